This design comes from an exercise in tuning for small area and a short achievable clock period on the open sky130 flow, not from production work.
RTL that was checked went through simulation tests only; none was proved equivalent to the original.
The runs stand in the order in which they began. Some may have run side by side, so a run need not build on the results above it, and the first need not be the original design.
Some runs may be left out. An edit can pass the tests and still lose a function that they never use.
Only the layout flow was run in runs 2 to 8, 19, 20, 25, 28, 31, 33 and 35 to 38; the RTL was not checked for function there.
Power figures rest on the tool's default switching activity, not on a simulated workload.

**config.mk**
```make
export PLATFORM = sky130hd
export DESIGN_NAME = wedge_fitter
export DESIGN_NICKNAME = wedge_fitter
export VERILOG_FILES = /design/flow/design.v
export SDC_FILE = /design/flow/constraint.sdc
export NUM_CORES = 4
export LEC_CHECK = 0
export CAP_MARGIN = 20
export CORE_MARGIN = 2
export CORE_UTILIZATION = 40
export SLEW_MARGIN = 20
```
**constraint.sdc**
```tcl
create_clock -name core_clock -period 6.5 [get_ports {clock}]
set_input_delay 1.3000 -clock core_clock [delete_from_list [all_inputs] [get_ports {clock}]]
set_output_delay 1.3000 -clock core_clock [all_outputs]
set_load 0.01 [all_outputs]
```
**design.v**
```verilog
`timescale 1ns/1ps
module word_fifo #(
	parameter int WIDTH = 23,
	parameter int DEPTH = 16,
	parameter int AFULL_LEVEL = 12
) (
	input logic clock,
	input logic reset,
	input logic push,
	input logic [WIDTH-1:0] din,
	output logic full,
	output logic almost_full,
	output logic overflow,
	output logic out_valid,
	input logic out_ready,
	output logic [WIDTH-1:0] dout,
	output logic empty
);
	localparam int PTR_WIDTH = $clog2(DEPTH);
	localparam int CNT_WIDTH = $clog2(DEPTH + 1);
	logic [WIDTH-1:0] mem [DEPTH];
	logic [PTR_WIDTH-1:0] wr_ptr;
	logic [PTR_WIDTH-1:0] rd_ptr;
	logic [CNT_WIDTH-1:0] count;
	logic do_push;
	logic do_pop;
	assign do_push = push && !full;
	assign do_pop = out_valid && out_ready;
	assign full = (count == CNT_WIDTH'(DEPTH));
	assign almost_full = (count >= CNT_WIDTH'(AFULL_LEVEL));
	assign empty = (count == '0);
	assign overflow = push && full;  
	assign out_valid = !empty;
	assign dout = mem[rd_ptr];
	always_ff @(posedge clock)
	begin
		if (do_push)
			mem[wr_ptr] <= din;
	end
	always_ff @(posedge clock)
	begin
		if (reset)
		begin
			wr_ptr <= '0;
			rd_ptr <= '0;
			count <= '0;
		end
		else
		begin
			if (do_push)
				wr_ptr <= (wr_ptr == PTR_WIDTH'(DEPTH - 1)) ? '0 : wr_ptr + 1'b1;
			if (do_pop)
				rd_ptr <= (rd_ptr == PTR_WIDTH'(DEPTH - 1)) ? '0 : rd_ptr + 1'b1;
			if (do_push && !do_pop)
				count <= count + 1'b1;
			else if (do_pop && !do_push)
				count <= count - 1'b1;
		end
	end
endmodule
`timescale 1ns/1ps
module fitter_control (
	input logic clock,
	input logic reset,
	input logic in_valid,
	output logic in_ready,
	input logic [22:0] in_word,  
	output logic start_road,
	output logic [20:0] road_id,
	output logic cand_valid,
	output logic [12:0] cand_chisq,
	output logic [7:0] cand_track,
	output logic cand_last,
	input logic decision_valid,
	input logic pass,
	output logic track_push,
	input logic track_full,
	input logic track_empty,
	output logic ee_valid,
	output logic [22:0] ee_word,
	input logic ee_ready,
	input logic formatter_busy,
	output logic invalid_road
);
	localparam int WORD_WIDTH = 23;
	localparam int ROADID_WIDTH = WORD_WIDTH - 2;  
	localparam int CHISQ_WIDTH = 13;
	localparam int TRACK_WIDTH = 8;
	localparam int PARITY_BIT = 8;
	localparam int EE_BIT = WORD_WIDTH - 1;  
	localparam int EP_BIT = WORD_WIDTH - 2;  
	localparam int IN_DEPTH = 16;
	localparam int OUT_DEPTH = 16;
	localparam int TRACK_DEPTH = 8;  
	localparam int HOLD_LEVEL = IN_DEPTH - 4;  
	localparam int BEST_WIDTH = ROADID_WIDTH + CHISQ_WIDTH + TRACK_WIDTH;
	localparam int STATUS_WIDTH = 5;
	typedef enum logic [1:0] {idle, in_road, wait_drain} ctl_state_t;
	ctl_state_t state;
	ctl_state_t state_next;
	logic drained;
	logic word_ee;
	logic word_ep;
	assign word_ee = in_word[EE_BIT];
	assign word_ep = in_word[EP_BIT];
	assign road_id = in_word[ROADID_WIDTH-1:0];
	assign cand_chisq = in_word[TRACK_WIDTH +: CHISQ_WIDTH];
	assign cand_track = in_word[TRACK_WIDTH-1:0];
	assign cand_last = word_ep;
	assign ee_word = in_word;
	assign track_push = decision_valid && pass;
	assign drained = track_empty && !formatter_busy && !decision_valid;
	always_comb
	begin
		state_next = state;
		in_ready = 1'b0;
		start_road = 1'b0;
		cand_valid = 1'b0;
		ee_valid = 1'b0;
		invalid_road = 1'b0;
		case (state)
			idle:
			begin
				if (in_valid && word_ee)
					state_next = wait_drain;  
				else if (in_valid && !track_full)
				begin
					in_ready = 1'b1;
					if (word_ep)
						invalid_road = 1'b1;  
					else
					begin
						start_road = 1'b1;
						state_next = in_road;
					end
				end
			end
			in_road:
			begin
				if (in_valid && word_ee)
				begin
					invalid_road = 1'b1;  
					state_next = wait_drain;
				end
				else if (in_valid && !track_full)
				begin
					in_ready = 1'b1;
					cand_valid = 1'b1;
					if (word_ep)
						state_next = idle;
				end
			end
			wait_drain:
			begin
				ee_valid = in_valid && drained;
				if (ee_valid && ee_ready)
				begin
					in_ready = 1'b1;
					state_next = idle;
				end
			end
			default: state_next = idle;
		endcase
	end
	always_ff @(posedge clock)
	begin
		if (reset)
			state <= idle;
		else
			state <= state_next;
	end
endmodule
`timescale 1ns/1ps
module chisq_compare (
	input logic clock,
	input logic reset,
	input logic start_road,
	input logic [20:0] road_id,
	input logic cand_valid,
	input logic [12:0] cand_chisq,
	input logic [7:0] cand_track,
	input logic cand_last,
	input logic nocut,
	input logic [12:0] chi2cut_value,
	output logic decision_valid,
	output logic pass,
	output logic [41:0] best  
);
	localparam int WORD_WIDTH = 23;
	localparam int ROADID_WIDTH = WORD_WIDTH - 2;  
	localparam int CHISQ_WIDTH = 13;
	localparam int TRACK_WIDTH = 8;
	localparam int PARITY_BIT = 8;
	localparam int EE_BIT = WORD_WIDTH - 1;  
	localparam int EP_BIT = WORD_WIDTH - 2;  
	localparam int IN_DEPTH = 16;
	localparam int OUT_DEPTH = 16;
	localparam int TRACK_DEPTH = 8;  
	localparam int HOLD_LEVEL = IN_DEPTH - 4;  
	localparam int BEST_WIDTH = ROADID_WIDTH + CHISQ_WIDTH + TRACK_WIDTH;
	localparam int STATUS_WIDTH = 5;
	logic [ROADID_WIDTH-1:0] cur_road;
	logic [CHISQ_WIDTH-1:0] best_chisq;
	logic [TRACK_WIDTH-1:0] best_track;
	logic [CHISQ_WIDTH-1:0] next_chisq;
	logic [TRACK_WIDTH-1:0] next_track;
	logic have_cand;
	logic take;
	assign take = !have_cand || (cand_chisq < best_chisq);
	assign next_chisq = take ? cand_chisq : best_chisq;
	assign next_track = take ? cand_track : best_track;
	always_ff @(posedge clock)
	begin
		if (reset)
		begin
			have_cand <= 1'b0;
			decision_valid <= 1'b0;
		end
		else
		begin
			decision_valid <= cand_valid && cand_last;
			if (start_road)
				have_cand <= 1'b0;
			else if (cand_valid)
				have_cand <= 1'b1;
		end
	end
	always_ff @(posedge clock)
	begin
		if (start_road)
			cur_road <= road_id;
		if (cand_valid)
		begin
			best_chisq <= next_chisq;
			best_track <= next_track;
		end
		if (cand_valid && cand_last)
		begin
			best <= {cur_road, next_chisq, next_track};
			pass <= nocut || (next_chisq <= chi2cut_value);  
		end
	end
endmodule
`timescale 1ns/1ps
module track_formatter (
	input logic clock,
	input logic reset,
	input logic trk_valid,
	output logic trk_ready,
	input logic [41:0] trk,  
	input logic ee_valid,
	output logic ee_ready,
	input logic [22:0] ee_word,
	output logic busy,
	output logic out_push,
	output logic [22:0] out_word,
	input logic out_full
);
	localparam int WORD_WIDTH = 23;
	localparam int ROADID_WIDTH = WORD_WIDTH - 2;  
	localparam int CHISQ_WIDTH = 13;
	localparam int TRACK_WIDTH = 8;
	localparam int PARITY_BIT = 8;
	localparam int EE_BIT = WORD_WIDTH - 1;  
	localparam int EP_BIT = WORD_WIDTH - 2;  
	localparam int IN_DEPTH = 16;
	localparam int OUT_DEPTH = 16;
	localparam int TRACK_DEPTH = 8;  
	localparam int HOLD_LEVEL = IN_DEPTH - 4;  
	localparam int BEST_WIDTH = ROADID_WIDTH + CHISQ_WIDTH + TRACK_WIDTH;
	localparam int STATUS_WIDTH = 5;
	typedef enum logic [1:0] {idle, track_word, end_event} fmt_state_t;
	fmt_state_t state;
	fmt_state_t state_next;
	logic [WORD_WIDTH-1:0] ee_hold;
	logic parity;  
	logic [ROADID_WIDTH-1:0] trk_road_id;
	logic [CHISQ_WIDTH+TRACK_WIDTH-1:0] trk_fit;
	assign trk_road_id = trk[CHISQ_WIDTH+TRACK_WIDTH +: ROADID_WIDTH];
	assign trk_fit = trk[CHISQ_WIDTH+TRACK_WIDTH-1:0];
	assign busy = (state != idle);
	always_comb
	begin
		state_next = state;
		trk_ready = 1'b0;
		ee_ready = 1'b0;
		out_push = 1'b0;
		out_word = '0;
		case (state)
			idle:
			begin
				out_word[ROADID_WIDTH-1:0] = trk_road_id;  
				if (trk_valid)
				begin
					out_push = !out_full;
					if (!out_full)
						state_next = track_word;
				end
				else if (ee_valid)
				begin
					ee_ready = 1'b1;
					state_next = end_event;
				end
			end
			track_word:
			begin
				out_word[EP_BIT] = 1'b1;
				out_word[ROADID_WIDTH-1:0] = trk_fit;
				if (!out_full)
				begin
					out_push = 1'b1;
					trk_ready = 1'b1;  
					state_next = idle;
				end
			end
			end_event:
			begin
				out_word = ee_hold;
				out_word[PARITY_BIT] = parity;
				if (!out_full)
				begin
					out_push = 1'b1;
					state_next = idle;
				end
			end
			default: state_next = idle;
		endcase
	end
	always_ff @(posedge clock)
	begin
		if (reset)
		begin
			state <= idle;
			parity <= 1'b0;
		end
		else
		begin
			state <= state_next;
			if (out_push && state == end_event)
				parity <= 1'b0;
			else if (out_push)
				parity <= parity ^ (^out_word);
		end
	end
	always_ff @(posedge clock)
	begin
		if (ee_valid && ee_ready)
			ee_hold <= ee_word;
	end
endmodule
`timescale 1ns/1ps
module status_flags (
	input logic clock,
	input logic clear_status,
	input logic in_overflow,
	input logic out_overflow,
	input logic invalid_road,
	input logic in_empty,
	input logic out_empty,
	output logic [4:0] status  
);
	logic in_overflow_seen;
	logic out_overflow_seen;
	logic invalid_seen;
	always_ff @(posedge clock)
	begin
		if (clear_status)
		begin
			in_overflow_seen <= 1'b0;
			out_overflow_seen <= 1'b0;
			invalid_seen <= 1'b0;
		end
		else
		begin
			in_overflow_seen <= in_overflow_seen | in_overflow;
			out_overflow_seen <= out_overflow_seen | out_overflow;
			invalid_seen <= invalid_seen | invalid_road;
		end
	end
	assign status = {in_overflow_seen, out_overflow_seen, invalid_seen, in_empty, out_empty};
endmodule
`timescale 1ns/1ps
module wedge_fitter (
	input logic clock,
	input logic reset,
	input logic clear_status,
	input logic [22:0] data_in,  
	input logic ds,
	output logic hold,
	input logic out_re,
	output logic [22:0] data_out,  
	output logic out_valid,
	output logic out_empty,
	input logic nocut,
	input logic [12:0] chi2cut_value,
	output logic [4:0] wedge_status  
);
	localparam int WORD_WIDTH = 23;
	localparam int ROADID_WIDTH = WORD_WIDTH - 2;  
	localparam int CHISQ_WIDTH = 13;
	localparam int TRACK_WIDTH = 8;
	localparam int PARITY_BIT = 8;
	localparam int EE_BIT = WORD_WIDTH - 1;  
	localparam int EP_BIT = WORD_WIDTH - 2;  
	localparam int IN_DEPTH = 16;
	localparam int OUT_DEPTH = 16;
	localparam int TRACK_DEPTH = 8;  
	localparam int HOLD_LEVEL = IN_DEPTH - 4;  
	localparam int BEST_WIDTH = ROADID_WIDTH + CHISQ_WIDTH + TRACK_WIDTH;
	localparam int STATUS_WIDTH = 5;
	logic in_valid;
	logic in_ready;
	logic [WORD_WIDTH-1:0] in_word;
	logic in_overflow;
	logic in_empty;
	logic start_road;
	logic [ROADID_WIDTH-1:0] road_id;
	logic cand_valid;
	logic [CHISQ_WIDTH-1:0] cand_chisq;
	logic [TRACK_WIDTH-1:0] cand_track;
	logic cand_last;
	logic decision_valid;
	logic pass;
	logic [BEST_WIDTH-1:0] best;
	logic track_push;
	logic track_full;
	logic track_empty;
	logic trk_valid;
	logic trk_ready;
	logic [BEST_WIDTH-1:0] trk;
	logic ee_valid;
	logic ee_ready;
	logic [WORD_WIDTH-1:0] ee_word;
	logic formatter_busy;
	logic invalid_road;
	logic out_push;
	logic [WORD_WIDTH-1:0] out_word;
	logic out_full;
	logic out_overflow;
	logic out_fifo_valid;
	logic [WORD_WIDTH-1:0] out_fifo_word;
	word_fifo #(
		.WIDTH(WORD_WIDTH),
		.DEPTH(IN_DEPTH),
		.AFULL_LEVEL(HOLD_LEVEL)
	) u_fifo_in (
		.clock(clock),
		.reset(reset),
		.push(ds),
		.din(data_in),
		.full(),
		.almost_full(hold),
		.overflow(in_overflow),
		.out_valid(in_valid),
		.out_ready(in_ready),
		.dout(in_word),
		.empty(in_empty)
	);
	fitter_control u_fitter_control (
		.clock(clock),
		.reset(reset),
		.in_valid(in_valid),
		.in_ready(in_ready),
		.in_word(in_word),
		.start_road(start_road),
		.road_id(road_id),
		.cand_valid(cand_valid),
		.cand_chisq(cand_chisq),
		.cand_track(cand_track),
		.cand_last(cand_last),
		.decision_valid(decision_valid),
		.pass(pass),
		.track_push(track_push),
		.track_full(track_full),
		.track_empty(track_empty),
		.ee_valid(ee_valid),
		.ee_word(ee_word),
		.ee_ready(ee_ready),
		.formatter_busy(formatter_busy),
		.invalid_road(invalid_road)
	);
	chisq_compare u_chisq_compare (
		.clock(clock),
		.reset(reset),
		.start_road(start_road),
		.road_id(road_id),
		.cand_valid(cand_valid),
		.cand_chisq(cand_chisq),
		.cand_track(cand_track),
		.cand_last(cand_last),
		.nocut(nocut),
		.chi2cut_value(chi2cut_value),
		.decision_valid(decision_valid),
		.pass(pass),
		.best(best)
	);
	word_fifo #(
		.WIDTH(BEST_WIDTH),
		.DEPTH(TRACK_DEPTH),
		.AFULL_LEVEL(TRACK_DEPTH)
	) u_fifo_track (
		.clock(clock),
		.reset(reset),
		.push(track_push),
		.din(best),
		.full(track_full),
		.almost_full(),
		.overflow(),
		.out_valid(trk_valid),
		.out_ready(trk_ready),
		.dout(trk),
		.empty(track_empty)
	);
	track_formatter u_track_formatter (
		.clock(clock),
		.reset(reset),
		.trk_valid(trk_valid),
		.trk_ready(trk_ready),
		.trk(trk),
		.ee_valid(ee_valid),
		.ee_ready(ee_ready),
		.ee_word(ee_word),
		.busy(formatter_busy),
		.out_push(out_push),
		.out_word(out_word),
		.out_full(out_full)
	);
	word_fifo #(
		.WIDTH(WORD_WIDTH),
		.DEPTH(OUT_DEPTH),
		.AFULL_LEVEL(OUT_DEPTH)
	) u_fifo_out (
		.clock(clock),
		.reset(reset),
		.push(out_push),
		.din(out_word),
		.full(out_full),
		.almost_full(),
		.overflow(out_overflow),
		.out_valid(out_fifo_valid),
		.out_ready(out_re),
		.dout(out_fifo_word),
		.empty(out_empty)
	);
	always_ff @(posedge clock)
	begin
		if (reset)
			out_valid <= 1'b0;
		else
			out_valid <= out_fifo_valid && out_re;
	end
	always_ff @(posedge clock)
	begin
		if (out_fifo_valid && out_re)
			data_out <= out_fifo_word;
	end
	status_flags u_status_flags (
		.clock(clock),
		.clear_status(clear_status || reset),  
		.in_overflow(in_overflow),
		.out_overflow(out_overflow),
		.invalid_road(invalid_road),
		.in_empty(in_empty),
		.out_empty(out_empty),
		.status(wedge_status)
	);
endmodule
```
**run.sh**
```bash
#!/bin/bash
# synth_recipe.tcl (not shown) runs the flow's synth.tcl, then flattens the netlist and writes it again
# the make line also repeats each setting of config.mk as NAME=value (left out here)
make -C /OpenROAD-flow-scripts/flow DESIGN_CONFIG=/design/flow/config.mk WORK_HOME=/design/flow/orfs CLKGATE_MAP_FILE= SYNTH_SCRIPT=/design/flow/synth_recipe.tcl finish
```
==> impl_metrics.toml, run 1 <==
[run_status]
outcome = "finished clean"

[synthesis]
syn_nets = 2290
ys_types = 46
ys_top_cells_by_area = "edfxtp_1 (75%), mux4_2 (15%), dfxtp_1 (2.2%), ha_1 (1.4%), mux2_2 (0.98%)"
yosysWarnings = 8
yosysTopAreaCellShare_pct = 74.67
yosysTopAreaCell = "edfxtp_1"
yosysSeqAreaShare_pct = 76.90
syn_inst = 2191
synth.avg_cell_area_um2 = 22.06
synth_seq_cells = 1256
synth.cell_area_um2 = 48340

[route]
ant_nets = 0
vias = 22280
dr_wl_met3_mm = 6.476
wirelength_mm = 107.6
met2WireLength_mm = 53.48
first_pass_iters = 6
wl_per_cell_um = 26.36
top_layer_used = "met5"
drcViolationCount = 0
via_per_inst = 5.454
dr.first_iter.drc_count = 2445
routedLengthMet1_mm = 44.87

[timing]
final_hold_viol_count = 0
rsz0062_at_grt = "false"
tightest_slew_ns = 1.049
layout_min_cycle_time_ns = 5.862
tns_ns = 0
min_period_over_period_pct = 90.18
clock_skew_ns = 0.02532
slew-limit-headroom_pct = 29.82
slew_viol_final = 0
fmax_ghz = 0.1706
final.setup.worst_slack_ns = 0.6383
setup_viol = 0

[die]
die_h_um = 351.6
die_w_um = 351.6
die_area_um2 = 123600
ios = 73
rows = 127
start_util_pct = 40.29
core_um2 = 120000

[min_path]
min_from = "u_chisq_compare.cur_road[2]"
holdPathEnd = "u_chisq_compare.best[23]"
worstHoldPathCells = 0
hp-class = "register to register"

[power]
swShare_pct = 25.85
power.total_mw = 20.54
p_sw_mw = 5.308
p_leak_nw = 17.21
ir_drop_v = 0.0002968
seq_power_share_pct = 48.2
internal-power_mw = 15.23
comb_power_share_pct = 17.2
powerDensity_nw_per_um2 = 369.7
power_frac_clock_pct = 34.7

[placement]
dpl.hpwl_mm = 62.37
gp_congestion = 0.8040
placed_cells_incl_taps = 3850
portBuffers = 72
pre_cts_slack_ns = 0.5947

[global_route]
grt_use_total_pct = 17.65
grt_max_degree = 60
grt_pass1_wl_mm = 156.6
gr-total-overflow = 0
grt_antenna_before_repair = 5
grt_pass1_vias = 23360

[clock_tree]
clkLatencyLatePin_ns = 0.74
cts.clk_slew.worst_paths_ns = 0.06
post-cts-setup-buffers = 0
cts_inserted_buffers = 130
cts_buffer_depth = 3
ctsHoldBuffers = 0
post_cts_resize_count = 0
cts_tree = "built"
clock-sinks = 1256
h-tree-depth = 4
cts_root_buffer = "clkbuf_16"

[critical_path]
rr_endpoint = "u_chisq_compare.pass"
worst_ep_required_time_ns = 7.08
arrival_ns = 6.44
crit_path_start_kind = "register"
reg2regPathDepth = 23
r2r_setup_slack_ns = 0.64
path_class = "register to register"
cp_max_fo = 34
crit_path_end_kind = "register"

[finish]
final_cell_mix = "edfxtp_1 (1202), mux4_2 (314), clkbuf_16 (132)"
layout_commonest_cell = "edfxtp_1"
finalNonFillerCells = 4084
final_nets = 2469
drive_gt1_share_pct = 26.84
areaGrowthSynthToFinish_pct = 14.91

[run]
maxCapViolations = 0
## cells by family (layout without fill, tap and decap cells)
kind of cell | count (synthesis) | in the layout | synth area share [%]
XOR/XNOR | 37 | 37 | 0.7843
AND/OR/NAND/NOR | 206 | 206 | 1.946
multiplexers | 376 | 376 | 16.03
AO/OA/AOI/OAI | 111 | 111 | 1.530
flip-flops | 1256 | 1256 | 76.90
adder cells (fa/ha/maj) | 57 | 57 | 1.522
other | 0 | 2 | 0
buffers and inverters | 148 | 427 | 1.281
## critical path: stages (launching register included)
cell and delay (ns):
dfxtp_4 0.60, buf_12 0.35, mux4_2 0.53, mux4_2 0.56, ha_1 0.33, o21a_1 0.11
o21a_1 0.16, o21ai_1 0.11, nand2b_1 0.08, a21oi_1 0.15, nor3_1 0.06, o31a_1 0.30
buf_4 0.25, mux2_2 0.35, ha_1 0.30, o21a_1 0.12, o21a_1 0.16, o21ai_0 0.15
a21oi_1 0.10, o31a_1 0.27, o21a_1 0.16, o21a_1 0.16, o21a_1 0.15, o21ai_0 0.14
## flip-flops by register name, indices dropped and copies added (netlist names), 5 cells and up, named ones only
register,count
u_chisq_compare.best,42
u_fifo_out.count,5
u_fifo_in.mem,368
u_fifo_track.mem,336
u_chisq_compare.cur_road,21
u_fifo_in.count,5
u_chisq_compare.best_track,8
data_out,23
u_track_formatter.ee_hold,22
u_chisq_compare.best_chisq,13
u_fifo_out.mem,368
## metrics by stage
| step | hold slack [ns] | utilization [%] | cell area [um^2] |
|---|---|---|---|
| 2_1_floorplan | 0.4003 | - | 48340 |
| 6_report | 0.4160 | 46.30 | 55550 |
| 4_1_cts | 0.4152 | 46.30 | 55540 |
| 3_3_place_gp | 0.4030 | 42.88 | 51450 |
| 3_5_place_dp | 0.4045 | 42.88 | 51450 |
| 5_1_grt | 0.4340 | 46.30 | 55540 |
## cell type report
cell class / count / area [um^2]
clock buffers: 167 / 3475
fillers: 9756 / 64420
diodes: 2 / 5.005
inverters: 47 / 176.4
repair buffers: 148 / 1336
well taps: 1612 / 2017
flip-flops and latches: 1256 / 37200
multi-input cells: 787 / 10720
clock inverters: 65 / 620.6
## power by group through the flow
stage                     Clock (mW)  Sequential (mW)  Combinational, mW
final                           7.12             9.89               3.53
after global routing            7.57             9.93               3.81
after CTS                       7.26             9.89               3.57
after detailed placement           0             10.1               3.56
after global placement             0             10.0               3.47
after floorplan                    0             9.90               2.39
## worst max path at each step
| stage | end | slack (ns) | startpoint |
|---|---|---|---|
| floorplan | u_chisq_compare.pass | 0.10 | register |
| global placement | u_chisq_compare.pass | 0.58 | register |
| detailed placement | u_chisq_compare.pass | 0.59 | register |
| CTS | u_chisq_compare.pass | 0.60 | register |
| global route | u_chisq_compare.pass | 0.32 | register |
| finish | u_chisq_compare.pass | 0.64 | register |
## cell usage after synthesis (all sizes together)
cell type / instances
a222oi: 15
a211oi: 1
mux2i: 16
buf: 41
nor2b: 15
edfxtp: 1202
xor2: 16
mux4: 314
and2: 4
fa: 3
a22oi: 8
nor2: 89
o221ai: 1
or3: 5
dfxtp: 54
xnor2: 17
o31a: 2
nor4: 4
ha: 54
xnor3: 4
o21ai: 18
o21a: 11
a21boi: 5
or4: 1
inv: 47
nand3: 6
a31oi: 1
nor4b: 1
nor3b: 2
nor3: 27
nand2: 37
a21o: 9
nand4: 6
nand2b: 9
o311ai: 1
mux2: 46
clkbuf: 60
a21oi: 37
a311oi: 2
## per-layer routing
metal / global-route usage [%] / vias up
li1: - / 9476
met1: 23.99 / 11920
met2: 29.01 / 713
met3: 3.238 / 163
met4: 5.547 / 4
met5: 0 / -
==> run 2: changes to the inputs <==
==> design.v (replaced) <==
`timescale 1ns/1ps
module wedge_fitter (
	input logic clock,
	input logic reset,
	input logic clear_status,
	input logic [22:0] data_in,  
	input logic ds,
	output logic hold,
	input logic out_re,
	output logic [22:0] data_out,  
	output logic out_valid,
	output logic out_empty,
	input logic nocut,
	input logic [12:0] chi2cut_value,
	output logic [4:0] wedge_status  
);
	logic [22:0] H;
	logic [22:0] S [15];
	logic [3:0] s_rd, s_wr;
	logic [4:0] i_cnt;
	logic i_empty, i_one, i_full;
	logic push_i, pop_i, s_push, s_pop;
	logic [4:0] i_cnt_next;
	assign push_i = ds && !i_full;
	assign s_push = push_i && !i_empty && !(pop_i && i_one);
	assign s_pop = pop_i && !i_empty && !i_one;
	always_ff @(posedge clock)
	begin
		if (push_i)
			S[s_wr] <= data_in;
	end
	always_ff @(posedge clock)
	begin
		if (pop_i)
			H <= (i_empty || i_one) ? data_in : S[s_rd];
		else if (i_empty)
			H <= data_in;
	end
	always_comb
	begin
		i_cnt_next = i_cnt;
		if (push_i && !pop_i)
			i_cnt_next = i_cnt + 5'd1;
		else if (pop_i && !push_i)
			i_cnt_next = i_cnt - 5'd1;
	end
	always_ff @(posedge clock)
	begin
		if (reset)
		begin
			s_rd <= '0;
			s_wr <= '0;
			i_cnt <= '0;
			i_empty <= 1'b1;
			i_one <= 1'b0;
			i_full <= 1'b0;
			hold <= 1'b0;
		end
		else
		begin
			if (s_push)
				s_wr <= (s_wr == 4'd14) ? 4'd0 : s_wr + 4'd1;
			if (s_pop)
				s_rd <= (s_rd == 4'd14) ? 4'd0 : s_rd + 4'd1;
			i_cnt <= i_cnt_next;
			i_empty <= (i_cnt_next == 5'd0);
			i_one <= (i_cnt_next == 5'd1);
			i_full <= (i_cnt_next == 5'd16);
			hold <= (i_cnt_next >= 5'd12);
		end
	end
	localparam logic [1:0] C_IDLE = 2'd0, C_ROAD = 2'd1, C_WAIT = 2'd2;
	logic [1:0] c_state, c_state_next;
	logic w_ee, w_ep;
	logic t_empty, t_full;
	logic f_idle;
	logic dv;  
	logic drained;
	logic start_road, cand_valid, handoff, invalid_road;
	assign w_ee = H[22];
	assign w_ep = H[21];
	assign drained = t_empty && f_idle && !dv;
	always_comb
	begin
		c_state_next = c_state;
		pop_i = 1'b0;
		start_road = 1'b0;
		cand_valid = 1'b0;
		handoff = 1'b0;
		invalid_road = 1'b0;
		case (c_state)
			C_IDLE:
			begin
				if (!i_empty && w_ee)
					c_state_next = C_WAIT;
				else if (!i_empty && !t_full)
				begin
					pop_i = 1'b1;
					if (w_ep)
						invalid_road = 1'b1;
					else
					begin
						start_road = 1'b1;
						c_state_next = C_ROAD;
					end
				end
			end
			C_ROAD:
			begin
				if (!i_empty && w_ee)
				begin
					invalid_road = 1'b1;
					c_state_next = C_WAIT;
				end
				else if (!i_empty && !t_full)
				begin
					pop_i = 1'b1;
					cand_valid = 1'b1;
					if (w_ep)
						c_state_next = C_IDLE;
				end
			end
			C_WAIT:
			begin
				if (!i_empty && drained)
				begin
					handoff = 1'b1;
					pop_i = 1'b1;
					c_state_next = C_IDLE;
				end
			end
			default: c_state_next = C_IDLE;
		endcase
	end
	always_ff @(posedge clock)
	begin
		if (reset)
			c_state <= C_IDLE;
		else
			c_state <= c_state_next;
	end
	logic [20:0] cur_road;
	logic cur_par;
	logic [12:0] best_chisq;
	logic best_par;
	logic have_cand;
	logic take;
	logic par_h;
	logic pass_r;
	logic tpar_r;
	assign par_h = ^H[20:0];
	assign take = !have_cand || (H[20:8] < best_chisq);
	always_ff @(posedge clock)
	begin
		if (start_road)
		begin
			cur_road <= H[20:0];
			cur_par <= par_h;
		end
		if (cand_valid && take)
		begin
			best_chisq <= H[20:8];
			best_par <= par_h;
		end
		if (cand_valid && w_ep)
		begin
			pass_r <= nocut || (take ? (H[20:8] <= chi2cut_value) : (best_chisq <= chi2cut_value));
			tpar_r <= !(cur_par ^ (take ? par_h : best_par));
		end
	end
	always_ff @(posedge clock)
	begin
		if (reset)
		begin
			have_cand <= 1'b0;
			dv <= 1'b0;
		end
		else
		begin
			dv <= cand_valid && w_ep;
			if (start_road)
				have_cand <= 1'b0;
			else if (cand_valid)
				have_cand <= 1'b1;
		end
	end
	logic [20:0] T_road [8];
	logic [20:0] T_fit [8];
	logic [2:0] t_rd, t_wr;
	logic [3:0] t_cnt, t_cnt_next;
	logic t_push, t_pop;
	assign t_push = dv && pass_r;
	always_ff @(posedge clock)
	begin
		if (cand_valid)
			T_road[t_wr] <= cur_road;
		if (cand_valid && take)
			T_fit[t_wr] <= H[20:0];
	end
	always_comb
	begin
		t_cnt_next = t_cnt;
		if (t_push && !t_pop)
			t_cnt_next = t_cnt + 4'd1;
		else if (t_pop && !t_push)
			t_cnt_next = t_cnt - 4'd1;
	end
	always_ff @(posedge clock)
	begin
		if (reset)
		begin
			t_rd <= '0;
			t_wr <= '0;
			t_cnt <= '0;
			t_empty <= 1'b1;
			t_full <= 1'b0;
		end
		else
		begin
			if (t_push)
				t_wr <= t_wr + 3'd1;
			if (t_pop)
				t_rd <= t_rd + 3'd1;
			t_cnt <= t_cnt_next;
			t_empty <= (t_cnt_next == 4'd0);
			t_full <= (t_cnt_next == 4'd8);
		end
	end
	logic acc;
	logic [21:0] ee_hold;  
	always_ff @(posedge clock)
	begin
		if (reset || handoff)
			acc <= 1'b0;
		else if (t_push)
			acc <= acc ^ tpar_r;
	end
	always_ff @(posedge clock)
	begin
		if (handoff)
			ee_hold <= {H[21:9], acc, H[7:0]};
	end
	localparam logic [1:0] F_IDLE = 2'd0, F_TRK = 2'd1, F_EE = 2'd2;
	logic [1:0] f_state, f_state_next;
	logic o_full, o_empty;
	logic o_push, o_pop;
	logic [22:0] out_word;
	assign f_idle = (f_state == F_IDLE);
	always_comb
	begin
		f_state_next = f_state;
		o_push = 1'b0;
		t_pop = 1'b0;
		case (f_state)
			F_IDLE:
			begin
				if (!t_empty)
				begin
					if (!o_full)
					begin
						o_push = 1'b1;
						f_state_next = F_TRK;
					end
				end
				else if (handoff)
					f_state_next = F_EE;
			end
			F_TRK:
			begin
				if (!o_full)
				begin
					o_push = 1'b1;
					t_pop = 1'b1;
					f_state_next = F_IDLE;
				end
			end
			F_EE:
			begin
				if (!o_full)
				begin
					o_push = 1'b1;
					f_state_next = F_IDLE;
				end
			end
			default: f_state_next = F_IDLE;
		endcase
	end
	always_comb
	begin
		case (f_state)
			F_IDLE: out_word = {2'b00, T_road[t_rd]};
			F_TRK: out_word = {2'b01, T_fit[t_rd]};
			default: out_word = {1'b1, ee_hold};
		endcase
	end
	always_ff @(posedge clock)
	begin
		if (reset)
			f_state <= F_IDLE;
		else
			f_state <= f_state_next;
	end
	logic [22:0] O [16];
	logic [3:0] o_rd, o_wr;
	logic [4:0] o_cnt, o_cnt_next;
	assign o_pop = out_re && !o_empty;
	always_ff @(posedge clock)
	begin
		if (!o_full)
			O[o_wr] <= out_word;
	end
	always_comb
	begin
		o_cnt_next = o_cnt;
		if (o_push && !o_pop)
			o_cnt_next = o_cnt + 5'd1;
		else if (o_pop && !o_push)
			o_cnt_next = o_cnt - 5'd1;
	end
	always_ff @(posedge clock)
	begin
		if (reset)
		begin
			o_rd <= '0;
			o_wr <= '0;
			o_cnt <= '0;
			o_empty <= 1'b1;
			o_full <= 1'b0;
			out_valid <= 1'b0;
		end
		else
		begin
			if (o_push)
				o_wr <= o_wr + 4'd1;
			if (o_pop)
				o_rd <= o_rd + 4'd1;
			o_cnt <= o_cnt_next;
			o_empty <= (o_cnt_next == 5'd0);
			o_full <= (o_cnt_next == 5'd16);
			out_valid <= o_pop;
		end
	end
	always_ff @(posedge clock)
	begin
		data_out <= O[o_rd];
	end
	assign out_empty = o_empty;
	logic in_ovf_seen, invalid_seen;
	always_ff @(posedge clock)
	begin
		if (clear_status || reset)
		begin
			in_ovf_seen <= 1'b0;
			invalid_seen <= 1'b0;
		end
		else
		begin
			in_ovf_seen <= in_ovf_seen | (ds && i_full);
			invalid_seen <= invalid_seen | invalid_road;
		end
	end
	assign wedge_status = {in_ovf_seen, 1'b0, invalid_seen, i_empty, o_empty};
endmodule
==> impl_metrics.toml, run 2 <==
[run_status]
outcome = "finished clean"

[placement]
dpl.hpwl_mm = 59.61
pre_cts_slack_ns = 2.667
gp_congestion = 0.7944
portBuffers = 71
placed_cells_incl_taps = 3876

[synthesis]
yosysMostFrequentCell = "edfxtp_1"
ys_types = 71
yosysTopAreaCell = "edfxtp_1"
yosysWarnings = 1
synth_seq_cells = 1216
syn_inst = 2319
synth.avg_cell_area_um2 = 20.39
synthArstFlopShare_pct = 0
yosysTopAreaCellShare_pct = 71.90
synth_ff_type = "edfxtp_1"
yosysSeqAreaShare_pct = 75.45
synth_common_cells = "edfxtp_1 (1132), mux4_2 (291), nand2_1 (167)"
syn_nets = 2415
synth_enable_flop_cells = 1132
ys_top_cells_by_area = "edfxtp_1 (72%), mux4_2 (14%), dfxtp_1 (3.6%), ha_1 (1.4%), nand2_1 (1.3%)"
synth.cell_area_um2 = 47280

[finish]
final_nets = 2558
drive_gt1_share_pct = 25.79
seqCellArea_um2 = 35700
fin_util_pct = 45.96
num-fill-cells = 9763
areaGrowthSynthToFinish_pct = 14.33
finalNonFillerCells = 4105
final_cell_mix = "edfxtp_1 (1132), mux4_2 (291), nand2_1 (167)"
multiInputGateArea_um2 = 11140
largest_register_ffs = 368
max_flop_register = "O"
top_regs = "O (368), S (345)"
layout_commonest_cell = "edfxtp_1"

[route]
wl_per_cell_um = 25.44
first_pass_iters = 7
vias = 22470
ant_nets = 0
wirelength_mm = 104.4
drcViolationCount = 0
via_per_inst = 5.474
dr.first_iter.drc_count = 2004

[power]
p_leak_nw = 16.94
powerDensity_nw_per_um2 = 395.0
power.total_mw = 21.35
ir_drop_v = 0.0002524

[clock_tree]
cts_tree = "built"
cts_root_buffer = "clkbuf_16"
cts_inserted_buffers = 120
h-tree-depth = 3
post_cts_resize_count = 0
clkLatencyLatePin_ns = 0.73
clock-sinks = 1216
cts.clk_slew.worst_paths_ns = 0.06
cts_buffer_depth = 3
ctsHoldBuffers = 0
post-cts-setup-buffers = 0

[timing]
tightest_slew_ns = 1.016
setup_viol = 0
final_hold_viol_count = 0
slew_viol_final = 0
clock_skew_ns = 0.04937
min_period_over_period_pct = 58.20
final.setup.worst_slack_ns = 2.717
fmax_ghz = 0.2643
layout_min_cycle_time_ns = 3.783
slew-limit-headroom_pct = 31.87
tns_ns = 0
rsz0062_at_grt = "false"

[global_route]
grt_antenna_before_repair = 3
grt_use_total_pct = 17.38
grt_pass1_wl_mm = 155.7
grt_max_degree = 62
grt_pass1_vias = 23820
gr-total-overflow = 0

[critical_path]
worst_ep_required_time_ns = 6.88
rr_startpoint = "H[13]"
crit_path_start = "H[13]"
crit_path_end_kind = "register"
path_class = "register to register"
crit_path_start_kind = "register"
reg2regPathDepth = 8
arrival_ns = 4.16
cp_max_fo = 14

[min_path]
hp-class = "register to register"
worstHoldPathCells = 0
min_from = "acc"

[die]
die_h_um = 347.8
rows = 126
die_w_um = 347.8
ios = 73
start_util_pct = 40.20
die_area_um2 = 121000
core_um2 = 117600

[run]
maxCapViolations = 0
-- run 2: cell types whose count changed after synthesis, moves of 21 or more --
cell,before,now
buf_2,9,30
nand2_1,37,167
o21ai_0,16,41
edfxtp_1,1202,1132
mux4_2,314,291
dfxtp_1,54,84
-- run 2: worst max-delay path, cell delays in order, from the launching register on --
cell and delay, ns:
edfxtp_1 0.84, ha_1 0.35, nand4_1 0.13, a211oi_1 0.07, nor4_1 0.28, nor2_1 0.19, or2_2 0.39, nor3_2 0.78
buf_4 0.39
-- run 2: final timing paths --
check	to	slack, ns
min	ee_hold[8]	0.44
min reg2reg	ee_hold[8]	0.44
max	T_fit[0][13]	2.72
max reg2reg	T_fit[0][13]	2.72
-- run 2: cell type report --
cell class / instances / share of cell area, %
Inverter: 40 / 0.2778
Antenna cell: 2 / 0.009259
Clock buffer: 145 / 5.845
Timing Repair Buffer: 133 / 2.167
Clock inverter: 82 / 1.484
Sequential cell: 1216 / 66.05
Tap cell: 1536 / 3.555
Multi-Input combinational cell: 951 / 20.62
-- run 2: report_power, final --
group	internal [mW]	total, mW	switching [mW]
clock	3.91	6.88	2.96
combinational	1.71	4.00	2.29
sequential	9.90	10.5	0.573
-- run 2: per-layer routing --
metal,part of all wire [%],track usage (%)
met1,41,22.67
met2,52,30.38
met3,4.9,2.501
met4,2.3,4.877
met5,0.032,0
-- run 2: logic make-up after synthesis --
logic type,count (synthesis),share of synthesized area [%]
flops,1216,75.45
mux,359,15.41
simple gates,354,3.493
buf+inv,152,1.360
compound gates,139,1.998
fa+ha+maj,54,1.429
xor+xnor,44,0.8469
other cells,1,0.007931
-- run 2: through the flow --
stage,area (um^2),hold WS [ns]
CTS,54050,0.4501
floorplan,47280,0.4280
finish,54060,0.4362
detailed placement,50090,0.4561
global placement,50090,0.4476
global route,54050,0.4601
==> run 3: changes to the inputs <==
--- a/config.mk
+++ b/config.mk
@@ -7,5 +7,5 @@
 export LEC_CHECK = 0
 export CAP_MARGIN = 20
 export CORE_MARGIN = 2
-export CORE_UTILIZATION = 40
+export CORE_UTILIZATION = 70
 export SLEW_MARGIN = 20
==> impl_metrics.toml, run 3 <==
[run_status]
outcome = "finished clean"

[die]
ios = 73
die_w_um = 263.9
rows = 95
die_h_um = 263.9
start_util_pct = 70.53
die_area_um2 = 69640
core_um2 = 67040

[power]
powerDensity_nw_per_um2 = 398.0
ir_drop_v = 0.0003775
p_leak_nw = 16.98

[finish]
areaGrowthSynthToFinish_pct = 12.43
max_flop_register = "O"
layout_commonest_cell = "edfxtp_1"
final_nets = 2568
final_cell_mix = "edfxtp_1 (1132), mux4_2 (291), nand2_1 (167)"
num-fill-cells = 3383
finish.instance_area_um2 = 53160
top_regs = "O (368), S (345)"
finalNonFillerCells = 3446
largest_register_ffs = 368
drive_gt1_share_pct = 25.66
fin_util_pct = 79.29

[route]
vias = 22750
first_pass_iters = 6
wirelength_mm = 100.1
dr.first_iter.drc_count = 2428
drcViolationCount = 0
ant_nets = 0
via_per_inst = 6.602
wl_per_cell_um = 29.06

[timing]
tns_ns = 0
setup_viol = 0
min_period_over_period_pct = 53.76
slew-limit-headroom_pct = 32.17
fmax_ghz = 0.2862
clock_skew_ns = 0.02445
slew_viol_final = 0
layout_min_cycle_time_ns = 3.494
rsz0062_at_grt = "false"
tightest_slew_ns = 1.017
final_hold_viol_count = 0

[placement]
gp_congestion = 0.8302
placed_cells_incl_taps = 3227
portBuffers = 71
place_area_um2 = 49330
dpl.hpwl_mm = 55.80

[synthesis]
synth.avg_cell_area_um2 = 20.39
synth_common_cells = "edfxtp_1 (1132), mux4_2 (291), nand2_1 (167)"
synthArstFlopShare_pct = 0
synth.cell_area_um2 = 47280
synth_enable_flop_cells = 1132
yosysWarnings = 1
yosysMostFrequentCell = "edfxtp_1"
yosysSeqAreaShare_pct = 75.45
yosysTopAreaCellShare_pct = 71.90
yosysTopAreaCell = "edfxtp_1"
ys_types = 71
ys_top_cells_by_area = "edfxtp_1 (72%), mux4_2 (14%), dfxtp_1 (3.6%), ha_1 (1.4%), nand2_1 (1.3%)"
synth_seq_cells = 1216
syn_nets = 2415
synth_ff_type = "edfxtp_1"
syn_inst = 2319

[clock_tree]
post-cts-setup-buffers = 0
post_cts_resize_count = 0
cts_buffer_depth = 3
cts.clk_slew.worst_paths_ns = 0.06
cts_root_buffer = "clkbuf_16"
ctsHoldBuffers = 0
clkLatencyLatePin_ns = 0.68
clock-sinks = 1216
h-tree-depth = 3
cts_inserted_buffers = 116
cts_tree = "built"

[global_route]
grt_antenna_before_repair = 0
grt_pass1_wl_mm = 151.1
grt_use_total_pct = 29.82
grt_pass1_vias = 24110
gr-total-overflow = 0
grt_max_degree = 68

[critical_path]
cp_max_fo = 14
crit_path_start_kind = "register"
worst_ep_required_time_ns = 6.85
arrival_ns = 3.84
path_class = "register to register"
crit_path_end_kind = "register"

[run]
maxCapViolations = 0

[min_path]
hp-class = "register to register"
==> run 3: cell counts after synthesis <==
Identical to the previous run, type by type.
==> run 3: through the flow <==
step	hold slack, ns	worst slack [ns]	total power [mW]
global placement	0.4510	2.997	14.48
finish	0.4696	3.006	21.16
global route	0.4814	2.792	21.89
CTS	0.4694	3.010	21.29
detailed placement	0.4537	2.958	14.62
floorplan	0.4280	2.655	13.10
==> run 3: report_power, final <==
| group | leakage, nW | switching, mW | total (mW) | internal (mW) |
|---|---|---|---|---|
| Combinational | 4.14 | 2.26 | 3.98 | 1.72 |
| Clock | 1.88 | 2.81 | 6.69 | 3.88 |
| Sequential | 11.0 | 0.588 | 10.5 | 9.90 |
==> run 3: cells by family after synthesis <==
kind of cell | count (synthesis) | synth area share, %
DFF | 1216 | 75.45
adders and majority gates | 54 | 1.429
AOI/OAI and AO/OA | 139 | 1.998
xor gates and xnor gates | 44 | 0.8469
other | 1 | 0.007931
and+or+nand+nor | 354 | 3.493
muxes | 359 | 15.41
buffers and inverters | 152 | 1.360
==> run 3: critical path: stages (launching register included) <==
cell	delay, ns
edfxtp_1	0.62
ha_1	0.41
a21oi_1	0.15
o21ai_0	0.13
nor4_1	0.31
nor2_1	0.21
or2_2	0.41
nor3_2	0.57
buf_4	0.37
==> run 3: layer usage <==
metal / global-route usage, % / share of wire [%]
met2: 51.60 / 53
met3: 4.111 / 7.0
met4: 8.661 / 2.2
met1: 40.59 / 37
met5: 0 / 0
==> run 3: final timing paths <==
path	startpoint	end	slack, ns	depth (start not counted)
worst max-delay path	H[20]	T_fit[1][20]	3.01	8
worst min-delay path	acc	ee_hold[8]	0.47	0
worst max register to register	H[20]	T_fit[1][20]	3.01	8
worst min register to register	acc	ee_hold[8]	0.47	0
==> run 3: final cells by class <==
type	count	area [um^2]	area share (%)
diodes	1	2.502	0.004708
inverters	40	150.1	0.2825
well taps	873	1092	2.055
clock buffers	144	3163	5.950
flip-flops and latches	1216	35700	67.16
repair buffers	147	1280	2.408
clock inverters	74	661.9	1.245
multi-input cells	951	11110	20.89
==> run 4: changes to the inputs <==
--- a/design.v
+++ b/design.v
@@ -142,6 +142,7 @@
 	logic [20:0] cur_road;
 	logic cur_par;
 	logic [12:0] best_chisq;
+	logic [7:0] best_track;
 	logic best_par;
 	logic have_cand;
 	logic take;
@@ -160,6 +161,7 @@
 		if (cand_valid && take)
 		begin
 			best_chisq <= H[20:8];
+			best_track <= H[7:0];
 			best_par <= par_h;
 		end
 		if (cand_valid && w_ep)
@@ -192,10 +194,11 @@
 	assign t_push = dv && pass_r;
 	always_ff @(posedge clock)
 	begin
-		if (cand_valid)
+		if (dv)
+		begin
 			T_road[t_wr] <= cur_road;
-		if (cand_valid && take)
-			T_fit[t_wr] <= H[20:0];
+			T_fit[t_wr] <= {best_chisq, best_track};
+		end
 	end
 	always_comb
 	begin
==> impl_metrics.toml, run 4 <==
[timing]
slew-limit-headroom_pct = 27.92
final_hold_viol_count = 0
setup_viol = 0
slew_viol_final = 0
holdWs_ns = 0.4933
tns_ns = 0
layout_min_cycle_time_ns = 3.554
clock_skew_ns = 0.01648
tightest_slew_ns = 1.079
rsz0062_at_grt = "false"
min_period_over_period_pct = 54.68
fmax_ghz = 0.2814

[power]
ir_drop_v = 0.0002893
powerDensity_nw_per_um2 = 396.8
p_leak_nw = 16.94

[synthesis]
syn_nets = 2416
yosysWarnings = 1
yosysTopAreaCellShare_pct = 72.08
ys_types = 74
yosysMostFrequentCell = "edfxtp_1"
syn_inst = 2320
synth_enable_flop_cells = 1140
synth.avg_cell_area_um2 = 20.47
ys_top_cells_by_area = "edfxtp_1 (72%), mux4_2 (14%), dfxtp_1 (3.5%), ha_1 (1.4%), nand2_1 (1.3%)"
synth_ff_type = "edfxtp_1"
synthArstFlopShare_pct = 0
yosysSeqAreaShare_pct = 75.62
yosysTopAreaCell = "edfxtp_1"
synth.cell_area_um2 = 47490
synth_common_cells = "edfxtp_1 (1140), mux4_2 (291), nand2_1 (169)"
synth_seq_cells = 1224

[clock_tree]
clock-sinks = 1224
cts_root_buffer = "clkbuf_16"
post_cts_resize_count = 0
cts.clk_slew.worst_paths_ns = 0.06
h-tree-depth = 3
ctsHoldBuffers = 0
cts_tree = "built"
clkLatencyLatePin_ns = 0.67
cts_inserted_buffers = 116
post-cts-setup-buffers = 0
cts_buffer_depth = 3

[finish]
layout_commonest_cell = "edfxtp_1"
drive_gt1_share_pct = 24.36
max_flop_register = "O"
num-fill-cells = 3291
multiInputGateArea_um2 = 11080
top_regs = "O (368), S (345)"
final_nets = 2562
final_cell_mix = "edfxtp_1 (1140), mux4_2 (291), nand2_1 (169)"
areaGrowthSynthToFinish_pct = 12.23
seqCellArea_um2 = 35940
fin_util_pct = 79.36
largest_register_ffs = 368

[critical_path]
arrival_ns = 3.83
crit_path_start_kind = "register"
crit_path_frequent_cell = "buf_4"
path_class = "register to register"
r2r_setup_slack_ns = 2.95
critPathBufInv = 2
cp_max_fo = 46
cp_cell_sequence = "buf_4 > buf_4 > mux4_2 > mux2_2 > a22oi_1 > nand2_1"
crit_slowest_cell = "dfxtp_4"
worst_ep_required_time_ns = 6.78
crit_path_end_kind = "register"
rr_endpoint = "O[11][7]"
cpLargestDelayFamily = "flip-flops"
max_stage_delay_ns = 0.95
reg2regPathDepth = 6

[die]
ios = 73
die_area_um2 = 69940
start_util_pct = 70.72
die_h_um = 264.5
die_w_um = 264.5
core_um2 = 67160
rows = 95

[route]
ant_nets = 0
wirelength_mm = 100.8
vias = 22960
drcViolationCount = 0
via_per_inst = 6.671
wl_per_cell_um = 29.29
dr.first_iter.drc_count = 2539
first_pass_iters = 5

[min_path]
holdPathEnd = "ee_hold[8]"
min_from = "acc"
worstHoldPathCells = 0
hp-class = "register to register"

[placement]
dpl.hpwl_mm = 54.43
gp_congestion = 0.8015
portBuffers = 71

[global_route]
grt_pass1_vias = 23840
grt_pass1_wl_mm = 150.6
grt_antenna_before_repair = 5
grt_max_degree = 72
gr-total-overflow = 0
grt_use_total_pct = 29.77

[run_status]
outcome = "finished clean"

[run]
maxCapViolations = 0
-- run 4: cell types whose count changed after synthesis, moves of 3 or more --
cell / change
edfxtp_1: +8
and3_1: +6
nor2b_1: +5
buf_1: +6
nor3b_1: -3
nor2_1: -4
and2_1: -8
or2_2: -3
nor3_1: -4
a21oi_1: +3
clkbuf_1: -9
-- run 4: worst reg2reg max path, stage by stage (launching register included) --
cell and delay (ns):
dfxtp_4 0.95, buf_4 0.46, buf_4 0.37, mux4_2 0.55, mux2_2 0.28, a22oi_1 0.20
nand2_1 0.36
-- run 4: cell families after synthesis --
group                    count (synthesis)  share of synthesized area (%)
AND/OR/NAND/NOR                        344                          3.385
flip-flops                            1224                          75.62
other                                    1                       0.007896
AO/OA/AOI/OAI                          146                          2.084
buffers and inverters                  150                          1.344
multiplexers                           359                          15.34
XOR/XNOR                                42                         0.7904
adder cells (fa/ha/maj)                 54                          1.423
-- run 4: report_power, final --
part | switching (mW) | total [mW] | internal, mW
combinational | 2.21 | 3.99 | 1.77
clock | 2.78 | 6.69 | 3.91
sequential | 0.619 | 10.5 | 9.85
total | 5.61 | 21.1 | 15.5
-- run 4: layout make-up --
class                   instances  share of cell area, %
inverters                      41                 0.2887
well taps                     873                  2.049
diodes                          3                0.01408
clock inverters                40                 0.8873
clock buffers                 178                  6.247
repair buffers                137                  2.291
flip-flops and latches       1224                  67.43
multi-input cells             946                  20.80
-- run 4: worst max-delay path by stage --
stage                        start          end  cells after the start
after floorplan                 dv  T_fit[0][0]                      3
after detailed placement  register      O[1][5]                      6
after CTS                 register      O[0][5]                      6
after global placement    register     O[10][5]                      6
after global routing      register      O[0][5]                      6
final                     register     O[11][7]                      6
-- run 4: metal layers --
metal	GRT usage (%)	vias up	share of wire (%)	wire length, um
li1	-	9697	-	-
met1	41.24	12150	38	38710
met2	50.81	944	52	52900
met4	8.492	0	2.3	2346
met5	0	-	0	0
met3	4.180	168	6.8	6841
-- run 4: per-stage QoR --
| stage | cells | setup slack [ns] | power [mW] | area, um^2 |
|---|---|---|---|---|
| after floorplan | 2320 | 2.600 | 13.11 | 47490 |
| after global placement | 3220 | 2.964 | 14.40 | 49460 |
| after detailed placement | 3220 | 2.868 | 14.59 | 49460 |
| after CTS | 3438 | 2.857 | 21.24 | 53260 |
| after global routing | 3441 | 2.599 | 21.86 | 53300 |
| final | 3442 | 2.946 | 21.15 | 53300 |
==> run 5: changes to the inputs <==
--- a/design.v
+++ b/design.v
@@ -29,10 +29,19 @@
 		if (push_i)
 			S[s_wr] <= data_in;
 	end
+	logic [14:0] s_rd_dec;
+	logic [22:0] s_head;
+	always_comb
+	begin
+		s_rd_dec = 15'd1 << s_rd;
+		s_head = '0;
+		for (int k = 0; k < 15; k++)
+			s_head = s_head | (S[k] & {23{s_rd_dec[k]}});
+	end
 	always_ff @(posedge clock)
 	begin
 		if (pop_i)
-			H <= (i_empty || i_one) ? data_in : S[s_rd];
+			H <= (i_empty || i_one) ? data_in : s_head;
 		else if (i_empty)
 			H <= data_in;
 	end
@@ -288,11 +297,21 @@
 			default: f_state_next = F_IDLE;
 		endcase
 	end
+	logic [7:0] t_rd_dec;
+	logic [20:0] t_head_road, t_head_fit;
 	always_comb
 	begin
+		t_rd_dec = 8'd1 << t_rd;
+		t_head_road = '0;
+		t_head_fit = '0;
+		for (int k = 0; k < 8; k++)
+		begin
+			t_head_road = t_head_road | (T_road[k] & {21{t_rd_dec[k] && f_state == F_IDLE}});
+			t_head_fit = t_head_fit | (T_fit[k] & {21{t_rd_dec[k] && f_state == F_TRK}});
+		end
 		case (f_state)
-			F_IDLE: out_word = {2'b00, T_road[t_rd]};
-			F_TRK: out_word = {2'b01, T_fit[t_rd]};
+			F_IDLE: out_word = {2'b00, t_head_road | t_head_fit};
+			F_TRK: out_word = {2'b01, t_head_road | t_head_fit};
 			default: out_word = {1'b1, ee_hold};
 		endcase
 	end
@@ -343,9 +362,18 @@
 			out_valid <= o_pop;
 		end
 	end
+	logic [15:0] o_rd_dec;
+	logic [22:0] o_head;
+	always_comb
+	begin
+		o_rd_dec = 16'd1 << o_rd;
+		o_head = '0;
+		for (int k = 0; k < 16; k++)
+			o_head = o_head | (O[k] & {23{o_rd_dec[k]}});
+	end
 	always_ff @(posedge clock)
 	begin
-		data_out <= O[o_rd];
+		data_out <= o_head;
 	end
 	assign out_empty = o_empty;
 	logic in_ovf_seen, invalid_seen;
--- a/config.mk
+++ b/config.mk
@@ -8,4 +8,5 @@
 export CAP_MARGIN = 20
 export CORE_MARGIN = 2
 export CORE_UTILIZATION = 70
+export CTS_BUF_LIST = sky130_fd_sc_hd__clkbuf_8
 export SLEW_MARGIN = 20
==> impl_metrics.toml, run 5 <==
[route]
wl_per_cell_um = 29.06
dr.first_iter.drc_count = 3673
first_pass_iters = 9
vias = 26570
wirelength_mm = 113.0
drcViolationCount = 0
ant_nets = 0
via_per_inst = 6.831

[critical_path]
crit_path_end_kind = "register"
max_stage_delay_ns = 0.52
cp_max_fo = 30
cp_cell_sequence = "inv_1 > ha_1 > or2_0 > clkinv_1 > buf_4 > a221oi_1 > nand3_1 > o22a_1"
crit_slowest_cell = "clkinv_1"
arrival_ns = 3.88
worst_ep_required_time_ns = 6.95
crit_path_start_kind = "register"
path_class = "register to register"

[finish]
layout_commonest_cell = "edfxtp_1"
finalNonFillerCells = 3889
top_regs = "O (368), S (345)"
fin_util_pct = 79.14
max_flop_register = "O"
drive_gt1_share_pct = 13.99
finish.instance_area_um2 = 51020
final_cell_mix = "edfxtp_1 (1140), a22oi_1 (299), clkbuf_8 (188)"
final_nets = 2993
largest_register_ffs = 368
areaGrowthSynthToFinish_pct = 11.96

[synthesis]
syn_nets = 2797
synth_seq_cells = 1217
yosysSeqAreaShare_pct = 78.51
synth_common_cells = "edfxtp_1 (1140), a22oi_1 (299), clkbuf_1 (116)"
syn_inst = 2689
synthArstFlopShare_pct = 0
yosysTopAreaCellShare_pct = 75.12
yosysMostFrequentCell = "edfxtp_1"
synth_enable_flop_cells = 1140
synth_ff_type = "edfxtp_1"
synth.cell_area_um2 = 45570
ys_top_cells_by_area = "edfxtp_1 (75%), a22oi_1 (4.9%), dfxtp_1 (3.4%), ha_1 (1.8%), a221oi_1 (1.5%)"
ys_types = 68
yosysWarnings = 1
yosysTopAreaCell = "edfxtp_1"
synth.avg_cell_area_um2 = 16.95

[power]
powerDensity_nw_per_um2 = 392.1
power.total_mw = 20.00
ir_drop_v = 0.0003510
seq_power_share_pct = 52.7
internal-power_mw = 14.21
swShare_pct = 28.98
p_leak_nw = 17.04
power_frac_clock_pct = 28.6
comb_power_share_pct = 18.8
p_sw_mw = 5.797

[timing]
tns_ns = 0
setup_viol = 0
final.setup.worst_slack_ns = 3.064
holdWs_ns = 0.4748
slew_viol_final = 0
rsz0062_at_grt = "false"
layout_min_cycle_time_ns = 3.436
final_hold_viol_count = 0
tightest_slew_ns = 1.104
fmax_ghz = 0.2910
slew-limit-headroom_pct = 26.13
clock_skew_ns = 0.03445
min_period_over_period_pct = 52.87

[clock_tree]
cts_buffer_depth = 3
cts_root_buffer = "clkbuf_8"
clkLatencyLatePin_ns = 0.84
post-cts-setup-buffers = 0
ctsHoldBuffers = 0
cts_tree = "built"
cts.clk_slew.worst_paths_ns = 0.06
clock-sinks = 1217
cts_inserted_buffers = 179
post_cts_resize_count = 0
h-tree-depth = 4

[die]
ios = 73
rows = 93
die_w_um = 259.1
die_h_um = 259.1
die_area_um2 = 67160
start_util_pct = 70.69
core_um2 = 64460

[global_route]
grt_use_total_pct = 34.35
grt_antenna_before_repair = 1
grt_pass1_wl_mm = 165.8
grt_max_degree = 51
grt_pass1_vias = 26860
gr-total-overflow = 0

[placement]
placed_cells_incl_taps = 3559
place_area_um2 = 47650
portBuffers = 71
dpl.hpwl_mm = 63.75
gp_congestion = 0.8055
pre_cts_slack_ns = 2.911

[min_path]
hp-class = "register to register"

[run]
maxCapViolations = 0

[run_status]
outcome = "finished clean"
run 5: logic make-up after synthesis:
group	synth area share, %
AO/OA/AOI/OAI	10.73
XOR/XNOR	0.8155
adder cells (fa/ha/maj)	1.812
buffers and inverters	1.697
flip-flops	78.51
multiplexers	1.260
other	0.008229
AND/OR/NAND/NOR	5.170
run 5: final timing paths:
kind | from | end | slack (ns) | cells past startpoint
worst min-delay path | O[8][20] | data_out[20] | 0.47 | 2
worst max-delay path | f_state[1] | O[3][14] | 3.06 | 8
worst min register to register | O[8][20] | data_out[20] | 0.47 | 2
worst max register to register | f_state[1] | O[3][14] | 3.06 | 8
run 5: cell type report:
cell class,instances,area [um^2]
repair buffers,158,1359
clock buffers,188,2587
diodes,3,7.507
flip-flops and latches,1217,35780
fillers,3502,13450
inverters,52,195.2
well taps,855,1070
multi-input cells,1277,9253
clock inverters,139,772.0
run 5: metal layers:
layer / GRT usage (%) / share of wire, %
met2: 56.02 / 49
met3: 6.844 / 11
met5: 0 / 0
met4: 14.51 / 3.7
met1: 46.07 / 36
run 5: critical path: cells and delay by family (launching register included):
kind | cells | cell delay [ns]
buffers and inverters | 3 | 1.10
DFF | 1 | 0.35
AOI/OAI and AO/OA | 2 | 0.74
adders and majority gates | 1 | 0.50
and+or+nand+nor | 2 | 0.36
run 5: power groups by stage:
stage / registers, mW / clock network [mW] / logic [mW]
2_1_floorplan: 10.5 / 0 / 2.26
3_5_place_dp: 10.7 / 0 / 3.70
6_report: 10.5 / 5.71 / 3.75
3_3_place_gp: 10.6 / 0 / 3.56
4_1_cts: 10.5 / 5.74 / 3.71
5_1_grt: 10.6 / 6.08 / 4.01
==> run 6: changes to the inputs <==
--- a/config.mk
+++ b/config.mk
@@ -8,5 +8,4 @@
 export CAP_MARGIN = 20
 export CORE_MARGIN = 2
 export CORE_UTILIZATION = 70
-export CTS_BUF_LIST = sky130_fd_sc_hd__clkbuf_8
 export SLEW_MARGIN = 20
==> impl_metrics.toml, run 6 <==
[clock_tree]
h-tree-depth = 3
cts.clk_slew.worst_paths_ns = 0.06
cts_buffer_depth = 3
post_cts_resize_count = 0
clock-sinks = 1217
clkLatencyLatePin_ns = 0.70
cts_inserted_buffers = 114
ctsHoldBuffers = 0
cts_root_buffer = "clkbuf_16"
cts_tree = "built"
post-cts-setup-buffers = 0

[route]
dr.first_iter.drc_count = 3706
ant_nets = 0
first_pass_iters = 6
drcViolationCount = 0
vias = 26400
wl_per_cell_um = 30.25
wirelength_mm = 114.1
via_per_inst = 7.001

[timing]
min_period_over_period_pct = 54.26
slew-limit-headroom_pct = 23.76
final_hold_viol_count = 0
rsz0062_at_grt = "false"
slew_viol_final = 0
tns_ns = 0
setup_viol = 0
tightest_slew_ns = 1.139
layout_min_cycle_time_ns = 3.527
final.setup.worst_slack_ns = 2.973
fmax_ghz = 0.2835
clock_skew_ns = 0.02703

[synthesis]
yosysWarnings = 1
synthArstFlopShare_pct = 0
yosysMostFrequentCell = "edfxtp_1"
synth_common_cells = "edfxtp_1 (1140), a22oi_1 (299), clkbuf_1 (116)"
synth_enable_flop_cells = 1140
synth.avg_cell_area_um2 = 16.95
yosysSeqAreaShare_pct = 78.51
syn_nets = 2797
yosysTopAreaCell = "edfxtp_1"
ys_top_cells_by_area = "edfxtp_1 (75%), a22oi_1 (4.9%), dfxtp_1 (3.4%), ha_1 (1.8%), a221oi_1 (1.5%)"
yosysTopAreaCellShare_pct = 75.12
synth.cell_area_um2 = 45570
synth_seq_cells = 1217
ys_types = 68
syn_inst = 2689
synth_ff_type = "edfxtp_1"

[power]
ir_drop_v = 0.0003673
powerDensity_nw_per_um2 = 404.2
p_leak_nw = 16.86

[finish]
finalNonFillerCells = 3771
fin_util_pct = 79.52
drive_gt1_share_pct = 12.35
areaGrowthSynthToFinish_pct = 12.49
top_regs = "O (368), S (345)"
largest_register_ffs = 368
final_nets = 2928
max_flop_register = "O"
layout_commonest_cell = "edfxtp_1"
finish.instance_area_um2 = 51260
final_cell_mix = "edfxtp_1 (1140), a22oi_1 (299), clkbuf_16 (117)"
n_antenna_cell = 0

[global_route]
grt_pass1_wl_mm = 167.1
busiest_layer = "met2"
gr-total-overflow = 0
grt_util_met1_pct = 46.23
grt_antenna_before_repair = 1
grtUsageMet2_pct = 57.65
grt_max_degree = 51
grt_use_total_pct = 34.56
grtUsageMet3_pct = 6.581
grt_pass1_vias = 26640

[run]
maxCapViolations = 0

[placement]
portBuffers = 71
pre_cts_slack_ns = 2.911
placed_cells_incl_taps = 3559
place_area_um2 = 47650
dpl.hpwl_mm = 63.75
gp_congestion = 0.8055

[die]
rows = 93
die_h_um = 259.1
die_w_um = 259.1
core_um2 = 64460
start_util_pct = 70.69
die_area_um2 = 67160
ios = 73

[run_status]
outcome = "finished clean"

[critical_path]
crit_path_end_kind = "register"
reg2regPathDepth = 8
crit_cells = 8
cp_cell_sequence = "inv_1 > ha_1 > or2_0 > clkinv_1 > buf_4 > a221oi_1 > nand4_1 > o22a_1"
worstSetupEndpoint = "O[2][4]"
cp_max_fo = 30
crit_path_start = "f_state[1]"
crit_path_start_kind = "register"
crit_slowest_cell = "clkinv_1"
path_class = "register to register"
cpLargestDelayFamily = "buffers and inverters"
max_stage_delay_ns = 0.53
r2r_setup_slack_ns = 2.97
rr_endpoint = "O[2][4]"
critPathBufInv = 3
worst_ep_required_time_ns = 6.82
rr_startpoint = "f_state[1]"
arrival_ns = 3.85

[min_path]
hp-class = "register to register"
## run 6: worst min-delay path, stage by stage, from the launching register on
cell and delay [ns]:
edfxtp_1 0.32, a22oi_1 0.06, nand4_1 0.07
## run 6: metal layers
| metal | vias to the layer above | part of all wire, % | wire length, um |
|---|---|---|---|
| li1 | 11150 | - | - |
| met1 | 13260 | 36 | 41490 |
| met2 | 1713 | 50 | 56530 |
| met3 | 280 | 11 | 12090 |
| met4 | 0 | 3.5 | 3945 |
| met5 | - | 0 | 0 |
## run 6: cells by family after synthesis
family / synth area share [%]
flops: 78.51
compound gates: 10.73
simple gates: 5.170
buf+inv: 1.697
fa+ha+maj: 1.812
mux: 1.260
xor+xnor: 0.8155
other cells: 0.008229
## run 6: stage by stage
step | hold slack [ns] | power [mW]
global placement | 0.4601 | 14.20
global route | 0.5176 | 21.33
detailed placement | 0.4643 | 14.39
CTS | 0.4561 | 20.69
floorplan | 0.4280 | 12.74
finish | 0.4712 | 20.72
## run 6: worst min path at each step
stage / depth (start not counted) / from / slack, ns / to
5_1_grt: 2 / O[4][2] / 0.52 / data_out[2]
3_5_place_dp: 2 / O[9][9] / 0.46 / data_out[9]
6_report: 2 / O[9][9] / 0.47 / data_out[9]
2_1_floorplan: 0 / acc / 0.43 / ee_hold[8]
4_1_cts: 2 / O[9][9] / 0.46 / data_out[9]
3_3_place_gp: 2 / O[9][17] / 0.46 / data_out[17]
## run 6: where the power goes
group	internal (mW)	total, mW	switching [mW]	leakage (nW)
clock network	3.61	6.41	2.80	1.77
logic	1.26	3.77	2.51	4.12
registers	10.0	10.5	0.492	11.0
## run 6: final cells by class
| cell class | count | area (um^2) |
|---|---|---|
| Inverter | 52 | 195.2 |
| Tap cell | 855 | 1070 |
| Multi-Input combinational cell | 1277 | 9253 |
| Clock buffer | 138 | 3007 |
| Clock inverter | 74 | 600.6 |
| Sequential cell | 1217 | 35780 |
| Timing Repair Buffer | 158 | 1359 |
| Fill cell | 3472 | 13210 |
==> run 7: changes to the inputs <==
--- a/config.mk
+++ b/config.mk
@@ -8,4 +8,6 @@
 export CAP_MARGIN = 20
 export CORE_MARGIN = 2
 export CORE_UTILIZATION = 70
+export CTS_BUF_LIST = sky130_fd_sc_hd__clkbuf_8
+export SETUP_SLACK_MARGIN = 3.9
 export SLEW_MARGIN = 20
==> impl_metrics.toml, run 7 <==
[power]
ir_drop_v = 0.0002755
powerDensity_nw_per_um2 = 393.7
power.total_mw = 20.48
p_leak_nw = 17.32

[synthesis]
yosysMostFrequentCell = "edfxtp_1"
synth_seq_cells = 1217
yosysWarnings = 1
yosysTopAreaCellShare_pct = 75.12
ys_top_cells_by_area = "edfxtp_1 (75%), a22oi_1 (4.9%), dfxtp_1 (3.4%), ha_1 (1.8%), a221oi_1 (1.5%)"
ys_types = 68
synth_comb_area_leader = "compound AO/OA/AOI/OAI gates"
synth_fa_ha_area_share_pct = 1.812
synthArstFlopShare_pct = 0
synthSimpleGateAreaFrac_pct = 5.170
syn_nets = 2797
synth_mux_area_share_pct = 1.260
synth_common_cells = "edfxtp_1 (1140), a22oi_1 (299), clkbuf_1 (116)"
yosysTopAreaCell = "edfxtp_1"
syn_inst = 2689
yosysSeqAreaShare_pct = 78.51
synth_enable_flop_cells = 1140
synth.cell_area_um2 = 45570
synth_ff_type = "edfxtp_1"
synth_compound_area_share_pct = 10.73
synth.avg_cell_area_um2 = 16.95
synth_xor_area_share_pct = 0.8155

[finish]
final_nets = 3037
finalNonFillerCells = 3932
layout_commonest_cell = "edfxtp_1"
top_regs = "O (368), S (345)"
fin_util_pct = 80.67
areaGrowthSynthToFinish_pct = 14.13
max_flop_register = "O"
finish.instance_area_um2 = 52010
drive_gt1_share_pct = 18.76
final_cell_mix = "edfxtp_1 (1140), a22oi_1 (299), clkbuf_8 (193)"
largest_register_ffs = 368

[critical_path]
path_class = "input pin to register"
reg2regPathDepth = 2
crit_slowest_cell = "nor2_2"
rr_startpoint = "s_wr[3]"
worstSetupEndpoint = "S[10][21]"
rr_endpoint = "S[10][21]"
cp_cell_sequence = "clkdlybuf4s50_1 > nand2b_4 > nor2_1 > nand2_2 > nor2_2"
crit_path_start = "ds"
r2r_setup_slack_ns = 3.73
crit_cells = 5
critPathBufInv = 1
crit_path_start_kind = "input pin"
cp_max_fo = 11
worst_ep_required_time_ns = 6.94
cpLargestDelayFamily = "simple AND/OR/NAND/NOR gates"
crit_path_end_kind = "register"
max_stage_delay_ns = 0.88
arrival_ns = 3.23

[timing]
tightest_slew_ns = 1.080
rsz0062_at_grt = "true"
min_period_over_period_pct = 42.97
layout_min_cycle_time_ns = 2.793
slew_viol_final = 0
setup_viol = 0
slew-limit-headroom_pct = 27.98
clock_skew_ns = 0.04341
tns_ns = 0
final_hold_viol_count = 0
fmax_ghz = 0.3580
final.setup.worst_slack_ns = 3.707
holdWs_ns = 0.4779

[clock_tree]
cts_root_buffer = "clkbuf_8"
cts.clk_slew.worst_paths_ns = 0.06
clkLatencyLatePin_ns = 0.84
cts_buffer_depth = 3
cts_tree = "built"
ctsHoldBuffers = 0
cts_inserted_buffers = 181
h-tree-depth = 4
clock-sinks = 1217

[placement]
gp_congestion = 0.8051
placed_cells_incl_taps = 3555
dpl.hpwl_mm = 62.69
place_area_um2 = 47810
portBuffers = 71
pre_cts_slack_ns = 2.530

[die]
rows = 93
core_um2 = 64460
die_w_um = 259.1
die_h_um = 259.1
ios = 73
start_util_pct = 70.69
die_area_um2 = 67160

[global_route]
gr-total-overflow = 0
grt_pass1_vias = 27240
grt_antenna_before_repair = 2
grt_use_total_pct = 35.36
grt_max_degree = 51
grt_pass1_wl_mm = 170.4

[min_path]
hp-class = "register to register"
min_from = "O[9][17]"

[route]
ant_nets = 0
vias = 27300
via_per_inst = 6.943
first_pass_iters = 7
wirelength_mm = 119.1
drcViolationCount = 0
wl_per_cell_um = 30.28
dr.first_iter.drc_count = 4084

[run_status]
outcome = "finished clean"

[run]
maxCapViolations = 0
-- run 7: kinds of logic (layout without fill, tap and decap cells) --
group                      count (synthesis)  after routing
DFF                                     1217           1217
AOI/OAI and AO/OA                        647            648
and+or+nand+nor                          471            481
buffers and inverters                    195            570
adders and majority gates                 66             66
muxes                                     52             52
xor gates and xnor gates                  40             40
other                                      1              3
-- run 7: layout make-up --
type / instances / area (um^2)
clock buffers: 193 / 2656
clock inverters: 136 / 744.5
fillers: 3364 / 12460
repair buffers: 189 / 1747
multi-input cells: 1288 / 9767
flip-flops and latches: 1217 / 35810
diodes: 2 / 5.005
well taps: 855 / 1070
inverters: 52 / 202.7
-- run 7: worst min path at each step --
stage,depth (start not counted),endpoint
2_1_floorplan,0,ee_hold[8]
3_3_place_gp,2,data_out[17]
3_5_place_dp,2,data_out[17]
4_1_cts,2,data_out[15]
5_1_grt,2,data_out[20]
6_report,2,data_out[17]
-- run 7: what timing repair did --
action / CTS / global route
resized for setup: 200 / 53
gates cloned: 7 / 4
setup buffers: 14 / 21
pin swaps: 9 / 19
endpoints found under the hold margin: 0 / 0
setup endpoints to repair: 706 / 533
-- run 7: report_power, final --
group	switching, mW	internal (mW)
Sequential	0.448	10.0
Combinational	2.69	1.45
Clock	2.86	2.98
Total	6.00	14.5
-- run 7: tightest hold or removal path, cell delays in order (launching register included) --
cell and delay, ns:
edfxtp_1 0.32, a221oi_1 0.07, nand4_1 0.06
-- run 7: per-layer routing --
metal  part of all wire [%]  global-route usage [%]  vias up
li1                       -                       -    11410
met1                     35                   46.84    13520
met2                     49                   57.95     2037
met3                     12                   7.235      333
met4                    4.4                   15.26        0
met5                      0                       0        -
==> run 8: changes to the inputs <==
--- a/config.mk
+++ b/config.mk
@@ -9,5 +9,5 @@
 export CORE_MARGIN = 2
 export CORE_UTILIZATION = 70
 export CTS_BUF_LIST = sky130_fd_sc_hd__clkbuf_8
-export SETUP_SLACK_MARGIN = 3.9
+export SETUP_SLACK_MARGIN = 3.5
 export SLEW_MARGIN = 20
==> impl_metrics.toml, run 8 <==
[route]
via_per_inst = 6.819
routedLengthMet1_mm = 41.01
dr_wl_met3_mm = 13.09
dr.first_iter.drc_count = 3727
ant_nets = 0
first_pass_iters = 6
wirelength_mm = 114.5
wl_per_cell_um = 29.32
drcViolationCount = 0
vias = 26630
top_layer_used = "met4"
met2WireLength_mm = 56.45

[synthesis]
yosysTopAreaCell = "edfxtp_1"
syn_inst = 2689
yosysMostFrequentCell = "edfxtp_1"
ys_top_cells_by_area = "edfxtp_1 (75%), a22oi_1 (4.9%), dfxtp_1 (3.4%), ha_1 (1.8%), a221oi_1 (1.5%)"
ys_types = 68
synth.cell_area_um2 = 45570
synth.avg_cell_area_um2 = 16.95
yosysSeqAreaShare_pct = 78.51
synthArstFlopShare_pct = 0
synth_ff_type = "edfxtp_1"
synth_common_cells = "edfxtp_1 (1140), a22oi_1 (299), clkbuf_1 (116)"
yosysTopAreaCellShare_pct = 75.12
syn_nets = 2797
synth_seq_cells = 1217
yosysWarnings = 1
synth_enable_flop_cells = 1140

[global_route]
grt_max_degree = 53
grt_antenna_before_repair = 3
grt_pass1_vias = 27000
grt_pass1_wl_mm = 167.5
gr-total-overflow = 0
grt_use_total_pct = 34.66

[finish]
fin_util_pct = 79.31
multiInputGateArea_um2 = 9295
drive_gt1_share_pct = 14.76
final_cell_mix = "edfxtp_1 (1140), a22oi_1 (299), clkbuf_8 (198)"
seqCellArea_um2 = 35780
areaGrowthSynthToFinish_pct = 12.20
num-fill-cells = 3467
finish.instance_area_um2 = 51130
max_flop_register = "O"
layout_commonest_cell = "edfxtp_1"
largest_register_ffs = 368
finalNonFillerCells = 3905
final_nets = 3005
top_regs = "O (368), S (345)"

[placement]
pre_cts_slack_ns = 2.605
placed_cells_incl_taps = 3563
gp_congestion = 0.8404
place_area_um2 = 47700
portBuffers = 71
dpl.hpwl_mm = 63.96

[clock_tree]
ctsHoldBuffers = 0
h-tree-depth = 4
cts_root_buffer = "clkbuf_8"
clkLatencyLatePin_ns = 0.84
cts_buffer_depth = 3
cts.clk_slew.worst_paths_ns = 0.06
cts_inserted_buffers = 181
clock-sinks = 1217
cts_tree = "built"

[timing]
final_hold_viol_count = 0
tns_ns = 0
fmax_ghz = 0.3402
setup_viol = 0
clock_skew_ns = 0.04595
final.setup.worst_slack_ns = 3.561
slew-limit-headroom_pct = 30.84
min_period_over_period_pct = 45.22
layout_min_cycle_time_ns = 2.939
slew_viol_final = 0
tightest_slew_ns = 1.037
rsz0062_at_grt = "true"

[power]
ir_drop_v = 0.0003057
p_leak_nw = 17.12
powerDensity_nw_per_um2 = 390.1

[die]
ios = 73
start_util_pct = 70.69
core_um2 = 64460
rows = 93
die_area_um2 = 67160
die_w_um = 259.1
die_h_um = 259.1

[critical_path]
worst_ep_required_time_ns = 6.94
crit_path_start_kind = "register"
rr_startpoint = "f_state[1]"
crit_path_end_kind = "register"
path_class = "register to register"
reg2regPathDepth = 8
rr_endpoint = "O[5][14]"
r2r_setup_slack_ns = 3.56
arrival_ns = 3.38
cp_max_fo = 29

[run_status]
outcome = "finished clean"

[min_path]
worstHoldPathCells = 0
min_from = "acc"
hp-class = "register to register"
holdPathEnd = "ee_hold[8]"

[run]
maxCapViolations = 0
run 8: cell counts after synthesis:
Identical to the previous run, type by type.
run 8: logic make-up (layout without fill, tap and decap cells):
logic type	after synthesis	after routing	share of synthesized area (%)
other	1	3	0.008229
muxes	52	52	1.260
buffers and inverters	195	554	1.697
AOI/OAI and AO/OA	647	647	10.73
and+or+nand+nor	471	471	5.170
xor gates and xnor gates	40	40	0.8155
DFF	1217	1217	78.51
adders and majority gates	66	66	1.812
run 8: layout make-up:
class / count / area share, %
Antenna cell: 2 / 0.009789
Clock buffer: 198 / 5.330
Clock inverter: 136 / 1.280
Inverter: 52 / 0.3842
Multi-Input combinational cell: 1277 / 18.18
Sequential cell: 1217 / 69.98
Tap cell: 855 / 2.092
Timing Repair Buffer: 168 / 2.746
run 8: per-stage QoR:
stage | total power, mW | hold slack (ns)
floorplan | 12.74 | 0.4280
global placement | 14.21 | 0.4368
detailed placement | 14.39 | 0.4471
CTS | 19.94 | 0.4595
global route | 20.62 | 0.4695
finish | 19.95 | 0.4647
run 8: critical path, stage by stage (launching register included):
cell and delay [ns]:
dfxtp_1 0.35, inv_1 0.09, ha_1 0.36, or2_0 0.24, clkinv_2 0.28, buf_4 0.36
a221oi_1 0.27, nand3_1 0.12, o22a_1 0.47
run 8: worst max path at each step:
stage,start,endpoint,cells past startpoint
after floorplan,ds,S[12][0],4
after global placement,ds,S[7][13],4
after detailed placement,ds,S[7][2],4
after CTS,ds,S[7][20],4
after global routing,s_rd[2],H[18],7
final,f_state[1],O[5][14],8
run 8: report_power, final:
group	switching [mW]	total [mW]	internal [mW]
logic	2.49	3.71	1.21
registers	0.481	10.5	10.0
clock network	2.85	5.71	2.86
total	5.83	19.9	14.1
run 8: metal layers:
layer  global-route usage [%]  vias up
li1                         -    11340
met1                    46.10    13260
met2                    56.81     1734
met3                    7.948      294
met4                    13.17        0
met5                        0        -
run 8: what timing repair did:
action | CTS | global route
setup buffers | 1 | 4
gates resized for setup | 35 | 6
endpoints found under the setup margin | 275 | 81
pin swaps | 1 | 0
==> run 9: changes to the inputs <==
--- a/design.v
+++ b/design.v
@@ -26,7 +26,7 @@
 	assign s_pop = pop_i && !i_empty && !i_one;
 	always_ff @(posedge clock)
 	begin
-		if (push_i)
+		if (!i_full)
 			S[s_wr] <= data_in;
 	end
 	logic [14:0] s_rd_dec;
@@ -297,23 +297,26 @@
 			default: f_state_next = F_IDLE;
 		endcase
 	end
-	logic [7:0] t_rd_dec;
-	logic [20:0] t_head_road, t_head_fit;
-	always_comb
+	logic [7:0] sel_road, sel_fit;
+	logic sel_ee;
+	logic [2:0] t_rd_next;
+	logic [20:0] t_head;
+	assign t_rd_next = t_pop ? t_rd + 3'd1 : t_rd;
+	always_ff @(posedge clock)
 	begin
-		t_rd_dec = 8'd1 << t_rd;
-		t_head_road = '0;
-		t_head_fit = '0;
 		for (int k = 0; k < 8; k++)
 		begin
-			t_head_road = t_head_road | (T_road[k] & {21{t_rd_dec[k] && f_state == F_IDLE}});
-			t_head_fit = t_head_fit | (T_fit[k] & {21{t_rd_dec[k] && f_state == F_TRK}});
+			sel_road[k] <= (reset || f_state_next == F_IDLE) && (reset ? (k == 0) : (t_rd_next == 3'(k)));
+			sel_fit[k] <= !reset && f_state_next == F_TRK && t_rd_next == 3'(k);
 		end
-		case (f_state)
-			F_IDLE: out_word = {2'b00, t_head_road | t_head_fit};
-			F_TRK: out_word = {2'b01, t_head_road | t_head_fit};
-			default: out_word = {1'b1, ee_hold};
-		endcase
+		sel_ee <= !reset && f_state_next == F_EE;
+	end
+	always_comb
+	begin
+		t_head = '0;
+		for (int k = 0; k < 8; k++)
+			t_head = t_head | (T_road[k] & {21{sel_road[k]}}) | (T_fit[k] & {21{sel_fit[k]}});
+		out_word = {sel_ee, sel_ee ? ee_hold[21] : (f_state == F_TRK), t_head | (ee_hold[20:0] & {21{sel_ee}})};
 	end
 	always_ff @(posedge clock)
 	begin
--- a/config.mk
+++ b/config.mk
@@ -9,5 +9,5 @@
 export CORE_MARGIN = 2
 export CORE_UTILIZATION = 70
 export CTS_BUF_LIST = sky130_fd_sc_hd__clkbuf_8
-export SETUP_SLACK_MARGIN = 3.5
+export SETUP_SLACK_MARGIN = 3.9
 export SLEW_MARGIN = 20
==> impl_metrics.toml, run 9 <==
[finish]
final_cell_mix = "edfxtp_1 (1140), clkbuf_8 (193), a22oi_1 (183)"
finish.instance_area_um2 = 51740
largest_register_ffs = 368
num-fill-cells = 3370
max_flop_register = "O"
top_regs = "O (368), S (345)"
final_nets = 2950
areaGrowthSynthToFinish_pct = 13.00
finalNonFillerCells = 3842
layout_commonest_cell = "edfxtp_1"
drive_gt1_share_pct = 17.48

[synthesis]
yosysTopAreaCellShare_pct = 74.76
synth.cell_area_um2 = 45790
synthArstFlopShare_pct = 0
synth_enable_flop_cells = 1140
yosysTopAreaCell = "edfxtp_1"
synth_common_cells = "edfxtp_1 (1140), a22oi_1 (183), a221oi_1 (135)"
yosysSeqAreaShare_pct = 78.87
synth_ff_type = "edfxtp_1"
yosysWarnings = 1
syn_nets = 2732
synth_seq_cells = 1234
yosysMostFrequentCell = "edfxtp_1"
synth.avg_cell_area_um2 = 17.42
ys_top_cells_by_area = "edfxtp_1 (75%), dfxtp_1 (4.1%), a22oi_1 (3.0%), a221oi_1 (2.6%), a22o_1 (1.9%)"
syn_inst = 2629
ys_types = 66

[power]
ir_drop_v = 0.0003488
powerDensity_nw_per_um2 = 376.6
power.total_mw = 19.49
p_leak_nw = 17.11

[route]
ant_nets = 0
dr.first_iter.drc_count = 3691
vias = 26940
wl_per_cell_um = 30.65
first_pass_iters = 6
drcViolationCount = 0
wirelength_mm = 117.8
via_per_inst = 7.013

[placement]
dpl.hpwl_mm = 64.87
placed_cells_incl_taps = 3489
gp_congestion = 0.8444
pre_cts_slack_ns = 2.914
portBuffers = 71
place_area_um2 = 47930

[critical_path]
r2r_setup_slack_ns = 3.91
cpLargestDelayFamily = "flip-flops"
path_class = "register to output port"
critPathBufInv = 2
crit_path_frequent_cell = "buf_6"
max_stage_delay_ns = 0.38
crit_path_end_kind = "output port"
worst_ep_required_time_ns = 5.20
arrival_ns = 1.41
crit_slowest_cell = "dfxtp_4"
cp_max_fo = 4
reg2regPathDepth = 4
crit_path_start_kind = "register"
rr_startpoint = "sel_ee"
rr_endpoint = "O[13][7]"
cp_cell_sequence = "buf_6 > buf_6"

[timing]
final_hold_viol_count = 0
setup_viol = 0
fmax_ghz = 0.3685
rsz0062_at_grt = "true"
layout_min_cycle_time_ns = 2.714
min_period_over_period_pct = 41.75
slew-limit-headroom_pct = 26.16
clock_skew_ns = 0.04485
slew_viol_final = 0
tns_ns = 0
final.setup.worst_slack_ns = 3.786
tightest_slew_ns = 1.106

[die]
rows = 93
ios = 73
die_h_um = 259.8
die_area_um2 = 67480
core_um2 = 64580
die_w_um = 259.8
start_util_pct = 70.91

[min_path]
hp-class = "register to register"
worstHoldPathCells = 2
min_from = "O[14][20]"
holdPathEnd = "data_out[20]"

[run]
maxCapViolations = 0

[global_route]
grt_max_degree = 55
grt_antenna_before_repair = 6
grt_pass1_wl_mm = 170.2
gr-total-overflow = 0
grt_use_total_pct = 35.28
grt_pass1_vias = 26850

[clock_tree]
cts_root_buffer = "clkbuf_8"
clkLatencyLatePin_ns = 0.85
cts_inserted_buffers = 179
h-tree-depth = 4
clock-sinks = 1234
cts.clk_slew.worst_paths_ns = 0.06
cts_tree = "built"
cts_buffer_depth = 3

[run_status]
outcome = "finished clean"
-- run 9: cell types whose count changed after synthesis, moves of 33 or more --
| cell | before | now |
|---|---|---|
| nand4_1 | 73 | 40 |
| nand2_1 | 108 | 71 |
| a221oi_1 | 78 | 135 |
| a22o_1 | 55 | 98 |
| a221o_1 | 0 | 33 |
| a22oi_1 | 299 | 183 |
-- run 9: power breakdown --
| group | leakage, nW | total, mW | switching [mW] | internal (mW) |
|---|---|---|---|---|
| sequential | 11.1 | 10.4 | 0.548 | 9.87 |
| clock | 1.93 | 5.69 | 2.86 | 2.83 |
| combinational | 4.02 | 3.39 | 2.21 | 1.17 |
| total | 17.1 | 19.5 | 5.61 | 13.9 |
-- run 9: logic make-up (layout without fill, tap and decap cells) --
group                    count (synthesis)  in the layout  synth area share, %
flip-flops                            1234           1234                78.87
AO/OA/AOI/OAI                          671            671                11.67
adder cells (fa/ha/maj)                 61             61                1.667
multiplexers                            48             48                1.150
XOR/XNOR                                41             41               0.7842
other                                    1              2             0.008189
AND/OR/NAND/NOR                        379            381                4.153
buffers and inverters                  194            549                1.697
-- run 9: layout make-up --
cell class	instances	area [um^2]	share of cell area, %
sequential	1234	36160	69.88
multi-input combinational	1203	9438	18.24
clock buffer	193	2656	5.134
timing repair buffer	183	1595	3.083
tap	855	1070	2.068
clock inverter	127	639.4	1.236
inverter	46	185.2	0.3579
antenna	1	2.502	0.004836
-- run 9: routing by layer --
metal | GRT usage [%] | part of all wire, % | up-vias
li1 | - | - | 11260
met1 | 48.13 | 36 | 13420
met2 | 55.96 | 48 | 1944
met3 | 8.762 | 13 | 311
met4 | 13.47 | 3.7 | 8
met5 | 0 | 0.044 | -
-- run 9: how the worst max path moves through the flow --
| stage | slack (ns) | to | cells past startpoint | start |
|---|---|---|---|---|
| detailed placement | 2.91 | o_full | 8 | out_re |
| CTS | 3.72 | wedge_status[0] | 2 | o_empty |
| global placement | 3.03 | pass_r | 10 | chi2cut_value[1] |
| finish | 3.79 | wedge_status[0] | 2 | o_empty |
| global route | 3.72 | wedge_status[0] | 2 | o_empty |
| floorplan | 3.69 | T_fit[7][0] | 2 | t_wr[0] |
-- run 9: repair_timing --
action / in CTS / in global routing
pin swaps: 4 / 2
setup buffers: 7 / 22
gates cloned: 2 / 1
hold buffers: 0 / 0
resized for setup: 175 / 44
endpoints found under the setup margin: 118 / 107
-- run 9: tightest hold or removal path: cells and delay by family, from the launching register on --
family           cells  cell delay [ns]
AO/OA/AOI/OAI        1             0.06
flip-flops           1             0.32
AND/OR/NAND/NOR      1             0.07
-- run 9: metrics by stage --
stage / hold slack, ns / util, %
finish: 0.4647 / 80.12
floorplan: 0.4280 / -
CTS: 0.4529 / 79.52
detailed placement: 0.4623 / 74.22
global route: 0.4799 / 80.12
global placement: 0.4549 / 74.22
==> run 10: changes to the inputs <==
--- a/config.mk
+++ b/config.mk
@@ -8,6 +8,5 @@
 export CAP_MARGIN = 20
 export CORE_MARGIN = 2
 export CORE_UTILIZATION = 70
-export CTS_BUF_LIST = sky130_fd_sc_hd__clkbuf_8
 export SETUP_SLACK_MARGIN = 3.9
 export SLEW_MARGIN = 20
==> impl_metrics.toml, run 10 <==
[clock_tree]
cts.clk_slew.worst_paths_ns = 0.06
cts_tree = "built"
clock-sinks = 1234
cts_buffer_depth = 3
cts_inserted_buffers = 116
cts_root_buffer = "clkbuf_16"
clkLatencyLatePin_ns = 0.70
ctsHoldBuffers = 0
h-tree-depth = 3

[placement]
gp_congestion = 0.8444
pre_cts_slack_ns = 2.914
portBuffers = 71
place_area_um2 = 47930
dpl.hpwl_mm = 64.87

[die]
die_area_um2 = 67480
die_h_um = 259.8
start_util_pct = 70.91
die_w_um = 259.8
rows = 93
core_um2 = 64580
ios = 73

[power]
ir_drop_v = 0.0003766
p_leak_nw = 16.99
powerDensity_nw_per_um2 = 386.5

[synthesis]
yosysMostFrequentCell = "edfxtp_1"
synth_ff_type = "edfxtp_1"
yosysTopAreaCellShare_pct = 74.76
yosysSeqAreaShare_pct = 78.87
synth.avg_cell_area_um2 = 17.42
yosysTopAreaCell = "edfxtp_1"
yosysWarnings = 1
synth.cell_area_um2 = 45790
ys_types = 66
ys_top_cells_by_area = "edfxtp_1 (75%), dfxtp_1 (4.1%), a22oi_1 (3.0%), a221oi_1 (2.6%), a22o_1 (1.9%)"
synth_common_cells = "edfxtp_1 (1140), a22oi_1 (183), a221oi_1 (135)"
syn_nets = 2732
synth_seq_cells = 1234
syn_inst = 2629
synth_enable_flop_cells = 1140
synthArstFlopShare_pct = 0

[timing]
fmax_ghz = 0.3881
rsz0062_at_grt = "true"
tightest_slew_ns = 1.066
slew-limit-headroom_pct = 28.84
layout_min_cycle_time_ns = 2.577
setup_viol = 0
slew_viol_final = 0
clock_skew_ns = 0.03919
final.setup.worst_slack_ns = 3.923
tns_ns = 0
final_hold_viol_count = 0
min_period_over_period_pct = 39.64
holdWs_ns = 0.4736

[min_path]
hp-class = "register to register"
worstHoldPathCells = 2

[finish]
largest_register_ffs = 368
final_cell_mix = "edfxtp_1 (1140), a22oi_1 (182), a221oi_1 (129)"
max_flop_register = "O"
top_regs = "O (368), S (345)"
drive_gt1_share_pct = 15.42
num-fill-cells = 3298
areaGrowthSynthToFinish_pct = 13.92
final_nets = 2892
finish.instance_area_um2 = 52170
fin_util_pct = 80.78
layout_commonest_cell = "edfxtp_1"

[critical_path]
cp_max_fo = 2
max_stage_delay_ns = 0.46
reg2regPathDepth = 5
path_class = "input pin to register"
crit_path_frequent_cell = "o21a_1"
crit_path_end_kind = "register"
worst_ep_required_time_ns = 6.92
crit_slowest_cell = "clkdlybuf4s50_1"
arrival_ns = 3.00
crit_path_start_kind = "input pin"
cp_cell_sequence = "clkdlybuf4s50_1 > ha_1 > nor2b_1 > o21a_1 > o21a_1 > o21ai_1 > a221o_1 > a31oi_1 > mux2i_1"

[global_route]
grt_max_degree = 55
grt_pass1_vias = 26680
grt_pass1_wl_mm = 171.3
gr-total-overflow = 0
grt_use_total_pct = 35.32
grt_antenna_before_repair = 5

[route]
ant_nets = 0
wirelength_mm = 118.2
dr.first_iter.drc_count = 3871
via_per_inst = 7.139
vias = 26720
first_pass_iters = 8
drcViolationCount = 0
wl_per_cell_um = 31.58

[run]
maxCapViolations = 0

[run_status]
outcome = "finished clean"
[run 10: cell count changes in the layout (fill, tap and decap cells not counted), moves of 11 or more]
cell	previous run	this run
clkbuf_16	2	118
inv_1	111	41
clkbuf_8	193	10
dfxtp_2	15	3
clkbuf_1	0	27
buf_2	15	4
dfxtp_1	73	84
dlygate4sd2_1	1	19
buf_6	20	5
[run 10: area by class of cell]
type / instances / area (um^2) / area share, %
diodes: 2 / 5.005 / 0.009594
clock buffers: 154 / 3167 / 6.070
clock inverters: 61 / 441.7 / 0.8466
inverters: 46 / 185.2 / 0.3550
multi-input cells: 1203 / 9505 / 18.22
flip-flops and latches: 1234 / 36140 / 69.29
well taps: 855 / 1070 / 2.051
repair buffers: 188 / 1649 / 3.161
[run 10: logic make-up after synthesis]
logic type,Yosys count,share of synthesized area (%)
xor gates and xnor gates,41,0.7842
buffers and inverters,194,1.697
other,1,0.008189
adders and majority gates,61,1.667
AOI/OAI and AO/OA,671,11.67
DFF,1234,78.87
and+or+nand+nor,379,4.153
muxes,48,1.150
[run 10: per-layer routing]
layer / routed length (um) / track usage, % / vias to the layer above
met3: 15020 / 7.135 / 301
li1: - / - / 11130
met2: 56610 / 56.41 / 1921
met5: 28 / 0 / -
met1: 41840 / 48.74 / 13370
met4: 4714 / 14.03 / 4
[run 10: worst paths after layout]
kind	start	endpoint	slack, ns
worst max-delay path	chi2cut_value[0]	pass_r	3.92
worst min-delay path	O[14][20]	data_out[20]	0.47
worst max register to register	sel_fit[3]	O[15][7]	3.93
worst min register to register	O[14][20]	data_out[20]	0.47
[run 10: power breakdown]
| group | total (mW) | switching, mW | internal [mW] |
|---|---|---|---|
| sequential | 10.4 | 0.562 | 9.86 |
| clock | 6.39 | 2.85 | 3.54 |
| combinational | 3.35 | 2.21 | 1.14 |
| total | 20.2 | 5.62 | 14.5 |
[run 10: metrics by stage]
step	power, mW	cells
after global routing	20.75	3742
after CTS	19.99	3713
after floorplan	12.21	2629
final	20.16	3743
after global placement	13.57	3489
after detailed placement	13.73	3489
[run 10: timing repair]
action                     CTS  global route
setup endpoints to repair  113           103
pin swaps                    5            11
gates cloned                 2             1
setup buffers                7            27
resized for setup          100            39
[run 10: critical path: cells and delay by family]
family | cells | cell delay (ns)
multiplexers | 1 | 0.10
AO/OA/AOI/OAI | 5 | 0.77
adder cells (fa/ha/maj) | 1 | 0.23
buffers and inverters | 1 | 0.46
AND/OR/NAND/NOR | 1 | 0.14
==> run 11: changes to the inputs <==
--- a/config.mk
+++ b/config.mk
@@ -8,5 +8,8 @@
 export CAP_MARGIN = 20
 export CORE_MARGIN = 2
 export CORE_UTILIZATION = 70
+export CTS_BUF_LIST = sky130_fd_sc_hd__clkbuf_8
+export CTS_CLUSTER_DIAMETER = 50
+export CTS_CLUSTER_SIZE = 20
 export SETUP_SLACK_MARGIN = 3.9
 export SLEW_MARGIN = 20
==> impl_metrics.toml, run 11 <==
[placement]
placed_cells_incl_taps = 3489
dpl.hpwl_mm = 64.87
place_area_um2 = 47930
gp_congestion = 0.8444
portBuffers = 71

[die]
core_um2 = 64580
die_w_um = 259.8
start_util_pct = 70.91
die_h_um = 259.8
ios = 73
rows = 93
die_area_um2 = 67480

[critical_path]
rr_endpoint = "O[5][7]"
reg2regPathDepth = 4
arrival_ns = 1.34
path_class = "register to output port"
crit_path_frequent_cell = "buf_6"
crit_path_start_kind = "register"
worst_ep_required_time_ns = 5.20
r2r_setup_slack_ns = 3.91
max_stage_delay_ns = 0.40
cp_max_fo = 4
rr_startpoint = "sel_ee"
crit_slowest_cell = "dfxtp_4"
crit_path_end_kind = "output port"
cp_cell_sequence = "buf_6 > buf_6"

[synthesis]
synth.cell_area_um2 = 45790
synth.avg_cell_area_um2 = 17.42
yosysWarnings = 1
syn_inst = 2629
synth_common_cells = "edfxtp_1 (1140), a22oi_1 (183), a221oi_1 (135)"
ys_types = 66
synth_seq_cells = 1234
yosysMostFrequentCell = "edfxtp_1"
yosysSeqAreaShare_pct = 78.87
yosysTopAreaCell = "edfxtp_1"
synthArstFlopShare_pct = 0
synth_ff_type = "edfxtp_1"
synth_enable_flop_cells = 1140
syn_nets = 2732
ys_top_cells_by_area = "edfxtp_1 (75%), dfxtp_1 (4.1%), a22oi_1 (3.0%), a221oi_1 (2.6%), a22o_1 (1.9%)"
yosysTopAreaCellShare_pct = 74.76

[clock_tree]
clkLatencyLatePin_ns = 0.75
cts.clk_slew.worst_paths_ns = 0.10
ctsHoldBuffers = 0
cts_root_buffer = "clkbuf_8"
cts_inserted_buffers = 94
clock-sinks = 1234
cts_buffer_depth = 3
cts_tree = "built"
h-tree-depth = 3

[timing]
clock_skew_ns = 0.04194
tightest_slew_ns = 1.064
layout_min_cycle_time_ns = 2.644
slew-limit-headroom_pct = 29.01
slew_viol_final = 0
rsz0062_at_grt = "true"
fmax_ghz = 0.3782
setup_viol = 0
tns_ns = 0
final_hold_viol_count = 0
min_period_over_period_pct = 40.68
holdWs_ns = 0.4876

[power]
p_sw_mw = 5.456
p_leak_nw = 16.33
comb_power_share_pct = 18.5
powerDensity_nw_per_um2 = 360.0
ir_drop_v = 0.0003520
swShare_pct = 29.95
internal-power_mw = 12.76
power_frac_clock_pct = 24.6
seq_power_share_pct = 56.9

[min_path]
holdPathEnd = "data_out[20]"
hp-class = "register to register"
min_from = "O[14][20]"
worstHoldPathCells = 2

[route]
wl_per_cell_um = 31.19
vias = 26330
first_pass_iters = 6
dr.first_iter.drc_count = 3883
via_per_inst = 7.099
drcViolationCount = 0
wirelength_mm = 115.7
ant_nets = 0

[finish]
largest_register_ffs = 368
final_cell_mix = "edfxtp_1 (1140), a22oi_1 (183), a221oi_1 (130)"
finish.instance_area_um2 = 50600
fin_util_pct = 78.35
layout_commonest_cell = "edfxtp_1"
top_regs = "O (368), S (345)"
final_nets = 2877
finalNonFillerCells = 3709
areaGrowthSynthToFinish_pct = 10.50
max_flop_register = "O"
drive_gt1_share_pct = 16.10
num-fill-cells = 3507

[global_route]
grt_antenna_before_repair = 4
grt_max_degree = 55
grt_use_total_pct = 34.70
grt_pass1_wl_mm = 167.9
gr-total-overflow = 0
grt_pass1_vias = 26030

[run_status]
outcome = "finished clean"

[run]
maxCapViolations = 0
==> run 11: worst max path at each step <==
stage                      endpoint  slack [ns]  cells past startpoint        startpoint
floorplan               T_fit[7][0]        3.69                      2           t_wr[0]
global route        wedge_status[1]        3.81                      1           i_empty
global placement             pass_r        3.03                     10  chi2cut_value[1]
detailed placement           o_full        2.91                      8            out_re
CTS                 wedge_status[1]        3.68                      1           i_empty
finish              wedge_status[0]        3.86                      2           o_empty
==> run 11: cells by family (layout without fill, tap and decap cells) <==
kind of cell	after synthesis	count (layout)	synth area share (%)
flip-flops	1234	1234	78.87
XOR/XNOR	41	41	0.7842
buffers and inverters	194	414	1.697
other	1	4	0.008189
adder cells (fa/ha/maj)	61	61	1.667
AND/OR/NAND/NOR	379	381	4.153
AO/OA/AOI/OAI	671	671	11.67
multiplexers	48	48	1.150
==> run 11: layout make-up <==
cell class | instances | area (um^2) | area share [%]
antenna | 3 | 7.507 | 0.01484
clock buffer | 97 | 1335 | 2.639
clock inverter | 76 | 798.3 | 1.578
inverter | 46 | 185.2 | 0.3660
multi-input combinational | 1203 | 9438 | 18.65
sequential | 1234 | 36150 | 71.45
tap | 855 | 1070 | 2.114
timing repair buffer | 195 | 1613 | 3.188
==> run 11: power by group through the flow <==
stage / sequential [mW] / combinational [mW] / clock (mW)
floorplan: 10.3 / 1.92 / 0
global placement: 10.5 / 3.04 / 0
detailed placement: 10.6 / 3.16 / 0
CTS: 10.4 / 3.14 / 4.49
global route: 10.4 / 3.61 / 4.77
finish: 10.4 / 3.37 / 4.47
==> run 11: per-layer routing <==
| metal | vias to the layer above | share of wire [%] | GRT usage [%] |
|---|---|---|---|
| li1 | 11070 | - | - |
| met1 | 13190 | 36 | 48.30 |
| met2 | 1810 | 48 | 55.45 |
| met3 | 263 | 12 | 6.852 |
| met4 | 4 | 3.8 | 13.12 |
| met5 | - | 0.026 | 0 |
==> run 11: repair_timing <==
item / 4_1_cts / 5_1_grt
setup buffers: 7 / 34
cloned: 2 / 1
pin swaps: 5 / 4
endpoints found under the setup margin: 111 / 102
gates resized for setup: 172 / 28
==> run 11: critical path: cells and delay by family (launching register included) <==
kind                   cells  cell delay (ns)
buffers and inverters      2             0.23
flip-flops                 1             0.40
==> run 11: per-stage QoR <==
stage	total power [mW]	setup WS, ns
floorplan	12.21	3.694
CTS	18.03	3.679
global route	18.80	3.805
finish	18.22	3.856
detailed placement	13.73	2.914
global placement	13.57	3.028
==> run 12: changes to the inputs <==
--- a/config.mk
+++ b/config.mk
@@ -8,8 +8,8 @@
 export CAP_MARGIN = 20
 export CORE_MARGIN = 2
 export CORE_UTILIZATION = 70
-export CTS_BUF_LIST = sky130_fd_sc_hd__clkbuf_8
-export CTS_CLUSTER_DIAMETER = 50
-export CTS_CLUSTER_SIZE = 20
+export CTS_BUF_LIST = sky130_fd_sc_hd__clkbuf_16
+export CTS_CLUSTER_DIAMETER = 60
+export CTS_CLUSTER_SIZE = 30
 export SETUP_SLACK_MARGIN = 3.9
 export SLEW_MARGIN = 20
==> impl_metrics.toml, run 12 <==
[route]
dr.first_iter.drc_count = 3827
wirelength_mm = 115.3
vias = 26300
ant_nets = 0
first_pass_iters = 10
dr_wl_met3_mm = 13.85
top_layer_used = "met5"
drcViolationCount = 0
wl_per_cell_um = 31.51
met2WireLength_mm = 55.76
routedLengthMet1_mm = 41.94
via_per_inst = 7.187

[clock_tree]
h-tree-depth = 2
cts_buffer_depth = 3
ctsHoldBuffers = 0
cts_inserted_buffers = 54
clock-sinks = 1234
cts_root_buffer = "clkbuf_16"
cts.clk_slew.worst_paths_ns = 0.11
clkLatencyLatePin_ns = 0.66
cts_tree = "built"

[synthesis]
synth_seq_cells = 1234
synth_ff_type = "edfxtp_1"
ys_types = 66
yosysTopAreaCellShare_pct = 74.76
synth.avg_cell_area_um2 = 17.42
yosysTopAreaCell = "edfxtp_1"
yosysSeqAreaShare_pct = 78.87
synth.cell_area_um2 = 45790
synth_enable_flop_cells = 1140
yosysWarnings = 1
syn_nets = 2732
synth_common_cells = "edfxtp_1 (1140), a22oi_1 (183), a221oi_1 (135)"
ys_top_cells_by_area = "edfxtp_1 (75%), dfxtp_1 (4.1%), a22oi_1 (3.0%), a221oi_1 (2.6%), a22o_1 (1.9%)"
syn_inst = 2629
yosysMostFrequentCell = "edfxtp_1"
synthArstFlopShare_pct = 0

[power]
ir_drop_v = 0.0003513
p_leak_nw = 16.32
powerDensity_nw_per_um2 = 355.8

[global_route]
grt_pass1_wl_mm = 165.7
grt_pass1_vias = 25520
grt_use_total_pct = 34.12
gr-total-overflow = 0
grt_antenna_before_repair = 3
grt_max_degree = 55

[placement]
dpl.hpwl_mm = 64.87
gp_congestion = 0.8444
placed_cells_incl_taps = 3489
portBuffers = 71

[timing]
final_hold_viol_count = 0
tightest_slew_ns = 1.146
tns_ns = 0
clock_skew_ns = 0.04231
min_period_over_period_pct = 39.67
holdWs_ns = 0.4889
slew-limit-headroom_pct = 23.53
layout_min_cycle_time_ns = 2.579
slew_viol_final = 0
setup_viol = 0
rsz0062_at_grt = "true"
fmax_ghz = 0.3878

[finish]
largest_register_ffs = 368
layout_commonest_cell = "edfxtp_1"
finalNonFillerCells = 3659
n_antenna_cell = 0
final_nets = 2868
top_regs = "O (368), S (345)"
areaGrowthSynthToFinish_pct = 10.59
final_cell_mix = "edfxtp_1 (1140), a22oi_1 (182), buf_4 (144)"
drive_gt1_share_pct = 14.41
max_flop_register = "O"

[run_status]
outcome = "finished clean"

[die]
start_util_pct = 70.91
rows = 93
die_w_um = 259.8
die_h_um = 259.8
ios = 73
core_um2 = 64580
die_area_um2 = 67480

[critical_path]
path_class = "register to register"
crit_path_end_kind = "register"
cp_max_fo = 28
arrival_ns = 2.91
crit_path_start_kind = "register"
worst_ep_required_time_ns = 6.83

[run]
maxCapViolations = 0

[min_path]
hp-class = "register to register"
==> run 12: cell counts after synthesis <==
No cell type changed its count.
==> run 12: area by class of cell <==
type	instances	area [um^2]
Sequential cell	1234	36140
Fill cell	3471	13940
Multi-Input combinational cell	1203	9544
Timing Repair Buffer	226	1936
Clock buffer	55	1376
Tap cell	855	1070
Clock inverter	40	384.1
Inverter	46	185.2
==> run 12: worst paths after layout <==
kind / cells after the start / start / slack [ns] / to
max: 4 / sel_ee / 3.92 / O[6][7]
min reg2reg: 2 / O[14][20] / 0.49 / data_out[20]
max reg2reg: 4 / sel_ee / 3.92 / O[6][7]
min: 2 / O[14][20] / 0.49 / data_out[20]
==> run 12: per-layer routing <==
| layer | track usage [%] | vias up |
|---|---|---|
| met5 | 0 | - |
| met3 | 6.170 | 232 |
| met4 | 9.930 | 4 |
| met1 | 48.21 | 13260 |
| li1 | - | 11010 |
| met2 | 55.58 | 1788 |
==> run 12: report_power, final <==
group	internal [mW]	switching (mW)	total [mW]
sequential	9.84	0.489	10.3
clock	1.71	2.41	4.11
combinational	1.26	2.32	3.57
total	12.8	5.21	18.0
==> run 12: kinds of logic (layout without fill, tap and decap cells) <==
group | count (synthesis) | after routing | synth area share, %
XOR/XNOR | 41 | 41 | 0.7842
flip-flops | 1234 | 1234 | 78.87
other | 1 | 1 | 0.008189
AND/OR/NAND/NOR | 379 | 381 | 4.153
adder cells (fa/ha/maj) | 61 | 61 | 1.667
multiplexers | 48 | 48 | 1.150
AO/OA/AOI/OAI | 671 | 671 | 11.67
buffers and inverters | 194 | 367 | 1.697
==> run 12: what timing repair did <==
| item | CTS | global route |
|---|---|---|
| setup endpoints to repair | 114 | 102 |
| setup buffers | 10 | 61 |
| pin swaps | 12 | 11 |
| cloned | 2 | 2 |
| gates resized for setup | 107 | 39 |
==> run 12: metrics by stage <==
stage	setup WS, ns	instance area (um^2)	util, %	power (mW)
floorplan	3.694	45890	-	12.21
global placement	3.028	47930	74.22	13.57
detailed placement	2.914	47930	74.22	13.73
CTS	3.794	49960	77.36	17.76
global route	3.871	50640	78.41	18.56
finish	3.921	50640	78.41	18.02
==> run 12: worst max-delay path, stage by stage (launching register included) <==
cell	delay [ns]
dfxtp_1	0.81
buf_4	0.52
a22oi_1	0.13
and3_1	0.22
nand3_1	0.57
==> run 13: changes to the inputs <==
--- a/config.mk
+++ b/config.mk
@@ -5,6 +5,7 @@
 export SDC_FILE = /design/flow/constraint.sdc
 export NUM_CORES = 4
 export LEC_CHECK = 0
+export ABC_AREA = 1
 export CAP_MARGIN = 20
 export CORE_MARGIN = 2
 export CORE_UTILIZATION = 70
==> impl_metrics.toml, run 13 <==
[timing]
layout_min_cycle_time_ns = 2.629
setup_viol = 0
clock_skew_ns = 0.02544
tns_ns = 0
slew-limit-headroom_pct = 22.11
fmax_ghz = 0.3803
final_hold_viol_count = 0
rsz0062_at_grt = "true"
slew_viol_final = 0
tightest_slew_ns = 1.167
min_period_over_period_pct = 40.45

[critical_path]
crit_path_end_kind = "register"
cp_cell_sequence = "inv_2 > nand3_1 > clkinvlp_4 > nand2_1 > nand2_1 > a21oi_1 > nand4_1 > o21ai_0 > inv_1"
worst_ep_required_time_ns = 6.93
arrival_ns = 3.06
critPathBufInv = 3
cp_max_fo = 21
crit_path_frequent_cell = "nand2_1"
crit_slowest_cell = "dfxtp_1"
path_class = "register to register"
cpLargestDelayFamily = "simple AND/OR/NAND/NOR gates"
crit_path_start_kind = "register"
max_stage_delay_ns = 0.58

[route]
via_per_inst = 6.450
wirelength_mm = 117.1
ant_nets = 0
dr.first_iter.drc_count = 3765
drcViolationCount = 0
wl_per_cell_um = 25.95
first_pass_iters = 5
vias = 29100

[synthesis]
synth_ff_type = "edfxtp_1"
yosysMostFrequentCell = "edfxtp_1"
yosysWarnings = 1
syn_inst = 3447
syn_nets = 3550
yosysSeqAreaShare_pct = 76.87
yosysTopAreaCell = "edfxtp_1"
synth_common_cells = "edfxtp_1 (1140), nand2_1 (914), inv_1 (205)"
synth_seq_cells = 1234
ys_types = 55
ys_top_cells_by_area = "edfxtp_1 (73%), nand2_1 (7.3%), dfxtp_1 (4.0%), nand3_1 (2.0%), inv_1 (1.6%)"
synth.avg_cell_area_um2 = 13.63
yosysTopAreaCellShare_pct = 72.86
synth.cell_area_um2 = 46980
synthArstFlopShare_pct = 0
synth_enable_flop_cells = 1140

[power]
seq_power_share_pct = 54.2
power_frac_clock_pct = 23.2
p_sw_mw = 6.116
comb_power_share_pct = 22.6
swShare_pct = 31.58
ir_drop_v = 0.0003205
internal-power_mw = 13.25
powerDensity_nw_per_um2 = 375.0
p_leak_nw = 18.09

[finish]
fin_util_pct = 78.13
drive_gt1_share_pct = 9.512
final_nets = 3703
num-fill-cells = 3714
max_flop_register = "O"
final_cell_mix = "edfxtp_1 (1140), nand2_1 (913), inv_1 (201)"
areaGrowthSynthToFinish_pct = 9.925
largest_register_ffs = 368
n_antenna_cell = 0
top_regs = "O (368), S (345)"
layout_commonest_cell = "edfxtp_1"

[die]
start_util_pct = 71.08
ios = 73
die_w_um = 263.1
core_um2 = 66100
die_area_um2 = 69210
die_h_um = 263.1
rows = 94

[placement]
dpl.hpwl_mm = 68.53
gp_congestion = 0.8894
portBuffers = 71

[global_route]
grt_pass1_wl_mm = 171.7
gr-total-overflow = 0
grt_use_total_pct = 33.66
grt_max_degree = 43
grt_pass1_vias = 28590
grt_antenna_before_repair = 6

[min_path]
hp-class = "register to register"

[run_status]
outcome = "finished clean"

[clock_tree]
clock-sinks = 1234
cts_tree = "built"
cts_inserted_buffers = 57
clkLatencyLatePin_ns = 0.67
cts_buffer_depth = 3
cts.clk_slew.worst_paths_ns = 0.10
h-tree-depth = 2
ctsHoldBuffers = 0
cts_root_buffer = "clkbuf_16"

[run]
maxCapViolations = 0
==> run 13: worst register-to-register path, stage by stage, from the launching register on <==
cell and delay [ns]:
dfxtp_1 0.58, inv_2 0.14, nand3_1 0.26, clkinvlp_4 0.56, nand2_1 0.30, nand2_1 0.11, a21oi_1 0.18, nand4_1 0.12
o21ai_0 0.10, inv_1 0.06
==> run 13: cell families after synthesis <==
logic type               Yosys count  share of synthesized area [%]
flip-flops                      1234                          76.87
XOR/XNOR                          12                         0.2637
AND/OR/NAND/NOR                 1441                          12.88
buffers and inverters            327                          2.828
AO/OA/AOI/OAI                    368                          5.457
adder cells (fa/ha/maj)           61                          1.624
other                              1                       0.007982
multiplexers                       3                        0.06658
==> run 13: stage by stage <==
| stage | cells | hold WS (ns) | area [um^2] | total power, mW | setup slack, ns |
|---|---|---|---|---|---|
| global route | 4512 | 0.5003 | 51650 | 20.03 | 3.734 |
| floorplan | 3447 | 0.4280 | 46990 | 12.92 | 3.798 |
| detailed placement | 4341 | 0.4578 | 48990 | 14.74 | 3.291 |
| finish | 4512 | 0.4790 | 51650 | 19.37 | 3.871 |
| CTS | 4483 | 0.4816 | 51320 | 19.15 | 3.644 |
| global placement | 4341 | 0.4552 | 48980 | 14.52 | 3.346 |
==> run 13: worst paths after layout <==
path,from,end,slack [ns],cells after the start
setup reg to reg,s_rd[3],H[22],3.87,9
hold / removal,O[7][1],data_out[1],0.48,2
setup / recovery,s_rd[3],H[22],3.87,9
hold reg to reg,O[7][1],data_out[1],0.48,2
==> run 13: layer usage <==
| layer | global-route usage, % | part of all wire (%) | up-vias | routed length [um] |
|---|---|---|---|---|
| met1 | 45.21 | 36 | 14310 | 42520 |
| li1 | - | - | 12750 | - |
| met2 | 55.33 | 48 | 1735 | 56740 |
| met5 | 0 | 0.029 | - | 34 |
| met3 | 6.454 | 11 | 304 | 13240 |
| met4 | 13.25 | 3.9 | 6 | 4544 |
==> run 13: what timing repair did <==
action	in CTS	in global routing
hold endpoints to repair	0	0
setup endpoints to repair	269	97
gates resized for setup	67	26
pin swaps	12	1
setup buffers	33	25
gates cloned	2	1
==> run 13: power groups by stage <==
stage	combinational [mW]	clock [mW]	sequential, mW
6_report	4.37	4.50	10.5
5_1_grt	4.70	4.77	10.6
4_1_cts	4.13	4.51	10.5
3_5_place_dp	3.95	0	10.8
3_3_place_gp	3.78	0	10.7
2_1_floorplan	2.43	0	10.5
==> run 13: area by class of cell <==
| type | count | area (um^2) | area share, % |
|---|---|---|---|
| sequential | 1234 | 36140 | 69.97 |
| timing repair inverter | 3 | 20.02 | 0.03876 |
| clock inverter | 48 | 569.3 | 1.102 |
| timing repair buffer | 207 | 1750 | 3.389 |
| inverter | 211 | 838.3 | 1.623 |
| clock buffer | 59 | 1476 | 2.859 |
| tap | 864 | 1081 | 2.093 |
| multi-input combinational | 1886 | 9774 | 18.93 |
==> run 14: changes to the inputs <==
--- a/config.mk
+++ b/config.mk
@@ -5,12 +5,11 @@
 export SDC_FILE = /design/flow/constraint.sdc
 export NUM_CORES = 4
 export LEC_CHECK = 0
-export ABC_AREA = 1
 export CAP_MARGIN = 20
 export CORE_MARGIN = 2
 export CORE_UTILIZATION = 70
 export CTS_BUF_LIST = sky130_fd_sc_hd__clkbuf_16
 export CTS_CLUSTER_DIAMETER = 60
 export CTS_CLUSTER_SIZE = 30
-export SETUP_SLACK_MARGIN = 3.9
+export SETUP_SLACK_MARGIN = 4.2
 export SLEW_MARGIN = 20
==> impl_metrics.toml, run 14 <==
[route]
via_per_inst = 7.293
drcViolationCount = 0
first_pass_iters = 6
wl_per_cell_um = 33.14
dr.first_iter.drc_count = 4044
vias = 27160
ant_nets = 0
wirelength_mm = 123.4

[timing]
final_hold_viol_count = 0
holdWs_ns = 0.4823
layout_min_cycle_time_ns = 2.522
rsz0062_at_grt = "true"
setup_viol = 0
tightest_slew_ns = 1.077
fmax_ghz = 0.3965
clock_skew_ns = 0.04311
slew_viol_final = 0
min_period_over_period_pct = 38.81
tns_ns = 0
slew-limit-headroom_pct = 28.11

[placement]
gp_congestion = 0.8303
place_area_um2 = 47960
portBuffers = 71
dpl.hpwl_mm = 64.49

[die]
die_area_um2 = 67480
rows = 93
ios = 73
core_um2 = 64580
die_w_um = 259.8
start_util_pct = 70.91
die_h_um = 259.8

[run]
maxCapViolations = 0

[global_route]
grt_max_degree = 54
gr-total-overflow = 0
grt_pass1_vias = 26400
grt_antenna_before_repair = 7
grt_use_total_pct = 35.98
grt_pass1_wl_mm = 173.8

[synthesis]
yosysTopAreaCellShare_pct = 74.76
yosysWarnings = 1
synth_common_cells = "edfxtp_1 (1140), a22oi_1 (183), a221oi_1 (135)"
synth.cell_area_um2 = 45790
synthArstFlopShare_pct = 0
ys_top_cells_by_area = "edfxtp_1 (75%), dfxtp_1 (4.1%), a22oi_1 (3.0%), a221oi_1 (2.6%), a22o_1 (1.9%)"
yosysMostFrequentCell = "edfxtp_1"
synth_ff_type = "edfxtp_1"
syn_inst = 2629
ys_types = 66
synth.avg_cell_area_um2 = 17.42
syn_nets = 2732
synth_seq_cells = 1234
yosysTopAreaCell = "edfxtp_1"
yosysSeqAreaShare_pct = 78.87
synth_enable_flop_cells = 1140

[clock_tree]
cts_inserted_buffers = 58
cts_tree = "built"
clkLatencyLatePin_ns = 0.70
cts.clk_slew.worst_paths_ns = 0.11
cts_buffer_depth = 3
h-tree-depth = 2
clock-sinks = 1234
ctsHoldBuffers = 0
cts_root_buffer = "clkbuf_16"

[critical_path]
critPathBufInv = 1
crit_path_end_kind = "output port"
max_stage_delay_ns = 0.38
arrival_ns = 1.22
path_class = "register to output port"
crit_slowest_cell = "dfxtp_2"
cpLargestDelayFamily = "flip-flops"
cp_max_fo = 1
crit_path_start_kind = "register"
worst_ep_required_time_ns = 5.20
cp_cell_sequence = "buf_8"

[power]
internal-power_mw = 13.41
power_frac_clock_pct = 24.1
ir_drop_v = 0.0004591
comb_power_share_pct = 22.1
p_leak_nw = 16.96
power.total_mw = 19.13
swShare_pct = 29.89
p_sw_mw = 5.718
powerDensity_nw_per_um2 = 365.2
seq_power_share_pct = 53.7

[finish]
areaGrowthSynthToFinish_pct = 14.39
layout_commonest_cell = "edfxtp_1"
max_flop_register = "O"
top_regs = "O (368), S (345)"
final_nets = 2919
drive_gt1_share_pct = 21.74
finish.instance_area_um2 = 52380
final_cell_mix = "edfxtp_1 (1140), a22oi_1 (175), buf_4 (158)"
largest_register_ffs = 368
num-fill-cells = 3192

[min_path]
hp-class = "register to register"

[run_status]
outcome = "finished clean"
==> run 14: changes by cell type after synthesis, moves of 76 or more <==
cell      change
a221oi_1     +76
a22oi_1     +156
inv_1       -159
nand2_1     -843
nand3_1     -146
==> run 14: routing by layer <==
layer	routed length (um)	up-vias	part of all wire [%]	track usage (%)
met5	35	-	0.028	0
li1	-	11140	-	-
met2	60020	1982	49	57.69
met3	15390	283	12	6.277
met1	43460	13750	35	50.63
met4	4523	6	3.7	13.22
==> run 14: kinds of logic after synthesis <==
group                    after synthesis  synth area share, %
AO/OA/AOI/OAI                        671                11.67
XOR/XNOR                              41               0.7842
adder cells (fa/ha/maj)               61                1.667
buffers and inverters                194                1.697
flip-flops                          1234                78.87
multiplexers                          48                1.150
other                                  1             0.008189
AND/OR/NAND/NOR                      379                4.153
==> run 14: layout make-up <==
type | count | area [um^2] | share of cell area (%)
Antenna cell | 3 | 7.507 | 0.01433
Sequential cell | 1234 | 36180 | 69.07
Clock buffer | 61 | 1526 | 2.914
Clock inverter | 49 | 575.6 | 1.099
Inverter | 46 | 187.7 | 0.3583
Tap cell | 855 | 1070 | 2.042
Multi-Input combinational cell | 1206 | 10300 | 19.66
Timing Repair Buffer | 270 | 2540 | 4.849
==> run 14: power groups by stage <==
stage | clock network [mW] | registers [mW] | logic [mW]
floorplan | 0 | 10.3 | 1.94
global placement | 0 | 10.5 | 3.05
detailed placement | 0 | 10.6 | 3.17
CTS | 4.60 | 10.3 | 3.75
global route | 4.88 | 10.3 | 4.43
finish | 4.62 | 10.3 | 4.23
==> run 14: worst paths after layout <==
| check | slack, ns | end | cells after the start | start |
|---|---|---|---|---|
| min | 0.48 | data_out[2] | 2 | O[0][2] |
| min reg2reg | 0.48 | data_out[2] | 2 | O[0][2] |
| max reg2reg | 4.05 | tpar_r | 8 | H[14] |
| max | 3.98 | hold | 1 | hold |
==> run 14: what timing repair did <==
action                     in CTS  in global routing
setup endpoints to repair     506                217
pin swaps                      46                 50
setup buffers                  84                 26
gates cloned                    6                  6
resized for setup             330                126
hold endpoints to repair        0                  0
==> run 14: per-stage QoR <==
step,util (%),std cells,setup slack [ns]
global placement,74.26,3489,3.051
global route,81.11,3724,3.970
finish,81.11,3724,3.978
detailed placement,74.27,3489,3.017
floorplan,-,2629,3.654
CTS,79.77,3689,3.989
==> run 14: worst min-delay path: cells and delay by family (launching register included) <==
family | cells | cell delay (ns)
flops | 1 | 0.33
compound gates | 1 | 0.06
simple gates | 1 | 0.06
==> run 15: changes to the inputs <==
--- a/config.mk
+++ b/config.mk
@@ -5,11 +5,11 @@
 export SDC_FILE = /design/flow/constraint.sdc
 export NUM_CORES = 4
 export LEC_CHECK = 0
-export CAP_MARGIN = 20
+export CAP_MARGIN = 5
 export CORE_MARGIN = 2
 export CORE_UTILIZATION = 70
 export CTS_BUF_LIST = sky130_fd_sc_hd__clkbuf_16
 export CTS_CLUSTER_DIAMETER = 60
 export CTS_CLUSTER_SIZE = 30
-export SETUP_SLACK_MARGIN = 4.2
-export SLEW_MARGIN = 20
+export SETUP_SLACK_MARGIN = 3.9
+export SLEW_MARGIN = 5
==> impl_metrics.toml, run 15 <==
[power]
p_leak_nw = 16.23
p_sw_mw = 5.202
swShare_pct = 28.93
ir_drop_v = 0.0003212
seq_power_share_pct = 57.5
power_frac_clock_pct = 23.3
comb_power_share_pct = 19.1
powerDensity_nw_per_um2 = 356.0
internal-power_mw = 12.78

[synthesis]
yosysWarnings = 1
ys_top_cells_by_area = "edfxtp_1 (75%), dfxtp_1 (4.1%), a22oi_1 (3.0%), a221oi_1 (2.6%), a22o_1 (1.9%)"
syn_inst = 2629
yosysTopAreaCell = "edfxtp_1"
synth_common_cells = "edfxtp_1 (1140), a22oi_1 (183), a221oi_1 (135)"
synth_ff_type = "edfxtp_1"
synthArstFlopShare_pct = 0
synth_seq_cells = 1234
yosysMostFrequentCell = "edfxtp_1"
yosysTopAreaCellShare_pct = 74.76
yosysSeqAreaShare_pct = 78.87
ys_types = 66
synth.avg_cell_area_um2 = 17.42
synth.cell_area_um2 = 45790
synth_enable_flop_cells = 1140
syn_nets = 2732

[finish]
layout_commonest_cell = "edfxtp_1"
final_nets = 2844
drive_gt1_share_pct = 13.72
final_cell_mix = "edfxtp_1 (1140), a22oi_1 (182), a221oi_1 (130)"
areaGrowthSynthToFinish_pct = 10.32
max_flop_register = "O"
largest_register_ffs = 368
fin_util_pct = 78.22
finish.instance_area_um2 = 50520
top_regs = "O (368), S (345)"

[die]
die_h_um = 259.8
die_w_um = 259.8
ios = 73
core_um2 = 64580
start_util_pct = 70.91
rows = 93
die_area_um2 = 67480

[route]
via_per_inst = 7.210
first_pass_iters = 9
wirelength_mm = 115.7
vias = 26240
drcViolationCount = 0
ant_nets = 0
dr.first_iter.drc_count = 3922
wl_per_cell_um = 31.79

[critical_path]
crit_path_end_kind = "register"
arrival_ns = 3.00
crit_slowest_cell = "dfxtp_4"
rr_startpoint = "s_rd[1]"
max_stage_delay_ns = 0.42
cp_cell_sequence = "and2_1 > ha_1 > buf_6 > a22oi_1 > o2bb2ai_1 > a221o_1 > a221oi_2 > a31oi_2 > a21o_1"
worst_ep_required_time_ns = 6.92
critPathBufInv = 1
cp_max_fo = 23
crit_path_start = "s_rd[1]"
path_class = "register to register"
cpLargestDelayFamily = "compound AO/OA/AOI/OAI gates"
crit_path_start_kind = "register"

[run_status]
outcome = "finished clean"

[placement]
portBuffers = 71
dpl.hpwl_mm = 64.94
gp_congestion = 0.8444
place_area_um2 = 47930
pre_cts_slack_ns = 2.915

[clock_tree]
clock-sinks = 1234
ctsHoldBuffers = 0
cts.clk_slew.worst_paths_ns = 0.11
clkLatencyLatePin_ns = 0.67
cts_inserted_buffers = 54
cts_tree = "built"
h-tree-depth = 2
cts_buffer_depth = 3
cts_root_buffer = "clkbuf_16"

[global_route]
grt_pass1_vias = 25600
grt_use_total_pct = 34.30
grt_antenna_before_repair = 5
grt_max_degree = 55
gr-total-overflow = 0
grt_pass1_wl_mm = 166.6

[min_path]
hp-class = "register to register"
min_from = "O[14][20]"

[timing]
tns_ns = 0
min_period_over_period_pct = 39.59
slew-limit-headroom_pct = 24.73
layout_min_cycle_time_ns = 2.573
fmax_ghz = 0.3886
slew_viol_final = 0
rsz0062_at_grt = "true"
final.setup.worst_slack_ns = 3.927
tightest_slew_ns = 1.128
clock_skew_ns = 0.03103
final_hold_viol_count = 0
setup_viol = 0

[run]
maxCapViolations = 0
[run 15: cell counts after synthesis]
No cell type changed its count.
[run 15: power by group through the flow]
| stage | combinational [mW] | clock (mW) | sequential (mW) |
|---|---|---|---|
| floorplan | 1.92 | 0 | 10.3 |
| global placement | 3.04 | 0 | 10.5 |
| detailed placement | 3.15 | 0 | 10.6 |
| CTS | 3.14 | 4.19 | 10.4 |
| global route | 3.65 | 4.44 | 10.4 |
| finish | 3.44 | 4.19 | 10.3 |
[run 15: repair_timing]
action	in CTS	in global routing
pin swaps	5	15
endpoints found under the setup margin	116	88
setup buffers	9	38
resized for setup	90	55
gates cloned	2	2
[run 15: final cells by class]
| type | count | area (um^2) |
|---|---|---|
| Inverter | 46 | 185.2 |
| Timing Repair Buffer | 201 | 1753 |
| Tap cell | 855 | 1070 |
| Clock buffer | 55 | 1376 |
| Clock inverter | 44 | 426.7 |
| Fill cell | 3479 | 14060 |
| Sequential cell | 1234 | 36140 |
| Multi-Input combinational cell | 1204 | 9560 |
| Antenna cell | 1 | 2.502 |
[run 15: worst register-to-register path: stages (launching register included)]
cell       delay (ns)
dfxtp_4          0.42
and2_1           0.22
ha_1             0.22
buf_6            0.21
a22oi_1          0.23
o2bb2ai_1        0.10
a221o_1          0.29
a221oi_2         0.28
a31oi_2          0.16
a21o_1           0.20
[run 15: worst paths after layout]
path | end | slack (ns) | cells past startpoint
setup reg to reg | H[19] | 3.93 | 9
setup / recovery | H[19] | 3.93 | 9
hold reg to reg | data_out[20] | 0.49 | 2
hold / removal | data_out[20] | 0.49 | 2
[run 15: logic make-up (layout without fill, tap and decap cells)]
family	after synthesis	after routing	share of synthesized area, %
other cells	1	2	0.008189
compound gates	671	671	11.67
mux	48	48	1.150
flops	1234	1234	78.87
fa+ha+maj	61	61	1.667
simple gates	379	382	4.153
buf+inv	194	346	1.697
xor+xnor	41	41	0.7842
[run 15: routing by layer]
layer / global-route usage (%) / vias to the layer above / wire (um)
met2: 56.02 / 1849 / 56470
met3: 6.287 / 247 / 13640
met4: 9.770 / 6 / 3469
met5: 0 / - / 43
met1: 48.35 / 13170 / 42090
li1: - / 10980 / -
[run 15: per-stage QoR]
stage / instances / power [mW] / hold slack, ns
6_report: 3640 / 17.98 / 0.4865
2_1_floorplan: 2629 / 12.21 / 0.4280
3_3_place_gp: 3489 / 13.57 / 0.4549
3_5_place_dp: 3489 / 13.72 / 0.4623
4_1_cts: 3599 / 17.73 / 0.4920
5_1_grt: 3640 / 18.50 / 0.5152
==> run 16: changes to the inputs <==
--- a/design.v
+++ b/design.v
@@ -16,27 +16,25 @@
 );
 	logic [22:0] H;
 	logic [22:0] S [15];
-	logic [3:0] s_rd, s_wr;
-	logic [4:0] i_cnt;
+	logic [4:0] i_cnt, i_cnt_next;
 	logic i_empty, i_one, i_full;
-	logic push_i, pop_i, s_push, s_pop;
-	logic [4:0] i_cnt_next;
+	logic push_i, pop_i;
+	logic [22:0] s_head;
 	assign push_i = ds && !i_full;
-	assign s_push = push_i && !i_empty && !(pop_i && i_one);
-	assign s_pop = pop_i && !i_empty && !i_one;
 	always_ff @(posedge clock)
 	begin
-		if (!i_full)
-			S[s_wr] <= data_in;
+		if (push_i)
+		begin
+			S[0] <= data_in;
+			for (int k = 1; k < 15; k++)
+				S[k] <= S[k-1];
+		end
 	end
-	logic [14:0] s_rd_dec;
-	logic [22:0] s_head;
 	always_comb
 	begin
-		s_rd_dec = 15'd1 << s_rd;
 		s_head = '0;
 		for (int k = 0; k < 15; k++)
-			s_head = s_head | (S[k] & {23{s_rd_dec[k]}});
+			s_head = s_head | (S[k] & {23{i_cnt == 5'(k + 2)}});
 	end
 	always_ff @(posedge clock)
 	begin
@@ -57,8 +55,6 @@
 	begin
 		if (reset)
 		begin
-			s_rd <= '0;
-			s_wr <= '0;
 			i_cnt <= '0;
 			i_empty <= 1'b1;
 			i_one <= 1'b0;
@@ -67,10 +63,6 @@
 		end
 		else
 		begin
-			if (s_push)
-				s_wr <= (s_wr == 4'd14) ? 4'd0 : s_wr + 4'd1;
-			if (s_pop)
-				s_rd <= (s_rd == 4'd14) ? 4'd0 : s_rd + 4'd1;
 			i_cnt <= i_cnt_next;
 			i_empty <= (i_cnt_next == 5'd0);
 			i_one <= (i_cnt_next == 5'd1);
@@ -197,16 +189,20 @@
 	end
 	logic [20:0] T_road [8];
 	logic [20:0] T_fit [8];
-	logic [2:0] t_rd, t_wr;
 	logic [3:0] t_cnt, t_cnt_next;
 	logic t_push, t_pop;
 	assign t_push = dv && pass_r;
 	always_ff @(posedge clock)
 	begin
-		if (dv)
+		if (t_push)
 		begin
-			T_road[t_wr] <= cur_road;
-			T_fit[t_wr] <= {best_chisq, best_track};
+			T_road[0] <= cur_road;
+			T_fit[0] <= {best_chisq, best_track};
+			for (int k = 1; k < 8; k++)
+			begin
+				T_road[k] <= T_road[k-1];
+				T_fit[k] <= T_fit[k-1];
+			end
 		end
 	end
 	always_comb
@@ -221,18 +217,12 @@
 	begin
 		if (reset)
 		begin
-			t_rd <= '0;
-			t_wr <= '0;
 			t_cnt <= '0;
 			t_empty <= 1'b1;
 			t_full <= 1'b0;
 		end
 		else
 		begin
-			if (t_push)
-				t_wr <= t_wr + 3'd1;
-			if (t_pop)
-				t_rd <= t_rd + 3'd1;
 			t_cnt <= t_cnt_next;
 			t_empty <= (t_cnt_next == 4'd0);
 			t_full <= (t_cnt_next == 4'd8);
@@ -297,17 +287,22 @@
 			default: f_state_next = F_IDLE;
 		endcase
 	end
+	always_ff @(posedge clock)
+	begin
+		if (reset)
+			f_state <= F_IDLE;
+		else
+			f_state <= f_state_next;
+	end
 	logic [7:0] sel_road, sel_fit;
 	logic sel_ee;
-	logic [2:0] t_rd_next;
 	logic [20:0] t_head;
-	assign t_rd_next = t_pop ? t_rd + 3'd1 : t_rd;
 	always_ff @(posedge clock)
 	begin
 		for (int k = 0; k < 8; k++)
 		begin
-			sel_road[k] <= (reset || f_state_next == F_IDLE) && (reset ? (k == 0) : (t_rd_next == 3'(k)));
-			sel_fit[k] <= !reset && f_state_next == F_TRK && t_rd_next == 3'(k);
+			sel_road[k] <= !reset && f_state_next == F_IDLE && t_cnt_next == 4'(k + 1);
+			sel_fit[k] <= !reset && f_state_next == F_TRK && t_cnt_next == 4'(k + 1);
 		end
 		sel_ee <= !reset && f_state_next == F_EE;
 	end
@@ -318,21 +313,18 @@
 			t_head = t_head | (T_road[k] & {21{sel_road[k]}}) | (T_fit[k] & {21{sel_fit[k]}});
 		out_word = {sel_ee, sel_ee ? ee_hold[21] : (f_state == F_TRK), t_head | (ee_hold[20:0] & {21{sel_ee}})};
 	end
-	always_ff @(posedge clock)
-	begin
-		if (reset)
-			f_state <= F_IDLE;
-		else
-			f_state <= f_state_next;
-	end
 	logic [22:0] O [16];
-	logic [3:0] o_rd, o_wr;
 	logic [4:0] o_cnt, o_cnt_next;
+	logic [22:0] o_head;
 	assign o_pop = out_re && !o_empty;
 	always_ff @(posedge clock)
 	begin
-		if (!o_full)
-			O[o_wr] <= out_word;
+		if (o_push)
+		begin
+			O[0] <= out_word;
+			for (int k = 1; k < 16; k++)
+				O[k] <= O[k-1];
+		end
 	end
 	always_comb
 	begin
@@ -346,8 +338,6 @@
 	begin
 		if (reset)
 		begin
-			o_rd <= '0;
-			o_wr <= '0;
 			o_cnt <= '0;
 			o_empty <= 1'b1;
 			o_full <= 1'b0;
@@ -355,24 +345,17 @@
 		end
 		else
 		begin
-			if (o_push)
-				o_wr <= o_wr + 4'd1;
-			if (o_pop)
-				o_rd <= o_rd + 4'd1;
 			o_cnt <= o_cnt_next;
 			o_empty <= (o_cnt_next == 5'd0);
 			o_full <= (o_cnt_next == 5'd16);
 			out_valid <= o_pop;
 		end
 	end
-	logic [15:0] o_rd_dec;
-	logic [22:0] o_head;
 	always_comb
 	begin
-		o_rd_dec = 16'd1 << o_rd;
 		o_head = '0;
 		for (int k = 0; k < 16; k++)
-			o_head = o_head | (O[k] & {23{o_rd_dec[k]}});
+			o_head = o_head | (O[k] & {23{o_cnt == 5'(k + 1)}});
 	end
 	always_ff @(posedge clock)
 	begin
==> impl_metrics.toml, run 16 <==
[finish]
layout_commonest_cell = "edfxtp_1"
areaGrowthSynthToFinish_pct = 10.35
final_cell_mix = "edfxtp_1 (1140), a22oi_1 (293), nor2_1 (90)"
max_flop_register = "O"
top_regs = "O (368), S (345)"
multiInputGateArea_um2 = 8606
final_nets = 2678
fin_util_pct = 77.94
drive_gt1_share_pct = 11.84
num-fill-cells = 3461
finalNonFillerCells = 3474
largest_register_ffs = 368
seqCellArea_um2 = 35710

[placement]
gp_congestion = 0.8567
portBuffers = 71
pre_cts_slack_ns = 2.234
dpl.hpwl_mm = 61.05
placed_cells_incl_taps = 3339

[critical_path]
critPathBufInv = 2
path_class = "input pin to register"
crit_path_start_kind = "input pin"
crit_path_end_kind = "register"
r2r_setup_slack_ns = 3.92
cp_cell_sequence = "clkdlybuf4s50_1 > inv_2 > ha_4 > nand4_1 > nor2_1 > a211oi_2 > o211ai_1 > nand2_1 > mux2_4"
cp_max_fo = 2
rr_startpoint = "o_cnt[2]"
crit_cells = 9
worst_ep_required_time_ns = 6.92
crit_slowest_cell = "clkdlybuf4s50_1"
max_stage_delay_ns = 0.47
cpLargestDelayFamily = "buffers and inverters"
reg2regPathDepth = 7
arrival_ns = 3.02
rr_endpoint = "data_out[15]"

[synthesis]
syn_nets = 2585
yosysMostFrequentCell = "edfxtp_1"
synth.cell_area_um2 = 44470
yosysWarnings = 5
ys_types = 77
synth_seq_cells = 1212
synth_xor_area_share_pct = 0.7203
yosysTopAreaCellShare_pct = 76.98
ys_top_cells_by_area = "edfxtp_1 (77%), a22oi_1 (4.9%), dfxtp_1 (3.2%), ha_1 (1.5%), a221oi_1 (1.3%)"
yosysTopAreaCell = "edfxtp_1"
syn_inst = 2488
yosysSeqAreaShare_pct = 80.22
synth_fa_ha_area_share_pct = 1.643
synthArstFlopShare_pct = 0
synth_enable_flop_cells = 1140
synth_ff_type = "edfxtp_1"
synthSimpleGateAreaFrac_pct = 4.527
synth_common_cells = "edfxtp_1 (1140), a22oi_1 (293), nor2_1 (99)"
synth.avg_cell_area_um2 = 17.87
synth_compound_area_share_pct = 10.77
synth_mux_area_share_pct = 0.5430
synth_comb_area_leader = "compound AO/OA/AOI/OAI gates"

[route]
drcViolationCount = 0
wirelength_mm = 104.5
wl_per_cell_um = 30.07
ant_nets = 0
dr.first_iter.drc_count = 3784
via_per_inst = 7.113
vias = 24710
first_pass_iters = 9

[global_route]
grt_use_total_pct = 31.69
grt_max_degree = 207
gr-total-overflow = 0
grt_pass1_wl_mm = 154.4
grt_pass1_vias = 24250
grt_antenna_before_repair = 0

[die]
start_util_pct = 70.62
rows = 92
ios = 73
die_h_um = 256.0
die_area_um2 = 65560
core_um2 = 62970
die_w_um = 256.0

[clock_tree]
clkLatencyLatePin_ns = 0.66
h-tree-depth = 2
clock-sinks = 1212
cts_tree = "built"
ctsHoldBuffers = 0
cts_inserted_buffers = 58
cts_buffer_depth = 3
cts_root_buffer = "clkbuf_16"
cts.clk_slew.worst_paths_ns = 0.12

[timing]
final_hold_viol_count = 0
final.setup.worst_slack_ns = 3.902
layout_min_cycle_time_ns = 2.598
min_period_over_period_pct = 39.97
setup_viol = 0
tightest_slew_ns = 1.225
slew-limit-headroom_pct = 18.36
rsz0062_at_grt = "true"
fmax_ghz = 0.3849
tns_ns = 0
slew_viol_final = 0
clock_skew_ns = 0.02061

[min_path]
hp-class = "register to register"
worstHoldPathCells = 0
min_from = "best_track[3]"
holdPathEnd = "T_fit[0][3]"

[power]
p_leak_nw = 16.19
powerDensity_nw_per_um2 = 450.3
ir_drop_v = 0.0003736

[run]
maxCapViolations = 0

[run_status]
outcome = "finished clean"
## run 16: cell types whose count changed in the layout (fill, tap and decap cells not counted), sizes merged, moves of 21 or more
cell	before	now
a22oi	183	293
a221oi	135	67
buf	133	81
a22o	98	61
nand4	40	75
a221o	33	1
mux2	37	5
a222oi	34	57
a31oi	28	6
dfxtp	94	72
o2bb2ai	22	1
## run 16: routing by layer
layer | part of all wire, % | up-vias | global-route usage [%]
li1 | - | 10430 | -
met1 | 37 | 12390 | 45.46
met2 | 48 | 1623 | 50.32
met3 | 11 | 268 | 5.457
met4 | 4.0 | 0 | 11.16
met5 | 0 | - | 0
## run 16: cells by family after synthesis
kind of cell,count (synthesis)
flops,1212
xor+xnor,35
compound gates,604
mux,21
simple gates,388
buf+inv,168
fa+ha+maj,59
other cells,1
## run 16: layout make-up
type | instances | share of cell area [%]
Clock buffer | 61 | 3.111
Tap cell | 846 | 2.157
Clock inverter | 45 | 1.099
Timing Repair Buffer | 149 | 2.833
Antenna cell | 1 | 0.005099
Multi-Input combinational cell | 1110 | 17.54
Sequential cell | 1212 | 72.77
Timing Repair inverter | 5 | 0.07139
Inverter | 45 | 0.4131
## run 16: where the power goes
group          leakage [nW]  switching [mW]  total, mW  internal, mW
combinational          3.79            3.20       4.82          1.62
sequential             11.4            1.27       12.7          11.4
clock                  1.03            2.54       4.56          2.02
total                  16.2            7.01       22.1          15.1
## run 16: through the flow
step | hold slack, ns | area, um^2 | total power [mW]
2_1_floorplan | 0.4003 | 44580 | 15.31
3_3_place_gp | 0.4004 | 46430 | 17.16
3_5_place_dp | 0.4045 | 46430 | 17.38
4_1_cts | 0.4298 | 48810 | 22.00
5_1_grt | 0.4363 | 49070 | 22.89
6_report | 0.4303 | 49070 | 22.10
## run 16: what timing repair did
item | 4_1_cts | 5_1_grt
setup buffers | 12 | 8
resized for setup | 101 | 52
gates cloned | 7 | 1
setup endpoints to repair | 721 | 354
pin swaps | 4 | 18
## run 16: worst reg2reg max path, cell delays in order (launching register included)
cell and delay (ns):
dfxtp_1 0.56, buf_6 0.32, nand2_1 0.30, nor2_2 0.49
buf_4 0.39, a22o_1 0.20, a221oi_1 0.06, nand4_1 0.18
## run 16: worst max path at each step
stage                           startpoint     endpoint  slack, ns
after global routing      chi2cut_value[3]       pass_r       3.87
after global placement                  ds       i_full       2.31
after detailed placement                ds       i_full       2.23
after CTS                         o_cnt[0]  data_out[7]       3.88
final                     chi2cut_value[3]       pass_r       3.90
after floorplan                         ds        i_one      -0.73
==> run 17: changes to the inputs <==
--- a/config.mk
+++ b/config.mk
@@ -11,5 +11,5 @@
 export CTS_BUF_LIST = sky130_fd_sc_hd__clkbuf_16
 export CTS_CLUSTER_DIAMETER = 60
 export CTS_CLUSTER_SIZE = 30
-export SETUP_SLACK_MARGIN = 3.9
+export SETUP_SLACK_MARGIN = 4.2
 export SLEW_MARGIN = 5
==> impl_metrics.toml, run 17 <==
[timing]
rsz0062_at_grt = "true"
setup_viol = 0
final.setup.worst_slack_ns = 4.037
layout_min_cycle_time_ns = 2.463
slew_viol_final = 0
final_hold_viol_count = 0
clock_skew_ns = 0.03212
fmax_ghz = 0.4060
min_period_over_period_pct = 37.89
tightest_slew_ns = 1.091
slew-limit-headroom_pct = 27.20

[route]
vias = 25230
via_per_inst = 7.074
ant_nets = 0
wirelength_mm = 108.1
drcViolationCount = 0
dr.first_iter.drc_count = 4011
wl_per_cell_um = 30.32
first_pass_iters = 6

[run]
maxCapViolations = 0

[die]
rows = 92
start_util_pct = 70.62
ios = 73
core_um2 = 62970
die_area_um2 = 65560
die_w_um = 256.0
die_h_um = 256.0

[placement]
gp_congestion = 0.8548
pre_cts_slack_ns = 2.276
dpl.hpwl_mm = 60.48
portBuffers = 71

[synthesis]
yosysMostFrequentCell = "edfxtp_1"
synth_ff_type = "edfxtp_1"
ys_top_cells_by_area = "edfxtp_1 (77%), a22oi_1 (4.9%), dfxtp_1 (3.2%), ha_1 (1.5%), a221oi_1 (1.3%)"
yosysTopAreaCellShare_pct = 76.98
synth.cell_area_um2 = 44470
synthArstFlopShare_pct = 0
yosysWarnings = 5
syn_nets = 2585
synth_seq_cells = 1212
yosysSeqAreaShare_pct = 80.22
synth_common_cells = "edfxtp_1 (1140), a22oi_1 (293), nor2_1 (99)"
yosysTopAreaCell = "edfxtp_1"
syn_inst = 2488
synth_enable_flop_cells = 1140
synth.avg_cell_area_um2 = 17.87
ys_types = 77

[global_route]
grt_use_total_pct = 32.60
grt_pass1_wl_mm = 158.3
grt_max_degree = 110
grt_pass1_vias = 24470
grt_antenna_before_repair = 0
gr-total-overflow = 0

[clock_tree]
cts_buffer_depth = 3
cts_tree = "built"
h-tree-depth = 2
cts_root_buffer = "clkbuf_16"
cts_inserted_buffers = 58
clock-sinks = 1212
clkLatencyLatePin_ns = 0.69
cts.clk_slew.worst_paths_ns = 0.12

[finish]
final_nets = 2768
areaGrowthSynthToFinish_pct = 14.00
fin_util_pct = 80.51
top_regs = "O (368), S (345)"
drive_gt1_share_pct = 18.87
final_cell_mix = "edfxtp_1 (1140), a22oi_1 (293), buf_4 (113)"
layout_commonest_cell = "edfxtp_1"
largest_register_ffs = 368
max_flop_register = "O"

[critical_path]
crit_slowest_cell = "dfxtp_4"
crit_path_end_kind = "output port"
critPathBufInv = 1
cp_max_fo = 4
crit_path_start_kind = "register"
max_stage_delay_ns = 0.39
cp_cell_sequence = "buf_6"
path_class = "register to output port"
rr_endpoint = "H[14]"
cpLargestDelayFamily = "flip-flops"
r2r_setup_slack_ns = 4.19
worst_ep_required_time_ns = 5.20
reg2regPathDepth = 8
rr_startpoint = "i_cnt[1]"
arrival_ns = 1.16
crit_cells = 1
worstSetupEndpoint = "wedge_status[0]"
crit_path_start = "o_empty"

[power]
p_leak_nw = 16.83
ir_drop_v = 0.0003355
powerDensity_nw_per_um2 = 447.7

[min_path]
hp-class = "register to register"
min_from = "cur_road[3]"

[run_status]
outcome = "finished clean"
==> run 17: final cells by class <==
| cell class | instances | area [um^2] |
|---|---|---|
| inverter | 45 | 210.2 |
| antenna | 1 | 2.502 |
| sequential | 1212 | 35730 |
| multi-input combinational | 1114 | 9178 |
| fill | 3248 | 12270 |
| timing repair inverter | 6 | 46.29 |
| clock inverter | 49 | 540.5 |
| clock buffer | 59 | 1476 |
| tap | 846 | 1059 |
| timing repair buffer | 234 | 2451 |
==> run 17: report_power, final <==
group	switching, mW	internal, mW
registers	1.16	11.4
logic	3.54	2.07
clock network	2.63	1.84
==> run 17: per-layer routing <==
metal	GRT usage, %	up-vias	part of all wire (%)
met3	5.476	249	10
met5	0	-	0
met2	52.23	1600	48
met1	46.32	12740	37
met4	11.78	0	3.8
li1	-	10640	-
==> run 17: repair_timing <==
item,CTS,global route
hold buffers,0,0
setup buffers,44,54
setup endpoints to repair,1138,401
pin swaps,46,38
gates resized for setup,324,94
gates cloned,19,1
==> run 17: how the worst min path moves through the flow <==
stage / end / slack (ns) / cells after the start
after detailed placement: T_fit[0][2] / 0.40 / 0
after CTS: T_road[0][3] / 0.42 / 0
after global placement: T_road[0][11] / 0.40 / 0
after global routing: T_fit[0][0] / 0.43 / 0
after floorplan: T_fit[0][0] / 0.40 / 0
final: T_road[0][3] / 0.41 / 0
==> run 17: logic make-up (layout without fill, tap and decap cells) <==
kind of cell | after synthesis | after routing | share of synthesized area [%]
flip-flops | 1212 | 1212 | 80.22
AO/OA/AOI/OAI | 604 | 604 | 10.77
AND/OR/NAND/NOR | 388 | 394 | 4.527
buffers and inverters | 168 | 393 | 1.567
adder cells (fa/ha/maj) | 59 | 59 | 1.643
XOR/XNOR | 35 | 35 | 0.7203
multiplexers | 21 | 21 | 0.5430
other | 1 | 2 | 0.008433
==> run 17: per-stage QoR <==
stage          hold WS [ns]  setup TNS, ns  total power [mW]  std cells  area, um^2
5_1_grt              0.4253              0             23.50       3565       50690
3_5_place_dp         0.4045              0             17.36       3339       46460
3_3_place_gp         0.4009              0             17.16       3339       46460
6_report             0.4147              0             22.69       3566       50690
2_1_floorplan        0.4003        -175.73             15.34       2488       44610
4_1_cts              0.4182              0             22.28       3510       49830
==> run 18: changes to the inputs <==
--- a/config.mk
+++ b/config.mk
@@ -11,5 +11,5 @@
 export CTS_BUF_LIST = sky130_fd_sc_hd__clkbuf_16
 export CTS_CLUSTER_DIAMETER = 60
 export CTS_CLUSTER_SIZE = 30
-export SETUP_SLACK_MARGIN = 4.2
+export SETUP_SLACK_MARGIN = 4.5
 export SLEW_MARGIN = 5
==> impl_metrics.toml, run 18 <==
[run_status]
outcome = "finished clean"

[critical_path]
cp_max_fo = 2
crit_path_end_kind = "output port"
path_class = "register to output port"
crit_path_start_kind = "register"
critPathBufInv = 1
max_stage_delay_ns = 0.41
arrival_ns = 1.25
cp_cell_sequence = "buf_6"
crit_cells = 1
r2r_setup_slack_ns = 4.06
crit_slowest_cell = "dfxtp_4"
worst_ep_required_time_ns = 5.20
reg2regPathDepth = 9
cpLargestDelayFamily = "flip-flops"

[power]
p_sw_mw = 8.545
powerDensity_nw_per_um2 = 465.1
ir_drop_v = 0.0003620
internal-power_mw = 16.76
p_leak_nw = 18.42
comb_power_share_pct = 30.9
seq_power_share_pct = 50.5
swShare_pct = 33.77
power_frac_clock_pct = 18.6

[finish]
multiInputGateArea_um2 = 10050
final_nets = 2953
max_flop_register = "O"
layout_commonest_cell = "edfxtp_1"
final_cell_mix = "edfxtp_1 (1140), a22oi_1 (276), buf_4 (185)"
fin_util_pct = 86.40
top_regs = "O (368), S (345)"
areaGrowthSynthToFinish_pct = 22.33
num-fill-cells = 2546
drive_gt1_share_pct = 28.70
largest_register_ffs = 368
seqCellArea_um2 = 35760

[timing]
final_hold_viol_count = 0
clock_skew_ns = 0.02967
tightest_slew_ns = 0.6738
rsz0062_at_grt = "true"
slew-limit-headroom_pct = 54.99
layout_min_cycle_time_ns = 2.545
setup_viol = 0
fmax_ghz = 0.3929
slew_viol_final = 0
holdWs_ns = 0.4287
final.setup.worst_slack_ns = 3.955
min_period_over_period_pct = 39.16

[die]
rows = 92
ios = 73
core_um2 = 62970
die_area_um2 = 65560
start_util_pct = 70.62
die_h_um = 256.0
die_w_um = 256.0

[synthesis]
synthSimpleGateAreaFrac_pct = 4.527
synth_seq_cells = 1212
ys_top_cells_by_area = "edfxtp_1 (77%), a22oi_1 (4.9%), dfxtp_1 (3.2%), ha_1 (1.5%), a221oi_1 (1.3%)"
yosysTopAreaCell = "edfxtp_1"
synth_mux_area_share_pct = 0.5430
synth_comb_area_leader = "compound AO/OA/AOI/OAI gates"
synth_xor_area_share_pct = 0.7203
synth_compound_area_share_pct = 10.77
syn_inst = 2488
synthArstFlopShare_pct = 0
yosysSeqAreaShare_pct = 80.22
synth_fa_ha_area_share_pct = 1.643
yosysMostFrequentCell = "edfxtp_1"
synth.cell_area_um2 = 44470
syn_nets = 2585
synth.avg_cell_area_um2 = 17.87
synth_enable_flop_cells = 1140
synth_ff_type = "edfxtp_1"
yosysWarnings = 5
yosysTopAreaCellShare_pct = 76.98
ys_types = 77
synth_common_cells = "edfxtp_1 (1140), a22oi_1 (293), nor2_1 (99)"

[clock_tree]
cts.clk_slew.worst_paths_ns = 0.11
cts_tree = "built"
clock-sinks = 1212
cts_buffer_depth = 3
clkLatencyLatePin_ns = 0.70
cts_inserted_buffers = 58
h-tree-depth = 2
cts_root_buffer = "clkbuf_16"

[run]
maxCapViolations = 0

[route]
via_per_inst = 7.403
first_pass_iters = 8
wl_per_cell_um = 34.68
ant_nets = 0
dr.first_iter.drc_count = 4349
drcViolationCount = 0
vias = 27790
wirelength_mm = 130.2

[global_route]
grt_use_total_pct = 35.84
grt_antenna_before_repair = 5
gr-total-overflow = 0
grt_pass1_vias = 26490
grt_max_degree = 99
grt_pass1_wl_mm = 172.7

[min_path]
hp-class = "register to register"
worstHoldPathCells = 0

[placement]
gp_congestion = 0.8542
dpl.hpwl_mm = 61.96
portBuffers = 71
pre_cts_slack_ns = 2.307
[run 18: cell count changes in the layout (fill, tap and decap cells not counted), moves of 18 or more]
cell	previous run	this run
buf_12	17	41
buf_16	8	26
buf_4	113	185
buf_6	34	84
clkbuf_16	60	82
[run 18: cell families after synthesis]
family	count (synthesis)
AND/OR/NAND/NOR	388
AO/OA/AOI/OAI	604
XOR/XNOR	35
buffers and inverters	168
other	1
adder cells (fa/ha/maj)	59
flip-flops	1212
multiplexers	21
[run 18: final timing paths]
| kind | startpoint | to |
|---|---|---|
| max reg2reg | i_empty | i_full |
| max | i_empty | wedge_status[1] |
| min reg2reg | cur_road[19] | T_road[0][19] |
| min | cur_road[19] | T_road[0][19] |
[run 18: area by class of cell]
class | instances | area share (%)
Sequential cell | 1212 | 65.73
Multi-Input combinational cell | 1112 | 18.47
Timing Repair Buffer | 418 | 9.400
Clock buffer | 61 | 2.806
Tap cell | 846 | 1.946
Clock inverter | 49 | 1.102
Inverter | 45 | 0.3887
Timing Repair inverter | 9 | 0.1495
Antenna cell | 2 | 0.009200
[run 18: per-layer routing]
| layer | part of all wire, % | global-route usage (%) |
|---|---|---|
| met3 | 12 | 5.783 |
| met4 | 7.3 | 17.92 |
| met1 | 33 | 48.77 |
| met2 | 47 | 57.47 |
| met5 | 0.020 | 0 |
[run 18: power by group through the flow]
| stage | logic, mW | clock network (mW) | registers [mW] |
|---|---|---|---|
| after floorplan | 3.04 | 0 | 12.3 |
| after global placement | 4.43 | 0 | 12.8 |
| after detailed placement | 4.53 | 0 | 12.9 |
| after CTS | 6.37 | 4.64 | 12.6 |
| after global routing | 8.04 | 4.92 | 12.9 |
| final | 7.82 | 4.71 | 12.8 |
[run 18: what timing repair did]
item	in CTS	in global routing
setup buffers	177	59
hold buffers	0	0
setup endpoints to repair	1163	723
pin swaps	120	117
cloned	38	26
gates resized for setup	590	204
[run 18: through the flow]
stage	std cells	total power, mW	cell area [um^2]	setup TNS (ns)
finish	3754	25.30	54400	0
global route	3752	25.88	54390	0
CTS	3667	23.60	52390	0
detailed placement	3342	17.38	46460	0
global placement	3342	17.18	46460	0
floorplan	2488	15.34	44610	-175.73
==> run 19: changes to the inputs <==
--- a/design.v
+++ b/design.v
@@ -17,7 +17,7 @@
 	logic [22:0] H;
 	logic [22:0] S [15];
 	logic [4:0] i_cnt, i_cnt_next;
-	logic i_empty, i_one, i_full;
+	logic i_empty, i_has, i_one, i_full;  
 	logic push_i, pop_i;
 	logic [22:0] s_head;
 	assign push_i = ds && !i_full;
@@ -39,8 +39,8 @@
 	always_ff @(posedge clock)
 	begin
 		if (pop_i)
-			H <= (i_empty || i_one) ? data_in : s_head;
-		else if (i_empty)
+			H <= (!i_has || i_one) ? data_in : s_head;
+		else if (!i_has)
 			H <= data_in;
 	end
 	always_comb
@@ -57,6 +57,7 @@
 		begin
 			i_cnt <= '0;
 			i_empty <= 1'b1;
+			i_has <= 1'b0;
 			i_one <= 1'b0;
 			i_full <= 1'b0;
 			hold <= 1'b0;
@@ -65,6 +66,7 @@
 		begin
 			i_cnt <= i_cnt_next;
 			i_empty <= (i_cnt_next == 5'd0);
+			i_has <= (i_cnt_next != 5'd0);
 			i_one <= (i_cnt_next == 5'd1);
 			i_full <= (i_cnt_next == 5'd16);
 			hold <= (i_cnt_next >= 5'd12);
@@ -92,9 +94,9 @@
 		case (c_state)
 			C_IDLE:
 			begin
-				if (!i_empty && w_ee)
+				if (i_has && w_ee)
 					c_state_next = C_WAIT;
-				else if (!i_empty && !t_full)
+				else if (i_has && !t_full)
 				begin
 					pop_i = 1'b1;
 					if (w_ep)
@@ -108,12 +110,12 @@
 			end
 			C_ROAD:
 			begin
-				if (!i_empty && w_ee)
+				if (i_has && w_ee)
 				begin
 					invalid_road = 1'b1;
 					c_state_next = C_WAIT;
 				end
-				else if (!i_empty && !t_full)
+				else if (i_has && !t_full)
 				begin
 					pop_i = 1'b1;
 					cand_valid = 1'b1;
@@ -123,7 +125,7 @@
 			end
 			C_WAIT:
 			begin
-				if (!i_empty && drained)
+				if (i_has && drained)
 				begin
 					handoff = 1'b1;
 					pop_i = 1'b1;
@@ -244,7 +246,7 @@
 	end
 	localparam logic [1:0] F_IDLE = 2'd0, F_TRK = 2'd1, F_EE = 2'd2;
 	logic [1:0] f_state, f_state_next;
-	logic o_full, o_empty;
+	logic o_full, o_empty, o_has;  
 	logic o_push, o_pop;
 	logic [22:0] out_word;
 	assign f_idle = (f_state == F_IDLE);
@@ -316,7 +318,7 @@
 	logic [22:0] O [16];
 	logic [4:0] o_cnt, o_cnt_next;
 	logic [22:0] o_head;
-	assign o_pop = out_re && !o_empty;
+	assign o_pop = out_re && o_has;
 	always_ff @(posedge clock)
 	begin
 		if (o_push)
@@ -340,6 +342,7 @@
 		begin
 			o_cnt <= '0;
 			o_empty <= 1'b1;
+			o_has <= 1'b0;
 			o_full <= 1'b0;
 			out_valid <= 1'b0;
 		end
@@ -347,6 +350,7 @@
 		begin
 			o_cnt <= o_cnt_next;
 			o_empty <= (o_cnt_next == 5'd0);
+			o_has <= (o_cnt_next != 5'd0);
 			o_full <= (o_cnt_next == 5'd16);
 			out_valid <= o_pop;
 		end
--- a/config.mk
+++ b/config.mk
@@ -11,5 +11,5 @@
 export CTS_BUF_LIST = sky130_fd_sc_hd__clkbuf_16
 export CTS_CLUSTER_DIAMETER = 60
 export CTS_CLUSTER_SIZE = 30
-export SETUP_SLACK_MARGIN = 4.5
+export SETUP_SLACK_MARGIN = 4.35
 export SLEW_MARGIN = 5
==> impl_metrics.toml, run 19 <==
[run_status]
outcome = "finished clean"

[finish]
layout_commonest_cell = "edfxtp_1"
final_cell_mix = "edfxtp_1 (1140), a22oi_1 (312), buf_4 (147)"
top_regs = "O (368), S (345)"
largest_register_ffs = 368
finish.instance_area_um2 = 52150
drive_gt1_share_pct = 23.19
max_flop_register = "O"
n_antenna_cell = 0
final_nets = 2892
areaGrowthSynthToFinish_pct = 16.87

[clock_tree]
cts_root_buffer = "clkbuf_16"
cts_inserted_buffers = 60
h-tree-depth = 2
cts_buffer_depth = 3
cts.clk_slew.worst_paths_ns = 0.11
clock-sinks = 1214
ctsHoldBuffers = 0
clkLatencyLatePin_ns = 0.69
cts_tree = "built"

[synthesis]
yosysMostFrequentCell = "edfxtp_1"
synth.cell_area_um2 = 44620
synth_seq_cells = 1214
synth_common_cells = "edfxtp_1 (1140), a22oi_1 (321), nor2_1 (124)"
ys_types = 78
synth.avg_cell_area_um2 = 17.58
syn_nets = 2635
synth_ff_type = "edfxtp_1"
yosysTopAreaCell = "edfxtp_1"
synthArstFlopShare_pct = 0
syn_inst = 2538
yosysWarnings = 5
yosysSeqAreaShare_pct = 80.04
ys_top_cells_by_area = "edfxtp_1 (77%), a22oi_1 (5.4%), dfxtp_1 (3.3%), ha_1 (1.5%), a222oi_1 (1.4%)"
synth_enable_flop_cells = 1140
yosysTopAreaCellShare_pct = 76.72

[die]
rows = 92
die_h_um = 256.5
ios = 73
die_w_um = 256.5
core_um2 = 63080
start_util_pct = 70.73
die_area_um2 = 65770

[global_route]
gr-total-overflow = 0
grt_antenna_before_repair = 1
grt_max_degree = 101
grt_pass1_wl_mm = 162.5
grt_pass1_vias = 25160
grt_use_total_pct = 33.40

[route]
wl_per_cell_um = 31.42
dr_wl_met3_mm = 14.56
top_layer_used = "met5"
drcViolationCount = 0
via_per_inst = 7.166
routedLengthMet1_mm = 41.70
wirelength_mm = 116.0
dr.first_iter.drc_count = 4483
met2WireLength_mm = 55.07
ant_nets = 0
first_pass_iters = 7
vias = 26460

[timing]
holdWs_ns = 0.4183
final_hold_viol_count = 0
slew_viol_final = 0
tightest_slew_ns = 0.9549
setup_viol = 0
fmax_ghz = 0.4046
clock_skew_ns = 0.03931
min_period_over_period_pct = 38.03
slew-limit-headroom_pct = 36.27
layout_min_cycle_time_ns = 2.472
tns_ns = 0
rsz0062_at_grt = "true"

[placement]
gp_congestion = 0.8467
place_area_um2 = 46620
portBuffers = 71
dpl.hpwl_mm = 60.34

[power]
p_leak_nw = 17.26
ir_drop_v = 0.0003877
powerDensity_nw_per_um2 = 485.8
power.total_mw = 25.33

[critical_path]
max_stage_delay_ns = 0.37
cp_max_fo = 2
crit_slowest_cell = "dfxtp_2"
path_class = "register to output port"
crit_path_start_kind = "register"
crit_path_end_kind = "output port"
worst_ep_required_time_ns = 5.20
cp_cell_sequence = "buf_2"
arrival_ns = 1.17
cpLargestDelayFamily = "flip-flops"
critPathBufInv = 1

[run]
maxCapViolations = 0

[min_path]
hp-class = "register to register"
run 19: cell types whose count changed in the layout (fill, tap and decap cells not counted), sizes merged, moves of 12 or more:
| cell | change |
|---|---|
| nand4 | -25 |
| a21o | -13 |
| o22a | -14 |
| buf | -119 |
| nor2 | +32 |
| a22oi | +28 |
| a221oi | -26 |
| a21oi | +24 |
| dlygate4sd2 | +13 |
| a22o | -31 |
| clkbuf | -12 |
| mux2 | +15 |
| nand3 | +23 |
| o21ai | +16 |
run 19: cell families after synthesis:
family          synth area share, %
buf+inv                       1.503
xor+xnor                     0.6983
fa+ha+maj                     1.587
mux                          0.9366
compound gates                10.42
flops                         80.04
simple gates                  4.798
other cells                0.008405
run 19: path summary, 6_finish.rpt:
kind / start / end / slack, ns / cells past startpoint
worst min register to register: best_track[0] / T_fit[0][0] / 0.42 / 0
worst min-delay path: best_track[0] / T_fit[0][0] / 0.42 / 0
worst max register to register: i_cnt[1] / H[4] / 4.10 / 9
worst max-delay path: o_empty / out_empty / 4.03 / 1
run 19: worst reg2reg max path: stages, from the launching register on:
cell	delay, ns
dfxtp_4	0.43
buf_6	0.14
ha_4	0.14
nand2b_4	0.09
buf_12	0.14
nor3_4	0.32
buf_4	0.27
a22oi_1	0.11
and3_1	0.21
a41oi_2	0.35
run 19: stage by stage:
step           utilization [%]  setup slack (ns)  std cells
4_1_cts                  80.45             4.008       3603
3_3_place_gp             73.90             2.873       3395
5_1_grt                  82.67             4.010       3692
3_5_place_dp             73.90             2.777       3395
2_1_floorplan                -           -0.7685       2538
6_report                 82.67             4.028       3692
run 19: layer usage:
metal / up-vias / track usage [%]
met5: - / 0
met4: 2 / 10.47
met3: 326 / 6.376
met2: 2000 / 53.31
met1: 13200 / 47.81
li1: 10930 / -
run 19: repair_timing:
action | CTS | global route
pin swaps | 59 | 79
endpoints found under the setup margin | 830 | 632
setup buffers | 75 | 79
gates cloned | 20 | 10
gates resized for setup | 407 | 129
run 19: final cells by class:
| type | instances | area [um^2] |
|---|---|---|
| Sequential cell | 1214 | 35790 |
| Fill cell | 3029 | 10930 |
| Multi-Input combinational cell | 1171 | 9691 |
| Timing Repair Buffer | 298 | 3208 |
| Clock buffer | 62 | 1551 |
| Tap cell | 846 | 1059 |
| Clock inverter | 51 | 598.1 |
| Inverter | 45 | 209.0 |
| Timing Repair inverter | 5 | 42.54 |
run 19: power breakdown:
part	switching [mW]	internal (mW)
clock	2.71	1.95
combinational	4.39	2.77
sequential	1.45	12.1
==> run 20: changes to the inputs <==
--- a/config.mk
+++ b/config.mk
@@ -11,5 +11,5 @@
 export CTS_BUF_LIST = sky130_fd_sc_hd__clkbuf_16
 export CTS_CLUSTER_DIAMETER = 60
 export CTS_CLUSTER_SIZE = 30
-export SETUP_SLACK_MARGIN = 4.35
+export SETUP_SLACK_MARGIN = 4.2
 export SLEW_MARGIN = 5
==> impl_metrics.toml, run 20 <==
[synthesis]
synthSimpleGateAreaFrac_pct = 4.798
synth_ff_type = "edfxtp_1"
synth_seq_cells = 1214
ys_types = 78
ys_top_cells_by_area = "edfxtp_1 (77%), a22oi_1 (5.4%), dfxtp_1 (3.3%), ha_1 (1.5%), a222oi_1 (1.4%)"
synth_comb_area_leader = "compound AO/OA/AOI/OAI gates"
synth.avg_cell_area_um2 = 17.58
yosysWarnings = 5
synth_mux_area_share_pct = 0.9366
synth_xor_area_share_pct = 0.6983
syn_inst = 2538
syn_nets = 2635
synth_enable_flop_cells = 1140
yosysTopAreaCell = "edfxtp_1"
yosysSeqAreaShare_pct = 80.04
yosysMostFrequentCell = "edfxtp_1"
yosysTopAreaCellShare_pct = 76.72
synthArstFlopShare_pct = 0
synth_compound_area_share_pct = 10.42
synth_fa_ha_area_share_pct = 1.587
synth.cell_area_um2 = 44620
synth_common_cells = "edfxtp_1 (1140), a22oi_1 (321), nor2_1 (124)"

[placement]
portBuffers = 71
dpl.hpwl_mm = 60.25
gp_congestion = 0.8679

[finish]
max_flop_register = "O"
final_nets = 2837
areaGrowthSynthToFinish_pct = 14.05
drive_gt1_share_pct = 19.58
top_regs = "O (368), S (345)"
layout_commonest_cell = "edfxtp_1"
final_cell_mix = "edfxtp_1 (1140), a22oi_1 (320), buf_4 (130)"
num-fill-cells = 3287
largest_register_ffs = 368
fin_util_pct = 80.67

[clock_tree]
cts.clk_slew.worst_paths_ns = 0.11
cts_tree = "built"
cts_root_buffer = "clkbuf_16"
cts_inserted_buffers = 57
cts_buffer_depth = 3
clkLatencyLatePin_ns = 0.69
h-tree-depth = 2
clock-sinks = 1214

[critical_path]
crit_path_start_kind = "register"
reg2regPathDepth = 10
rr_endpoint = "best_track[5]"
cp_cell_sequence = "buf_6"
worst_ep_required_time_ns = 5.20
crit_path_end_kind = "output port"
crit_slowest_cell = "dfxtp_2"
path_class = "register to output port"
cp_max_fo = 1
max_stage_delay_ns = 0.39
rr_startpoint = "best_chisq[6]"
r2r_setup_slack_ns = 4.05
cpLargestDelayFamily = "flip-flops"
arrival_ns = 1.15
critPathBufInv = 1

[global_route]
grt_pass1_wl_mm = 160.2
grt_antenna_before_repair = 2
grt_max_degree = 120
grt_pass1_vias = 25000
gr-total-overflow = 0
grt_use_total_pct = 32.83

[power]
seq_power_share_pct = 55.5
internal-power_mw = 16.20
power_frac_clock_pct = 18.1
comb_power_share_pct = 26.3
p_sw_mw = 8.078
swShare_pct = 33.27
p_leak_nw = 16.78
ir_drop_v = 0.0005052
powerDensity_nw_per_um2 = 477.2

[run_status]
outcome = "finished clean"

[min_path]
hp-class = "register to register"
holdPathEnd = "T_road[0][11]"
min_from = "cur_road[11]"
worstHoldPathCells = 0

[run]
maxCapViolations = 0

[timing]
fmax_ghz = 0.4076
final_hold_viol_count = 0
min_period_over_period_pct = 37.74
tns_ns = 0
rsz0062_at_grt = "true"
slew_viol_final = 0
clock_skew_ns = 0.05080
tightest_slew_ns = 0.9690
setup_viol = 0
slew-limit-headroom_pct = 35.33
layout_min_cycle_time_ns = 2.453

[route]
ant_nets = 0
wirelength_mm = 110.3
dr.first_iter.drc_count = 4556
first_pass_iters = 9
via_per_inst = 7.078
drcViolationCount = 0
wl_per_cell_um = 30.34
vias = 25740

[die]
die_w_um = 256.5
ios = 73
rows = 92
die_h_um = 256.5
start_util_pct = 70.73
core_um2 = 63080
die_area_um2 = 65770
==> run 20: cell count changes in the layout (fill, tap and decap cells not counted), moves of 7 or more <==
cell / before / now
buf_12: 22 / 12
buf_6: 52 / 40
a21oi_2: 22 / 11
nor2_1: 95 / 102
buf_4: 147 / 130
dfxtp_1: 37 / 44
a22oi_2: 9 / 1
a21oi_1: 35 / 46
a22oi_1: 312 / 320
clkbuf_16: 70 / 62
==> run 20: area by class of cell <==
class,instances,area [um^2],share of cell area [%]
multi-input cells,1170,9390,18.45
well taps,846,1059,2.080
flip-flops and latches,1214,35770,70.30
diodes,2,5.005,0.009835
repair buffers,247,2422,4.760
repair inverters,5,43.79,0.08606
clock buffers,60,1501,2.951
clock inverters,48,474.2,0.9319
inverters,45,215.2,0.4229
==> run 20: what timing repair did <==
| item | CTS | global route |
|---|---|---|
| hold buffers | 0 | 0 |
| endpoints found under the setup margin | 990 | 195 |
| pin swaps | 51 | 42 |
| gates cloned | 15 | 4 |
| gates resized for setup | 350 | 78 |
| setup buffers | 67 | 49 |
==> run 20: through the flow <==
stage	hold WS, ns	instances	worst slack [ns]	power [mW]	instance area [um^2]
after CTS	0.4242	3582	4.026	23.69	50130
after global placement	0.4004	3392	2.688	18.39	46630
after floorplan	0.4003	2538	-0.7685	16.42	44810
final	0.4233	3637	4.047	24.28	50890
after detailed placement	0.4045	3392	2.591	18.66	46630
after global routing	0.4311	3635	4.020	25.15	50880
==> run 20: power groups by stage <==
stage	logic (mW)	clock network [mW]	registers (mW)
final	6.39	4.40	13.5
after global routing	6.76	4.69	13.7
after CTS	5.81	4.43	13.5
after detailed placement	5.01	0	13.7
after global placement	4.86	0	13.5
after floorplan	3.34	0	13.1
==> run 20: worst max path at each step <==
stage	endpoint	cells after the start	slack, ns	from
after global routing	data_out[21]	1	4.02	data_out[21]
after detailed placement	i_full	8	2.59	ds
final	hold	1	4.05	hold
after CTS	data_out[21]	1	4.03	data_out[21]
after floorplan	i_one	6	-0.77	ds
after global placement	i_full	8	2.69	ds
==> run 20: logic make-up after synthesis <==
| family | Yosys count |
|---|---|
| simple gates | 425 |
| mux | 38 |
| compound gates | 607 |
| flops | 1214 |
| xor+xnor | 34 |
| other cells | 1 |
| buf+inv | 162 |
| fa+ha+maj | 57 |
==> run 20: metal layers <==
| metal | global-route usage [%] | vias to the layer above | wire [um] |
|---|---|---|---|
| li1 | - | 10810 | - |
| met1 | 48.43 | 12850 | 41270 |
| met2 | 51.11 | 1796 | 52220 |
| met3 | 5.160 | 279 | 12590 |
| met4 | 11.68 | 2 | 4252 |
| met5 | 0 | - | 13 |
==> run 21: changes to the inputs <==
--- a/design.v
+++ b/design.v
@@ -17,7 +17,7 @@
 	logic [22:0] H;
 	logic [22:0] S [15];
 	logic [4:0] i_cnt, i_cnt_next;
-	logic i_empty, i_has, i_one, i_full;  
+	logic i_empty, i_one, i_full;
 	logic push_i, pop_i;
 	logic [22:0] s_head;
 	assign push_i = ds && !i_full;
@@ -39,8 +39,8 @@
 	always_ff @(posedge clock)
 	begin
 		if (pop_i)
-			H <= (!i_has || i_one) ? data_in : s_head;
-		else if (!i_has)
+			H <= (i_empty || i_one) ? data_in : s_head;
+		else if (i_empty)
 			H <= data_in;
 	end
 	always_comb
@@ -57,7 +57,6 @@
 		begin
 			i_cnt <= '0;
 			i_empty <= 1'b1;
-			i_has <= 1'b0;
 			i_one <= 1'b0;
 			i_full <= 1'b0;
 			hold <= 1'b0;
@@ -66,7 +65,6 @@
 		begin
 			i_cnt <= i_cnt_next;
 			i_empty <= (i_cnt_next == 5'd0);
-			i_has <= (i_cnt_next != 5'd0);
 			i_one <= (i_cnt_next == 5'd1);
 			i_full <= (i_cnt_next == 5'd16);
 			hold <= (i_cnt_next >= 5'd12);
@@ -94,9 +92,9 @@
 		case (c_state)
 			C_IDLE:
 			begin
-				if (i_has && w_ee)
+				if (!i_empty && w_ee)
 					c_state_next = C_WAIT;
-				else if (i_has && !t_full)
+				else if (!i_empty && !t_full)
 				begin
 					pop_i = 1'b1;
 					if (w_ep)
@@ -110,12 +108,12 @@
 			end
 			C_ROAD:
 			begin
-				if (i_has && w_ee)
+				if (!i_empty && w_ee)
 				begin
 					invalid_road = 1'b1;
 					c_state_next = C_WAIT;
 				end
-				else if (i_has && !t_full)
+				else if (!i_empty && !t_full)
 				begin
 					pop_i = 1'b1;
 					cand_valid = 1'b1;
@@ -125,7 +123,7 @@
 			end
 			C_WAIT:
 			begin
-				if (i_has && drained)
+				if (!i_empty && drained)
 				begin
 					handoff = 1'b1;
 					pop_i = 1'b1;
@@ -246,7 +244,7 @@
 	end
 	localparam logic [1:0] F_IDLE = 2'd0, F_TRK = 2'd1, F_EE = 2'd2;
 	logic [1:0] f_state, f_state_next;
-	logic o_full, o_empty, o_has;  
+	logic o_full, o_empty;
 	logic o_push, o_pop;
 	logic [22:0] out_word;
 	assign f_idle = (f_state == F_IDLE);
@@ -318,7 +316,7 @@
 	logic [22:0] O [16];
 	logic [4:0] o_cnt, o_cnt_next;
 	logic [22:0] o_head;
-	assign o_pop = out_re && o_has;
+	assign o_pop = out_re && !o_empty;
 	always_ff @(posedge clock)
 	begin
 		if (o_push)
@@ -342,7 +340,6 @@
 		begin
 			o_cnt <= '0;
 			o_empty <= 1'b1;
-			o_has <= 1'b0;
 			o_full <= 1'b0;
 			out_valid <= 1'b0;
 		end
@@ -350,7 +347,6 @@
 		begin
 			o_cnt <= o_cnt_next;
 			o_empty <= (o_cnt_next == 5'd0);
-			o_has <= (o_cnt_next != 5'd0);
 			o_full <= (o_cnt_next == 5'd16);
 			out_valid <= o_pop;
 		end
--- a/config.mk
+++ b/config.mk
@@ -7,7 +7,7 @@
 export LEC_CHECK = 0
 export CAP_MARGIN = 5
 export CORE_MARGIN = 2
-export CORE_UTILIZATION = 70
+export CORE_UTILIZATION = 82
 export CTS_BUF_LIST = sky130_fd_sc_hd__clkbuf_16
 export CTS_CLUSTER_DIAMETER = 60
 export CTS_CLUSTER_SIZE = 30
==> impl_metrics.toml, run 21 <==
[run_status]
outcome = "stopped before the end"
lastStage = "global routing (5_1_grt)"
error_line = "[ERROR DPL-0033] detailed placement checks failed during check placement."

[synthesis]
yosysSeqAreaShare_pct = 80.22
synth_ff_type = "edfxtp_1"
yosysMostFrequentCell = "edfxtp_1"
synth_fa_ha_area_share_pct = 1.643
synth_enable_flop_cells = 1140
synth.cell_area_um2 = 44470
synth_xor_area_share_pct = 0.7203
syn_nets = 2585
synthArstFlopShare_pct = 0
synth_comb_area_leader = "compound AO/OA/AOI/OAI gates"
ys_top_cells_by_area = "edfxtp_1 (77%), a22oi_1 (4.9%), dfxtp_1 (3.2%), ha_1 (1.5%), a221oi_1 (1.3%)"
synth_seq_cells = 1212
yosysWarnings = 5
synth_compound_area_share_pct = 10.77
syn_inst = 2488
synth_mux_area_share_pct = 0.5430
synth_common_cells = "edfxtp_1 (1140), a22oi_1 (293), nor2_1 (99)"
yosysTopAreaCellShare_pct = 76.98
synth.avg_cell_area_um2 = 17.87
ys_types = 77
yosysTopAreaCell = "edfxtp_1"
synthSimpleGateAreaFrac_pct = 4.527

[placement]
portBuffers = 71
place_area_um2 = 46290
dpl.hpwl_mm = 64.09
gp_congestion = 0.8831

[die]
rows = 85
die_w_um = 236.9
start_util_pct = 82.80
ios = 73
die_h_um = 236.9

[clock_tree]
h-tree-depth = 2
cts_root_buffer = "clkbuf_16"
cts_buffer_depth = 3
clock-sinks = 1212
cts_inserted_buffers = 53

[timing]
worst_endpoint_kind = "output port"
crit_endpoint = "wedge_status[0]"

[global_route]
grt_antenna_before_repair = 10
grt_max_degree = 142
[run 21: changes by cell type after synthesis, sizes merged, moves of 15 or more]
cell | previous run | this run
a22o | 30 | 61
a22oi | 321 | 293
a221oi | 41 | 67
o21ai | 31 | 15
mux2 | 20 | 5
nand4 | 50 | 75
nand3 | 61 | 38
a21oi | 59 | 35
nor2 | 127 | 99
[run 21: cell families after synthesis]
| kind of cell | after synthesis |
|---|---|
| AOI/OAI and AO/OA | 604 |
| xor gates and xnor gates | 35 |
| adders and majority gates | 59 |
| buffers and inverters | 168 |
| DFF | 1212 |
| muxes | 21 |
| other | 1 |
| and+or+nand+nor | 388 |
[run 21: how the worst max path moves through the flow]
stage / from / end / slack (ns) / cells past startpoint
3_3_place_gp: ds / i_full / 2.66 / 8
4_1_cts: o_empty / wedge_status[0] / 4.00 / 1
3_5_place_dp: ds / i_empty / 2.62 / 8
2_1_floorplan: ds / i_one / -0.73 / 6
[run 21: power groups by stage]
stage | combinational [mW] | clock [mW] | sequential (mW)
2_1_floorplan | 3.04 | 0 | 12.3
3_3_place_gp | 4.37 | 0 | 12.7
3_5_place_dp | 4.63 | 0 | 12.9
4_1_cts | 5.50 | 4.11 | 12.7
[run 21: what timing repair did]
| action | in CTS |
|---|---|
| endpoints found under the setup margin | 967 |
| hold buffers | 0 |
| resized for setup | 359 |
| pin swaps | 65 |
| gates cloned | 14 |
| setup buffers | 68 |
[run 21: through the flow]
stage	util (%)	instances	setup WS [ns]
CTS	92.26	3375	4.000
detailed placement	86.19	3193	2.625
global placement	86.19	3193	2.659
floorplan	-	2488	-0.7348
==> run 22: changes to the inputs <==
--- a/design.v
+++ b/design.v
@@ -150,8 +150,28 @@
 	logic par_h;
 	logic pass_r;
 	logic tpar_r;
+	function automatic less13(input [12:0] a, input [12:0] b);
+		reg [15:0] lt, gt;
+		integer w, i;
+		begin
+			lt = '0;
+			gt = '0;
+			for (i = 0; i < 13; i = i + 1)
+			begin
+				lt[i] = !a[i] && b[i];
+				gt[i] = a[i] && !b[i];
+			end
+			for (w = 1; w < 16; w = w * 2)
+				for (i = 0; i + w < 16; i = i + 2 * w)
+				begin
+					lt[i] = lt[i + w] || (!gt[i + w] && lt[i]);
+					gt[i] = gt[i + w] || (!lt[i + w] && gt[i]);
+				end
+			less13 = lt[0];
+		end
+	endfunction
 	assign par_h = ^H[20:0];
-	assign take = !have_cand || (H[20:8] < best_chisq);
+	assign take = !have_cand || less13(H[20:8], best_chisq);
 	always_ff @(posedge clock)
 	begin
 		if (start_road)
@@ -167,7 +187,7 @@
 		end
 		if (cand_valid && w_ep)
 		begin
-			pass_r <= nocut || (take ? (H[20:8] <= chi2cut_value) : (best_chisq <= chi2cut_value));
+			pass_r <= nocut || (take ? !less13(chi2cut_value, H[20:8]) : !less13(chi2cut_value, best_chisq));
 			tpar_r <= !(cur_par ^ (take ? par_h : best_par));
 		end
 	end
--- a/config.mk
+++ b/config.mk
@@ -7,7 +7,7 @@
 export LEC_CHECK = 0
 export CAP_MARGIN = 5
 export CORE_MARGIN = 2
-export CORE_UTILIZATION = 82
+export CORE_UTILIZATION = 70
 export CTS_BUF_LIST = sky130_fd_sc_hd__clkbuf_16
 export CTS_CLUSTER_DIAMETER = 60
 export CTS_CLUSTER_SIZE = 30
==> impl_metrics.toml, run 22 <==
[run_status]
outcome = "finished clean"

[timing]
slew-limit-headroom_pct = 31.70
tightest_slew_ns = 1.023
clock_skew_ns = 0.02997
layout_min_cycle_time_ns = 2.506
slew_viol_final = 0
min_period_over_period_pct = 38.56
fmax_ghz = 0.3990
rsz0062_at_grt = "true"
setup_viol = 0
final_hold_viol_count = 0

[global_route]
grt_use_total_pct = 32.52
grt_max_degree = 114
grt_pass1_vias = 24340
grt_pass1_wl_mm = 154.2
grt_antenna_before_repair = 1
gr-total-overflow = 0

[power]
internal-power_mw = 16.08
powerDensity_nw_per_um2 = 474.8
ir_drop_v = 0.0004079
power.total_mw = 23.69
p_leak_nw = 16.26
power_frac_clock_pct = 19.8
p_sw_mw = 7.606
seq_power_share_pct = 57.0
comb_power_share_pct = 23.2
swShare_pct = 32.11

[route]
wirelength_mm = 105.7
dr.first_iter.drc_count = 3841
via_per_inst = 6.984
drcViolationCount = 0
wl_per_cell_um = 29.75
first_pass_iters = 9
ant_nets = 0
vias = 24820

[finish]
drive_gt1_share_pct = 16.62
top_regs = "O (368), S (345)"
layout_commonest_cell = "edfxtp_1"
largest_register_ffs = 368
final_nets = 2719
finalNonFillerCells = 3554
final_cell_mix = "edfxtp_1 (1140), a22oi_1 (242), nand2_1 (130)"
areaGrowthSynthToFinish_pct = 13.08
num-fill-cells = 3326
max_flop_register = "O"

[synthesis]
ys_top_cells_by_area = "edfxtp_1 (78%), a22oi_1 (4.2%), dfxtp_1 (3.3%), a222oi_1 (1.7%), mux2i_1 (1.3%)"
synth.cell_area_um2 = 44120
syn_nets = 2561
synth_common_cells = "edfxtp_1 (1140), a22oi_1 (244), nand2_1 (138)"
yosysTopAreaCellShare_pct = 77.59
yosysWarnings = 5
synth_enable_flop_cells = 1140
synth_ff_type = "edfxtp_1"
yosysSeqAreaShare_pct = 80.85
synth_seq_cells = 1212
synth.avg_cell_area_um2 = 17.63
ys_types = 67
yosysTopAreaCell = "edfxtp_1"
yosysMostFrequentCell = "edfxtp_1"
synthArstFlopShare_pct = 0
syn_inst = 2502

[clock_tree]
cts_inserted_buffers = 59
ctsHoldBuffers = 0
clkLatencyLatePin_ns = 0.69
h-tree-depth = 2
clock-sinks = 1212
cts_tree = "built"
cts_buffer_depth = 3
cts.clk_slew.worst_paths_ns = 0.11
cts_root_buffer = "clkbuf_16"

[critical_path]
crit_path_end_kind = "output port"
crit_path_start_kind = "register"
cpLargestDelayFamily = "flip-flops"
arrival_ns = 1.21
worst_ep_required_time_ns = 5.20
cp_max_fo = 4
critPathBufInv = 1
crit_slowest_cell = "dfxtp_4"
cp_cell_sequence = "buf_6"
path_class = "register to output port"
max_stage_delay_ns = 0.41

[die]
die_area_um2 = 65060
die_w_um = 255.1
die_h_um = 255.1
start_util_pct = 70.33
ios = 73
core_um2 = 62740
rows = 92

[run]
maxCapViolations = 0

[placement]
dpl.hpwl_mm = 58.98
portBuffers = 71
gp_congestion = 0.8840
placed_cells_incl_taps = 3352

[min_path]
hp-class = "register to register"
[run 22: cell types whose count changed after synthesis, sizes merged, moves of 18 or more]
cell	previous run	this run
a21oi	35	17
mux2i	15	57
nand4	75	46
maj3	4	25
a222oi	57	75
a22o	61	35
ha	55	17
o21ai	15	76
nand2	77	138
a22oi	293	245
[run 22: cells by family after synthesis]
kind of cell / share of synthesized area (%)
flops: 80.85
simple gates: 4.563
xor+xnor: 0.6749
other cells: 0.008499
mux: 1.395
fa+ha+maj: 1.069
buf+inv: 1.475
compound gates: 9.962
[run 22: cell type report]
cell class | count | area, um^2 | area share [%]
timing repair buffer | 208 | 2177 | 4.364
sequential | 1212 | 35750 | 71.66
multi-input combinational | 1137 | 8531 | 17.10
clock inverter | 47 | 648.1 | 1.299
tap | 846 | 1059 | 2.122
inverter | 41 | 187.7 | 0.3762
timing repair inverter | 1 | 8.758 | 0.01755
clock buffer | 61 | 1526 | 3.059
antenna | 1 | 2.502 | 0.005016
[run 22: worst paths after layout]
kind | startpoint | to | slack (ns) | cells after the start
worst max-delay path | o_empty | out_empty | 3.99 | 1
worst min-delay path | cur_road[20] | T_road[0][20] | 0.42 | 0
worst max register to register | H[16] | pass_r | 4.10 | 8
worst min register to register | cur_road[20] | T_road[0][20] | 0.42 | 0
[run 22: repair_timing]
action / 4_1_cts / 5_1_grt
setup buffers: 45 / 34
setup endpoints to repair: 800 / 332
cloned: 10 / 4
gates resized for setup: 322 / 74
pin swaps: 23 / 22
[run 22: power by group through the flow]
stage / Combinational, mW / Sequential (mW) / Clock, mW
5_1_grt: 5.87 / 13.7 / 4.98
2_1_floorplan: 2.90 / 13.0 / 0
6_report: 5.50 / 13.5 / 4.69
3_3_place_gp: 4.40 / 13.6 / 0
3_5_place_dp: 4.54 / 13.7 / 0
4_1_cts: 5.16 / 13.5 / 4.72
[run 22: metal layers]
layer  GRT usage (%)  wire length [um]  vias up
met5               0                15        -
met4           13.45              4671        2
met3           5.817             11700      280
met2           50.24             49510     1609
met1           46.88             39830    12420
li1                -                 -    10510
[run 22: stage by stage]
step                utilization [%]  worst slack, ns  area [um^2]  TNS [ns]  hold WS, ns
CTS                           78.57            3.969        49290         0       0.4224
global placement              73.41            2.972        46060         0       0.4002
detailed placement            73.41            2.902        46060         0       0.4045
global route                  79.53            3.961        49890         0       0.4265
floorplan                         -          -0.6814        44270   -123.46       0.4003
finish                        79.53            3.994        49890         0       0.4192
==> run 23: changes to the inputs <==
--- a/config.mk
+++ b/config.mk
@@ -11,5 +11,5 @@
 export CTS_BUF_LIST = sky130_fd_sc_hd__clkbuf_16
 export CTS_CLUSTER_DIAMETER = 60
 export CTS_CLUSTER_SIZE = 30
-export SETUP_SLACK_MARGIN = 4.2
+export SETUP_SLACK_MARGIN = 4.05
 export SLEW_MARGIN = 5
==> impl_metrics.toml, run 23 <==
[synthesis]
syn_nets = 2561
synth_enable_flop_cells = 1140
ys_top_cells_by_area = "edfxtp_1 (78%), a22oi_1 (4.2%), dfxtp_1 (3.3%), a222oi_1 (1.7%), mux2i_1 (1.3%)"
yosysSeqAreaShare_pct = 80.85
yosysTopAreaCell = "edfxtp_1"
syn_inst = 2502
synth.avg_cell_area_um2 = 17.63
synth_seq_cells = 1212
synth_common_cells = "edfxtp_1 (1140), a22oi_1 (244), nand2_1 (138)"
yosysWarnings = 5
synthArstFlopShare_pct = 0
ys_types = 67
synth_ff_type = "edfxtp_1"
yosysTopAreaCellShare_pct = 77.59
synth.cell_area_um2 = 44120
yosysMostFrequentCell = "edfxtp_1"

[critical_path]
path_class = "register to output port"
crit_path_start_kind = "register"
max_stage_delay_ns = 0.39
arrival_ns = 1.19
critPathBufInv = 1
crit_path_start = "o_empty"
worst_ep_required_time_ns = 5.20
crit_slowest_cell = "dfxtp_4"
reg2regPathDepth = 9
cp_cell_sequence = "buf_6"
cpLargestDelayFamily = "flip-flops"
crit_path_end_kind = "output port"
cp_max_fo = 4
rr_startpoint = "o_cnt[0]"
crit_cells = 1

[global_route]
grt_use_total_pct = 32.45
grt_pass1_wl_mm = 152.6
grt_pass1_vias = 23730
grt_antenna_before_repair = 1
gr-total-overflow = 0
grt_max_degree = 225

[finish]
layout_commonest_cell = "edfxtp_1"
areaGrowthSynthToFinish_pct = 11.03
num-fill-cells = 3389
max_flop_register = "O"
seqCellArea_um2 = 35730
largest_register_ffs = 368
final_cell_mix = "edfxtp_1 (1140), a22oi_1 (243), nand2_1 (131)"
final_nets = 2673
multiInputGateArea_um2 = 8404
top_regs = "O (368), S (345)"
fin_util_pct = 78.09
drive_gt1_share_pct = 13.99

[power]
swShare_pct = 32.64
p_sw_mw = 7.591
power.total_mw = 23.26
internal-power_mw = 15.67
p_leak_nw = 15.83
seq_power_share_pct = 57.9
power_frac_clock_pct = 19.7
ir_drop_v = 0.0004394
comb_power_share_pct = 22.5
powerDensity_nw_per_um2 = 474.8

[timing]
rsz0062_at_grt = "true"
slew_viol_final = 0
layout_min_cycle_time_ns = 2.488
tightest_slew_ns = 1.033
final_hold_viol_count = 0
fmax_ghz = 0.4019
setup_viol = 0
clock_skew_ns = 0.03611
min_period_over_period_pct = 38.28
slew-limit-headroom_pct = 31.04
holdWs_ns = 0.4240

[route]
wirelength_mm = 106.4
first_pass_iters = 6
via_per_inst = 7.052
ant_nets = 0
wl_per_cell_um = 30.35
vias = 24730
drcViolationCount = 0
dr.first_iter.drc_count = 3819

[die]
die_h_um = 255.1
ios = 73
start_util_pct = 70.33
die_w_um = 255.1
core_um2 = 62740
rows = 92
die_area_um2 = 65060

[clock_tree]
h-tree-depth = 2
cts_buffer_depth = 3
clock-sinks = 1212
cts_tree = "built"
clkLatencyLatePin_ns = 0.67
cts_inserted_buffers = 60
cts_root_buffer = "clkbuf_16"
cts.clk_slew.worst_paths_ns = 0.11

[run_status]
outcome = "finished clean"

[min_path]
worstHoldPathCells = 0
min_from = "cur_road[7]"
hp-class = "register to register"

[placement]
gp_congestion = 0.8502
dpl.hpwl_mm = 59.28
portBuffers = 71

[run]
maxCapViolations = 0
==> run 23: cell counts after synthesis <==
Identical to the previous run, type by type.
==> run 23: logic make-up (layout without fill, tap and decap cells) <==
group	count (synthesis)	after routing	synth area share [%]
other cells	1	2	0.008499
simple gates	422	434	4.563
buf+inv	160	305	1.475
fa+ha+maj	42	42	1.069
compound gates	570	570	9.962
mux	61	61	1.395
flops	1212	1212	80.85
xor+xnor	34	34	0.6749
==> run 23: repair_timing <==
action	CTS	global route
hold buffers	0	0
setup endpoints to repair	658	114
cloned	12	4
gates resized for setup	269	47
setup buffers	28	11
pin swaps	18	14
==> run 23: metrics by stage <==
step	instance area, um^2	setup slack [ns]	setup TNS [ns]	cells
after floorplan	44260	-0.6814	-123.46	2502
after global placement	45980	2.722	0	3343
after detailed placement	45980	2.600	0	3343
after CTS	48700	3.982	0	3490
after global routing	48980	3.973	0	3505
final	48990	4.012	0	3506
==> run 23: cell type report <==
type	instances	share of cell area [%]
flip-flops and latches	1212	72.93
multi-input cells	1142	17.16
clock buffers	61	3.116
repair buffers	156	3.057
well taps	846	2.161
clock inverters	46	1.175
inverters	41	0.3780
repair inverters	1	0.01788
diodes	1	0.005108
==> run 23: worst paths after layout <==
kind,end,slack [ns]
max,wedge_status[0],4.01
min,T_road[0][7],0.42
max reg2reg,data_out[19],4.07
min reg2reg,T_road[0][7],0.42
==> run 23: power groups by stage <==
stage               logic (mW)  clock network (mW)  registers (mW)
CTS                       4.99                4.59            13.5
global placement          4.42                   0            13.6
finish                    5.23                4.57            13.5
global route              5.58                4.86            13.7
floorplan                 2.89                   0            13.0
detailed placement        4.53                   0            13.7
==> run 23: routing by layer <==
layer	global-route usage [%]	share of wire (%)	up-vias
li1	-	-	10420
met1	46.17	38	12490
met4	13.02	4.1	2
met2	50.22	47	1551
met3	6.732	11	262
met5	0	0.010	-
==> run 24: changes to the inputs <==
--- a/config.mk
+++ b/config.mk
@@ -11,5 +11,6 @@
 export CTS_BUF_LIST = sky130_fd_sc_hd__clkbuf_16
 export CTS_CLUSTER_DIAMETER = 60
 export CTS_CLUSTER_SIZE = 30
+export PLACE_DENSITY = 0.75
 export SETUP_SLACK_MARGIN = 4.05
 export SLEW_MARGIN = 5
==> impl_metrics.toml, run 24 <==
[run_status]
outcome = "finished clean"

[global_route]
grtUsageMet3_pct = 6.163
gr-total-overflow = 0
busiest_layer = "met2"
grt_use_total_pct = 31.92
grt_pass1_vias = 24220
grt_antenna_before_repair = 6
grt_util_met1_pct = 45.16
grt_max_degree = 187
grt_pass1_wl_mm = 151.2
grtUsageMet2_pct = 50.25

[timing]
tns_ns = 0
clock_skew_ns = 0.02860
setup_viol = 0
holdWs_ns = 0.4259
final_hold_viol_count = 0
rsz0062_at_grt = "true"
slew_viol_final = 0
tightest_slew_ns = 1.135
fmax_ghz = 0.4029
min_period_over_period_pct = 38.19
slew-limit-headroom_pct = 23.91
layout_min_cycle_time_ns = 2.482

[synthesis]
synth_ff_type = "edfxtp_1"
synth_enable_flop_cells = 1140
synth.cell_area_um2 = 44120
syn_inst = 2502
synth.avg_cell_area_um2 = 17.63
syn_nets = 2561
synthArstFlopShare_pct = 0
synth_seq_cells = 1212
yosysTopAreaCell = "edfxtp_1"
ys_top_cells_by_area = "edfxtp_1 (78%), a22oi_1 (4.2%), dfxtp_1 (3.3%), a222oi_1 (1.7%), mux2i_1 (1.3%)"
synth_common_cells = "edfxtp_1 (1140), a22oi_1 (244), nand2_1 (138)"
yosysMostFrequentCell = "edfxtp_1"
yosysWarnings = 5
yosysTopAreaCellShare_pct = 77.59
ys_types = 67
yosysSeqAreaShare_pct = 80.85

[power]
p_leak_nw = 15.91
ir_drop_v = 0.0004679
powerDensity_nw_per_um2 = 471.8

[finish]
max_flop_register = "O"
drive_gt1_share_pct = 13.79
final_nets = 2674
fin_util_pct = 78.12
largest_register_ffs = 368
areaGrowthSynthToFinish_pct = 11.07
final_cell_mix = "edfxtp_1 (1140), a22oi_1 (244), nand2_1 (133)"
layout_commonest_cell = "edfxtp_1"
top_regs = "O (368), S (345)"

[die]
rows = 92
die_area_um2 = 65060
die_w_um = 255.1
start_util_pct = 70.33
ios = 73
die_h_um = 255.1
core_um2 = 62740

[route]
ant_nets = 0
drcViolationCount = 0
via_per_inst = 6.994
first_pass_iters = 10
dr.first_iter.drc_count = 3670
wl_per_cell_um = 29.48
wirelength_mm = 103.5
vias = 24550

[clock_tree]
cts_inserted_buffers = 57
clkLatencyLatePin_ns = 0.67
cts_tree = "built"
cts_root_buffer = "clkbuf_16"
clock-sinks = 1212
cts.clk_slew.worst_paths_ns = 0.11
h-tree-depth = 2
cts_buffer_depth = 3

[placement]
dpl.hpwl_mm = 57.51
gp_congestion = 0.8509
portBuffers = 71

[critical_path]
cp_max_fo = 4
crit_path_start_kind = "register"
worst_ep_required_time_ns = 5.20
cp_cell_sequence = "buf_6"
crit_path_start = "o_empty"
critPathBufInv = 1
max_stage_delay_ns = 0.39
arrival_ns = 1.18
path_class = "register to output port"
rr_endpoint = "H[11]"
crit_path_end_kind = "output port"
crit_slowest_cell = "dfxtp_4"
reg2regPathDepth = 7
cpLargestDelayFamily = "flip-flops"
rr_startpoint = "i_cnt[2]"
r2r_setup_slack_ns = 4.06

[min_path]
hp-class = "register to register"
holdPathEnd = "T_road[0][6]"
worstHoldPathCells = 0
min_from = "cur_road[6]"

[run]
maxCapViolations = 0
run 24: per-layer routing:
metal  part of all wire (%)  vias up  wire [um]
li1                       -    10410          -
met1                     37    12240      38170
met2                     48     1616      49320
met3                     11      279      11580
met4                    4.2        4       4373
met5                  0.031        -         32
run 24: worst reg2reg max path, stage by stage (launching register included):
cell	delay, ns
dfxtp_2	0.37
buf_12	0.18
nand2b_2	0.28
nor2_2	0.82
a222oi_1	0.23
nand4_1	0.14
a211oi_1	0.06
o21ai_1	0.20
run 24: cell families (layout without fill, tap and decap cells):
| group | count (synthesis) | after routing | share of synthesized area [%] |
|---|---|---|---|
| compound gates | 570 | 570 | 9.962 |
| mux | 61 | 61 | 1.395 |
| simple gates | 422 | 434 | 4.563 |
| fa+ha+maj | 42 | 42 | 1.069 |
| other cells | 1 | 3 | 0.008499 |
| buf+inv | 160 | 308 | 1.475 |
| flops | 1212 | 1212 | 80.85 |
| xor+xnor | 34 | 34 | 0.6749 |
run 24: final cells by class:
type / instances / area, um^2
Sequential cell: 1212 / 35740
Timing Repair inverter: 3 / 18.77
Clock inverter: 44 / 466.7
Multi-Input combinational cell: 1142 / 8334
Fill cell: 3378 / 13730
Antenna cell: 2 / 5.005
Tap cell: 846 / 1059
Clock buffer: 62 / 1551
Inverter: 41 / 188.9
Timing Repair Buffer: 158 / 1645
run 24: repair_timing:
item | CTS | global route
setup buffers | 19 | 13
gates resized for setup | 243 | 70
pin swaps | 15 | 11
setup endpoints to repair | 1015 | 98
hold buffers | 0 | 0
hold endpoints to repair | 0 | 0
gates cloned | 17 | 1
run 24: power by group:
part / internal (mW) / total [mW] / switching (mW)
clock network: 1.88 / 4.45 / 2.57
logic: 1.80 / 5.20 / 3.40
registers: 12.0 / 13.5 / 1.46
total: 15.7 / 23.1 / 7.43
run 24: worst max-delay path by stage:
stage	endpoint	cells after the start	slack [ns]
detailed placement	S[5][17]	3	2.74
finish	wedge_status[0]	1	4.02
floorplan	o_full	9	-0.68
CTS	pass_r	9	3.88
global route	out_empty	1	3.99
global placement	S[11][17]	3	2.80
run 24: through the flow:
stage / worst slack (ns) / power, mW / cell area (um^2) / cells
finish: 4.018 / 23.12 / 49010 / 3510
global route: 3.992 / 23.97 / 49000 / 3508
CTS: 3.878 / 22.93 / 48670 / 3494
detailed placement: 2.739 / 18.19 / 46070 / 3352
global placement: 2.804 / 17.94 / 46070 / 3352
floorplan: -0.6814 / 15.87 / 44260 / 2502
==> run 25: changes to the inputs <==
--- a/design.v
+++ b/design.v
@@ -317,14 +317,14 @@
 	logic [7:0] sel_road, sel_fit;
 	logic sel_ee;
 	logic [20:0] t_head;
-	always_ff @(posedge clock)
+	always_comb
 	begin
 		for (int k = 0; k < 8; k++)
 		begin
-			sel_road[k] <= !reset && f_state_next == F_IDLE && t_cnt_next == 4'(k + 1);
-			sel_fit[k] <= !reset && f_state_next == F_TRK && t_cnt_next == 4'(k + 1);
+			sel_road[k] = f_state == F_IDLE && t_cnt == 4'(k + 1);
+			sel_fit[k] = f_state == F_TRK && t_cnt == 4'(k + 1);
 		end
-		sel_ee <= !reset && f_state_next == F_EE;
+		sel_ee = f_state == F_EE;
 	end
 	always_comb
 	begin
--- a/config.mk
+++ b/config.mk
@@ -11,6 +11,5 @@
 export CTS_BUF_LIST = sky130_fd_sc_hd__clkbuf_16
 export CTS_CLUSTER_DIAMETER = 60
 export CTS_CLUSTER_SIZE = 30
-export PLACE_DENSITY = 0.75
 export SETUP_SLACK_MARGIN = 4.05
 export SLEW_MARGIN = 5
==> impl_metrics.toml, run 25 <==
[global_route]
grtUsageMet3_pct = 5.154
busiest_layer = "met2"
grt_max_degree = 195
grtUsageMet2_pct = 50.62
gr-total-overflow = 0
grt_pass1_wl_mm = 150.4
grt_pass1_vias = 24040
grt_use_total_pct = 31.86
grt_antenna_before_repair = 1
grt_util_met1_pct = 45.48

[timing]
final_hold_viol_count = 0
slew_viol_final = 0
rsz0062_at_grt = "true"
final.setup.worst_slack_ns = 4.003
setup_viol = 0
clock_skew_ns = 0.04044
fmax_ghz = 0.4005
min_period_over_period_pct = 38.41
holdWs_ns = 0.4237
tns_ns = 0
layout_min_cycle_time_ns = 2.497
tightest_slew_ns = 1.131
slew-limit-headroom_pct = 24.58

[synthesis]
ys_top_cells_by_area = "edfxtp_1 (78%), a22oi_1 (4.0%), dfxtp_1 (2.5%), a222oi_1 (2.4%), a221oi_1 (1.3%)"
synth_enable_flop_cells = 1140
synth.cell_area_um2 = 43880
yosysSeqAreaShare_pct = 80.52
yosysMostFrequentCell = "edfxtp_1"
syn_inst = 2467
synth_seq_cells = 1195
syn_nets = 2530
synthArstFlopShare_pct = 0
yosysWarnings = 5
yosysTopAreaCell = "edfxtp_1"
synth_common_cells = "edfxtp_1 (1140), a22oi_1 (233), a222oi_1 (104)"
yosysTopAreaCellShare_pct = 78.01
synth_ff_type = "edfxtp_1"
ys_types = 73
synth.avg_cell_area_um2 = 17.79

[critical_path]
cp_cell_sequence = "buf_4 > or4_4 > o21a_4 > or3_4 > o21ai_1"
worstSetupEndpoint = "H[22]"
crit_path_end_kind = "register"
critPathBufInv = 1
crit_path_start = "i_empty"
worst_ep_required_time_ns = 6.94
path_class = "register to register"
crit_path_start_kind = "register"
cp_max_fo = 23
cpLargestDelayFamily = "simple AND/OR/NAND/NOR gates"
r2r_setup_slack_ns = 4.00
rr_startpoint = "i_empty"
rr_endpoint = "H[22]"
crit_cells = 5
reg2regPathDepth = 5
arrival_ns = 2.94
crit_slowest_cell = "or3_4"
max_stage_delay_ns = 0.58

[clock_tree]
ctsHoldBuffers = 0
cts_root_buffer = "clkbuf_16"
clock-sinks = 1195
h-tree-depth = 2
cts_tree = "built"
cts.clk_slew.worst_paths_ns = 0.11
cts_inserted_buffers = 56
cts_buffer_depth = 3
clkLatencyLatePin_ns = 0.69

[min_path]
min_from = "best_track[0]"
hp-class = "register to register"

[route]
ant_nets = 0
vias = 24800
via_per_inst = 7.126
drcViolationCount = 0
first_pass_iters = 12
wirelength_mm = 103.9
wl_per_cell_um = 29.86
dr.first_iter.drc_count = 3971

[finish]
areaGrowthSynthToFinish_pct = 11.81
final_nets = 2660
max_flop_register = "O"
largest_register_ffs = 368
finalNonFillerCells = 3480
final_cell_mix = "edfxtp_1 (1140), a22oi_1 (232), a222oi_1 (104)"
top_regs = "O (368), S (345)"
finish.instance_area_um2 = 49070
fin_util_pct = 79.36
layout_commonest_cell = "edfxtp_1"
drive_gt1_share_pct = 14.92

[run_status]
outcome = "finished clean"

[die]
die_area_um2 = 64710
start_util_pct = 70.98
rows = 91
core_um2 = 61830
die_w_um = 254.4
die_h_um = 254.4
ios = 73

[power]
ir_drop_v = 0.0004067
p_leak_nw = 15.92
powerDensity_nw_per_um2 = 466.7
power.total_mw = 22.90

[placement]
place_area_um2 = 45710
gp_congestion = 0.8651
portBuffers = 71
pre_cts_slack_ns = 1.785
placed_cells_incl_taps = 3290
dpl.hpwl_mm = 58.20

[run]
maxCapViolations = 0
[run 25: worst register-to-register path, stage by stage, from the launching register on]
cell     delay, ns
dfxtp_4       0.38
buf_4         0.17
or4_4         0.57
o21a_4        0.19
or3_4         0.58
o21ai_1       0.39
[run 25: cell families (layout without fill, tap and decap cells)]
kind of cell	Yosys count	in the layout	synth area share, %
AOI/OAI and AO/OA	607	607	10.90
and+or+nand+nor	399	412	4.770
xor gates and xnor gates	32	32	0.6387
other	1	3	0.008545
buffers and inverters	166	327	1.483
muxes	33	33	0.7898
DFF	1195	1195	80.52
adders and majority gates	34	34	0.8953
[run 25: power by group]
| part | switching, mW | internal (mW) | leakage, nW | total, mW |
|---|---|---|---|---|
| Combinational | 3.46 | 1.83 | 3.74 | 5.30 |
| Sequential | 1.42 | 11.8 | 11.2 | 13.2 |
| Clock | 2.53 | 1.82 | 0.948 | 4.35 |
| Total | 7.41 | 15.5 | 15.9 | 22.9 |
[run 25: layout make-up]
type	count	area, um^2
flip-flops and latches	1195	35390
fillers	3306	12760
multi-input cells	1119	8527
repair buffers	182	1963
clock buffers	58	1451
well taps	837	1047
clock inverters	44	491.7
inverters	41	176.4
repair inverters	2	13.76
diodes	2	5.005
[run 25: timing repair]
| item | in CTS | in global routing |
|---|---|---|
| setup endpoints to repair | 616 | 411 |
| setup buffers | 40 | 25 |
| pin swaps | 23 | 30 |
| cloned | 16 | 5 |
| resized for setup | 255 | 55 |
[run 25: worst min-delay path by stage]
stage	slack, ns	endpoint	cells past startpoint
final	0.42	T_fit[0][0]	0
after global routing	0.43	T_road[0][15]	0
after CTS	0.42	T_fit[0][5]	0
after detailed placement	0.40	T_fit[0][0]	0
after global placement	0.40	T_road[0][0]	0
after floorplan	0.40	T_fit[0][0]	0
[run 25: per-layer routing]
metal / wire length, um / vias to the layer above
met2: 49370 / 1668
met5: 0 / -
met3: 11560 / 266
met4: 4194 / 0
met1: 38800 / 12410
li1: - / 10460
==> run 26: changes to the inputs <==
--- a/design.v
+++ b/design.v
@@ -317,14 +317,14 @@
 	logic [7:0] sel_road, sel_fit;
 	logic sel_ee;
 	logic [20:0] t_head;
-	always_comb
+	always_ff @(posedge clock)
 	begin
 		for (int k = 0; k < 8; k++)
 		begin
-			sel_road[k] = f_state == F_IDLE && t_cnt == 4'(k + 1);
-			sel_fit[k] = f_state == F_TRK && t_cnt == 4'(k + 1);
+			sel_road[k] <= !reset && f_state_next == F_IDLE && t_cnt_next == 4'(k + 1);
+			sel_fit[k] <= !reset && f_state_next == F_TRK && t_cnt_next == 4'(k + 1);
 		end
-		sel_ee = f_state == F_EE;
+		sel_ee <= !reset && f_state_next == F_EE;
 	end
 	always_comb
 	begin
--- a/config.mk
+++ b/config.mk
@@ -7,7 +7,7 @@
 export LEC_CHECK = 0
 export CAP_MARGIN = 5
 export CORE_MARGIN = 2
-export CORE_UTILIZATION = 70
+export CORE_UTILIZATION = 76
 export CTS_BUF_LIST = sky130_fd_sc_hd__clkbuf_16
 export CTS_CLUSTER_DIAMETER = 60
 export CTS_CLUSTER_SIZE = 30
==> impl_metrics.toml, run 26 <==
[run_status]
outcome = "finished clean"

[clock_tree]
h-tree-depth = 2
cts.clk_slew.worst_paths_ns = 0.11
cts_root_buffer = "clkbuf_16"
clock-sinks = 1212
clkLatencyLatePin_ns = 0.69
cts_buffer_depth = 3
cts_tree = "built"
cts_inserted_buffers = 54
ctsHoldBuffers = 0

[route]
drcViolationCount = 0
wl_per_cell_um = 31.77
ant_nets = 0
dr.first_iter.drc_count = 4407
vias = 25270
first_pass_iters = 9
wirelength_mm = 108.7
via_per_inst = 7.383

[synthesis]
synth.avg_cell_area_um2 = 17.63
synthArstFlopShare_pct = 0
synth.cell_area_um2 = 44120
yosysMostFrequentCell = "edfxtp_1"
ys_types = 67
synth_common_cells = "edfxtp_1 (1140), a22oi_1 (244), nand2_1 (138)"
syn_nets = 2561
ys_top_cells_by_area = "edfxtp_1 (78%), a22oi_1 (4.2%), dfxtp_1 (3.3%), a222oi_1 (1.7%), mux2i_1 (1.3%)"
yosysSeqAreaShare_pct = 80.85
synth_seq_cells = 1212
syn_inst = 2502
yosysWarnings = 5
synth_ff_type = "edfxtp_1"
synth_enable_flop_cells = 1140
yosysTopAreaCell = "edfxtp_1"
yosysTopAreaCellShare_pct = 77.59

[die]
core_um2 = 57590
die_area_um2 = 60000
start_util_pct = 76.62
die_h_um = 244.9
die_w_um = 244.9
rows = 88
ios = 73

[critical_path]
max_stage_delay_ns = 0.38
critPathBufInv = 4
path_class = "register to register"
cp_cell_sequence = "inv_2 > ha_4 > nor2b_4 > o21ai_4 > clkinvlp_4 > buf_4 > buf_16"
crit_path_start_kind = "register"
crit_cells = 7
worst_ep_required_time_ns = 6.72
arrival_ns = 2.74
cpLargestDelayFamily = "buffers and inverters"
crit_slowest_cell = "dfxtp_2"
reg2regPathDepth = 7
crit_path_end_kind = "register"
cp_max_fo = 195

[placement]
portBuffers = 71
dpl.hpwl_mm = 58.28
gp_congestion = 0.8880
placed_cells_incl_taps = 3271

[timing]
rsz0062_at_grt = "true"
tns_ns = 0
clock_skew_ns = 0.03355
layout_min_cycle_time_ns = 2.520
slew_viol_final = 0
setup_viol = 0
fmax_ghz = 0.3968
min_period_over_period_pct = 38.78
holdWs_ns = 0.4268
tightest_slew_ns = 1.167
final_hold_viol_count = 0
slew-limit-headroom_pct = 22.18

[finish]
max_flop_register = "O"
final_cell_mix = "edfxtp_1 (1140), a22oi_1 (244), nand2_1 (132)"
top_regs = "O (368), S (345)"
finalNonFillerCells = 3423
n_antenna_cell = 0
final_nets = 2672
largest_register_ffs = 368
areaGrowthSynthToFinish_pct = 10.44
layout_commonest_cell = "edfxtp_1"
drive_gt1_share_pct = 13.58

[global_route]
grt_pass1_vias = 24820
gr-total-overflow = 0
grt_use_total_pct = 36.09
grt_max_degree = 223
grt_antenna_before_repair = 0
grt_pass1_wl_mm = 157.3

[power]
ir_drop_v = 0.0006670
p_leak_nw = 15.84
powerDensity_nw_per_um2 = 475.1
power.total_mw = 23.15

[run]
maxCapViolations = 0

[min_path]
worstHoldPathCells = 0
hp-class = "register to register"
## run 26: through the flow
step	area (um^2)	worst slack (ns)	util, %
after floorplan	44260	-0.6814	-
after global routing	48730	3.932	84.62
after detailed placement	45930	2.377	79.76
after CTS	48420	3.968	84.09
final	48730	3.980	84.62
after global placement	45930	2.400	79.76
## run 26: cell type report
class / count / area, um^2
Inverter: 41 / 185.2
Tap cell: 765 / 957.2
Fill cell: 2471 / 8856
Timing Repair inverter: 3 / 21.27
Clock inverter: 43 / 457.9
Clock buffer: 58 / 1451
Multi-Input combinational cell: 1140 / 8334
Timing Repair Buffer: 161 / 1585
Sequential cell: 1212 / 35740
## run 26: worst paths after layout
path	start	to	slack, ns
worst min-delay path	cur_road[7]	T_road[0][7]	0.43
worst max register to register	f_state[0]	O[11][4]	3.98
worst max-delay path	f_state[0]	O[11][4]	3.98
worst min register to register	cur_road[7]	T_road[0][7]	0.43
## run 26: kinds of logic after synthesis
family	share of synthesized area (%)
AND/OR/NAND/NOR	4.563
other	0.008499
adder cells (fa/ha/maj)	1.069
XOR/XNOR	0.6749
flip-flops	80.85
AO/OA/AOI/OAI	9.962
multiplexers	1.395
buffers and inverters	1.475
## run 26: routing by layer
layer	GRT usage, %	vias up	routed length (um)
met5	0	-	0
li1	-	10410	-
met1	49.37	12390	37000
met2	57.61	2088	51750
met3	6.353	392	13940
met4	17.75	0	6053
## run 26: where the power goes
group / internal, mW / switching, mW / total [mW]
combinational: 1.71 / 3.52 / 5.23
clock: 1.87 / 2.50 / 4.37
sequential: 12.1 / 1.50 / 13.5
total: 15.6 / 7.52 / 23.2
## run 26: worst register-to-register path: cells and delay by family (launching register included)
family | cells | cell delay, ns
buffers and inverters | 4 | 0.75
flip-flops | 1 | 0.38
AO/OA/AOI/OAI | 1 | 0.36
adder cells (fa/ha/maj) | 1 | 0.17
AND/OR/NAND/NOR | 1 | 0.14
## run 26: what timing repair did
| action | CTS | global route |
|---|---|---|
| cloned | 12 | 4 |
| endpoints found under the setup margin | 781 | 387 |
| resized for setup | 256 | 55 |
| pin swaps | 22 | 15 |
| setup buffers | 23 | 12 |
==> run 27: changes to the inputs <==
--- a/config.mk
+++ b/config.mk
@@ -7,9 +7,10 @@
 export LEC_CHECK = 0
 export CAP_MARGIN = 5
 export CORE_MARGIN = 2
-export CORE_UTILIZATION = 76
+export CORE_UTILIZATION = 70
 export CTS_BUF_LIST = sky130_fd_sc_hd__clkbuf_16
 export CTS_CLUSTER_DIAMETER = 60
 export CTS_CLUSTER_SIZE = 30
 export SETUP_SLACK_MARGIN = 4.05
 export SLEW_MARGIN = 5
+export TNS_END_PERCENT = 20
==> impl_metrics.toml, run 27 <==
[finish]
final_cell_mix = "edfxtp_1 (1140), a22oi_1 (243), nand2_1 (135)"
largest_register_ffs = 368
max_flop_register = "O"
final_nets = 2673
fin_util_pct = 78.05
seqCellArea_um2 = 35720
n_antenna_cell = 0
num-fill-cells = 3436
layout_commonest_cell = "edfxtp_1"
multiInputGateArea_um2 = 8294
areaGrowthSynthToFinish_pct = 10.97
finish.instance_area_um2 = 48960
drive_gt1_share_pct = 12.97
top_regs = "O (368), S (345)"

[run_status]
outcome = "finished clean"

[run]
maxCapViolations = 0

[synthesis]
ys_types = 67
synth_comb_area_leader = "compound AO/OA/AOI/OAI gates"
synth.cell_area_um2 = 44120
synth_xor_area_share_pct = 0.6749
synth_common_cells = "edfxtp_1 (1140), a22oi_1 (244), nand2_1 (138)"
synth.avg_cell_area_um2 = 17.63
syn_inst = 2502
yosysTopAreaCellShare_pct = 77.59
syn_nets = 2561
yosysSeqAreaShare_pct = 80.85
synth_enable_flop_cells = 1140
synthSimpleGateAreaFrac_pct = 4.563
synth_ff_type = "edfxtp_1"
synth_mux_area_share_pct = 1.395
ys_top_cells_by_area = "edfxtp_1 (78%), a22oi_1 (4.2%), dfxtp_1 (3.3%), a222oi_1 (1.7%), mux2i_1 (1.3%)"
yosysWarnings = 5
synth_compound_area_share_pct = 9.962
synth_fa_ha_area_share_pct = 1.069
synth_seq_cells = 1212
synthArstFlopShare_pct = 0
yosysMostFrequentCell = "edfxtp_1"
yosysTopAreaCell = "edfxtp_1"

[die]
start_util_pct = 70.33
die_area_um2 = 65060
core_um2 = 62740
ios = 73
die_w_um = 255.1
rows = 92
die_h_um = 255.1

[global_route]
grt_antenna_before_repair = 4
grt_pass1_vias = 24160
grt_max_degree = 170
gr-total-overflow = 0
grt_pass1_wl_mm = 153.1
grt_use_total_pct = 32.61

[critical_path]
cp_max_fo = 1
critPathBufInv = 1
max_stage_delay_ns = 0.31
cp_cell_sequence = "dlygate4sd2_1"
arrival_ns = 1.23
worst_ep_required_time_ns = 5.20
path_class = "register to output port"
cpLargestDelayFamily = "flip-flops"
crit_path_start_kind = "register"
crit_slowest_cell = "dfxtp_1"
crit_path_end_kind = "output port"

[clock_tree]
cts_tree = "built"
cts_inserted_buffers = 58
cts.clk_slew.worst_paths_ns = 0.10
cts_buffer_depth = 3
clkLatencyLatePin_ns = 0.67
h-tree-depth = 2
cts_root_buffer = "clkbuf_16"
clock-sinks = 1212

[timing]
fmax_ghz = 0.3955
min_period_over_period_pct = 38.90
clock_skew_ns = 0.03485
tns_ns = 0
final_hold_viol_count = 0
setup_viol = 0
tightest_slew_ns = 1.044
slew_viol_final = 0
holdWs_ns = 0.4221
rsz0062_at_grt = "true"
slew-limit-headroom_pct = 30.33
layout_min_cycle_time_ns = 2.528

[route]
first_pass_iters = 8
ant_nets = 0
dr.first_iter.drc_count = 3711
vias = 24520
via_per_inst = 6.990
drcViolationCount = 0
wl_per_cell_um = 29.94
wirelength_mm = 105.0

[min_path]
hp-class = "register to register"

[power]
power.total_mw = 23.35
ir_drop_v = 0.0006123
powerDensity_nw_per_um2 = 477.0
p_leak_nw = 15.90

[placement]
portBuffers = 71
dpl.hpwl_mm = 59.92
gp_congestion = 0.8706
place_area_um2 = 46060
run 27: cell counts after synthesis:
No cell type changed its count.
run 27: cells by family after synthesis:
logic type                 count (synthesis)
buffers and inverters                    160
and+or+nand+nor                          422
xor gates and xnor gates                  34
AOI/OAI and AO/OA                        570
adders and majority gates                 42
DFF                                     1212
muxes                                     61
other                                      1
run 27: metrics by stage:
stage               instances  setup WS (ns)
floorplan                2502        -0.6942
global placement         3352          2.558
detailed placement       3352          2.497
CTS                      3499          3.878
global route             3507          3.937
finish                   3507          3.972
run 27: final timing paths:
kind | start | end | slack, ns | cells past startpoint
setup / recovery | data_out[7] | data_out[7] | 3.97 | 1
setup reg to reg | f_state[1] | O[2][15] | 4.03 | 8
hold / removal | cur_road[2] | T_road[0][2] | 0.42 | 0
hold reg to reg | cur_road[2] | T_road[0][2] | 0.42 | 0
run 27: report_power, final:
| group | switching, mW | internal (mW) | leakage [nW] |
|---|---|---|---|
| Clock | 2.58 | 2.04 | 1.05 |
| Sequential | 1.44 | 12.0 | 11.4 |
| Combinational | 3.50 | 1.77 | 3.48 |
| Total | 7.53 | 15.8 | 15.9 |
run 27: worst register-to-register path, stage by stage, from the launching register on:
cell        delay [ns]
dfxtp_2           0.37
inv_2             0.06
ha_4              0.17
nor2b_4           0.14
o21ai_4           0.37
clkinvlp_4        0.30
buf_4             0.20
buf_4             0.17
bufbuf_16         0.38
run 27: layer usage:
metal / vias up / share of wire [%] / GRT usage [%]
met3: 228 / 12 / 7.231
met4: 4 / 3.9 / 13.28
li1: 10420 / - / -
met2: 1591 / 47 / 50.22
met1: 12280 / 37 / 46.26
met5: - / 0.025 / 0
run 27: final cells by class:
type | count | share of cell area, %
flip-flops and latches | 1212 | 72.96
clock buffers | 61 | 3.118
inverters | 41 | 0.3986
well taps | 846 | 2.162
multi-input cells | 1138 | 16.94
repair buffers | 161 | 3.146
clock inverters | 46 | 1.252
repair inverters | 2 | 0.02811
run 27: timing repair:
| item | 4_1_cts | 5_1_grt |
|---|---|---|
| hold buffers | 0 | 0 |
| gates resized for setup | 150 | 109 |
| cloned | 10 | 1 |
| pin swaps | 20 | 12 |
| setup endpoints to repair | 611 | 133 |
| setup buffers | 30 | 7 |
==> run 28: changes to the inputs <==
--- a/design.v
+++ b/design.v
@@ -317,14 +317,14 @@
 	logic [7:0] sel_road, sel_fit;
 	logic sel_ee;
 	logic [20:0] t_head;
-	always_ff @(posedge clock)
+	always_comb
 	begin
 		for (int k = 0; k < 8; k++)
 		begin
-			sel_road[k] <= !reset && f_state_next == F_IDLE && t_cnt_next == 4'(k + 1);
-			sel_fit[k] <= !reset && f_state_next == F_TRK && t_cnt_next == 4'(k + 1);
+			sel_road[k] = f_state == F_IDLE && t_cnt == 4'(k + 1);
+			sel_fit[k] = f_state == F_TRK && t_cnt == 4'(k + 1);
 		end
-		sel_ee <= !reset && f_state_next == F_EE;
+		sel_ee = f_state == F_EE;
 	end
 	always_comb
 	begin
--- a/config.mk
+++ b/config.mk
@@ -11,6 +11,5 @@
 export CTS_BUF_LIST = sky130_fd_sc_hd__clkbuf_16
 export CTS_CLUSTER_DIAMETER = 60
 export CTS_CLUSTER_SIZE = 30
-export SETUP_SLACK_MARGIN = 4.05
+export SETUP_SLACK_MARGIN = 4.15
 export SLEW_MARGIN = 5
-export TNS_END_PERCENT = 20
==> impl_metrics.toml, run 28 <==
[die]
die_area_um2 = 64710
core_um2 = 61830
die_w_um = 254.4
start_util_pct = 70.98
rows = 91
ios = 73
die_h_um = 254.4

[placement]
placed_cells_incl_taps = 3292
place_area_um2 = 45700
portBuffers = 71
pre_cts_slack_ns = 2.135
gp_congestion = 0.8483
dpl.hpwl_mm = 58.25

[synthesis]
synth_common_cells = "edfxtp_1 (1140), a22oi_1 (233), a222oi_1 (104)"
ys_types = 73
synth_ff_type = "edfxtp_1"
syn_inst = 2467
synth_seq_cells = 1195
yosysTopAreaCellShare_pct = 78.01
ys_top_cells_by_area = "edfxtp_1 (78%), a22oi_1 (4.0%), dfxtp_1 (2.5%), a222oi_1 (2.4%), a221oi_1 (1.3%)"
yosysSeqAreaShare_pct = 80.52
synthArstFlopShare_pct = 0
yosysTopAreaCell = "edfxtp_1"
synth.cell_area_um2 = 43880
synth_enable_flop_cells = 1140
yosysMostFrequentCell = "edfxtp_1"
yosysWarnings = 5
synth.avg_cell_area_um2 = 17.79
syn_nets = 2530

[timing]
rsz0062_at_grt = "true"
final.setup.worst_slack_ns = 4.023
tns_ns = 0
final_hold_viol_count = 0
clock_skew_ns = 0.03169
layout_min_cycle_time_ns = 2.477
tightest_slew_ns = 1.007
setup_viol = 0
holdWs_ns = 0.4150
fmax_ghz = 0.4036
slew-limit-headroom_pct = 32.87
slew_viol_final = 0
min_period_over_period_pct = 38.11

[finish]
max_flop_register = "O"
final_nets = 2688
seqCellArea_um2 = 35400
largest_register_ffs = 368
top_regs = "O (368), S (345)"
layout_commonest_cell = "edfxtp_1"
multiInputGateArea_um2 = 8745
num-fill-cells = 3245
areaGrowthSynthToFinish_pct = 12.58
finalNonFillerCells = 3510
fin_util_pct = 79.91
final_cell_mix = "edfxtp_1 (1140), a22oi_1 (232), a222oi_1 (104)"
drive_gt1_share_pct = 17.18
finish.instance_area_um2 = 49400

[min_path]
worstHoldPathCells = 0
hp-class = "register to register"
min_from = "cur_road[9]"
holdPathEnd = "T_road[0][9]"

[global_route]
gr-total-overflow = 0
grt_pass1_wl_mm = 153.7
grt_pass1_vias = 24080
grt_use_total_pct = 32.72
grt_antenna_before_repair = 0
grt_max_degree = 106

[clock_tree]
cts_inserted_buffers = 57
cts_tree = "built"
cts_root_buffer = "clkbuf_16"
clkLatencyLatePin_ns = 0.68
cts_buffer_depth = 3
cts.clk_slew.worst_paths_ns = 0.10
clock-sinks = 1195
h-tree-depth = 2
ctsHoldBuffers = 0

[power]
seq_power_share_pct = 57.0
power_frac_clock_pct = 18.8
powerDensity_nw_per_um2 = 468.6
p_sw_mw = 7.565
internal-power_mw = 15.59
comb_power_share_pct = 24.2
swShare_pct = 32.68
power.total_mw = 23.15
ir_drop_v = 0.0004141
p_leak_nw = 16.10

[route]
drcViolationCount = 0
ant_nets = 0
first_pass_iters = 9
wl_per_cell_um = 30.42
via_per_inst = 7.114
wirelength_mm = 106.8
vias = 24970
dr.first_iter.drc_count = 3840

[critical_path]
worst_ep_required_time_ns = 5.20
reg2regPathDepth = 10
crit_path_start_kind = "register"
cp_max_fo = 3
path_class = "register to output port"
cp_cell_sequence = "buf_6"
max_stage_delay_ns = 0.40
critPathBufInv = 1
crit_path_end_kind = "output port"
rr_endpoint = "H[7]"
arrival_ns = 1.18
cpLargestDelayFamily = "flip-flops"
crit_slowest_cell = "dfxtp_4"
rr_startpoint = "i_cnt[0]"
crit_path_start = "o_empty"
r2r_setup_slack_ns = 4.06

[run_status]
outcome = "finished clean"

[run]
maxCapViolations = 0
[run 28: logic make-up after synthesis]
family	after synthesis	share of synthesized area, %
DFF	1195	80.52
AOI/OAI and AO/OA	607	10.90
and+or+nand+nor	399	4.770
buffers and inverters	166	1.483
adders and majority gates	34	0.8953
muxes	33	0.7898
xor gates and xnor gates	32	0.6387
other	1	0.008545
[run 28: how the worst max path moves through the flow]
stage	end	slack, ns	cells after the start
after CTS	wedge_status[0]	4.00	1
after global routing	H[19]	3.99	9
after floorplan	i_one	-0.71	7
final	wedge_status[0]	4.02	1
after global placement	S[9][21]	2.24	5
after detailed placement	S[12][21]	2.14	5
[run 28: final cells by class]
class                           count  area share, %
Antenna cell                        2        0.01013
Tap cell                          837          2.120
Timing Repair Buffer              202          4.151
Sequential cell                  1195          71.65
Clock inverter                     46         0.9624
Timing Repair inverter              2        0.04559
Clock buffer                       59          2.988
Inverter                           41         0.3723
Multi-Input combinational cell   1126          17.70
[run 28: routing by layer]
layer | share of wire [%] | GRT usage, % | vias to the layer above
li1 | - | - | 10530
met3 | 11 | 5.450 | 263
met2 | 47 | 51.20 | 1720
met1 | 37 | 46.81 | 12460
met4 | 4.6 | 13.63 | 0
met5 | 0 | 0 | -
[run 28: timing repair]
item	4_1_cts	5_1_grt
gates cloned	22	5
gates resized for setup	293	79
pin swaps	45	42
setup buffers	53	31
setup endpoints to repair	684	365
[run 28: power by group through the flow]
stage / Clock, mW / Sequential [mW] / Combinational, mW
6_report: 4.35 / 13.2 / 5.59
5_1_grt: 4.61 / 13.4 / 5.91
4_1_cts: 4.38 / 13.2 / 5.14
3_5_place_dp: 0 / 13.4 / 4.54
3_3_place_gp: 0 / 13.3 / 4.42
2_1_floorplan: 0 / 12.8 / 3.09
==> run 29: changes to the inputs <==
--- a/design.v
+++ b/design.v
@@ -317,14 +317,14 @@
 	logic [7:0] sel_road, sel_fit;
 	logic sel_ee;
 	logic [20:0] t_head;
-	always_comb
+	always_ff @(posedge clock)
 	begin
 		for (int k = 0; k < 8; k++)
 		begin
-			sel_road[k] = f_state == F_IDLE && t_cnt == 4'(k + 1);
-			sel_fit[k] = f_state == F_TRK && t_cnt == 4'(k + 1);
+			sel_road[k] <= !reset && f_state_next == F_IDLE && t_cnt_next == 4'(k + 1);
+			sel_fit[k] <= !reset && f_state_next == F_TRK && t_cnt_next == 4'(k + 1);
 		end
-		sel_ee = f_state == F_EE;
+		sel_ee <= !reset && f_state_next == F_EE;
 	end
 	always_comb
 	begin
--- a/config.mk
+++ b/config.mk
@@ -8,8 +8,8 @@
 export CAP_MARGIN = 5
 export CORE_MARGIN = 2
 export CORE_UTILIZATION = 70
-export CTS_BUF_LIST = sky130_fd_sc_hd__clkbuf_16
+export CTS_BUF_LIST = sky130_fd_sc_hd__clkbuf_8 sky130_fd_sc_hd__clkbuf_16
 export CTS_CLUSTER_DIAMETER = 60
 export CTS_CLUSTER_SIZE = 30
-export SETUP_SLACK_MARGIN = 4.15
+export SETUP_SLACK_MARGIN = 4.05
 export SLEW_MARGIN = 5
==> impl_metrics.toml, run 29 <==
[critical_path]
critPathBufInv = 1
path_class = "register to output port"
crit_path_end_kind = "output port"
r2r_setup_slack_ns = 4.07
rr_startpoint = "o_cnt[0]"
cp_max_fo = 4
max_stage_delay_ns = 0.39
crit_slowest_cell = "dfxtp_4"
cpLargestDelayFamily = "flip-flops"
crit_path_start_kind = "register"
arrival_ns = 1.19
cp_cell_sequence = "buf_6"
rr_endpoint = "data_out[19]"
worst_ep_required_time_ns = 5.20
reg2regPathDepth = 9

[finish]
areaGrowthSynthToFinish_pct = 11.03
layout_commonest_cell = "edfxtp_1"
drive_gt1_share_pct = 13.99
finalNonFillerCells = 3506
top_regs = "O (368), S (345)"
fin_util_pct = 78.09
finish.instance_area_um2 = 48990
largest_register_ffs = 368
final_cell_mix = "edfxtp_1 (1140), a22oi_1 (243), nand2_1 (131)"
max_flop_register = "O"
final_nets = 2673

[route]
wirelength_mm = 106.4
via_per_inst = 7.052
top_layer_used = "met5"
met2WireLength_mm = 49.97
drcViolationCount = 0
ant_nets = 0
dr.first_iter.drc_count = 3819
routedLengthMet1_mm = 40.13
vias = 24730
dr_wl_met3_mm = 11.88
wl_per_cell_um = 30.35
first_pass_iters = 6

[run]
maxCapViolations = 0

[synthesis]
synthSimpleGateAreaFrac_pct = 4.563
yosysSeqAreaShare_pct = 80.85
synth_seq_cells = 1212
synth_comb_area_leader = "compound AO/OA/AOI/OAI gates"
synth_fa_ha_area_share_pct = 1.069
synth_mux_area_share_pct = 1.395
synth_enable_flop_cells = 1140
synth_ff_type = "edfxtp_1"
yosysTopAreaCellShare_pct = 77.59
yosysMostFrequentCell = "edfxtp_1"
ys_types = 67
synth_compound_area_share_pct = 9.962
synthArstFlopShare_pct = 0
yosysTopAreaCell = "edfxtp_1"
synth.avg_cell_area_um2 = 17.63
synth_common_cells = "edfxtp_1 (1140), a22oi_1 (244), nand2_1 (138)"
syn_inst = 2502
ys_top_cells_by_area = "edfxtp_1 (78%), a22oi_1 (4.2%), dfxtp_1 (3.3%), a222oi_1 (1.7%), mux2i_1 (1.3%)"
yosysWarnings = 5
synth.cell_area_um2 = 44120
synth_xor_area_share_pct = 0.6749
syn_nets = 2561

[global_route]
grt_pass1_vias = 23730
grt_antenna_before_repair = 1
grt_pass1_wl_mm = 152.6
gr-total-overflow = 0
grt_use_total_pct = 32.45
grt_max_degree = 225

[timing]
holdWs_ns = 0.4240
rsz0062_at_grt = "true"
slew-limit-headroom_pct = 31.04
setup_viol = 0
slew_viol_final = 0
final.setup.worst_slack_ns = 4.012
layout_min_cycle_time_ns = 2.488
fmax_ghz = 0.4019
min_period_over_period_pct = 38.28
tns_ns = 0
final_hold_viol_count = 0
clock_skew_ns = 0.03611
tightest_slew_ns = 1.033

[die]
die_area_um2 = 65060
rows = 92
ios = 73
die_h_um = 255.1
start_util_pct = 70.33
die_w_um = 255.1
core_um2 = 62740

[power]
power.total_mw = 23.26
powerDensity_nw_per_um2 = 474.8
p_leak_nw = 15.83
ir_drop_v = 0.0004394

[clock_tree]
cts_buffer_depth = 3
clock-sinks = 1212
cts_root_buffer = "clkbuf_16"
h-tree-depth = 2
clkLatencyLatePin_ns = 0.67
ctsHoldBuffers = 0
cts_tree = "built"
cts_inserted_buffers = 60
cts.clk_slew.worst_paths_ns = 0.11

[min_path]
worstHoldPathCells = 0
holdPathEnd = "T_road[0][7]"
min_from = "cur_road[7]"
hp-class = "register to register"

[placement]
pre_cts_slack_ns = 2.600
dpl.hpwl_mm = 59.28
portBuffers = 71
place_area_um2 = 45980
gp_congestion = 0.8502
placed_cells_incl_taps = 3343

[run_status]
outcome = "finished clean"
run 29: changes by cell type after synthesis, sizes merged, moves of 12 or more:
cell    before  now
maj3        13   25
clkbuf     103   91
o21ai       59   76
a22o        51   35
nor2        82  104
nand4       25   46
nand2       91  138
mux2i       20   57
nand3       53   34
a22oi      233  245
dfxtp       55   72
a222oi     104   75
run 29: power breakdown:
group | internal (mW) | switching (mW) | leakage (nW) | total [mW]
sequential | 12.0 | 1.44 | 11.4 | 13.5
clock | 1.91 | 2.66 | 1.01 | 4.57
combinational | 1.73 | 3.49 | 3.46 | 5.23
total | 15.7 | 7.59 | 15.8 | 23.3
run 29: logic make-up (layout without fill, tap and decap cells):
family                     count (synthesis)  after routing
AOI/OAI and AO/OA                        570            570
xor gates and xnor gates                  34             34
adders and majority gates                 42             42
buffers and inverters                    160            305
DFF                                     1212           1212
muxes                                     61             61
other                                      1              2
and+or+nand+nor                          422            434
run 29: how the worst max path moves through the flow:
stage                     cells past startpoint               to  startpoint  slack, ns
after CTS                                     8            H[21]    i_cnt[3]       3.98
final                                         1  wedge_status[0]     o_empty       4.01
after global routing                          6           tpar_r       H[15]       3.97
after floorplan                               9           o_full  f_state[0]      -0.68
after detailed placement                      4         S[9][22]          ds       2.60
after global placement                        4         S[4][22]          ds       2.72
run 29: repair_timing:
item	CTS	global route
setup buffers	28	11
setup endpoints to repair	658	114
gates cloned	12	4
pin swaps	18	14
resized for setup	269	47
run 29: layer usage:
layer | GRT usage (%) | vias up
li1 | - | 10420
met1 | 46.17 | 12490
met2 | 50.22 | 1551
met3 | 6.732 | 262
met4 | 13.02 | 2
met5 | 0 | -
run 29: final cells by class:
type	count	area [um^2]
Multi-Input combinational cell	1142	8404
Sequential cell	1212	35730
Inverter	41	185.2
Fill cell	3389	13750
Clock buffer	61	1526
Timing Repair inverter	1	8.758
Tap cell	846	1059
Antenna cell	1	2.502
Timing Repair Buffer	156	1498
Clock inverter	46	575.6
==> run 30: changes to the inputs <==
==> config.mk (replaced) <==
export PLATFORM = sky130hd
export DESIGN_NAME = wedge_fitter
export DESIGN_NICKNAME = wedge_fitter
export VERILOG_FILES = /design/flow/design.v
export SDC_FILE = /design/flow/constraint.sdc
export NUM_CORES = 4
export LEC_CHECK = 0
export CAP_MARGIN = 0
export CORE_MARGIN = 2
export CORE_UTILIZATION = 65
export CTS_BUF_LIST = sky130_fd_sc_hd__clkbuf_16
export CTS_CLUSTER_DIAMETER = 60
export CTS_CLUSTER_SIZE = 30
export SETUP_SLACK_MARGIN = 4.05
export SLEW_MARGIN = 0
==> impl_metrics.toml, run 30 <==
[synthesis]
synth.cell_area_um2 = 44120
ys_types = 67
synth_ff_type = "edfxtp_1"
synth_mux_area_share_pct = 1.395
yosysTopAreaCellShare_pct = 77.59
synthArstFlopShare_pct = 0
synthSimpleGateAreaFrac_pct = 4.563
synth_enable_flop_cells = 1140
synth_compound_area_share_pct = 9.962
ys_top_cells_by_area = "edfxtp_1 (78%), a22oi_1 (4.2%), dfxtp_1 (3.3%), a222oi_1 (1.7%), mux2i_1 (1.3%)"
syn_inst = 2502
synth_fa_ha_area_share_pct = 1.069
synth_seq_cells = 1212
yosysTopAreaCell = "edfxtp_1"
synth_xor_area_share_pct = 0.6749
yosysMostFrequentCell = "edfxtp_1"
yosysWarnings = 5
synth_common_cells = "edfxtp_1 (1140), a22oi_1 (244), nand2_1 (138)"
synth.avg_cell_area_um2 = 17.63
syn_nets = 2561
synth_comb_area_leader = "compound AO/OA/AOI/OAI gates"
yosysSeqAreaShare_pct = 80.85

[power]
ir_drop_v = 0.0005866
swShare_pct = 32.60
p_leak_nw = 16.12
powerDensity_nw_per_um2 = 478.9
power.total_mw = 23.68
p_sw_mw = 7.720
seq_power_share_pct = 57.0
comb_power_share_pct = 22.8
power_frac_clock_pct = 20.2
internal-power_mw = 15.96

[clock_tree]
cts_buffer_depth = 3
ctsHoldBuffers = 0
cts_inserted_buffers = 66
cts.clk_slew.worst_paths_ns = 0.09
cts_tree = "built"
h-tree-depth = 3
clkLatencyLatePin_ns = 0.66
cts_root_buffer = "clkbuf_16"
clock-sinks = 1212

[placement]
portBuffers = 71
dpl.hpwl_mm = 59.83
gp_congestion = 0.8475

[die]
core_um2 = 67160
ios = 73
die_w_um = 264.5
rows = 95
start_util_pct = 65.70
die_h_um = 264.5
die_area_um2 = 69980

[critical_path]
reg2regPathDepth = 5
path_class = "register to output port"
critPathBufInv = 1
cp_cell_sequence = "buf_6"
rr_endpoint = "data_out[10]"
cp_max_fo = 4
max_stage_delay_ns = 0.43
crit_path_end_kind = "output port"
cpLargestDelayFamily = "flip-flops"
rr_startpoint = "o_cnt[3]"
worst_ep_required_time_ns = 5.20
r2r_setup_slack_ns = 4.10
crit_path_start_kind = "register"
crit_cells = 1
crit_slowest_cell = "dfxtp_4"
arrival_ns = 1.17

[finish]
final_nets = 2711
areaGrowthSynthToFinish_pct = 12.06
final_cell_mix = "edfxtp_1 (1140), a22oi_1 (244), nand2_1 (133)"
layout_commonest_cell = "edfxtp_1"
drive_gt1_share_pct = 15.13
top_regs = "O (368), S (345)"
largest_register_ffs = 368
fin_util_pct = 73.62
max_flop_register = "O"

[route]
wirelength_mm = 108.9
dr.first_iter.drc_count = 3929
wl_per_cell_um = 30.42
first_pass_iters = 6
via_per_inst = 6.935
ant_nets = 0
vias = 24820
drcViolationCount = 0

[min_path]
hp-class = "register to register"
holdPathEnd = "T_road[0][18]"
min_from = "cur_road[18]"
worstHoldPathCells = 0

[run_status]
outcome = "finished clean"

[global_route]
grt_max_degree = 166
grt_use_total_pct = 31.07
grt_pass1_vias = 24080
grt_pass1_wl_mm = 158.4
grt_antenna_before_repair = 0
gr-total-overflow = 0

[timing]
min_period_over_period_pct = 37.98
rsz0062_at_grt = "true"
tightest_slew_ns = 1.038
layout_min_cycle_time_ns = 2.469
clock_skew_ns = 0.03260
final_hold_viol_count = 0
tns_ns = 0
slew-limit-headroom_pct = 30.82
slew_viol_final = 0
setup_viol = 0
fmax_ghz = 0.4050

[run]
maxCapViolations = 0
-- run 30: changes by cell type in the layout (fill, tap and decap cells not counted), sizes merged, moves of 3 or more --
cell,previous run,this run
dlygate4sd2,7,3
clkbuf,63,70
clkinvlp,6,10
buf,115,147
clkinv,17,20
dlymetal6s2s,0,3
-- run 30: final cells by class --
class	count	area, um^2
Sequential cell	1212	35720
Inverter	41	185.2
Timing Repair Buffer	184	1708
Multi-Input combinational cell	1145	8461
Clock inverter	51	530.5
Clock buffer	69	1727
Tap cell	873	1092
Fill cell	3997	17710
Antenna cell	2	5.005
Timing Repair inverter	2	13.76
-- run 30: worst max-delay path by stage --
| stage | startpoint | to | slack (ns) |
|---|---|---|---|
| after CTS | i_cnt[0] | H[6] | 4.03 |
| after global routing | o_cnt[0] | data_out[9] | 3.99 |
| after floorplan | f_state[0] | o_full | -0.68 |
| after detailed placement | ds | S[11][4] | 2.70 |
| final | o_empty | out_empty | 4.03 |
| after global placement | ds | S[14][4] | 2.77 |
-- run 30: through the flow --
stage	std cells	hold WS [ns]	cell area [um^2]	worst slack, ns
floorplan	2502	0.4003	44260	-0.6814
global placement	3373	0.4001	46050	2.767
detailed placement	3373	0.4052	46050	2.700
CTS	3554	0.4156	49060	4.029
global route	3577	0.4190	49440	3.989
finish	3579	0.4192	49440	4.031
-- run 30: power groups by stage --
stage / Clock (mW) / Sequential [mW] / Combinational (mW)
after floorplan: 0 / 13.0 / 2.89
after global placement: 0 / 13.7 / 4.46
after detailed placement: 0 / 13.7 / 4.57
after CTS: 4.83 / 13.5 / 5.18
after global routing: 5.09 / 13.7 / 5.74
final: 4.79 / 13.5 / 5.40
-- run 30: cell families (layout without fill, tap and decap cells) --
| kind of cell | after synthesis | after routing |
|---|---|---|
| xor+xnor | 34 | 34 |
| other cells | 1 | 3 |
| flops | 1212 | 1212 |
| mux | 61 | 61 |
| compound gates | 570 | 570 |
| fa+ha+maj | 42 | 42 |
| simple gates | 422 | 437 |
| buf+inv | 160 | 347 |
-- run 30: layer usage --
layer / part of all wire [%] / global-route usage, %
met1: 39 / 45.86
met2: 47 / 47.87
met3: 10 / 5.815
met4: 3.2 / 9.982
met5: 0 / 0
-- run 30: what timing repair did --
item / 4_1_cts / 5_1_grt
setup endpoints to repair: 788 / 206
gates resized for setup: 244 / 54
setup buffers: 44 / 22
pin swaps: 25 / 24
gates cloned: 17 / 1
==> run 31: changes to the inputs <==
--- a/design.v
+++ b/design.v
@@ -317,14 +317,14 @@
 	logic [7:0] sel_road, sel_fit;
 	logic sel_ee;
 	logic [20:0] t_head;
-	always_ff @(posedge clock)
+	always_comb
 	begin
 		for (int k = 0; k < 8; k++)
 		begin
-			sel_road[k] <= !reset && f_state_next == F_IDLE && t_cnt_next == 4'(k + 1);
-			sel_fit[k] <= !reset && f_state_next == F_TRK && t_cnt_next == 4'(k + 1);
+			sel_road[k] = f_state == F_IDLE && t_cnt == 4'(k + 1);
+			sel_fit[k] = f_state == F_TRK && t_cnt == 4'(k + 1);
 		end
-		sel_ee <= !reset && f_state_next == F_EE;
+		sel_ee = f_state == F_EE;
 	end
 	always_comb
 	begin
==> impl_metrics.toml, run 31 <==
[power]
powerDensity_nw_per_um2 = 476.1
internal-power_mw = 15.85
ir_drop_v = 0.0004024
p_sw_mw = 7.671
power_frac_clock_pct = 21.1
seq_power_share_pct = 56.4
swShare_pct = 32.62
p_leak_nw = 16.11
comb_power_share_pct = 22.5

[synthesis]
yosysSeqAreaShare_pct = 80.52
syn_inst = 2467
synthArstFlopShare_pct = 0
yosysMostFrequentCell = "edfxtp_1"
ys_types = 73
synth_seq_cells = 1195
yosysTopAreaCellShare_pct = 78.01
synth_enable_flop_cells = 1140
synth_ff_type = "edfxtp_1"
ys_top_cells_by_area = "edfxtp_1 (78%), a22oi_1 (4.0%), dfxtp_1 (2.5%), a222oi_1 (2.4%), a221oi_1 (1.3%)"
synth.avg_cell_area_um2 = 17.79
syn_nets = 2530
synth.cell_area_um2 = 43880
synth_common_cells = "edfxtp_1 (1140), a22oi_1 (233), a222oi_1 (104)"
yosysTopAreaCell = "edfxtp_1"
yosysWarnings = 5

[critical_path]
crit_path_end_kind = "output port"
r2r_setup_slack_ns = 4.00
path_class = "register to output port"
crit_path_start_kind = "register"
worst_ep_required_time_ns = 5.20
cp_max_fo = 4
arrival_ns = 1.25

[finish]
drive_gt1_share_pct = 15.78
layout_commonest_cell = "edfxtp_1"
areaGrowthSynthToFinish_pct = 12.56
largest_register_ffs = 368
final_nets = 2672
max_flop_register = "O"
top_regs = "O (368), S (345)"
final_cell_mix = "edfxtp_1 (1140), a22oi_1 (232), a222oi_1 (104)"
finalNonFillerCells = 3536

[timing]
clock_skew_ns = 0.04505
fmax_ghz = 0.3928
layout_min_cycle_time_ns = 2.546
slew-limit-headroom_pct = 31.58
setup_viol = 0
holdWs_ns = 0.4181
min_period_over_period_pct = 39.17
tightest_slew_ns = 1.025
rsz0062_at_grt = "true"
slew_viol_final = 0
final_hold_viol_count = 0

[global_route]
grt_use_total_pct = 30.46
gr-total-overflow = 0
grt_pass1_vias = 24110
grt_pass1_wl_mm = 155.9
grt_antenna_before_repair = 4
grt_max_degree = 114

[die]
ios = 73
die_w_um = 263.8
die_h_um = 263.8
rows = 95
start_util_pct = 65.46
core_um2 = 67040
die_area_um2 = 69610

[placement]
dpl.hpwl_mm = 58.27
placed_cells_incl_taps = 3322
portBuffers = 71
gp_congestion = 0.8622

[route]
vias = 24850
dr.first_iter.drc_count = 4498
drcViolationCount = 0
wl_per_cell_um = 30.59
via_per_inst = 7.028
wirelength_mm = 108.2
ant_nets = 0
first_pass_iters = 9

[clock_tree]
cts_inserted_buffers = 68
clock-sinks = 1195
ctsHoldBuffers = 0
h-tree-depth = 3
cts_root_buffer = "clkbuf_16"
cts_tree = "built"
clkLatencyLatePin_ns = 0.65
cts.clk_slew.worst_paths_ns = 0.10
cts_buffer_depth = 3

[min_path]
hp-class = "register to register"

[run_status]
outcome = "finished clean"

[run]
maxCapViolations = 0
-- run 31: cell types whose count changed in the layout (fill, tap and decap cells not counted), moves of 9 or more --
cell      before  now
nand2_1      133   88
mux2i_1       57   20
a222oi_1      75  104
nor2_1        89   60
o21ai_0       48   26
dfxtp_1       46   25
nand4_1       46   25
nand3_1       33   52
a22o_1        35   51
or2_1          0   14
a22oi_1      244  232
a21oi_1       16   26
buf_4         89   80
-- run 31: logic make-up after synthesis --
kind of cell | share of synthesized area (%)
flops | 80.52
compound gates | 10.90
simple gates | 4.770
buf+inv | 1.483
fa+ha+maj | 0.8953
mux | 0.7898
xor+xnor | 0.6387
other cells | 0.008545
-- run 31: power groups by stage --
stage	sequential [mW]	combinational, mW	clock, mW
6_report	13.3	5.29	4.97
5_1_grt	13.5	5.61	5.27
4_1_cts	13.3	4.89	5.02
3_5_place_dp	13.4	4.60	0
3_3_place_gp	13.3	4.48	0
2_1_floorplan	12.8	3.09	0
-- run 31: path summary, 6_finish.rpt --
path | start | end | cells past startpoint
max | o_empty | out_empty | 2
min | cur_road[4] | T_road[0][4] | 0
min reg2reg | cur_road[4] | T_road[0][4] | 0
max reg2reg | i_cnt[1] | H[15] | 8
-- run 31: metal layers --
metal  vias to the layer above  routed length, um  share of wire (%)  track usage [%]
met1                     12410              41510                 38            44.77
met3                       254              11620                 11            5.183
met5                         -                  0                  0                0
met2                      1678              51390                 48            47.67
met4                         0               3653                3.4            9.582
li1                      10510                  -                  -                -
-- run 31: what timing repair did --
action / CTS / global route
gates resized for setup: 219 / 60
setup buffers: 30 / 36
cloned: 18 / 6
pin swaps: 23 / 15
endpoints found under the setup margin: 866 / 392
-- run 31: stage by stage --
step / util, % / cell area (um^2) / power, mW / TNS [ns] / setup WS [ns]
after floorplan: - / 43990 / 15.90 / -169.10 / -0.7107
after global placement: 68.24 / 45750 / 17.80 / 0 / 2.917
after detailed placement: 68.24 / 45750 / 18.01 / 0 / 2.850
after CTS: 72.83 / 48830 / 23.19 / 0 / 3.920
after global routing: 73.68 / 49390 / 24.39 / 0 / 3.909
final: 73.68 / 49390 / 23.52 / 0 / 3.954
-- run 31: critical path, stage by stage (launching register included) --
cell,delay (ns)
dfxtp_4,0.39
buf_12,0.13
buf_6,0.11
-- run 31: cell type report --
| cell class | instances | area, um^2 |
|---|---|---|
| sequential | 1195 | 35390 |
| fill | 4045 | 17640 |
| multi-input combinational | 1124 | 8561 |
| clock buffer | 71 | 1777 |
| timing repair buffer | 177 | 1765 |
| tap | 873 | 1092 |
| clock inverter | 52 | 616.8 |
| inverter | 41 | 177.7 |
| timing repair inverter | 2 | 13.76 |
| antenna | 1 | 2.502 |
==> run 32: changes to the inputs <==
--- a/design.v
+++ b/design.v
@@ -317,14 +317,14 @@
 	logic [7:0] sel_road, sel_fit;
 	logic sel_ee;
 	logic [20:0] t_head;
-	always_comb
+	always_ff @(posedge clock)
 	begin
 		for (int k = 0; k < 8; k++)
 		begin
-			sel_road[k] = f_state == F_IDLE && t_cnt == 4'(k + 1);
-			sel_fit[k] = f_state == F_TRK && t_cnt == 4'(k + 1);
+			sel_road[k] <= !reset && f_state_next == F_IDLE && t_cnt_next == 4'(k + 1);
+			sel_fit[k] <= !reset && f_state_next == F_TRK && t_cnt_next == 4'(k + 1);
 		end
-		sel_ee = f_state == F_EE;
+		sel_ee <= !reset && f_state_next == F_EE;
 	end
 	always_comb
 	begin
--- a/config.mk
+++ b/config.mk
@@ -5,6 +5,7 @@
 export SDC_FILE = /design/flow/constraint.sdc
 export NUM_CORES = 4
 export LEC_CHECK = 0
+export ABC_CLOCK_PERIOD_IN_PS = 2500
 export CAP_MARGIN = 0
 export CORE_MARGIN = 2
 export CORE_UTILIZATION = 65
==> impl_metrics.toml, run 32 <==
[run_status]
outcome = "finished clean"

[power]
internal-power_mw = 15.96
swShare_pct = 32.60
power_frac_clock_pct = 20.2
p_sw_mw = 7.720
power.total_mw = 23.68
seq_power_share_pct = 57.0
comb_power_share_pct = 22.8
p_leak_nw = 16.12
ir_drop_v = 0.0005866
powerDensity_nw_per_um2 = 478.9

[synthesis]
synth_common_cells = "edfxtp_1 (1140), a22oi_1 (244), nand2_1 (138)"
yosysMostFrequentCell = "edfxtp_1"
synth_ff_type = "edfxtp_1"
syn_inst = 2502
synth_seq_cells = 1212
yosysTopAreaCellShare_pct = 77.59
synth_fa_ha_area_share_pct = 1.069
yosysSeqAreaShare_pct = 80.85
synth_comb_area_leader = "compound AO/OA/AOI/OAI gates"
synthSimpleGateAreaFrac_pct = 4.563
synth_mux_area_share_pct = 1.395
synth.cell_area_um2 = 44120
synth_xor_area_share_pct = 0.6749
yosysWarnings = 5
yosysTopAreaCell = "edfxtp_1"
synth.avg_cell_area_um2 = 17.63
synth_enable_flop_cells = 1140
ys_top_cells_by_area = "edfxtp_1 (78%), a22oi_1 (4.2%), dfxtp_1 (3.3%), a222oi_1 (1.7%), mux2i_1 (1.3%)"
syn_nets = 2561
synthArstFlopShare_pct = 0
ys_types = 67
synth_compound_area_share_pct = 9.962

[placement]
gp_congestion = 0.8475
portBuffers = 71
dpl.hpwl_mm = 59.83
pre_cts_slack_ns = 2.700

[global_route]
gr-total-overflow = 0
grt_antenna_before_repair = 0
grt_use_total_pct = 31.07
grt_pass1_wl_mm = 158.4
grt_max_degree = 166
grt_pass1_vias = 24080

[critical_path]
cp_max_fo = 4
path_class = "register to output port"
cp_cell_sequence = "buf_6"
crit_slowest_cell = "dfxtp_4"
r2r_setup_slack_ns = 4.10
arrival_ns = 1.17
crit_path_end_kind = "output port"
cpLargestDelayFamily = "flip-flops"
critPathBufInv = 1
worst_ep_required_time_ns = 5.20
crit_path_start_kind = "register"
max_stage_delay_ns = 0.43

[route]
drcViolationCount = 0
wirelength_mm = 108.9
vias = 24820
wl_per_cell_um = 30.42
dr.first_iter.drc_count = 3929
first_pass_iters = 6
ant_nets = 0
via_per_inst = 6.935

[finish]
top_regs = "O (368), S (345)"
largest_register_ffs = 368
layout_commonest_cell = "edfxtp_1"
areaGrowthSynthToFinish_pct = 12.06
final_cell_mix = "edfxtp_1 (1140), a22oi_1 (244), nand2_1 (133)"
max_flop_register = "O"
drive_gt1_share_pct = 15.13
final_nets = 2711

[die]
start_util_pct = 65.70
ios = 73
core_um2 = 67160
die_area_um2 = 69980
die_h_um = 264.5
die_w_um = 264.5
rows = 95

[clock_tree]
cts.clk_slew.worst_paths_ns = 0.09
cts_buffer_depth = 3
cts_inserted_buffers = 66
ctsHoldBuffers = 0
cts_root_buffer = "clkbuf_16"
h-tree-depth = 3
cts_tree = "built"
clock-sinks = 1212
clkLatencyLatePin_ns = 0.66

[timing]
fmax_ghz = 0.4050
layout_min_cycle_time_ns = 2.469
min_period_over_period_pct = 37.98
setup_viol = 0
slew-limit-headroom_pct = 30.82
tightest_slew_ns = 1.038
final.setup.worst_slack_ns = 4.031
rsz0062_at_grt = "true"
final_hold_viol_count = 0
slew_viol_final = 0
clock_skew_ns = 0.03260

[run]
maxCapViolations = 0

[min_path]
hp-class = "register to register"
## run 32: changes by cell type in the layout (fill, tap and decap cells not counted), moves of 19 or more
cell	delta
a222oi_1	-29
dfxtp_1	+21
mux2i_1	+37
nand2_1	+45
nand3_1	-19
nand4_1	+21
nor2_1	+29
o21ai_0	+22
## run 32: worst register-to-register path, cell delays in order (launching register included)
cell	delay, ns
dfxtp_1	0.36
buf_4	0.38
nand2b_1	0.37
nor2_2	0.85
a221oi_1	0.21
nand4_1	0.16
## run 32: cell families after synthesis
family | count (synthesis)
AND/OR/NAND/NOR | 422
multiplexers | 61
buffers and inverters | 160
flip-flops | 1212
other | 1
adder cells (fa/ha/maj) | 42
AO/OA/AOI/OAI | 570
XOR/XNOR | 34
## run 32: repair_timing
action	in CTS	in global routing
cloned	17	1
setup buffers	44	22
resized for setup	244	54
setup endpoints to repair	788	206
pin swaps	25	24
## run 32: cell type report
class	instances	area, um^2
Fill cell	3997	17710
Clock buffer	69	1727
Inverter	41	185.2
Sequential cell	1212	35720
Clock inverter	51	530.5
Antenna cell	2	5.005
Timing Repair inverter	2	13.76
Multi-Input combinational cell	1145	8461
Timing Repair Buffer	184	1708
Tap cell	873	1092
## run 32: routing by layer
| metal | wire [um] | track usage [%] | vias up |
|---|---|---|---|
| met3 | 11420 | 5.815 | 199 |
| met5 | 0 | 0 | - |
| met4 | 3528 | 9.982 | 0 |
| met1 | 42670 | 45.86 | 12630 |
| met2 | 51260 | 47.87 | 1485 |
| li1 | - | - | 10510 |
## run 32: metrics by stage
stage	area (um^2)	std cells	hold WS [ns]	util, %	setup TNS [ns]
2_1_floorplan	44260	2502	0.4003	-	-123.46
3_3_place_gp	46050	3373	0.4001	68.57	0
3_5_place_dp	46050	3373	0.4052	68.57	0
4_1_cts	49060	3554	0.4156	73.05	0
5_1_grt	49440	3577	0.4190	73.62	0
6_report	49440	3579	0.4192	73.62	0
## run 32: worst paths after layout
| kind | to | cells past startpoint | start |
|---|---|---|---|
| max | out_empty | 1 | o_empty |
| min | T_road[0][18] | 0 | cur_road[18] |
| max reg2reg | data_out[10] | 5 | o_cnt[3] |
| min reg2reg | T_road[0][18] | 0 | cur_road[18] |
## run 32: power by group through the flow
stage               clock (mW)  sequential (mW)  combinational, mW
finish                    4.79             13.5               5.40
global route              5.09             13.7               5.74
CTS                       4.83             13.5               5.18
detailed placement           0             13.7               4.57
global placement             0             13.7               4.46
floorplan                    0             13.0               2.89
==> run 33: changes to the inputs <==
--- a/design.v
+++ b/design.v
@@ -38,10 +38,8 @@
 	end
 	always_ff @(posedge clock)
 	begin
-		if (pop_i)
-			H <= (i_empty || i_one) ? data_in : s_head;
-		else if (i_empty)
-			H <= data_in;
+		if (pop_i || i_empty)
+			H <= s_head | (data_in & {23{i_empty || i_one}});
 	end
 	always_comb
 	begin
--- a/config.mk
+++ b/config.mk
@@ -5,7 +5,6 @@
 export SDC_FILE = /design/flow/constraint.sdc
 export NUM_CORES = 4
 export LEC_CHECK = 0
-export ABC_CLOCK_PERIOD_IN_PS = 2500
 export CAP_MARGIN = 0
 export CORE_MARGIN = 2
 export CORE_UTILIZATION = 65
==> impl_metrics.toml, run 33 <==
[route]
vias = 24480
drcViolationCount = 0
wirelength_mm = 107.2
dr.first_iter.drc_count = 3583
wl_per_cell_um = 30.75
ant_nets = 0
via_per_inst = 7.023
first_pass_iters = 9

[critical_path]
crit_path_end_kind = "register"
rr_startpoint = "i_cnt[0]"
arrival_ns = 3.02
r2r_setup_slack_ns = 4.08
crit_path_start_kind = "input pin"
crit_path_frequent_cell = "maj3_2"
worst_ep_required_time_ns = 6.89
max_stage_delay_ns = 0.32
cp_max_fo = 5
crit_slowest_cell = "maj3_2"
cp_cell_sequence = "dlygate4sd2_1 > maj3_2 > maj3_2 > maj3_2 > maj3_2 > a31oi_1 > o31ai_1"
reg2regPathDepth = 7
path_class = "input pin to register"
rr_endpoint = "H[22]"

[synthesis]
synthSimpleGateAreaFrac_pct = 4.699
synth_ff_type = "edfxtp_1"
yosysTopAreaCellShare_pct = 78.10
syn_inst = 2423
synthArstFlopShare_pct = 0
synth_fa_ha_area_share_pct = 0.9335
yosysTopAreaCell = "edfxtp_1"
synth_comb_area_leader = "compound AO/OA/AOI/OAI gates"
yosysSeqAreaShare_pct = 81.39
ys_top_cells_by_area = "edfxtp_1 (78%), a22oi_1 (5.2%), dfxtp_1 (3.3%), a222oi_1 (2.1%), nand4_1 (0.83%)"
yosysWarnings = 5
synth.cell_area_um2 = 43830
synth_mux_area_share_pct = 0.5567
synth.avg_cell_area_um2 = 18.09
synth_enable_flop_cells = 1140
synth_common_cells = "edfxtp_1 (1140), a22oi_1 (303), nor2_1 (96)"
yosysMostFrequentCell = "edfxtp_1"
synth_compound_area_share_pct = 10.40
synth_seq_cells = 1212
syn_nets = 2482
ys_types = 69
synth_xor_area_share_pct = 0.6794

[finish]
drive_gt1_share_pct = 14.88
final_nets = 2616
fin_util_pct = 73.24
largest_register_ffs = 368
areaGrowthSynthToFinish_pct = 11.83
finish.instance_area_um2 = 49010
max_flop_register = "O"
finalNonFillerCells = 3486
final_cell_mix = "edfxtp_1 (1140), a22oi_1 (303), a222oi_1 (92)"
top_regs = "O (368), S (345)"
layout_commonest_cell = "edfxtp_1"

[global_route]
grt_antenna_before_repair = 6
grt_pass1_vias = 24110
gr-total-overflow = 0
grt_pass1_wl_mm = 157.2
grt_use_total_pct = 30.85
grt_max_degree = 168

[placement]
portBuffers = 71
dpl.hpwl_mm = 58.39
placed_cells_incl_taps = 3310
gp_congestion = 0.8533
place_area_um2 = 45900

[clock_tree]
cts.clk_slew.worst_paths_ns = 0.09
ctsHoldBuffers = 0
cts_root_buffer = "clkbuf_16"
cts_inserted_buffers = 67
cts_tree = "built"
clock-sinks = 1212
clkLatencyLatePin_ns = 0.66
cts_buffer_depth = 3
h-tree-depth = 3

[power]
seq_power_share_pct = 57.1
p_sw_mw = 7.488
powerDensity_nw_per_um2 = 470.5
p_leak_nw = 15.85
comb_power_share_pct = 21.9
swShare_pct = 32.47
ir_drop_v = 0.0004926
internal-power_mw = 15.57
power_frac_clock_pct = 21.1

[min_path]
holdPathEnd = "T_fit[0][5]"
hp-class = "register to register"
worstHoldPathCells = 0
min_from = "best_track[5]"

[timing]
layout_min_cycle_time_ns = 2.630
slew-limit-headroom_pct = 30.54
slew_viol_final = 0
fmax_ghz = 0.3802
tns_ns = 0
final_hold_viol_count = 0
setup_viol = 0
tightest_slew_ns = 1.041
rsz0062_at_grt = "true"
min_period_over_period_pct = 40.46
clock_skew_ns = 0.03656

[die]
die_h_um = 263.7
core_um2 = 66920
die_area_um2 = 69520
rows = 95
die_w_um = 263.7
ios = 73
start_util_pct = 65.49

[run_status]
outcome = "finished clean"

[run]
maxCapViolations = 0
-- run 33: cell types whose count changed in the layout (fill, tap and decap cells not counted), sizes merged, moves of 10 or more --
| cell | change |
|---|---|
| o21ai | -47 |
| buf | -27 |
| nand4b | +16 |
| mux2i | -45 |
| a222oi | +17 |
| nand4 | +12 |
| a22oi | +58 |
| a2111oi | -10 |
| a221oi | -18 |
| nand2 | -59 |
-- run 33: timing repair --
action | 4_1_cts | 5_1_grt
setup buffers | 30 | 6
cloned | 15 | 0
pin swaps | 18 | 9
resized for setup | 221 | 36
setup endpoints to repair | 950 | 314
-- run 33: logic make-up (layout without fill, tap and decap cells) --
logic type                 Yosys count  after routing
and+or+nand+nor                    393            403
muxes                               23             23
buffers and inverters              148            323
xor gates and xnor gates            34             34
other                                1              6
DFF                               1212           1212
adders and majority gates           36             36
AOI/OAI and AO/OA                  576            576
-- run 33: worst max-delay path: cells and delay by family --
family,cells,cell delay (ns)
adder cells (fa/ha/maj),4,1.21
AO/OA/AOI/OAI,2,0.22
buffers and inverters,1,0.29
-- run 33: through the flow --
step	hold WS, ns	power [mW]	worst slack [ns]
6_report	0.4237	23.06	3.870
5_1_grt	0.4290	23.91	3.841
4_1_cts	0.4262	22.97	3.803
3_5_place_dp	0.4045	17.94	2.621
3_3_place_gp	0.4010	17.74	2.637
2_1_floorplan	0.4003	15.50	-0.6537
-- run 33: area by class of cell --
| class | count | area (um^2) |
|---|---|---|
| Clock buffer | 70 | 1752 |
| Tap cell | 873 | 1092 |
| Clock inverter | 50 | 555.5 |
| Fill cell | 4066 | 17910 |
| Antenna cell | 5 | 12.51 |
| Inverter | 37 | 151.4 |
| Timing Repair Buffer | 164 | 1555 |
| Timing Repair inverter | 2 | 12.51 |
| Sequential cell | 1212 | 35720 |
| Multi-Input combinational cell | 1073 | 8164 |
-- run 33: worst max-delay path by stage --
stage	endpoint	slack (ns)	from	cells after the start
final	pass_r	3.87	chi2cut_value[9]	7
after global routing	pass_r	3.84	chi2cut_value[1]	8
after CTS	pass_r	3.80	chi2cut_value[1]	8
after detailed placement	pass_r	2.62	chi2cut_value[3]	8
after global placement	pass_r	2.64	chi2cut_value[3]	8
after floorplan	o_full	-0.65	f_state[0]	9
-- run 33: per-layer routing --
metal  vias to the layer above  GRT usage, %  routed length, um
met5                         -             0                 40
met4                         6         12.39               4612
met3                       240         5.285              10180
met2                      1380         48.91              51440
met1                     12520         43.50              40910
li1                      10340             -                  -
-- run 33: power groups by stage --
stage / Combinational [mW] / Sequential (mW) / Clock (mW)
after floorplan: 2.78 / 12.7 / 0
after global placement: 4.53 / 13.2 / 0
after detailed placement: 4.65 / 13.3 / 0
after CTS: 4.91 / 13.1 / 4.91
after global routing: 5.37 / 13.4 / 5.16
final: 5.04 / 13.2 / 4.86
==> run 34: changes to the inputs <==
--- a/design.v
+++ b/design.v
@@ -38,8 +38,10 @@
 	end
 	always_ff @(posedge clock)
 	begin
-		if (pop_i || i_empty)
-			H <= s_head | (data_in & {23{i_empty || i_one}});
+		if (pop_i)
+			H <= (i_empty || i_one) ? data_in : s_head;
+		else if (i_empty)
+			H <= data_in;
 	end
 	always_comb
 	begin
--- a/config.mk
+++ b/config.mk
@@ -5,6 +5,7 @@
 export SDC_FILE = /design/flow/constraint.sdc
 export NUM_CORES = 4
 export LEC_CHECK = 0
+export ABC_CLOCK_PERIOD_IN_PS = 1500
 export CAP_MARGIN = 0
 export CORE_MARGIN = 2
 export CORE_UTILIZATION = 65
==> impl_metrics.toml, run 34 <==
[run_status]
outcome = "finished clean"

[route]
drcViolationCount = 0
wirelength_mm = 108.9
first_pass_iters = 6
wl_per_cell_um = 30.42
vias = 24820
via_per_inst = 6.935
dr.first_iter.drc_count = 3929
ant_nets = 0

[power]
internal-power_mw = 15.96
p_leak_nw = 16.12
power_frac_clock_pct = 20.2
powerDensity_nw_per_um2 = 478.9
p_sw_mw = 7.720
comb_power_share_pct = 22.8
ir_drop_v = 0.0005866
power.total_mw = 23.68
seq_power_share_pct = 57.0
swShare_pct = 32.60

[timing]
tightest_slew_ns = 1.038
slew-limit-headroom_pct = 30.82
final_hold_viol_count = 0
final.setup.worst_slack_ns = 4.031
setup_viol = 0
slew_viol_final = 0
clock_skew_ns = 0.03260
holdWs_ns = 0.4192
layout_min_cycle_time_ns = 2.469
fmax_ghz = 0.4050
min_period_over_period_pct = 37.98
rsz0062_at_grt = "true"
tns_ns = 0

[synthesis]
synth_enable_flop_cells = 1140
yosysWarnings = 5
ys_types = 67
synth_seq_cells = 1212
synth.avg_cell_area_um2 = 17.63
syn_inst = 2502
synth_ff_type = "edfxtp_1"
synth.cell_area_um2 = 44120
yosysTopAreaCellShare_pct = 77.59
yosysSeqAreaShare_pct = 80.85
yosysTopAreaCell = "edfxtp_1"
yosysMostFrequentCell = "edfxtp_1"
synthArstFlopShare_pct = 0
synth_common_cells = "edfxtp_1 (1140), a22oi_1 (244), nand2_1 (138)"
syn_nets = 2561
ys_top_cells_by_area = "edfxtp_1 (78%), a22oi_1 (4.2%), dfxtp_1 (3.3%), a222oi_1 (1.7%), mux2i_1 (1.3%)"

[critical_path]
rr_endpoint = "data_out[10]"
worst_ep_required_time_ns = 5.20
cpLargestDelayFamily = "flip-flops"
crit_slowest_cell = "dfxtp_4"
reg2regPathDepth = 5
r2r_setup_slack_ns = 4.10
cp_cell_sequence = "buf_6"
max_stage_delay_ns = 0.43
critPathBufInv = 1
rr_startpoint = "o_cnt[3]"
arrival_ns = 1.17
path_class = "register to output port"
cp_max_fo = 4
crit_path_start = "o_empty"
crit_path_start_kind = "register"
crit_path_end_kind = "output port"

[finish]
drive_gt1_share_pct = 15.13
max_flop_register = "O"
areaGrowthSynthToFinish_pct = 12.06
fin_util_pct = 73.62
layout_commonest_cell = "edfxtp_1"
finish.instance_area_um2 = 49440
finalNonFillerCells = 3579
final_nets = 2711
largest_register_ffs = 368
top_regs = "O (368), S (345)"
final_cell_mix = "edfxtp_1 (1140), a22oi_1 (244), nand2_1 (133)"

[placement]
dpl.hpwl_mm = 59.83
place_area_um2 = 46050
gp_congestion = 0.8475
pre_cts_slack_ns = 2.700
portBuffers = 71
placed_cells_incl_taps = 3373

[min_path]
worstHoldPathCells = 0
min_from = "cur_road[18]"
holdPathEnd = "T_road[0][18]"
hp-class = "register to register"

[clock_tree]
clock-sinks = 1212
cts.clk_slew.worst_paths_ns = 0.09
ctsHoldBuffers = 0
cts_buffer_depth = 3
cts_inserted_buffers = 66
cts_tree = "built"
cts_root_buffer = "clkbuf_16"
h-tree-depth = 3
clkLatencyLatePin_ns = 0.66

[die]
core_um2 = 67160
die_area_um2 = 69980
ios = 73
die_h_um = 264.5
start_util_pct = 65.70
die_w_um = 264.5
rows = 95

[global_route]
gr-total-overflow = 0
grt_use_total_pct = 31.07
grt_pass1_wl_mm = 158.4
grt_max_degree = 166
grt_antenna_before_repair = 0
grt_pass1_vias = 24080

[run]
maxCapViolations = 0
[run 34: kinds of logic after synthesis]
kind of cell	Yosys count	synth area share, %
AO/OA/AOI/OAI	570	9.962
XOR/XNOR	34	0.6749
adder cells (fa/ha/maj)	42	1.069
buffers and inverters	160	1.475
flip-flops	1212	80.85
multiplexers	61	1.395
other	1	0.008499
AND/OR/NAND/NOR	422	4.563
[run 34: what timing repair did]
| action | 4_1_cts | 5_1_grt |
|---|---|---|
| setup endpoints to repair | 788 | 206 |
| pin swaps | 25 | 24 |
| gates cloned | 17 | 1 |
| resized for setup | 244 | 54 |
| setup buffers | 44 | 22 |
[run 34: power groups by stage]
| stage | clock [mW] | sequential [mW] | combinational, mW |
|---|---|---|---|
| after floorplan | 0 | 13.0 | 2.89 |
| after global placement | 0 | 13.7 | 4.46 |
| after detailed placement | 0 | 13.7 | 4.57 |
| after CTS | 4.83 | 13.5 | 5.18 |
| after global routing | 5.09 | 13.7 | 5.74 |
| final | 4.79 | 13.5 | 5.40 |
[run 34: how the worst max path moves through the flow]
stage,endpoint,cells past startpoint
global route,data_out[9],9
CTS,H[6],8
finish,out_empty,1
detailed placement,S[11][4],3
global placement,S[14][4],3
floorplan,o_full,9
[run 34: cell type report]
class	count	area, um^2
flip-flops and latches	1212	35720
fillers	3997	17710
multi-input cells	1145	8461
clock buffers	69	1727
repair buffers	184	1708
well taps	873	1092
clock inverters	51	530.5
inverters	41	185.2
repair inverters	2	13.76
diodes	2	5.005
[run 34: layer usage]
metal,GRT usage [%],share of wire [%]
met1,45.86,39
met2,47.87,47
met3,5.815,10
met4,9.982,3.2
met5,0,0
==> run 35: changes to the inputs <==
--- a/design.v
+++ b/design.v
@@ -38,10 +38,8 @@
 	end
 	always_ff @(posedge clock)
 	begin
-		if (pop_i)
-			H <= (i_empty || i_one) ? data_in : s_head;
-		else if (i_empty)
-			H <= data_in;
+		if (pop_i || i_empty)
+			H <= s_head | (data_in & {23{i_empty || i_one}});
 	end
 	always_comb
 	begin
==> impl_metrics.toml, run 35 <==
[global_route]
gr-total-overflow = 0
grt_pass1_wl_mm = 157.2
grt_antenna_before_repair = 6
grt_use_total_pct = 30.85
grt_max_degree = 168
grt_pass1_vias = 24110

[synthesis]
synth.cell_area_um2 = 43830
yosysTopAreaCell = "edfxtp_1"
yosysWarnings = 5
synth_seq_cells = 1212
syn_nets = 2482
yosysMostFrequentCell = "edfxtp_1"
synth_ff_type = "edfxtp_1"
synth_common_cells = "edfxtp_1 (1140), a22oi_1 (303), nor2_1 (96)"
ys_types = 69
syn_inst = 2423
yosysTopAreaCellShare_pct = 78.10
ys_top_cells_by_area = "edfxtp_1 (78%), a22oi_1 (5.2%), dfxtp_1 (3.3%), a222oi_1 (2.1%), nand4_1 (0.83%)"
synth.avg_cell_area_um2 = 18.09
synthArstFlopShare_pct = 0
yosysSeqAreaShare_pct = 81.39
synth_enable_flop_cells = 1140

[finish]
final_cell_mix = "edfxtp_1 (1140), a22oi_1 (303), a222oi_1 (92)"
fin_util_pct = 73.24
final_nets = 2616
finalNonFillerCells = 3486
max_flop_register = "O"
largest_register_ffs = 368
areaGrowthSynthToFinish_pct = 11.83
top_regs = "O (368), S (345)"
layout_commonest_cell = "edfxtp_1"
drive_gt1_share_pct = 14.88

[critical_path]
crit_path_end_kind = "register"
arrival_ns = 3.02
crit_path_frequent_cell = "maj3_2"
cp_cell_sequence = "dlygate4sd2_1 > maj3_2 > maj3_2 > maj3_2 > maj3_2 > a31oi_1 > o31ai_1"
max_stage_delay_ns = 0.32
cp_max_fo = 5
crit_slowest_cell = "maj3_2"
path_class = "input pin to register"
crit_path_start_kind = "input pin"
worst_ep_required_time_ns = 6.89

[timing]
slew-limit-headroom_pct = 30.54
final_hold_viol_count = 0
slew_viol_final = 0
min_period_over_period_pct = 40.46
layout_min_cycle_time_ns = 2.630
tns_ns = 0
setup_viol = 0
rsz0062_at_grt = "true"
tightest_slew_ns = 1.041
fmax_ghz = 0.3802
clock_skew_ns = 0.03656

[clock_tree]
cts_buffer_depth = 3
h-tree-depth = 3
cts_tree = "built"
cts_inserted_buffers = 67
clkLatencyLatePin_ns = 0.66
cts.clk_slew.worst_paths_ns = 0.09
clock-sinks = 1212
cts_root_buffer = "clkbuf_16"

[placement]
portBuffers = 71
placed_cells_incl_taps = 3310
gp_congestion = 0.8533
dpl.hpwl_mm = 58.39

[run_status]
outcome = "finished clean"

[power]
powerDensity_nw_per_um2 = 470.5
ir_drop_v = 0.0004926
p_leak_nw = 15.85

[die]
die_h_um = 263.7
core_um2 = 66920
die_w_um = 263.7
rows = 95
ios = 73
die_area_um2 = 69520
start_util_pct = 65.49

[min_path]
hp-class = "register to register"

[route]
via_per_inst = 7.023
vias = 24480
dr.first_iter.drc_count = 3583
wirelength_mm = 107.2
first_pass_iters = 9
ant_nets = 0
wl_per_cell_um = 30.75
drcViolationCount = 0

[run]
maxCapViolations = 0
==> run 35: cell types whose count changed in the layout (fill, tap and decap cells not counted), moves of 12 or more <==
cell,before,now
nand2_1,133,67
a22oi_1,244,303
mux2i_1,57,11
o21ai_1,26,2
o21ai_0,48,25
buf_4,89,69
a222oi_1,75,92
nand4b_1,2,18
a221oi_1,55,40
nand4_1,46,58
==> run 35: final timing paths <==
| kind | startpoint | to | slack [ns] | depth (start not counted) |
|---|---|---|---|---|
| hold / removal | best_track[5] | T_fit[0][5] | 0.42 | 0 |
| setup / recovery | chi2cut_value[9] | pass_r | 3.87 | 7 |
| setup reg to reg | i_cnt[0] | H[22] | 4.08 | 7 |
| hold reg to reg | best_track[5] | T_fit[0][5] | 0.42 | 0 |
==> run 35: layout make-up <==
type                       count  area (um^2)
antenna                        5        12.51
inverter                      37        151.4
clock inverter                50        555.5
timing repair buffer         164         1555
timing repair inverter         2        12.51
multi-input combinational   1073         8164
tap                          873         1092
clock buffer                  70         1752
fill                        4066        17910
sequential                  1212        35720
==> run 35: where the power goes <==
part | internal, mW | total (mW) | switching, mW | leakage, nW
clock | 2.16 | 4.86 | 2.70 | 1.13
sequential | 11.8 | 13.2 | 1.35 | 11.4
combinational | 1.60 | 5.04 | 3.44 | 3.35
==> run 35: cells by family after synthesis <==
group                    after synthesis  share of synthesized area [%]
flip-flops                          1212                          81.39
AO/OA/AOI/OAI                        576                          10.40
AND/OR/NAND/NOR                      393                          4.699
buffers and inverters                148                          1.330
adder cells (fa/ha/maj)               36                         0.9335
XOR/XNOR                              34                         0.6794
multiplexers                          23                         0.5567
other                                  1                       0.008556
==> run 35: through the flow <==
step                area, um^2  setup WS [ns]  hold slack, ns  total power [mW]
floorplan                43970        -0.6537          0.4003             15.50
global placement         45900          2.637          0.4010             17.74
detailed placement       45900          2.621          0.4045             17.94
CTS                      48840          3.803          0.4262             22.97
global route             49010          3.841          0.4290             23.91
finish                   49010          3.870          0.4237             23.06
==> run 35: critical path, delay by kind of cell <==
| kind | cells | cell delay (ns) |
|---|---|---|
| buffers and inverters | 1 | 0.29 |
| AO/OA/AOI/OAI | 2 | 0.22 |
| adder cells (fa/ha/maj) | 4 | 1.21 |
==> run 35: metal layers <==
| layer | global-route usage, % | share of wire, % |
|---|---|---|
| met2 | 48.91 | 48 |
| met5 | 0 | 0.037 |
| met1 | 43.50 | 38 |
| met4 | 12.39 | 4.3 |
| met3 | 5.285 | 9.5 |
==> run 35: timing repair <==
action	CTS	global route
setup endpoints to repair	950	314
pin swaps	18	9
resized for setup	221	36
gates cloned	15	0
setup buffers	30	6
hold buffers	0	0
==> run 36: changes to the inputs <==
==> config.mk (replaced) <==
export PLATFORM = sky130hd
export DESIGN_NAME = wedge_fitter
export DESIGN_NICKNAME = wedge_fitter
export VERILOG_FILES = /design/flow/design.v
export SDC_FILE = /design/flow/constraint.sdc
export NUM_CORES = 4
export LEC_CHECK = 0
export CAP_MARGIN = 5
export CORE_MARGIN = 2
export CORE_UTILIZATION = 70
export CTS_BUF_LIST = sky130_fd_sc_hd__clkbuf_16
export CTS_CLUSTER_DIAMETER = 60
export CTS_CLUSTER_SIZE = 30
export SETUP_SLACK_MARGIN = 4.05
export SLEW_MARGIN = 5
==> impl_metrics.toml, run 36 <==
[timing]
rsz0062_at_grt = "true"
fmax_ghz = 0.3940
min_period_over_period_pct = 39.05
layout_min_cycle_time_ns = 2.538
slew-limit-headroom_pct = 21.28
final_hold_viol_count = 0
tightest_slew_ns = 1.181
clock_skew_ns = 0.03075
slew_viol_final = 0
setup_viol = 0
tns_ns = 0

[critical_path]
worst_ep_required_time_ns = 6.93
crit_path_start_kind = "input pin"
cp_max_fo = 3
path_class = "input pin to register"
crit_path_end_kind = "register"
arrival_ns = 2.96
rr_startpoint = "i_cnt[2]"
reg2regPathDepth = 4
rr_endpoint = "H[20]"
crit_path_start = "chi2cut_value[8]"
r2r_setup_slack_ns = 4.01

[power]
ir_drop_v = 0.0006952
power.total_mw = 22.52
p_leak_nw = 15.66
powerDensity_nw_per_um2 = 464.3

[synthesis]
yosysWarnings = 5
synth_compound_area_share_pct = 10.40
yosysSeqAreaShare_pct = 81.39
synth_enable_flop_cells = 1140
yosysTopAreaCell = "edfxtp_1"
ys_types = 69
synth_xor_area_share_pct = 0.6794
synth_fa_ha_area_share_pct = 0.9335
synth.avg_cell_area_um2 = 18.09
synth_common_cells = "edfxtp_1 (1140), a22oi_1 (303), nor2_1 (96)"
synth_seq_cells = 1212
synth_ff_type = "edfxtp_1"
syn_inst = 2423
synth_mux_area_share_pct = 0.5567
yosysTopAreaCellShare_pct = 78.10
syn_nets = 2482
synth.cell_area_um2 = 43830
synthArstFlopShare_pct = 0
synthSimpleGateAreaFrac_pct = 4.699
ys_top_cells_by_area = "edfxtp_1 (78%), a22oi_1 (5.2%), dfxtp_1 (3.3%), a222oi_1 (2.1%), nand4_1 (0.83%)"
synth_comb_area_leader = "compound AO/OA/AOI/OAI gates"
yosysMostFrequentCell = "edfxtp_1"

[min_path]
min_from = "best_track[6]"
worstHoldPathCells = 0
holdPathEnd = "T_fit[0][6]"
hp-class = "register to register"

[clock_tree]
clkLatencyLatePin_ns = 0.68
cts.clk_slew.worst_paths_ns = 0.11
cts_buffer_depth = 3
ctsHoldBuffers = 0
clock-sinks = 1212
h-tree-depth = 2
cts_tree = "built"
cts_root_buffer = "clkbuf_16"
cts_inserted_buffers = 58

[route]
dr.first_iter.drc_count = 3659
via_per_inst = 7.118
wirelength_mm = 102.4
drcViolationCount = 0
ant_nets = 0
wl_per_cell_um = 29.93
first_pass_iters = 7
vias = 24360

[finish]
layout_commonest_cell = "edfxtp_1"
top_regs = "O (368), S (345)"
drive_gt1_share_pct = 13.81
final_cell_mix = "edfxtp_1 (1140), a22oi_1 (303), a222oi_1 (92)"
n_antenna_cell = 0
fin_util_pct = 78.44
largest_register_ffs = 368
num-fill-cells = 3390
max_flop_register = "O"
final_nets = 2598
areaGrowthSynthToFinish_pct = 10.64

[die]
ios = 73
die_area_um2 = 64630
rows = 91
die_w_um = 254.2
die_h_um = 254.2
core_um2 = 61830
start_util_pct = 70.89

[global_route]
grt_pass1_wl_mm = 149.9
grt_pass1_vias = 23770
grt_max_degree = 207
grt_antenna_before_repair = 3
gr-total-overflow = 0
grt_use_total_pct = 31.71

[placement]
gp_congestion = 0.8415
portBuffers = 71
dpl.hpwl_mm = 58.49

[run]
maxCapViolations = 0

[run_status]
outcome = "finished clean"
==> run 36: worst max-delay path by stage <==
stage / to / depth (start not counted)
6_report: pass_r / 8
5_1_grt: pass_r / 8
4_1_cts: pass_r / 8
3_5_place_dp: S[14][8] / 4
3_3_place_gp: S[13][8] / 4
2_1_floorplan: o_full / 9
==> run 36: cells by family (layout without fill, tap and decap cells) <==
logic type / after synthesis / count (layout)
DFF: 1212 / 1212
AOI/OAI and AO/OA: 576 / 576
and+or+nand+nor: 393 / 401
buffers and inverters: 148 / 303
adders and majority gates: 36 / 36
xor gates and xnor gates: 34 / 34
muxes: 23 / 23
other: 1 / 1
==> run 36: worst max-delay path, cell delays in order <==
cell	delay, ns
buf_8	0.10
nand2b_4	0.12
maj3_2	0.30
maj3_2	0.30
maj3_2	0.30
maj3_2	0.29
a31oi_1	0.17
o31ai_1	0.09
==> run 36: final cells by class <==
type | instances | area, um^2 | share of cell area (%)
inverter | 37 | 147.6 | 0.3045
tap | 837 | 1047 | 2.160
sequential | 1212 | 35720 | 73.66
timing repair inverter | 2 | 12.51 | 0.02580
clock buffer | 61 | 1526 | 3.148
clock inverter | 46 | 499.2 | 1.029
timing repair buffer | 157 | 1476 | 3.045
multi-input combinational | 1071 | 8063 | 16.63
==> run 36: metrics by stage <==
step	hold slack (ns)	setup slack, ns	std cells	area, um^2
floorplan	0.4003	-0.6537	2423	43970
global placement	0.4007	2.601	3282	45920
detailed placement	0.4045	2.521	3282	45920
CTS	0.4268	3.940	3417	48300
global route	0.4299	3.895	3423	48490
finish	0.4264	3.962	3423	48490
==> run 36: power breakdown <==
group          internal, mW  switching (mW)
sequential             11.8            1.36
combinational          1.58            3.30
clock                  1.85            2.61
total                  15.2            7.27
==> run 36: layer usage <==
| layer | vias to the layer above | wire length (um) | part of all wire (%) | GRT usage, % |
|---|---|---|---|---|
| met1 | 12240 | 38140 | 37 | 45.03 |
| met4 | 6 | 4191 | 4.1 | 11.76 |
| met5 | - | 31 | 0.030 | 0 |
| met2 | 1579 | 48940 | 48 | 50.57 |
| met3 | 253 | 11140 | 11 | 5.368 |
| li1 | 10280 | - | - | - |
==> run 36: repair_timing <==
| item | CTS | global route |
|---|---|---|
| endpoints found under the setup margin | 868 | 329 |
| cloned | 10 | 2 |
| setup buffers | 18 | 4 |
| resized for setup | 213 | 37 |
| pin swaps | 16 | 18 |
==> run 37: changes to the inputs <==
==> config.mk (replaced) <==
export PLATFORM = sky130hd
export DESIGN_NAME = wedge_fitter
export DESIGN_NICKNAME = wedge_fitter
export VERILOG_FILES = /design/flow/design.v
export SDC_FILE = /design/flow/constraint.sdc
export NUM_CORES = 4
export LEC_CHECK = 0
export CAP_MARGIN = 0
export CORE_MARGIN = 2
export CORE_UTILIZATION = 65
export CTS_BUF_LIST = sky130_fd_sc_hd__clkbuf_16
export CTS_CLUSTER_DIAMETER = 60
export CTS_CLUSTER_SIZE = 30
export SETUP_SLACK_MARGIN = 4.2
export SLEW_MARGIN = 0
==> impl_metrics.toml, run 37 <==
[critical_path]
arrival_ns = 3.00
path_class = "input pin to register"
crit_slowest_cell = "maj3_2"
crit_path_frequent_cell = "maj3_2"
cp_cell_sequence = "buf_6 > nand2b_4 > maj3_2 > maj3_2 > maj3_2 > maj3_2 > a31oi_1 > o31ai_1"
reg2regPathDepth = 7
max_stage_delay_ns = 0.31
cp_max_fo = 4
critPathBufInv = 1
worst_ep_required_time_ns = 6.90
rr_endpoint = "pass_r"
crit_path_start_kind = "input pin"
cpLargestDelayFamily = "adder cells"
crit_path_end_kind = "register"
rr_startpoint = "H[11]"
r2r_setup_slack_ns = 4.07

[synthesis]
synth.avg_cell_area_um2 = 18.09
synth_ff_type = "edfxtp_1"
yosysWarnings = 5
yosysTopAreaCellShare_pct = 78.10
yosysMostFrequentCell = "edfxtp_1"
synth_seq_cells = 1212
yosysSeqAreaShare_pct = 81.39
syn_inst = 2423
syn_nets = 2482
synth.cell_area_um2 = 43830
synthArstFlopShare_pct = 0
ys_top_cells_by_area = "edfxtp_1 (78%), a22oi_1 (5.2%), dfxtp_1 (3.3%), a222oi_1 (2.1%), nand4_1 (0.83%)"
synth_common_cells = "edfxtp_1 (1140), a22oi_1 (303), nor2_1 (96)"
yosysTopAreaCell = "edfxtp_1"
synth_enable_flop_cells = 1140
ys_types = 69

[placement]
pre_cts_slack_ns = 2.621
placed_cells_incl_taps = 3310
dpl.hpwl_mm = 58.39
portBuffers = 71
gp_congestion = 0.8533

[global_route]
gr-total-overflow = 0
grt_pass1_vias = 24160
grt_max_degree = 168
grt_use_total_pct = 30.97
grt_antenna_before_repair = 6
grt_pass1_wl_mm = 157.9

[timing]
fmax_ghz = 0.3852
clock_skew_ns = 0.04356
min_period_over_period_pct = 39.94
final_hold_viol_count = 0
final.setup.worst_slack_ns = 3.904
slew-limit-headroom_pct = 30.17
slew_viol_final = 0
rsz0062_at_grt = "true"
layout_min_cycle_time_ns = 2.596
setup_viol = 0
tightest_slew_ns = 1.046

[clock_tree]
clkLatencyLatePin_ns = 0.67
cts_buffer_depth = 3
cts_tree = "built"
cts_root_buffer = "clkbuf_16"
cts_inserted_buffers = 67
h-tree-depth = 3
cts.clk_slew.worst_paths_ns = 0.11
clock-sinks = 1212

[die]
die_h_um = 263.7
ios = 73
rows = 95
die_w_um = 263.7
start_util_pct = 65.49
die_area_um2 = 69520
core_um2 = 66920

[route]
wirelength_mm = 107.7
first_pass_iters = 6
wl_per_cell_um = 30.60
vias = 24670
drcViolationCount = 0
dr.first_iter.drc_count = 3662
via_per_inst = 7.005
ant_nets = 0

[power]
internal-power_mw = 15.85
power_frac_clock_pct = 20.7
seq_power_share_pct = 56.0
p_leak_nw = 16.17
p_sw_mw = 7.632
comb_power_share_pct = 23.3
swShare_pct = 32.49
powerDensity_nw_per_um2 = 472.7
ir_drop_v = 0.0004885

[min_path]
hp-class = "register to register"
worstHoldPathCells = 0
holdPathEnd = "T_road[0][4]"
min_from = "cur_road[4]"

[finish]
layout_commonest_cell = "edfxtp_1"
final_cell_mix = "edfxtp_1 (1140), a22oi_1 (302), buf_4 (95)"
top_regs = "O (368), S (345)"
largest_register_ffs = 368
areaGrowthSynthToFinish_pct = 13.37
finalNonFillerCells = 3521
drive_gt1_share_pct = 16.87
max_flop_register = "O"
final_nets = 2652

[run]
maxCapViolations = 0

[run_status]
outcome = "finished clean"
[run 37: cell counts after synthesis]
No cell type changed its count.
[run 37: layout make-up]
cell class | instances | area (um^2)
Sequential cell | 1212 | 35740
Fill cell | 3970 | 17230
Multi-Input combinational cell | 1073 | 8289
Timing Repair Buffer | 200 | 2083
Clock buffer | 70 | 1752
Tap cell | 873 | 1092
Clock inverter | 50 | 555.5
Inverter | 37 | 155.1
Timing Repair inverter | 2 | 12.51
Antenna cell | 4 | 10.01
[run 37: power by group through the flow]
stage                     Sequential [mW]  Clock (mW)  Combinational (mW)
after floorplan                      12.7           0                2.78
after global routing                 13.4        5.16                5.79
after CTS                            13.2        4.91                5.02
after global placement               13.2           0                4.53
final                                13.1        4.87                5.48
after detailed placement             13.3           0                4.65
[run 37: how the worst max path moves through the flow]
stage                      from     end  slack [ns]  depth (start not counted)
4_1_cts        chi2cut_value[8]  pass_r        3.92                          8
2_1_floorplan        f_state[0]  o_full       -0.65                          9
3_5_place_dp   chi2cut_value[3]  pass_r        2.62                          8
6_report       chi2cut_value[8]  pass_r        3.90                          8
3_3_place_gp   chi2cut_value[3]  pass_r        2.64                          8
5_1_grt        chi2cut_value[8]  pass_r        3.88                          8
[run 37: kinds of logic after synthesis]
logic type | count (synthesis) | synth area share, %
and+or+nand+nor | 393 | 4.699
other | 1 | 0.008556
adders and majority gates | 36 | 0.9335
DFF | 1212 | 81.39
xor gates and xnor gates | 34 | 0.6794
muxes | 23 | 0.5567
AOI/OAI and AO/OA | 576 | 10.40
buffers and inverters | 148 | 1.330
[run 37: timing repair]
item,4_1_cts,5_1_grt
pin swaps,28,29
hold buffers,0,0
resized for setup,271,59
setup buffers,48,22
cloned,16,1
hold endpoints to repair,0,0
setup endpoints to repair,995,597
[run 37: metrics by stage]
| step | TNS (ns) | total power [mW] | instance area (um^2) | hold WS [ns] | utilization [%] |
|---|---|---|---|---|---|
| finish | 0 | 23.49 | 49690 | 0.4202 | 74.25 |
| global route | 0 | 24.32 | 49680 | 0.4289 | 74.24 |
| CTS | 0 | 23.09 | 49250 | 0.4262 | 73.59 |
| detailed placement | 0 | 17.94 | 45900 | 0.4045 | 68.59 |
| global placement | 0 | 17.74 | 45900 | 0.4010 | 68.59 |
| floorplan | -115.13 | 15.50 | 43970 | 0.4003 | - |
[run 37: routing by layer]
layer	GRT usage, %	part of all wire (%)	up-vias	wire length, um
li1	-	-	10410	-
met1	44.05	38	12600	40850
met2	48.96	48	1420	51280
met3	5.201	10	235	10950
met4	12.08	4.3	6	4614
met5	0	0.038	-	41
==> run 38: changes to the inputs <==
--- a/design.v
+++ b/design.v
@@ -146,7 +146,9 @@
 	logic have_cand;
 	logic take;
 	logic par_h;
-	logic pass_r;
+	logic nocut_r;
+	logic [12:0] cut_r;
+	logic pass;
 	logic tpar_r;
 	function automatic less13(input [12:0] a, input [12:0] b);
 		reg [15:0] lt, gt;
@@ -185,12 +187,17 @@
 		end
 		if (cand_valid && w_ep)
 		begin
-			pass_r <= nocut || (take ? !less13(chi2cut_value, H[20:8]) : !less13(chi2cut_value, best_chisq));
 			tpar_r <= !(cur_par ^ (take ? par_h : best_par));
 		end
 	end
 	always_ff @(posedge clock)
 	begin
+		nocut_r <= nocut;
+		cut_r <= chi2cut_value;
+	end
+	assign pass = nocut_r || !less13(cut_r, best_chisq);
+	always_ff @(posedge clock)
+	begin
 		if (reset)
 		begin
 			have_cand <= 1'b0;
@@ -209,7 +216,7 @@
 	logic [20:0] T_fit [8];
 	logic [3:0] t_cnt, t_cnt_next;
 	logic t_push, t_pop;
-	assign t_push = dv && pass_r;
+	assign t_push = dv && pass;
 	always_ff @(posedge clock)
 	begin
 		if (t_push)
--- a/config.mk
+++ b/config.mk
@@ -11,5 +11,5 @@
 export CTS_BUF_LIST = sky130_fd_sc_hd__clkbuf_16
 export CTS_CLUSTER_DIAMETER = 60
 export CTS_CLUSTER_SIZE = 30
-export SETUP_SLACK_MARGIN = 4.2
+export SETUP_SLACK_MARGIN = 4.05
 export SLEW_MARGIN = 0
==> impl_metrics.toml, run 38 <==
[synthesis]
ys_types = 65
yosysTopAreaCell = "edfxtp_1"
syn_inst = 2354
yosysMostFrequentCell = "edfxtp_1"
yosysTopAreaCellShare_pct = 78.12
yosysWarnings = 5
synth_ff_type = "edfxtp_1"
synth_enable_flop_cells = 1139
synth.avg_cell_area_um2 = 18.60
syn_nets = 2413
synthArstFlopShare_pct = 0
synth_common_cells = "edfxtp_1 (1139), a221oi_1 (154), a22oi_1 (126)"
synth.cell_area_um2 = 43780
ys_top_cells_by_area = "edfxtp_1 (78%), dfxtp_1 (3.9%), a221oi_1 (3.1%), a22o_1 (2.5%), a22oi_1 (2.2%)"
yosysSeqAreaShare_pct = 82.06
synth_seq_cells = 1225

[clock_tree]
ctsHoldBuffers = 0
cts_buffer_depth = 3
cts_tree = "built"
clock-sinks = 1225
clkLatencyLatePin_ns = 0.68
cts.clk_slew.worst_paths_ns = 0.11
cts_root_buffer = "clkbuf_16"
h-tree-depth = 2
cts_inserted_buffers = 60

[route]
ant_nets = 0
dr.first_iter.drc_count = 3617
first_pass_iters = 8
wirelength_mm = 104.7
wl_per_cell_um = 30.46
via_per_inst = 6.994
vias = 24050
drcViolationCount = 0

[global_route]
gr-total-overflow = 0
grt_antenna_before_repair = 0
grt_pass1_vias = 23620
grt_pass1_wl_mm = 151.4
grt_max_degree = 119
grt_use_total_pct = 29.46

[timing]
slew-limit-headroom_pct = 32.11
tightest_slew_ns = 1.017
slew_viol_final = 0
setup_viol = 0
min_period_over_period_pct = 42.69
layout_min_cycle_time_ns = 2.775
fmax_ghz = 0.3603
final_hold_viol_count = 0
rsz0062_at_grt = "true"
clock_skew_ns = 0.02876
holdWs_ns = 0.4214

[finish]
layout_commonest_cell = "edfxtp_1"
finish.instance_area_um2 = 50160
num-fill-cells = 3775
final_nets = 2574
areaGrowthSynthToFinish_pct = 14.58
max_flop_register = "O"
final_cell_mix = "edfxtp_1 (1139), a221oi_1 (150), a22oi_1 (126)"
largest_register_ffs = 368
top_regs = "O (368), S (345)"
drive_gt1_share_pct = 16.70
fin_util_pct = 74.96

[power]
ir_drop_v = 0.0003786
power.total_mw = 22.72
p_leak_nw = 16.49
powerDensity_nw_per_um2 = 452.9

[critical_path]
path_class = "register to register"
rr_endpoint = "sel_fit[0]"
crit_slowest_cell = "edfxtp_1"
arrival_ns = 3.33
reg2regPathDepth = 9
crit_path_start = "best_chisq[4]"
crit_path_frequent_cell = "maj3_2"
max_stage_delay_ns = 0.38
worstSetupEndpoint = "sel_fit[0]"
crit_path_end_kind = "register"
rr_startpoint = "best_chisq[4]"
cp_cell_sequence = "nand2b_1 > maj3_2 > maj3_2 > maj3_2 > a21o_4 > and3_4 > a22o_4 > xor2_4 > nor4_1"
cpLargestDelayFamily = "adder cells"
worst_ep_required_time_ns = 7.06
crit_path_start_kind = "register"
critPathBufInv = 0
crit_cells = 9
cp_max_fo = 8
r2r_setup_slack_ns = 3.72

[die]
die_area_um2 = 69450
core_um2 = 66920
rows = 95
ios = 73
start_util_pct = 65.42
die_w_um = 263.5
die_h_um = 263.5

[placement]
gp_congestion = 0.8084
place_area_um2 = 45720
portBuffers = 71
dpl.hpwl_mm = 53.76

[run_status]
outcome = "finished clean"

[min_path]
hp-class = "register to register"

[run]
maxCapViolations = 0
## run 38: cell count changes after synthesis, moves of 14 or more
cell,previous run,this run
clkbuf_1,93,117
a22oi_1,303,126
a221oi_1,40,154
nand4_1,58,36
nor2b_1,24,10
o21ai_0,28,13
nand3_1,39,72
nand2_1,79,65
nor4_1,1,21
dfxtp_1,72,86
nand4b_1,18,0
a22o_1,31,123
nor2_1,96,53
## run 38: final cells by class
| cell class | count | area, um^2 | area share [%] |
|---|---|---|---|
| clock inverter | 49 | 529.3 | 1.055 |
| sequential | 1225 | 35970 | 71.71 |
| tap | 873 | 1092 | 2.178 |
| clock buffer | 61 | 1526 | 3.043 |
| inverter | 27 | 101.3 | 0.2020 |
| multi-input combinational | 989 | 8080 | 16.11 |
| antenna | 2 | 5.005 | 0.009977 |
| timing repair buffer | 212 | 2854 | 5.690 |
## run 38: cell families (layout without fill, tap and decap cells)
group | after synthesis | in the layout | synth area share, %
flip-flops | 1225 | 1225 | 82.06
AO/OA/AOI/OAI | 554 | 555 | 10.73
AND/OR/NAND/NOR | 349 | 359 | 4.115
buffers and inverters | 154 | 349 | 1.398
XOR/XNOR | 33 | 36 | 0.7116
adder cells (fa/ha/maj) | 31 | 31 | 0.8145
multiplexers | 7 | 7 | 0.1686
other | 1 | 3 | 0.008565
## run 38: metal layers
layer	part of all wire [%]	wire, um	up-vias	global-route usage, %
met3	9.8	10250	180	5.079
met1	38	40300	12270	42.08
met2	49	51300	1379	47.54
li1	-	-	10220	-
met4	2.7	2877	0	8.680
met5	0	0	-	0
## run 38: how the worst min path moves through the flow
stage / startpoint / end / slack (ns) / depth (start not counted)
after CTS: cur_road[14] / T_road[0][14] / 0.43 / 0
after global routing: best_track[4] / T_fit[0][4] / 0.43 / 0
after floorplan: best_track[0] / T_fit[0][0] / 0.40 / 0
after global placement: cur_road[14] / T_road[0][14] / 0.40 / 0
final: best_track[5] / T_fit[0][5] / 0.42 / 0
after detailed placement: best_track[0] / T_fit[0][0] / 0.40 / 0
## run 38: timing repair
action / 4_1_cts / 5_1_grt
setup buffers: 49 / 12
pin swaps: 42 / 31
gates cloned: 34 / 17
setup endpoints to repair: 985 / 519
gates resized for setup: 253 / 65
## run 38: per-stage QoR
step	worst slack, ns	std cells	TNS (ns)
6_report	3.725	3438	0
5_1_grt	3.513	3436	0
4_1_cts	3.754	3407	0
3_5_place_dp	2.672	3214	0
3_3_place_gp	2.714	3214	0
2_1_floorplan	-4.343	2354	-1296.12
## run 38: power breakdown
group          total, mW  internal (mW)  switching [mW]
Combinational       5.01           1.79            3.21
Clock               4.50           1.86            2.64
Sequential          13.2           11.8            1.36
Total               22.7           15.5            7.21
==> run 39: changes to the inputs <==
--- a/design.v
+++ b/design.v
@@ -38,8 +38,10 @@
 	end
 	always_ff @(posedge clock)
 	begin
-		if (pop_i || i_empty)
-			H <= s_head | (data_in & {23{i_empty || i_one}});
+		if (pop_i)
+			H <= (i_empty || i_one) ? data_in : s_head;
+		else if (i_empty)
+			H <= data_in;
 	end
 	always_comb
 	begin
@@ -146,9 +148,7 @@
 	logic have_cand;
 	logic take;
 	logic par_h;
-	logic nocut_r;
-	logic [12:0] cut_r;
-	logic pass;
+	logic pass_r;
 	logic tpar_r;
 	function automatic less13(input [12:0] a, input [12:0] b);
 		reg [15:0] lt, gt;
@@ -187,17 +187,12 @@
 		end
 		if (cand_valid && w_ep)
 		begin
+			pass_r <= nocut || (take ? !less13(chi2cut_value, H[20:8]) : !less13(chi2cut_value, best_chisq));
 			tpar_r <= !(cur_par ^ (take ? par_h : best_par));
 		end
 	end
 	always_ff @(posedge clock)
 	begin
-		nocut_r <= nocut;
-		cut_r <= chi2cut_value;
-	end
-	assign pass = nocut_r || !less13(cut_r, best_chisq);
-	always_ff @(posedge clock)
-	begin
 		if (reset)
 		begin
 			have_cand <= 1'b0;
@@ -216,7 +211,7 @@
 	logic [20:0] T_fit [8];
 	logic [3:0] t_cnt, t_cnt_next;
 	logic t_push, t_pop;
-	assign t_push = dv && pass;
+	assign t_push = dv && pass_r;
 	always_ff @(posedge clock)
 	begin
 		if (t_push)
--- a/config.mk
+++ b/config.mk
@@ -11,5 +11,5 @@
 export CTS_BUF_LIST = sky130_fd_sc_hd__clkbuf_16
 export CTS_CLUSTER_DIAMETER = 60
 export CTS_CLUSTER_SIZE = 30
-export SETUP_SLACK_MARGIN = 4.05
+export SETUP_SLACK_MARGIN = 4.15
 export SLEW_MARGIN = 0
==> impl_metrics.toml, run 39 <==
[global_route]
grt_max_degree = 215
grt_use_total_pct = 31.07
grt_pass1_wl_mm = 158.9
gr-total-overflow = 0
grt_pass1_vias = 24320
grt_antenna_before_repair = 2

[synthesis]
synth_enable_flop_cells = 1140
yosysTopAreaCellShare_pct = 77.59
syn_nets = 2561
yosysTopAreaCell = "edfxtp_1"
ys_types = 67
synth_fa_ha_area_share_pct = 1.069
ys_top_cells_by_area = "edfxtp_1 (78%), a22oi_1 (4.2%), dfxtp_1 (3.3%), a222oi_1 (1.7%), mux2i_1 (1.3%)"
yosysWarnings = 5
synth_xor_area_share_pct = 0.6749
yosysSeqAreaShare_pct = 80.85
yosysMostFrequentCell = "edfxtp_1"
synth_mux_area_share_pct = 1.395
synth_compound_area_share_pct = 9.962
synth.cell_area_um2 = 44120
synthSimpleGateAreaFrac_pct = 4.563
synth_comb_area_leader = "compound AO/OA/AOI/OAI gates"
synthArstFlopShare_pct = 0
synth_seq_cells = 1212
synth_ff_type = "edfxtp_1"
synth_common_cells = "edfxtp_1 (1140), a22oi_1 (244), nand2_1 (138)"
synth.avg_cell_area_um2 = 17.63
syn_inst = 2502

[clock_tree]
cts_root_buffer = "clkbuf_16"
cts_inserted_buffers = 66
clkLatencyLatePin_ns = 0.65
cts_tree = "built"
ctsHoldBuffers = 0
cts_buffer_depth = 3
cts.clk_slew.worst_paths_ns = 0.10
clock-sinks = 1212
h-tree-depth = 3

[route]
dr.first_iter.drc_count = 3358
dr_wl_met3_mm = 12.04
via_per_inst = 6.903
wl_per_cell_um = 30.42
routedLengthMet1_mm = 42.08
vias = 24900
drcViolationCount = 0
ant_nets = 0
wirelength_mm = 109.7
top_layer_used = "met5"
met2WireLength_mm = 51.87
first_pass_iters = 8

[die]
die_area_um2 = 69980
die_w_um = 264.5
rows = 95
core_um2 = 67160
start_util_pct = 65.70
ios = 73
die_h_um = 264.5

[finish]
num-fill-cells = 3922
top_regs = "O (368), S (345)"
seqCellArea_um2 = 35740
finish.instance_area_um2 = 50220
areaGrowthSynthToFinish_pct = 13.82
multiInputGateArea_um2 = 8534
largest_register_ffs = 368
max_flop_register = "O"
final_nets = 2737
layout_commonest_cell = "edfxtp_1"
drive_gt1_share_pct = 17.17
final_cell_mix = "edfxtp_1 (1140), a22oi_1 (243), nand2_1 (130)"

[timing]
final_hold_viol_count = 0
tns_ns = 0
tightest_slew_ns = 1.033
rsz0062_at_grt = "true"
clock_skew_ns = 0.02285
min_period_over_period_pct = 39.38
fmax_ghz = 0.3907
slew-limit-headroom_pct = 31.12
layout_min_cycle_time_ns = 2.559
setup_viol = 0
slew_viol_final = 0

[run_status]
outcome = "finished clean"

[critical_path]
path_class = "register to output port"
max_stage_delay_ns = 0.39
crit_slowest_cell = "dfxtp_4"
crit_path_end_kind = "output port"
critPathBufInv = 2
cp_cell_sequence = "buf_6 > buf_6"
crit_path_frequent_cell = "buf_6"
cp_max_fo = 3
crit_path_start_kind = "register"
worst_ep_required_time_ns = 5.20
rr_startpoint = "i_cnt[4]"
crit_path_start = "o_empty"
cpLargestDelayFamily = "flip-flops"
r2r_setup_slack_ns = 4.09
arrival_ns = 1.26

[min_path]
hp-class = "register to register"
min_from = "cur_road[2]"

[power]
p_leak_nw = 16.47
ir_drop_v = 0.0006795
powerDensity_nw_per_um2 = 480.0

[placement]
portBuffers = 71
gp_congestion = 0.8395
dpl.hpwl_mm = 60.70
place_area_um2 = 46110

[run]
maxCapViolations = 0
-- run 39: per-stage QoR --
| stage | hold WS [ns] | power [mW] | setup WS, ns | utilization [%] | cells |
|---|---|---|---|---|---|
| 6_report | 0.4105 | 24.11 | 3.941 | 74.78 | 3607 |
| 5_1_grt | 0.4172 | 24.99 | 3.914 | 74.77 | 3605 |
| 4_1_cts | 0.4047 | 23.72 | 3.907 | 73.78 | 3567 |
| 3_5_place_dp | 0.4045 | 18.31 | 2.812 | 68.65 | 3379 |
| 2_1_floorplan | 0.4003 | 15.87 | -0.6814 | - | 2502 |
| 3_3_place_gp | 0.4005 | 18.14 | 2.880 | 68.65 | 3379 |
-- run 39: final timing paths --
kind                  endpoint  cells after the start
setup / recovery     out_empty                      2
hold / removal    T_road[0][2]                      0
setup reg to reg         H[12]                      9
hold reg to reg   T_road[0][2]                      0
-- run 39: logic make-up (layout without fill, tap and decap cells) --
logic type	Yosys count	in the layout
AOI/OAI and AO/OA	570	570
xor gates and xnor gates	34	34
adders and majority gates	42	42
buffers and inverters	160	382
DFF	1212	1212
muxes	61	61
other	1	3
and+or+nand+nor	422	430
-- run 39: report_power, final --
part | total, mW | internal, mW | leakage (nW) | switching [mW]
Clock | 5.00 | 2.28 | 1.17 | 2.72
Combinational | 5.65 | 1.96 | 3.93 | 3.69
Sequential | 13.4 | 12.0 | 11.4 | 1.42
-- run 39: cell type report --
class                      count  area share (%)
sequential                  1212           71.16
clock buffer                  73           3.637
tap                          873           2.175
timing repair buffer         216           4.427
antenna                        2        0.009966
multi-input combinational   1138           16.99
inverter                      41          0.3687
clock inverter                49           1.183
timing repair inverter         3         0.04235
-- run 39: what timing repair did --
action | in CTS | in global routing
endpoints found under the setup margin | 849 | 333
pin swaps | 26 | 27
gates resized for setup | 304 | 69
setup buffers | 52 | 33
gates cloned | 14 | 5
-- run 39: metal layers --
metal	up-vias	global-route usage, %
met5	-	0
met4	2	10.43
met3	215	6.605
met2	1547	48.63
met1	12590	44.39
li1	10550	-
==> run 40: changes to the inputs <==
--- a/config.mk
+++ b/config.mk
@@ -7,9 +7,9 @@
 export LEC_CHECK = 0
 export CAP_MARGIN = 0
 export CORE_MARGIN = 2
-export CORE_UTILIZATION = 65
+export CORE_UTILIZATION = 60
 export CTS_BUF_LIST = sky130_fd_sc_hd__clkbuf_16
 export CTS_CLUSTER_DIAMETER = 60
 export CTS_CLUSTER_SIZE = 30
-export SETUP_SLACK_MARGIN = 4.15
+export SETUP_SLACK_MARGIN = 4.05
 export SLEW_MARGIN = 0
==> impl_metrics.toml, run 40 <==
[run_status]
outcome = "finished clean"

[route]
via_per_inst = 6.738
wl_per_cell_um = 30.43
vias = 24660
first_pass_iters = 9
ant_nets = 0
dr.first_iter.drc_count = 3519
wirelength_mm = 111.4
drcViolationCount = 0

[power]
powerDensity_nw_per_um2 = 485.3
power.total_mw = 24.20
p_leak_nw = 16.27
ir_drop_v = 0.0004623

[timing]
setup_viol = 0
clock_skew_ns = 0.02919
slew-limit-headroom_pct = 28.64
min_period_over_period_pct = 38.02
fmax_ghz = 0.4047
holdWs_ns = 0.4128
final_hold_viol_count = 0
layout_min_cycle_time_ns = 2.471
rsz0062_at_grt = "true"
slew_viol_final = 0
tns_ns = 0
tightest_slew_ns = 1.068
final.setup.worst_slack_ns = 4.029

[critical_path]
crit_path_start = "hold"
max_stage_delay_ns = 0.41
cp_max_fo = 1
crit_slowest_cell = "dfxtp_4"
cpLargestDelayFamily = "flip-flops"
worst_ep_required_time_ns = 5.20
cp_cell_sequence = "buf_6"
rr_endpoint = "acc"
arrival_ns = 1.17
path_class = "register to output port"
crit_path_end_kind = "output port"
reg2regPathDepth = 6
worstSetupEndpoint = "hold"
crit_path_start_kind = "register"
critPathBufInv = 1
rr_startpoint = "pass_r"
r2r_setup_slack_ns = 4.07
crit_cells = 1

[die]
start_util_pct = 60.58
die_w_um = 275.2
die_area_um2 = 75720
die_h_um = 275.2
rows = 99
ios = 73
core_um2 = 72830

[synthesis]
yosysSeqAreaShare_pct = 80.85
synth_common_cells = "edfxtp_1 (1140), a22oi_1 (244), nand2_1 (138)"
syn_inst = 2502
yosysMostFrequentCell = "edfxtp_1"
ys_top_cells_by_area = "edfxtp_1 (78%), a22oi_1 (4.2%), dfxtp_1 (3.3%), a222oi_1 (1.7%), mux2i_1 (1.3%)"
yosysTopAreaCell = "edfxtp_1"
synth_seq_cells = 1212
yosysTopAreaCellShare_pct = 77.59
ys_types = 67
yosysWarnings = 5
synth.cell_area_um2 = 44120
synth.avg_cell_area_um2 = 17.63
synthArstFlopShare_pct = 0
synth_ff_type = "edfxtp_1"
synth_enable_flop_cells = 1140
syn_nets = 2561

[finish]
n_antenna_cell = 0
areaGrowthSynthToFinish_pct = 13.02
finalNonFillerCells = 3660
drive_gt1_share_pct = 15.07
final_nets = 2702
num-fill-cells = 4802
fin_util_pct = 68.47
layout_commonest_cell = "edfxtp_1"
largest_register_ffs = 368
max_flop_register = "O"
top_regs = "O (368), S (345)"
final_cell_mix = "edfxtp_1 (1140), a22oi_1 (244), nand2_1 (135)"
finish.instance_area_um2 = 49870

[clock_tree]
cts_tree = "built"
cts_buffer_depth = 3
clock-sinks = 1212
h-tree-depth = 3
cts_inserted_buffers = 70
cts.clk_slew.worst_paths_ns = 0.10
clkLatencyLatePin_ns = 0.64
cts_root_buffer = "clkbuf_16"

[placement]
place_area_um2 = 46140
placed_cells_incl_taps = 3457
gp_congestion = 0.8451
pre_cts_slack_ns = 2.802
portBuffers = 71
dpl.hpwl_mm = 61.51

[global_route]
grt_pass1_wl_mm = 158.1
grt_pass1_vias = 23670
grt_use_total_pct = 29.04
grt_antenna_before_repair = 3
gr-total-overflow = 0
grt_max_degree = 185

[min_path]
hp-class = "register to register"

[run]
maxCapViolations = 0
-- run 40: cell count changes in the layout (fill, tap and decap cells not counted), sizes merged, moves of 2 or more --
cell           before  now
bufbuf              0    2
clkdlybuf4s15       2    0
buf               175  133
inv                65   72
nor2              109  107
clkbuf             77   82
diode               2    0
bufinv              2    5
clkinvlp            8    5
and3               24   26
-- run 40: kinds of logic after synthesis --
logic type               count (synthesis)  share of synthesized area (%)
adder cells (fa/ha/maj)                 42                          1.069
flip-flops                            1212                          80.85
multiplexers                            61                          1.395
buffers and inverters                  160                          1.475
XOR/XNOR                                34                         0.6749
AND/OR/NAND/NOR                        422                          4.563
AO/OA/AOI/OAI                          570                          9.962
other                                    1                       0.008499
-- run 40: metal layers --
metal	track usage [%]	up-vias	part of all wire [%]	wire length, um
li1	-	10510	-	-
met1	41.96	12510	40	44170
met2	43.88	1408	46	51310
met3	5.595	233	9.9	11060
met4	12.40	2	4.3	4834
met5	0	-	0.012	13
-- run 40: layout make-up --
| cell class | count | area (um^2) | area share, % |
|---|---|---|---|
| sequential | 1212 | 35720 | 71.63 |
| timing repair buffer | 177 | 1793 | 3.596 |
| tap | 959 | 1200 | 2.406 |
| inverter | 41 | 185.2 | 0.3713 |
| clock buffer | 76 | 1902 | 3.814 |
| clock inverter | 54 | 668.1 | 1.340 |
| timing repair inverter | 4 | 26.28 | 0.05269 |
| multi-input combinational | 1137 | 8371 | 16.79 |
-- run 40: power by group --
group	leakage (nW)	internal (mW)	switching, mW	total (mW)
registers	11.4	12.0	1.39	13.4
logic	3.64	1.86	3.69	5.56
clock network	1.27	2.48	2.76	5.24
total	16.3	16.4	7.84	24.2
-- run 40: worst min-delay path by stage --
| stage | from | depth (start not counted) | end |
|---|---|---|---|
| floorplan | best_track[0] | 0 | T_fit[0][0] |
| global placement | best_track[1] | 0 | T_fit[0][1] |
| detailed placement | best_track[0] | 0 | T_fit[0][0] |
| CTS | cur_road[8] | 0 | T_road[0][8] |
| global route | cur_road[20] | 0 | T_road[0][20] |
| finish | cur_road[8] | 0 | T_road[0][8] |
-- run 40: what timing repair did --
item / CTS / global route
resized for setup: 238 / 68
pin swaps: 20 / 23
cloned: 10 / 8
hold buffers: 0 / 0
setup endpoints to repair: 980 / 488
setup buffers: 29 / 26

## separate check: timing with driven ports
Ports are ideal in the flow. The routed layouts listed here were re-timed in OpenROAD.
Step 1, drivers: a clkbuf_16 drives clock and a buf_2 each remaining input, both assumed.
Step 2 times the ports against the registers' clock, not the clock port: input delays grow and output delays shrink by t, the midpoint of the rising clock arrivals with the driver on.
Slacks: ideal / step 1 / step 2; pairs: ideal / step 1.
run | t, ns | setup slack, ns | hold WS [ns]
run 1 | 0.794 | 0.638 / 0.638 / 0.638 | 0.416 / 0.416 / 0.416
run 2 | 0.779 | 2.717 / 2.717 / 2.698 | 0.436 / 0.436 / 0.436
run 3 | 0.729 | 3.006 / 3.006 / 2.881 | 0.470 / 0.470 / 0.470
run 4 | 0.734 | 2.946 / 2.946 / 2.931 | 0.493 / 0.493 / 0.493
run 5 | 0.883 | 3.064 / 3.006 / 2.823 | 0.475 / 0.475 / 0.475
run 6 | 0.752 | 2.973 / 2.973 / 2.849 | 0.471 / 0.471 / 0.471
run 7 | 0.885 | 3.707 / 3.730 / 2.860 | 0.478 / 0.478 / 0.478
run 8 | 0.881 | 3.561 / 3.561 / 2.919 | 0.465 / 0.465 / 0.465
run 9 | 0.875 | 3.786 / 3.728 / 3.090 | 0.465 / 0.465 / 0.465
run 10 | 0.746 | 3.923 / 3.872 / 3.221 | 0.474 / 0.474 / 0.474
run 11 | 0.797 | 3.856 / 3.793 / 3.214 | 0.488 / 0.488 / 0.488
run 12 | 0.709 | 3.921 / 3.876 / 3.310 | 0.489 / 0.489 / 0.489
run 13 | 0.723 | 3.871 / 3.861 / 3.163 | 0.479 / 0.479 / 0.479
run 14 | 0.746 | 3.978 / 3.912 / 3.492 | 0.482 / 0.482 / 0.482
run 15 | 0.716 | 3.927 / 3.870 / 3.299 | 0.486 / 0.486 / 0.486
run 16 | 0.718 | 3.902 / 3.867 / 3.225 | 0.430 / 0.430 / 0.430
run 17 | 0.737 | 4.037 / 3.970 / 3.480 | 0.415 / 0.415 / 0.415
run 18 | 0.754 | 3.955 / 3.883 / 3.404 | 0.429 / 0.429 / 0.429
run 19 | 0.738 | 4.028 / 3.960 / 3.497 | 0.418 / 0.418 / 0.418
run 20 | 0.731 | 4.047 / 3.982 / 3.545 | 0.423 / 0.423 / 0.423
run 22 | 0.735 | 3.994 / 3.930 / 3.342 | 0.419 / 0.419 / 0.419
run 23 | 0.724 | 4.012 / 3.943 / 3.389 | 0.424 / 0.424 / 0.424
run 24 | 0.726 | 4.018 / 3.952 / 3.324 | 0.426 / 0.426 / 0.426
run 25 | 0.730 | 4.003 / 3.969 / 3.422 | 0.424 / 0.424 / 0.424
run 26 | 0.729 | 3.980 / 3.966 / 3.347 | 0.427 / 0.427 / 0.427
run 27 | 0.720 | 3.972 / 3.904 / 3.316 | 0.422 / 0.422 / 0.422
run 28 | 0.728 | 4.023 / 3.956 / 3.535 | 0.415 / 0.415 / 0.415
run 29 | 0.724 | 4.012 / 3.943 / 3.389 | 0.424 / 0.424 / 0.424
run 30 | 0.702 | 4.031 / 3.964 / 3.452 | 0.419 / 0.419 / 0.419
run 31 | 0.700 | 3.954 / 3.887 / 3.447 | 0.418 / 0.418 / 0.418
run 32 | 0.702 | 4.031 / 3.964 / 3.452 | 0.419 / 0.419 / 0.419
run 33 | 0.710 | 3.870 / 3.885 / 3.175 | 0.424 / 0.424 / 0.424
run 34 | 0.702 | 4.031 / 3.964 / 3.452 | 0.419 / 0.419 / 0.419
run 35 | 0.710 | 3.870 / 3.885 / 3.175 | 0.424 / 0.424 / 0.424
run 36 | 0.726 | 3.962 / 3.963 / 3.242 | 0.426 / 0.426 / 0.426
run 37 | 0.714 | 3.904 / 3.912 / 3.198 | 0.420 / 0.420 / 0.420
run 38 | 0.726 | 3.725 / 3.725 / 3.492 | 0.421 / 0.421 / 0.421
run 39 | 0.706 | 3.941 / 3.875 / 3.443 | 0.410 / 0.410 / 0.410
run 40 | 0.698 | 4.029 / 3.964 / 3.392 | 0.413 / 0.413 / 0.413
After both steps every run listed still meets setup and hold. For run 7, which loses most, drivers alone change the setup slack by +0.023 ns; drivers and shift together by -0.847 ns.
